Context: an optimization exercise on an open-source flow, tuned for small area, a short achievable clock period and few clock cycles per item. The choices shown serve that exercise and are no tape-out recipe. At most, simulation tests tie the RTL to the original design; equivalence was not proved. Order is by start time. A run may have started before the one above it ended, and the first run may already hold edits. Not every run is shown, and edits may drop behaviour that the tests do not exercise. For runs 1 to 11, 13, 14, 17, 19, 20, 25 and 28 to 31, only the layout was checked, not whether the RTL still works.

File: flow/config.mk
export PLATFORM = sky130hd
export DESIGN_NAME = segmented_sum_top3_tracker
export DESIGN_NICKNAME = segmented_sum_top3_tracker
export VERILOG_FILES = /design/flow/design.v
export SDC_FILE = /design/flow/constraint.sdc
export NUM_CORES = 4
export LEC_CHECK = 0
export CAP_MARGIN = 20
export CORE_MARGIN = 8
export CORE_UTILIZATION = 40
export SLEW_MARGIN = 20
File: flow/constraint.sdc
create_clock -name core_clock -period 9.0 [get_ports {clk_i}]
set_input_delay 1.8000 -clock core_clock [delete_from_list [all_inputs] [get_ports {clk_i}]]
set_output_delay 1.8000 -clock core_clock [all_outputs]
set_load 0.01 [all_outputs]
File: flow/design.v
package sst3_pkg;
  localparam int unsigned CharWidth    = 8;
  localparam int unsigned LargestWidth = 32;
  localparam int unsigned TopSumWidth  = 34;
  localparam int unsigned DigitWidth   = 4;
  localparam logic [CharWidth-1:0] CharZero    = 8'h30;
  localparam logic [CharWidth-1:0] CharNine    = 8'h39;
  localparam logic [CharWidth-1:0] CharNewline = 8'h0A;
endpackage
module segmented_sum_top3_tracker #(
  parameter int unsigned SUM_WIDTH = 32,
  parameter int unsigned TOP_COUNT = 3
) (
  input  logic                    clk_i,
  input  logic                    rst_ni,
  input  logic                    in_valid_i,
  output logic                    in_ready_o,
  input  logic [sst3_pkg::CharWidth-1:0]    in_char_i,
  input  logic                    in_eoi_i,
  output logic                    out_valid_o,
  input  logic                    out_ready_i,
  output logic [sst3_pkg::LargestWidth-1:0] out_largest_o,
  output logic [sst3_pkg::TopSumWidth-1:0]  out_top3_o,
  output logic                    out_closed_o
);
  localparam int unsigned SW = 32;
  typedef struct packed {
    logic       eoi;
    logic       dig;
    logic       nl;
    logic [3:0] d;
  } byte_t;
  byte_t in_dec;
  assign in_dec.eoi = in_eoi_i;
  assign in_dec.dig = !in_eoi_i && (in_char_i[7:4] == 4'h3) && (!in_char_i[3] || (in_char_i[2:1] == 2'b00));
  assign in_dec.nl  = !in_eoi_i && (in_char_i == sst3_pkg::CharNewline);
  assign in_dec.d   = in_char_i[3:0];
  logic  adv;
  logic  v1, vs, v2, c2, v3, closed3;
  byte_t b1, bs;
  logic  acc;
  assign adv        = !v3 || out_ready_i;
  assign in_ready_o = !vs;
  assign acc        = in_valid_i && !vs;
  always_ff @(posedge clk_i or negedge rst_ni) begin
    if (!rst_ni) begin
      v1 <= 1'b0;
      vs <= 1'b0;
    end else begin
      if (adv || !v1) v1 <= vs || acc;
      vs <= !adv && (vs || (v1 && acc));
    end
  end
  always_ff @(posedge clk_i) begin
    if (adv || !v1) b1 <= vs ? bs : in_dec;
    if (!vs) bs <= in_dec;
  end
  logic [SW-1:0] line_q, group_q;
  logic          has_q;
  logic          a1, a2;
  logic          line_end, close_grp;
  logic [SW-1:0] line_ten, line_sat;
  logic          line_ovf;
  logic [SW:0]   group_plus;
  logic [SW-1:0] group_sat;
  assign a1        = adv && v1;
  assign a2        = adv && v2 && c2;
  assign line_end  = b1.nl || b1.eoi;
  assign close_grp = b1.eoi || (b1.nl && !has_q);
  assign line_ten = (line_q << 3) + (line_q << 1) + SW'(b1.d);
  assign line_ovf = (line_q > 32'd429496729) || ((line_q == 32'd429496729) && (b1.d > 4'd5));
  assign line_sat = line_ovf ? '1 : line_ten;
  assign group_plus = {1'b0, group_q} + {1'b0, line_q};
  assign group_sat  = group_plus[SW] ? '1 : group_plus[SW-1:0];
  always_ff @(posedge clk_i or negedge rst_ni) begin
    if (!rst_ni) begin
      line_q  <= '0;
      has_q   <= 1'b0;
      group_q <= '0;
    end else begin
      if (a1 && b1.dig) begin
        line_q <= line_sat;
        has_q  <= 1'b1;
      end else if (a1 && line_end) begin
        line_q <= '0;
        has_q  <= 1'b0;
      end
      if (a1 && line_end && has_q) group_q <= group_sat;
      else if (a2) group_q <= '0;
    end
  end
  always_ff @(posedge clk_i or negedge rst_ni) begin
    if (!rst_ni) begin
      v2 <= 1'b0;
      c2 <= 1'b0;
      v3 <= 1'b0;
    end else if (adv) begin
      v2 <= v1;
      c2 <= v1 && close_grp;
      v3 <= v2;
    end
  end
  always_ff @(posedge clk_i) begin
    if (adv) closed3 <= c2;
  end
  logic [SW-1:0] top0_q, top1_q, top2_q;
  logic [SW+1:0] sum_q;
  logic          gt0, gt1, gt2;
  assign gt0 = group_q > top0_q;
  assign gt1 = group_q > top1_q;
  assign gt2 = group_q > top2_q;
  always_ff @(posedge clk_i or negedge rst_ni) begin
    if (!rst_ni) begin
      top0_q <= '0;
      top1_q <= '0;
      top2_q <= '0;
      sum_q  <= '0;
    end else if (a2 && gt0) begin
      top2_q <= gt2 ? group_q : top2_q;
      top1_q <= gt2 ? top2_q : (gt1 ? group_q : top1_q);
      top0_q <= gt1 ? top1_q : group_q;
      sum_q  <= sum_q + {2'b00, group_q} - {2'b00, top0_q};
    end
  end
  assign out_valid_o   = v3;
  assign out_largest_o = top2_q;
  assign out_top3_o    = sum_q;
  assign out_closed_o  = closed3;
endmodule
File: flow/run.sh
#!/bin/bash
# synth_recipe.tcl (not shown) runs the flow's synth.tcl, then flattens the netlist and writes it again
# the make line also repeats each setting of config.mk as NAME=value (left out here)
make -C /OpenROAD-flow-scripts/flow DESIGN_CONFIG=/design/flow/config.mk WORK_HOME=/design/flow/orfs CLKGATE_MAP_FILE= SYNTH_SCRIPT=/design/flow/synth_recipe.tcl finish
==> results of run 1 <==
## metrics by stage
| stage | util [%] | area (µm²) | hold WS, ns |
|---|---|---|---|
| 2_1_floorplan | - | 17700 | 0.427 |
| 5_1_grt | 45.4 | 20000 | 0.484 |
| 4_1_cts | 45.4 | 20000 | 0.476 |
| 6_report | 45.4 | 20000 | 0.467 |
| 3_5_place_dp | 43.1 | 19000 | 0.460 |
| 3_3_place_gp | 43.1 | 19000 | 0.454 |
## worst max-delay path by stage
stage | endpoint | slack, ns
floorplan | sum_q[21] | 5.55
global placement | top2_q[30] | 3.73
detailed placement | top2_q[20] | 3.64
CTS | top2_q[29] | 4.25
global route | top2_q[20] | 3.91
finish | top2_q[29] | 4.22
## per-layer routing
metal | track usage, % | vias up
li1 | - | 7292
met1 | 23.0 | 6824
met2 | 29.2 | 255
met3 | 1.56 | 70
met4 | 4.60 | 0
met5 | 0 | -
## layout make-up
class | count | area [µm²] | share of cell area [%]
inverters | 251 | 942 | 4.71
repair buffers | 94 | 920 | 4.60
clock inverters | 18 | 265 | 1.33
well taps | 592 | 741 | 3.70
flip-flops and latches | 215 | 5390 | 26.9
clock buffers | 32 | 724 | 3.62
multi-input cells | 1494 | 11000 | 55.1
## cells in the final DEF, fill, tap and decap left out, types with 10 or more instances in the layout
master | synthesis | final
a211oi_1 | 14 | 14
a21o_1 | 75 | 75
a21oi_1 | 168 | 168
a2bb2oi_2 | 30 | 30
a31oi_1 | 14 | 14
and3_1 | 14 | 14
buf_4 | 1 | 12
clkbuf_16 | 0 | 27
clkdlybuf4s50_1 | 0 | 80
dfrtp_1 | 200 | 200
fa_1 | 35 | 35
ha_1 | 220 | 220
inv_1 | 250 | 250
nand2_1 | 186 | 186
nand2b_1 | 15 | 14
nand3_1 | 63 | 63
nand4_1 | 30 | 30
nor2_1 | 105 | 104
nor2b_1 | 14 | 14
nor3_1 | 18 | 18
o21a_1 | 14 | 14
o21ai_0 | 145 | 145
o21ai_1 | 52 | 52
o21ai_2 | 31 | 30
o21bai_1 | 10 | 10
o22ai_1 | 32 | 32
xnor2_1 | 47 | 47
xor2_1 | 33 | 33
## registers in the layout, summed over array words and instances, names as in the netlist, 7 cells and up
register / count
top1_q: 32
top2_q: 32
sum_q: 34
top0_q: 32
line_q: 32
group_q: 32
b1: 7
bs: 7
## worst min-delay path, stage by stage, from the launching register on
cell and delay [ns]:
dfxtp_1 0.30, nand2_1 0.04, o21ai_0 0.08
## cell families (layout without fill, tap and decap cells)
| family | after synthesis | in the layout | share of synthesized area, % |
|---|---|---|---|
| compound gates | 663 | 663 | 25.1 |
| fa+ha+maj | 255 | 255 | 19.5 |
| mux | 11 | 11 | 0.677 |
| xor+xnor | 80 | 80 | 3.95 |
| flops | 215 | 215 | 30.3 |
| simple gates | 485 | 485 | 12.7 |
| buf+inv | 332 | 395 | 7.77 |
==> reports/metrics.csv, run 1 <==
metric,value,unit
status,"complete, no violations",
asr flop ratio synth,93.0,%
fmax,0.209,GHz
Antenna Violating Nets Remaining,0,
max incr delay on CP,0.86,ns
CTS buffer count,27,
DR vias,14441,
number of global-route vias before repair,14381,
synthesis-to-finish area growth,12.7,%
Rel. slew slack,32.8,%
Levels on crit path,11,
syn_nets,2309,
"CTS clk-pin slew, worst paths",0.06,ns
flop2flop setup slack,4.76,ns
Final Wtd Congestion,0.942,
CP Max Fanout,65,
post-synthesis cell area,0.0177,mm²
Worst-Margin Slew,1.01,ns
Crit Path Class,in -> reg,
setup TNS,0,ns
starting density of the core,40.3,%
fillcell total,4213,
x dimension of the die,227,µm
cell type with the highest aggregate area in the netlist,dfrtp_1,
hold_buf cts,0,
Most Frequent Cell on Critical Path,buf_4,
WL final,43.9,mm
Met2 Routed Length,20.5,mm
most common cell in the netlist,inv_1,
I/O Buffers,81,
setup slack after placement,3.64,ns
CP startpoint kind,input pin,
Critical Path AT,5.25,ns
All-Layer GR Usage,17.1,%
worst-path cell chain,clkdlybuf4s50_1 -> nor2b_1 -> inv_2 -> nand3_1 -> buf_4 -> o21bai_4 -> o21bai_2 -> o31a_2 -> buf_4 -> o21ai_0 -> o21ai_2,
Seq cells post-synth,215,
wire length on met1,20.9,mm
ratio of cells with drive above 1 in the final layout,7.79,%
first-pass GRT wire length,73.4,mm
drt pass-1 iters,5,
Syn Area/Cell,8.69,µm²
"Top FF cell, synth",dfrtp_1,
Post-synth top cells,"inv_1, ha_1, dfrtp_1",
DR DRC count,0,
final cell count without fillers,2696,
worst-skew pair later-pin latency,0.57,ns
WHS Path Cells,2,
Synth area leaders,"dfrtp_1, ha_1, inv_1, a21oi_1, o21ai_0",
number of DRC markers in iteration 0,957,
"CP delay by family, top",compound AO/OA/AOI/OAI gates,
"slowest stage cell, crit path",o31a_2,
number of flops mapped to enable cells by yosys,8,
pin count of the biggest net entering global routing,85,
max cap viols,0,
Yosys cell types,89,
CTS root buffer,clkbuf_16,
worst r2r src,group_q[29],
critical path startpoint,out_ready_i,
die area,0.0514,mm²
post_cts resized,0,
core footprint,0.0440,mm²
final setup fails,0,
min cycle time layout,4.78,ns
WP data required,9.48,ns
Congestion Overflow GR,0,
sink of the worst hold path,bs[5],
Post CTS Setup Buffer Count,0,
CTS H-Tree Depth,1,
clock tree buffer depth,3,
Ports,82,
WP buf/inv,4,
NumNets Final,2351,
fin crit share,53.1,%
final max-slew violation count,0,
antenna violations before repair,0,
DP HPWL,33.7,mm
Setup Skew,0.0299,ns
Ys Warns,1,
Setup WS post-layout,4.22,ns
Antenna diodes,0,
Clock Sinks,215,
met3 wire length,1.41,mm
Placed Instances,2645,
DR WL/cell,16.3,µm
Hold Path Class,reg -> reg,
final hold vios,0,
Setup crit end kind,flip-flop,
Reg2Reg Capture Point,top2_q[29],
via/cell ratio,5.36,
Hold Crit Start,bs[5],
die height,227,µm
Rows,77,
Yosys top cell area share,28.2,%
worst r2r path cells,10,
DR top layer,met4,
Mapped Cells,2041,
RSZ-0062 raised after global routing,no,
TritonCTS clock tree,built,
post-synthesis sequential area ratio,30.3,%
Power of run 1 is not shown: the default activity estimate is doubtful for this run.
==> run 2, diff against run 1 <==
--- a/flow/config.mk
+++ b/flow/config.mk
@@ -5,7 +5,9 @@
 export SDC_FILE = /design/flow/constraint.sdc
 export NUM_CORES = 4
 export LEC_CHECK = 0
+export ABC_CLOCK_PERIOD_IN_PS = 3000
 export CAP_MARGIN = 20
 export CORE_MARGIN = 8
 export CORE_UTILIZATION = 40
+export SETUP_SLACK_MARGIN = 5
 export SLEW_MARGIN = 20
==> reports/metrics.csv, run 2 <==
metric,value,unit,change
DR WL/cell,16.6,µm,was 16.3 µm
CTS H-Tree Depth,1,,unchanged
Synth area leaders,"dfrtp_1, ha_1, inv_1, a21oi_1, o21ai_0",,unchanged
worst r2r path cells,13,,was 10
Reg2Reg Capture Point,sum_q[30],,was top2_q[29]
multiplexer share of the synthesized area,0.677,%,unchanged
Mapped Cells,2041,,unchanged
Ports,82,,unchanged
number of DRC markers in iteration 0,961,,was 957
number of global-route vias before repair,14506,,"was 14,381"
ratio of cells with drive above 1 in the final layout,8.30,%,was 7.79%
final hold vios,0,,unchanged
asr flop ratio synth,93.0,%,unchanged
final setup fails,0,,unchanged
Seq cells post-synth,215,,unchanged
setup TNS,0,ns,unchanged
max cap viols,0,,unchanged
Yosys top cell area share,28.2,%,unchanged
Clock Sinks,215,,unchanged
DP HPWL,33.7,mm,unchanged
WL final,44.8,mm,was 43.9 mm
Antenna diodes,0,,unchanged
largest family of logic cells by synthesized area,compound AO/OA/AOI/OAI gates,,unchanged
number of flops mapped to enable cells by yosys,8,,unchanged
"CTS clk-pin slew, worst paths",0.06,ns,about the same
die height,227,µm,unchanged
Ys Warns,1,,unchanged
"commonest non-fill, non-tap cell in the layout",inv_1,,unchanged
CTS buffer count,27,,unchanged
fmax,0.259,GHz,was 0.209 GHz
final max-slew violation count,0,,unchanged
CP Max Fanout,33,,was 65
"commonest cells after routing, fill and taps aside","inv_1, ha_1, dfrtp_1",,unchanged
cell type with the highest aggregate area in the netlist,dfrtp_1,,unchanged
pin count of the biggest net entering global routing,85,,unchanged
core footprint,0.0440,mm²,unchanged
worst-skew pair later-pin latency,0.58,ns,was 0.57 ns
Worst-Margin Slew,1.16,ns,was 1.01 ns
via/cell ratio,5.37,,was 5.36
max reg flops,34,,unchanged
die area,0.0514,mm²,unchanged
clock tree buffer depth,3,,unchanged
min cycle time layout,3.87,ns,was 4.78 ns
DR DRC count,0,,unchanged
fin crit share,43.0,%,was 53.1%
Antenna Violating Nets Remaining,0,,unchanged
Post-synth top cells,"inv_1, ha_1, dfrtp_1",,unchanged
TritonCTS clock tree,built,,unchanged
Adder-Cell Fraction of Synth Area,19.5,%,unchanged
NumNets Final,2356,,"was 2,351"
All-Layer GR Usage,17.4,%,was 17.1%
WHS Path Cells,2,,unchanged
sink of the worst hold path,bs[5],,unchanged
Biggest register,sum_q,,unchanged
CP startpoint kind,input pin,,unchanged
"Top FF cell, synth",dfrtp_1,,unchanged
synthesis-to-finish area growth,13.3,%,was 12.7%
flop2flop setup slack,5.18,ns,was 4.76 ns
I/O Buffers,81,,unchanged
first-pass GRT wire length,74.5,mm,was 73.4 mm
worst r2r src,group_q[11],,was group_q[29]
Rel. slew slack,22.4,%,was 32.8%
x dimension of the die,227,µm,unchanged
post-synthesis cell area,0.0177,mm²,unchanged
post-synthesis compound-gate area fraction,25.1,%,unchanged
Setup crit end kind,flip-flop,,unchanged
CTS root buffer,clkbuf_16,,unchanged
Syn Area/Cell,8.69,µm²,unchanged
post-synthesis sequential area ratio,30.3,%,unchanged
setup slack after placement,3.64,ns,unchanged
Congestion Overflow GR,0,,unchanged
status,"complete, no violations",,unchanged
Hold Crit Start,bs[5],,unchanged
Critical Path AT,4.36,ns,was 5.25 ns
DR vias,14507,,"was 14,441"
RSZ-0062 raised after global routing,no,,unchanged
Final Wtd Congestion,0.942,,unchanged
Hold Path Class,reg -> reg,,unchanged
WP data required,9.49,ns,was 9.48 ns
Setup WS post-layout,5.13,ns,was 4.22 ns
Rows,77,,unchanged
xor and xnor fraction of the mapped netlist area,3.95,%,unchanged
antenna violations before repair,0,,unchanged
starting density of the core,40.3,%,unchanged
drt pass-1 iters,5,,unchanged
simple-gate area share of the yosys netlist,12.7,%,unchanged
Setup Skew,0.0314,ns,was 0.0299 ns
Yosys cell types,89,,unchanged
Crit Path Class,in -> reg,,unchanged
syn_nets,2309,,unchanged
most common cell in the netlist,inv_1,,unchanged
## run 2: cell types whose count changed in the layout (fill, tap and decap cells not counted), sizes merged
cell,previous run,this run
buf,13,14
or2,6,7
o31a,2,4
o31ai,11,12
## run 2: worst max-delay path: stages
cell and delay, ns:
clkdlybuf4s50_1 0.47, nor2b_2 0.06, inv_2 0.11, nand3_1 0.11, buf_6 0.20, o21bai_4 0.25, o21bai_2 0.31, o31a_4 0.23
a21oi_4 0.12, buf_4 0.46, a2bb2oi_1 0.20
## run 2: logic make-up (layout without fill, tap and decap cells)
logic type,after synthesis,after routing
xor+xnor,80,80
simple gates,485,486
flops,215,215
fa+ha+maj,255,255
buf+inv,332,396
compound gates,663,666
mux,11,11
## run 2: layout make-up
| class | instances | area, µm² |
|---|---|---|
| Inverter | 251 | 942 |
| Tap cell | 592 | 741 |
| Clock buffer | 32 | 724 |
| Timing Repair Buffer | 95 | 943 |
| Fill cell | 4204 | 23900 |
| Clock inverter | 18 | 265 |
| Multi-Input combinational cell | 1498 | 11100 |
| Sequential cell | 215 | 5390 |
## run 2: stage by stage
stage                     hold WS [ns]  cell area (µm²)  util, %  instances
after floorplan                  0.427            17700        -       2041
after detailed placement         0.460            19000     43.1       2645
after CTS                        0.476            20100     45.6       2701
after global routing             0.484            20100     45.7       2701
final                            0.467            20100     45.7       2701
after global placement           0.454            19000     43.1       2645
## run 2: worst max path at each step
| stage | endpoint | from | slack (ns) | cells after the start |
|---|---|---|---|---|
| after floorplan | sum_q[21] | group_q[1] | 5.55 | 13 |
| after global placement | top2_q[30] | out_ready_i | 3.73 | 11 |
| after detailed placement | top2_q[20] | out_ready_i | 3.64 | 11 |
| after CTS | top1_q[28] | out_ready_i | 5.00 | 11 |
| after global routing | sum_q[30] | group_q[11] | 5.00 | 13 |
| final | top1_q[3] | out_ready_i | 5.13 | 11 |
## run 2: layer usage
layer | track usage, % | vias to the layer above | wire length, µm
met3 | 1.55 | 67 | 1570
li1 | - | 7322 | -
met4 | 4.69 | 0 | 1060
met2 | 30.0 | 269 | 21100
met5 | 0 | - | 0
met1 | 23.2 | 6849 | 21000
## run 2: timing repair
action | 4_1_cts | 5_1_grt
endpoints found under the setup margin | 121 | 109
gates resized for setup | 8 | 8
setup buffers | 2 | 0
pin swaps | 1 | 0
hold buffers | 0 | 0
cloned | 4 | 0
Power of run 2 is not shown: the default activity estimate is doubtful for this run.
==> run 3, diff against run 2 <==
--- a/flow/design.v
+++ b/flow/design.v
@@ -7,6 +7,74 @@
   localparam logic [CharWidth-1:0] CharNine    = 8'h39;
   localparam logic [CharWidth-1:0] CharNewline = 8'h0A;
 endpackage
+module sst3_add #(
+  parameter int unsigned W    = 32,
+  parameter int unsigned ARCH = 0,
+  parameter bit          LATE = 1'b0
+) (
+  input  logic [W-1:0] a_i,
+  input  logic [W-1:0] b_i,
+  input  logic         c_i,
+  output logic [W-1:0] s_o,
+  output logic         c_o
+);
+  localparam int unsigned L = $clog2(W);
+  logic [W-1:0] p, g0;
+  logic [W-1:0] gg [L+1];
+  logic [W-1:0] pp [L+1];
+  logic [W:0]   c;
+  assign p  = a_i ^ b_i;
+  assign g0 = a_i & b_i;
+  always_comb begin
+    gg[0] = g0;
+    pp[0] = p;
+    if (!LATE) gg[0][0] = g0[0] | (p[0] & c_i);
+    for (int l = 1; l <= L; l++) begin
+      gg[l] = gg[l-1];
+      pp[l] = pp[l-1];
+    end
+    if (ARCH == 0) begin
+      for (int l = 0; l < L; l++) begin
+        for (int i = 0; i < W; i++) begin
+          if ((i >> l) & 1) begin
+            gg[l+1][i] = gg[l][i] | (pp[l][i] & gg[l][((i >> l) << l) - 1]);
+            pp[l+1][i] = pp[l][i] & pp[l][((i >> l) << l) - 1];
+          end else begin
+            gg[l+1][i] = gg[l][i];
+            pp[l+1][i] = pp[l][i];
+          end
+        end
+      end
+    end else if (ARCH == 1) begin
+      for (int l = 0; l < L; l++) begin
+        for (int i = 0; i < W; i++) begin
+          if (((i + 1) % (2 << l)) == 0) begin
+            gg[L][i] = gg[L][i] | (pp[L][i] & gg[L][i - (1 << l)]);
+            pp[L][i] = pp[L][i] & pp[L][i - (1 << l)];
+          end
+        end
+      end
+      for (int l = L - 2; l >= 0; l--) begin
+        for (int i = 0; i < W; i++) begin
+          if (((i + 1) % (2 << l)) == (1 << l) && i >= (2 << l)) begin
+            gg[L][i] = gg[L][i] | (pp[L][i] & gg[L][i - (1 << l)]);
+            pp[L][i] = pp[L][i] & pp[L][i - (1 << l)];
+          end
+        end
+      end
+    end else begin
+      for (int i = 1; i < W; i++) begin
+        gg[L][i] = gg[L][i] | (pp[L][i] & gg[L][i-1]);
+      end
+    end
+  end
+  always_comb begin
+    c[0] = c_i;
+    for (int i = 0; i < W; i++) c[i+1] = LATE ? (gg[L][i] | (pp[L][i] & c_i)) : gg[L][i];
+  end
+  assign s_o = p ^ c[W-1:0];
+  assign c_o = c[W];
+endmodule
 module segmented_sum_top3_tracker #(
   parameter int unsigned SUM_WIDTH = 32,
   parameter int unsigned TOP_COUNT = 3
@@ -23,7 +91,22 @@
   output logic [sst3_pkg::TopSumWidth-1:0]  out_top3_o,
   output logic                    out_closed_o
 );
-  localparam int unsigned SW = 32;
+  localparam int unsigned SW     = 32;
+  localparam int unsigned ARCH_L = 0;
+  localparam int unsigned ARCH_G = 0;
+  localparam int unsigned ARCH_S = 0;
+  function automatic logic gt_tree(input logic [SW-1:0] a, input logic [SW-1:0] b);
+    logic [SW-1:0] g, e;
+    g = a & ~b;
+    e = ~(a ^ b);
+    for (int w = SW / 2; w >= 1; w = w / 2) begin
+      for (int i = 0; i < w; i++) begin
+        g[i] = g[2*i+1] | (e[2*i+1] & g[2*i]);
+        e[i] = e[2*i+1] & e[2*i];
+      end
+    end
+    gt_tree = g[0];
+  endfunction
   typedef struct packed {
     logic       eoi;
     logic       dig;
@@ -61,17 +144,26 @@
   logic          line_end, close_grp;
   logic [SW-1:0] line_ten, line_sat;
   logic          line_ovf;
-  logic [SW:0]   group_plus;
+  logic [4:0]    line_lo;
+  logic [SW-5:0] line_hi;
+  logic [SW-1:0] group_add;
+  logic          group_cy;
   logic [SW-1:0] group_sat;
   assign a1        = adv && v1;
   assign a2        = adv && v2 && c2;
   assign line_end  = b1.nl || b1.eoi;
   assign close_grp = b1.eoi || (b1.nl && !has_q);
-  assign line_ten = (line_q << 3) + (line_q << 1) + SW'(b1.d);
-  assign line_ovf = (line_q > 32'd429496729) || ((line_q == 32'd429496729) && (b1.d > 4'd5));
+  assign line_lo = {1'b0, line_q[0], 3'b000} + {1'b0, line_q[2:0], 1'b0} + {1'b0, b1.d};
+  sst3_add #(.W(SW-4), .ARCH(ARCH_L), .LATE(1'b1)) u_line_add (
+    .a_i(line_q[SW-4:1]), .b_i(line_q[SW-2:3]), .c_i(line_lo[4]), .s_o(line_hi), .c_o()
+  );
+  assign line_ten = {line_hi, line_lo[3:0]};
+  assign line_ovf = gt_tree(line_q, 32'd429496729) || ((line_q == 32'd429496729) && (b1.d > 4'd5));
   assign line_sat = line_ovf ? '1 : line_ten;
-  assign group_plus = {1'b0, group_q} + {1'b0, line_q};
-  assign group_sat  = group_plus[SW] ? '1 : group_plus[SW-1:0];
+  sst3_add #(.W(SW), .ARCH(ARCH_G)) u_group_add (
+    .a_i(group_q), .b_i(line_q), .c_i(1'b0), .s_o(group_add), .c_o(group_cy)
+  );
+  assign group_sat = group_cy ? '1 : group_add;
   always_ff @(posedge clk_i or negedge rst_ni) begin
     if (!rst_ni) begin
       line_q  <= '0;
@@ -106,9 +198,18 @@
   logic [SW-1:0] top0_q, top1_q, top2_q;
   logic [SW+1:0] sum_q;
   logic          gt0, gt1, gt2;
-  assign gt0 = group_q > top0_q;
-  assign gt1 = group_q > top1_q;
-  assign gt2 = group_q > top2_q;
+  logic [SW+1:0] s_x, s_y, s_z, s_sum, s_car, s_new;
+  assign gt0 = gt_tree(group_q, top0_q);
+  assign gt1 = gt_tree(group_q, top1_q);
+  assign gt2 = gt_tree(group_q, top2_q);
+  assign s_x   = sum_q;
+  assign s_y   = {2'b00, group_q};
+  assign s_z   = {2'b11, ~top0_q};
+  assign s_sum = s_x ^ s_y ^ s_z;
+  assign s_car = {(s_x[SW:0] & s_y[SW:0]) | (s_x[SW:0] & s_z[SW:0]) | (s_y[SW:0] & s_z[SW:0]), 1'b0};
+  sst3_add #(.W(SW+2), .ARCH(ARCH_S)) u_sum_add (
+    .a_i(s_sum), .b_i(s_car), .c_i(1'b1), .s_o(s_new), .c_o()
+  );
   always_ff @(posedge clk_i or negedge rst_ni) begin
     if (!rst_ni) begin
       top0_q <= '0;
@@ -119,7 +220,7 @@
       top2_q <= gt2 ? group_q : top2_q;
       top1_q <= gt2 ? top2_q : (gt1 ? group_q : top1_q);
       top0_q <= gt1 ? top1_q : group_q;
-      sum_q  <= sum_q + {2'b00, group_q} - {2'b00, top0_q};
+      sum_q  <= s_new;
     end
   end
   assign out_valid_o   = v3;
==> reports/metrics.csv, run 3 <==
metric,value,unit,change
status,"complete, no violations",,unchanged
Antenna diodes,0,,unchanged
number of global-route vias before repair,11792,,"was 14,506"
syn_nets,1899,,"was 2,309"
Yosys top cell area share,32.4,%,was 28.2%
WHS Path Cells,2,,unchanged
min cycle time layout,3.98,ns,was 3.87 ns
NumNets Final,2002,,"was 2,356"
met3 global-route usage,1.71,%,was 1.55%
die area,0.0451,mm²,was 0.0514 mm²
met2 Use GR,26.7,%,was 30.0%
Congestion Overflow GR,0,,unchanged
WP data required,9.44,ns,was 9.49 ns
worst-skew pair later-pin latency,0.56,ns,was 0.58 ns
CTS buffer count,26,,was 27
DR vias,11903,,"was 14,507"
worst r2r path cells,15,,was 13
RSZ-0062 raised after global routing,yes,,was no
drt pass-1 iters,4,,was 5
post-synthesis cell area,0.0154,mm²,was 0.0177 mm²
post-synthesis sequential area ratio,34.9,%,was 30.3%
DR DRC count,0,,unchanged
Critical Path AT,4.42,ns,was 4.36 ns
setup TNS,0,ns,unchanged
Ys Warns,10,,was 1
DR WL/cell,16.2,µm,was 16.6 µm
number of DRC markers in iteration 0,539,,was 961
synthesis-to-finish area growth,17.8,%,was 13.3%
clock tree buffer depth,3,,unchanged
Worst setup endpoint,sum_q[32],,was top1_q[3]
Biggest register,sum_q,,unchanged
Syn Area/Cell,9.32,µm²,was 8.69 µm²
Setup Skew,0.0375,ns,was 0.0314 ns
TritonCTS clock tree,built,,unchanged
"commonest cells after routing, fill and taps aside","inv_1, dfrtp_1, ha_1",,"was inv_1, ha_1, dfrtp_1"
grt met1 use,23.0,%,was 23.2%
Mapped Cells,1656,,"was 2,041"
final setup fails,0,,unchanged
Ports,82,,unchanged
critical path startpoint,group_q[16],,was out_ready_i
Hold Path Class,reg -> reg,,unchanged
first-pass GRT wire length,61.1,mm,was 74.5 mm
Yosys cell types,67,,was 89
Crit Path Class,reg -> reg,,was in -> reg
CP startpoint kind,flip-flop,,was input pin
antenna violations before repair,0,,unchanged
core footprint,0.0384,mm²,was 0.0440 mm²
fillcell total,3602,,"was 4,204"
final max-slew violation count,0,,unchanged
Setup crit end kind,flip-flop,,unchanged
die height,212,µm,was 227 µm
fin crit share,44.2,%,was 43.0%
All-Layer GR Usage,16.4,%,was 17.4%
worst r2r src,group_q[16],,was group_q[11]
I/O Buffers,81,,unchanged
max reg flops,34,,unchanged
Worst-Margin Slew,0.952,ns,was 1.16 ns
Synth area leaders,"dfrtp_1, ha_1, fa_1, inv_1, a21oi_1",,"was dfrtp_1, ha_1, inv_1, a21oi_1, o21ai_0"
via/cell ratio,5.18,,was 5.37
WL final,37.3,mm,was 44.8 mm
Reg2Reg Capture Point,sum_q[32],,was sum_q[30]
max cap viols,0,,unchanged
"Top FF cell, synth",dfrtp_1,,unchanged
Rows,72,,was 77
CTS H-Tree Depth,1,,unchanged
Seq cells post-synth,215,,unchanged
Rel. slew slack,36.5,%,was 22.4%
flop2flop setup slack,5.02,ns,was 5.18 ns
fmax,0.251,GHz,was 0.259 GHz
"CTS clk-pin slew, worst paths",0.06,ns,about the same
ratio of cells with drive above 1 in the final layout,9.56,%,was 8.30%
Finished Core Util,47.3,%,was 45.7%
asr flop ratio synth,93.0,%,unchanged
starting density of the core,40.2,%,was 40.3%
number of flops mapped to enable cells by yosys,8,,unchanged
hold_buf cts,0,,unchanged
CP Max Fanout,6,,was 33
x dimension of the die,212,µm,was 227 µm
CTS root buffer,clkbuf_16,,unchanged
pin count of the biggest net entering global routing,95,,was 85
grt peak-use layer,met2,,unchanged
"commonest non-fill, non-tap cell in the layout",inv_1,,unchanged
Final Wtd Congestion,0.883,,was 0.942
most common cell in the netlist,inv_1,,unchanged
cell type with the highest aggregate area in the netlist,dfrtp_1,,unchanged
Hold Slack,0.471,ns,was 0.467 ns
DP HPWL,27.8,mm,was 33.7 mm
Clock Sinks,215,,unchanged
Post-synth top cells,"inv_1, dfrtp_1, ha_1",,"was inv_1, ha_1, dfrtp_1"
final hold vios,0,,unchanged
Antenna Violating Nets Remaining,0,,unchanged
-- run 3: what timing repair did --
action                     4_1_cts  5_1_grt
cloned                           2        1
gates resized for setup         33       40
setup endpoints to repair      132       64
pin swaps                        4       17
setup buffers                    7       27
-- run 3: logic make-up (layout without fill, tap and decap cells) --
family / Yosys count / in the layout / share of synthesized area, %
and+or+nand+nor: 330 / 330 / 10.2
DFF: 215 / 215 / 34.9
xor gates and xnor gates: 67 / 67 / 3.80
adders and majority gates: 230 / 230 / 20.9
buffers and inverters: 299 / 420 / 7.46
AOI/OAI and AO/OA: 443 / 445 / 18.0
muxes: 72 / 72 / 4.74
-- run 3: critical path: stages, from the launching register on --
cell and delay (ns):
dfrtp_2 0.45, inv_4 0.06, fa_2 0.59, inv_2 0.05, ha_4 0.26, nand4_1 0.21
nor3_4 0.32, a211oi_2 0.11, buf_4 0.16, a211oi_4 0.31, o21ai_4 0.12, a31oi_4 0.22
a21oi_2 0.10, o21bai_1 0.20, fa_1 0.45, mux2_2 0.28
-- run 3: how the worst min path moves through the flow --
stage	from	endpoint	slack (ns)
after floorplan	bs[5]	bs[5]	0.43
after global placement	bs[5]	bs[5]	0.45
after detailed placement	bs[5]	bs[5]	0.46
after CTS	bs[5]	bs[5]	0.47
after global routing	bs[6]	bs[6]	0.48
final	bs[5]	bs[5]	0.47
-- run 3: through the flow --
stage	worst slack, ns	area (µm²)	instances
after CTS	5.01	17800	2269
after detailed placement	3.89	16800	2212
final	5.02	18200	2297
after floorplan	5.29	15400	1656
after global placement	3.95	16800	2212
after global routing	4.88	18200	2297
-- run 3: metal layers --
metal	up-vias	share of wire, %
li1	6024	-
met1	5634	49
met2	192	46
met3	53	3.0
met4	0	2.4
met5	-	0
-- run 3: final cells by class --
type	count	area [µm²]	area share (%)
inverter	245	926	5.10
tap	518	648	3.57
timing repair buffer	127	1210	6.68
multi-input combinational	1144	9140	50.3
clock inverter	15	121	0.668
clock buffer	33	707	3.89
sequential	215	5410	29.8
Power of run 3 is not shown: the default activity estimate is doubtful for this run.
==> run 4, diff against run 3 <==
--- a/flow/design.v
+++ b/flow/design.v
@@ -94,15 +94,16 @@
   localparam int unsigned SW     = 32;
   localparam int unsigned ARCH_L = 0;
   localparam int unsigned ARCH_G = 0;
+  localparam int unsigned ARCH_D = 0;
   localparam int unsigned ARCH_S = 0;
   function automatic logic gt_tree(input logic [SW-1:0] a, input logic [SW-1:0] b);
-    logic [SW-1:0] g, e;
+    logic [SW-1:0] g, t;
     g = a & ~b;
-    e = ~(a ^ b);
+    t = a | ~b;
     for (int w = SW / 2; w >= 1; w = w / 2) begin
       for (int i = 0; i < w; i++) begin
-        g[i] = g[2*i+1] | (e[2*i+1] & g[2*i]);
-        e[i] = e[2*i+1] & e[2*i];
+        g[i] = g[2*i+1] | (t[2*i+1] & g[2*i]);
+        t[i] = g[2*i+1] | (t[2*i+1] & t[2*i]);
       end
     end
     gt_tree = g[0];
@@ -119,10 +120,13 @@
   assign in_dec.nl  = !in_eoi_i && (in_char_i == sst3_pkg::CharNewline);
   assign in_dec.d   = in_char_i[3:0];
   logic  adv;
-  logic  v1, vs, v2, c2, v3, closed3;
+  logic  v1, vs;
+  logic  v2, c2, i2;
+  logic  v3, c3, i3;
+  logic  v4, c4;
   byte_t b1, bs;
   logic  acc;
-  assign adv        = !v3 || out_ready_i;
+  assign adv        = !v4 || out_ready_i;
   assign in_ready_o = !vs;
   assign acc        = in_valid_i && !vs;
   always_ff @(posedge clk_i or negedge rst_ni) begin
@@ -138,10 +142,10 @@
     if (adv || !v1) b1 <= vs ? bs : in_dec;
     if (!vs) bs <= in_dec;
   end
-  logic [SW-1:0] line_q, group_q;
-  logic          has_q;
-  logic          a1, a2;
-  logic          line_end, close_grp;
+  logic [SW-1:0] line_q, group_q, group_in;
+  logic          has_q, gz_q;
+  logic          a1;
+  logic          line_end, close_grp, ins_grp;
   logic [SW-1:0] line_ten, line_sat;
   logic          line_ovf;
   logic [4:0]    line_lo;
@@ -150,9 +154,9 @@
   logic          group_cy;
   logic [SW-1:0] group_sat;
   assign a1        = adv && v1;
-  assign a2        = adv && v2 && c2;
   assign line_end  = b1.nl || b1.eoi;
   assign close_grp = b1.eoi || (b1.nl && !has_q);
+  assign ins_grp   = close_grp && (has_q || !gz_q);
   assign line_lo = {1'b0, line_q[0], 3'b000} + {1'b0, line_q[2:0], 1'b0} + {1'b0, b1.d};
   sst3_add #(.W(SW-4), .ARCH(ARCH_L), .LATE(1'b1)) u_line_add (
     .a_i(line_q[SW-4:1]), .b_i(line_q[SW-2:3]), .c_i(line_lo[4]), .s_o(line_hi), .c_o()
@@ -160,55 +164,69 @@
   assign line_ten = {line_hi, line_lo[3:0]};
   assign line_ovf = gt_tree(line_q, 32'd429496729) || ((line_q == 32'd429496729) && (b1.d > 4'd5));
   assign line_sat = line_ovf ? '1 : line_ten;
+  assign group_in = gz_q ? '0 : group_q;
   sst3_add #(.W(SW), .ARCH(ARCH_G)) u_group_add (
-    .a_i(group_q), .b_i(line_q), .c_i(1'b0), .s_o(group_add), .c_o(group_cy)
+    .a_i(group_in), .b_i(line_q), .c_i(1'b0), .s_o(group_add), .c_o(group_cy)
   );
   assign group_sat = group_cy ? '1 : group_add;
   always_ff @(posedge clk_i or negedge rst_ni) begin
     if (!rst_ni) begin
       line_q  <= '0;
       has_q   <= 1'b0;
-      group_q <= '0;
-    end else begin
-      if (a1 && b1.dig) begin
+      gz_q    <= 1'b1;
+    end else if (a1) begin
+      if (b1.dig) begin
         line_q <= line_sat;
         has_q  <= 1'b1;
-      end else if (a1 && line_end) begin
+      end else if (line_end) begin
         line_q <= '0;
         has_q  <= 1'b0;
       end
-      if (a1 && line_end && has_q) group_q <= group_sat;
-      else if (a2) group_q <= '0;
-    end
+      if (close_grp) gz_q <= 1'b1;
+      else if (line_end && has_q) gz_q <= 1'b0;
+    end
+  end
+  always_ff @(posedge clk_i) begin
+    if (a1 && line_end && has_q) group_q <= group_sat;
   end
   always_ff @(posedge clk_i or negedge rst_ni) begin
     if (!rst_ni) begin
       v2 <= 1'b0;
       c2 <= 1'b0;
+      i2 <= 1'b0;
       v3 <= 1'b0;
+      c3 <= 1'b0;
+      i3 <= 1'b0;
+      v4 <= 1'b0;
     end else if (adv) begin
       v2 <= v1;
       c2 <= v1 && close_grp;
+      i2 <= v1 && ins_grp;
       v3 <= v2;
-    end
-  end
-  always_ff @(posedge clk_i) begin
-    if (adv) closed3 <= c2;
+      c3 <= c2;
+      i3 <= i2;
+      v4 <= v3;
+    end
+  end
+  always_ff @(posedge clk_i) begin
+    if (adv) c4 <= c3;
   end
   logic [SW-1:0] top0_q, top1_q, top2_q;
   logic [SW+1:0] sum_q;
-  logic          gt0, gt1, gt2;
-  logic [SW+1:0] s_x, s_y, s_z, s_sum, s_car, s_new;
-  assign gt0 = gt_tree(group_q, top0_q);
-  assign gt1 = gt_tree(group_q, top1_q);
-  assign gt2 = gt_tree(group_q, top2_q);
-  assign s_x   = sum_q;
-  assign s_y   = {2'b00, group_q};
-  assign s_z   = {2'b11, ~top0_q};
-  assign s_sum = s_x ^ s_y ^ s_z;
-  assign s_car = {(s_x[SW:0] & s_y[SW:0]) | (s_x[SW:0] & s_z[SW:0]) | (s_y[SW:0] & s_z[SW:0]), 1'b0};
+  logic [SW-1:0] diff_d, diff_q;
+  logic          gt0_d, gt0_q, gt1_q, gt2_q;
+  sst3_add #(.W(SW), .ARCH(ARCH_D)) u_diff_add (
+    .a_i(group_q), .b_i(~top0_q), .c_i(1'b0), .s_o(diff_d), .c_o(gt0_d)
+  );
+  always_ff @(posedge clk_i) begin
+    diff_q <= diff_d;
+    gt0_q  <= gt0_d;
+    gt1_q  <= gt_tree(group_q, top1_q);
+    gt2_q  <= gt_tree(group_q, top2_q);
+  end
+  logic [SW+1:0] sum_new;
   sst3_add #(.W(SW+2), .ARCH(ARCH_S)) u_sum_add (
-    .a_i(s_sum), .b_i(s_car), .c_i(1'b1), .s_o(s_new), .c_o()
+    .a_i(sum_q), .b_i({2'b00, diff_q}), .c_i(1'b1), .s_o(sum_new), .c_o()
   );
   always_ff @(posedge clk_i or negedge rst_ni) begin
     if (!rst_ni) begin
@@ -216,15 +234,15 @@
       top1_q <= '0;
       top2_q <= '0;
       sum_q  <= '0;
-    end else if (a2 && gt0) begin
-      top2_q <= gt2 ? group_q : top2_q;
-      top1_q <= gt2 ? top2_q : (gt1 ? group_q : top1_q);
-      top0_q <= gt1 ? top1_q : group_q;
-      sum_q  <= s_new;
-    end
-  end
-  assign out_valid_o   = v3;
+    end else if (adv && i3 && gt0_q) begin
+      top2_q <= gt2_q ? group_q : top2_q;
+      top1_q <= gt2_q ? top2_q : (gt1_q ? group_q : top1_q);
+      top0_q <= gt1_q ? top1_q : group_q;
+      sum_q  <= sum_new;
+    end
+  end
+  assign out_valid_o   = v4;
   assign out_largest_o = top2_q;
   assign out_top3_o    = sum_q;
-  assign out_closed_o  = closed3;
+  assign out_closed_o  = c4;
 endmodule
==> reports/metrics.csv, run 4 <==
metric,value,unit,change
status,"complete, no violations",,unchanged
starting density of the core,40.6,%,was 40.2%
Seq cells post-synth,255,,was 215
core footprint,0.0388,mm²,was 0.0384 mm²
max reg flops,34,,unchanged
area of the multi-input gates,0.00882,mm²,was 0.00914 mm²
Finished Core Util,47.0,%,was 47.3%
Ys Warns,10,,unchanged
drt pass-1 iters,4,,unchanged
Clock Sinks,255,,was 215
Antenna diodes,0,,unchanged
WP data required,9.46,ns,was 9.44 ns
"CTS clk-pin slew, worst paths",0.06,ns,about the same
synthesis-to-finish area growth,15.7,%,was 17.8%
NumNets Final,1898,,"was 2,002"
Yosys top cell area share,27.3,%,was 32.4%
min cycle time layout,3.81,ns,was 3.98 ns
final setup fails,0,,unchanged
ratio of cells with drive above 1 in the final layout,6.17,%,was 9.56%
CTS buffer count,31,,was 26
Biggest register,sum_q,,unchanged
setup TNS,0,ns,unchanged
largest family of logic cells by synthesized area,compound AO/OA/AOI/OAI gates,,was adder cells
"Top FF cell, synth",dfrtp_1,,unchanged
CP startpoint kind,input pin,,was flip-flop
number of DRC markers in iteration 0,699,,was 539
DR WL/cell,15.8,µm,was 16.2 µm
final hold vios,0,,unchanged
multiplexer share of the synthesized area,5.20,%,was 4.74%
All-Layer GR Usage,15.5,%,was 16.4%
fillcell total,3656,,"was 3,602"
most common cell in the netlist,nand2_1,,was inv_1
Yosys cell types,79,,was 67
"commonest cells after routing, fill and taps aside","nand2_1, dfrtp_1, o21ai_0",,"was inv_1, dfrtp_1, ha_1"
max cap viols,0,,unchanged
DP HPWL,26.6,mm,was 27.8 mm
I/O Buffers,81,,unchanged
worst-skew pair later-pin latency,0.58,ns,was 0.56 ns
DR DRC count,0,,unchanged
antenna violations before repair,0,,unchanged
asr flop ratio synth,67.8,%,was 93.0%
Mapped Cells,1670,,"was 1,656"
Crit Path Class,in -> reg,,was reg -> reg
Congestion Overflow GR,0,,unchanged
first-pass GRT wire length,60.6,mm,was 61.1 mm
CTS root buffer,clkbuf_16,,unchanged
pin count of the biggest net entering global routing,77,,was 95
Synth area leaders,"dfrtp_1, ha_1, edfxtp_1, dfxtp_1, o21ai_0",,"was dfrtp_1, ha_1, fa_1, inv_1, a21oi_1"
cell type with the highest aggregate area in the netlist,dfrtp_1,,unchanged
post-synthesis cell area,0.0158,mm²,was 0.0154 mm²
x dimension of the die,215,µm,was 212 µm
Hold Path Class,reg -> reg,,unchanged
flip-flop and latch area,0.00638,mm²,was 0.00541 mm²
"commonest non-fill, non-tap cell in the layout",nand2_1,,was inv_1
Hold Slack,0.459,ns,was 0.471 ns
post-synthesis sequential area ratio,40.4,%,was 34.9%
die height,215,µm,was 212 µm
fmax,0.263,GHz,was 0.251 GHz
Post-synth top cells,"nand2_1, dfrtp_1, o21ai_0",,"was inv_1, dfrtp_1, ha_1"
Setup Skew,0.00797,ns,was 0.0375 ns
CP Max Fanout,53,,was 6
Rows,72,,unchanged
WL final,36.0,mm,was 37.3 mm
simple-gate area share of the yosys netlist,12.8,%,was 10.2%
TritonCTS clock tree,built,,unchanged
DR vias,11848,,"was 11,903"
xor and xnor fraction of the mapped netlist area,5.16,%,was 3.80%
Critical Path AT,4.26,ns,was 4.42 ns
die area,0.0461,mm²,was 0.0451 mm²
number of global-route vias before repair,11791,,"was 11,792"
via/cell ratio,5.18,,about the same
post-synthesis compound-gate area fraction,17.0,%,was 18.0%
syn_nets,1825,,"was 1,899"
clock tree buffer depth,3,,unchanged
Adder-Cell Fraction of Synth Area,15.2,%,was 20.9%
Final Wtd Congestion,0.839,,was 0.883
hold_buf cts,0,,unchanged
CTS H-Tree Depth,1,,unchanged
Setup crit end kind,flip-flop,,unchanged
Worst-Margin Slew,0.857,ns,was 0.952 ns
Ports,82,,unchanged
Rel. slew slack,42.7,%,was 36.5%
Antenna Violating Nets Remaining,0,,unchanged
Syn Area/Cell,9.45,µm²,was 9.32 µm²
fin crit share,42.3,%,was 44.2%
number of flops mapped to enable cells by yosys,40,,was 8
RSZ-0062 raised after global routing,yes,,unchanged
final max-slew violation count,0,,unchanged
-- run 4: per-stage QoR --
step / cell area (µm²) / cells / setup WS (ns)
6_report: 18200 / 2286 / 5.19
5_1_grt: 18200 / 2286 / 4.98
4_1_cts: 18200 / 2286 / 5.01
3_5_place_dp: 17100 / 2226 / 4.18
3_3_place_gp: 17100 / 2226 / 4.28
2_1_floorplan: 15800 / 1670 / 5.26
-- run 4: cell families (layout without fill, tap and decap cells) --
group           Yosys count  in the layout
compound gates          446            446
xor+xnor                 93             93
fa+ha+maj               191            191
buf+inv                 174            271
flops                   255            255
mux                      80             80
simple gates            431            432
-- run 4: per-layer routing --
layer	vias to the layer above	routed length, µm	GRT usage, %
li1	6061	-	-
met1	5566	16900	20.0
met2	152	16800	26.3
met3	69	1220	2.55
met4	0	1120	4.98
met5	-	0	0
-- run 4: worst paths after layout --
| path | start | end | slack, ns | depth (start not counted) |
|---|---|---|---|---|
| setup / recovery | out_ready_i | top2_q[24] | 5.19 | 7 |
| hold / removal | v3 | v4 | 0.46 | 1 |
| setup reg to reg | gz_q | group_q[14] | 5.22 | 13 |
| max in group asynchronous | rst_ni | line_q[25] | 6.55 | 2 |
| hold reg to reg | v3 | v4 | 0.46 | 1 |
| min in group asynchronous | rst_ni | sum_q[1] | 1.25 | 1 |
-- run 4: cell type report --
type | instances | share of cell area, %
sequential | 255 | 35.0
clock buffer | 43 | 4.89
inverter | 120 | 2.47
tap | 518 | 3.55
multi-input combinational | 1242 | 48.3
clock inverter | 15 | 0.795
timing repair buffer | 93 | 5.01
-- run 4: repair_timing --
item / in CTS / in global routing
hold endpoints to repair: 0 / 0
resized for setup: 4 / 5
setup buffers: 1 / 0
gates cloned: 1 / 0
pin swaps: 1 / 0
setup endpoints to repair: 38 / 26
-- run 4: critical path: stages --
cell             delay, ns
clkdlybuf4s50_1       0.41
nor2b_2               0.31
inv_2                 0.23
and3_1                0.47
nand2_1               0.16
buf_4                 0.45
mux2_2                0.40
Power of run 4 is not shown: the default activity estimate is doubtful for this run.
==> run 5, diff against run 4 <==
--- a/flow/design.v
+++ b/flow/design.v
@@ -94,7 +94,6 @@
   localparam int unsigned SW     = 32;
   localparam int unsigned ARCH_L = 0;
   localparam int unsigned ARCH_G = 0;
-  localparam int unsigned ARCH_D = 0;
   localparam int unsigned ARCH_S = 0;
   function automatic logic gt_tree(input logic [SW-1:0] a, input logic [SW-1:0] b);
     logic [SW-1:0] g, t;
@@ -120,13 +119,10 @@
   assign in_dec.nl  = !in_eoi_i && (in_char_i == sst3_pkg::CharNewline);
   assign in_dec.d   = in_char_i[3:0];
   logic  adv;
-  logic  v1, vs;
-  logic  v2, c2, i2;
-  logic  v3, c3, i3;
-  logic  v4, c4;
+  logic  v1, vs, v2, c2, v3, closed3;
   byte_t b1, bs;
   logic  acc;
-  assign adv        = !v4 || out_ready_i;
+  assign adv        = !v3 || out_ready_i;
   assign in_ready_o = !vs;
   assign acc        = in_valid_i && !vs;
   always_ff @(posedge clk_i or negedge rst_ni) begin
@@ -142,10 +138,10 @@
     if (adv || !v1) b1 <= vs ? bs : in_dec;
     if (!vs) bs <= in_dec;
   end
-  logic [SW-1:0] line_q, group_q, group_in;
-  logic          has_q, gz_q;
-  logic          a1;
-  logic          line_end, close_grp, ins_grp;
+  logic [SW-1:0] line_q, group_q;
+  logic          has_q;
+  logic          a1, a2;
+  logic          line_end, close_grp;
   logic [SW-1:0] line_ten, line_sat;
   logic          line_ovf;
   logic [4:0]    line_lo;
@@ -154,9 +150,9 @@
   logic          group_cy;
   logic [SW-1:0] group_sat;
   assign a1        = adv && v1;
+  assign a2        = adv && v2 && c2;
   assign line_end  = b1.nl || b1.eoi;
   assign close_grp = b1.eoi || (b1.nl && !has_q);
-  assign ins_grp   = close_grp && (has_q || !gz_q);
   assign line_lo = {1'b0, line_q[0], 3'b000} + {1'b0, line_q[2:0], 1'b0} + {1'b0, b1.d};
   sst3_add #(.W(SW-4), .ARCH(ARCH_L), .LATE(1'b1)) u_line_add (
     .a_i(line_q[SW-4:1]), .b_i(line_q[SW-2:3]), .c_i(line_lo[4]), .s_o(line_hi), .c_o()
@@ -164,69 +160,55 @@
   assign line_ten = {line_hi, line_lo[3:0]};
   assign line_ovf = gt_tree(line_q, 32'd429496729) || ((line_q == 32'd429496729) && (b1.d > 4'd5));
   assign line_sat = line_ovf ? '1 : line_ten;
-  assign group_in = gz_q ? '0 : group_q;
   sst3_add #(.W(SW), .ARCH(ARCH_G)) u_group_add (
-    .a_i(group_in), .b_i(line_q), .c_i(1'b0), .s_o(group_add), .c_o(group_cy)
+    .a_i(group_q), .b_i(line_q), .c_i(1'b0), .s_o(group_add), .c_o(group_cy)
   );
   assign group_sat = group_cy ? '1 : group_add;
   always_ff @(posedge clk_i or negedge rst_ni) begin
     if (!rst_ni) begin
       line_q  <= '0;
       has_q   <= 1'b0;
-      gz_q    <= 1'b1;
-    end else if (a1) begin
-      if (b1.dig) begin
+      group_q <= '0;
+    end else begin
+      if (a1 && b1.dig) begin
         line_q <= line_sat;
         has_q  <= 1'b1;
-      end else if (line_end) begin
+      end else if (a1 && line_end) begin
         line_q <= '0;
         has_q  <= 1'b0;
       end
-      if (close_grp) gz_q <= 1'b1;
-      else if (line_end && has_q) gz_q <= 1'b0;
-    end
-  end
-  always_ff @(posedge clk_i) begin
-    if (a1 && line_end && has_q) group_q <= group_sat;
+      if (a1 && line_end && has_q) group_q <= group_sat;
+      else if (a2) group_q <= '0;
+    end
   end
   always_ff @(posedge clk_i or negedge rst_ni) begin
     if (!rst_ni) begin
       v2 <= 1'b0;
       c2 <= 1'b0;
-      i2 <= 1'b0;
       v3 <= 1'b0;
-      c3 <= 1'b0;
-      i3 <= 1'b0;
-      v4 <= 1'b0;
     end else if (adv) begin
       v2 <= v1;
       c2 <= v1 && close_grp;
-      i2 <= v1 && ins_grp;
       v3 <= v2;
-      c3 <= c2;
-      i3 <= i2;
-      v4 <= v3;
     end
   end
   always_ff @(posedge clk_i) begin
-    if (adv) c4 <= c3;
+    if (adv) closed3 <= c2;
   end
   logic [SW-1:0] top0_q, top1_q, top2_q;
   logic [SW+1:0] sum_q;
-  logic [SW-1:0] diff_d, diff_q;
-  logic          gt0_d, gt0_q, gt1_q, gt2_q;
-  sst3_add #(.W(SW), .ARCH(ARCH_D)) u_diff_add (
-    .a_i(group_q), .b_i(~top0_q), .c_i(1'b0), .s_o(diff_d), .c_o(gt0_d)
-  );
-  always_ff @(posedge clk_i) begin
-    diff_q <= diff_d;
-    gt0_q  <= gt0_d;
-    gt1_q  <= gt_tree(group_q, top1_q);
-    gt2_q  <= gt_tree(group_q, top2_q);
-  end
-  logic [SW+1:0] sum_new;
+  logic          gt0, gt1, gt2;
+  logic [SW+1:0] s_x, s_y, s_z, s_sum, s_car, s_new;
+  assign gt0 = gt_tree(group_q, top0_q);
+  assign gt1 = gt_tree(group_q, top1_q);
+  assign gt2 = gt_tree(group_q, top2_q);
+  assign s_x   = sum_q;
+  assign s_y   = {2'b00, group_q};
+  assign s_z   = {2'b11, ~top0_q};
+  assign s_sum = s_x ^ s_y ^ s_z;
+  assign s_car = {(s_x[SW:0] & s_y[SW:0]) | (s_x[SW:0] & s_z[SW:0]) | (s_y[SW:0] & s_z[SW:0]), 1'b0};
   sst3_add #(.W(SW+2), .ARCH(ARCH_S)) u_sum_add (
-    .a_i(sum_q), .b_i({2'b00, diff_q}), .c_i(1'b1), .s_o(sum_new), .c_o()
+    .a_i(s_sum), .b_i(s_car), .c_i(1'b1), .s_o(s_new), .c_o()
   );
   always_ff @(posedge clk_i or negedge rst_ni) begin
     if (!rst_ni) begin
@@ -234,15 +216,15 @@
       top1_q <= '0;
       top2_q <= '0;
       sum_q  <= '0;
-    end else if (adv && i3 && gt0_q) begin
-      top2_q <= gt2_q ? group_q : top2_q;
-      top1_q <= gt2_q ? top2_q : (gt1_q ? group_q : top1_q);
-      top0_q <= gt1_q ? top1_q : group_q;
-      sum_q  <= sum_new;
-    end
-  end
-  assign out_valid_o   = v4;
+    end else if (a2 && gt0) begin
+      top2_q <= gt2 ? group_q : top2_q;
+      top1_q <= gt2 ? top2_q : (gt1 ? group_q : top1_q);
+      top0_q <= gt1 ? top1_q : group_q;
+      sum_q  <= s_new;
+    end
+  end
+  assign out_valid_o   = v3;
   assign out_largest_o = top2_q;
   assign out_top3_o    = sum_q;
-  assign out_closed_o  = c4;
+  assign out_closed_o  = closed3;
 endmodule
==> reports/metrics.csv, run 5 <==
metric,value,unit,change
status,"complete, no violations",,unchanged
final hold vios,0,,unchanged
via/cell ratio,5.41,,was 5.18
Hold Path Class,reg -> reg,,unchanged
CP Max Fanout,6,,was 53
die area,0.0445,mm²,was 0.0461 mm²
worst-skew pair later-pin latency,0.55,ns,was 0.58 ns
Rel. slew slack,37.5,%,was 42.7%
WHS Path Cells,2,,was 1
fmax,0.250,GHz,was 0.263 GHz
starting density of the core,40.4,%,was 40.6%
flop2flop setup slack,5.00,ns,was 5.22 ns
area post-placement,0.0165,mm²,was 0.0171 mm²
number of DRC markers in iteration 0,864,,was 699
sink of the worst hold path,bs[4],,was v4
Biggest register,sum_q,,unchanged
worst r2r path cells,17,,was 13
Hold Crit Start,bs[4],,was v3
synthesis-to-finish area growth,19.3,%,was 15.7%
pin count of the biggest net entering global routing,105,,was 77
DR vias,12617,,"was 11,848"
RSZ-0062 raised after global routing,yes,,unchanged
CTS buffer count,27,,was 31
Syn Area/Cell,8.94,µm²,was 9.45 µm²
WP data required,9.41,ns,was 9.46 ns
Mapped Cells,1700,,"was 1,670"
Final Wtd Congestion,0.885,,was 0.839
NumNets Final,1952,,"was 1,898"
WP buf/inv,2,,was 3
Antenna diodes,0,,unchanged
"Top FF cell, synth",dfrtp_1,,unchanged
wire length on met1,18.9,mm,was 16.9 mm
min cycle time layout,4.00,ns,was 3.81 ns
final setup fails,0,,unchanged
DP HPWL,27.8,mm,was 26.6 mm
All-Layer GR Usage,17.8,%,was 15.5%
asr flop ratio synth,93.0,%,was 67.8%
post-synthesis sequential area ratio,35.4,%,was 40.4%
max cap viols,0,,unchanged
DR top layer,met4,,unchanged
max reg flops,34,,unchanged
CTS root buffer,clkbuf_16,,unchanged
WL final,40.5,mm,was 36.0 mm
Seq cells post-synth,215,,was 255
"CTS clk-pin slew, worst paths",0.06,ns,about the same
Critical Path AT,4.41,ns,was 4.26 ns
Crit Path Class,reg -> reg,,was in -> reg
CP startpoint kind,flip-flop,,was input pin
Finished Core Util,48.3,%,was 47.0%
Setup WS post-layout,5.00,ns,was 5.19 ns
max incr delay on CP,0.51,ns,was 0.47 ns
syn_nets,1850,,"was 1,825"
Clock Sinks,215,,was 255
Reg2Reg Capture Point,sum_q[33],,was group_q[14]
Synth area leaders,"dfrtp_1, ha_1, a21oi_1, fa_1, inv_1",,"was dfrtp_1, ha_1, edfxtp_1, dfxtp_1, o21ai_0"
CTS H-Tree Depth,1,,unchanged
"commonest non-fill, non-tap cell in the layout",a21oi_1,,was nand2_1
Setup Skew,0.0253,ns,was 0.00797 ns
post-route design area,0.0181,mm²,was 0.0182 mm²
core footprint,0.0376,mm²,was 0.0388 mm²
x dimension of the die,211,µm,was 215 µm
Yosys cell types,71,,was 79
Antenna Violating Nets Remaining,0,,unchanged
Met2 Routed Length,18.8,mm,was 16.8 mm
post-synthesis cell area,0.0152,mm²,was 0.0158 mm²
"CP delay by family, top",compound AO/OA/AOI/OAI gates,,was buffers and inverters
"commonest cells after routing, fill and taps aside","a21oi_1, inv_1, dfrtp_1",,"was nand2_1, dfrtp_1, o21ai_0"
met3 wire length,1.65,mm,was 1.22 mm
fin crit share,44.5,%,was 42.3%
number of flops mapped to enable cells by yosys,8,,was 40
Ys Warns,10,,unchanged
Ports,82,,unchanged
DR WL/cell,17.3,µm,was 15.8 µm
Worst-Margin Slew,0.938,ns,was 0.857 ns
worst-path cell chain,inv_2 -> fa_1 -> inv_1 -> ha_1 -> a21o_1 -> a21oi_2 -> o21ai_1 -> a221o_1 -> a31oi_4 -> o21ai_4 -> o311ai_2 -> nand2b_1 -> a21o_1 -> fa_2 -> xnor2_1 -> nand2_1 -> xnor2_1,,was clkdlybuf4s50_1 -> nor2b_2 -> inv_2 -> and3_1 -> nand2_1 -> buf_4 -> mux2_2
Rows,71,,was 72
DR DRC count,0,,unchanged
antenna violations before repair,0,,unchanged
most common cell in the netlist,a21oi_1,,was nand2_1
cell type with the highest aggregate area in the netlist,dfrtp_1,,unchanged
ratio of cells with drive above 1 in the final layout,10.1,%,was 6.17%
number of global-route vias before repair,12492,,"was 11,791"
Setup crit end kind,flip-flop,,unchanged
I/O Buffers,81,,unchanged
setup TNS,0,ns,unchanged
Congestion Overflow GR,0,,unchanged
final max-slew violation count,0,,unchanged
fillcell total,3522,,"was 3,656"
die height,211,µm,was 215 µm
TritonCTS clock tree,built,,unchanged
worst r2r src,group_q[17],,was gz_q
Post-synth top cells,"a21oi_1, dfrtp_1, inv_1",,"was nand2_1, dfrtp_1, o21ai_0"
Yosys top cell area share,32.9,%,was 27.3%
clock tree buffer depth,3,,unchanged
"slowest stage cell, crit path",fa_1,,was and3_1
drt pass-1 iters,5,,was 4
first-pass GRT wire length,65.8,mm,was 60.6 mm
setup slack after placement,3.42,ns,was 4.18 ns
## run 5: cell types whose count changed after synthesis, moves of 35 or more
| cell | change |
|---|---|
| nor2_1 | +56 |
| inv_1 | +77 |
| nand2_1 | -101 |
| dfxtp_1 | -35 |
| mux2i_1 | -45 |
| a21oi_1 | +105 |
| o21ai_0 | -65 |
## run 5: area by class of cell
type,instances,area [µm²],area share (%)
Clock buffer,36,759,4.19
Clock inverter,14,183,1.01
Inverter,206,788,4.35
Multi-Input combinational cell,1212,8950,49.3
Sequential cell,215,5410,29.8
Tap cell,511,639,3.53
Timing Repair Buffer,140,1400,7.74
## run 5: through the flow
step / hold WS, ns / instances
finish: 0.469 / 2334
global route: 0.487 / 2334
CTS: 0.472 / 2314
detailed placement: 0.457 / 2237
global placement: 0.442 / 2237
floorplan: 0.427 / 1700
## run 5: worst min-delay path, stage by stage, from the launching register on
cell and delay (ns):
dfxtp_1 0.31, nand2_1 0.04, o21ai_0 0.08
## run 5: worst max-delay path by stage
stage / start / to / slack (ns) / depth (start not counted)
2_1_floorplan: group_q[0] / sum_q[33] / 5.01 / 17
3_3_place_gp: out_ready_i / top2_q[0] / 3.44 / 10
3_5_place_dp: out_ready_i / top2_q[0] / 3.42 / 10
4_1_cts: sum_q[0] / sum_q[33] / 4.95 / 17
5_1_grt: sum_q[0] / sum_q[33] / 4.76 / 17
6_report: group_q[17] / sum_q[33] / 5.00 / 17
## run 5: kinds of logic after synthesis
logic type	count (synthesis)	share of synthesized area, %
buf+inv	274	6.95
mux	41	2.88
flops	215	35.4
fa+ha+maj	196	17.5
xor+xnor	74	4.27
simple gates	373	11.5
compound gates	527	21.5
## run 5: timing repair
item | CTS | global route
pin swaps | 11 | 5
resized for setup | 51 | 23
setup endpoints to repair | 132 | 103
hold buffers | 0 | 0
cloned | 2 | 4
setup buffers | 25 | 16
## run 5: metal layers
metal  vias to the layer above  track usage [%]
met5                         -                0
met3                        62             2.17
li1                       6162                -
met4                         0             5.07
met2                       264             28.9
met1                      6129             24.7
Power of run 5 is not shown: the default activity estimate is doubtful for this run.
==> run 6, diff against run 5 <==
==> flow/design.v: back to that of run 4 <==
--- a/flow/config.mk
+++ b/flow/config.mk
@@ -9,5 +9,6 @@
 export CAP_MARGIN = 20
 export CORE_MARGIN = 8
 export CORE_UTILIZATION = 40
+export CTS_BUF_LIST = sky130_fd_sc_hd__clkbuf_4 sky130_fd_sc_hd__clkbuf_8
 export SETUP_SLACK_MARGIN = 5
 export SLEW_MARGIN = 20
==> reports/metrics.csv, run 6 <==
metric,value,unit,change
number of DRC markers in iteration 0,659,,was 864
Critical Path AT,4.27,ns,was 4.41 ns
Final Wtd Congestion,0.839,,was 0.885
most common cell in the netlist,nand2_1,,was a21oi_1
final max-slew violation count,0,,unchanged
WP buf/inv,3,,was 2
NumNets Final,1914,,"was 1,952"
Setup crit end kind,flip-flop,,unchanged
"CTS clk-pin slew, worst paths",0.06,ns,about the same
Hold Path Class,reg -> reg,,unchanged
multiplexer share of the synthesized area,5.20,%,was 2.88%
asr flop ratio synth,67.8,%,was 93.0%
Setup WS post-layout,5.20,ns,was 5.00 ns
ratio of cells with drive above 1 in the final layout,7.68,%,was 10.1%
cell type with the highest aggregate area in the netlist,dfrtp_1,,unchanged
Seq cells post-synth,255,,was 215
Yosys top cell area share,27.3,%,was 32.9%
starting density of the core,40.6,%,was 40.4%
post-synthesis compound-gate area fraction,17.0,%,was 21.5%
met3 global-route usage,3.30,%,was 2.17%
Ys Warns,10,,unchanged
All-Layer GR Usage,15.8,%,was 17.8%
Adder-Cell Fraction of Synth Area,15.2,%,was 17.5%
fmax,0.263,GHz,was 0.250 GHz
Clock Sinks,255,,was 215
grt met1 use,20.1,%,was 24.7%
DR WL/cell,15.8,µm,was 17.3 µm
"commonest cells after routing, fill and taps aside","nand2_1, dfrtp_1, o21ai_0",,"was a21oi_1, inv_1, dfrtp_1"
x dimension of the die,215,µm,was 211 µm
final cell count without fillers,2315,,"was 2,334"
Finished Core Util,46.8,%,was 48.3%
"Top FF cell, synth",dfrtp_1,,unchanged
Crit Path Class,in -> reg,,was reg -> reg
final hold vios,0,,unchanged
TritonCTS clock tree,built,,unchanged
setup TNS,0,ns,unchanged
Syn Area/Cell,9.45,µm²,was 8.94 µm²
number of flops mapped to enable cells by yosys,40,,was 8
I/O Buffers,81,,unchanged
worst-skew pair later-pin latency,0.60,ns,was 0.55 ns
Ports,82,,unchanged
WL final,36.5,mm,was 40.5 mm
max cap viols,0,,unchanged
drt pass-1 iters,5,,unchanged
via/cell ratio,5.16,,was 5.41
syn_nets,1825,,"was 1,850"
largest family of logic cells by synthesized area,compound AO/OA/AOI/OAI gates,,unchanged
core footprint,0.0388,mm²,was 0.0376 mm²
Worst-Margin Slew,0.861,ns,was 0.938 ns
xor and xnor fraction of the mapped netlist area,5.16,%,was 4.27%
Post-synth top cells,"nand2_1, dfrtp_1, o21ai_0",,"was a21oi_1, dfrtp_1, inv_1"
fin crit share,42.2,%,was 44.5%
DR vias,11945,,"was 12,617"
met2 Use GR,26.3,%,was 28.9%
first-pass GRT wire length,61.1,mm,was 65.8 mm
CTS root buffer,clkbuf_8,,was clkbuf_16
Antenna diodes,0,,unchanged
CTS H-Tree Depth,2,,was 1
pin count of the biggest net entering global routing,77,,was 105
Setup Skew,0.0236,ns,was 0.0253 ns
die height,215,µm,was 211 µm
hold_buf cts,0,,unchanged
setup slack after placement,4.18,ns,was 3.42 ns
Synth area leaders,"dfrtp_1, ha_1, edfxtp_1, dfxtp_1, o21ai_0",,"was dfrtp_1, ha_1, a21oi_1, fa_1, inv_1"
post-synthesis cell area,0.0158,mm²,was 0.0152 mm²
"slowest stage cell, crit path",and3_1,,was fa_1
DR DRC count,0,,unchanged
grt peak-use layer,met2,,unchanged
Mapped Cells,1670,,"was 1,700"
Biggest register,sum_q,,unchanged
antenna violations before repair,0,,unchanged
clock tree buffer depth,3,,unchanged
RSZ-0062 raised after global routing,yes,,unchanged
Antenna Violating Nets Remaining,0,,unchanged
DP HPWL,26.6,mm,was 27.8 mm
worst-path cell chain,clkdlybuf4s50_1 -> nor2b_2 -> inv_2 -> and3_1 -> nand2_1 -> buf_4 -> mux2_2,,was inv_2 -> fa_1 -> inv_1 -> ha_1 -> a21o_1 -> a21oi_2 -> o21ai_1 -> a221o_1 -> a31oi_4 -> o21ai_4 -> o311ai_2 -> nand2b_1 -> a21o_1 -> fa_2 -> xnor2_1 -> nand2_1 -> xnor2_1
WP data required,9.47,ns,was 9.41 ns
min cycle time layout,3.80,ns,was 4.00 ns
simple-gate area share of the yosys netlist,12.8,%,was 11.5%
Yosys cell types,79,,was 71
"commonest non-fill, non-tap cell in the layout",nand2_1,,was a21oi_1
Rows,72,,was 71
synthesis-to-finish area growth,15.2,%,was 19.3%
number of global-route vias before repair,11961,,"was 12,492"
"CP delay by family, top",buffers and inverters,,was compound AO/OA/AOI/OAI gates
die area,0.0461,mm²,was 0.0445 mm²
final setup fails,0,,unchanged
max incr delay on CP,0.46,ns,was 0.51 ns
CP Max Fanout,53,,was 6
max reg flops,34,,unchanged
status,"complete, no violations",,unchanged
CP startpoint kind,input pin,,was flip-flop
Rel. slew slack,42.4,%,was 37.5%
post-synthesis sequential area ratio,40.4,%,was 35.4%
Congestion Overflow GR,0,,unchanged
Placed Instances,2226,,"was 2,237"
CTS buffer count,47,,was 27
-- run 6: final timing paths --
| path | start | to | slack (ns) | depth (start not counted) |
|---|---|---|---|---|
| worst max-delay path | out_ready_i | top2_q[21] | 5.20 | 7 |
| worst min-delay path | v3 | v3 | 0.46 | 2 |
| worst max register to register | gz_q | group_q[14] | 5.22 | 13 |
| worst min register to register | v3 | v3 | 0.46 | 2 |
| max in group asynchronous | rst_ni | line_q[19] | 6.56 | 2 |
| min in group asynchronous | rst_ni | sum_q[1] | 1.25 | 1 |
-- run 6: timing repair --
action                                  CTS  global route
endpoints found under the hold margin     0             0
pin swaps                                 1             0
cloned                                    1             0
gates resized for setup                   4             5
setup buffers                             1             0
endpoints found under the setup margin   38            27
-- run 6: area by class of cell --
| type | instances | area [µm²] |
|---|---|---|
| fill | 3698 | 20700 |
| multi-input combinational | 1242 | 8820 |
| sequential | 255 | 6380 |
| clock buffer | 78 | 930 |
| timing repair buffer | 93 | 913 |
| tap | 518 | 648 |
| inverter | 120 | 450 |
| clock inverter | 9 | 36.3 |
-- run 6: cell families after synthesis --
group | count (synthesis)
flip-flops | 255
buffers and inverters | 174
adder cells (fa/ha/maj) | 191
XOR/XNOR | 93
multiplexers | 80
AND/OR/NAND/NOR | 431
AO/OA/AOI/OAI | 446
-- run 6: per-stage QoR --
stage | instance area, µm² | hold WS (ns)
global route | 18200 | 0.485
detailed placement | 17100 | 0.446
global placement | 17100 | 0.441
CTS | 18100 | 0.461
floorplan | 15800 | 0.425
finish | 18200 | 0.461
-- run 6: worst register-to-register path, stage by stage (launching register included) --
cell      delay [ns]
dfstp_4         0.74
nor2b_1         0.09
ha_1            0.19
fa_1            0.44
a211oi_2        0.25
nor4_1          0.11
o21ai_0         0.18
nand3_1         0.23
a41oi_4         0.29
o31ai_1         0.16
a21o_1          0.24
a21oi_4         0.24
buf_6           0.23
o21ai_0         0.13
-- run 6: metal layers --
| layer | vias up | share of wire [%] |
|---|---|---|
| met5 | - | 0 |
| met4 | 0 | 2.8 |
| met3 | 71 | 4.0 |
| met2 | 186 | 46 |
| met1 | 5596 | 47 |
| li1 | 6092 | - |
Power of run 6 is not shown: the default activity estimate is doubtful for this run.
==> run 7, diff against run 6 <==
==> flow/flow/run.sh (new file) <==
#!/bin/bash
set -euo pipefail
MARGIN=${MARGIN:-5.6}
bash standard.sh synth > synth.log 2>&1
bash standard.sh SETUP_SLACK_MARGIN=$MARGIN finish > layout.log 2>&1
==> flow/standard.sh (new file) <==
#!/bin/bash
# synth_recipe.tcl (not shown) runs the flow's synth.tcl, then flattens the netlist and writes it again
# the make line also repeats each setting of config.mk as NAME=value (left out here)
make -C /OpenROAD-flow-scripts/flow DESIGN_CONFIG=/design/flow/config.mk WORK_HOME=/design/flow/orfs CLKGATE_MAP_FILE= SYNTH_SCRIPT=/design/flow/synth_recipe.tcl "${@:-finish}"
--- a/flow/config.mk
+++ b/flow/config.mk
@@ -10,5 +10,4 @@
 export CORE_MARGIN = 8
 export CORE_UTILIZATION = 40
 export CTS_BUF_LIST = sky130_fd_sc_hd__clkbuf_4 sky130_fd_sc_hd__clkbuf_8
-export SETUP_SLACK_MARGIN = 5
 export SLEW_MARGIN = 20
removed: flow/run.sh
==> reports/metrics.csv, run 7 <==
metric,value,unit,change
number of DRC markers in iteration 0,633,,was 659
All-Layer GR Usage,16.2,%,was 15.8%
Yosys top cell area share,27.3,%,unchanged
final max-slew violation count,0,,unchanged
Final Wtd Congestion,0.838,,was 0.839
WL final,38.3,mm,was 36.5 mm
antenna violations before repair,0,,unchanged
post-synthesis sequential area ratio,40.4,%,unchanged
CTS H-Tree Depth,2,,unchanged
setup TNS,0,ns,unchanged
"Top FF cell, synth",dfrtp_1,,unchanged
final hold vios,0,,unchanged
syn_nets,1825,,unchanged
Syn Area/Cell,9.45,µm²,unchanged
die area,0.0461,mm²,unchanged
Critical Path AT,1.57,ns,was 4.27 ns
RSZ-0062 raised after global routing,yes,,unchanged
DR vias,12184,,"was 11,945"
Antenna Violating Nets Remaining,0,,unchanged
first-pass GRT wire length,62.7,mm,was 61.1 mm
WP data required,7.20,ns,was 9.47 ns
worst-skew pair later-pin latency,0.57,ns,was 0.60 ns
largest family of logic cells by synthesized area,compound AO/OA/AOI/OAI gates,,unchanged
Hold Crit Start,c3,,was v3
Clock Sinks,255,,unchanged
starting density of the core,40.6,%,unchanged
CP Max Fanout,3,,was 53
Mapped Cells,1670,,unchanged
flop2flop setup slack,5.67,ns,was 5.22 ns
drt pass-1 iters,5,,unchanged
DR WL/cell,16.3,µm,was 15.8 µm
fmax,0.297,GHz,was 0.263 GHz
DP HPWL,26.9,mm,was 26.6 mm
Ys Warns,10,,unchanged
post-synthesis cell area,0.0158,mm²,unchanged
"commonest non-fill, non-tap cell in the layout",nand2_1,,unchanged
final cell count without fillers,2345,,"was 2,315"
Post-synth top cells,"nand2_1, dfrtp_1, o21ai_0",,unchanged
Ports,82,,unchanged
die height,215,µm,unchanged
max incr delay on CP,0.54,ns,was 0.46 ns
most common cell in the netlist,nand2_1,,unchanged
"slowest stage cell, crit path",clkdlybuf4s50_1,,was and3_1
WP buf/inv,2,,was 3
status,"complete, no violations",,unchanged
final setup fails,0,,unchanged
critical path startpoint,sum_q[0],,was out_ready_i
xor and xnor fraction of the mapped netlist area,5.16,%,unchanged
max cap viols,0,,unchanged
multiplexer share of the synthesized area,5.20,%,unchanged
NumNets Final,1943,,"was 1,914"
synthesis-to-finish area growth,18.4,%,was 15.2%
CP startpoint kind,flip-flop,,was input pin
cell type with the highest aggregate area in the netlist,dfrtp_1,,unchanged
worst-path cell chain,buf_4 -> clkdlybuf4s50_1,,was clkdlybuf4s50_1 -> nor2b_2 -> inv_2 -> and3_1 -> nand2_1 -> buf_4 -> mux2_2
min cycle time layout,3.37,ns,was 3.80 ns
Crit Path Class,reg -> out,,was in -> reg
"CP delay by family, top",buffers and inverters,,unchanged
TritonCTS clock tree,built,,unchanged
I/O Buffers,81,,unchanged
Placed Instances,2226,,unchanged
via/cell ratio,5.20,,was 5.16
Rel. slew slack,46.4,%,was 42.4%
simple-gate area share of the yosys netlist,12.8,%,unchanged
Congestion Overflow GR,0,,unchanged
number of flops mapped to enable cells by yosys,40,,unchanged
core footprint,0.0388,mm²,unchanged
worst r2r path cells,16,,was 13
CTS root buffer,clkbuf_8,,unchanged
Worst-Margin Slew,0.804,ns,was 0.861 ns
Seq cells post-synth,255,,unchanged
Worst setup endpoint,out_top3_o[0],,was top2_q[21]
clock tree buffer depth,3,,unchanged
x dimension of the die,215,µm,unchanged
Reg2Reg Capture Point,sum_q[32],,was group_q[14]
Synth area leaders,"dfrtp_1, ha_1, edfxtp_1, dfxtp_1, o21ai_0",,unchanged
"commonest cells after routing, fill and taps aside","nand2_1, o21ai_0, dfrtp_1",,"was nand2_1, dfrtp_1, o21ai_0"
asr flop ratio synth,67.8,%,unchanged
post-synthesis compound-gate area fraction,17.0,%,unchanged
number of global-route vias before repair,11961,,unchanged
Levels on crit path,2,,was 7
pin count of the biggest net entering global routing,67,,was 77
Biggest register,sum_q,,unchanged
Setup Skew,0.0180,ns,was 0.0236 ns
worst r2r src,sum_q[0],,was gz_q
WHS Path Cells,0,,was 2
DR DRC count,0,,unchanged
CTS buffer count,46,,was 47
Yosys cell types,79,,unchanged
Setup crit end kind,output port,,was flip-flop
Rows,72,,unchanged
max reg flops,34,,unchanged
fin crit share,37.4,%,was 42.2%
ratio of cells with drive above 1 in the final layout,11.9,%,was 7.68%
Adder-Cell Fraction of Synth Area,15.2,%,unchanged
"CTS clk-pin slew, worst paths",0.06,ns,about the same
Hold Path Class,reg -> reg,,unchanged
==> run 7: worst min path at each step <==
stage | end | slack, ns
floorplan | c4 | 0.42
global placement | c4 | 0.44
detailed placement | c4 | 0.43
CTS | c4 | 0.45
global route | c4 | 0.47
finish | c4 | 0.45
==> run 7: metal layers <==
| layer | wire length [µm] | vias to the layer above | GRT usage [%] |
|---|---|---|---|
| li1 | - | 6183 | - |
| met1 | 17600 | 5746 | 20.8 |
| met2 | 18300 | 178 | 27.4 |
| met3 | 1310 | 77 | 2.89 |
| met4 | 1140 | 0 | 5.42 |
| met5 | 0 | - | 0 |
==> run 7: cell type report <==
type / count / area (µm²)
fillers: 3601 / 20100
multi-input cells: 1245 / 9020
flip-flops and latches: 255 / 6410
repair buffers: 120 / 1190
clock buffers: 72 / 860
well taps: 518 / 648
inverters: 120 / 453
clock inverters: 14 / 93.8
diodes: 1 / 2.50
==> run 7: worst register-to-register path: cells and delay by family, from the launching register on <==
kind,cells,cell delay (ns)
DFF,1,0.39
adders and majority gates,3,0.83
AOI/OAI and AO/OA,6,1.04
and+or+nand+nor,5,0.90
buffers and inverters,2,0.11
==> run 7: kinds of logic (layout without fill, tap and decap cells) <==
family,Yosys count,in the layout
flops,255,255
fa+ha+maj,191,191
other cells,0,1
mux,80,80
compound gates,446,446
simple gates,431,435
xor+xnor,93,93
buf+inv,174,326
==> run 7: timing repair <==
action                                 CTS  global route
hold buffers                             0             0
pin swaps                               11            10
setup endpoints to repair              211            61
gates resized for setup                 66            36
endpoints found under the hold margin    0             0
setup buffers                           14            12
gates cloned                             4             2
==> run 7: stage by stage <==
stage | instance area [µm²] | util, % | hold WS, ns | setup slack, ns
finish | 18700 | 48.1 | 0.449 | 5.63
global route | 18700 | 48.1 | 0.473 | 5.53
CTS | 18400 | 47.4 | 0.449 | 5.59
detailed placement | 17100 | 44.2 | 0.435 | 4.09
global placement | 17100 | 44.2 | 0.442 | 4.20
floorplan | 15800 | - | 0.425 | 5.51
Power of run 7 is not shown: the default activity estimate is doubtful for this run.
==> run 8, diff against run 7 <==
==> flow/flow/run.sh (replaced) <==
#!/bin/bash
set -euo pipefail
MARGIN=${MARGIN:-6.0}
bash standard.sh synth > synth.log 2>&1
bash standard.sh SETUP_SLACK_MARGIN=$MARGIN finish > layout.log 2>&1
==> reports/metrics.csv, run 8 <==
metric,value,unit,change
Post-synth top cells,"nand2_1, dfrtp_1, o21ai_0",,unchanged
max reg flops,34,,unchanged
CP startpoint kind,flip-flop,,unchanged
"CTS clk-pin slew, worst paths",0.06,ns,about the same
flop2flop setup slack,5.70,ns,was 5.67 ns
Seq cells post-synth,255,,unchanged
Rel. slew slack,48.6,%,was 46.4%
die height,215,µm,unchanged
final max-slew violation count,0,,unchanged
worst r2r path cells,13,,was 16
WHS Path Cells,0,,unchanged
Worst-Margin Slew,0.760,ns,was 0.804 ns
min cycle time layout,3.30,ns,was 3.37 ns
worst r2r src,gz_q,,was sum_q[0]
max cap viols,0,,unchanged
asr flop ratio synth,67.8,%,unchanged
Setup crit end kind,flip-flop,,was output port
NumNets Final,2037,,"was 1,943"
"commonest non-fill, non-tap cell in the layout",nand2_1,,unchanged
Reg2Reg Capture Point,group_q[23],,was sum_q[32]
CTS root buffer,clkbuf_8,,unchanged
fmax,0.303,GHz,was 0.297 GHz
RSZ-0062 raised after global routing,yes,,unchanged
Clock Sinks,255,,unchanged
die area,0.0461,mm²,unchanged
Ys Warns,10,,unchanged
"slowest stage cell, crit path",dfstp_4,,was clkdlybuf4s50_1
most common cell in the netlist,nand2_1,,unchanged
Ports,82,,unchanged
fillcell total,3558,,"was 3,601"
worst-path cell chain,buf_12 -> nor2b_1 -> ha_1 -> or3_4 -> o22a_1 -> a31o_2 -> a41oi_4 -> o31ai_4 -> a21o_1 -> a21oi_4 -> buf_12 -> clkbuf_16 -> nand2_2,,was buf_4 -> clkdlybuf4s50_1
Synth area leaders,"dfrtp_1, ha_1, edfxtp_1, dfxtp_1, o21ai_0",,unchanged
Congestion Overflow GR,0,,unchanged
final setup fails,0,,unchanged
WP data required,9.34,ns,was 7.20 ns
Yosys cell types,79,,unchanged
clock tree buffer depth,3,,unchanged
I/O Buffers,81,,unchanged
Crit Path Class,reg -> reg,,was reg -> out
Setup Skew,0.0271,ns,was 0.0180 ns
Biggest register,sum_q,,unchanged
via/cell ratio,5.16,,was 5.20
Yosys top cell area share,27.3,%,unchanged
cell type with the highest aggregate area in the netlist,dfrtp_1,,unchanged
status,"complete, no violations",,unchanged
starting density of the core,40.6,%,unchanged
All-Layer GR Usage,17.1,%,was 16.2%
Mapped Cells,1670,,unchanged
post-synthesis cell area,0.0158,mm²,unchanged
final cell count without fillers,2437,,"was 2,345"
"commonest cells after routing, fill and taps aside","nand2_1, dfrtp_1, o21ai_0",,"was nand2_1, o21ai_0, dfrtp_1"
Final Wtd Congestion,0.836,,was 0.838
post-synthesis sequential area ratio,40.4,%,unchanged
Antenna diodes,0,,was 1
Rows,72,,unchanged
worst-skew pair later-pin latency,0.60,ns,was 0.57 ns
final hold vios,0,,unchanged
Placed Instances,2225,,"was 2,226"
number of flops mapped to enable cells by yosys,40,,unchanged
Hold Path Class,reg -> reg,,unchanged
first-pass GRT wire length,65.3,mm,was 62.7 mm
WL final,40.5,mm,was 38.3 mm
fin crit share,36.7,%,was 37.4%
DP HPWL,26.8,mm,was 26.9 mm
Hold Crit Start,c3,,unchanged
setup TNS,0,ns,unchanged
critical path startpoint,gz_q,,was sum_q[0]
Syn Area/Cell,9.45,µm²,unchanged
sink of the worst hold path,c4,,unchanged
Critical Path AT,3.64,ns,was 1.57 ns
max incr delay on CP,0.68,ns,was 0.54 ns
number of global-route vias before repair,12586,,"was 11,961"
ratio of cells with drive above 1 in the final layout,23.1,%,was 11.9%
antenna violations before repair,0,,unchanged
DR vias,12578,,"was 12,184"
Most Frequent Cell on Critical Path,buf_12,,
TritonCTS clock tree,built,,unchanged
x dimension of the die,215,µm,unchanged
CP Max Fanout,8,,was 3
pin count of the biggest net entering global routing,78,,was 67
"Top FF cell, synth",dfrtp_1,,unchanged
syn_nets,1825,,unchanged
DR DRC count,0,,unchanged
CTS H-Tree Depth,2,,unchanged
synthesis-to-finish area growth,25.4,%,was 18.4%
CTS buffer count,46,,unchanged
DR WL/cell,16.6,µm,was 16.3 µm
drt pass-1 iters,5,,unchanged
number of DRC markers in iteration 0,697,,was 633
Antenna Violating Nets Remaining,0,,unchanged
core footprint,0.0388,mm²,unchanged
==> run 8: repair_timing <==
action                     in CTS  in global routing
hold buffers                    0                  0
setup endpoints to repair     303                126
gates resized for setup       382                 89
gates cloned                    5                  5
setup buffers                 101                 16
pin swaps                      21                 38
==> run 8: cells by family after synthesis <==
kind of cell | count (synthesis) | share of synthesized area (%)
AOI/OAI and AO/OA | 446 | 17.0
and+or+nand+nor | 431 | 12.8
DFF | 255 | 40.4
adders and majority gates | 191 | 15.2
buffers and inverters | 174 | 4.18
xor gates and xnor gates | 93 | 5.16
muxes | 80 | 5.20
==> run 8: worst max-delay path, delay by kind of cell, from the launching register on <==
family | cells | cell delay [ns]
AO/OA/AOI/OAI | 6 | 1.15
flip-flops | 1 | 0.68
AND/OR/NAND/NOR | 3 | 0.51
buffers and inverters | 3 | 0.47
adder cells (fa/ha/maj) | 1 | 0.22
==> run 8: layout make-up <==
cell class / instances / area [µm²] / share of cell area (%)
clock inverter: 9 / 71.3 / 0.361
tap: 518 / 648 / 3.28
inverter: 120 / 455 / 2.30
clock buffer: 76 / 940 / 4.75
sequential: 255 / 6400 / 32.4
multi-input combinational: 1244 / 9400 / 47.5
timing repair buffer: 215 / 1860 / 9.43
==> run 8: worst max-delay path by stage <==
stage | end | slack [ns] | cells after the start
after detailed placement | sum_q[28] | 4.40 | 8
final | group_q[23] | 5.70 | 13
after CTS | sum_q[32] | 5.73 | 16
after global routing | sum_q[32] | 5.58 | 16
after global placement | sum_q[28] | 4.48 | 8
after floorplan | group_q[0] | 5.51 | 7
==> run 8: metrics by stage <==
step	instance area, µm²	hold WS (ns)	setup slack, ns	util (%)
2_1_floorplan	16000	0.425	5.51	-
3_3_place_gp	17200	0.441	4.48	44.4
3_5_place_dp	17200	0.441	4.40	44.4
4_1_cts	19200	0.455	5.73	49.4
5_1_grt	19800	0.476	5.58	50.9
6_report	19800	0.453	5.70	50.9
==> run 8: per-layer routing <==
| metal | GRT usage, % | wire [µm] |
|---|---|---|
| met5 | 0 | 0 |
| met4 | 6.76 | 1580 |
| met3 | 3.96 | 1950 |
| met2 | 28.3 | 19000 |
| met1 | 21.3 | 18000 |
Power of run 8 is not shown: the default activity estimate is doubtful for this run.
==> run 9, diff against run 8 <==
==> flow/flow/run.sh (replaced) <==
#!/bin/bash
set -euo pipefail
MARGIN=${MARGIN:-6.5}
bash standard.sh synth > synth.log 2>&1
bash standard.sh SETUP_SLACK_MARGIN=$MARGIN finish > layout.log 2>&1
==> reports/metrics.csv, run 9 <==
metric,value,unit,change
worst r2r path cells,16,,was 13
first-pass GRT wire length,69.7,mm,was 65.3 mm
Crit Path Class,reg -> reg,,unchanged
All-Layer GR Usage,18.4,%,was 17.1%
Rel. slew slack,38.6,%,was 48.6%
"commonest non-fill, non-tap cell in the layout",nand2_1,,unchanged
Final Wtd Congestion,0.826,,was 0.836
CP Max Fanout,12,,was 8
x dimension of the die,215,µm,unchanged
Congestion Overflow GR,0,,unchanged
fin crit share,37.2,%,was 36.7%
Setup WS post-layout,5.65,ns,was 5.70 ns
area of the multi-input gates,0.0103,mm²,was 0.00940 mm²
Antenna diodes,0,,unchanged
DP HPWL,26.7,mm,was 26.8 mm
final max-slew violation count,0,,unchanged
min cycle time layout,3.35,ns,was 3.30 ns
NumNets Final,2123,,"was 2,037"
antenna violations before repair,0,,unchanged
DR DRC count,0,,unchanged
Hold Slack,0.455,ns,was 0.453 ns
RSZ-0062 raised after global routing,yes,,unchanged
max cap viols,0,,unchanged
CTS root buffer,clkbuf_8,,unchanged
die height,215,µm,unchanged
core footprint,0.0388,mm²,unchanged
ratio of cells with drive above 1 in the final layout,33.0,%,was 23.1%
Seq cells post-synth,255,,unchanged
setup slack after placement,4.37,ns,was 4.40 ns
die area,0.0461,mm²,unchanged
CP startpoint kind,flip-flop,,unchanged
flop2flop setup slack,5.65,ns,was 5.70 ns
syn_nets,1825,,unchanged
Critical Path AT,3.70,ns,was 3.64 ns
asr flop ratio synth,67.8,%,unchanged
TritonCTS clock tree,built,,unchanged
starting density of the core,40.6,%,unchanged
CTS buffer count,47,,was 46
Biggest register,sum_q,,unchanged
cell type with the highest aggregate area in the netlist,dfrtp_1,,unchanged
CTS H-Tree Depth,2,,unchanged
DR vias,13224,,"was 12,578"
Reg2Reg Capture Point,group_q[17],,was group_q[23]
Rows,72,,unchanged
max reg flops,34,,unchanged
final hold vios,0,,unchanged
"commonest cells after routing, fill and taps aside","nand2_1, dfrtp_1, buf_4",,"was nand2_1, dfrtp_1, o21ai_0"
Ports,82,,unchanged
Ys Warns,10,,unchanged
setup TNS,0,ns,unchanged
number of flops mapped to enable cells by yosys,40,,unchanged
Post-synth top cells,"nand2_1, dfrtp_1, o21ai_0",,unchanged
Clock Sinks,255,,unchanged
Mapped Cells,1670,,unchanged
Worst-Margin Slew,0.921,ns,was 0.760 ns
most common cell in the netlist,nand2_1,,unchanged
"CTS clk-pin slew, worst paths",0.06,ns,about the same
Setup Skew,0.0307,ns,was 0.0271 ns
Antenna Violating Nets Remaining,0,,unchanged
WL final,45.0,mm,was 40.5 mm
synthesis-to-finish area growth,37.7,%,was 25.4%
Syn Area/Cell,9.45,µm²,unchanged
final setup fails,0,,unchanged
flip-flop and latch area,0.00641,mm²,was 0.00640 mm²
pin count of the biggest net entering global routing,68,,was 78
via/cell ratio,5.24,,was 5.16
worst-skew pair later-pin latency,0.62,ns,was 0.60 ns
WP data required,9.35,ns,was 9.34 ns
Worst setup endpoint,group_q[17],,was group_q[23]
DR WL/cell,17.8,µm,was 16.6 µm
number of DRC markers in iteration 0,581,,was 697
Yosys top cell area share,27.3,%,unchanged
fillcell total,3278,,"was 3,558"
worst r2r src,gz_q,,unchanged
fmax,0.299,GHz,was 0.303 GHz
Hold Crit Start,c3,,unchanged
status,"complete, no violations",,unchanged
Setup crit end kind,flip-flop,,unchanged
I/O Buffers,81,,unchanged
Yosys cell types,79,,unchanged
"Top FF cell, synth",dfrtp_1,,unchanged
clock tree buffer depth,3,,unchanged
number of global-route vias before repair,13185,,"was 12,586"
drt pass-1 iters,5,,unchanged
post-synthesis sequential area ratio,40.4,%,unchanged
Synth area leaders,"dfrtp_1, ha_1, edfxtp_1, dfxtp_1, o21ai_0",,unchanged
critical path startpoint,gz_q,,unchanged
Hold Path Class,reg -> reg,,unchanged
post-synthesis cell area,0.0158,mm²,unchanged
[run 9: cell counts after synthesis]
Identical to the previous run, type by type.
[run 9: what timing repair did]
action                     in CTS  in global routing
cloned                         14                  8
setup buffers                 155                 35
resized for setup             554                219
setup endpoints to repair     391                326
hold buffers                    0                  0
pin swaps                      81                118
[run 9: worst min path at each step]
stage / end / slack, ns / cells after the start
floorplan: c4 / 0.42 / 0
global placement: c4 / 0.44 / 0
detailed placement: c4 / 0.44 / 0
CTS: c4 / 0.46 / 0
global route: c4 / 0.47 / 0
finish: c4 / 0.46 / 0
[run 9: logic make-up (layout without fill, tap and decap cells)]
| group | after synthesis | after routing | share of synthesized area (%) |
|---|---|---|---|
| muxes | 80 | 80 | 5.20 |
| and+or+nand+nor | 431 | 440 | 12.8 |
| xor gates and xnor gates | 93 | 93 | 5.16 |
| AOI/OAI and AO/OA | 446 | 446 | 17.0 |
| DFF | 255 | 255 | 40.4 |
| buffers and inverters | 174 | 501 | 4.18 |
| adders and majority gates | 191 | 191 | 15.2 |
[run 9: layer usage]
| metal | share of wire, % | GRT usage, % | up-vias |
|---|---|---|---|
| li1 | - | - | 6553 |
| met1 | 42 | 22.0 | 6337 |
| met2 | 50 | 31.9 | 233 |
| met3 | 4.1 | 3.48 | 101 |
| met4 | 3.8 | 7.91 | 0 |
| met5 | 0 | 0 | - |
[run 9: cell type report]
| cell class | count | area share [%] |
|---|---|---|
| Inverter | 120 | 2.14 |
| Timing Repair Buffer | 294 | 13.4 |
| Clock inverter | 8 | 0.282 |
| Clock buffer | 79 | 4.37 |
| Tap cell | 518 | 2.98 |
| Multi-Input combinational cell | 1250 | 47.3 |
| Sequential cell | 255 | 29.5 |
[run 9: worst max-delay path, cell delays in order (launching register included)]
cell and delay, ns:
dfstp_4 0.64, buf_8 0.14, buf_12 0.14, buf_4 0.11
nor2_1 0.04, ha_1 0.34, nand3_2 0.14, nor2_1 0.07
a32oi_1 0.23, nand3_2 0.16, a41oi_4 0.22, o31ai_4 0.11
a21o_1 0.22, a21oi_4 0.16, buf_12 0.15, clkbuf_16 0.16
nand2_1 0.07
[run 9: through the flow]
stage          cells  util [%]  cell area (µm²)
2_1_floorplan   1670         -            16200
3_3_place_gp    2225      44.5            17300
5_1_grt         2524      55.9            21700
6_report        2524      55.9            21700
3_5_place_dp    2225      44.5            17300
4_1_cts         2481      52.9            20600
Power of run 9 is not shown: the default activity estimate is doubtful for this run.
==> run 10, diff against run 9 <==
==> flow/flow/run.sh (replaced) <==
#!/bin/bash
set -euo pipefail
MARGIN=6.0
PORT_BUF=sky130_fd_sc_hd__buf_2
CTS="-sink_clustering_enable -repair_clock_nets -sink_clustering_size 30 -sink_clustering_max_diameter 80 -buf_list {sky130_fd_sc_hd__clkbuf_8 sky130_fd_sc_hd__clkbuf_16} -dont_use_dummy_load"
bash standard.sh synth > synth.log 2>&1
bash standard.sh "SETUP_SLACK_MARGIN=$MARGIN" "BUFFER_PORTS_ARGS=-buffer_cell $PORT_BUF" "CTS_ARGS=$CTS" finish > layout.log 2>&1
--- a/flow/config.mk
+++ b/flow/config.mk
@@ -9,5 +9,4 @@
 export CAP_MARGIN = 20
 export CORE_MARGIN = 8
 export CORE_UTILIZATION = 40
-export CTS_BUF_LIST = sky130_fd_sc_hd__clkbuf_4 sky130_fd_sc_hd__clkbuf_8
 export SLEW_MARGIN = 20
==> reports/metrics.csv, run 10 <==
metric,value,unit,change
pin count of the biggest net entering global routing,70,,was 68
Crit Path Class,reg -> reg,,unchanged
Rel. slew slack,33.3,%,was 38.6%
Antenna Violating Nets Remaining,0,,unchanged
most common cell in the netlist,nand2_1,,unchanged
number of flops mapped to enable cells by yosys,40,,unchanged
Hold Crit Start,sum_q[33],,was c3
Seq cells post-synth,255,,unchanged
Setup WS post-layout,5.73,ns,was 5.65 ns
Syn Area/Cell,9.45,µm²,unchanged
"Top FF cell, synth",dfrtp_1,,unchanged
status,"complete, no violations",,unchanged
WL final,38.3,mm,was 45.0 mm
cell type with the highest aggregate area in the netlist,dfrtp_1,,unchanged
die height,215,µm,unchanged
Setup Skew,0.0354,ns,was 0.0307 ns
TritonCTS clock tree,built,,unchanged
number of global-route vias before repair,11851,,"was 13,185"
DR WL/cell,16.7,µm,was 17.8 µm
max cap viols,0,,unchanged
number of DRC markers in iteration 0,737,,was 581
post-synthesis cell area,0.0158,mm²,unchanged
WP data required,9.23,ns,was 9.35 ns
"commonest non-fill, non-tap cell in the layout",nand2_1,,unchanged
antenna violations before repair,0,,unchanged
ratio of cells with drive above 1 in the final layout,17.6,%,was 33.0%
flop2flop setup slack,5.73,ns,was 5.65 ns
I/O Buffers,81,,unchanged
flip-flop and latch area,0.00640,mm²,was 0.00641 mm²
Post-synth top cells,"nand2_1, dfrtp_1, o21ai_0",,unchanged
NumNets Final,1933,,"was 2,123"
final hold vios,0,,unchanged
clock tree buffer depth,3,,unchanged
Rows,72,,unchanged
DR vias,12037,,"was 13,224"
CP startpoint kind,flip-flop,,unchanged
RSZ-0062 raised after global routing,yes,,unchanged
fillcell total,3599,,"was 3,278"
final cell count without fillers,2294,,"was 2,524"
syn_nets,1825,,unchanged
Antenna diodes,0,,unchanged
CTS root buffer,clkbuf_16,,was clkbuf_8
Biggest register,sum_q,,unchanged
CTS buffer count,18,,was 47
synthesis-to-finish area growth,16.3,%,was 37.7%
core footprint,0.0388,mm²,unchanged
DR DRC count,0,,unchanged
first-pass GRT wire length,62.5,mm,was 69.7 mm
final max-slew violation count,0,,unchanged
Synth area leaders,"dfrtp_1, ha_1, edfxtp_1, dfxtp_1, o21ai_0",,unchanged
post-synthesis sequential area ratio,40.4,%,unchanged
max reg flops,34,,unchanged
CP Max Fanout,14,,was 12
asr flop ratio synth,67.8,%,unchanged
fmax,0.306,GHz,was 0.299 GHz
Worst-Margin Slew,1.00,ns,was 0.921 ns
x dimension of the die,215,µm,unchanged
Hold Path Class,reg -> reg,,unchanged
via/cell ratio,5.25,,was 5.24
Critical Path AT,3.50,ns,was 3.70 ns
hold_buf cts,0,,unchanged
setup slack after placement,4.62,ns,was 4.37 ns
Placed Instances,2223,,"was 2,225"
critical path startpoint,gz_q,,unchanged
CTS H-Tree Depth,1,,was 2
"CTS clk-pin slew, worst paths",0.10,ns,was 0.06 ns
starting density of the core,40.6,%,unchanged
Hold Slack,0.456,ns,was 0.455 ns
DP HPWL,26.9,mm,was 26.7 mm
Mapped Cells,1670,,unchanged
fin crit share,36.3,%,was 37.2%
die area,0.0461,mm²,unchanged
min cycle time layout,3.27,ns,was 3.35 ns
Congestion Overflow GR,0,,unchanged
worst r2r src,gz_q,,unchanged
"commonest cells after routing, fill and taps aside","nand2_1, dfrtp_1, o21ai_0",,"was nand2_1, dfrtp_1, buf_4"
Clock Sinks,255,,unchanged
area of the multi-input gates,0.00940,mm²,was 0.0103 mm²
Setup crit end kind,flip-flop,,unchanged
Final Wtd Congestion,0.830,,was 0.826
drt pass-1 iters,5,,unchanged
Yosys top cell area share,27.3,%,unchanged
setup TNS,0,ns,unchanged
Ports,82,,unchanged
Yosys cell types,79,,unchanged
worst-skew pair later-pin latency,0.52,ns,was 0.62 ns
final setup fails,0,,unchanged
Ys Warns,10,,unchanged
All-Layer GR Usage,16.1,%,was 18.4%
[run 10: area by class of cell]
cell class / count / share of cell area, %
clock buffer: 18 / 2.46
tap: 518 / 3.53
inverter: 120 / 2.49
sequential: 255 / 34.9
multi-input combinational: 1245 / 51.3
timing repair buffer: 138 / 5.40
[run 10: worst paths after layout]
path | end | cells past startpoint
setup / recovery | group_q[14] | 14
hold / removal | sum_q[33] | 1
setup reg to reg | group_q[14] | 14
hold reg to reg | sum_q[33] | 1
max in group asynchronous | top2_q[15] | 2
min in group asynchronous | sum_q[3] | 1
[run 10: kinds of logic after synthesis]
kind of cell               Yosys count  share of synthesized area (%)
muxes                               80                           5.20
buffers and inverters              174                           4.18
adders and majority gates          191                           15.2
and+or+nand+nor                    431                           12.8
xor gates and xnor gates            93                           5.16
AOI/OAI and AO/OA                  446                           17.0
DFF                                255                           40.4
[run 10: layer usage]
layer / wire (µm) / global-route usage (%) / vias up
li1: - / - / 6105
met1: 17700 / 21.4 / 5714
met2: 18300 / 27.2 / 172
met3: 1400 / 2.40 / 46
met4: 814 / 3.84 / 0
met5: 0 / 0 / -
[run 10: through the flow]
stage,utilization (%),area (µm²)
2_1_floorplan,-,16000
3_3_place_gp,43.3,16800
3_5_place_dp,43.3,16800
4_1_cts,45.8,17800
5_1_grt,47.2,18300
6_report,47.2,18300
[run 10: critical path, stage by stage (launching register included)]
cell,delay (ns)
dfstp_4,0.70
buf_6,0.12
buf_12,0.13
nor2_1,0.06
ha_1,0.31
a21o_1,0.21
a21oi_2,0.18
o21bai_1,0.08
a21o_1,0.19
a21oi_2,0.18
o31ai_4,0.10
a21o_4,0.24
a21oi_4,0.22
buf_12,0.18
o21ai_1,0.07
[run 10: repair_timing]
item	4_1_cts	5_1_grt
pin swaps	25	32
hold endpoints to repair	0	0
cloned	4	2
endpoints found under the setup margin	194	129
gates resized for setup	55	99
setup buffers	33	14
Power of run 10 is not shown: the default activity estimate is doubtful for this run.
==> run 11, diff against run 10 <==
--- a/flow/design.v
+++ b/flow/design.v
@@ -94,7 +94,6 @@
   localparam int unsigned SW     = 32;
   localparam int unsigned ARCH_L = 0;
   localparam int unsigned ARCH_G = 0;
-  localparam int unsigned ARCH_D = 0;
   localparam int unsigned ARCH_S = 0;
   function automatic logic gt_tree(input logic [SW-1:0] a, input logic [SW-1:0] b);
     logic [SW-1:0] g, t;
@@ -142,52 +141,59 @@
     if (adv || !v1) b1 <= vs ? bs : in_dec;
     if (!vs) bs <= in_dec;
   end
-  logic [SW-1:0] line_q, group_q, group_in;
-  logic          has_q, gz_q;
+  logic [SW-1:0] line_q, group_q;
+  logic          line_sat_q, group_sat_q;
+  logic          has_q, open_q;
   logic          a1;
   logic          line_end, close_grp, ins_grp;
-  logic [SW-1:0] line_ten, line_sat;
+  logic [SW-1:0] line_val, line_ten;
   logic          line_ovf;
   logic [4:0]    line_lo;
   logic [SW-5:0] line_hi;
-  logic [SW-1:0] group_add;
-  logic          group_cy;
-  logic [SW-1:0] group_sat;
+  logic [SW-1:0] group_val, add_a, add_b, add_s;
+  logic          add_c;
+  logic [SW-1:0] top0_q, top1_q, top2_q;
   assign a1        = adv && v1;
   assign line_end  = b1.nl || b1.eoi;
   assign close_grp = b1.eoi || (b1.nl && !has_q);
-  assign ins_grp   = close_grp && (has_q || !gz_q);
+  assign ins_grp   = close_grp && (has_q || open_q);
   assign line_lo = {1'b0, line_q[0], 3'b000} + {1'b0, line_q[2:0], 1'b0} + {1'b0, b1.d};
   sst3_add #(.W(SW-4), .ARCH(ARCH_L), .LATE(1'b1)) u_line_add (
     .a_i(line_q[SW-4:1]), .b_i(line_q[SW-2:3]), .c_i(line_lo[4]), .s_o(line_hi), .c_o()
   );
   assign line_ten = {line_hi, line_lo[3:0]};
   assign line_ovf = gt_tree(line_q, 32'd429496729) || ((line_q == 32'd429496729) && (b1.d > 4'd5));
-  assign line_sat = line_ovf ? '1 : line_ten;
-  assign group_in = gz_q ? '0 : group_q;
+  assign line_val = line_q | {SW{line_sat_q}};
+  assign group_val = group_q | {SW{group_sat_q}};
+  assign add_a = i2 ? group_val : (open_q ? group_q : '0);
+  assign add_b = i2 ? ~top0_q : line_val;
   sst3_add #(.W(SW), .ARCH(ARCH_G)) u_group_add (
-    .a_i(group_in), .b_i(line_q), .c_i(1'b0), .s_o(group_add), .c_o(group_cy)
+    .a_i(add_a), .b_i(add_b), .c_i(1'b0), .s_o(add_s), .c_o(add_c)
   );
-  assign group_sat = group_cy ? '1 : group_add;
-  always_ff @(posedge clk_i or negedge rst_ni) begin
-    if (!rst_ni) begin
-      line_q  <= '0;
-      has_q   <= 1'b0;
-      gz_q    <= 1'b1;
+  always_ff @(posedge clk_i or negedge rst_ni) begin
+    if (!rst_ni) begin
+      line_q      <= '0;
+      line_sat_q  <= 1'b0;
+      has_q       <= 1'b0;
+      open_q      <= 1'b0;
+      group_sat_q <= 1'b0;
     end else if (a1) begin
       if (b1.dig) begin
-        line_q <= line_sat;
-        has_q  <= 1'b1;
+        line_q     <= line_ten;
+        line_sat_q <= line_sat_q || line_ovf;
+        has_q      <= 1'b1;
       end else if (line_end) begin
-        line_q <= '0;
-        has_q  <= 1'b0;
-      end
-      if (close_grp) gz_q <= 1'b1;
-      else if (line_end && has_q) gz_q <= 1'b0;
-    end
-  end
-  always_ff @(posedge clk_i) begin
-    if (a1 && line_end && has_q) group_q <= group_sat;
+        line_q     <= '0;
+        line_sat_q <= 1'b0;
+        has_q      <= 1'b0;
+      end
+      if (line_end && has_q) group_sat_q <= (open_q && group_sat_q) || add_c;
+      if (close_grp) open_q <= 1'b0;
+      else if (line_end && has_q) open_q <= 1'b1;
+    end
+  end
+  always_ff @(posedge clk_i) begin
+    if (a1 && line_end && has_q) group_q <= add_s;
   end
   always_ff @(posedge clk_i or negedge rst_ni) begin
     if (!rst_ni) begin
@@ -211,18 +217,16 @@
   always_ff @(posedge clk_i) begin
     if (adv) c4 <= c3;
   end
-  logic [SW-1:0] top0_q, top1_q, top2_q;
   logic [SW+1:0] sum_q;
-  logic [SW-1:0] diff_d, diff_q;
-  logic          gt0_d, gt0_q, gt1_q, gt2_q;
-  sst3_add #(.W(SW), .ARCH(ARCH_D)) u_diff_add (
-    .a_i(group_q), .b_i(~top0_q), .c_i(1'b0), .s_o(diff_d), .c_o(gt0_d)
-  );
-  always_ff @(posedge clk_i) begin
-    diff_q <= diff_d;
-    gt0_q  <= gt0_d;
-    gt1_q  <= gt_tree(group_q, top1_q);
-    gt2_q  <= gt_tree(group_q, top2_q);
+  logic [SW-1:0] diff_q;
+  logic          gt0_q, gt1_q, gt2_q;
+  always_ff @(posedge clk_i) begin
+    if (adv) begin
+      diff_q <= add_s;
+      gt0_q  <= add_c;
+    end
+    gt1_q <= gt_tree(group_val, top1_q);
+    gt2_q <= gt_tree(group_val, top2_q);
   end
   logic [SW+1:0] sum_new;
   sst3_add #(.W(SW+2), .ARCH(ARCH_S)) u_sum_add (
@@ -235,9 +239,9 @@
       top2_q <= '0;
       sum_q  <= '0;
     end else if (adv && i3 && gt0_q) begin
-      top2_q <= gt2_q ? group_q : top2_q;
-      top1_q <= gt2_q ? top2_q : (gt1_q ? group_q : top1_q);
-      top0_q <= gt1_q ? top1_q : group_q;
+      top2_q <= gt2_q ? group_val : top2_q;
+      top1_q <= gt2_q ? top2_q : (gt1_q ? group_val : top1_q);
+      top0_q <= gt1_q ? top1_q : group_val;
       sum_q  <= sum_new;
     end
   end
==> flow/flow/run.sh (replaced) <==
#!/bin/bash
set -euo pipefail
MARGIN=${MARGIN:-5.6}
bash standard.sh synth > synth.log 2>&1
bash standard.sh SETUP_SLACK_MARGIN=$MARGIN finish > layout.log 2>&1
--- a/flow/config.mk
+++ b/flow/config.mk
@@ -9,4 +9,5 @@
 export CAP_MARGIN = 20
 export CORE_MARGIN = 8
 export CORE_UTILIZATION = 40
+export CTS_BUF_LIST = sky130_fd_sc_hd__clkbuf_4 sky130_fd_sc_hd__clkbuf_8
 export SLEW_MARGIN = 20
==> reports/metrics.csv, run 11 <==
metric,value,unit,change
status,"complete, no violations",,unchanged
starting density of the core,40.6,%,about the same
Post-synth top cells,"nand2_1, nor2_1, o21ai_0",,"was nand2_1, dfrtp_1, o21ai_0"
final setup fails,0,,unchanged
worst r2r path cells,16,,was 14
max incr delay on CP,0.50,ns,was 0.70 ns
clock tree buffer depth,3,,unchanged
Seq cells post-synth,257,,was 255
worst r2r src,i2,,was gz_q
Final Wtd Congestion,0.860,,was 0.830
antenna violations before repair,0,,unchanged
number of DRC markers in iteration 0,963,,was 737
most common cell in the netlist,nand2_1,,unchanged
die area,0.0458,mm²,was 0.0461 mm²
die height,214,µm,was 215 µm
ratio of cells with drive above 1 in the final layout,16.2,%,was 17.6%
TritonCTS clock tree,built,,unchanged
min cycle time layout,3.59,ns,was 3.27 ns
sink of the worst hold path,c4,,was sum_q[33]
Antenna Violating Nets Remaining,0,,unchanged
syn_nets,1881,,"was 1,825"
Synth area leaders,"dfrtp_1, edfxtp_1, ha_1, o21ai_0, nand2_1",,"was dfrtp_1, ha_1, edfxtp_1, dfxtp_1, o21ai_0"
All-Layer GR Usage,19.4,%,was 16.1%
first-pass GRT wire length,73.0,mm,was 62.5 mm
NumNets Final,2017,,"was 1,933"
RSZ-0062 raised after global routing,yes,,unchanged
Most Frequent Cell on Critical Path,buf_6,,
Biggest register,sum_q,,unchanged
WHS Path Cells,0,,was 1
worst-path cell chain,buf_12 -> or2_4 -> buf_6 -> nor2_4 -> a21oi_2 -> ha_1 -> o21ai_2 -> nor2_1 -> nand2_1 -> o21a_2 -> buf_6 -> o41a_1 -> nor2b_1 -> nor2_2 -> xnor2_2 -> buf_4,,was buf_6 -> buf_12 -> nor2_1 -> ha_1 -> a21o_1 -> a21oi_2 -> o21bai_1 -> a21o_1 -> a21oi_2 -> o31ai_4 -> a21o_4 -> a21oi_4 -> buf_12 -> o21ai_1
via/cell ratio,5.52,,was 5.25
"slowest stage cell, crit path",dfrtp_4,,was dfstp_4
"commonest non-fill, non-tap cell in the layout",nand2_1,,unchanged
flop2flop setup slack,5.41,ns,was 5.73 ns
WP data required,9.33,ns,was 9.23 ns
Mapped Cells,1762,,"was 1,670"
DR DRC count,0,,unchanged
Congestion Overflow GR,0,,unchanged
post-synthesis sequential area ratio,43.1,%,was 40.4%
CP startpoint kind,flip-flop,,unchanged
final hold vios,0,,unchanged
Ys Warns,10,,unchanged
setup TNS,0,ns,unchanged
Finished Core Util,49.6,%,was 47.2%
worst-skew pair later-pin latency,0.59,ns,was 0.52 ns
DR WL/cell,18.4,µm,was 16.7 µm
cell type with the highest aggregate area in the netlist,dfrtp_1,,unchanged
post-synthesis cell area,0.0157,mm²,was 0.0158 mm²
wire length on met1,19.9,mm,was 17.7 mm
Hold Path Class,reg -> reg,,unchanged
max cap viols,0,,unchanged
fin crit share,39.8,%,was 36.3%
Setup crit end kind,flip-flop,,unchanged
Met2 Routed Length,21.7,mm,was 18.3 mm
pin count of the biggest net entering global routing,123,,was 70
CTS H-Tree Depth,2,,was 1
Worst-Margin Slew,0.869,ns,was 1.00 ns
final cell count without fillers,2455,,"was 2,294"
CTS root buffer,clkbuf_8,,was clkbuf_16
core footprint,0.0386,mm²,was 0.0388 mm²
Crit Path Class,reg -> reg,,unchanged
Rows,72,,unchanged
DR top layer,met4,,unchanged
CP Max Fanout,7,,was 14
Ports,82,,unchanged
Yosys cell types,82,,was 79
asr flop ratio synth,68.1,%,was 67.8%
CTS buffer count,48,,was 18
WL final,45.3,mm,was 38.3 mm
I/O Buffers,81,,unchanged
"commonest cells after routing, fill and taps aside","nand2_1, o21ai_0, nor2_1",,"was nand2_1, dfrtp_1, o21ai_0"
Syn Area/Cell,8.90,µm²,was 9.45 µm²
DP HPWL,30.5,mm,was 26.9 mm
DR vias,13552,,"was 12,037"
Clock Sinks,257,,was 255
x dimension of the die,214,µm,was 215 µm
synthesis-to-finish area growth,22.2,%,was 16.3%
max reg flops,34,,unchanged
"Top FF cell, synth",dfrtp_1,,unchanged
Yosys top cell area share,27.9,%,was 27.3%
met3 wire length,2.31,mm,was 1.40 mm
fmax,0.279,GHz,was 0.306 GHz
Hold Crit Start,c3,,was sum_q[33]
Reg2Reg Capture Point,diff_q[21],,was group_q[14]
Antenna diodes,0,,unchanged
Rel. slew slack,42.1,%,was 33.3%
number of flops mapped to enable cells by yosys,73,,was 40
number of global-route vias before repair,13269,,"was 11,851"
"CTS clk-pin slew, worst paths",0.06,ns,was 0.10 ns
Critical Path AT,3.92,ns,was 3.50 ns
Setup Skew,0.0372,ns,was 0.0354 ns
final max-slew violation count,0,,unchanged
drt pass-1 iters,6,,was 5
Placed Instances,2295,,"was 2,223"
## run 11: changes by cell type in the layout (fill, tap and decap cells not counted), moves of 36 or more
cell             previous run  this run
nor2_1                     63       175
inv_1                     113        74
buf_2                      79         0
mux2i_1                    64         4
a21oi_1                    98       156
dlygate4sd2_1               0        37
o21a_1                      8        44
clkbuf_8                    0        61
nand2_1                   191       229
clkdlybuf4s50_1             0        40
## run 11: worst max-delay path by stage
stage                           start           to  slack, ns  cells after the start
final                              i2   diff_q[21]       5.41                     16
after global routing               i2   diff_q[21]       5.33                     16
after CTS                 out_ready_i   line_q[31]       5.39                      6
after detailed placement  out_ready_i    top2_q[0]       3.87                      7
after global placement    out_ready_i   top2_q[22]       4.08                      8
after floorplan           out_ready_i  group_sat_q       5.57                      8
## run 11: metrics by stage
step	hold slack (ns)	setup WS, ns	instance area, µm²
final	0.461	5.41	19200
after detailed placement	0.454	3.87	17000
after global routing	0.465	5.33	19200
after global placement	0.437	4.08	17000
after CTS	0.462	5.39	18700
after floorplan	0.425	5.57	15800
## run 11: logic make-up (layout without fill, tap and decap cells)
group           after synthesis  in the layout  synth area share, %
buf+inv                     155            323                 3.71
fa+ha+maj                   122            122                 10.1
xor+xnor                     57             57                 3.18
simple gates                574            581                 16.1
compound gates              586            586                 23.1
flops                       257            257                 43.1
mux                          11             11                0.758
## run 11: routing by layer
layer | track usage (%) | up-vias
li1 | - | 6627
met1 | 24.9 | 6486
met2 | 32.6 | 347
met3 | 3.39 | 92
met4 | 6.47 | 0
met5 | 0 | -
## run 11: repair_timing
action                     in CTS  in global routing
setup endpoints to repair     292                172
setup buffers                  48                 15
pin swaps                      25                 46
gates cloned                    8                  0
hold buffers                    0                  0
gates resized for setup       135                 59
## run 11: final cells by class
type                    count  area (µm²)
fillers                  3587       19500
clock inverters            14        68.8
flip-flops and latches    257        6790
multi-input cells        1357        8940
repair buffers            154        1460
well taps                 518         648
clock buffers              75         938
inverters                  80         307
## run 11: worst max-delay path: cells and delay by family (launching register included)
kind	cells	cell delay, ns
AOI/OAI and AO/OA	4	0.81
xor gates and xnor gates	1	0.14
adders and majority gates	1	0.35
buffers and inverters	4	0.61
DFF	1	0.50
and+or+nand+nor	6	0.94
Power of run 11 is not shown: the default activity estimate is doubtful for this run.
==> run 12, diff against run 11 <==
--- a/flow/design.v
+++ b/flow/design.v
@@ -18,7 +18,8 @@
   output logic [W-1:0] s_o,
   output logic         c_o
 );
-  localparam int unsigned L = $clog2(W);
+  localparam int unsigned L = (W <= 2) ? 1 : (W <= 4) ? 2 : (W <= 8) ? 3 : (W <= 16) ? 4 :
+                              (W <= 32) ? 5 : (W <= 64) ? 6 : 7;
   logic [W-1:0] p, g0;
   logic [W-1:0] gg [L+1];
   logic [W-1:0] pp [L+1];
@@ -94,6 +95,7 @@
   localparam int unsigned SW     = 32;
   localparam int unsigned ARCH_L = 0;
   localparam int unsigned ARCH_G = 0;
+  localparam int unsigned ARCH_D = 0;
   localparam int unsigned ARCH_S = 0;
   function automatic logic gt_tree(input logic [SW-1:0] a, input logic [SW-1:0] b);
     logic [SW-1:0] g, t;
@@ -141,59 +143,52 @@
     if (adv || !v1) b1 <= vs ? bs : in_dec;
     if (!vs) bs <= in_dec;
   end
-  logic [SW-1:0] line_q, group_q;
-  logic          line_sat_q, group_sat_q;
-  logic          has_q, open_q;
+  logic [SW-1:0] line_q, group_q, group_in;
+  logic          has_q, gz_q;
   logic          a1;
   logic          line_end, close_grp, ins_grp;
-  logic [SW-1:0] line_val, line_ten;
+  logic [SW-1:0] line_ten, line_sat;
   logic          line_ovf;
   logic [4:0]    line_lo;
   logic [SW-5:0] line_hi;
-  logic [SW-1:0] group_val, add_a, add_b, add_s;
-  logic          add_c;
-  logic [SW-1:0] top0_q, top1_q, top2_q;
+  logic [SW-1:0] group_add;
+  logic          group_cy;
+  logic [SW-1:0] group_sat;
   assign a1        = adv && v1;
   assign line_end  = b1.nl || b1.eoi;
   assign close_grp = b1.eoi || (b1.nl && !has_q);
-  assign ins_grp   = close_grp && (has_q || open_q);
+  assign ins_grp   = close_grp && (has_q || !gz_q);
   assign line_lo = {1'b0, line_q[0], 3'b000} + {1'b0, line_q[2:0], 1'b0} + {1'b0, b1.d};
   sst3_add #(.W(SW-4), .ARCH(ARCH_L), .LATE(1'b1)) u_line_add (
     .a_i(line_q[SW-4:1]), .b_i(line_q[SW-2:3]), .c_i(line_lo[4]), .s_o(line_hi), .c_o()
   );
   assign line_ten = {line_hi, line_lo[3:0]};
   assign line_ovf = gt_tree(line_q, 32'd429496729) || ((line_q == 32'd429496729) && (b1.d > 4'd5));
-  assign line_val = line_q | {SW{line_sat_q}};
-  assign group_val = group_q | {SW{group_sat_q}};
-  assign add_a = i2 ? group_val : (open_q ? group_q : '0);
-  assign add_b = i2 ? ~top0_q : line_val;
+  assign line_sat = line_ovf ? '1 : line_ten;
+  assign group_in = gz_q ? '0 : group_q;
   sst3_add #(.W(SW), .ARCH(ARCH_G)) u_group_add (
-    .a_i(add_a), .b_i(add_b), .c_i(1'b0), .s_o(add_s), .c_o(add_c)
-  );
-  always_ff @(posedge clk_i or negedge rst_ni) begin
-    if (!rst_ni) begin
-      line_q      <= '0;
-      line_sat_q  <= 1'b0;
-      has_q       <= 1'b0;
-      open_q      <= 1'b0;
-      group_sat_q <= 1'b0;
+    .a_i(group_in), .b_i(line_q), .c_i(1'b0), .s_o(group_add), .c_o(group_cy)
+  );
+  assign group_sat = group_cy ? '1 : group_add;
+  always_ff @(posedge clk_i or negedge rst_ni) begin
+    if (!rst_ni) begin
+      line_q  <= '0;
+      has_q   <= 1'b0;
+      gz_q    <= 1'b1;
     end else if (a1) begin
       if (b1.dig) begin
-        line_q     <= line_ten;
-        line_sat_q <= line_sat_q || line_ovf;
-        has_q      <= 1'b1;
+        line_q <= line_sat;
+        has_q  <= 1'b1;
       end else if (line_end) begin
-        line_q     <= '0;
-        line_sat_q <= 1'b0;
-        has_q      <= 1'b0;
-      end
-      if (line_end && has_q) group_sat_q <= (open_q && group_sat_q) || add_c;
-      if (close_grp) open_q <= 1'b0;
-      else if (line_end && has_q) open_q <= 1'b1;
-    end
-  end
-  always_ff @(posedge clk_i) begin
-    if (a1 && line_end && has_q) group_q <= add_s;
+        line_q <= '0;
+        has_q  <= 1'b0;
+      end
+      if (close_grp) gz_q <= 1'b1;
+      else if (line_end && has_q) gz_q <= 1'b0;
+    end
+  end
+  always_ff @(posedge clk_i) begin
+    if (a1 && line_end && has_q) group_q <= group_sat;
   end
   always_ff @(posedge clk_i or negedge rst_ni) begin
     if (!rst_ni) begin
@@ -217,16 +212,18 @@
   always_ff @(posedge clk_i) begin
     if (adv) c4 <= c3;
   end
+  logic [SW-1:0] top0_q, top1_q, top2_q;
   logic [SW+1:0] sum_q;
-  logic [SW-1:0] diff_q;
-  logic          gt0_q, gt1_q, gt2_q;
-  always_ff @(posedge clk_i) begin
-    if (adv) begin
-      diff_q <= add_s;
-      gt0_q  <= add_c;
-    end
-    gt1_q <= gt_tree(group_val, top1_q);
-    gt2_q <= gt_tree(group_val, top2_q);
+  logic [SW-1:0] diff_d, diff_q;
+  logic          gt0_d, gt0_q, gt1_q, gt2_q;
+  sst3_add #(.W(SW), .ARCH(ARCH_D)) u_diff_add (
+    .a_i(group_q), .b_i(~top0_q), .c_i(1'b0), .s_o(diff_d), .c_o(gt0_d)
+  );
+  always_ff @(posedge clk_i) begin
+    diff_q <= diff_d;
+    gt0_q  <= gt0_d;
+    gt1_q  <= gt_tree(group_q, top1_q);
+    gt2_q  <= gt_tree(group_q, top2_q);
   end
   logic [SW+1:0] sum_new;
   sst3_add #(.W(SW+2), .ARCH(ARCH_S)) u_sum_add (
@@ -239,9 +236,9 @@
       top2_q <= '0;
       sum_q  <= '0;
     end else if (adv && i3 && gt0_q) begin
-      top2_q <= gt2_q ? group_val : top2_q;
-      top1_q <= gt2_q ? top2_q : (gt1_q ? group_val : top1_q);
-      top0_q <= gt1_q ? top1_q : group_val;
+      top2_q <= gt2_q ? group_q : top2_q;
+      top1_q <= gt2_q ? top2_q : (gt1_q ? group_q : top1_q);
+      top0_q <= gt1_q ? top1_q : group_q;
       sum_q  <= sum_new;
     end
   end
==> reports/metrics.csv, run 12 <==
metric,value,unit,change
met2 Use GR,27.4,%,was 32.6%
synthesis-to-finish area growth,18.4,%,was 22.2%
clock tree buffer depth,3,,unchanged
CP Max Fanout,3,,was 7
flip-flop and latch area,0.00641,mm²,was 0.00679 mm²
most common cell in the netlist,nand2_1,,unchanged
Setup crit end kind,output port,,was flip-flop
I/O Buffers,81,,unchanged
"CTS clk-pin slew, worst paths",0.06,ns,about the same
Rel. slew slack,46.4,%,was 42.1%
max reg flops,34,,unchanged
WP buf/inv,2,,was 4
WP data required,7.20,ns,was 9.33 ns
worst-skew pair later-pin latency,0.57,ns,was 0.59 ns
"slowest stage cell, crit path",clkdlybuf4s50_1,,was dfrtp_4
post-synthesis sequential area ratio,40.4,%,was 43.1%
Mapped Cells,1670,,"was 1,762"
TritonCTS clock tree,built,,unchanged
Yosys top cell area share,27.3,%,was 27.9%
Hold Slack,0.449,ns,was 0.461 ns
hold_buf cts,0,,unchanged
Ys Warns,10,,unchanged
Final Wtd Congestion,0.838,,was 0.860
Synth area leaders,"dfrtp_1, ha_1, edfxtp_1, dfxtp_1, o21ai_0",,"was dfrtp_1, edfxtp_1, ha_1, o21ai_0, nand2_1"
asr flop ratio synth,67.8,%,was 68.1%
Yosys cell types,79,,was 82
drt pass-1 iters,5,,was 6
number of global-route vias before repair,11961,,"was 13,269"
core footprint,0.0388,mm²,was 0.0386 mm²
post-synthesis cell area,0.0158,mm²,was 0.0157 mm²
DR DRC count,0,,unchanged
"commonest cells after routing, fill and taps aside","nand2_1, o21ai_0, dfrtp_1",,"was nand2_1, o21ai_0, nor2_1"
number of DRC markers in iteration 0,633,,was 963
WL final,38.3,mm,was 45.3 mm
Clock Sinks,255,,was 257
die height,215,µm,was 214 µm
final setup fails,0,,unchanged
CTS buffer count,46,,was 48
setup TNS,0,ns,unchanged
via/cell ratio,5.20,,was 5.52
starting density of the core,40.6,%,about the same
min cycle time layout,3.37,ns,was 3.59 ns
worst-path cell chain,buf_4 -> clkdlybuf4s50_1,,was buf_12 -> or2_4 -> buf_6 -> nor2_4 -> a21oi_2 -> ha_1 -> o21ai_2 -> nor2_1 -> nand2_1 -> o21a_2 -> buf_6 -> o41a_1 -> nor2b_1 -> nor2_2 -> xnor2_2 -> buf_4
Hold Path Class,reg -> reg,,unchanged
"commonest non-fill, non-tap cell in the layout",nand2_1,,unchanged
status,"complete, no violations",,unchanged
grt met1 use,20.8,%,was 24.9%
first-pass GRT wire length,62.7,mm,was 73.0 mm
Rows,72,,unchanged
All-Layer GR Usage,16.2,%,was 19.4%
cell type with the highest aggregate area in the netlist,dfrtp_1,,unchanged
ratio of cells with drive above 1 in the final layout,11.9,%,was 16.2%
x dimension of the die,215,µm,was 214 µm
CP startpoint kind,flip-flop,,unchanged
CTS H-Tree Depth,2,,unchanged
Ports,82,,unchanged
Antenna Violating Nets Remaining,0,,unchanged
Congestion Overflow GR,0,,unchanged
grt peak-use layer,met2,,unchanged
Seq cells post-synth,255,,was 257
max cap viols,0,,unchanged
DP HPWL,26.9,mm,was 30.5 mm
CTS root buffer,clkbuf_8,,unchanged
DR WL/cell,16.3,µm,was 18.4 µm
Crit Path Class,reg -> out,,was reg -> reg
Post-synth top cells,"nand2_1, dfrtp_1, o21ai_0",,"was nand2_1, nor2_1, o21ai_0"
Setup Skew,0.0180,ns,was 0.0372 ns
final hold vios,0,,unchanged
"CP delay by family, top",buffers and inverters,,was simple AND/OR/NAND/NOR gates
RSZ-0062 raised after global routing,yes,,unchanged
Syn Area/Cell,9.45,µm²,was 8.90 µm²
syn_nets,1825,,"was 1,881"
fmax,0.297,GHz,was 0.279 GHz
Critical Path AT,1.57,ns,was 3.92 ns
area of the multi-input gates,0.00902,mm²,was 0.00894 mm²
final max-slew violation count,0,,unchanged
fillcell total,3601,,"was 3,587"
pin count of the biggest net entering global routing,67,,was 123
met3 global-route usage,2.89,%,was 3.39%
antenna violations before repair,0,,unchanged
NumNets Final,1943,,"was 2,017"
"Top FF cell, synth",dfrtp_1,,unchanged
number of flops mapped to enable cells by yosys,40,,was 73
max incr delay on CP,0.54,ns,was 0.50 ns
Biggest register,sum_q,,unchanged
die area,0.0461,mm²,was 0.0458 mm²
DR vias,12184,,"was 13,552"
Worst-Margin Slew,0.804,ns,was 0.869 ns
fin crit share,37.4,%,was 39.8%
## run 12: changes by cell type in the layout (fill, tap and decap cells not counted), moves of 33 or more
cell	before	now
ha_1	88	122
edfxtp_1	73	40
dfxtp_1	7	40
nor2_1	175	63
mux2i_1	4	64
maj3_1	16	49
inv_1	74	118
o21a_1	44	8
a21oi_1	156	107
## run 12: metal layers
layer	part of all wire, %	vias up
li1	-	6183
met1	46	5746
met2	48	178
met3	3.4	77
met4	3.0	0
met5	0	-
## run 12: final cells by class
type	count	share of cell area, %
Sequential cell	255	34.3
Inverter	120	2.42
Antenna cell	1	0.0134
Multi-Input combinational cell	1245	48.3
Clock buffer	72	4.60
Timing Repair Buffer	120	6.39
Tap cell	518	3.47
Clock inverter	14	0.502
## run 12: cell families after synthesis
kind of cell	count (synthesis)	synth area share, %
adder cells (fa/ha/maj)	191	15.2
buffers and inverters	174	4.18
AND/OR/NAND/NOR	431	12.8
XOR/XNOR	93	5.16
AO/OA/AOI/OAI	446	17.0
flip-flops	255	40.4
multiplexers	80	5.20
## run 12: worst reg2reg max path: cells and delay by family, from the launching register on
family                   cells  cell delay [ns]
adder cells (fa/ha/maj)      3             0.83
AND/OR/NAND/NOR              5             0.90
AO/OA/AOI/OAI                6             1.04
flip-flops                   1             0.39
buffers and inverters        2             0.11
## run 12: through the flow
stage	std cells	cell area, µm²	worst slack (ns)	utilization [%]
after floorplan	1670	15800	5.51	-
after global placement	2226	17100	4.20	44.2
after detailed placement	2226	17100	4.09	44.2
after CTS	2330	18400	5.59	47.4
after global routing	2344	18700	5.53	48.1
final	2345	18700	5.63	48.1
## run 12: worst paths after layout
path / startpoint / end / slack (ns) / depth (start not counted)
setup / recovery: sum_q[0] / out_top3_o[0] / 5.63 / 2
hold / removal: c3 / c4 / 0.45 / 0
setup reg to reg: sum_q[0] / sum_q[32] / 5.67 / 16
hold reg to reg: c3 / c4 / 0.45 / 0
max in group asynchronous: rst_ni / top2_q[25] / 6.46 / 2
min in group asynchronous: rst_ni / sum_q[5] / 1.22 / 1
## run 12: timing repair
action | CTS | global route
gates resized for setup | 66 | 36
gates cloned | 4 | 2
setup buffers | 14 | 12
pin swaps | 11 | 10
setup endpoints to repair | 211 | 61
hold endpoints to repair | 0 | 0
Testbench counts for the RTL of run 12, summed over its fixed seeds: cycles 50,275, items 50,243.
Power of run 12 is not shown: the default activity estimate is doubtful for this run.
==> run 13, diff against run 12 <==
--- a/flow/design.v
+++ b/flow/design.v
@@ -95,7 +95,6 @@
   localparam int unsigned SW     = 32;
   localparam int unsigned ARCH_L = 0;
   localparam int unsigned ARCH_G = 0;
-  localparam int unsigned ARCH_D = 0;
   localparam int unsigned ARCH_S = 0;
   function automatic logic gt_tree(input logic [SW-1:0] a, input logic [SW-1:0] b);
     logic [SW-1:0] g, t;
@@ -143,52 +142,59 @@
     if (adv || !v1) b1 <= vs ? bs : in_dec;
     if (!vs) bs <= in_dec;
   end
-  logic [SW-1:0] line_q, group_q, group_in;
-  logic          has_q, gz_q;
+  logic [SW-1:0] line_q, group_q;
+  logic          line_sat_q, group_sat_q;
+  logic          has_q, open_q;
   logic          a1;
   logic          line_end, close_grp, ins_grp;
-  logic [SW-1:0] line_ten, line_sat;
+  logic [SW-1:0] line_val, line_ten;
   logic          line_ovf;
   logic [4:0]    line_lo;
   logic [SW-5:0] line_hi;
-  logic [SW-1:0] group_add;
-  logic          group_cy;
-  logic [SW-1:0] group_sat;
+  logic [SW-1:0] group_val, add_a, add_b, add_s;
+  logic          add_c;
+  logic [SW-1:0] top0_q, top1_q, top2_q;
   assign a1        = adv && v1;
   assign line_end  = b1.nl || b1.eoi;
   assign close_grp = b1.eoi || (b1.nl && !has_q);
-  assign ins_grp   = close_grp && (has_q || !gz_q);
+  assign ins_grp   = close_grp && (has_q || open_q);
   assign line_lo = {1'b0, line_q[0], 3'b000} + {1'b0, line_q[2:0], 1'b0} + {1'b0, b1.d};
   sst3_add #(.W(SW-4), .ARCH(ARCH_L), .LATE(1'b1)) u_line_add (
     .a_i(line_q[SW-4:1]), .b_i(line_q[SW-2:3]), .c_i(line_lo[4]), .s_o(line_hi), .c_o()
   );
   assign line_ten = {line_hi, line_lo[3:0]};
   assign line_ovf = gt_tree(line_q, 32'd429496729) || ((line_q == 32'd429496729) && (b1.d > 4'd5));
-  assign line_sat = line_ovf ? '1 : line_ten;
-  assign group_in = gz_q ? '0 : group_q;
+  assign line_val = line_q | {SW{line_sat_q}};
+  assign group_val = group_q | {SW{group_sat_q}};
+  assign add_a = i2 ? group_val : (open_q ? group_q : '0);
+  assign add_b = i2 ? ~top0_q : line_val;
   sst3_add #(.W(SW), .ARCH(ARCH_G)) u_group_add (
-    .a_i(group_in), .b_i(line_q), .c_i(1'b0), .s_o(group_add), .c_o(group_cy)
+    .a_i(add_a), .b_i(add_b), .c_i(1'b0), .s_o(add_s), .c_o(add_c)
   );
-  assign group_sat = group_cy ? '1 : group_add;
-  always_ff @(posedge clk_i or negedge rst_ni) begin
-    if (!rst_ni) begin
-      line_q  <= '0;
-      has_q   <= 1'b0;
-      gz_q    <= 1'b1;
+  always_ff @(posedge clk_i or negedge rst_ni) begin
+    if (!rst_ni) begin
+      line_q      <= '0;
+      line_sat_q  <= 1'b0;
+      has_q       <= 1'b0;
+      open_q      <= 1'b0;
+      group_sat_q <= 1'b0;
     end else if (a1) begin
       if (b1.dig) begin
-        line_q <= line_sat;
-        has_q  <= 1'b1;
+        line_q     <= line_ten;
+        line_sat_q <= line_sat_q || line_ovf;
+        has_q      <= 1'b1;
       end else if (line_end) begin
-        line_q <= '0;
-        has_q  <= 1'b0;
-      end
-      if (close_grp) gz_q <= 1'b1;
-      else if (line_end && has_q) gz_q <= 1'b0;
-    end
-  end
-  always_ff @(posedge clk_i) begin
-    if (a1 && line_end && has_q) group_q <= group_sat;
+        line_q     <= '0;
+        line_sat_q <= 1'b0;
+        has_q      <= 1'b0;
+      end
+      if (line_end && has_q) group_sat_q <= (open_q && group_sat_q) || add_c;
+      if (close_grp) open_q <= 1'b0;
+      else if (line_end && has_q) open_q <= 1'b1;
+    end
+  end
+  always_ff @(posedge clk_i) begin
+    if (a1 && line_end && has_q) group_q <= add_s;
   end
   always_ff @(posedge clk_i or negedge rst_ni) begin
     if (!rst_ni) begin
@@ -212,18 +218,16 @@
   always_ff @(posedge clk_i) begin
     if (adv) c4 <= c3;
   end
-  logic [SW-1:0] top0_q, top1_q, top2_q;
   logic [SW+1:0] sum_q;
-  logic [SW-1:0] diff_d, diff_q;
-  logic          gt0_d, gt0_q, gt1_q, gt2_q;
-  sst3_add #(.W(SW), .ARCH(ARCH_D)) u_diff_add (
-    .a_i(group_q), .b_i(~top0_q), .c_i(1'b0), .s_o(diff_d), .c_o(gt0_d)
-  );
-  always_ff @(posedge clk_i) begin
-    diff_q <= diff_d;
-    gt0_q  <= gt0_d;
-    gt1_q  <= gt_tree(group_q, top1_q);
-    gt2_q  <= gt_tree(group_q, top2_q);
+  logic [SW-1:0] diff_q;
+  logic          gt0_q, gt1_q, gt2_q;
+  always_ff @(posedge clk_i) begin
+    if (adv) begin
+      diff_q <= add_s;
+      gt0_q  <= add_c;
+    end
+    gt1_q <= gt_tree(group_val, top1_q);
+    gt2_q <= gt_tree(group_val, top2_q);
   end
   logic [SW+1:0] sum_new;
   sst3_add #(.W(SW+2), .ARCH(ARCH_S)) u_sum_add (
@@ -236,9 +240,9 @@
       top2_q <= '0;
       sum_q  <= '0;
     end else if (adv && i3 && gt0_q) begin
-      top2_q <= gt2_q ? group_q : top2_q;
-      top1_q <= gt2_q ? top2_q : (gt1_q ? group_q : top1_q);
-      top0_q <= gt1_q ? top1_q : group_q;
+      top2_q <= gt2_q ? group_val : top2_q;
+      top1_q <= gt2_q ? top2_q : (gt1_q ? group_val : top1_q);
+      top0_q <= gt1_q ? top1_q : group_val;
       sum_q  <= sum_new;
     end
   end
==> flow/flow/run.sh (replaced) <==
#!/bin/bash
set -euo pipefail
MARGIN=6.0
PORT_BUF=sky130_fd_sc_hd__buf_2
CTS="-sink_clustering_enable -repair_clock_nets -sink_clustering_size 30 -sink_clustering_max_diameter 80 -buf_list {sky130_fd_sc_hd__clkbuf_8 sky130_fd_sc_hd__clkbuf_16} -dont_use_dummy_load"
bash standard.sh synth > synth.log 2>&1
bash standard.sh "SETUP_SLACK_MARGIN=$MARGIN" "BUFFER_PORTS_ARGS=-buffer_cell $PORT_BUF" "CTS_ARGS=$CTS" finish > layout.log 2>&1
--- a/flow/config.mk
+++ b/flow/config.mk
@@ -9,5 +9,4 @@
 export CAP_MARGIN = 20
 export CORE_MARGIN = 8
 export CORE_UTILIZATION = 40
-export CTS_BUF_LIST = sky130_fd_sc_hd__clkbuf_4 sky130_fd_sc_hd__clkbuf_8
 export SLEW_MARGIN = 20
==> reports/metrics.csv, run 13 <==
metric,value,unit,change
status,"complete, no violations",,unchanged
RSZ-0062 raised after global routing,yes,,unchanged
Worst setup endpoint,diff_q[21],,was out_top3_o[0]
drt pass-1 iters,5,,unchanged
most common cell in the netlist,nand2_1,,unchanged
"commonest cells after routing, fill and taps aside","nand2_1, nor2_1, o21ai_0",,"was nand2_1, o21ai_0, dfrtp_1"
CTS root buffer,clkbuf_16,,was clkbuf_8
die area,0.0458,mm²,was 0.0461 mm²
CTS buffer count,19,,was 46
worst r2r src,i2,,was sum_q[0]
TritonCTS clock tree,built,,unchanged
hold_buf cts,0,,unchanged
DP HPWL,30.8,mm,was 26.9 mm
Congestion Overflow GR,0,,unchanged
critical path startpoint,i2,,was sum_q[0]
asr flop ratio synth,68.1,%,was 67.8%
Worst-Margin Slew,1.00,ns,was 0.804 ns
fmax,0.276,GHz,was 0.297 GHz
Syn Area/Cell,8.90,µm²,was 9.45 µm²
worst-skew pair later-pin latency,0.54,ns,was 0.57 ns
Antenna diodes,0,,was 1
Ys Warns,10,,unchanged
first-pass GRT wire length,74.8,mm,was 62.7 mm
via/cell ratio,5.67,,was 5.20
Yosys cell types,82,,was 79
Setup Skew,0.0531,ns,was 0.0180 ns
"commonest non-fill, non-tap cell in the layout",nand2_1,,unchanged
max cap viols,0,,unchanged
Setup crit end kind,flip-flop,,was output port
die height,214,µm,was 215 µm
WHS Path Cells,0,,unchanged
CTS H-Tree Depth,1,,was 2
pin count of the biggest net entering global routing,123,,was 67
"Top FF cell, synth",dfrtp_1,,unchanged
x dimension of the die,214,µm,was 215 µm
DR DRC count,0,,unchanged
DR WL/cell,20.0,µm,was 16.3 µm
WL final,47.9,mm,was 38.3 mm
CP startpoint kind,flip-flop,,unchanged
number of flops mapped to enable cells by yosys,73,,was 40
WP data required,9.28,ns,was 7.20 ns
flop2flop setup slack,5.37,ns,was 5.67 ns
NumNets Final,1998,,"was 1,943"
number of DRC markers in iteration 0,1160,,was 633
Rel. slew slack,32.8,%,was 46.4%
fin crit share,40.3,%,was 37.4%
worst r2r path cells,16,,unchanged
syn_nets,1881,,"was 1,825"
max reg flops,34,,unchanged
All-Layer GR Usage,19.9,%,was 16.2%
Yosys top cell area share,27.9,%,was 27.3%
Antenna Violating Nets Remaining,0,,unchanged
setup TNS,0,ns,unchanged
Post-synth top cells,"nand2_1, nor2_1, o21ai_0",,"was nand2_1, dfrtp_1, o21ai_0"
Synth area leaders,"dfrtp_1, edfxtp_1, ha_1, o21ai_0, nand2_1",,"was dfrtp_1, ha_1, edfxtp_1, dfxtp_1, o21ai_0"
Final Wtd Congestion,0.858,,was 0.838
I/O Buffers,81,,unchanged
cell type with the highest aggregate area in the netlist,dfrtp_1,,unchanged
final hold vios,0,,unchanged
core footprint,0.0386,mm²,was 0.0388 mm²
Seq cells post-synth,257,,was 255
CP Max Fanout,24,,was 3
Crit Path Class,reg -> reg,,was reg -> out
Reg2Reg Capture Point,diff_q[21],,was sum_q[32]
DR vias,13578,,"was 12,184"
"CTS clk-pin slew, worst paths",0.08,ns,was 0.06 ns
number of global-route vias before repair,13297,,"was 11,961"
ratio of cells with drive above 1 in the final layout,20.6,%,was 11.9%
final max-slew violation count,0,,unchanged
post-synthesis sequential area ratio,43.1,%,was 40.4%
Mapped Cells,1762,,"was 1,670"
Clock Sinks,257,,was 255
Ports,82,,unchanged
post-synthesis cell area,0.0157,mm²,was 0.0158 mm²
min cycle time layout,3.63,ns,was 3.37 ns
starting density of the core,40.6,%,about the same
Rows,72,,unchanged
synthesis-to-finish area growth,20.5,%,was 18.4%
final setup fails,0,,unchanged
antenna violations before repair,1,,was 0
clock tree buffer depth,3,,unchanged
Hold Path Class,reg -> reg,,unchanged
Critical Path AT,3.91,ns,was 1.57 ns
Biggest register,sum_q,,unchanged
==> run 13: cell count changes in the layout (fill, tap and decap cells not counted), moves of 35 or more <==
cell / previous run / this run
nor2_1: 63 / 170
buf_2: 0 / 79
clkdlybuf4s50_1: 60 / 0
mux2i_1: 64 / 4
clkbuf_8: 51 / 1
a21oi_1: 107 / 152
ha_1: 122 / 77
inv_1: 118 / 74
o21a_1: 8 / 43
==> run 13: worst min-delay path by stage <==
stage,start,to
after global placement,c3,c4
after global routing,c3,c4
after floorplan,c3,c4
after detailed placement,c3,c4
after CTS,c3,c4
final,c3,c4
==> run 13: routing by layer <==
| metal | vias up | wire, µm | track usage [%] |
|---|---|---|---|
| met2 | 323 | 23200 | 34.0 |
| met5 | - | 0 | 0 |
| met3 | 81 | 2370 | 2.93 |
| met1 | 6636 | 20600 | 25.4 |
| li1 | 6538 | - | - |
| met4 | 0 | 1670 | 7.23 |
==> run 13: critical path, stage by stage, from the launching register on <==
cell and delay, ns:
dfrtp_2 0.43, buf_12 0.18, or2_4 0.34, nor2_1 0.26, a21oi_1 0.09, ha_1 0.29, a21o_1 0.20, a21o_1 0.20
a221oi_2 0.30, o21a_2 0.24, buf_4 0.13, o41a_1 0.13, buf_6 0.13, nor2b_2 0.05, nor2_2 0.16, xnor2_2 0.09
buf_4 0.17
==> run 13: layout make-up <==
| type | instances | area (µm²) |
|---|---|---|
| Inverter | 80 | 304 |
| Timing Repair Buffer | 164 | 1270 |
| Clock buffer | 19 | 475 |
| Sequential cell | 257 | 6790 |
| Tap cell | 518 | 648 |
| Fill cell | 3574 | 19800 |
| Multi-Input combinational cell | 1357 | 9400 |
==> run 13: what timing repair did <==
action,CTS,global route
endpoints found under the setup margin,274,141
pin swaps,60,52
setup buffers,51,19
resized for setup,135,101
gates cloned,10,1
==> run 13: per-stage QoR <==
stage	util, %	area (µm²)	worst slack, ns	cells	hold slack [ns]
after CTS	47.3	18300	5.49	2375	0.454
final	48.9	18900	5.37	2395	0.452
after detailed placement	43.2	16700	4.35	2295	0.441
after global placement	43.2	16700	4.47	2295	0.442
after floorplan	-	15900	5.59	1762	0.425
after global routing	48.9	18900	5.29	2395	0.463
==> run 13: cells by family after synthesis <==
group           after synthesis  synth area share (%)
buf+inv                     155                  3.71
simple gates                574                  16.1
compound gates              586                  23.1
fa+ha+maj                   122                  10.1
mux                          11                 0.758
flops                       257                  43.1
xor+xnor                     57                  3.18
Power of run 13 is not shown: the default activity estimate is doubtful for this run.
==> run 14, diff against run 13 <==
--- a/flow/design.v
+++ b/flow/design.v
@@ -95,6 +95,7 @@
   localparam int unsigned SW     = 32;
   localparam int unsigned ARCH_L = 0;
   localparam int unsigned ARCH_G = 0;
+  localparam int unsigned ARCH_D = 0;
   localparam int unsigned ARCH_S = 0;
   function automatic logic gt_tree(input logic [SW-1:0] a, input logic [SW-1:0] b);
     logic [SW-1:0] g, t;
@@ -151,7 +152,7 @@
   logic          line_ovf;
   logic [4:0]    line_lo;
   logic [SW-5:0] line_hi;
-  logic [SW-1:0] group_val, add_a, add_b, add_s;
+  logic [SW-1:0] group_val, add_a, add_s;
   logic          add_c;
   logic [SW-1:0] top0_q, top1_q, top2_q;
   assign a1        = adv && v1;
@@ -166,10 +167,9 @@
   assign line_ovf = gt_tree(line_q, 32'd429496729) || ((line_q == 32'd429496729) && (b1.d > 4'd5));
   assign line_val = line_q | {SW{line_sat_q}};
   assign group_val = group_q | {SW{group_sat_q}};
-  assign add_a = i2 ? group_val : (open_q ? group_q : '0);
-  assign add_b = i2 ? ~top0_q : line_val;
+  assign add_a = open_q ? group_q : '0;
   sst3_add #(.W(SW), .ARCH(ARCH_G)) u_group_add (
-    .a_i(add_a), .b_i(add_b), .c_i(1'b0), .s_o(add_s), .c_o(add_c)
+    .a_i(add_a), .b_i(line_val), .c_i(1'b0), .s_o(add_s), .c_o(add_c)
   );
   always_ff @(posedge clk_i or negedge rst_ni) begin
     if (!rst_ni) begin
@@ -219,13 +219,14 @@
     if (adv) c4 <= c3;
   end
   logic [SW+1:0] sum_q;
-  logic [SW-1:0] diff_q;
-  logic          gt0_q, gt1_q, gt2_q;
-  always_ff @(posedge clk_i) begin
-    if (adv) begin
-      diff_q <= add_s;
-      gt0_q  <= add_c;
-    end
+  logic [SW-1:0] diff_d, diff_q;
+  logic          gt0_d, gt0_q, gt1_q, gt2_q;
+  sst3_add #(.W(SW), .ARCH(ARCH_D)) u_diff_add (
+    .a_i(group_val), .b_i(~top0_q), .c_i(1'b0), .s_o(diff_d), .c_o(gt0_d)
+  );
+  always_ff @(posedge clk_i) begin
+    diff_q <= diff_d;
+    gt0_q  <= gt0_d;
     gt1_q <= gt_tree(group_val, top1_q);
     gt2_q <= gt_tree(group_val, top2_q);
   end
==> reports/metrics.csv, run 14 <==
metric,value,unit,change
final max-slew violation count,0,,unchanged
worst-path cell chain,inv_2 -> fa_1 -> inv_1 -> fa_2 -> xor2_2 -> o31a_1 -> o211ai_1 -> a31oi_2 -> o21ai_4 -> a21oi_4 -> o211ai_1 -> a41oi_2 -> xnor2_1 -> a22o_1,,was buf_12 -> or2_4 -> nor2_1 -> a21oi_1 -> ha_1 -> a21o_1 -> a21o_1 -> a221oi_2 -> o21a_2 -> buf_4 -> o41a_1 -> buf_6 -> nor2b_2 -> nor2_2 -> xnor2_2 -> buf_4
DR vias,13237,,"was 13,578"
via/cell ratio,5.25,,was 5.67
CTS buffer count,20,,was 19
Setup Skew,0.0473,ns,was 0.0531 ns
status,"complete, no violations",,unchanged
die area,0.0467,mm²,was 0.0458 mm²
syn_nets,1995,,"was 1,881"
Setup crit end kind,flip-flop,,unchanged
number of flops mapped to enable cells by yosys,40,,was 73
Critical Path AT,3.84,ns,was 3.91 ns
"commonest non-fill, non-tap cell in the layout",nand2_1,,unchanged
number of DRC markers in iteration 0,785,,"was 1,160"
Rel. slew slack,31.9,%,was 32.8%
core footprint,0.0396,mm²,was 0.0386 mm²
"CTS clk-pin slew, worst paths",0.08,ns,about the same
cell type with the highest aggregate area in the netlist,dfrtp_1,,unchanged
Biggest register,sum_q,,unchanged
RSZ-0062 raised after global routing,yes,,unchanged
fillcell total,3693,,"was 3,574"
final setup fails,0,,unchanged
CTS root buffer,clkbuf_16,,unchanged
starting density of the core,40.4,%,was 40.6%
worst-skew pair later-pin latency,0.54,ns,about the same
max reg flops,34,,unchanged
CTS H-Tree Depth,1,,unchanged
DR WL/cell,16.0,µm,was 20.0 µm
Ys Warns,10,,unchanged
hold_buf cts,0,,unchanged
area post-placement,0.0171,mm²,was 0.0167 mm²
post-route design area,0.0194,mm²,was 0.0189 mm²
"Top FF cell, synth",dfrtp_1,,unchanged
TritonCTS clock tree,built,,unchanged
synthesis-to-finish area growth,21.3,%,was 20.5%
Yosys cell types,74,,was 82
Antenna Violating Nets Remaining,0,,unchanged
"slowest stage cell, crit path",fa_1,,was dfrtp_2
DP HPWL,26.6,mm,was 30.8 mm
CP Max Fanout,4,,was 24
max cap viols,0,,unchanged
All-Layer GR Usage,16.5,%,was 19.9%
Worst-Margin Slew,1.02,ns,was 1.00 ns
post-synthesis cell area,0.0160,mm²,was 0.0157 mm²
Post-synth top cells,"nand2_1, o21ai_0, dfrtp_1",,"was nand2_1, nor2_1, o21ai_0"
Ports,82,,unchanged
pin count of the biggest net entering global routing,75,,was 123
I/O Buffers,81,,unchanged
min cycle time layout,3.44,ns,was 3.63 ns
WP data required,9.40,ns,was 9.28 ns
fmax,0.291,GHz,was 0.276 GHz
Clock Sinks,257,,unchanged
Crit Path Class,reg -> reg,,unchanged
DR DRC count,0,,unchanged
CP startpoint kind,flip-flop,,unchanged
post-synthesis sequential area ratio,40.1,%,was 43.1%
ratio of cells with drive above 1 in the final layout,22.2,%,was 20.6%
WL final,40.3,mm,was 47.9 mm
die height,216,µm,was 214 µm
setup TNS,0,ns,unchanged
Congestion Overflow GR,0,,unchanged
asr flop ratio synth,68.1,%,unchanged
flip-flop and latch area,0.00646,mm²,was 0.00679 mm²
Syn Area/Cell,8.71,µm²,was 8.90 µm²
area of the multi-input gates,0.00981,mm²,was 0.00940 mm²
most common cell in the netlist,nand2_1,,unchanged
Synth area leaders,"dfrtp_1, ha_1, edfxtp_1, o21ai_0, nand2_1",,"was dfrtp_1, edfxtp_1, ha_1, o21ai_0, nand2_1"
"commonest cells after routing, fill and taps aside","nand2_1, o21ai_0, dfrtp_1",,"was nand2_1, nor2_1, o21ai_0"
Hold Path Class,reg -> reg,,unchanged
Mapped Cells,1840,,"was 1,762"
Rows,73,,was 72
drt pass-1 iters,5,,unchanged
clock tree buffer depth,3,,unchanged
Antenna diodes,0,,unchanged
antenna violations before repair,0,,was 1
max incr delay on CP,0.47,ns,was 0.43 ns
Seq cells post-synth,257,,unchanged
Yosys top cell area share,27.3,%,was 27.9%
first-pass GRT wire length,65.2,mm,was 74.8 mm
number of global-route vias before repair,12786,,"was 13,297"
Final Wtd Congestion,0.857,,was 0.858
final hold vios,0,,unchanged
x dimension of the die,216,µm,was 214 µm
NumNets Final,2151,,"was 1,998"
fin crit share,38.2,%,was 40.3%
Most Frequent Cell on Critical Path,o211ai_1,,
## run 14: changes by cell type after synthesis, sizes merged, moves of 36 or more
| cell | delta |
|---|---|
| inv | +44 |
| nor2 | -53 |
| o21ai | +55 |
| a21oi | -47 |
| o21a | -36 |
## run 14: repair_timing
| action | in CTS | in global routing |
|---|---|---|
| gates resized for setup | 126 | 117 |
| pin swaps | 47 | 64 |
| setup endpoints to repair | 315 | 171 |
| setup buffers | 54 | 51 |
| gates cloned | 5 | 1 |
## run 14: final timing paths
path | start | to | slack [ns] | cells past startpoint
min | c3 | c4 | 0.45 | 0
min reg2reg | c3 | c4 | 0.45 | 0
max reg2reg | line_q[0] | line_q[31] | 5.56 | 14
min in group asynchronous | rst_ni | sum_q[2] | 1.17 | 1
max | line_q[0] | line_q[31] | 5.56 | 14
max in group asynchronous | rst_ni | line_q[6] | 6.29 | 3
## run 14: cell type report
cell class,instances,area share (%)
Clock buffer,20,2.57
Timing Repair Buffer,198,7.95
Multi-Input combinational cell,1395,50.5
Tap cell,525,3.38
Sequential cell,257,33.2
Inverter,124,2.41
## run 14: worst max-delay path: cells and delay by family (launching register included)
family,cells,cell delay (ns)
XOR/XNOR,2,0.30
buffers and inverters,2,0.09
flip-flops,1,0.41
adder cells (fa/ha/maj),2,0.81
AO/OA/AOI/OAI,8,1.69
## run 14: logic make-up (layout without fill, tap and decap cells)
kind of cell / count (synthesis) / in the layout / synth area share [%]
simple gates: 586 / 588 / 16.6
compound gates: 552 / 552 / 20.6
flops: 257 / 257 / 40.1
buf+inv: 190 / 342 / 4.46
fa+ha+maj: 154 / 154 / 12.7
xor+xnor: 93 / 93 / 5.08
mux: 8 / 8 / 0.555
## run 14: metal layers
| layer | track usage [%] | part of all wire, % | vias to the layer above |
|---|---|---|---|
| li1 | - | - | 6738 |
| met1 | 21.6 | 46 | 6182 |
| met2 | 28.0 | 47 | 252 |
| met3 | 1.78 | 3.5 | 65 |
| met4 | 5.97 | 3.2 | 0 |
| met5 | 0 | 0 | - |
## run 14: metrics by stage
step                      worst slack [ns]  hold slack, ns  util [%]  std cells
after global placement                4.64           0.440      43.1       2388
after floorplan                       5.54           0.425         -       1840
after CTS                             5.44           0.451      47.0       2467
after global routing                  5.34           0.485      49.0       2519
final                                 5.56           0.451      49.0       2519
after detailed placement              4.44           0.431      43.1       2388
Power of run 14 is not shown: the default activity estimate is doubtful for this run.
==> run 15, diff against run 14 <==
==> flow/design.v: back to that of run 12 <==
==> reports/metrics.csv, run 15 <==
metric,value,unit,change
min cycle time layout,3.27,ns,was 3.44 ns
max cap viols,0,,unchanged
I/O Buffers,81,,unchanged
"CTS clk-pin slew, worst paths",0.10,ns,was 0.08 ns
Antenna Violating Nets Remaining,0,,unchanged
most common cell in the netlist,nand2_1,,unchanged
pin count of the biggest net entering global routing,70,,was 75
Setup Skew,0.0354,ns,was 0.0473 ns
Syn Area/Cell,9.45,µm²,was 8.71 µm²
Clock Sinks,255,,was 257
antenna violations before repair,0,,unchanged
CTS buffer count,18,,was 20
TritonCTS clock tree,built,,unchanged
post-synthesis cell area,0.0158,mm²,was 0.0160 mm²
CP Max Fanout,14,,was 4
DP HPWL,26.9,mm,was 26.6 mm
Levels on crit path,14,,unchanged
Biggest register,sum_q,,unchanged
WL final,38.3,mm,was 40.3 mm
ratio of cells with drive above 1 in the final layout,17.6,%,was 22.2%
number of DRC markers in iteration 0,737,,was 785
CTS root buffer,clkbuf_16,,unchanged
"commonest cells after routing, fill and taps aside","nand2_1, dfrtp_1, o21ai_0",,"was nand2_1, o21ai_0, dfrtp_1"
DR WL/cell,16.7,µm,was 16.0 µm
die height,215,µm,was 216 µm
cell type with the highest aggregate area in the netlist,dfrtp_1,,unchanged
asr flop ratio synth,67.8,%,was 68.1%
critical path startpoint,gz_q,,was line_q[0]
Final Wtd Congestion,0.830,,was 0.857
number of flops mapped to enable cells by yosys,40,,unchanged
Rel. slew slack,33.3,%,was 31.9%
Hold Slack,0.456,ns,was 0.451 ns
Antenna diodes,0,,unchanged
Critical Path AT,3.50,ns,was 3.84 ns
fmax,0.306,GHz,was 0.291 GHz
number of global-route vias before repair,11851,,"was 12,786"
"commonest non-fill, non-tap cell in the layout",nand2_1,,unchanged
CP startpoint kind,flip-flop,,unchanged
flop2flop setup slack,5.73,ns,was 5.56 ns
Seq cells post-synth,255,,was 257
fin crit share,36.3,%,was 38.2%
"CP delay by family, top",compound AO/OA/AOI/OAI gates,,unchanged
hold_buf cts,0,,unchanged
core footprint,0.0388,mm²,was 0.0396 mm²
drt pass-1 iters,5,,unchanged
NumNets Final,1933,,"was 2,151"
CTS H-Tree Depth,1,,unchanged
setup TNS,0,ns,unchanged
Ys Warns,10,,unchanged
DR vias,12037,,"was 13,237"
synthesis-to-finish area growth,16.3,%,was 21.3%
Reg2Reg Capture Point,group_q[14],,was line_q[31]
worst-skew pair later-pin latency,0.52,ns,was 0.54 ns
worst r2r path cells,14,,unchanged
Crit Path Class,reg -> reg,,unchanged
final setup fails,0,,unchanged
clock tree buffer depth,3,,unchanged
Setup crit end kind,flip-flop,,unchanged
starting density of the core,40.6,%,was 40.4%
max incr delay on CP,0.70,ns,was 0.47 ns
Yosys top cell area share,27.3,%,about the same
Hold Path Class,reg -> reg,,unchanged
Yosys cell types,79,,was 74
Synth area leaders,"dfrtp_1, ha_1, edfxtp_1, dfxtp_1, o21ai_0",,"was dfrtp_1, ha_1, edfxtp_1, o21ai_0, nand2_1"
die area,0.0461,mm²,was 0.0467 mm²
All-Layer GR Usage,16.1,%,was 16.5%
x dimension of the die,215,µm,was 216 µm
Congestion Overflow GR,0,,unchanged
post-synthesis sequential area ratio,40.4,%,was 40.1%
max reg flops,34,,unchanged
"slowest stage cell, crit path",dfstp_4,,was fa_1
Worst-Margin Slew,1.00,ns,was 1.02 ns
Worst setup endpoint,group_q[14],,was line_q[31]
Post-synth top cells,"nand2_1, dfrtp_1, o21ai_0",,"was nand2_1, o21ai_0, dfrtp_1"
"Top FF cell, synth",dfrtp_1,,unchanged
status,"complete, no violations",,unchanged
syn_nets,1825,,"was 1,995"
Ports,82,,unchanged
final hold vios,0,,unchanged
Mapped Cells,1670,,"was 1,840"
RSZ-0062 raised after global routing,yes,,unchanged
WP buf/inv,3,,was 2
final max-slew violation count,0,,unchanged
via/cell ratio,5.25,,about the same
first-pass GRT wire length,62.5,mm,was 65.2 mm
worst r2r src,gz_q,,was line_q[0]
worst-path cell chain,buf_6 -> buf_12 -> nor2_1 -> ha_1 -> a21o_1 -> a21oi_2 -> o21bai_1 -> a21o_1 -> a21oi_2 -> o31ai_4 -> a21o_4 -> a21oi_4 -> buf_12 -> o21ai_1,,was inv_2 -> fa_1 -> inv_1 -> fa_2 -> xor2_2 -> o31a_1 -> o211ai_1 -> a31oi_2 -> o21ai_4 -> a21oi_4 -> o211ai_1 -> a41oi_2 -> xnor2_1 -> a22o_1
DR DRC count,0,,unchanged
Rows,72,,was 73
WP data required,9.23,ns,was 9.40 ns
-- run 15: what timing repair did --
action,4_1_cts,5_1_grt
setup buffers,33,14
gates resized for setup,55,99
pin swaps,25,32
cloned,4,2
endpoints found under the setup margin,194,129
-- run 15: area by class of cell --
cell class | count | area [µm²]
fill | 3599 | 20500
multi-input combinational | 1245 | 9400
sequential | 255 | 6400
timing repair buffer | 138 | 990
tap | 518 | 648
inverter | 120 | 457
clock buffer | 18 | 450
-- run 15: logic make-up (layout without fill, tap and decap cells) --
kind of cell / Yosys count / in the layout / synth area share (%)
multiplexers: 80 / 80 / 5.20
buffers and inverters: 174 / 276 / 4.18
flip-flops: 255 / 255 / 40.4
adder cells (fa/ha/maj): 191 / 191 / 15.2
AND/OR/NAND/NOR: 431 / 434 / 12.8
AO/OA/AOI/OAI: 446 / 447 / 17.0
XOR/XNOR: 93 / 93 / 5.16
-- run 15: worst min-delay path by stage --
stage,end,startpoint,cells past startpoint,slack [ns]
after global placement,c4,c3,0,0.44
after detailed placement,c4,c3,0,0.44
after CTS,c4,c3,0,0.47
final,sum_q[33],sum_q[33],1,0.46
after floorplan,c4,c3,0,0.42
after global routing,c4,c3,0,0.49
-- run 15: per-layer routing --
metal,up-vias,wire length [µm],track usage (%)
met5,-,0,0
met4,0,814,3.84
met3,46,1400,2.40
met2,172,18300,27.2
met1,5714,17700,21.4
li1,6105,-,-
-- run 15: metrics by stage --
| stage | std cells | cell area (µm²) | util (%) | setup slack [ns] |
|---|---|---|---|---|
| floorplan | 1670 | 16000 | - | 5.51 |
| global placement | 2223 | 16800 | 43.3 | 4.69 |
| detailed placement | 2223 | 16800 | 43.3 | 4.62 |
| CTS | 2278 | 17800 | 45.8 | 5.76 |
| global route | 2294 | 18300 | 47.2 | 5.61 |
| finish | 2294 | 18300 | 47.2 | 5.73 |
Testbench counts for the RTL of run 15, summed over its fixed seeds: cycles 50,275, items 50,243.
Power of run 15 is not shown: the default activity estimate is doubtful for this run.
==> run 16, diff against run 15 <==
--- a/flow/config.mk
+++ b/flow/config.mk
@@ -8,5 +8,6 @@
 export ABC_CLOCK_PERIOD_IN_PS = 3000
 export CAP_MARGIN = 20
 export CORE_MARGIN = 8
-export CORE_UTILIZATION = 40
+export CORE_UTILIZATION = 60
+export PLACE_DENSITY = 0.72
 export SLEW_MARGIN = 20
==> reports/metrics.csv, run 16 <==
metric,value,unit,change
status,"complete, no violations",,unchanged
pin count of the biggest net entering global routing,70,,unchanged
DR DRC count,0,,unchanged
"slowest stage cell, crit path",dfstp_4,,unchanged
RSZ-0062 raised after global routing,yes,,unchanged
I/O Buffers,81,,unchanged
max cap viols,0,,unchanged
synthesis-to-finish area growth,13.8,%,was 16.3%
final setup fails,0,,unchanged
Antenna diodes,0,,unchanged
antenna violations before repair,0,,unchanged
NumNets Final,1929,,"was 1,933"
ratio of cells with drive above 1 in the final layout,15.5,%,was 17.6%
fillcell total,1999,,"was 3,599"
Setup WS post-layout,5.75,ns,was 5.73 ns
Crit Path Class,reg -> reg,,unchanged
setup TNS,0,ns,unchanged
max reg flops,34,,unchanged
max incr delay on CP,0.67,ns,was 0.70 ns
WP buf/inv,3,,unchanged
CTS buffer count,15,,was 18
"commonest cells after routing, fill and taps aside","nand2_1, dfrtp_1, o21ai_0",,unchanged
cell type with the highest aggregate area in the netlist,dfrtp_1,,unchanged
fmax,0.308,GHz,was 0.306 GHz
asr flop ratio synth,67.8,%,unchanged
most common cell in the netlist,nand2_1,,unchanged
TritonCTS clock tree,built,,unchanged
drt pass-1 iters,6,,was 5
"commonest non-fill, non-tap cell in the layout",nand2_1,,unchanged
CP startpoint kind,flip-flop,,unchanged
post-synthesis sequential area ratio,40.4,%,unchanged
Final Wtd Congestion,0.877,,was 0.830
Synth area leaders,"dfrtp_1, ha_1, edfxtp_1, dfxtp_1, o21ai_0",,unchanged
worst-path cell chain,buf_12 -> nor2b_1 -> ha_1 -> or3_4 -> o22a_1 -> a31o_2 -> a41oi_2 -> o31ai_2 -> a21o_2 -> a21oi_4 -> buf_6 -> buf_12 -> o21ai_1,,was buf_6 -> buf_12 -> nor2_1 -> ha_1 -> a21o_1 -> a21oi_2 -> o21bai_1 -> a21o_1 -> a21oi_2 -> o31ai_4 -> a21o_4 -> a21oi_4 -> buf_12 -> o21ai_1
CTS H-Tree Depth,1,,unchanged
WL final,36.8,mm,was 38.3 mm
final hold vios,0,,unchanged
DP HPWL,25.3,mm,was 26.9 mm
Yosys cell types,79,,unchanged
Antenna Violating Nets Remaining,0,,unchanged
number of DRC markers in iteration 0,692,,was 737
Ys Warns,10,,unchanged
setup slack after placement,4.64,ns,was 4.62 ns
area of the multi-input gates,0.00933,mm²,was 0.00940 mm²
DR WL/cell,17.5,µm,was 16.7 µm
Most Frequent Cell on Critical Path,buf_12,,
number of global-route vias before repair,11849,,"was 11,851"
Setup crit end kind,flip-flop,,unchanged
via/cell ratio,5.79,,was 5.25
Critical Path AT,3.47,ns,was 3.50 ns
Setup Skew,0.0366,ns,was 0.0354 ns
clock tree buffer depth,3,,unchanged
number of flops mapped to enable cells by yosys,40,,unchanged
Clock Sinks,255,,unchanged
flip-flop and latch area,0.00639,mm²,was 0.00640 mm²
CP Max Fanout,13,,was 14
Congestion Overflow GR,0,,unchanged
Syn Area/Cell,9.45,µm²,unchanged
Biggest register,sum_q,,unchanged
met3 wire length,1.69,mm,was 1.40 mm
All-Layer GR Usage,22.8,%,was 16.1%
Yosys top cell area share,27.3,%,unchanged
die height,178,µm,was 215 µm
CTS root buffer,clkbuf_16,,unchanged
starting density of the core,60.9,%,was 40.6%
Rel. slew slack,33.3,%,about the same
DR top layer,met4,,unchanged
Met2 Routed Length,17.7,mm,was 18.3 mm
Worst-Margin Slew,1.00,ns,about the same
min cycle time layout,3.25,ns,was 3.27 ns
final max-slew violation count,0,,unchanged
Ports,82,,unchanged
"CTS clk-pin slew, worst paths",0.09,ns,was 0.10 ns
post-synthesis cell area,0.0158,mm²,unchanged
worst-skew pair later-pin latency,0.51,ns,was 0.52 ns
DR vias,12193,,"was 12,037"
Hold Path Class,reg -> reg,,unchanged
wire length on met1,16.4,mm,was 17.7 mm
Seq cells post-synth,255,,unchanged
Rows,59,,was 72
syn_nets,1825,,unchanged
x dimension of the die,178,µm,was 215 µm
die area,0.0317,mm²,was 0.0461 mm²
first-pass GRT wire length,59.9,mm,was 62.5 mm
Post-synth top cells,"nand2_1, dfrtp_1, o21ai_0",,unchanged
"Top FF cell, synth",dfrtp_1,,unchanged
Mapped Cells,1670,,unchanged
core footprint,0.0259,mm²,was 0.0388 mm²
WP data required,9.22,ns,was 9.23 ns
"CP delay by family, top",compound AO/OA/AOI/OAI gates,,unchanged
fin crit share,36.1,%,was 36.3%
[run 16: cell families (layout without fill, tap and decap cells)]
family,after synthesis,in the layout,share of synthesized area [%]
compound gates,446,447,17.0
xor+xnor,93,93,5.16
mux,80,80,5.20
flops,255,255,40.4
simple gates,431,434,12.8
buf+inv,174,272,4.18
fa+ha+maj,191,191,15.2
[run 16: layout make-up]
class | count | area share, %
Sequential cell | 255 | 35.6
Tap cell | 335 | 2.33
Timing Repair Buffer | 137 | 5.51
Multi-Input combinational cell | 1245 | 52.0
Clock buffer | 15 | 2.09
Inverter | 120 | 2.54
[run 16: repair_timing]
item	CTS	global route
resized for setup	69	65
cloned	5	1
setup buffers	31	15
endpoints found under the setup margin	247	140
pin swaps	17	41
hold buffers	0	0
[run 16: per-stage QoR]
stage / hold slack, ns / utilization (%) / instance area, µm² / std cells
floorplan: 0.425 / - / 16000 / 1670
finish: 0.461 / 69.3 / 18000 / 2107
detailed placement: 0.441 / 64.0 / 16600 / 2040
CTS: 0.462 / 67.9 / 17600 / 2091
global placement: 0.440 / 64.0 / 16600 / 2040
global route: 0.476 / 69.3 / 18000 / 2107
[run 16: layer usage]
layer / vias to the layer above / GRT usage (%)
met4: 0 / 7.16
met1: 5720 / 29.9
li1: 6101 / -
met3: 75 / 2.84
met2: 297 / 38.7
met5: - / 0
[run 16: path summary, 6_finish.rpt]
check	start	to	slack [ns]	cells past startpoint
worst max register to register	gz_q	group_q[14]	5.75	13
worst min register to register	sum_q[33]	sum_q[33]	0.46	1
min in group asynchronous	rst_ni	sum_q[15]	1.29	1
worst max-delay path	gz_q	group_q[14]	5.75	13
worst min-delay path	sum_q[33]	sum_q[33]	0.46	1
max in group asynchronous	rst_ni	line_q[31]	6.34	3
Power of run 16 is not shown: the default activity estimate is doubtful for this run.
==> run 17, diff against run 16 <==
--- a/flow/design.v
+++ b/flow/design.v
@@ -113,13 +113,17 @@
     logic       eoi;
     logic       dig;
     logic       nl;
-    logic [3:0] d;
+    logic [2:0] x;
+    logic       y;
+    logic       z;
   } byte_t;
   byte_t in_dec;
   assign in_dec.eoi = in_eoi_i;
   assign in_dec.dig = !in_eoi_i && (in_char_i[7:4] == 4'h3) && (!in_char_i[3] || (in_char_i[2:1] == 2'b00));
   assign in_dec.nl  = !in_eoi_i && (in_char_i == sst3_pkg::CharNewline);
-  assign in_dec.d   = in_char_i[3:0];
+  assign in_dec.x   = in_char_i[3] ? 3'b111 : in_char_i[2:0];
+  assign in_dec.y   = in_char_i[3];
+  assign in_dec.z   = in_char_i[3] && in_char_i[0];
   logic  adv;
   logic  v1, vs;
   logic  v2, c2, i2;
@@ -144,28 +148,24 @@
     if (!vs) bs <= in_dec;
   end
   logic [SW-1:0] line_q, group_q, group_in;
-  logic          has_q, gz_q;
+  logic          has_q, open_q;
   logic          a1;
   logic          line_end, close_grp, ins_grp;
   logic [SW-1:0] line_ten, line_sat;
   logic          line_ovf;
-  logic [4:0]    line_lo;
-  logic [SW-5:0] line_hi;
   logic [SW-1:0] group_add;
   logic          group_cy;
   logic [SW-1:0] group_sat;
   assign a1        = adv && v1;
   assign line_end  = b1.nl || b1.eoi;
   assign close_grp = b1.eoi || (b1.nl && !has_q);
-  assign ins_grp   = close_grp && (has_q || !gz_q);
-  assign line_lo = {1'b0, line_q[0], 3'b000} + {1'b0, line_q[2:0], 1'b0} + {1'b0, b1.d};
-  sst3_add #(.W(SW-4), .ARCH(ARCH_L), .LATE(1'b1)) u_line_add (
-    .a_i(line_q[SW-4:1]), .b_i(line_q[SW-2:3]), .c_i(line_lo[4]), .s_o(line_hi), .c_o()
-  );
-  assign line_ten = {line_hi, line_lo[3:0]};
-  assign line_ovf = gt_tree(line_q, 32'd429496729) || ((line_q == 32'd429496729) && (b1.d > 4'd5));
+  assign ins_grp   = close_grp && (has_q || open_q);
+  sst3_add #(.W(SW), .ARCH(ARCH_L)) u_line_add (
+    .a_i({line_q[SW-4:0], b1.x}), .b_i({line_q[SW-2:0], b1.y}), .c_i(b1.z), .s_o(line_ten), .c_o()
+  );
+  assign line_ovf = gt_tree(line_q, 32'd429496729) || ((line_q == 32'd429496729) && b1.x[2] && b1.x[1]);
   assign line_sat = line_ovf ? '1 : line_ten;
-  assign group_in = gz_q ? '0 : group_q;
+  assign group_in = open_q ? group_q : '0;
   sst3_add #(.W(SW), .ARCH(ARCH_G)) u_group_add (
     .a_i(group_in), .b_i(line_q), .c_i(1'b0), .s_o(group_add), .c_o(group_cy)
   );
@@ -174,7 +174,7 @@
     if (!rst_ni) begin
       line_q  <= '0;
       has_q   <= 1'b0;
-      gz_q    <= 1'b1;
+      open_q  <= 1'b0;
     end else if (a1) begin
       if (b1.dig) begin
         line_q <= line_sat;
@@ -183,8 +183,8 @@
         line_q <= '0;
         has_q  <= 1'b0;
       end
-      if (close_grp) gz_q <= 1'b1;
-      else if (line_end && has_q) gz_q <= 1'b0;
+      if (close_grp) open_q <= 1'b0;
+      else if (line_end && has_q) open_q <= 1'b1;
     end
   end
   always_ff @(posedge clk_i) begin
--- a/flow/config.mk
+++ b/flow/config.mk
@@ -8,6 +8,5 @@
 export ABC_CLOCK_PERIOD_IN_PS = 3000
 export CAP_MARGIN = 20
 export CORE_MARGIN = 8
-export CORE_UTILIZATION = 60
-export PLACE_DENSITY = 0.72
+export CORE_UTILIZATION = 40
 export SLEW_MARGIN = 20
==> reports/metrics.csv, run 17 <==
metric,value,unit,change
Clock Sinks,257,,was 255
Antenna Violating Nets Remaining,0,,unchanged
CTS root buffer,clkbuf_16,,unchanged
Worst setup endpoint,group_q[22],,was group_q[14]
NumNets Final,1969,,"was 1,929"
WL final,38.3,mm,was 36.8 mm
Critical Path AT,3.60,ns,was 3.47 ns
met3 global-route usage,2.17,%,was 2.84%
starting density of the core,40.3,%,was 60.9%
clock tree buffer depth,3,,unchanged
critical path startpoint,open_q,,was gz_q
final setup fails,0,,unchanged
ratio of cells with drive above 1 in the final layout,20.1,%,was 15.5%
number of flops mapped to enable cells by yosys,41,,was 40
DR vias,12066,,"was 12,193"
"commonest non-fill, non-tap cell in the layout",nand2_1,,unchanged
TritonCTS clock tree,built,,unchanged
"Top FF cell, synth",dfrtp_1,,unchanged
first-pass GRT wire length,62.5,mm,was 59.9 mm
number of global-route vias before repair,11985,,"was 11,849"
post-synthesis cell area,0.0159,mm²,was 0.0158 mm²
Hold Path Class,reg -> reg,,unchanged
DR WL/cell,16.4,µm,was 17.5 µm
Congestion Overflow GR,0,,unchanged
hold_buf cts,0,,unchanged
die area,0.0464,mm²,was 0.0317 mm²
Setup Skew,0.0653,ns,was 0.0366 ns
worst r2r src,open_q,,was gz_q
post-synthesis sequential area ratio,40.4,%,about the same
worst-skew pair later-pin latency,0.54,ns,was 0.51 ns
max incr delay on CP,0.53,ns,was 0.67 ns
Crit Path Class,reg -> reg,,unchanged
worst-path cell chain,and2_4 -> ha_4 -> fa_2 -> a21o_1 -> a21o_1 -> a21oi_2 -> nor2_2 -> a21oi_2 -> buf_4 -> a211oi_4 -> or2_4 -> a41o_4 -> buf_12 -> nand2_8 -> nand2_1,,was buf_12 -> nor2b_1 -> ha_1 -> or3_4 -> o22a_1 -> a31o_2 -> a41oi_2 -> o31ai_2 -> a21o_2 -> a21oi_4 -> buf_6 -> buf_12 -> o21ai_1
antenna violations before repair,0,,unchanged
Rel. slew slack,30.1,%,was 33.3%
CTS buffer count,19,,was 15
cell type with the highest aggregate area in the netlist,dfrtp_1,,unchanged
Worst-Margin Slew,1.05,ns,was 1.00 ns
Post-synth top cells,"nand2_1, dfrtp_1, o21ai_0",,unchanged
RSZ-0062 raised after global routing,yes,,unchanged
Yosys top cell area share,27.2,%,was 27.3%
grt met1 use,20.4,%,was 29.9%
Yosys cell types,68,,was 79
Biggest register,sum_q,,unchanged
DP HPWL,26.6,mm,was 25.3 mm
CP Max Fanout,7,,was 13
asr flop ratio synth,67.3,%,was 67.8%
pin count of the biggest net entering global routing,127,,was 70
drt pass-1 iters,5,,was 6
fin crit share,37.3,%,was 36.1%
grt peak-use layer,met2,,unchanged
status,"complete, no violations",,unchanged
min cycle time layout,3.36,ns,was 3.25 ns
Syn Area/Cell,9.42,µm²,was 9.45 µm²
Setup crit end kind,flip-flop,,unchanged
Rows,73,,was 59
final max-slew violation count,0,,unchanged
number of DRC markers in iteration 0,571,,was 692
CP startpoint kind,flip-flop,,unchanged
Reg2Reg Capture Point,group_q[22],,was group_q[14]
max cap viols,0,,unchanged
worst r2r path cells,15,,was 13
core footprint,0.0395,mm²,was 0.0259 mm²
most common cell in the netlist,nand2_1,,unchanged
DR DRC count,0,,unchanged
max reg flops,34,,unchanged
Antenna diodes,0,,unchanged
synthesis-to-finish area growth,18.7,%,was 13.8%
Mapped Cells,1688,,"was 1,670"
final hold vios,0,,unchanged
Ports,82,,unchanged
CTS H-Tree Depth,1,,unchanged
All-Layer GR Usage,16.0,%,was 22.8%
fillcell total,3673,,"was 1,999"
fmax,0.298,GHz,was 0.308 GHz
Ys Warns,7,,was 10
I/O Buffers,81,,unchanged
Synth area leaders,"dfrtp_1, ha_1, edfxtp_1, dfxtp_1, nand2_1",,"was dfrtp_1, ha_1, edfxtp_1, dfxtp_1, o21ai_0"
"slowest stage cell, crit path",dfrtp_4,,was dfstp_4
via/cell ratio,5.17,,was 5.79
die height,215,µm,was 178 µm
x dimension of the die,215,µm,was 178 µm
setup TNS,0,ns,unchanged
"CTS clk-pin slew, worst paths",0.11,ns,was 0.09 ns
"commonest cells after routing, fill and taps aside","nand2_1, dfrtp_1, o21ai_0",,unchanged
Seq cells post-synth,257,,was 255
met2 Use GR,27.6,%,was 38.7%
flop2flop setup slack,5.64,ns,was 5.75 ns
WP data required,9.24,ns,was 9.22 ns
syn_nets,1845,,"was 1,825"
Final Wtd Congestion,0.844,,was 0.877
run 17: layer usage:
layer  routed length (µm)  part of all wire [%]
met3                 1340                   3.5
met2                18300                    48
met5                    0                     0
met1                17300                    45
met4                 1350                   3.5
run 17: cells by family (layout without fill, tap and decap cells):
kind of cell               after synthesis  count (layout)  share of synthesized area (%)
xor gates and xnor gates                86              86                           4.74
and+or+nand+nor                        443             448                           13.1
buffers and inverters                  187             304                           4.41
muxes                                   84              84                           5.43
adders and majority gates              197             197                           15.7
AOI/OAI and AO/OA                      434             434                           16.3
DFF                                    257             257                           40.4
run 17: worst min-delay path by stage:
stage | startpoint | endpoint | slack [ns] | cells past startpoint
after CTS | c3 | c4 | 0.46 | 0
after detailed placement | c3 | c4 | 0.44 | 0
final | c3 | c4 | 0.46 | 0
after global placement | c3 | c4 | 0.44 | 0
after global routing | c3 | c4 | 0.47 | 0
after floorplan | c3 | c4 | 0.42 | 0
run 17: metrics by stage:
stage          hold WS [ns]  cell area (µm²)  setup WS (ns)  cells  util [%]
2_1_floorplan         0.425            16300           5.48   1688         -
3_3_place_gp          0.437            17000           4.99   2245      43.2
3_5_place_dp          0.439            17000           4.90   2245      43.2
4_1_cts               0.465            18300           5.66   2314      46.3
5_1_grt               0.472            18900           5.54   2335      47.8
6_report              0.460            18900           5.64   2335      47.8
run 17: worst max-delay path, delay by kind of cell, from the launching register on:
family                   cells  cell delay (ns)
AO/OA/AOI/OAI                6             1.07
flip-flops                   1             0.53
buffers and inverters        2             0.31
adder cells (fa/ha/maj)      2             0.49
AND/OR/NAND/NOR              5             0.66
run 17: cell type report:
cell class	instances	area, µm²	share of cell area (%)
tap	525	657	3.48
inverter	129	487	2.58
multi-input combinational	1249	9750	51.6
clock buffer	19	475	2.52
timing repair buffer	156	1080	5.72
sequential	257	6430	34.1
run 17: what timing repair did:
| action | 4_1_cts | 5_1_grt |
|---|---|---|
| gates resized for setup | 80 | 107 |
| pin swaps | 50 | 77 |
| setup buffers | 46 | 20 |
| cloned | 4 | 1 |
| setup endpoints to repair | 308 | 176 |
Power of run 17 is not shown: the default activity estimate is doubtful for this run.
==> run 18, diff against run 17 <==
==> flow/design.v: back to that of run 12 <==
--- a/flow/config.mk
+++ b/flow/config.mk
@@ -6,7 +6,7 @@
 export NUM_CORES = 4
 export LEC_CHECK = 0
 export ABC_CLOCK_PERIOD_IN_PS = 3000
-export CAP_MARGIN = 20
+export CAP_MARGIN = 10
 export CORE_MARGIN = 8
 export CORE_UTILIZATION = 40
-export SLEW_MARGIN = 20
+export SLEW_MARGIN = 10
==> reports/metrics.csv, run 18 <==
metric,value,unit,change
Post-synth top cells,"nand2_1, dfrtp_1, o21ai_0",,unchanged
DR top layer,met4,,unchanged
asr flop ratio synth,67.8,%,was 67.3%
Hold Slack,0.456,ns,was 0.460 ns
pin count of the biggest net entering global routing,70,,was 127
All-Layer GR Usage,16.1,%,was 16.0%
WL final,38.2,mm,was 38.3 mm
Hold Path Class,reg -> reg,,unchanged
starting density of the core,40.6,%,was 40.3%
max cap viols,0,,unchanged
Met2 Routed Length,18.2,mm,was 18.3 mm
"commonest cells after routing, fill and taps aside","nand2_1, dfrtp_1, o21ai_0",,unchanged
DR WL/cell,16.7,µm,was 16.4 µm
CTS root buffer,clkbuf_16,,unchanged
setup TNS,0,ns,unchanged
met3 wire length,1.24,mm,was 1.34 mm
worst r2r src,gz_q,,was open_q
WP buf/inv,2,,unchanged
Antenna Violating Nets Remaining,0,,unchanged
number of global-route vias before repair,11886,,"was 11,985"
Congestion Overflow GR,0,,unchanged
fin crit share,36.3,%,was 37.3%
largest family of logic cells by synthesized area,compound AO/OA/AOI/OAI gates,,unchanged
Yosys cell types,79,,was 68
"commonest non-fill, non-tap cell in the layout",nand2_1,,unchanged
Hold Crit Start,sum_q[33],,was c3
CTS H-Tree Depth,1,,unchanged
area post-placement,0.0168,mm²,was 0.0170 mm²
"Top FF cell, synth",dfrtp_1,,unchanged
Ports,82,,unchanged
max reg flops,34,,unchanged
cell type with the highest aggregate area in the netlist,dfrtp_1,,unchanged
die area,0.0461,mm²,was 0.0464 mm²
ratio of cells with drive above 1 in the final layout,17.4,%,was 20.1%
DR DRC count,0,,unchanged
Final Wtd Congestion,0.830,,was 0.844
antenna violations before repair,0,,unchanged
clock tree buffer depth,3,,unchanged
synthesis-to-finish area growth,16.7,%,was 18.7%
post-route design area,0.0184,mm²,was 0.0189 mm²
DP HPWL,26.8,mm,was 26.6 mm
CTS buffer count,18,,was 19
Worst-Margin Slew,1.02,ns,was 1.05 ns
final hold vios,0,,unchanged
final setup fails,0,,unchanged
Finished Core Util,47.4,%,was 47.8%
simple-gate area share of the yosys netlist,12.8,%,was 13.1%
"CP delay by family, top",compound AO/OA/AOI/OAI gates,,unchanged
TritonCTS clock tree,built,,unchanged
post-synthesis compound-gate area fraction,17.0,%,was 16.3%
syn_nets,1825,,"was 1,845"
die height,215,µm,about the same
NumNets Final,1930,,"was 1,969"
Ys Warns,10,,was 7
Levels on crit path,14,,was 15
Clock Sinks,255,,was 257
"slowest stage cell, crit path",dfstp_4,,was dfrtp_4
x dimension of the die,215,µm,about the same
wire length on met1,17.9,mm,was 17.3 mm
Rel. slew slack,31.7,%,was 30.1%
min cycle time layout,3.27,ns,was 3.36 ns
sink of the worst hold path,sum_q[33],,was c4
Crit Path Class,reg -> reg,,unchanged
Critical Path AT,3.50,ns,was 3.60 ns
via/cell ratio,5.23,,was 5.17
Setup Skew,0.0400,ns,was 0.0653 ns
I/O Buffers,81,,unchanged
core footprint,0.0388,mm²,was 0.0395 mm²
Yosys top cell area share,27.3,%,was 27.2%
number of flops mapped to enable cells by yosys,40,,was 41
max incr delay on CP,0.69,ns,was 0.53 ns
fmax,0.306,GHz,was 0.298 GHz
Synth area leaders,"dfrtp_1, ha_1, edfxtp_1, dfxtp_1, o21ai_0",,"was dfrtp_1, ha_1, edfxtp_1, dfxtp_1, nand2_1"
Rows,72,,was 73
CP Max Fanout,7,,unchanged
most common cell in the netlist,nand2_1,,unchanged
xor and xnor fraction of the mapped netlist area,5.16,%,was 4.74%
number of DRC markers in iteration 0,689,,was 571
Antenna diodes,0,,unchanged
RSZ-0062 raised after global routing,yes,,unchanged
worst-skew pair later-pin latency,0.51,ns,was 0.54 ns
post-synthesis cell area,0.0158,mm²,was 0.0159 mm²
first-pass GRT wire length,62.3,mm,was 62.5 mm
flop2flop setup slack,5.73,ns,was 5.64 ns
"CTS clk-pin slew, worst paths",0.10,ns,was 0.11 ns
Seq cells post-synth,255,,was 257
drt pass-1 iters,7,,was 5
Reg2Reg Capture Point,group_q[18],,was group_q[22]
Biggest register,sum_q,,unchanged
multiplexer share of the synthesized area,5.20,%,was 5.43%
CP startpoint kind,flip-flop,,unchanged
Adder-Cell Fraction of Synth Area,15.2,%,was 15.7%
Setup crit end kind,flip-flop,,unchanged
worst-path cell chain,nor2b_4 -> ha_4 -> fa_2 -> a211oi_4 -> buf_4 -> nor4_4 -> o21ai_2 -> nand3_2 -> a41oi_4 -> o31ai_4 -> a21o_4 -> a21oi_4 -> clkbuf_16 -> nand2_2,,was and2_4 -> ha_4 -> fa_2 -> a21o_1 -> a21o_1 -> a21oi_2 -> nor2_2 -> a21oi_2 -> buf_4 -> a211oi_4 -> or2_4 -> a41o_4 -> buf_12 -> nand2_8 -> nand2_1
post-synthesis sequential area ratio,40.4,%,about the same
final max-slew violation count,0,,unchanged
Syn Area/Cell,9.45,µm²,was 9.42 µm²
Mapped Cells,1670,,"was 1,688"
status,"complete, no violations",,unchanged
worst r2r path cells,14,,was 15
DR vias,11984,,"was 12,066"
WHS Path Cells,1,,was 0
WP data required,9.24,ns,about the same
-- run 18: layout make-up --
cell class / instances / area (µm²)
clock buffer: 18 / 450
fill: 3571 / 20400
inverter: 120 / 453
multi-input combinational: 1245 / 9510
sequential: 255 / 6390
tap: 518 / 648
timing repair buffer: 135 / 957
-- run 18: worst max path at each step --
stage                 from     endpoint  slack (ns)
2_1_floorplan  out_ready_i   group_q[0]        5.51
3_3_place_gp          gz_q  group_q[14]        4.69
3_5_place_dp          gz_q   group_q[6]        4.53
4_1_cts               gz_q  group_q[14]        5.76
5_1_grt               gz_q  group_q[14]        5.59
6_report              gz_q  group_q[18]        5.73
-- run 18: cell families (layout without fill, tap and decap cells) --
group / after synthesis / count (layout)
AOI/OAI and AO/OA: 446 / 447
xor gates and xnor gates: 93 / 93
adders and majority gates: 191 / 191
buffers and inverters: 174 / 273
DFF: 255 / 255
muxes: 80 / 80
and+or+nand+nor: 431 / 434
-- run 18: metrics by stage --
step           worst slack, ns  std cells
2_1_floorplan             5.51       1670
3_3_place_gp              4.69       2223
3_5_place_dp              4.53       2223
4_1_cts                   5.76       2275
5_1_grt                   5.59       2291
6_report                  5.73       2291
-- run 18: routing by layer --
layer	vias to the layer above	GRT usage, %
met2	141	27.7
met5	-	0
met4	0	4.14
met1	5690	20.9
li1	6101	-
met3	52	2.38
-- run 18: repair_timing --
item                                    in CTS  in global routing
gates resized for setup                     60                104
cloned                                       4                  2
hold buffers                                 0                  0
setup buffers                               30                 14
pin swaps                                   24                 46
endpoints found under the setup margin     198                114
Testbench counts for the RTL of run 18, summed over its fixed seeds: cycles 50,275, items 50,243.
Power of run 18 is not shown: the default activity estimate is doubtful for this run.
==> run 19, diff against run 18 <==
--- a/flow/design.v
+++ b/flow/design.v
@@ -113,13 +113,17 @@
     logic       eoi;
     logic       dig;
     logic       nl;
-    logic [3:0] d;
+    logic [2:0] x;
+    logic       y;
+    logic       z;
   } byte_t;
   byte_t in_dec;
   assign in_dec.eoi = in_eoi_i;
   assign in_dec.dig = !in_eoi_i && (in_char_i[7:4] == 4'h3) && (!in_char_i[3] || (in_char_i[2:1] == 2'b00));
   assign in_dec.nl  = !in_eoi_i && (in_char_i == sst3_pkg::CharNewline);
-  assign in_dec.d   = in_char_i[3:0];
+  assign in_dec.x   = in_char_i[3] ? 3'b111 : in_char_i[2:0];
+  assign in_dec.y   = in_char_i[3];
+  assign in_dec.z   = in_char_i[3] && in_char_i[0];
   logic  adv;
   logic  v1, vs;
   logic  v2, c2, i2;
@@ -144,37 +148,35 @@
     if (!vs) bs <= in_dec;
   end
   logic [SW-1:0] line_q, group_q, group_in;
-  logic          has_q, gz_q;
+  logic          has_q, open_q;
   logic          a1;
   logic          line_end, close_grp, ins_grp;
   logic [SW-1:0] line_ten, line_sat;
   logic          line_ovf;
-  logic [4:0]    line_lo;
-  logic [SW-5:0] line_hi;
   logic [SW-1:0] group_add;
   logic          group_cy;
-  logic [SW-1:0] group_sat;
+  logic          group_sat_q;
+  logic [SW-1:0] group_val;
   assign a1        = adv && v1;
   assign line_end  = b1.nl || b1.eoi;
   assign close_grp = b1.eoi || (b1.nl && !has_q);
-  assign ins_grp   = close_grp && (has_q || !gz_q);
-  assign line_lo = {1'b0, line_q[0], 3'b000} + {1'b0, line_q[2:0], 1'b0} + {1'b0, b1.d};
-  sst3_add #(.W(SW-4), .ARCH(ARCH_L), .LATE(1'b1)) u_line_add (
-    .a_i(line_q[SW-4:1]), .b_i(line_q[SW-2:3]), .c_i(line_lo[4]), .s_o(line_hi), .c_o()
-  );
-  assign line_ten = {line_hi, line_lo[3:0]};
-  assign line_ovf = gt_tree(line_q, 32'd429496729) || ((line_q == 32'd429496729) && (b1.d > 4'd5));
+  assign ins_grp   = close_grp && (has_q || open_q);
+  sst3_add #(.W(SW), .ARCH(ARCH_L)) u_line_add (
+    .a_i({line_q[SW-4:0], b1.x}), .b_i({line_q[SW-2:0], b1.y}), .c_i(b1.z), .s_o(line_ten), .c_o()
+  );
+  assign line_ovf = gt_tree(line_q, 32'd429496729) || ((line_q == 32'd429496729) && b1.x[2] && b1.x[1]);
   assign line_sat = line_ovf ? '1 : line_ten;
-  assign group_in = gz_q ? '0 : group_q;
+  assign group_in = open_q ? group_q : '0;
   sst3_add #(.W(SW), .ARCH(ARCH_G)) u_group_add (
     .a_i(group_in), .b_i(line_q), .c_i(1'b0), .s_o(group_add), .c_o(group_cy)
   );
-  assign group_sat = group_cy ? '1 : group_add;
+  assign group_val = group_q | {SW{group_sat_q}};
   always_ff @(posedge clk_i or negedge rst_ni) begin
     if (!rst_ni) begin
       line_q  <= '0;
       has_q   <= 1'b0;
-      gz_q    <= 1'b1;
+      open_q  <= 1'b0;
+      group_sat_q <= 1'b0;
     end else if (a1) begin
       if (b1.dig) begin
         line_q <= line_sat;
@@ -183,12 +185,13 @@
         line_q <= '0;
         has_q  <= 1'b0;
       end
-      if (close_grp) gz_q <= 1'b1;
-      else if (line_end && has_q) gz_q <= 1'b0;
-    end
-  end
-  always_ff @(posedge clk_i) begin
-    if (a1 && line_end && has_q) group_q <= group_sat;
+      if (line_end && has_q) group_sat_q <= (open_q && group_sat_q) || group_cy;
+      if (close_grp) open_q <= 1'b0;
+      else if (line_end && has_q) open_q <= 1'b1;
+    end
+  end
+  always_ff @(posedge clk_i) begin
+    if (a1 && line_end && has_q) group_q <= group_add;
   end
   always_ff @(posedge clk_i or negedge rst_ni) begin
     if (!rst_ni) begin
@@ -217,13 +220,13 @@
   logic [SW-1:0] diff_d, diff_q;
   logic          gt0_d, gt0_q, gt1_q, gt2_q;
   sst3_add #(.W(SW), .ARCH(ARCH_D)) u_diff_add (
-    .a_i(group_q), .b_i(~top0_q), .c_i(1'b0), .s_o(diff_d), .c_o(gt0_d)
+    .a_i(group_val), .b_i(~top0_q), .c_i(1'b0), .s_o(diff_d), .c_o(gt0_d)
   );
   always_ff @(posedge clk_i) begin
     diff_q <= diff_d;
     gt0_q  <= gt0_d;
-    gt1_q  <= gt_tree(group_q, top1_q);
-    gt2_q  <= gt_tree(group_q, top2_q);
+    gt1_q  <= gt_tree(group_val, top1_q);
+    gt2_q  <= gt_tree(group_val, top2_q);
   end
   logic [SW+1:0] sum_new;
   sst3_add #(.W(SW+2), .ARCH(ARCH_S)) u_sum_add (
@@ -236,9 +239,9 @@
       top2_q <= '0;
       sum_q  <= '0;
     end else if (adv && i3 && gt0_q) begin
-      top2_q <= gt2_q ? group_q : top2_q;
-      top1_q <= gt2_q ? top2_q : (gt1_q ? group_q : top1_q);
-      top0_q <= gt1_q ? top1_q : group_q;
+      top2_q <= gt2_q ? group_val : top2_q;
+      top1_q <= gt2_q ? top2_q : (gt1_q ? group_val : top1_q);
+      top0_q <= gt1_q ? top1_q : group_val;
       sum_q  <= sum_new;
     end
   end
--- a/flow/config.mk
+++ b/flow/config.mk
@@ -6,7 +6,8 @@
 export NUM_CORES = 4
 export LEC_CHECK = 0
 export ABC_CLOCK_PERIOD_IN_PS = 3000
-export CAP_MARGIN = 10
+export CAP_MARGIN = 20
 export CORE_MARGIN = 8
-export CORE_UTILIZATION = 40
-export SLEW_MARGIN = 10
+export CORE_UTILIZATION = 60
+export PLACE_DENSITY = 0.72
+export SLEW_MARGIN = 20
==> reports/metrics.csv, run 19 <==
metric,value,unit,change
"Top FF cell, synth",dfrtp_1,,unchanged
core footprint,0.0267,mm²,was 0.0388 mm²
number of flops mapped to enable cells by yosys,41,,was 40
via/cell ratio,5.80,,was 5.23
simple-gate area share of the yosys netlist,15.1,%,was 12.8%
clock tree buffer depth,3,,unchanged
Post-synth top cells,"nand2_1, o21ai_0, dfrtp_1",,"was nand2_1, dfrtp_1, o21ai_0"
Ys Warns,7,,was 10
Rel. slew slack,36.7,%,was 31.7%
Critical Path AT,3.52,ns,was 3.50 ns
antenna violations before repair,0,,unchanged
max cap viols,0,,unchanged
xor and xnor fraction of the mapped netlist area,4.95,%,was 5.16%
die area,0.0323,mm²,was 0.0461 mm²
"CTS clk-pin slew, worst paths",0.09,ns,was 0.10 ns
Rows,60,,was 72
All-Layer GR Usage,22.3,%,was 16.1%
multiplexer share of the synthesized area,0.404,%,was 5.20%
WHS Path Cells,0,,was 1
most common cell in the netlist,nand2_1,,unchanged
WP data required,9.24,ns,about the same
DP HPWL,25.9,mm,was 26.8 mm
Placed Instances,2206,,"was 2,223"
starting density of the core,60.4,%,was 40.6%
Biggest register,sum_q,,unchanged
asr flop ratio synth,67.4,%,was 67.8%
Hold Crit Start,c3,,was sum_q[33]
pin count of the biggest net entering global routing,74,,was 70
Congestion Overflow GR,0,,unchanged
number of DRC markers in iteration 0,731,,was 689
Yosys cell types,81,,was 79
CTS buffer count,15,,was 18
area post-placement,0.0169,mm²,was 0.0168 mm²
min cycle time layout,3.28,ns,was 3.27 ns
Yosys top cell area share,27.0,%,was 27.3%
Reg2Reg Capture Point,group_q[31],,was group_q[18]
Hold Slack,0.463,ns,was 0.456 ns
Hold Path Class,reg -> reg,,unchanged
Mapped Cells,1844,,"was 1,670"
"commonest cells after routing, fill and taps aside","nand2_1, o21ai_0, dfrtp_1",,"was nand2_1, dfrtp_1, o21ai_0"
worst r2r src,open_q,,was gz_q
Syn Area/Cell,8.73,µm²,was 9.45 µm²
fin crit share,36.5,%,was 36.3%
final cell count without fillers,2281,,"was 2,291"
WL final,37.9,mm,was 38.2 mm
Clock Sinks,258,,was 255
syn_nets,2001,,"was 1,825"
DR DRC count,0,,unchanged
RSZ-0062 raised after global routing,yes,,unchanged
flop2flop setup slack,5.72,ns,was 5.73 ns
Seq cells post-synth,258,,was 255
Final Wtd Congestion,0.911,,was 0.830
CTS H-Tree Depth,1,,unchanged
post-synthesis cell area,0.0161,mm²,was 0.0158 mm²
DR vias,13223,,"was 11,984"
ratio of cells with drive above 1 in the final layout,16.9,%,was 17.4%
synthesis-to-finish area growth,14.1,%,was 16.7%
post-synthesis compound-gate area fraction,21.9,%,was 17.0%
CP startpoint kind,flip-flop,,unchanged
max reg flops,34,,unchanged
worst-skew pair later-pin latency,0.51,ns,about the same
CTS root buffer,clkbuf_16,,unchanged
final setup fails,0,,unchanged
Antenna Violating Nets Remaining,0,,unchanged
Worst-Margin Slew,0.950,ns,was 1.02 ns
status,"complete, no violations",,unchanged
TritonCTS clock tree,built,,unchanged
x dimension of the die,180,µm,was 215 µm
Setup Skew,0.0622,ns,was 0.0400 ns
Antenna diodes,0,,unchanged
sink of the worst hold path,c4,,was sum_q[33]
"commonest non-fill, non-tap cell in the layout",nand2_1,,unchanged
hold_buf cts,0,,unchanged
fmax,0.305,GHz,was 0.306 GHz
Ports,82,,unchanged
final max-slew violation count,0,,unchanged
Synth area leaders,"dfrtp_1, ha_1, edfxtp_1, o21ai_0, nand2_1",,"was dfrtp_1, ha_1, edfxtp_1, dfxtp_1, o21ai_0"
DR WL/cell,16.6,µm,was 16.7 µm
die height,180,µm,was 215 µm
I/O Buffers,81,,unchanged
setup TNS,0,ns,unchanged
final hold vios,0,,unchanged
Adder-Cell Fraction of Synth Area,12.9,%,was 15.2%
number of global-route vias before repair,12600,,"was 11,886"
CP Max Fanout,7,,unchanged
post-synthesis sequential area ratio,40.0,%,was 40.4%
post-route design area,0.0184,mm²,about the same
cell type with the highest aggregate area in the netlist,dfrtp_1,,unchanged
Crit Path Class,reg -> reg,,unchanged
worst r2r path cells,12,,was 14
largest family of logic cells by synthesized area,compound AO/OA/AOI/OAI gates,,unchanged
NumNets Final,2099,,"was 1,930"
first-pass GRT wire length,61.6,mm,was 62.3 mm
drt pass-1 iters,5,,was 7
Setup crit end kind,flip-flop,,unchanged
run 19: cell types whose count changed after synthesis, moves of 12 or more:
cell      before  now
maj3_1        49   11
a31oi_1       29   44
mux2i_1       64    2
clkbuf_1      47   65
nor2_1        64  132
nor2b_1       33   16
o21ai_0      168  220
a21oi_1      110  153
mux2_2        16    4
nand2_1      209  254
and2_1         6   35
run 19: worst max-delay path by stage:
stage / start / to
6_report: open_q / group_q[31]
5_1_grt: group_sat_q / gt0_q
4_1_cts: group_sat_q / gt0_q
3_5_place_dp: out_ready_i / top1_q[28]
3_3_place_gp: out_ready_i / top1_q[29]
2_1_floorplan: out_ready_i / group_q[0]
run 19: repair_timing:
item / CTS / global route
setup buffers: 31 / 25
setup endpoints to repair: 245 / 118
gates resized for setup: 74 / 94
gates cloned: 3 / 1
pin swaps: 36 / 52
run 19: through the flow:
step	worst slack, ns	utilization (%)
finish	5.72	69.0
global route	5.62	69.0
CTS	5.69	66.9
detailed placement	4.94	63.4
global placement	4.91	63.3
floorplan	5.74	-
run 19: kinds of logic (layout without fill, tap and decap cells):
logic type | after synthesis | count (layout)
AO/OA/AOI/OAI | 588 | 589
XOR/XNOR | 91 | 91
adder cells (fa/ha/maj) | 155 | 155
buffers and inverters | 200 | 294
flip-flops | 258 | 258
multiplexers | 6 | 6
AND/OR/NAND/NOR | 546 | 547
run 19: layout make-up:
type / count / area, µm²
multi-input combinational: 1388 / 9560
timing repair buffer: 150 / 1050
sequential: 258 / 6470
tap: 341 / 427
fill: 2135 / 8270
inverter: 128 / 487
timing repair inverter: 1 / 7.51
clock buffer: 15 / 375
run 19: worst max-delay path, cell delays in order (launching register included):
cell	delay, ns
dfrtp_4	0.55
buf_6	0.17
and2_4	0.16
ha_4	0.15
a21o_1	0.17
a21o_1	0.17
a221o_1	0.39
a311oi_4	0.37
o31ai_4	0.13
a221o_1	0.37
a22o_1	0.23
nor2_2	0.10
xnor2_1	0.06
run 19: per-layer routing:
metal / vias up / share of wire (%) / track usage [%]
li1: 6664 / - / -
met1: 6191 / 45 / 28.9
met2: 300 / 47 / 37.7
met3: 68 / 4.5 / 3.15
met4: 0 / 3.6 / 7.74
met5: - / 0 / 0
Power of run 19 is not shown: the default activity estimate is doubtful for this run.
==> run 20, diff against run 19 <==
--- a/flow/design.v
+++ b/flow/design.v
@@ -95,7 +95,6 @@
   localparam int unsigned SW     = 32;
   localparam int unsigned ARCH_L = 0;
   localparam int unsigned ARCH_G = 0;
-  localparam int unsigned ARCH_D = 0;
   localparam int unsigned ARCH_S = 0;
   function automatic logic gt_tree(input logic [SW-1:0] a, input logic [SW-1:0] b);
     logic [SW-1:0] g, t;
@@ -217,20 +216,20 @@
   end
   logic [SW-1:0] top0_q, top1_q, top2_q;
   logic [SW+1:0] sum_q;
-  logic [SW-1:0] diff_d, diff_q;
-  logic          gt0_d, gt0_q, gt1_q, gt2_q;
-  sst3_add #(.W(SW), .ARCH(ARCH_D)) u_diff_add (
-    .a_i(group_val), .b_i(~top0_q), .c_i(1'b0), .s_o(diff_d), .c_o(gt0_d)
-  );
-  always_ff @(posedge clk_i) begin
-    diff_q <= diff_d;
-    gt0_q  <= gt0_d;
-    gt1_q  <= gt_tree(group_val, top1_q);
-    gt2_q  <= gt_tree(group_val, top2_q);
-  end
-  logic [SW+1:0] sum_new;
+  logic          gt0_q, gt1_q, gt2_q;
+  always_ff @(posedge clk_i) begin
+    gt0_q <= gt_tree(group_val, top0_q);
+    gt1_q <= gt_tree(group_val, top1_q);
+    gt2_q <= gt_tree(group_val, top2_q);
+  end
+  logic [SW+1:0] s_x, s_y, s_z, s_sum, s_car, sum_new;
+  assign s_x   = sum_q;
+  assign s_y   = {2'b00, group_val};
+  assign s_z   = {2'b11, ~top0_q};
+  assign s_sum = s_x ^ s_y ^ s_z;
+  assign s_car = {(s_x[SW:0] & s_y[SW:0]) | (s_x[SW:0] & s_z[SW:0]) | (s_y[SW:0] & s_z[SW:0]), 1'b0};
   sst3_add #(.W(SW+2), .ARCH(ARCH_S)) u_sum_add (
-    .a_i(sum_q), .b_i({2'b00, diff_q}), .c_i(1'b1), .s_o(sum_new), .c_o()
+    .a_i(s_sum), .b_i(s_car), .c_i(1'b1), .s_o(sum_new), .c_o()
   );
   always_ff @(posedge clk_i or negedge rst_ni) begin
     if (!rst_ni) begin
==> reports/metrics.csv, run 20 <==
metric,value,unit,change
simple-gate area share of the yosys netlist,14.9,%,was 15.1%
final setup fails,0,,unchanged
Rel. slew slack,49.3,%,was 36.7%
worst-skew pair later-pin latency,0.52,ns,was 0.51 ns
post-synthesis sequential area ratio,37.4,%,was 40.0%
Ys Warns,7,,unchanged
Post-synth top cells,"nand2_1, o21ai_0, dfrtp_1",,unchanged
CP Max Fanout,6,,was 7
flop2flop setup slack,4.86,ns,was 5.72 ns
Congestion Overflow GR,0,,unchanged
CTS H-Tree Depth,1,,unchanged
All-Layer GR Usage,26.0,%,was 22.3%
Finished Core Util,71.1,%,was 69.0%
ratio of cells with drive above 1 in the final layout,19.8,%,was 16.9%
most common cell in the netlist,nand2_1,,unchanged
status,"complete, no violations",,unchanged
Mapped Cells,1770,,"was 1,844"
via/cell ratio,6.06,,was 5.80
CTS root buffer,clkbuf_16,,unchanged
number of global-route vias before repair,12909,,"was 12,600"
number of flops mapped to enable cells by yosys,41,,unchanged
NumNets Final,2036,,"was 2,099"
starting density of the core,60.4,%,about the same
max cap viols,0,,unchanged
setup TNS,0,ns,unchanged
DR vias,13429,,"was 13,223"
cell type with the highest aggregate area in the netlist,dfrtp_1,,unchanged
CP startpoint kind,flip-flop,,unchanged
worst r2r src,group_sat_q,,was open_q
die area,0.0313,mm²,was 0.0323 mm²
DR WL/cell,19.0,µm,was 16.6 µm
Crit Path Class,reg -> reg,,unchanged
Clock Sinks,226,,was 258
die height,177,µm,was 180 µm
min cycle time layout,4.14,ns,was 3.28 ns
antenna violations before repair,0,,unchanged
post-synthesis cell area,0.0155,mm²,was 0.0161 mm²
synthesis-to-finish area growth,17.8,%,was 14.1%
DR DRC count,0,,unchanged
critical path startpoint,group_sat_q,,was open_q
multiplexer share of the synthesized area,0.274,%,was 0.404%
Yosys cell types,83,,was 81
RSZ-0062 raised after global routing,yes,,unchanged
DP HPWL,27.5,mm,was 25.9 mm
Antenna Violating Nets Remaining,0,,unchanged
WL final,42.0,mm,was 37.9 mm
Antenna diodes,0,,unchanged
largest family of logic cells by synthesized area,compound AO/OA/AOI/OAI gates,,unchanged
Rows,59,,was 60
fin crit share,46.0,%,was 36.5%
core footprint,0.0257,mm²,was 0.0267 mm²
final hold vios,0,,unchanged
"Top FF cell, synth",dfrtp_1,,unchanged
Syn Area/Cell,8.76,µm²,was 8.73 µm²
pin count of the biggest net entering global routing,76,,was 74
area post-placement,0.0164,mm²,was 0.0169 mm²
"CTS clk-pin slew, worst paths",0.10,ns,was 0.09 ns
Ports,82,,unchanged
Yosys top cell area share,28.1,%,was 27.0%
"commonest non-fill, non-tap cell in the layout",nand2_1,,unchanged
Worst-Margin Slew,0.761,ns,was 0.950 ns
fmax,0.242,GHz,was 0.305 GHz
Final Wtd Congestion,0.884,,was 0.911
I/O Buffers,81,,unchanged
Critical Path AT,4.50,ns,was 3.52 ns
first-pass GRT wire length,66.8,mm,was 61.6 mm
Seq cells post-synth,226,,was 258
syn_nets,1922,,"was 2,001"
number of DRC markers in iteration 0,1301,,was 731
x dimension of the die,177,µm,was 180 µm
Setup crit end kind,flip-flop,,unchanged
Biggest register,sum_q,,unchanged
WP data required,9.36,ns,was 9.24 ns
max reg flops,34,,unchanged
Synth area leaders,"dfrtp_1, edfxtp_1, ha_1, o21ai_0, fa_1",,"was dfrtp_1, ha_1, edfxtp_1, o21ai_0, nand2_1"
Adder-Cell Fraction of Synth Area,15.2,%,was 12.9%
final max-slew violation count,0,,unchanged
post-route design area,0.0183,mm²,was 0.0184 mm²
Setup Skew,0.0710,ns,was 0.0622 ns
CTS buffer count,15,,unchanged
post-synthesis compound-gate area fraction,23.2,%,was 21.9%
TritonCTS clock tree,built,,unchanged
clock tree buffer depth,3,,unchanged
"commonest cells after routing, fill and taps aside","nand2_1, o21ai_0, dfrtp_1",,unchanged
asr flop ratio synth,77.0,%,was 67.4%
drt pass-1 iters,5,,unchanged
Hold Crit Start,c3,,unchanged
xor and xnor fraction of the mapped netlist area,3.95,%,was 4.95%
Hold Path Class,reg -> reg,,unchanged
-- run 20: cell count changes in the layout (fill, tap and decap cells not counted), sizes merged, moves of 8 or more --
cell   delta
nand2    -12
a21o     -14
nor2     -17
fa       +28
ha       -33
nor3     +10
xnor2    -16
dfxtp    -32
buf      +16
a21oi     -9
maj3     +13
o21ai     +8
a31oi     -8
-- run 20: cell type report --
type                    count  area (µm²)
clock buffers              15         375
well taps                 335         419
flip-flops and latches    226        5820
multi-input cells        1344        9850
fillers                  2016        7430
inverters                 128         480
repair buffers            169        1320
-- run 20: worst max-delay path: stages (launching register included) --
cell,delay (ns)
dfrtp_4,0.56
buf_12,0.17
nor2_4,0.11
inv_2,0.07
fa_1,0.56
ha_4,0.24
a21o_1,0.18
a21o_1,0.18
a21o_1,0.20
a311o_1,0.33
a31oi_4,0.21
o31ai_4,0.10
a221oi_4,0.26
o21ai_2,0.09
fa_2,0.38
xnor2_2,0.13
nand2_1,0.09
xnor2_1,0.13
-- run 20: kinds of logic after synthesis --
family	Yosys count
buffers and inverters	205
multiplexers	4
adder cells (fa/ha/maj)	163
AND/OR/NAND/NOR	515
flip-flops	226
XOR/XNOR	70
AO/OA/AOI/OAI	587
-- run 20: through the flow --
step / instances / setup WS, ns / hold WS [ns]
after floorplan: 1770 / 4.77 / 0.412
after global placement: 2127 / 4.20 / 0.428
after detailed placement: 2127 / 4.06 / 0.439
after CTS: 2190 / 4.82 / 0.459
after global routing: 2217 / 4.76 / 0.486
final: 2217 / 4.86 / 0.457
-- run 20: metal layers --
metal  share of wire (%)  vias up  GRT usage (%)
li1                    -     6491              -
met5                   0        -              0
met3                 5.8       66           3.22
met2                  47      443           42.3
met1                  44     6429           35.7
met4                 2.8        0           8.62
-- run 20: worst paths after layout --
| path | end | cells after the start |
|---|---|---|
| max | sum_q[33] | 17 |
| min | c4 | 0 |
| max reg2reg | sum_q[33] | 17 |
| min reg2reg | c4 | 0 |
| max in group asynchronous | vs | 2 |
| min in group asynchronous | sum_q[3] | 1 |
-- run 20: timing repair --
item / 4_1_cts / 5_1_grt
pin swaps: 49 / 53
hold buffers: 0 / 0
resized for setup: 98 / 88
cloned: 6 / 4
setup buffers: 42 / 23
endpoints found under the setup margin: 207 / 99
Power of run 20 is not shown: the default activity estimate is doubtful for this run.
==> run 21, diff against run 20 <==
==> flow/design.v: back to that of run 12 <==
--- a/flow/config.mk
+++ b/flow/config.mk
@@ -8,6 +8,6 @@
 export ABC_CLOCK_PERIOD_IN_PS = 3000
 export CAP_MARGIN = 20
 export CORE_MARGIN = 8
-export CORE_UTILIZATION = 60
-export PLACE_DENSITY = 0.72
+export CORE_UTILIZATION = 70
+export PLACE_DENSITY = 0.8
 export SLEW_MARGIN = 20
==> reports/metrics.csv, run 21 <==
metric,value,unit,change
Syn Area/Cell,9.45,µm²,was 8.76 µm²
"commonest cells after routing, fill and taps aside","nand2_1, dfrtp_1, o21ai_0",,"was nand2_1, o21ai_0, dfrtp_1"
Rows,55,,was 59
Mapped Cells,1670,,"was 1,770"
Final Wtd Congestion,0.872,,was 0.884
area post-placement,0.0165,mm²,was 0.0164 mm²
worst-skew pair later-pin latency,0.50,ns,was 0.52 ns
NumNets Final,1945,,"was 2,036"
core footprint,0.0224,mm²,was 0.0257 mm²
CP Max Fanout,6,,unchanged
CP startpoint kind,flip-flop,,unchanged
starting density of the core,70.5,%,was 60.4%
syn_nets,1825,,"was 1,922"
CTS buffer count,15,,unchanged
DP HPWL,25.7,mm,was 27.5 mm
Setup crit end kind,flip-flop,,unchanged
worst r2r path cells,14,,was 17
Worst setup endpoint,group_q[17],,was sum_q[33]
TritonCTS clock tree,built,,unchanged
Biggest register,sum_q,,unchanged
synthesis-to-finish area growth,16.0,%,was 17.8%
antenna violations before repair,0,,unchanged
setup TNS,0,ns,unchanged
fmax,0.292,GHz,was 0.242 GHz
Yosys top cell area share,27.3,%,was 28.1%
final max-slew violation count,0,,unchanged
"CTS clk-pin slew, worst paths",0.10,ns,about the same
post-synthesis cell area,0.0158,mm²,was 0.0155 mm²
ratio of cells with drive above 1 in the final layout,18.5,%,was 19.8%
final hold vios,0,,unchanged
CTS H-Tree Depth,1,,unchanged
Congestion Overflow GR,0,,unchanged
hold_buf cts,0,,unchanged
"Top FF cell, synth",dfrtp_1,,unchanged
Crit Path Class,reg -> reg,,unchanged
number of global-route vias before repair,12516,,"was 12,909"
All-Layer GR Usage,26.6,%,was 26.0%
max incr delay on CP,0.67,ns,was 0.56 ns
Critical Path AT,3.66,ns,was 4.50 ns
WL final,39.7,mm,was 42.0 mm
Ys Warns,10,,was 7
Seq cells post-synth,255,,was 226
WHS Path Cells,1,,was 0
fin crit share,38.1,%,was 46.0%
drt pass-1 iters,5,,unchanged
max cap viols,0,,unchanged
worst-path cell chain,buf_8 -> buf_12 -> nor2b_4 -> ha_4 -> or3_4 -> o22a_1 -> a31o_2 -> a41oi_4 -> o31ai_4 -> a21o_2 -> buf_6 -> a21oi_4 -> buf_6 -> nand2_2,,was buf_12 -> nor2_4 -> inv_2 -> fa_1 -> ha_4 -> a21o_1 -> a21o_1 -> a21o_1 -> a311o_1 -> a31oi_4 -> o31ai_4 -> a221oi_4 -> o21ai_2 -> fa_2 -> xnor2_2 -> nand2_1 -> xnor2_1
Hold Path Class,reg -> reg,,unchanged
worst r2r src,gz_q,,was group_sat_q
Setup Skew,0.0327,ns,was 0.0710 ns
"commonest non-fill, non-tap cell in the layout",nand2_1,,unchanged
Antenna diodes,0,,unchanged
Ports,82,,unchanged
via/cell ratio,6.22,,was 6.06
die area,0.0276,mm²,was 0.0313 mm²
cell type with the highest aggregate area in the netlist,dfrtp_1,,unchanged
DR WL/cell,19.1,µm,was 19.0 µm
I/O Buffers,81,,unchanged
max reg flops,34,,unchanged
die height,166,µm,was 177 µm
Worst-Margin Slew,1.01,ns,was 0.761 ns
asr flop ratio synth,67.8,%,was 77.0%
Clock Sinks,255,,was 226
RSZ-0062 raised after global routing,yes,,unchanged
final setup fails,0,,unchanged
pin count of the biggest net entering global routing,116,,was 76
min cycle time layout,3.43,ns,was 4.14 ns
Post-synth top cells,"nand2_1, dfrtp_1, o21ai_0",,"was nand2_1, o21ai_0, dfrtp_1"
DR DRC count,0,,unchanged
CTS root buffer,clkbuf_16,,unchanged
number of DRC markers in iteration 0,1068,,"was 1,301"
Most Frequent Cell on Critical Path,buf_6,,was a21o_1
Reg2Reg Capture Point,group_q[17],,was sum_q[33]
post-synthesis sequential area ratio,40.4,%,was 37.4%
critical path startpoint,gz_q,,was group_sat_q
flop2flop setup slack,5.57,ns,was 4.86 ns
Antenna Violating Nets Remaining,0,,unchanged
first-pass GRT wire length,62.0,mm,was 66.8 mm
most common cell in the netlist,nand2_1,,unchanged
Rel. slew slack,32.9,%,was 49.3%
WP data required,9.23,ns,was 9.36 ns
number of flops mapped to enable cells by yosys,40,,was 41
Yosys cell types,79,,was 83
DR vias,12892,,"was 13,429"
status,"complete, no violations",,unchanged
clock tree buffer depth,3,,unchanged
post-route design area,0.0183,mm²,about the same
Synth area leaders,"dfrtp_1, ha_1, edfxtp_1, dfxtp_1, o21ai_0",,"was dfrtp_1, edfxtp_1, ha_1, o21ai_0, fa_1"
x dimension of the die,166,µm,was 177 µm
"slowest stage cell, crit path",dfstp_4,,was dfrtp_4
-- run 21: cell count changes after synthesis, sizes merged, moves of 14 or more --
| cell | before | now |
|---|---|---|
| mux2i | 2 | 64 |
| o21ai | 229 | 172 |
| nor2 | 113 | 64 |
| ha | 90 | 124 |
| a21oi | 144 | 111 |
| nand2 | 241 | 209 |
| dfxtp | 11 | 42 |
| fa | 49 | 18 |
| and2 | 35 | 6 |
| maj3 | 24 | 49 |
| nor2b | 9 | 33 |
| xor2 | 29 | 44 |
| mux2 | 2 | 16 |
-- run 21: how the worst min path moves through the flow --
stage	from	end	slack, ns
detailed placement	c3	c4	0.45
global route	v3	v4	0.48
CTS	v3	v4	0.46
floorplan	c3	c4	0.42
finish	v3	v4	0.46
global placement	c3	c4	0.44
-- run 21: layout make-up --
class / instances / area, µm²
Inverter: 120 / 455
Multi-Input combinational cell: 1246 / 9600
Timing Repair Buffer: 152 / 1130
Clock buffer: 15 / 375
Sequential cell: 255 / 6390
Tap cell: 285 / 357
Fill cell: 1364 / 4060
-- run 21: per-layer routing --
| layer | wire length [µm] | track usage, % | up-vias |
|---|---|---|---|
| met5 | 0 | 0 | - |
| met4 | 1520 | 10.6 | 0 |
| met3 | 2000 | 3.52 | 107 |
| met2 | 19600 | 46.7 | 413 |
| met1 | 16500 | 32.8 | 6226 |
| li1 | - | - | 6146 |
-- run 21: repair_timing --
item                                    in CTS  in global routing
gates resized for setup                     59                125
endpoints found under the hold margin        0                  0
cloned                                       6                  2
pin swaps                                   16                 55
endpoints found under the setup margin     186                154
setup buffers                               37                 25
-- run 21: logic make-up after synthesis --
group,share of synthesized area [%]
buffers and inverters,4.18
xor gates and xnor gates,5.16
and+or+nand+nor,12.8
adders and majority gates,15.2
AOI/OAI and AO/OA,17.0
muxes,5.20
DFF,40.4
-- run 21: worst max-delay path: cells and delay by family (launching register included) --
family | cells | cell delay [ns]
compound gates | 6 | 1.23
fa+ha+maj | 1 | 0.16
buf+inv | 4 | 0.60
flops | 1 | 0.67
simple gates | 3 | 0.50
-- run 21: through the flow --
step | hold slack, ns | setup slack [ns] | cells | utilization [%]
after global placement | 0.439 | 4.77 | 1987 | 73.8
after detailed placement | 0.447 | 4.57 | 1988 | 73.9
after CTS | 0.460 | 5.70 | 2046 | 78.4
after floorplan | 0.425 | 5.51 | 1670 | -
final | 0.458 | 5.57 | 2073 | 81.8
after global routing | 0.484 | 5.52 | 2073 | 81.8
Testbench counts for the RTL of run 21, summed over its fixed seeds: cycles 50,275, items 50,243.
Power of run 21 is not shown: the default activity estimate is doubtful for this run.
==> run 22, diff against run 21 <==
--- a/flow/flow/run.sh
+++ b/flow/flow/run.sh
@@ -1,6 +1,6 @@
 #!/bin/bash
 set -euo pipefail
-MARGIN=6.0
+MARGIN=5.6
 PORT_BUF=sky130_fd_sc_hd__buf_2
 CTS="-sink_clustering_enable -repair_clock_nets -sink_clustering_size 30 -sink_clustering_max_diameter 80 -buf_list {sky130_fd_sc_hd__clkbuf_8 sky130_fd_sc_hd__clkbuf_16} -dont_use_dummy_load"
 bash standard.sh synth > synth.log 2>&1
--- a/flow/config.mk
+++ b/flow/config.mk
@@ -8,6 +8,6 @@
 export ABC_CLOCK_PERIOD_IN_PS = 3000
 export CAP_MARGIN = 20
 export CORE_MARGIN = 8
-export CORE_UTILIZATION = 70
-export PLACE_DENSITY = 0.8
+export CORE_UTILIZATION = 60
+export PLACE_DENSITY = 0.72
 export SLEW_MARGIN = 20
==> reports/metrics.csv, run 22 <==
metric,value,unit,change
status,"complete, no violations",,unchanged
flop2flop setup slack,5.67,ns,was 5.57 ns
worst-skew pair later-pin latency,0.50,ns,about the same
via/cell ratio,5.76,,was 6.22
number of global-route vias before repair,11594,,"was 12,516"
Syn Area/Cell,9.45,µm²,unchanged
Antenna diodes,0,,unchanged
die height,178,µm,was 166 µm
cell type with the highest aggregate area in the netlist,dfrtp_1,,unchanged
hold_buf cts,0,,unchanged
Setup crit end kind,flip-flop,,unchanged
"commonest cells after routing, fill and taps aside","nand2_1, dfrtp_1, o21ai_0",,unchanged
min cycle time layout,3.33,ns,was 3.43 ns
pin count of the biggest net entering global routing,65,,was 116
Congestion Overflow GR,0,,unchanged
"Top FF cell, synth",dfrtp_1,,unchanged
number of DRC markers in iteration 0,757,,"was 1,068"
CP startpoint kind,flip-flop,,unchanged
fillcell total,2060,,"was 1,364"
Post-synth top cells,"nand2_1, dfrtp_1, o21ai_0",,unchanged
x dimension of the die,178,µm,was 166 µm
DR top layer,met4,,unchanged
Hold Path Class,reg -> reg,,unchanged
CTS root buffer,clkbuf_16,,unchanged
post-synthesis sequential area ratio,40.4,%,unchanged
Ports,82,,unchanged
TritonCTS clock tree,built,,unchanged
Seq cells post-synth,255,,unchanged
CTS H-Tree Depth,1,,unchanged
Worst-Margin Slew,1.08,ns,was 1.01 ns
max cap viols,0,,unchanged
RSZ-0062 raised after global routing,yes,,unchanged
DR vias,11960,,"was 12,892"
flip-flop and latch area,0.00638,mm²,was 0.00639 mm²
most common cell in the netlist,nand2_1,,unchanged
drt pass-1 iters,5,,unchanged
Rows,59,,was 55
asr flop ratio synth,67.8,%,unchanged
max reg flops,34,,unchanged
Hold Crit Start,sum_q[33],,was v3
All-Layer GR Usage,22.1,%,was 26.6%
fmax,0.300,GHz,was 0.292 GHz
NumNets Final,1898,,"was 1,945"
I/O Buffers,81,,unchanged
Mapped Cells,1670,,unchanged
number of flops mapped to enable cells by yosys,40,,unchanged
met3 wire length,1.51,mm,was 2.00 mm
DR DRC count,0,,unchanged
syn_nets,1825,,unchanged
Ys Warns,10,,unchanged
worst r2r src,sum_q[0],,was gz_q
WL final,35.4,mm,was 39.7 mm
core footprint,0.0259,mm²,was 0.0224 mm²
post-synthesis cell area,0.0158,mm²,unchanged
Antenna Violating Nets Remaining,0,,unchanged
Crit Path Class,reg -> reg,,unchanged
Clock Sinks,255,,unchanged
Yosys cell types,79,,unchanged
Biggest register,sum_q,,unchanged
wire length on met1,16.2,mm,was 16.5 mm
Yosys top cell area share,27.3,%,unchanged
Rel. slew slack,27.9,%,was 32.9%
Setup Skew,0.0328,ns,was 0.0327 ns
setup TNS,0,ns,unchanged
Met2 Routed Length,16.7,mm,was 19.6 mm
final max-slew violation count,0,,unchanged
CTS buffer count,15,,unchanged
ratio of cells with drive above 1 in the final layout,11.3,%,was 18.5%
Critical Path AT,3.78,ns,was 3.66 ns
WP data required,9.45,ns,was 9.23 ns
clock tree buffer depth,3,,unchanged
die area,0.0317,mm²,was 0.0276 mm²
critical path startpoint,sum_q[0],,was gz_q
DP HPWL,25.1,mm,was 25.7 mm
area of the multi-input gates,0.00899,mm²,was 0.00960 mm²
CP Max Fanout,4,,was 6
first-pass GRT wire length,58.2,mm,was 62.0 mm
synthesis-to-finish area growth,9.51,%,was 16.0%
DR WL/cell,17.1,µm,was 19.1 µm
antenna violations before repair,0,,unchanged
final hold vios,0,,unchanged
fin crit share,37.0,%,was 38.1%
starting density of the core,60.9,%,was 70.5%
Final Wtd Congestion,0.887,,was 0.872
"commonest non-fill, non-tap cell in the layout",nand2_1,,unchanged
"CTS clk-pin slew, worst paths",0.11,ns,was 0.10 ns
Synth area leaders,"dfrtp_1, ha_1, edfxtp_1, dfxtp_1, o21ai_0",,unchanged
final setup fails,0,,unchanged
## run 22: area by class of cell
class                   instances  share of cell area (%)
clock buffers                  15                    2.17
inverters                     120                    2.62
multi-input cells            1244                    52.0
flip-flops and latches        255                    36.9
well taps                     335                    2.43
repair buffers                107                    3.79
## run 22: timing repair
item,4_1_cts,5_1_grt
setup buffers,6,12
gates cloned,2,1
setup endpoints to repair,135,117
gates resized for setup,21,32
hold endpoints to repair,0,0
pin swaps,7,12
## run 22: path summary, 6_finish.rpt
check / end / depth (start not counted)
min in group asynchronous: sum_q[16] / 1
setup / recovery: sum_q[32] / 16
setup reg to reg: sum_q[32] / 16
max in group asynchronous: line_q[1] / 2
hold reg to reg: sum_q[33] / 1
hold / removal: sum_q[33] / 1
## run 22: kinds of logic (layout without fill, tap and decap cells)
kind of cell | count (synthesis) | count (layout) | share of synthesized area, %
compound gates | 446 | 447 | 17.0
xor+xnor | 93 | 93 | 5.16
fa+ha+maj | 191 | 191 | 15.2
flops | 255 | 255 | 40.4
simple gates | 431 | 433 | 12.8
mux | 80 | 80 | 5.20
buf+inv | 174 | 242 | 4.18
## run 22: worst max-delay path, cell delays in order, from the launching register on
cell,delay (ns)
dfrtp_1,0.40
inv_2,0.07
ha_4,0.13
inv_2,0.03
fa_2,0.32
a21o_1,0.17
nand4_1,0.11
a211oi_2,0.09
or4_4,0.56
a31oi_4,0.26
o21ai_4,0.10
a31o_1,0.24
o21ba_1,0.18
or2_1,0.22
ha_2,0.31
nand2_1,0.04
nand2_1,0.06
## run 22: stage by stage
step | hold WS [ns] | std cells | instance area [µm²] | utilization (%) | setup slack [ns]
floorplan | 0.425 | 1670 | 15800 | - | 5.51
global placement | 0.432 | 2040 | 16500 | 63.6 | 4.50
detailed placement | 0.443 | 2040 | 16500 | 63.6 | 4.46
CTS | 0.467 | 2063 | 17000 | 65.8 | 5.61
global route | 0.485 | 2076 | 17300 | 66.7 | 5.53
finish | 0.463 | 2076 | 17300 | 66.7 | 5.67
## run 22: metal layers
metal | global-route usage, % | vias up
met5 | 0 | -
met4 | 6.63 | 0
met3 | 2.65 | 74
met2 | 37.3 | 249
met1 | 29.5 | 5597
li1 | - | 6040
Power of run 22 is not shown: the default activity estimate is doubtful for this run.
==> run 23, diff against run 22 <==
--- a/flow/flow/run.sh
+++ b/flow/flow/run.sh
@@ -1,6 +1,6 @@
 #!/bin/bash
 set -euo pipefail
-MARGIN=5.6
+MARGIN=5.8
 PORT_BUF=sky130_fd_sc_hd__buf_2
 CTS="-sink_clustering_enable -repair_clock_nets -sink_clustering_size 30 -sink_clustering_max_diameter 80 -buf_list {sky130_fd_sc_hd__clkbuf_8 sky130_fd_sc_hd__clkbuf_16} -dont_use_dummy_load"
 bash standard.sh synth > synth.log 2>&1
==> reports/metrics.csv, run 23 <==
metric,value,unit,change
status,"complete, no violations",,unchanged
Hold Path Class,reg -> reg,,unchanged
core footprint,0.0259,mm²,unchanged
Setup Skew,0.0724,ns,was 0.0328 ns
Rel. slew slack,34.7,%,was 27.9%
cell type with the highest aggregate area in the netlist,dfrtp_1,,unchanged
Syn Area/Cell,9.45,µm²,unchanged
CP Max Fanout,13,,was 4
Antenna diodes,0,,unchanged
final hold vios,0,,unchanged
worst r2r src,gz_q,,was sum_q[0]
"CTS clk-pin slew, worst paths",0.09,ns,was 0.11 ns
number of flops mapped to enable cells by yosys,40,,unchanged
Rows,59,,unchanged
x dimension of the die,178,µm,unchanged
die height,178,µm,unchanged
post-synthesis cell area,0.0158,mm²,unchanged
Hold Slack,0.463,ns,about the same
WHS Path Cells,0,,was 1
first-pass GRT wire length,57.6,mm,was 58.2 mm
NumNets Final,1914,,"was 1,898"
DR WL/cell,16.8,µm,was 17.1 µm
Worst-Margin Slew,0.979,ns,was 1.08 ns
asr flop ratio synth,67.8,%,unchanged
max reg flops,34,,unchanged
pin count of the biggest net entering global routing,71,,was 65
fin crit share,36.2,%,was 37.0%
fmax,0.307,GHz,was 0.300 GHz
number of global-route vias before repair,11486,,"was 11,594"
flip-flop and latch area,0.00638,mm²,unchanged
area of the multi-input gates,0.00919,mm²,was 0.00899 mm²
clock tree buffer depth,3,,unchanged
synthesis-to-finish area growth,11.7,%,was 9.51%
Biggest register,sum_q,,unchanged
"commonest cells after routing, fill and taps aside","nand2_1, dfrtp_1, o21ai_0",,unchanged
Antenna Violating Nets Remaining,0,,unchanged
WP data required,9.22,ns,was 9.45 ns
via/cell ratio,5.74,,was 5.76
DP HPWL,25.2,mm,was 25.1 mm
CP startpoint kind,flip-flop,,unchanged
"Top FF cell, synth",dfrtp_1,,unchanged
Yosys top cell area share,27.3,%,unchanged
WL final,35.2,mm,was 35.4 mm
post-synthesis sequential area ratio,40.4,%,unchanged
min cycle time layout,3.26,ns,was 3.33 ns
Ys Warns,10,,unchanged
Final Wtd Congestion,0.898,,was 0.887
setup TNS,0,ns,unchanged
RSZ-0062 raised after global routing,yes,,unchanged
I/O Buffers,81,,unchanged
Seq cells post-synth,255,,unchanged
most common cell in the netlist,nand2_1,,unchanged
TritonCTS clock tree,built,,unchanged
final max-slew violation count,0,,unchanged
Crit Path Class,reg -> reg,,unchanged
Reg2Reg Capture Point,group_q[20],,was sum_q[32]
drt pass-1 iters,5,,unchanged
CTS root buffer,clkbuf_16,,unchanged
Congestion Overflow GR,0,,unchanged
worst r2r path cells,12,,was 16
die area,0.0317,mm²,unchanged
hold_buf cts,0,,unchanged
starting density of the core,60.9,%,unchanged
Clock Sinks,255,,unchanged
Setup crit end kind,flip-flop,,unchanged
final setup fails,0,,unchanged
Synth area leaders,"dfrtp_1, ha_1, edfxtp_1, dfxtp_1, o21ai_0",,unchanged
max cap viols,0,,unchanged
CTS buffer count,15,,unchanged
Post-synth top cells,"nand2_1, dfrtp_1, o21ai_0",,unchanged
Critical Path AT,3.48,ns,was 3.78 ns
worst-skew pair later-pin latency,0.52,ns,was 0.50 ns
DR vias,12012,,"was 11,960"
Ports,82,,unchanged
"commonest non-fill, non-tap cell in the layout",nand2_1,,unchanged
Yosys cell types,79,,unchanged
ratio of cells with drive above 1 in the final layout,13.6,%,was 11.3%
Mapped Cells,1670,,unchanged
fillcell total,2044,,"was 2,060"
CTS H-Tree Depth,1,,unchanged
syn_nets,1825,,unchanged
All-Layer GR Usage,21.9,%,was 22.1%
Hold Crit Start,c3,,was sum_q[33]
flop2flop setup slack,5.74,ns,was 5.67 ns
DR DRC count,0,,unchanged
sink of the worst hold path,c4,,was sum_q[33]
number of DRC markers in iteration 0,765,,was 757
antenna violations before repair,0,,unchanged
==> run 23: cell types whose count changed in the layout (fill, tap and decap cells not counted), sizes merged <==
cell   change
buf       +15
nand3      +1
==> run 23: logic make-up (layout without fill, tap and decap cells) <==
family / count (synthesis) / count (layout) / synth area share (%)
AOI/OAI and AO/OA: 446 / 447 / 17.0
and+or+nand+nor: 431 / 434 / 12.8
DFF: 255 / 255 / 40.4
adders and majority gates: 191 / 191 / 15.2
buffers and inverters: 174 / 257 / 4.18
xor gates and xnor gates: 93 / 93 / 5.16
muxes: 80 / 80 / 5.20
==> run 23: worst max-delay path by stage <==
stage	start	end	slack [ns]	cells after the start
2_1_floorplan	out_ready_i	group_q[0]	5.51	7
3_3_place_gp	out_ready_i	top2_q[0]	4.61	6
3_5_place_dp	out_ready_i	top2_q[0]	4.49	6
4_1_cts	sum_q[0]	sum_q[32]	5.63	16
5_1_grt	sum_q[0]	sum_q[32]	5.60	16
6_report	gz_q	group_q[20]	5.74	12
==> run 23: through the flow <==
stage	std cells	setup slack (ns)	util, %	instance area, µm²
2_1_floorplan	1670	5.51	-	15800
3_3_place_gp	2041	4.61	63.8	16500
3_5_place_dp	2041	4.49	63.8	16500
4_1_cts	2082	5.63	66.9	17300
5_1_grt	2092	5.60	68.0	17600
6_report	2092	5.74	68.0	17600
==> run 23: area by class of cell <==
| class | count | area share, % |
|---|---|---|
| Multi-Input combinational cell | 1245 | 52.1 |
| Sequential cell | 255 | 36.2 |
| Timing Repair Buffer | 122 | 4.55 |
| Inverter | 120 | 2.57 |
| Tap cell | 335 | 2.38 |
| Clock buffer | 15 | 2.13 |
==> run 23: layer usage <==
layer	part of all wire [%]	GRT usage (%)	wire length, µm	up-vias
li1	-	-	-	6088
met1	46	29.0	16300	5705
met2	48	37.8	16900	178
met3	3.3	2.41	1170	41
met4	2.2	5.56	779	0
met5	0	0	0	-
==> run 23: repair_timing <==
item | 4_1_cts | 5_1_grt
setup endpoints to repair | 221 | 113
hold endpoints to repair | 0 | 0
setup buffers | 22 | 9
cloned | 4 | 1
resized for setup | 49 | 51
pin swaps | 27 | 27
==> run 23: critical path: stages, from the launching register on <==
cell and delay [ns]:
dfstp_4 0.66, buf_12 0.14, nor2b_1 0.06, ha_1 0.22, or3_4 0.38, o22a_1 0.22
a31o_2 0.27, a41oi_4 0.24, o31ai_4 0.09, a21o_4 0.25, a21oi_4 0.20, buf_12 0.15
o21ai_0 0.08
Power of run 23 is not shown: the default activity estimate is doubtful for this run.
==> run 24, diff against run 23 <==
--- a/flow/config.mk
+++ b/flow/config.mk
@@ -11,3 +11,4 @@
 export CORE_UTILIZATION = 60
 export PLACE_DENSITY = 0.72
 export SLEW_MARGIN = 20
+export TNS_END_PERCENT = 5
==> reports/metrics.csv, run 24 <==
metric,value,unit,change
post-synthesis compound-gate area fraction,17.0,%,unchanged
DP HPWL,25.2,mm,about the same
post-route design area,0.0175,mm²,was 0.0176 mm²
Yosys cell types,79,,unchanged
CTS root buffer,clkbuf_16,,unchanged
Seq cells post-synth,255,,unchanged
Final Wtd Congestion,0.882,,was 0.898
WP data required,9.37,ns,was 9.22 ns
worst r2r src,gz_q,,unchanged
xor and xnor fraction of the mapped netlist area,5.16,%,unchanged
Synth area leaders,"dfrtp_1, ha_1, edfxtp_1, dfxtp_1, o21ai_0",,unchanged
"slowest stage cell, crit path",and3_2,,was dfstp_4
Crit Path Class,in -> reg,,was reg -> reg
number of DRC markers in iteration 0,663,,was 765
CP Max Fanout,53,,was 13
syn_nets,1825,,unchanged
sink of the worst hold path,c4,,unchanged
worst-skew pair later-pin latency,0.50,ns,was 0.52 ns
Reg2Reg Capture Point,group_q[20],,unchanged
Biggest register,sum_q,,unchanged
"CP delay by family, top",simple AND/OR/NAND/NOR gates,,was compound AO/OA/AOI/OAI gates
Antenna Violating Nets Remaining,0,,unchanged
most common cell in the netlist,nand2_1,,unchanged
DR DRC count,0,,unchanged
Rows,59,,unchanged
Clock Sinks,255,,unchanged
"Top FF cell, synth",dfrtp_1,,unchanged
cell type with the highest aggregate area in the netlist,dfrtp_1,,unchanged
"commonest cells after routing, fill and taps aside","nand2_1, dfrtp_1, o21ai_0",,unchanged
WL final,35.2,mm,about the same
CTS buffer count,15,,unchanged
status,"complete, no violations",,unchanged
area post-placement,0.0165,mm²,about the same
WP buf/inv,3,,was 2
Hold Path Class,reg -> reg,,unchanged
Setup Skew,0.0477,ns,was 0.0724 ns
Ports,82,,unchanged
simple-gate area share of the yosys netlist,12.8,%,unchanged
Critical Path AT,3.75,ns,was 3.48 ns
Congestion Overflow GR,0,,unchanged
Setup crit end kind,flip-flop,,unchanged
via/cell ratio,5.72,,was 5.74
clock tree buffer depth,3,,unchanged
CTS H-Tree Depth,1,,unchanged
antenna violations before repair,0,,unchanged
ratio of cells with drive above 1 in the final layout,12.6,%,was 13.6%
Adder-Cell Fraction of Synth Area,15.2,%,unchanged
Syn Area/Cell,9.45,µm²,unchanged
pin count of the biggest net entering global routing,89,,was 71
flop2flop setup slack,5.71,ns,was 5.74 ns
max incr delay on CP,0.43,ns,was 0.66 ns
number of global-route vias before repair,11563,,"was 11,486"
x dimension of the die,178,µm,unchanged
Rel. slew slack,30.1,%,was 34.7%
Post-synth top cells,"nand2_1, dfrtp_1, o21ai_0",,unchanged
post-synthesis sequential area ratio,40.4,%,unchanged
die area,0.0317,mm²,unchanged
fillcell total,2057,,"was 2,044"
synthesis-to-finish area growth,11.0,%,was 11.7%
fmax,0.296,GHz,was 0.307 GHz
Hold Crit Start,c3,,unchanged
final setup fails,0,,unchanged
I/O Buffers,81,,unchanged
WHS Path Cells,0,,unchanged
Yosys top cell area share,27.3,%,unchanged
Worst-Margin Slew,1.05,ns,was 0.979 ns
multiplexer share of the synthesized area,5.20,%,unchanged
post-synthesis cell area,0.0158,mm²,unchanged
DR vias,11976,,"was 12,012"
starting density of the core,60.9,%,unchanged
TritonCTS clock tree,built,,unchanged
RSZ-0062 raised after global routing,yes,,unchanged
drt pass-1 iters,5,,unchanged
min cycle time layout,3.38,ns,was 3.26 ns
All-Layer GR Usage,22.1,%,was 21.9%
max reg flops,34,,unchanged
"commonest non-fill, non-tap cell in the layout",nand2_1,,unchanged
CP startpoint kind,input pin,,was flip-flop
asr flop ratio synth,67.8,%,unchanged
hold_buf cts,0,,unchanged
worst r2r path cells,13,,was 12
number of flops mapped to enable cells by yosys,40,,unchanged
"CTS clk-pin slew, worst paths",0.09,ns,about the same
fin crit share,37.5,%,was 36.2%
worst-path cell chain,buf_2 -> nor2b_2 -> inv_2 -> and3_2 -> nand2_1 -> buf_6 -> mux2_2,,was buf_12 -> nor2b_1 -> ha_1 -> or3_4 -> o22a_1 -> a31o_2 -> a41oi_4 -> o31ai_4 -> a21o_4 -> a21oi_4 -> buf_12 -> o21ai_0
NumNets Final,1917,,"was 1,914"
final hold vios,0,,unchanged
largest family of logic cells by synthesized area,compound AO/OA/AOI/OAI gates,,unchanged
max cap viols,0,,unchanged
Mapped Cells,1670,,unchanged
final cell count without fillers,2095,,"was 2,092"
Placed Instances,2039,,"was 2,041"
first-pass GRT wire length,57.9,mm,was 57.6 mm
final max-slew violation count,0,,unchanged
die height,178,µm,unchanged
Antenna diodes,0,,unchanged
setup TNS,0,ns,unchanged
core footprint,0.0259,mm²,unchanged
Ys Warns,10,,unchanged
DR WL/cell,16.8,µm,about the same
==> run 24: cell counts after synthesis <==
No cell type changed its count.
==> run 24: per-layer routing <==
layer | part of all wire, % | up-vias | global-route usage (%) | wire length [µm]
li1 | - | 6084 | - | -
met1 | 45 | 5583 | 29.0 | 16000
met2 | 47 | 239 | 37.3 | 16500
met3 | 4.0 | 70 | 2.52 | 1430
met4 | 3.7 | 0 | 8.02 | 1290
met5 | 0 | - | 0 | 0
==> run 24: worst max-delay path by stage <==
stage / slack (ns) / end / cells past startpoint / from
6_report: 5.62 / top2_q[23] / 7 / out_ready_i
5_1_grt: 5.52 / top2_q[12] / 7 / out_ready_i
4_1_cts: 5.63 / sum_q[32] / 16 / sum_q[0]
3_5_place_dp: 4.40 / group_q[6] / 12 / gz_q
3_3_place_gp: 4.51 / group_q[14] / 12 / gz_q
2_1_floorplan: 5.51 / group_q[0] / 7 / out_ready_i
==> run 24: area by class of cell <==
class,instances,area (µm²),area share (%)
inverter,120,453,2.59
sequential,255,6380,36.4
clock buffer,15,375,2.14
timing repair buffer,127,867,4.95
multi-input combinational,1243,9020,51.5
tap,335,419,2.39
==> run 24: through the flow <==
step	setup WS, ns	hold slack, ns	utilization [%]
2_1_floorplan	5.51	0.425	-
3_3_place_gp	4.51	0.433	63.6
3_5_place_dp	4.40	0.445	63.6
4_1_cts	5.63	0.466	66.8
5_1_grt	5.52	0.480	67.6
6_report	5.62	0.463	67.6
==> run 24: cells by family (layout without fill, tap and decap cells) <==
| logic type | Yosys count | after routing |
|---|---|---|
| xor+xnor | 93 | 93 |
| mux | 80 | 80 |
| fa+ha+maj | 191 | 191 |
| flops | 255 | 255 |
| buf+inv | 174 | 262 |
| compound gates | 446 | 447 |
| simple gates | 431 | 432 |
==> run 24: repair_timing <==
action	CTS	global route
endpoints found under the setup margin	183	148
gates resized for setup	52	15
gates cloned	3	0
setup buffers	22	16
pin swaps	17	8
Power of run 24 is not shown: the default activity estimate is doubtful for this run.
==> run 25, diff against run 24 <==
--- a/flow/design.v
+++ b/flow/design.v
@@ -143,7 +143,7 @@
     if (adv || !v1) b1 <= vs ? bs : in_dec;
     if (!vs) bs <= in_dec;
   end
-  logic [SW-1:0] line_q, group_q, group_in;
+  logic [SW-1:0] line_q, group_q;
   logic          has_q, gz_q;
   logic          a1;
   logic          line_end, close_grp, ins_grp;
@@ -165,11 +165,10 @@
   assign line_ten = {line_hi, line_lo[3:0]};
   assign line_ovf = gt_tree(line_q, 32'd429496729) || ((line_q == 32'd429496729) && (b1.d > 4'd5));
   assign line_sat = line_ovf ? '1 : line_ten;
-  assign group_in = gz_q ? '0 : group_q;
   sst3_add #(.W(SW), .ARCH(ARCH_G)) u_group_add (
-    .a_i(group_in), .b_i(line_q), .c_i(1'b0), .s_o(group_add), .c_o(group_cy)
-  );
-  assign group_sat = group_cy ? '1 : group_add;
+    .a_i(group_q), .b_i(line_q), .c_i(1'b0), .s_o(group_add), .c_o(group_cy)
+  );
+  assign group_sat = gz_q ? line_q : (group_cy ? '1 : group_add);
   always_ff @(posedge clk_i or negedge rst_ni) begin
     if (!rst_ni) begin
       line_q  <= '0;
--- a/flow/config.mk
+++ b/flow/config.mk
@@ -11,4 +11,3 @@
 export CORE_UTILIZATION = 60
 export PLACE_DENSITY = 0.72
 export SLEW_MARGIN = 20
-export TNS_END_PERCENT = 5
==> reports/metrics.csv, run 25 <==
metric,value,unit,change
status,"complete, no violations",,unchanged
Ys Warns,10,,unchanged
drt pass-1 iters,5,,unchanged
"Top FF cell, synth",dfrtp_1,,unchanged
Congestion Overflow GR,0,,unchanged
"CTS clk-pin slew, worst paths",0.09,ns,about the same
"commonest cells after routing, fill and taps aside","nand2_1, dfrtp_1, o21ai_0",,unchanged
number of DRC markers in iteration 0,770,,was 663
DR WL/cell,17.4,µm,was 16.8 µm
post-synthesis sequential area ratio,40.3,%,was 40.4%
die area,0.0318,mm²,was 0.0317 mm²
synthesis-to-finish area growth,12.9,%,was 11.0%
WP buf/inv,1,,was 3
via/cell ratio,5.89,,was 5.72
die height,178,µm,about the same
syn_nets,1820,,"was 1,825"
Worst-Margin Slew,0.724,ns,was 1.05 ns
Setup Skew,0.0632,ns,was 0.0477 ns
fmax,0.291,GHz,was 0.296 GHz
CP startpoint kind,flip-flop,,was input pin
Antenna Violating Nets Remaining,0,,unchanged
pin count of the biggest net entering global routing,122,,was 89
WP data required,9.32,ns,was 9.37 ns
WL final,36.7,mm,was 35.2 mm
Crit Path Class,reg -> reg,,was in -> reg
antenna violations before repair,0,,unchanged
max cap viols,0,,unchanged
CTS root buffer,clkbuf_16,,unchanged
DR DRC count,0,,unchanged
Yosys top cell area share,27.2,%,was 27.3%
max incr delay on CP,0.46,ns,was 0.43 ns
Clock Sinks,255,,unchanged
final setup fails,0,,unchanged
core footprint,0.0260,mm²,was 0.0259 mm²
Syn Area/Cell,9.50,µm²,was 9.45 µm²
All-Layer GR Usage,22.6,%,was 22.1%
worst r2r src,line_q[0],,was gz_q
Rows,59,,unchanged
most common cell in the netlist,nand2_1,,unchanged
clock tree buffer depth,3,,unchanged
Rel. slew slack,51.7,%,was 30.1%
cell type with the highest aggregate area in the netlist,dfrtp_1,,unchanged
"commonest non-fill, non-tap cell in the layout",nand2_1,,unchanged
CTS buffer count,15,,unchanged
Setup crit end kind,flip-flop,,unchanged
Mapped Cells,1665,,"was 1,670"
min cycle time layout,3.44,ns,was 3.38 ns
hold_buf cts,0,,unchanged
Synth area leaders,"dfrtp_1, ha_1, edfxtp_1, dfxtp_1, o21ai_0",,unchanged
Ports,82,,unchanged
Hold Crit Start,sum_q[33],,was c3
post-synthesis cell area,0.0158,mm²,about the same
asr flop ratio synth,67.8,%,unchanged
"CP delay by family, top",compound AO/OA/AOI/OAI gates,,was simple AND/OR/NAND/NOR gates
x dimension of the die,178,µm,about the same
setup TNS,0,ns,unchanged
critical path startpoint,line_q[0],,was out_ready_i
fillcell total,2096,,"was 2,057"
Hold Path Class,reg -> reg,,unchanged
Yosys cell types,74,,was 79
worst-skew pair later-pin latency,0.51,ns,was 0.50 ns
final max-slew violation count,0,,unchanged
Final Wtd Congestion,0.844,,was 0.882
Antenna diodes,0,,unchanged
"slowest stage cell, crit path",fa_1,,was and3_2
number of global-route vias before repair,12096,,"was 11,563"
Seq cells post-synth,255,,unchanged
final hold vios,0,,unchanged
Setup WS post-layout,5.56,ns,was 5.62 ns
Critical Path AT,3.76,ns,was 3.75 ns
fin crit share,38.2,%,was 37.5%
NumNets Final,1928,,"was 1,917"
Post-synth top cells,"nand2_1, dfrtp_1, o21ai_0",,unchanged
ratio of cells with drive above 1 in the final layout,16.3,%,was 12.6%
Biggest register,sum_q,,unchanged
number of flops mapped to enable cells by yosys,40,,unchanged
CTS H-Tree Depth,1,,unchanged
I/O Buffers,81,,unchanged
CP Max Fanout,4,,was 53
worst-path cell chain,inv_2 -> fa_1 -> fa_2 -> xor2_4 -> a22o_1 -> a221o_1 -> and3_4 -> o31ai_4 -> a21boi_2 -> or3_1 -> a21oi_2 -> o21ai_1,,was buf_2 -> nor2b_2 -> inv_2 -> and3_2 -> nand2_1 -> buf_6 -> mux2_2
max reg flops,34,,unchanged
TritonCTS clock tree,built,,unchanged
RSZ-0062 raised after global routing,yes,,unchanged
DP HPWL,25.7,mm,was 25.2 mm
starting density of the core,60.9,%,about the same
DR vias,12402,,"was 11,976"
first-pass GRT wire length,59.7,mm,was 57.9 mm
setup slack after placement,4.59,ns,was 4.40 ns
[run 25: cell count changes after synthesis, sizes merged, moves of 7 or more]
cell	delta
a21oi	+33
a31o	-7
a31oi	-15
maj3	-14
nand2	-15
nor2	-20
nor2b	+24
o21a	+8
o21ai	-10
[run 25: worst paths after layout]
kind                                    to  slack [ns]  cells after the start
worst max register to register  line_q[25]        5.56                     12
max in group asynchronous       line_q[29]        6.24                      3
worst min register to register   sum_q[33]        0.47                      1
worst min-delay path             sum_q[33]        0.47                      1
min in group asynchronous         sum_q[2]        1.26                      1
worst max-delay path            line_q[25]        5.56                     12
[run 25: kinds of logic after synthesis]
kind of cell / Yosys count / synth area share (%)
compound gates: 469 / 18.0
xor+xnor: 93 / 5.15
fa+ha+maj: 177 / 14.3
buf+inv: 167 / 3.99
flops: 255 / 40.3
mux: 87 / 5.68
simple gates: 417 / 12.6
[run 25: per-layer routing]
layer	share of wire [%]	GRT usage (%)	wire length, µm	vias up
met5	0	0	0	-
met4	2.6	6.68	947	0
met3	4.9	2.73	1780	63
met2	49	38.9	17900	300
met1	44	29.6	16000	5939
li1	-	-	-	6100
[run 25: per-stage QoR]
step / hold WS [ns] / instances / cell area, µm² / util (%)
floorplan: 0.425 / 1665 / 15900 / -
global placement: 0.440 / 2037 / 16600 / 63.8
detailed placement: 0.449 / 2038 / 16600 / 63.9
CTS: 0.471 / 2073 / 17300 / 66.5
global route: 0.481 / 2106 / 17900 / 68.8
finish: 0.466 / 2106 / 17900 / 68.8
[run 25: cell type report]
cell class / count / area (µm²) / area share (%)
Timing Repair Buffer: 136 / 871 / 4.87
Clock buffer: 15 / 375 / 2.10
Tap cell: 335 / 419 / 2.35
Inverter: 116 / 438 / 2.45
Multi-Input combinational cell: 1249 / 9380 / 52.5
Sequential cell: 255 / 6380 / 35.7
[run 25: what timing repair did]
action / 4_1_cts / 5_1_grt
resized for setup: 30 / 80
gates cloned: 4 / 2
endpoints found under the setup margin: 270 / 145
pin swaps: 23 / 52
setup buffers: 16 / 31
Power of run 25 is not shown: the default activity estimate is doubtful for this run.
==> run 26, diff against run 25 <==
--- a/flow/design.v
+++ b/flow/design.v
@@ -143,7 +143,7 @@
     if (adv || !v1) b1 <= vs ? bs : in_dec;
     if (!vs) bs <= in_dec;
   end
-  logic [SW-1:0] line_q, group_q;
+  logic [SW-1:0] line_q, group_q, group_in;
   logic          has_q, gz_q;
   logic          a1;
   logic          line_end, close_grp, ins_grp;
@@ -165,10 +165,11 @@
   assign line_ten = {line_hi, line_lo[3:0]};
   assign line_ovf = gt_tree(line_q, 32'd429496729) || ((line_q == 32'd429496729) && (b1.d > 4'd5));
   assign line_sat = line_ovf ? '1 : line_ten;
+  assign group_in = gz_q ? '0 : group_q;
   sst3_add #(.W(SW), .ARCH(ARCH_G)) u_group_add (
-    .a_i(group_q), .b_i(line_q), .c_i(1'b0), .s_o(group_add), .c_o(group_cy)
-  );
-  assign group_sat = gz_q ? line_q : (group_cy ? '1 : group_add);
+    .a_i(group_in), .b_i(line_q), .c_i(1'b0), .s_o(group_add), .c_o(group_cy)
+  );
+  assign group_sat = group_cy ? '1 : group_add;
   always_ff @(posedge clk_i or negedge rst_ni) begin
     if (!rst_ni) begin
       line_q  <= '0;
==> flow/flow/run.sh (replaced) <==
#!/bin/bash
set -euo pipefail
MARGIN=5.8
PORT_BUF=sky130_fd_sc_hd__buf_1
CTS="-sink_clustering_enable -repair_clock_nets -sink_clustering_size 30 -sink_clustering_max_diameter 80 -buf_list {sky130_fd_sc_hd__clkbuf_8 sky130_fd_sc_hd__clkbuf_16} -dont_use_dummy_load"
bash standard.sh synth > synth.log 2>&1
bash standard.sh "SETUP_SLACK_MARGIN=$MARGIN" "BUFFER_PORTS_ARGS=-buffer_cell $PORT_BUF" "CTS_ARGS=$CTS" finish > layout.log 2>&1
==> reports/metrics.csv, run 26 <==
metric,value,unit,change
area of the multi-input gates,0.00924,mm²,was 0.00938 mm²
flop2flop setup slack,5.71,ns,was 5.56 ns
Post-synth top cells,"nand2_1, dfrtp_1, o21ai_0",,unchanged
flip-flop and latch area,0.00638,mm²,about the same
post-synthesis cell area,0.0158,mm²,about the same
RSZ-0062 raised after global routing,yes,,unchanged
setup TNS,0,ns,unchanged
antenna violations before repair,0,,unchanged
final setup fails,0,,unchanged
starting density of the core,60.9,%,about the same
x dimension of the die,178,µm,about the same
fillcell total,1992,,"was 2,096"
fin crit share,36.5,%,was 38.2%
Worst setup endpoint,group_q[4],,was line_q[25]
Rows,59,,unchanged
Synth area leaders,"dfrtp_1, ha_1, edfxtp_1, dfxtp_1, o21ai_0",,unchanged
Setup Skew,0.0378,ns,was 0.0632 ns
core footprint,0.0259,mm²,was 0.0260 mm²
CTS H-Tree Depth,1,,unchanged
I/O Buffers,81,,unchanged
Hold Slack,0.468,ns,was 0.466 ns
max cap viols,0,,unchanged
ratio of cells with drive above 1 in the final layout,10.3,%,was 16.3%
worst r2r path cells,14,,was 12
post-synthesis sequential area ratio,40.4,%,was 40.3%
Critical Path AT,3.55,ns,was 3.76 ns
Crit Path Class,reg -> reg,,unchanged
Worst-Margin Slew,1.08,ns,was 0.724 ns
die area,0.0317,mm²,was 0.0318 mm²
Mapped Cells,1670,,"was 1,665"
cell type with the highest aggregate area in the netlist,dfrtp_1,,unchanged
die height,178,µm,about the same
Syn Area/Cell,9.45,µm²,was 9.50 µm²
Ys Warns,10,,unchanged
Clock Sinks,255,,unchanged
WL final,35.9,mm,was 36.7 mm
most common cell in the netlist,nand2_1,,unchanged
first-pass GRT wire length,57.5,mm,was 59.7 mm
WP data required,9.26,ns,was 9.32 ns
min cycle time layout,3.29,ns,was 3.44 ns
pin count of the biggest net entering global routing,174,,was 122
asr flop ratio synth,67.8,%,unchanged
CP Max Fanout,8,,was 4
drt pass-1 iters,5,,unchanged
synthesis-to-finish area growth,12.0,%,was 12.9%
CTS root buffer,clkbuf_16,,unchanged
DR DRC count,0,,unchanged
number of DRC markers in iteration 0,680,,was 770
final hold vios,0,,unchanged
NumNets Final,1922,,"was 1,928"
"commonest non-fill, non-tap cell in the layout",nand2_1,,unchanged
max reg flops,34,,unchanged
worst r2r src,gz_q,,was line_q[0]
Antenna diodes,0,,unchanged
number of flops mapped to enable cells by yosys,40,,unchanged
CP startpoint kind,flip-flop,,unchanged
Reg2Reg Capture Point,group_q[4],,was line_q[25]
worst-skew pair later-pin latency,0.50,ns,was 0.51 ns
DP HPWL,24.6,mm,was 25.7 mm
DR vias,12130,,"was 12,402"
status,"complete, no violations",,unchanged
fmax,0.304,GHz,was 0.291 GHz
Ports,82,,unchanged
Rel. slew slack,27.7,%,was 51.7%
Setup crit end kind,flip-flop,,unchanged
number of global-route vias before repair,11508,,"was 12,096"
"CTS clk-pin slew, worst paths",0.10,ns,was 0.09 ns
syn_nets,1825,,"was 1,820"
Antenna Violating Nets Remaining,0,,unchanged
critical path startpoint,gz_q,,was line_q[0]
Congestion Overflow GR,0,,unchanged
Final Wtd Congestion,0.917,,was 0.844
Biggest register,sum_q,,unchanged
clock tree buffer depth,3,,unchanged
Yosys cell types,79,,was 74
CTS buffer count,15,,unchanged
"commonest cells after routing, fill and taps aside","nand2_1, dfrtp_1, o21ai_0",,unchanged
hold_buf cts,0,,unchanged
Seq cells post-synth,255,,unchanged
via/cell ratio,5.78,,was 5.89
"Top FF cell, synth",dfrtp_1,,unchanged
Yosys top cell area share,27.3,%,was 27.2%
All-Layer GR Usage,21.9,%,was 22.6%
final max-slew violation count,0,,unchanged
Hold Path Class,reg -> reg,,unchanged
DR WL/cell,17.1,µm,was 17.4 µm
TritonCTS clock tree,built,,unchanged
==> run 26: changes by cell type after synthesis, moves of 8 or more <==
cell / before / now
nor2_1: 44 / 64
o21ai_0: 159 / 168
a31oi_1: 15 / 29
o21a_1: 16 / 8
nand2_1: 194 / 209
a21oi_1: 143 / 110
nor2b_1: 57 / 33
maj3_1: 32 / 49
==> run 26: how the worst min path moves through the flow <==
stage,cells after the start,to,from,slack [ns]
global route,0,c4,c3,0.48
floorplan,0,c4,c3,0.42
detailed placement,0,c4,c3,0.45
finish,2,v3,v3,0.47
global placement,0,c4,c3,0.44
CTS,0,c4,c3,0.47
==> run 26: logic make-up after synthesis <==
| group | synth area share, % |
|---|---|
| AO/OA/AOI/OAI | 17.0 |
| XOR/XNOR | 5.16 |
| adder cells (fa/ha/maj) | 15.2 |
| buffers and inverters | 4.18 |
| flip-flops | 40.4 |
| multiplexers | 5.20 |
| AND/OR/NAND/NOR | 12.8 |
==> run 26: repair_timing <==
action,CTS,global route
setup buffers,25,14
gates cloned,4,2
setup endpoints to repair,172,98
pin swaps,22,33
resized for setup,61,60
==> run 26: worst max-delay path: stages (launching register included) <==
cell and delay (ns):
dfstp_4 0.68, nor2b_4 0.05, ha_4 0.15, fa_2 0.38, a211oi_4 0.33, nor4_4 0.10, o21ai_1 0.17, nand3_2 0.13
a41oi_2 0.20, o31ai_2 0.09, a21o_2 0.24, buf_12 0.14, a21oi_4 0.14, buf_6 0.18, nand2b_1 0.07
==> run 26: final cells by class <==
class	instances	share of cell area, %
clock buffer	15	2.12
timing repair buffer	129	4.48
tap	335	2.37
multi-input combinational	1246	52.3
inverter	120	2.58
sequential	255	36.1
==> run 26: stage by stage <==
step / setup slack [ns] / cells / instance area [µm²] / utilization (%)
6_report: 5.71 / 2100 / 17700 / 68.2
4_1_cts: 5.68 / 2084 / 17300 / 66.7
3_5_place_dp: 4.49 / 2040 / 16400 / 63.4
5_1_grt: 5.63 / 2100 / 17700 / 68.2
2_1_floorplan: 5.51 / 1670 / 15800 / -
3_3_place_gp: 4.67 / 2040 / 16400 / 63.4
==> run 26: per-layer routing <==
layer	vias up	GRT usage, %	share of wire (%)
met5	-	0	0
met4	0	7.71	3.0
met3	59	2.41	3.6
met2	211	37.2	48
met1	5752	28.7	45
li1	6108	-	-
Testbench counts for the RTL of run 26, summed over its fixed seeds: cycles 50,275, items 50,243.
Power of run 26 is not shown: the default activity estimate is doubtful for this run.
==> run 27, diff against run 26 <==
==> flow/flow/run.sh (replaced) <==
#!/bin/bash
set -euo pipefail
MARGIN=5.7
PORT_BUF=sky130_fd_sc_hd__buf_2
CTS="-sink_clustering_enable -repair_clock_nets -sink_clustering_size 30 -sink_clustering_max_diameter 80 -buf_list {sky130_fd_sc_hd__clkbuf_8 sky130_fd_sc_hd__clkbuf_16} -dont_use_dummy_load"
bash standard.sh synth > synth.log 2>&1
bash standard.sh "SETUP_SLACK_MARGIN=$MARGIN" "BUFFER_PORTS_ARGS=-buffer_cell $PORT_BUF" "CTS_ARGS=$CTS" finish > layout.log 2>&1
==> reports/metrics.csv, run 27 <==
metric,value,unit,change
"CP delay by family, top",compound AO/OA/AOI/OAI gates,,unchanged
CP Max Fanout,10,,was 8
"Top FF cell, synth",dfrtp_1,,unchanged
Antenna diodes,0,,unchanged
Rel. slew slack,34.0,%,was 27.7%
final setup fails,0,,unchanged
All-Layer GR Usage,22.4,%,was 21.9%
DR DRC count,0,,unchanged
first-pass GRT wire length,59.1,mm,was 57.5 mm
Ports,82,,unchanged
final max-slew violation count,0,,unchanged
synthesis-to-finish area growth,11.5,%,was 12.0%
flop2flop setup slack,5.65,ns,was 5.71 ns
Clock Sinks,255,,unchanged
starting density of the core,60.9,%,unchanged
TritonCTS clock tree,built,,unchanged
Ys Warns,10,,unchanged
DP HPWL,25.7,mm,was 24.6 mm
pin count of the biggest net entering global routing,71,,was 174
syn_nets,1825,,unchanged
NumNets Final,1919,,"was 1,922"
Congestion Overflow GR,0,,unchanged
Yosys top cell area share,27.3,%,unchanged
RSZ-0062 raised after global routing,yes,,unchanged
antenna violations before repair,0,,unchanged
die area,0.0317,mm²,unchanged
clock tree buffer depth,3,,unchanged
Antenna Violating Nets Remaining,0,,unchanged
cell type with the highest aggregate area in the netlist,dfrtp_1,,unchanged
DR WL/cell,17.1,µm,about the same
CTS H-Tree Depth,1,,unchanged
"commonest cells after routing, fill and taps aside","nand2_1, dfrtp_1, o21ai_0",,unchanged
CTS root buffer,clkbuf_16,,unchanged
WL final,35.9,mm,about the same
min cycle time layout,3.35,ns,was 3.29 ns
Post-synth top cells,"nand2_1, dfrtp_1, o21ai_0",,unchanged
"CTS clk-pin slew, worst paths",0.11,ns,was 0.10 ns
Setup crit end kind,flip-flop,,unchanged
max cap viols,0,,unchanged
core footprint,0.0259,mm²,unchanged
area post-placement,0.0165,mm²,was 0.0164 mm²
WP data required,9.25,ns,was 9.26 ns
fin crit share,37.2,%,was 36.5%
Biggest register,sum_q,,unchanged
Setup Skew,0.0338,ns,was 0.0378 ns
"commonest non-fill, non-tap cell in the layout",nand2_1,,unchanged
number of DRC markers in iteration 0,698,,was 680
asr flop ratio synth,67.8,%,unchanged
Syn Area/Cell,9.45,µm²,unchanged
CP startpoint kind,flip-flop,,unchanged
WP buf/inv,4,,was 2
x dimension of the die,178,µm,unchanged
die height,178,µm,unchanged
"slowest stage cell, crit path",dfstp_4,,unchanged
fmax,0.299,GHz,was 0.304 GHz
most common cell in the netlist,nand2_1,,unchanged
number of flops mapped to enable cells by yosys,40,,unchanged
worst-path cell chain,buf_4 -> buf_12 -> nor2_1 -> ha_1 -> a21o_1 -> a21oi_1 -> o21bai_1 -> a21o_1 -> a21oi_2 -> o31ai_4 -> a21o_2 -> a21oi_4 -> buf_12 -> clkbuf_16 -> nand2_2,,was nor2b_4 -> ha_4 -> fa_2 -> a211oi_4 -> nor4_4 -> o21ai_1 -> nand3_2 -> a41oi_2 -> o31ai_2 -> a21o_2 -> buf_12 -> a21oi_4 -> buf_6 -> nand2b_1
CTS buffer count,15,,unchanged
fillcell total,2038,,"was 1,992"
ratio of cells with drive above 1 in the final layout,14.0,%,was 10.3%
post-synthesis sequential area ratio,40.4,%,unchanged
Worst-Margin Slew,0.990,ns,was 1.08 ns
I/O Buffers,81,,unchanged
DR vias,12007,,"was 12,130"
Critical Path AT,3.60,ns,was 3.55 ns
setup TNS,0,ns,unchanged
post-route design area,0.0176,mm²,was 0.0177 mm²
max incr delay on CP,0.66,ns,was 0.68 ns
Crit Path Class,reg -> reg,,unchanged
Yosys cell types,79,,unchanged
Final Wtd Congestion,0.888,,was 0.917
Seq cells post-synth,255,,unchanged
final hold vios,0,,unchanged
worst-skew pair later-pin latency,0.51,ns,was 0.50 ns
Hold Path Class,reg -> reg,,unchanged
number of global-route vias before repair,12047,,"was 11,508"
Rows,59,,unchanged
Synth area leaders,"dfrtp_1, ha_1, edfxtp_1, dfxtp_1, o21ai_0",,unchanged
max reg flops,34,,unchanged
drt pass-1 iters,6,,was 5
status,"complete, no violations",,unchanged
post-synthesis cell area,0.0158,mm²,unchanged
Mapped Cells,1670,,unchanged
via/cell ratio,5.73,,was 5.78
-- run 27: cell types whose count changed in the layout (fill, tap and decap cells not counted), sizes merged --
cell,change
clkbuf,+1
buf,-3
o21ai,-1
-- run 27: logic make-up (layout without fill, tap and decap cells) --
kind of cell    after synthesis  after routing  synth area share, %
flops                       255            255                 40.4
buf+inv                     174            262                 4.18
mux                          80             80                 5.20
fa+ha+maj                   191            191                 15.2
xor+xnor                     93             93                 5.16
compound gates              446            447                 17.0
simple gates                431            434                 12.8
-- run 27: timing repair --
action	in CTS	in global routing
gates resized for setup	25	73
hold buffers	0	0
pin swaps	15	24
gates cloned	2	3
endpoints found under the setup margin	144	159
setup buffers	19	17
-- run 27: stage by stage --
step | utilization (%) | hold slack, ns | cells | setup slack [ns]
after floorplan | - | 0.425 | 1670 | 5.51
after global placement | 63.7 | 0.441 | 2041 | 4.64
after detailed placement | 63.7 | 0.447 | 2041 | 4.45
after CTS | 66.2 | 0.469 | 2077 | 5.69
after global routing | 67.9 | 0.483 | 2097 | 5.55
final | 67.9 | 0.463 | 2097 | 5.65
-- run 27: final timing paths --
path	start	to	depth (start not counted)
max	gz_q	group_q[5]	15
min	sum_q[33]	sum_q[33]	1
max reg2reg	gz_q	group_q[5]	15
min reg2reg	sum_q[33]	sum_q[33]	1
max in group asynchronous	rst_ni	line_q[30]	3
min in group asynchronous	rst_ni	sum_q[3]	1
-- run 27: worst reg2reg max path: cells and delay by family (launching register included) --
family / cells / cell delay [ns]
AO/OA/AOI/OAI: 8 / 1.45
buffers and inverters: 4 / 0.57
adder cells (fa/ha/maj): 1 / 0.34
AND/OR/NAND/NOR: 2 / 0.09
flip-flops: 1 / 0.66
-- run 27: cell type report --
class	count	area, µm²	area share, %
clock buffer	15	375	2.13
timing repair buffer	127	853	4.85
tap	335	419	2.38
inverter	120	453	2.58
multi-input combinational	1245	9100	51.8
sequential	255	6380	36.3
-- run 27: routing by layer --
layer | track usage (%) | part of all wire (%) | vias up
li1 | - | - | 6080
met1 | 29.2 | 46 | 5641
met2 | 38.7 | 48 | 228
met3 | 2.52 | 4.0 | 58
met4 | 6.60 | 2.5 | 0
met5 | 0 | 0 | -
Power of run 27 is not shown: the default activity estimate is doubtful for this run.
==> run 28, diff against run 27 <==
--- a/flow/design.v
+++ b/flow/design.v
@@ -187,8 +187,12 @@
       else if (line_end && has_q) gz_q <= 1'b0;
     end
   end
-  always_ff @(posedge clk_i) begin
-    if (a1 && line_end && has_q) group_q <= group_sat;
+  always_ff @(posedge clk_i or negedge rst_ni) begin
+    if (!rst_ni) begin
+      group_q <= '0;
+    end else if (a1 && line_end && has_q) begin
+      group_q <= group_sat;
+    end
   end
   always_ff @(posedge clk_i or negedge rst_ni) begin
     if (!rst_ni) begin
@@ -229,17 +233,31 @@
   sst3_add #(.W(SW+2), .ARCH(ARCH_S)) u_sum_add (
     .a_i(sum_q), .b_i({2'b00, diff_q}), .c_i(1'b1), .s_o(sum_new), .c_o()
   );
-  always_ff @(posedge clk_i or negedge rst_ni) begin
-    if (!rst_ni) begin
-      top0_q <= '0;
-      top1_q <= '0;
-      top2_q <= '0;
-      sum_q  <= '0;
+  logic [1:0] clr_q;
+  logic       clr, ins, ins_hi, ins_mid;
+  always_ff @(posedge clk_i or negedge rst_ni) begin
+    if (!rst_ni) begin
+      clr_q <= 2'd3;
+    end else if (clr) begin
+      clr_q <= clr_q - 2'd1;
+    end
+  end
+  assign clr     = clr_q != 2'd0;
+  assign ins     = (adv && i3 && gt0_q) || clr;
+  assign ins_hi  = gt2_q || clr;
+  assign ins_mid = gt1_q || clr;
+  always_ff @(posedge clk_i) begin
+    if (ins) begin
+      top2_q <= ins_hi ? group_q : top2_q;
+      top1_q <= ins_hi ? top2_q : (ins_mid ? group_q : top1_q);
+      top0_q <= ins_mid ? top1_q : group_q;
+    end
+  end
+  always_ff @(posedge clk_i or negedge rst_ni) begin
+    if (!rst_ni) begin
+      sum_q <= '0;
     end else if (adv && i3 && gt0_q) begin
-      top2_q <= gt2_q ? group_q : top2_q;
-      top1_q <= gt2_q ? top2_q : (gt1_q ? group_q : top1_q);
-      top0_q <= gt1_q ? top1_q : group_q;
-      sum_q  <= sum_new;
+      sum_q <= sum_new;
     end
   end
   assign out_valid_o   = v4;
--- a/flow/flow/run.sh
+++ b/flow/flow/run.sh
@@ -1,6 +1,6 @@
 #!/bin/bash
 set -euo pipefail
-MARGIN=5.7
+MARGIN=5.8
 PORT_BUF=sky130_fd_sc_hd__buf_2
 CTS="-sink_clustering_enable -repair_clock_nets -sink_clustering_size 30 -sink_clustering_max_diameter 80 -buf_list {sky130_fd_sc_hd__clkbuf_8 sky130_fd_sc_hd__clkbuf_16} -dont_use_dummy_load"
 bash standard.sh synth > synth.log 2>&1
==> reports/metrics.csv, run 28 <==
metric,value,unit,change
status,"complete, no violations",,unchanged
Yosys cell types,78,,was 79
Setup crit end kind,flip-flop,,unchanged
final hold vios,0,,unchanged
post-route design area,0.0177,mm²,was 0.0176 mm²
Ports,82,,unchanged
Ys Warns,10,,unchanged
DR vias,11731,,"was 12,007"
Critical Path AT,3.72,ns,was 3.60 ns
final max-slew violation count,0,,unchanged
"Top FF cell, synth",dfrtp_1,,unchanged
drt pass-1 iters,8,,was 6
CTS H-Tree Depth,1,,unchanged
post-synthesis cell area,0.0154,mm²,was 0.0158 mm²
die height,176,µm,was 178 µm
number of flops mapped to enable cells by yosys,104,,was 40
synthesis-to-finish area growth,15.2,%,was 11.5%
I/O Buffers,81,,unchanged
"CTS clk-pin slew, worst paths",0.09,ns,was 0.11 ns
setup TNS,0,ns,unchanged
Final Wtd Congestion,0.915,,was 0.888
sink of the worst hold path,v4,,was sum_q[33]
Congestion Overflow GR,0,,unchanged
final setup fails,0,,unchanged
DR WL/cell,17.5,µm,was 17.1 µm
final cell count without fillers,2023,,"was 2,097"
number of global-route vias before repair,11395,,"was 12,047"
CP Max Fanout,8,,was 10
min cycle time layout,3.36,ns,was 3.35 ns
Reg2Reg Capture Point,group_q[31],,was group_q[5]
CP startpoint kind,flip-flop,,unchanged
TritonCTS clock tree,built,,unchanged
most common cell in the netlist,nand2_1,,unchanged
Antenna Violating Nets Remaining,0,,unchanged
WP data required,9.35,ns,was 9.25 ns
"commonest cells after routing, fill and taps aside","nand2_1, ha_1, o21ai_0",,"was nand2_1, dfrtp_1, o21ai_0"
Rows,58,,was 59
number of DRC markers in iteration 0,698,,unchanged
Worst-Margin Slew,1.01,ns,was 0.990 ns
cell type with the highest aggregate area in the netlist,edfxtp_1,,was dfrtp_1
Placed Instances,1930,,"was 2,041"
hold_buf cts,0,,unchanged
Setup Skew,0.0331,ns,was 0.0338 ns
Hold Crit Start,v3,,was sum_q[33]
Clock Sinks,257,,was 255
Rel. slew slack,32.7,%,was 34.0%
RSZ-0062 raised after global routing,yes,,unchanged
x dimension of the die,176,µm,was 178 µm
Antenna diodes,0,,unchanged
Hold Path Class,reg -> reg,,unchanged
CTS root buffer,clkbuf_16,,unchanged
max reg flops,34,,unchanged
Crit Path Class,reg -> reg,,unchanged
via/cell ratio,5.80,,was 5.73
ratio of cells with drive above 1 in the final layout,20.0,%,was 14.0%
syn_nets,1713,,"was 1,825"
area post-placement,0.0162,mm²,was 0.0165 mm²
core footprint,0.0252,mm²,was 0.0259 mm²
Post-synth top cells,"nand2_1, o21ai_0, ha_1",,"was nand2_1, dfrtp_1, o21ai_0"
asr flop ratio synth,43.2,%,was 67.8%
antenna violations before repair,0,,unchanged
max cap viols,0,,unchanged
Synth area leaders,"edfxtp_1, dfrtp_1, ha_1, dfxtp_1, o21ai_0",,"was dfrtp_1, ha_1, edfxtp_1, dfxtp_1, o21ai_0"
worst-skew pair later-pin latency,0.50,ns,was 0.51 ns
die area,0.0310,mm²,was 0.0317 mm²
fin crit share,37.4,%,was 37.2%
DP HPWL,24.3,mm,was 25.7 mm
Seq cells post-synth,257,,was 255
Syn Area/Cell,9.89,µm²,was 9.45 µm²
fmax,0.297,GHz,was 0.299 GHz
Biggest register,sum_q,,unchanged
worst r2r path cells,16,,was 15
WHS Path Cells,1,,unchanged
pin count of the biggest net entering global routing,78,,was 71
post-synthesis sequential area ratio,43.8,%,was 40.4%
CTS buffer count,15,,unchanged
All-Layer GR Usage,21.8,%,was 22.4%
starting density of the core,61.1,%,was 60.9%
first-pass GRT wire length,56.3,mm,was 59.1 mm
NumNets Final,1851,,"was 1,919"
worst r2r src,gz_q,,unchanged
Yosys top cell area share,20.3,%,was 27.3%
flop2flop setup slack,5.64,ns,was 5.65 ns
DR DRC count,0,,unchanged
WL final,35.5,mm,was 35.9 mm
clock tree buffer depth,3,,unchanged
Mapped Cells,1557,,"was 1,670"
"commonest non-fill, non-tap cell in the layout",nand2_1,,unchanged
[run 28: changes by cell type after synthesis, moves of 8 or more]
| cell | delta |
|---|---|
| clkbuf_1 | -10 |
| edfxtp_1 | +64 |
| dfrtp_1 | -64 |
| and3_1 | -9 |
| maj3_1 | -9 |
| o21a_1 | +12 |
| a21oi_1 | -8 |
| mux2_2 | +21 |
| mux2i_1 | -63 |
| inv_1 | -18 |
| nor2_1 | +44 |
| o21ai_0 | -21 |
| nand2_1 | -50 |
[run 28: kinds of logic after synthesis]
family | after synthesis | share of synthesized area [%]
buffers and inverters | 146 | 3.57
muxes | 38 | 2.77
and+or+nand+nor | 429 | 13.0
DFF | 257 | 43.8
adders and majority gates | 189 | 15.5
xor gates and xnor gates | 87 | 4.95
AOI/OAI and AO/OA | 411 | 16.4
[run 28: cell type report]
class,count,area [µm²]
clock buffers,15,375
fillers,1872,7450
repair buffers,152,1020
flip-flops and latches,257,6750
well taps,330,413
inverters,104,390
multi-input cells,1165,8780
[run 28: worst max path at each step]
stage | from | slack (ns) | cells after the start | end
2_1_floorplan | out_ready_i | 5.53 | 7 | top1_q[0]
3_5_place_dp | out_ready_i | 4.71 | 8 | group_q[5]
4_1_cts | line_q[2] | 5.67 | 13 | line_q[31]
5_1_grt | gz_q | 5.48 | 16 | group_q[31]
3_3_place_gp | out_ready_i | 4.82 | 6 | top2_q[24]
6_report | gz_q | 5.64 | 16 | group_q[31]
[run 28: what timing repair did]
action | CTS | global route
pin swaps | 37 | 52
setup endpoints to repair | 157 | 57
setup buffers | 23 | 44
gates cloned | 7 | 4
resized for setup | 51 | 109
[run 28: through the flow]
stage / hold WS, ns / setup WS [ns] / util (%)
global placement: 0.440 / 4.82 / 64.2
finish: 0.465 / 5.64 / 70.4
CTS: 0.467 / 5.67 / 67.6
floorplan: 0.425 / 5.53 / -
global route: 0.475 / 5.48 / 70.4
detailed placement: 0.441 / 4.71 / 64.2
[run 28: worst max-delay path, cell delays in order, from the launching register on]
cell      delay, ns
dfstp_4        0.65
buf_8          0.15
buf_6          0.14
nor2_1         0.05
ha_1           0.36
a21oi_1        0.24
o21ai_2        0.10
a41oi_2        0.25
a211oi_4       0.10
a31oi_4        0.26
o21ai_4        0.12
buf_12         0.15
buf_6          0.11
a21oi_4        0.14
nor2b_2        0.06
o41ai_2        0.23
o21ai_1        0.12
[run 28: routing by layer]
| layer | wire length, µm | track usage [%] | part of all wire, % |
|---|---|---|---|
| met1 | 15100 | 27.0 | 43 |
| met2 | 17600 | 38.8 | 50 |
| met3 | 1460 | 2.44 | 4.1 |
| met4 | 1210 | 7.95 | 3.4 |
| met5 | 0 | 0 | 0 |
Power of run 28 is not shown: the default activity estimate is doubtful for this run.
==> run 29, diff against run 28 <==
--- a/flow/design.v
+++ b/flow/design.v
@@ -166,9 +166,7 @@
   assign line_ovf = gt_tree(line_q, 32'd429496729) || ((line_q == 32'd429496729) && (b1.d > 4'd5));
   assign line_sat = line_ovf ? '1 : line_ten;
   assign group_in = gz_q ? '0 : group_q;
-  sst3_add #(.W(SW), .ARCH(ARCH_G)) u_group_add (
-    .a_i(group_in), .b_i(line_q), .c_i(1'b0), .s_o(group_add), .c_o(group_cy)
-  );
+  assign {group_cy, group_add} = {1'b0, group_in} + {1'b0, line_q};
   assign group_sat = group_cy ? '1 : group_add;
   always_ff @(posedge clk_i or negedge rst_ni) begin
     if (!rst_ni) begin
@@ -187,12 +185,8 @@
       else if (line_end && has_q) gz_q <= 1'b0;
     end
   end
-  always_ff @(posedge clk_i or negedge rst_ni) begin
-    if (!rst_ni) begin
-      group_q <= '0;
-    end else if (a1 && line_end && has_q) begin
-      group_q <= group_sat;
-    end
+  always_ff @(posedge clk_i) begin
+    if (a1 && line_end && has_q) group_q <= group_sat;
   end
   always_ff @(posedge clk_i or negedge rst_ni) begin
     if (!rst_ni) begin
@@ -230,34 +224,18 @@
     gt2_q  <= gt_tree(group_q, top2_q);
   end
   logic [SW+1:0] sum_new;
-  sst3_add #(.W(SW+2), .ARCH(ARCH_S)) u_sum_add (
-    .a_i(sum_q), .b_i({2'b00, diff_q}), .c_i(1'b1), .s_o(sum_new), .c_o()
-  );
-  logic [1:0] clr_q;
-  logic       clr, ins, ins_hi, ins_mid;
-  always_ff @(posedge clk_i or negedge rst_ni) begin
-    if (!rst_ni) begin
-      clr_q <= 2'd3;
-    end else if (clr) begin
-      clr_q <= clr_q - 2'd1;
-    end
-  end
-  assign clr     = clr_q != 2'd0;
-  assign ins     = (adv && i3 && gt0_q) || clr;
-  assign ins_hi  = gt2_q || clr;
-  assign ins_mid = gt1_q || clr;
-  always_ff @(posedge clk_i) begin
-    if (ins) begin
-      top2_q <= ins_hi ? group_q : top2_q;
-      top1_q <= ins_hi ? top2_q : (ins_mid ? group_q : top1_q);
-      top0_q <= ins_mid ? top1_q : group_q;
-    end
-  end
-  always_ff @(posedge clk_i or negedge rst_ni) begin
-    if (!rst_ni) begin
-      sum_q <= '0;
+  assign sum_new = sum_q + {2'b00, diff_q} + (SW+2)'(1);
+  always_ff @(posedge clk_i or negedge rst_ni) begin
+    if (!rst_ni) begin
+      top0_q <= '0;
+      top1_q <= '0;
+      top2_q <= '0;
+      sum_q  <= '0;
     end else if (adv && i3 && gt0_q) begin
-      sum_q <= sum_new;
+      top2_q <= gt2_q ? group_q : top2_q;
+      top1_q <= gt2_q ? top2_q : (gt1_q ? group_q : top1_q);
+      top0_q <= gt1_q ? top1_q : group_q;
+      sum_q  <= sum_new;
     end
   end
   assign out_valid_o   = v4;
==> reports/metrics.csv, run 29 <==
metric,value,unit,change
Mapped Cells,1806,,"was 1,557"
max reg flops,34,,unchanged
Rows,60,,was 58
"slowest stage cell, crit path",dfstp_4,,unchanged
max cap viols,0,,unchanged
Clock Sinks,255,,was 257
syn_nets,1954,,"was 1,713"
WHS Path Cells,0,,was 1
NumNets Final,2089,,"was 1,851"
fmax,0.290,GHz,was 0.297 GHz
WL final,39.6,mm,was 35.5 mm
Worst-Margin Slew,0.871,ns,was 1.01 ns
Ports,82,,unchanged
number of flops mapped to enable cells by yosys,40,,was 104
cell type with the highest aggregate area in the netlist,dfrtp_1,,was edfxtp_1
clock tree buffer depth,3,,unchanged
CP Max Fanout,6,,was 8
setup slack after placement,4.75,ns,was 4.71 ns
Antenna Violating Nets Remaining,0,,unchanged
Most Frequent Cell on Critical Path,buf_6,,unchanged
WP data required,9.27,ns,was 9.35 ns
Reg2Reg Capture Point,group_q[6],,was group_q[31]
sink of the worst hold path,c4,,was v4
DR WL/cell,17.3,µm,was 17.5 µm
All-Layer GR Usage,23.2,%,was 21.8%
worst r2r path cells,19,,was 16
status,"complete, no violations",,unchanged
synthesis-to-finish area growth,15.6,%,was 15.2%
"CTS clk-pin slew, worst paths",0.11,ns,was 0.09 ns
area of the multi-input gates,0.0101,mm²,was 0.00878 mm²
"commonest cells after routing, fill and taps aside","nand2_1, dfrtp_1, o21ai_0",,"was nand2_1, ha_1, o21ai_0"
Synth area leaders,"dfrtp_1, ha_1, edfxtp_1, nand2_1, o21ai_0",,"was edfxtp_1, dfrtp_1, ha_1, dfxtp_1, o21ai_0"
WP buf/inv,10,,was 4
Congestion Overflow GR,0,,unchanged
min cycle time layout,3.45,ns,was 3.36 ns
number of global-route vias before repair,13218,,"was 11,395"
fillcell total,2063,,"was 1,872"
first-pass GRT wire length,64.7,mm,was 56.3 mm
CP startpoint kind,flip-flop,,unchanged
Crit Path Class,reg -> reg,,unchanged
Biggest register,sum_q,,unchanged
Yosys top cell area share,26.2,%,was 20.3%
drt pass-1 iters,7,,was 8
die height,182,µm,was 176 µm
final hold vios,0,,unchanged
worst-skew pair later-pin latency,0.50,ns,about the same
fin crit share,38.4,%,was 37.4%
DR DRC count,0,,unchanged
x dimension of the die,182,µm,was 176 µm
final max-slew violation count,0,,unchanged
setup TNS,0,ns,unchanged
CTS H-Tree Depth,1,,unchanged
CTS buffer count,15,,unchanged
Yosys cell types,81,,was 78
starting density of the core,61.0,%,was 61.1%
die area,0.0330,mm²,was 0.0310 mm²
Critical Path AT,3.72,ns,about the same
"commonest non-fill, non-tap cell in the layout",nand2_1,,unchanged
TritonCTS clock tree,built,,unchanged
Final Wtd Congestion,0.905,,was 0.915
"Top FF cell, synth",dfrtp_1,,unchanged
via/cell ratio,5.86,,was 5.80
number of DRC markers in iteration 0,713,,was 698
DR vias,13372,,"was 11,731"
core footprint,0.0270,mm²,was 0.0252 mm²
post-synthesis cell area,0.0164,mm²,was 0.0154 mm²
Antenna diodes,0,,unchanged
RSZ-0062 raised after global routing,yes,,unchanged
Rel. slew slack,41.9,%,was 32.7%
worst r2r src,gz_q,,unchanged
final setup fails,0,,unchanged
asr flop ratio synth,67.8,%,was 43.2%
ratio of cells with drive above 1 in the final layout,17.8,%,was 20.0%
Setup WS post-layout,5.55,ns,was 5.64 ns
Ys Warns,7,,was 10
Hold Path Class,reg -> reg,,unchanged
CTS root buffer,clkbuf_16,,unchanged
antenna violations before repair,0,,unchanged
Seq cells post-synth,255,,was 257
pin count of the biggest net entering global routing,110,,was 78
"CP delay by family, top",buffers and inverters,,was compound AO/OA/AOI/OAI gates
flip-flop and latch area,0.00638,mm²,was 0.00675 mm²
I/O Buffers,81,,unchanged
Hold Crit Start,c3,,was v3
flop2flop setup slack,5.55,ns,was 5.64 ns
hold_buf cts,0,,unchanged
worst-path cell chain,nor2b_1 -> ha_2 -> fa_2 -> a21o_1 -> a21oi_2 -> buf_4 -> buf_6 -> buf_6 -> buf_6 -> buf_6 -> buf_6 -> buf_6 -> buf_6 -> buf_6 -> buf_6 -> o21bai_1 -> a21oi_1 -> xor2_1 -> nand2_1,,was buf_8 -> buf_6 -> nor2_1 -> ha_1 -> a21oi_1 -> o21ai_2 -> a41oi_2 -> a211oi_4 -> a31oi_4 -> o21ai_4 -> buf_12 -> buf_6 -> a21oi_4 -> nor2b_2 -> o41ai_2 -> o21ai_1
Setup Skew,0.0466,ns,was 0.0331 ns
Setup crit end kind,flip-flop,,unchanged
max incr delay on CP,0.69,ns,was 0.65 ns
DP HPWL,27.0,mm,was 24.3 mm
Finished Core Util,70.5,%,was 70.4%
most common cell in the netlist,nand2_1,,unchanged
Syn Area/Cell,9.10,µm²,was 9.89 µm²
Post-synth top cells,"nand2_1, dfrtp_1, o21ai_0",,"was nand2_1, o21ai_0, ha_1"
post-synthesis sequential area ratio,38.8,%,was 43.8%
==> run 29: how the worst max path moves through the flow <==
| stage | from | to | slack, ns | depth (start not counted) |
|---|---|---|---|---|
| after CTS | gz_q | group_q[29] | 5.74 | 15 |
| after global placement | out_ready_i | sum_q[31] | 4.86 | 7 |
| after floorplan | out_ready_i | group_q[0] | 5.36 | 9 |
| after detailed placement | out_ready_i | sum_q[31] | 4.75 | 7 |
| final | gz_q | group_q[6] | 5.55 | 19 |
| after global routing | gz_q | group_q[6] | 5.48 | 19 |
==> run 29: cell type report <==
type	instances	share of cell area, %
multi-input combinational	1390	53.1
sequential	255	33.6
tap	341	2.25
clock buffer	15	1.98
timing repair buffer	172	6.96
inverter	107	2.11
==> run 29: worst register-to-register path, delay by kind of cell (launching register included) <==
| kind | cells | cell delay, ns |
|---|---|---|
| compound gates | 4 | 0.71 |
| fa+ha+maj | 2 | 0.57 |
| xor+xnor | 1 | 0.22 |
| flops | 1 | 0.69 |
| buf+inv | 10 | 0.88 |
| simple gates | 2 | 0.16 |
==> run 29: kinds of logic after synthesis <==
group / after synthesis / synth area share (%)
AND/OR/NAND/NOR: 517 / 14.3
AO/OA/AOI/OAI: 510 / 19.3
flip-flops: 255 / 38.8
adder cells (fa/ha/maj): 173 / 13.1
buffers and inverters: 163 / 3.74
XOR/XNOR: 102 / 5.43
multiplexers: 86 / 5.40
==> run 29: stage by stage <==
step                hold WS, ns  instance area [µm²]  std cells
floorplan                 0.425                16500       1806
global placement          0.438                17200       2182
detailed placement        0.445                17200       2182
CTS                       0.468                18500       2255
global route              0.482                19000       2280
finish                    0.471                19000       2280
==> run 29: per-layer routing <==
layer / track usage (%) / part of all wire, % / vias up
li1: - / - / 6690
met2: 41.1 / 49 / 329
met1: 28.9 / 44 / 6283
met3: 2.81 / 4.2 / 70
met4: 7.74 / 2.6 / 0
met5: 0 / 0 / -
==> run 29: repair_timing <==
item / in CTS / in global routing
setup buffers: 53 / 24
cloned: 5 / 0
pin swaps: 49 / 50
endpoints found under the setup margin: 200 / 70
resized for setup: 78 / 95
Power of run 29 is not shown: the default activity estimate is doubtful for this run.
==> run 30, diff against run 29 <==
==> flow/design.v: back to that of run 17 <==
==> reports/metrics.csv, run 30 <==
metric,value,unit,change
status,"complete, no violations",,unchanged
setup slack after placement,4.94,ns,was 4.75 ns
Crit Path Class,reg -> reg,,unchanged
Rel. slew slack,30.8,%,was 41.9%
Yosys cell types,68,,was 81
Worst-Margin Slew,1.04,ns,was 0.871 ns
wire length on met1,15.7,mm,was 17.5 mm
ratio of cells with drive above 1 in the final layout,15.4,%,was 17.8%
DR WL/cell,16.5,µm,was 17.3 µm
Clock Sinks,257,,was 255
Ys Warns,7,,unchanged
CTS root buffer,clkbuf_16,,unchanged
most common cell in the netlist,nand2_1,,unchanged
Mapped Cells,1688,,"was 1,806"
Setup crit end kind,flip-flop,,unchanged
Met2 Routed Length,16.8,mm,was 19.3 mm
final setup fails,0,,unchanged
area post-placement,0.0167,mm²,was 0.0172 mm²
DR top layer,met4,,unchanged
NumNets Final,1936,,"was 2,089"
Finished Core Util,68.5,%,was 70.5%
number of flops mapped to enable cells by yosys,41,,was 40
final max-slew violation count,0,,unchanged
first-pass GRT wire length,57.0,mm,was 64.7 mm
via/cell ratio,5.67,,was 5.86
number of global-route vias before repair,11669,,"was 13,218"
RSZ-0062 raised after global routing,yes,,unchanged
I/O Buffers,81,,unchanged
Yosys top cell area share,27.2,%,was 26.2%
All-Layer GR Usage,21.6,%,was 23.2%
DR vias,11976,,"was 13,372"
CP Max Fanout,6,,unchanged
die height,179,µm,was 182 µm
Setup WS post-layout,5.66,ns,was 5.55 ns
die area,0.0320,mm²,was 0.0330 mm²
Post-synth top cells,"nand2_1, dfrtp_1, o21ai_0",,unchanged
post-route design area,0.0179,mm²,was 0.0190 mm²
fillcell total,2024,,"was 2,063"
area of the multi-input gates,0.00934,mm²,was 0.0101 mm²
"CTS clk-pin slew, worst paths",0.11,ns,about the same
number of DRC markers in iteration 0,627,,was 713
pin count of the biggest net entering global routing,127,,was 110
Synth area leaders,"dfrtp_1, ha_1, edfxtp_1, dfxtp_1, nand2_1",,"was dfrtp_1, ha_1, edfxtp_1, nand2_1, o21ai_0"
Final Wtd Congestion,0.901,,was 0.905
post-synthesis sequential area ratio,40.4,%,was 38.8%
core footprint,0.0261,mm²,was 0.0270 mm²
Syn Area/Cell,9.42,µm²,was 9.10 µm²
Seq cells post-synth,257,,was 255
clock tree buffer depth,3,,unchanged
x dimension of the die,179,µm,was 182 µm
synthesis-to-finish area growth,12.3,%,was 15.6%
DR DRC count,0,,unchanged
CP startpoint kind,flip-flop,,unchanged
"commonest cells after routing, fill and taps aside","nand2_1, dfrtp_1, o21ai_0",,unchanged
fmax,0.299,GHz,was 0.290 GHz
"Top FF cell, synth",dfrtp_1,,unchanged
syn_nets,1845,,"was 1,954"
asr flop ratio synth,67.3,%,was 67.8%
fin crit share,37.2,%,was 38.4%
post-synthesis cell area,0.0159,mm²,was 0.0164 mm²
"commonest non-fill, non-tap cell in the layout",nand2_1,,unchanged
final hold vios,0,,unchanged
DP HPWL,24.7,mm,was 27.0 mm
hold_buf cts,0,,unchanged
WL final,34.9,mm,was 39.6 mm
Hold Path Class,reg -> reg,,unchanged
Biggest register,sum_q,,unchanged
WP data required,9.26,ns,was 9.27 ns
Rows,59,,was 60
starting density of the core,61.0,%,about the same
antenna violations before repair,0,,unchanged
cell type with the highest aggregate area in the netlist,dfrtp_1,,unchanged
CTS H-Tree Depth,1,,unchanged
Antenna diodes,0,,unchanged
Critical Path AT,3.61,ns,was 3.72 ns
flip-flop and latch area,0.00643,mm²,was 0.00638 mm²
Ports,82,,unchanged
Setup Skew,0.0427,ns,was 0.0466 ns
worst-skew pair later-pin latency,0.50,ns,about the same
met3 wire length,1.12,mm,was 1.66 mm
CTS buffer count,15,,unchanged
drt pass-1 iters,5,,was 7
Congestion Overflow GR,0,,unchanged
max reg flops,34,,unchanged
TritonCTS clock tree,built,,unchanged
min cycle time layout,3.34,ns,was 3.45 ns
Antenna Violating Nets Remaining,0,,unchanged
max cap viols,0,,unchanged
setup TNS,0,ns,unchanged
run 30: cell types whose count changed in the layout (fill, tap and decap cells not counted), sizes merged, moves of 18 or more:
cell   change
nand2     -28
buf       -44
inv       +22
nor2b     -18
nor2      -35
and2      +31
run 30: worst max-delay path, cell delays in order, from the launching register on:
cell and delay (ns):
edfxtp_1 0.44, buf_4 0.16, and2_4 0.15, ha_4 0.15, fa_2 0.33, a21o_1 0.16
a21o_1 0.18, a21oi_2 0.18, nor2_2 0.07, a21oi_2 0.24, a211oi_2 0.13, or2_4 0.27
a41o_4 0.31, a22o_4 0.32
run 30: timing repair:
action                                  in CTS  in global routing
resized for setup                           53                 66
pin swaps                                   23                 51
endpoints found under the setup margin     186                212
cloned                                       3                  1
setup buffers                               20                 17
run 30: layout make-up:
type / instances / share of cell area, %
Tap cell: 335 / 2.35
Timing Repair Buffer: 128 / 4.57
Clock buffer: 15 / 2.10
Multi-Input combinational cell: 1248 / 52.3
Sequential cell: 257 / 36.0
Inverter: 129 / 2.71
run 30: final timing paths:
kind | start | to | slack [ns] | cells after the start
setup / recovery | group_q[0] | group_q[7] | 5.66 | 13
hold / removal | c3 | c4 | 0.46 | 0
setup reg to reg | group_q[0] | group_q[7] | 5.66 | 13
hold reg to reg | c3 | c4 | 0.46 | 0
max in group asynchronous | rst_ni | open_q | 6.31 | 2
min in group asynchronous | rst_ni | sum_q[3] | 1.40 | 1
run 30: cell families after synthesis:
| kind of cell | after synthesis | share of synthesized area (%) |
|---|---|---|
| multiplexers | 84 | 5.43 |
| AND/OR/NAND/NOR | 443 | 13.1 |
| XOR/XNOR | 86 | 4.74 |
| adder cells (fa/ha/maj) | 197 | 15.7 |
| AO/OA/AOI/OAI | 434 | 16.3 |
| flip-flops | 257 | 40.4 |
| buffers and inverters | 187 | 4.41 |
run 30: through the flow:
stage | hold WS, ns | cells
floorplan | 0.425 | 1688
detailed placement | 0.444 | 2055
CTS | 0.467 | 2093
global placement | 0.433 | 2055
global route | 0.484 | 2112
finish | 0.461 | 2112
run 30: per-layer routing:
layer / up-vias / track usage [%]
met5: - / 0
met4: 0 / 7.61
met3: 55 / 2.53
met2: 153 / 37.1
met1: 5685 / 27.8
li1: 6083 / -
Power of run 30 is not shown: the default activity estimate is doubtful for this run.
==> run 31, diff against run 30 <==
--- a/flow/design.v
+++ b/flow/design.v
@@ -155,7 +155,8 @@
   logic          line_ovf;
   logic [SW-1:0] group_add;
   logic          group_cy;
-  logic [SW-1:0] group_sat;
+  logic          group_sat_q;
+  logic [SW-1:0] group_val;
   assign a1        = adv && v1;
   assign line_end  = b1.nl || b1.eoi;
   assign close_grp = b1.eoi || (b1.nl && !has_q);
@@ -169,12 +170,13 @@
   sst3_add #(.W(SW), .ARCH(ARCH_G)) u_group_add (
     .a_i(group_in), .b_i(line_q), .c_i(1'b0), .s_o(group_add), .c_o(group_cy)
   );
-  assign group_sat = group_cy ? '1 : group_add;
+  assign group_val = group_q | {SW{group_sat_q}};
   always_ff @(posedge clk_i or negedge rst_ni) begin
     if (!rst_ni) begin
       line_q  <= '0;
       has_q   <= 1'b0;
       open_q  <= 1'b0;
+      group_sat_q <= 1'b0;
     end else if (a1) begin
       if (b1.dig) begin
         line_q <= line_sat;
@@ -183,12 +185,13 @@
         line_q <= '0;
         has_q  <= 1'b0;
       end
+      if (line_end && has_q) group_sat_q <= (open_q && group_sat_q) || group_cy;
       if (close_grp) open_q <= 1'b0;
       else if (line_end && has_q) open_q <= 1'b1;
     end
   end
   always_ff @(posedge clk_i) begin
-    if (a1 && line_end && has_q) group_q <= group_sat;
+    if (a1 && line_end && has_q) group_q <= group_add;
   end
   always_ff @(posedge clk_i or negedge rst_ni) begin
     if (!rst_ni) begin
@@ -217,13 +220,13 @@
   logic [SW-1:0] diff_d, diff_q;
   logic          gt0_d, gt0_q, gt1_q, gt2_q;
   sst3_add #(.W(SW), .ARCH(ARCH_D)) u_diff_add (
-    .a_i(group_q), .b_i(~top0_q), .c_i(1'b0), .s_o(diff_d), .c_o(gt0_d)
+    .a_i(group_val), .b_i(~top0_q), .c_i(1'b0), .s_o(diff_d), .c_o(gt0_d)
   );
   always_ff @(posedge clk_i) begin
     diff_q <= diff_d;
     gt0_q  <= gt0_d;
-    gt1_q  <= gt_tree(group_q, top1_q);
-    gt2_q  <= gt_tree(group_q, top2_q);
+    gt1_q  <= gt_tree(group_val, top1_q);
+    gt2_q  <= gt_tree(group_val, top2_q);
   end
   logic [SW+1:0] sum_new;
   sst3_add #(.W(SW+2), .ARCH(ARCH_S)) u_sum_add (
@@ -236,9 +239,9 @@
       top2_q <= '0;
       sum_q  <= '0;
     end else if (adv && i3 && gt0_q) begin
-      top2_q <= gt2_q ? group_q : top2_q;
-      top1_q <= gt2_q ? top2_q : (gt1_q ? group_q : top1_q);
-      top0_q <= gt1_q ? top1_q : group_q;
+      top2_q <= gt2_q ? group_val : top2_q;
+      top1_q <= gt2_q ? top2_q : (gt1_q ? group_val : top1_q);
+      top0_q <= gt1_q ? top1_q : group_val;
       sum_q  <= sum_new;
     end
   end
==> reports/metrics.csv, run 31 <==
metric,value,unit,change
syn_nets,2001,,"was 1,845"
status,"complete, no violations",,unchanged
DP HPWL,26.1,mm,was 24.7 mm
hold_buf cts,0,,unchanged
Rows,60,,was 59
I/O Buffers,81,,unchanged
Ys Warns,7,,unchanged
die height,180,µm,was 179 µm
fmax,0.299,GHz,about the same
"commonest cells after routing, fill and taps aside","nand2_1, o21ai_0, dfrtp_1",,"was nand2_1, dfrtp_1, o21ai_0"
WL final,37.5,mm,was 34.9 mm
Met2 Routed Length,18.0,mm,was 16.8 mm
WP data required,9.26,ns,about the same
Post-synth top cells,"nand2_1, o21ai_0, dfrtp_1",,"was nand2_1, dfrtp_1, o21ai_0"
wire length on met1,16.8,mm,was 15.7 mm
All-Layer GR Usage,22.2,%,was 21.6%
"Top FF cell, synth",dfrtp_1,,unchanged
clock tree buffer depth,3,,unchanged
cell type with the highest aggregate area in the netlist,dfrtp_1,,unchanged
asr flop ratio synth,67.4,%,was 67.3%
final cell count without fillers,2267,,"was 2,112"
NumNets Final,2085,,"was 1,936"
Syn Area/Cell,8.73,µm²,was 9.42 µm²
"commonest non-fill, non-tap cell in the layout",nand2_1,,unchanged
pin count of the biggest net entering global routing,73,,was 127
post-synthesis sequential area ratio,40.0,%,was 40.4%
max cap viols,0,,unchanged
starting density of the core,60.4,%,was 61.0%
die area,0.0323,mm²,was 0.0320 mm²
Placed Instances,2207,,"was 2,055"
Hold Path Class,reg -> reg,,unchanged
Yosys top cell area share,27.0,%,was 27.2%
number of flops mapped to enable cells by yosys,41,,unchanged
Worst-Margin Slew,0.954,ns,was 1.04 ns
number of DRC markers in iteration 0,836,,was 627
first-pass GRT wire length,61.5,mm,was 57.0 mm
"CTS clk-pin slew, worst paths",0.10,ns,was 0.11 ns
max reg flops,34,,unchanged
Congestion Overflow GR,0,,unchanged
fin crit share,37.2,%,about the same
Rel. slew slack,36.4,%,was 30.8%
Antenna Violating Nets Remaining,0,,unchanged
Final Wtd Congestion,0.906,,was 0.901
Synth area leaders,"dfrtp_1, ha_1, edfxtp_1, o21ai_0, nand2_1",,"was dfrtp_1, ha_1, edfxtp_1, dfxtp_1, nand2_1"
min cycle time layout,3.35,ns,was 3.34 ns
CTS buffer count,15,,unchanged
final hold vios,0,,unchanged
x dimension of the die,180,µm,was 179 µm
CTS H-Tree Depth,1,,unchanged
CP startpoint kind,flip-flop,,unchanged
DR WL/cell,16.5,µm,about the same
Seq cells post-synth,258,,was 257
DR DRC count,0,,unchanged
CP Max Fanout,9,,was 6
most common cell in the netlist,nand2_1,,unchanged
antenna violations before repair,0,,unchanged
final setup fails,0,,unchanged
post-synthesis cell area,0.0161,mm²,was 0.0159 mm²
Critical Path AT,3.60,ns,was 3.61 ns
DR vias,13081,,"was 11,976"
Clock Sinks,258,,was 257
final max-slew violation count,0,,unchanged
synthesis-to-finish area growth,12.6,%,was 12.3%
Yosys cell types,81,,was 68
drt pass-1 iters,5,,unchanged
TritonCTS clock tree,built,,unchanged
Biggest register,sum_q,,unchanged
setup TNS,0,ns,unchanged
Mapped Cells,1844,,"was 1,688"
number of global-route vias before repair,12692,,"was 11,669"
Setup crit end kind,flip-flop,,unchanged
fillcell total,2120,,"was 2,024"
Crit Path Class,reg -> reg,,unchanged
CTS root buffer,clkbuf_16,,unchanged
ratio of cells with drive above 1 in the final layout,14.0,%,was 15.4%
RSZ-0062 raised after global routing,yes,,unchanged
Setup Skew,0.0333,ns,was 0.0427 ns
Antenna diodes,0,,unchanged
DR top layer,met4,,unchanged
via/cell ratio,5.77,,was 5.67
flop2flop setup slack,5.65,ns,was 5.66 ns
worst-skew pair later-pin latency,0.49,ns,was 0.50 ns
met3 wire length,1.39,mm,was 1.12 mm
Ports,82,,unchanged
core footprint,0.0267,mm²,was 0.0261 mm²
[run 31: changes by cell type after synthesis, moves of 35 or more]
cell,change
mux2i_1,-64
maj3_1,-35
nand2_1,+44
o21ai_0,+76
nor2_1,+72
a21oi_1,+39
[run 31: path summary, 6_finish.rpt]
| check | start | cells past startpoint | end |
|---|---|---|---|
| min in group asynchronous | rst_ni | 1 | top0_q[31] |
| max in group asynchronous | rst_ni | 3 | line_q[4] |
| worst max register to register | open_q | 12 | group_q[31] |
| worst max-delay path | open_q | 12 | group_q[31] |
| worst min-delay path | bs[5] | 2 | bs[5] |
| worst min register to register | bs[5] | 2 | bs[5] |
[run 31: per-stage QoR]
step	area, µm²	hold slack [ns]	utilization [%]	worst slack [ns]
global placement	16800	0.429	63.1	4.97
detailed placement	16900	0.431	63.2	4.89
floorplan	16200	0.412	-	5.74
finish	18100	0.463	68.0	5.65
global route	18100	0.490	68.0	5.54
CTS	17600	0.467	66.0	5.63
[run 31: kinds of logic (layout without fill, tap and decap cells)]
group           Yosys count  count (layout)  share of synthesized area [%]
compound gates          588             589                           21.9
xor+xnor                 91              91                           4.95
fa+ha+maj               155             155                           12.9
buf+inv                 200             281                           4.76
flops                   258             258                           40.0
mux                       6               6                          0.404
simple gates            546             546                           15.1
[run 31: critical path, stage by stage (launching register included)]
cell and delay (ns):
dfrtp_4 0.56, buf_8 0.17, and2_1 0.18, ha_4 0.17, a21o_1 0.18, a21o_1 0.17, a221o_1 0.35, a311oi_4 0.37
o31ai_4 0.14, a221o_1 0.39, a22o_1 0.23, nor2_1 0.12, xnor2_1 0.07
[run 31: per-layer routing]
| layer | vias up | global-route usage, % |
|---|---|---|
| met2 | 250 | 38.2 |
| met5 | - | 0 |
| met3 | 69 | 2.84 |
| met4 | 0 | 7.97 |
| li1 | 6617 | - |
| met1 | 6145 | 28.4 |
[run 31: timing repair]
| action | 4_1_cts | 5_1_grt |
|---|---|---|
| resized for setup | 50 | 71 |
| pin swaps | 21 | 41 |
| setup buffers | 20 | 20 |
| setup endpoints to repair | 197 | 160 |
| cloned | 1 | 3 |
[run 31: final cells by class]
cell class	instances	area, µm²	share of cell area, %
Multi-Input combinational cell	1387	9390	51.8
Inverter	128	484	2.67
Sequential cell	258	6450	35.6
Clock buffer	15	375	2.07
Timing Repair Buffer	138	1000	5.52
Tap cell	341	427	2.35
Power of run 31 is not shown: the default activity estimate is doubtful for this run.

==> what the ideal ports hide <==
The flow's constraints put no driver on any port. The routed layouts listed below were extracted and timed again, unchanged, in two steps. Step 1, drivers: a clkbuf_16 drives clk_i and a buf_2 each remaining input, both assumed. Step 2 adds t to the input delays and takes it off the output delays; t is the mean of the earliest and latest rising clock arrival at the registers after step 1. Input paths then give back, and output paths get back, about the clock's delay inside the block. Slacks: no drivers / after step 1 / after step 2; pairs: no drivers / after step 1.
| run | t (ns) | slack for setup (ns) | hold slack, ns | pins driven straight from the clock port |
|---|---|---|---|---|
| run 1 | 0.613 | 4.223 / 4.253 / 3.641 | 0.467 / 0.467 / 0.467 | 1 |
| run 2 | 0.614 | 5.134 / 5.161 / 4.547 | 0.467 / 0.467 / 0.467 | 1 |
| run 3 | 0.591 | 5.019 / 5.019 / 4.653 | 0.471 / 0.471 / 0.471 | 1 |
| run 4 | 0.627 | 5.195 / 5.223 / 4.598 | 0.459 / 0.459 / 0.459 | 1 |
| run 5 | 0.587 | 4.999 / 4.999 / 4.528 | 0.469 / 0.469 / 0.469 | 1 |
| run 6 | 0.638 | 5.200 / 5.217 / 4.587 | 0.461 / 0.461 / 0.461 | 1 |
| run 7 | 0.613 | 5.634 / 5.580 / 5.149 | 0.449 / 0.449 / 0.449 | 1 |
| run 8 | 0.635 | 5.701 / 5.701 / 5.381 | 0.453 / 0.453 / 0.453 | 1 |
| run 9 | 0.653 | 5.652 / 5.652 / 5.652 | 0.455 / 0.455 / 0.455 | 1 |
| run 10 | 0.552 | 5.730 / 5.730 / 5.574 | 0.456 / 0.456 / 0.456 | 1 |
| run 11 | 0.625 | 5.414 / 5.414 / 5.103 | 0.461 / 0.461 / 0.461 | 1 |
| run 12 | 0.613 | 5.634 / 5.580 / 5.149 | 0.449 / 0.449 / 0.449 | 1 |
| run 13 | 0.569 | 5.373 / 5.373 / 5.373 | 0.452 / 0.452 / 0.452 | 1 |
| run 14 | 0.559 | 5.561 / 5.561 / 5.507 | 0.451 / 0.451 / 0.451 | 1 |
| run 15 | 0.552 | 5.730 / 5.730 / 5.574 | 0.456 / 0.456 / 0.456 | 1 |
| run 16 | 0.536 | 5.750 / 5.750 / 5.517 | 0.461 / 0.461 / 0.461 | 1 |
| run 17 | 0.559 | 5.641 / 5.641 / 5.592 | 0.460 / 0.460 / 0.460 | 1 |
| run 18 | 0.547 | 5.734 / 5.734 / 5.577 | 0.456 / 0.456 / 0.456 | 1 |
| run 19 | 0.530 | 5.719 / 5.719 / 5.617 | 0.463 / 0.463 / 0.463 | 1 |
| run 20 | 0.537 | 4.860 / 4.860 / 4.860 | 0.457 / 0.457 / 0.457 | 1 |
| run 21 | 0.530 | 5.575 / 5.575 / 5.524 | 0.458 / 0.458 / 0.458 | 1 |
| run 22 | 0.532 | 5.671 / 5.671 / 5.290 | 0.463 / 0.463 / 0.463 | 1 |
| run 23 | 0.526 | 5.741 / 5.741 / 5.434 | 0.463 / 0.463 / 0.463 | 1 |
| run 24 | 0.529 | 5.621 / 5.645 / 5.116 | 0.463 / 0.463 / 0.463 | 1 |
| run 25 | 0.526 | 5.561 / 5.561 / 5.345 | 0.466 / 0.466 / 0.466 | 1 |
| run 26 | 0.529 | 5.713 / 5.713 / 5.471 | 0.468 / 0.468 / 0.468 | 1 |
| run 27 | 0.536 | 5.650 / 5.650 / 5.325 | 0.463 / 0.463 / 0.463 | 1 |
| run 28 | 0.534 | 5.638 / 5.638 / 5.255 | 0.465 / 0.465 / 0.465 | 1 |
| run 29 | 0.529 | 5.546 / 5.546 / 5.414 | 0.471 / 0.471 / 0.471 | 1 |
| run 30 | 0.529 | 5.655 / 5.655 / 5.420 | 0.461 / 0.461 / 0.461 | 1 |
| run 31 | 0.530 | 5.655 / 5.655 / 5.408 | 0.463 / 0.463 / 0.463 | 1 |
After both steps setup and hold are still met in every run listed. The setup slack of run 6, which loses most, moves by +0.017 ns with the drivers and by -0.613 ns with both steps.
